Source: an optimization exercise on an open RTL-to-GDS flow (aim: small area, a short achievable clock period and few clock cycles per item). Production flows keep margins and buffers that such runs may drop.
At most, simulation tests tie the RTL to the original design; equivalence was not proved.
Order is by start time. A run may have started before the one above it ended, and the first run may already hold edits.
Not every run is shown, and edits may drop behaviour that the tests do not exercise.
The RTL of runs 2 to 9, 12 to 16, 19 and 21 to 23 was laid out without a check of its function.
Power is estimated from default activity; no workload was simulated.

### config.mk
export PLATFORM = sky130hd
export DESIGN_NAME = motor_speed_pi_pid_control_core
export DESIGN_NICKNAME = motor_speed_pi_pid_control_core
export VERILOG_FILES = /design/flow/design.v
export SDC_FILE = /design/flow/constraint.sdc
export NUM_CORES = 4
export LEC_CHECK = 0
export CAP_MARGIN = 20
export CORE_MARGIN = 2
export CORE_UTILIZATION = 40
export PLACE_DENSITY = 0.6
export SLEW_MARGIN = 20
### design.v
`default_nettype none
package mspc_pkg;
    localparam int GAIN_W      = 16;
    localparam int LIMIT_W     = 15;
    localparam int INTEG_W     = 16;
    localparam int DRIVE_W     = 16;
    localparam int CFG_ADDR_W  = 3;
    localparam int CFG_DATA_W  = 16;
    localparam int OUT_DATA_W  = ((DRIVE_W + 1 + 7) / 8) * 8;
    localparam logic [CFG_ADDR_W-1:0] REG_MODE           = 3'd0;
    localparam logic [CFG_ADDR_W-1:0] REG_INC_KP         = 3'd1;
    localparam logic [CFG_ADDR_W-1:0] REG_INC_KI         = 3'd2;
    localparam logic [CFG_ADDR_W-1:0] REG_POS_KP         = 3'd3;
    localparam logic [CFG_ADDR_W-1:0] REG_POS_KI         = 3'd4;
    localparam logic [CFG_ADDR_W-1:0] REG_POS_KD         = 3'd5;
    localparam logic [CFG_ADDR_W-1:0] REG_PWM_LIMIT      = 3'd6;
    localparam logic [CFG_ADDR_W-1:0] REG_INTEGRAL_LIMIT = 3'd7;
    localparam logic MODE_INC = 1'b0;
    localparam logic MODE_POS = 1'b1;
    localparam logic signed [GAIN_W-1:0] RST_POS_KP         = 16'sd20;
    localparam logic signed [GAIN_W-1:0] RST_POS_KI         = 16'sd5;
    localparam logic signed [GAIN_W-1:0] RST_POS_KD         = 16'sd0;
    localparam logic [LIMIT_W-1:0]       RST_PWM_LIMIT      = 15'd989;
    localparam logic [LIMIT_W-1:0]       RST_INTEGRAL_LIMIT = 15'd500;
    typedef struct packed {
        logic                       mode;
        logic signed [GAIN_W-1:0]   inc_kp;
        logic signed [GAIN_W-1:0]   inc_ki;
        logic signed [GAIN_W-1:0]   pos_kp;
        logic signed [GAIN_W-1:0]   pos_ki;
        logic signed [GAIN_W-1:0]   pos_kd;
        logic [LIMIT_W-1:0]         pwm_limit;
        logic [LIMIT_W-1:0]         integral_limit;
    } t_cfg;
    typedef struct packed {
        logic signed [DRIVE_W-1:0]  drive;
        logic                       clamped;
    } t_drive;
endpackage
`default_nettype wire
`default_nettype none
module mspc_cfg_regs (
    input  wire logic                               i_clk,
    input  wire logic                               i_rst_n,
    input  wire logic                               i_cfg_we,
    input  wire logic [mspc_pkg::CFG_ADDR_W-1:0]    i_cfg_addr,
    input  wire logic [mspc_pkg::CFG_DATA_W-1:0]    i_cfg_wdata,
    output mspc_pkg::t_cfg                          o_cfg
);
    mspc_pkg::t_cfg r_cfg;
    always_ff @(posedge i_clk) begin
        if (!i_rst_n) begin
            r_cfg.mode           <= mspc_pkg::MODE_INC;
            r_cfg.inc_kp         <= '0;
            r_cfg.inc_ki         <= '0;
            r_cfg.pos_kp         <= mspc_pkg::RST_POS_KP;
            r_cfg.pos_ki         <= mspc_pkg::RST_POS_KI;
            r_cfg.pos_kd         <= mspc_pkg::RST_POS_KD;
            r_cfg.pwm_limit      <= mspc_pkg::RST_PWM_LIMIT;
            r_cfg.integral_limit <= mspc_pkg::RST_INTEGRAL_LIMIT;
        end else if (i_cfg_we) begin
            case (i_cfg_addr)
                mspc_pkg::REG_MODE:           r_cfg.mode   <= i_cfg_wdata[0];
                mspc_pkg::REG_INC_KP:         r_cfg.inc_kp <= i_cfg_wdata;
                mspc_pkg::REG_INC_KI:         r_cfg.inc_ki <= i_cfg_wdata;
                mspc_pkg::REG_POS_KP:         r_cfg.pos_kp <= i_cfg_wdata;
                mspc_pkg::REG_POS_KI:         r_cfg.pos_ki <= i_cfg_wdata;
                mspc_pkg::REG_POS_KD:         r_cfg.pos_kd <= i_cfg_wdata;
                mspc_pkg::REG_PWM_LIMIT: begin
                    r_cfg.pwm_limit <= i_cfg_wdata[mspc_pkg::LIMIT_W-1:0];
                end
                mspc_pkg::REG_INTEGRAL_LIMIT: begin
                    r_cfg.integral_limit <= i_cfg_wdata[mspc_pkg::LIMIT_W-1:0];
                end
                default: begin
                end
            endcase
        end
    end
    assign o_cfg = r_cfg;
endmodule
`default_nettype wire
`default_nettype none
module mspc_inc_pi #(
    parameter int SAMPLE_WIDTH   = 16,
    parameter int GAIN_FRAC_BITS = 8,
    parameter int ACC_WIDTH      = 48
) (
    input  wire logic                                   i_clk,
    input  wire logic                                   i_rst_n,
    input  wire logic                                   i_step,
    input  wire logic signed [SAMPLE_WIDTH:0]           i_error,
    input  wire logic signed [mspc_pkg::GAIN_W-1:0]     i_kp,
    input  wire logic signed [mspc_pkg::GAIN_W-1:0]     i_ki,
    input  wire logic [mspc_pkg::LIMIT_W-1:0]           i_pwm_limit,
    output mspc_pkg::t_drive                            o_res
);
    localparam int EW   = SAMPLE_WIDTH + 1;
    localparam int PW   = SAMPLE_WIDTH + 2;
    localparam int PPW  = mspc_pkg::GAIN_W + PW;
    localparam int PIW  = mspc_pkg::GAIN_W + EW;
    localparam int IW   = PPW + 1;
    localparam int SUMW = ((IW > ACC_WIDTH) ? IW : ACC_WIDTH) + 1;
    logic signed [ACC_WIDTH-1:0] r_acc;
    logic signed [ACC_WIDTH-1:0] n_acc;
    logic signed [PW-1:0]        r_prev;
    logic signed [PW-1:0]        w_err_x;
    logic signed [PW-1:0]        w_diff;
    logic signed [PPW-1:0]       w_prod_p;
    logic signed [PIW-1:0]       w_prod_i;
    logic signed [SUMW-1:0]      w_inc;
    logic signed [SUMW-1:0]      w_sum;
    logic                        w_fits;
    logic                        w_neg;
    logic [ACC_WIDTH-1:0]        w_mag;
    logic [ACC_WIDTH-1:0]        w_q;
    logic                        w_hit;
    logic [mspc_pkg::LIMIT_W-1:0] w_qc;
    assign w_err_x  = {{(PW-EW){i_error[EW-1]}}, i_error};
    assign w_diff   = w_err_x - r_prev;
    assign w_prod_p = i_kp * w_diff;
    assign w_prod_i = i_ki * i_error;
    assign w_inc    = SUMW'(w_prod_p) + SUMW'(w_prod_i);
    assign w_sum    = SUMW'(r_acc) + w_inc;
    assign w_fits = (w_sum[SUMW-1:ACC_WIDTH-1] == '0) || (w_sum[SUMW-1:ACC_WIDTH-1] == '1);
    always_comb begin
        if (w_fits) begin
            n_acc = w_sum[ACC_WIDTH-1:0];
        end else begin
            n_acc = {w_sum[SUMW-1], {(ACC_WIDTH-1){~w_sum[SUMW-1]}}};
        end
    end
    assign w_neg = n_acc[ACC_WIDTH-1];
    assign w_mag = w_neg ? (~n_acc + 1'b1) : n_acc;
    assign w_q   = w_mag >> GAIN_FRAC_BITS;
    assign w_hit = w_q > ACC_WIDTH'(i_pwm_limit);
    assign w_qc  = w_hit ? i_pwm_limit : w_q[mspc_pkg::LIMIT_W-1:0];
    assign o_res.drive   = w_neg ? -$signed({1'b0, w_qc}) : $signed({1'b0, w_qc});
    assign o_res.clamped = w_hit;
    always_ff @(posedge i_clk) begin
        if (!i_rst_n) begin
            r_acc  <= '0;
            r_prev <= '0;
        end else if (i_step) begin
            r_acc  <= n_acc;
            r_prev <= w_err_x;
        end
    end
endmodule
`default_nettype wire
`default_nettype none
module mspc_pos_pid #(
    parameter int SAMPLE_WIDTH = 16
) (
    input  wire logic                                   i_clk,
    input  wire logic                                   i_rst_n,
    input  wire logic                                   i_step,
    input  wire logic signed [SAMPLE_WIDTH:0]           i_error,
    input  wire logic signed [mspc_pkg::GAIN_W-1:0]     i_kp,
    input  wire logic signed [mspc_pkg::GAIN_W-1:0]     i_ki,
    input  wire logic signed [mspc_pkg::GAIN_W-1:0]     i_kd,
    input  wire logic [mspc_pkg::LIMIT_W-1:0]           i_pwm_limit,
    input  wire logic [mspc_pkg::LIMIT_W-1:0]           i_integral_limit,
    output mspc_pkg::t_drive                            o_res
);
    localparam int EW  = SAMPLE_WIDTH + 1;
    localparam int PW  = SAMPLE_WIDTH + 2;
    localparam int IW  = mspc_pkg::INTEG_W;
    localparam int SNW = ((IW > EW) ? IW : EW) + 1;
    localparam int TPW = mspc_pkg::GAIN_W + EW;
    localparam int TIW = mspc_pkg::GAIN_W + IW;
    localparam int TDW = mspc_pkg::GAIN_W + PW;
    localparam int RW  = ((TDW > TIW) ? TDW : TIW) + 2;
    localparam int DW  = mspc_pkg::DRIVE_W;
    logic signed [IW-1:0]  r_isum;
    logic signed [IW-1:0]  n_isum;
    logic signed [PW-1:0]  r_prev;
    logic signed [PW-1:0]  w_err_x;
    logic signed [PW-1:0]  w_diff;
    logic signed [SNW-1:0] w_s;
    logic signed [SNW-1:0] w_ilim;
    logic signed [TPW-1:0] w_tp;
    logic signed [TIW-1:0] w_ti;
    logic signed [TDW-1:0] w_td;
    logic signed [RW-1:0]  w_raw;
    logic signed [RW-1:0]  w_plim;
    logic signed [DW-1:0]  w_plim_d;
    assign w_err_x = {{(PW-EW){i_error[EW-1]}}, i_error};
    assign w_diff  = w_err_x - r_prev;
    assign w_s    = SNW'(r_isum) + SNW'(i_error);
    assign w_ilim = SNW'({1'b0, i_integral_limit});
    always_comb begin
        if (w_s > w_ilim) begin
            n_isum = w_ilim[IW-1:0];
        end else if (w_s < -w_ilim) begin
            n_isum = IW'(-w_ilim);
        end else begin
            n_isum = w_s[IW-1:0];
        end
    end
    assign w_tp  = i_kp * i_error;
    assign w_ti  = i_ki * n_isum;
    assign w_td  = i_kd * w_diff;
    assign w_raw = RW'(w_tp) + RW'(w_ti) + RW'(w_td);
    assign w_plim   = RW'({1'b0, i_pwm_limit});
    assign w_plim_d = DW'({1'b0, i_pwm_limit});
    always_comb begin
        if (w_raw > w_plim) begin
            o_res.drive   = w_plim_d;
            o_res.clamped = 1'b1;
        end else if (w_raw < -w_plim) begin
            o_res.drive   = -w_plim_d;
            o_res.clamped = 1'b1;
        end else begin
            o_res.drive   = w_raw[DW-1:0];
            o_res.clamped = 1'b0;
        end
    end
    always_ff @(posedge i_clk) begin
        if (!i_rst_n) begin
            r_isum <= '0;
            r_prev <= '0;
        end else if (i_step) begin
            r_isum <= n_isum;
            r_prev <= w_err_x;
        end
    end
endmodule
`default_nettype wire
`default_nettype none
module motor_speed_pi_pid_control_core #(
    parameter int SAMPLE_WIDTH   = 16,
    parameter int GAIN_FRAC_BITS = 8,
    parameter int ACC_WIDTH      = 48
) (
    input  wire logic                                   i_clk,
    input  wire logic                                   i_rst_n,
    input  wire logic                                   i_s_axis_tvalid,
    output      logic                                   o_s_axis_tready,
    input  wire logic [((2*SAMPLE_WIDTH+1+7)/8)*8-1:0]  i_s_axis_tdata,
    output      logic                                   o_m_axis_tvalid,
    input  wire logic                                   i_m_axis_tready,
    output      logic [mspc_pkg::OUT_DATA_W-1:0]        o_m_axis_tdata,
    input  wire logic                                   i_cfg_we,
    input  wire logic [mspc_pkg::CFG_ADDR_W-1:0]        i_cfg_addr,
    input  wire logic [mspc_pkg::CFG_DATA_W-1:0]        i_cfg_wdata
);
    localparam int SW = SAMPLE_WIDTH;
    localparam int EW = SAMPLE_WIDTH + 1;
    mspc_pkg::t_cfg   w_cfg;
    mspc_pkg::t_drive w_inc_res;
    mspc_pkg::t_drive w_pos_res;
    mspc_pkg::t_drive r_res;
    logic                 r_in_valid;
    logic                 r_run;
    logic signed [EW-1:0] r_err;
    logic                 r_out_valid;
    logic                 w_out_free;
    logic                 w_advance;
    logic                 w_in_take;
    logic                 w_step;
    logic signed [EW-1:0] w_err;
    logic [SW-1:0]        w_target;
    logic [SW-1:0]        w_measured;
    assign w_target   = i_s_axis_tdata[SW-1:0];
    assign w_measured = i_s_axis_tdata[2*SW-1:SW];
    assign w_err      = $signed({w_target[SW-1], w_target})
                      - $signed({w_measured[SW-1], w_measured});
    assign w_out_free      = !r_out_valid || i_m_axis_tready;
    assign w_advance       = r_in_valid && w_out_free;
    assign o_s_axis_tready = !r_in_valid || w_out_free;
    assign w_in_take       = i_s_axis_tvalid && o_s_axis_tready;
    assign w_step          = w_advance && r_run;
    mspc_cfg_regs u_cfg (
        .i_clk       (i_clk),
        .i_rst_n     (i_rst_n),
        .i_cfg_we    (i_cfg_we),
        .i_cfg_addr  (i_cfg_addr),
        .i_cfg_wdata (i_cfg_wdata),
        .o_cfg       (w_cfg)
    );
    mspc_inc_pi #(
        .SAMPLE_WIDTH   (SAMPLE_WIDTH),
        .GAIN_FRAC_BITS (GAIN_FRAC_BITS),
        .ACC_WIDTH      (ACC_WIDTH)
    ) u_inc (
        .i_clk       (i_clk),
        .i_rst_n     (i_rst_n),
        .i_step      (w_step && (w_cfg.mode == mspc_pkg::MODE_INC)),
        .i_error     (r_err),
        .i_kp        (w_cfg.inc_kp),
        .i_ki        (w_cfg.inc_ki),
        .i_pwm_limit (w_cfg.pwm_limit),
        .o_res       (w_inc_res)
    );
    mspc_pos_pid #(
        .SAMPLE_WIDTH (SAMPLE_WIDTH)
    ) u_pos (
        .i_clk            (i_clk),
        .i_rst_n          (i_rst_n),
        .i_step           (w_step && (w_cfg.mode == mspc_pkg::MODE_POS)),
        .i_error          (r_err),
        .i_kp             (w_cfg.pos_kp),
        .i_ki             (w_cfg.pos_ki),
        .i_kd             (w_cfg.pos_kd),
        .i_pwm_limit      (w_cfg.pwm_limit),
        .i_integral_limit (w_cfg.integral_limit),
        .o_res            (w_pos_res)
    );
    always_ff @(posedge i_clk) begin
        if (!i_rst_n) begin
            r_in_valid  <= 1'b0;
            r_out_valid <= 1'b0;
        end else begin
            if (o_s_axis_tready) begin
                r_in_valid <= i_s_axis_tvalid;
            end
            if (w_out_free) begin
                r_out_valid <= r_in_valid;
            end
        end
    end
    always_ff @(posedge i_clk) begin
        if (w_in_take) begin
            r_err <= w_err;
            r_run <= i_s_axis_tdata[2*SW];
        end
        if (w_advance) begin
            if (!r_run) begin
                r_res <= '0;
            end else if (w_cfg.mode == mspc_pkg::MODE_POS) begin
                r_res <= w_pos_res;
            end else begin
                r_res <= w_inc_res;
            end
        end
    end
    assign o_m_axis_tvalid = r_out_valid;
    assign o_m_axis_tdata  = {{(mspc_pkg::OUT_DATA_W-mspc_pkg::DRIVE_W-1){1'b0}},
                              r_res.clamped, r_res.drive};
endmodule
`default_nettype wire
### constraint.sdc
create_clock -name core_clock -period 20.0 [get_ports {i_clk}]
set_input_delay 4.0000 -clock core_clock [delete_from_list [all_inputs] [get_ports {i_clk}]]
set_output_delay 4.0000 -clock core_clock [all_outputs]
set_load 0.01 [all_outputs]
### run.sh
#!/bin/bash
# synth_recipe.tcl (not shown) runs the flow's synth.tcl, then flattens the netlist and writes it again
# the make line also repeats each setting of config.mk as NAME=value (left out here)
make -C /OpenROAD-flow-scripts/flow DESIGN_CONFIG=/design/flow/config.mk WORK_HOME=/design/flow/orfs CLKGATE_MAP_FILE= SYNTH_SCRIPT=/design/flow/synth_recipe.tcl finish
==> impl_metrics.toml, run 1 <==
[setup_path]
cp_common_cell = "a21oi_1"
crit_start = "r_err[1]$_DFFE_PP_"
rrSetupSlack_ps = 1130
slowest_stage = "a21oi_1"
cp_data_required_time_ps = 20360
cp_max_fo = 16
cp-start-kind = "register"
reg2reg_to = "r_res[13]$_SDFFCE_PN0P_"
cp_num_buf_inv = 10
cp.arrival_ps = 19230
critical_path_class = "reg2reg"
slowest_delay_ps = 590
r2r_cells = 74
r2r-start = "r_err[1]$_DFFE_PP_"
worstSetupEndpointType = "register"
cpLargestDelayFamily = "compound AO/OA/AOI/OAI gates"

[drt]
first_iter_violations = 4219
dr_wl_met3_mm = 13.93
met1Wirelength_mm = 99.03
highest_layer = "met4"
drcViolationCount = 0
drt_pass1_iterations = 6
post_drt_wl_per_cell_um = 20.35
wl_met2_mm = 114.9
via_count = 61140
ant_nets = 0
wl_mm = 235.9
viasPerCell = 5.273

[logic_synthesis]
async_flop_share_pct = 0
yosys_warnings = 4
avgSynthCellArea_um2 = 8.700
syn_area_mm2 = 0.07866
ys_seq_elements = 246
synth-main-ff-cell = "dfxtp_1"
syn_inst = 9041
synth_edf_count = 35
synth_cell_types = 98
yosysSeqAreaShare_pct = 6.707

[run_status]
status = "no timing/DRC/antenna violations"

[layout]
seq_area_mm2 = 0.005275
fill_cells = 19270
multi_input_area_mm2 = 0.06372
fin_area_mm2 = 0.08406
layout.nets = 11340
fin_cells = 11590
drive_above_1_share_pct = 4.169
n_antenna_cell = 0
syn_to_final_growth_pct = 6.867

[global_route]
antenna_found_initial = 6
grt_pass1_vias = 65130
grt_max_degree = 83
track_usage_pct = 24.26
grt_pass1_wl_mm = 376.6
overflow = 0

[pwr]
power.density_mw_per_mm2 = 140.3
p_leak_nw = 39.95
total_power_mw = 11.79
ir_drop_mv = 0.2548

[cts]
clockBufferDepth = 3
cts_tree = "done"
clk-insertion-delay-late_ps = 630
cts_buffers = 36
cts.sinks = 246
cts-root-buf = "clkbuf_16"
htreeDepth = 2
path_clk_slew_ps = 70
postCtsHoldBufs = 0

[worst_hold_path]
hold_end = "u_inc.r_prev[16]$_SDFFE_PN0P_"
min_from = "u_inc.r_prev[16]$_SDFFE_PN0P_"
whs_path_depth = 2
min_path_type = "reg2reg"

[sta]
tightest_slew_ps = 1192
hold_violations = 0
slew_headroom_pct = 20.30
worst_clock_skew_ps = 46.04
drv_slew = 0
setup_ws_ps = 1131
period_needed_ps = 18870
setup_viol = 0
clock.fmax_mhz = 53.00
timing.final.crit_share_pct = 94.34

[placement]
placed_cells = 11510
placed_area_mm2 = 0.08260
hpwl_mm = 199.4
routabilityCongestion = 0.9215
port_buffers = 75
dp_slack_ps = 395.0

[floorplan]
pin_count = 90
die_area_mm2 = 0.2002
die_h_um = 447.4
fp.coreArea_mm2 = 0.1952
placementRows = 162
die_w_um = 447.4
start_util_pct = 40.30

[flow_run]
maxCapViolCount = 0
==> worst register-to-register path, delay by kind of cell (launching register included) <==
kind / cells / cell delay, ps
AO/OA/AOI/OAI: 32 / 6710
adder cells (fa/ha/maj): 13 / 5690
AND/OR/NAND/NOR: 15 / 3900
buffers and inverters: 10 / 1140
multiplexers: 2 / 510
flip-flops: 1 / 360
XOR/XNOR: 2 / 340
==> through the flow <==
stage | hold slack, ps | TNS (ps) | utilization [%]
floorplan | 436.3 | 0 | -
global placement | 441.6 | 0 | 42.31
detailed placement | 446.5 | 0 | 42.32
CTS | 454.6 | 0 | 42.94
global route | 475.8 | -98.50 | 43.06
finish | 454.7 | 0 | 43.06
==> per-layer routing <==
layer | global-route usage, % | up-vias
met5 | 0 | -
met4 | 7.432 | 0
met3 | 2.843 | 326
met2 | 41.40 | 1889
met1 | 32.18 | 31690
li1 | - | 27230
==> registers in the layout (all words and copies together) (netlist names) <==
| signal | flops |
|---|---|
| u_cfg.r_cfg | 111 |
| u_inc.r_acc | 48 |
| r_err | 17 |
| r_res | 17 |
| u_inc.r_prev | 17 |
| u_pos.r_prev | 17 |
| u_pos.r_isum | 16 |
| r_in_valid | 1 |
| r_out_valid | 1 |
| r_run | 1 |
==> synth_stat cells (19+ instances only) <==
master	number	area [um^2]
o211ai_1	49	367.9
dfxtp_1	211	4224
xnor2_1	114	998.5
a21oi_1	288	1441
nand2b_1	99	619.3
ha_1	551	6894
a21boi_0	50	375.4
a21o_1	49	367.9
xor2_1	33	289.0
o311ai_0	19	166.4
nor4_1	43	269.0
or3_1	24	150.1
nor2b_1	122	763.2
o21a_1	54	405.4
and2_1	373	2333
o211a_1	22	220.2
nand4_1	50	312.8
inv_1	2194	8235
and3_1	29	181.4
fa_1	1780	35630
nor3_1	163	815.8
nor2_1	347	1303
nand3_1	98	490.5
a31oi_1	32	200.2
mux2i_1	38	380.4
edfxtp_1	35	1051
a211oi_1	44	330.3
o21ai_0	187	935.9
clkbuf_1	397	1490
nand2_1	1201	4508
==> repair_timing <==
item | CTS | global route
endpoints found under the setup margin | 0 | 8
gates resized for setup | 0 | 43
setup buffers | 0 | 12
==> layout by cell type (no fill, tap or decap), types with 74 or more instances in the layout <==
| master | count |
|---|---|
| a21oi_1 | 287 |
| and2_1 | 373 |
| buf_4 | 199 |
| clkdlybuf4s50_1 | 74 |
| dfxtp_1 | 211 |
| fa_1 | 1778 |
| ha_1 | 548 |
| inv_1 | 2191 |
| nand2_1 | 1199 |
| nand2b_1 | 99 |
| nand3_1 | 98 |
| nor2_1 | 337 |
| nor2b_1 | 122 |
| nor3_1 | 162 |
| o21ai_0 | 183 |
| xnor2_1 | 112 |
==> layout make-up <==
type,count,area share (%)
Multi-Input combinational cell,6179,75.81
Inverter,2202,9.852
Sequential cell,246,6.276
Tap cell,2624,3.906
Timing Repair Buffer,277,2.708
Clock buffer,41,1.130
Clock inverter,25,0.3215
==> logic make-up after synthesis <==
kind of cell | synth area share (%)
and+or+nand+nor | 15.76
buffers and inverters | 12.56
adders and majority gates | 54.07
AOI/OAI and AO/OA | 8.525
DFF | 6.707
xor gates and xnor gates | 1.694
muxes | 0.6840
other | 0.004768
==> report_power, final <==
part,leakage [nW],internal (mW),switching (mW)
combinational,37.3,3.89,6.63
clock,0.584,0.387,0.310
sequential,2.05,0.537,0.0400
==> worst max-delay path by stage <==
stage / end / slack [ps] / cells after the start
after floorplan: r_res[13]$_SDFFCE_PN0P_ / 1880 / 77
after global placement: r_res[15]$_SDFFCE_PN0P_ / 510 / 73
after detailed placement: r_res[13]$_SDFFCE_PN0P_ / 400 / 75
after CTS: r_res[15]$_SDFFCE_PN0P_ / 330 / 75
after global routing: r_res[13]$_SDFFCE_PN0P_ / -60 / 76
final: r_res[13]$_SDFFCE_PN0P_ / 1130 / 74
Testbench counts, summed over its fixed seeds: cycles 19,296, items 19,200.
## Run 2: large edit since run 1, in outline
design.v: 342 -> 1719 lines; modules unchanged: 0
  mspc_cfg_regs: edited, 40 -> 41 lines
  mspc_inc_pi: edited, 66 -> 22 lines
  mspc_shape: new, 28 lines
  mspc_mul3: new, 1385 lines, shown in part
  motor_speed_pi_pid_control_core: edited, 111 -> 209 lines
  removed: mspc_pos_pid
  code outside the modules changed too, not shown
==> module mspc_cfg_regs as of run 2 <==
module mspc_cfg_regs (
    input  wire logic                            i_clk,
    input  wire logic                            i_rst_n,
    input  wire logic                            i_cfg_we,
    input  wire logic [mspc_pkg::CFG_ADDR_W-1:0] i_cfg_addr,
    input  wire logic [mspc_pkg::CFG_DATA_W-1:0] i_cfg_wdata,
    output      logic                            o_mode,
    output      logic [mspc_pkg::GAIN_W-1:0]     o_inc_kp,
    output      logic [mspc_pkg::GAIN_W-1:0]     o_inc_ki,
    output      logic [mspc_pkg::GAIN_W-1:0]     o_pos_kp,
    output      logic [mspc_pkg::GAIN_W-1:0]     o_pos_ki,
    output      logic [mspc_pkg::GAIN_W-1:0]     o_pos_kd,
    output      logic [mspc_pkg::LIMIT_W-1:0]    o_pwm_limit,
    output      logic [mspc_pkg::LIMIT_W-1:0]    o_integral_limit
);
    always_ff @(posedge i_clk) begin
        if (!i_rst_n) begin
            o_mode           <= 1'b0;
            o_inc_kp         <= '0;
            o_inc_ki         <= '0;
            o_pos_kp         <= mspc_pkg::RST_POS_KP;
            o_pos_ki         <= mspc_pkg::RST_POS_KI;
            o_pos_kd         <= mspc_pkg::RST_POS_KD;
            o_pwm_limit      <= mspc_pkg::RST_PWM_LIMIT;
            o_integral_limit <= mspc_pkg::RST_INTEGRAL_LIMIT;
        end else if (i_cfg_we) begin
            case (i_cfg_addr)
                mspc_pkg::REG_MODE:           o_mode           <= i_cfg_wdata[0];
                mspc_pkg::REG_INC_KP:         o_inc_kp         <= i_cfg_wdata;
                mspc_pkg::REG_INC_KI:         o_inc_ki         <= i_cfg_wdata;
                mspc_pkg::REG_POS_KP:         o_pos_kp         <= i_cfg_wdata;
                mspc_pkg::REG_POS_KI:         o_pos_ki         <= i_cfg_wdata;
                mspc_pkg::REG_POS_KD:         o_pos_kd         <= i_cfg_wdata;
                mspc_pkg::REG_PWM_LIMIT:      o_pwm_limit      <= i_cfg_wdata[mspc_pkg::LIMIT_W-1:0];
                mspc_pkg::REG_INTEGRAL_LIMIT: o_integral_limit <= i_cfg_wdata[mspc_pkg::LIMIT_W-1:0];
                default: begin
                end
            endcase
        end
    end
endmodule
==> module mspc_inc_pi as of run 2 <==
module mspc_inc_pi (
    input  wire logic                            i_clk,
    input  wire logic                            i_rst_n,
    input  wire logic                            i_step,
    input  wire logic [mspc_pkg::SUM_W-1:0]      i_inc,
    output      logic [mspc_pkg::ACC_W-1:0]      o_acc
);
    localparam int AW = mspc_pkg::ACC_W;
    localparam int SW = mspc_pkg::SUM_W;
    logic [AW:0]   w_sum;
    logic [AW-1:0] w_next;
    assign w_sum  = {o_acc[AW-1], o_acc} + {{(AW-SW+1){i_inc[SW-1]}}, i_inc};
    assign w_next = (w_sum[AW] != w_sum[AW-1]) ? {w_sum[AW], {(AW-1){~w_sum[AW]}}}
                                               : w_sum[AW-1:0];
    always_ff @(posedge i_clk) begin
        if (!i_rst_n) begin
            o_acc <= '0;
        end else if (i_step) begin
            o_acc <= w_next;
        end
    end
endmodule
==> module mspc_shape as of run 2 <==
module mspc_shape (
    input  wire logic [mspc_pkg::ACC_W-1:0]      i_src,
    input  wire logic [mspc_pkg::LIMIT_W-1:0]    i_limit,
    output      logic [mspc_pkg::DRIVE_W-1:0]    o_drive,
    output      logic                            o_clamped
);
    localparam int AW = mspc_pkg::ACC_W;
    logic              w_neg;
    logic [AW-9:0]     w_h;
    logic              w_r;
    logic              w_big;
    logic [15:0]       w_t;
    logic signed [16:0] w_t17;
    logic signed [16:0] w_l17;
    logic              w_over;
    logic [15:0]       w_lim16;
    assign w_neg   = i_src[AW-1];
    assign w_h     = i_src[AW-1:8];
    assign w_r     = w_neg & (|i_src[7:0]);
    assign w_big   = w_neg ? ~(&w_h[AW-9:15]) : (|w_h[AW-9:15]);
    assign w_t     = w_h[15:0] + {15'd0, w_r};
    assign w_t17   = {w_t[15], w_t};
    assign w_l17   = {2'b00, i_limit};
    assign w_over  = w_neg ? (w_t17 < -w_l17) : (w_t17 > w_l17);
    assign w_lim16 = {1'b0, i_limit};
    assign o_clamped = w_big | w_over;
    assign o_drive   = o_clamped ? (w_neg ? (~w_lim16 + 16'd1) : w_lim16) : w_t;
endmodule
==> module mspc_mul3 as of run 2, first 31 of 1385 lines <==
module mspc_mul3 (
    input  wire logic [15:0] g1,
    input  wire logic [15:0] g2,
    input  wire logic [15:0] g3,
    input  wire logic [17:0] x1,
    input  wire logic [16:0] x2,
    input  wire logic [15:0] x3,
    output      logic [33:0] o_a,
    output      logic [33:0] o_b
);
    wire m0d0_b2 = g1[1], m0d0_b1 = g1[0], m0d0_b0 = 1'b0;
    wire m0d0_one = m0d0_b1 ^ m0d0_b0;
    wire m0d0_two = (m0d0_b2 & ~m0d0_b1 & ~m0d0_b0) | (~m0d0_b2 & m0d0_b1 & m0d0_b0);
    wire m0d0_neg = m0d0_b2;
    wire m0d0_r0 = (((m0d0_one & x1[0]) | (m0d0_two & 1'b0)) ^ m0d0_neg);
    wire m0d0_r1 = (((m0d0_one & x1[1]) | (m0d0_two & x1[0])) ^ m0d0_neg);
    wire m0d0_r2 = (((m0d0_one & x1[2]) | (m0d0_two & x1[1])) ^ m0d0_neg);
    wire m0d0_r3 = (((m0d0_one & x1[3]) | (m0d0_two & x1[2])) ^ m0d0_neg);
    wire m0d0_r4 = (((m0d0_one & x1[4]) | (m0d0_two & x1[3])) ^ m0d0_neg);
    wire m0d0_r5 = (((m0d0_one & x1[5]) | (m0d0_two & x1[4])) ^ m0d0_neg);
    wire m0d0_r6 = (((m0d0_one & x1[6]) | (m0d0_two & x1[5])) ^ m0d0_neg);
    wire m0d0_r7 = (((m0d0_one & x1[7]) | (m0d0_two & x1[6])) ^ m0d0_neg);
    wire m0d0_r8 = (((m0d0_one & x1[8]) | (m0d0_two & x1[7])) ^ m0d0_neg);
    wire m0d0_r9 = (((m0d0_one & x1[9]) | (m0d0_two & x1[8])) ^ m0d0_neg);
    wire m0d0_r10 = (((m0d0_one & x1[10]) | (m0d0_two & x1[9])) ^ m0d0_neg);
    wire m0d0_r11 = (((m0d0_one & x1[11]) | (m0d0_two & x1[10])) ^ m0d0_neg);
    wire m0d0_r12 = (((m0d0_one & x1[12]) | (m0d0_two & x1[11])) ^ m0d0_neg);
    wire m0d0_r13 = (((m0d0_one & x1[13]) | (m0d0_two & x1[12])) ^ m0d0_neg);
    wire m0d0_r14 = (((m0d0_one & x1[14]) | (m0d0_two & x1[13])) ^ m0d0_neg);
    wire m0d0_r15 = (((m0d0_one & x1[15]) | (m0d0_two & x1[14])) ^ m0d0_neg);
    wire m0d0_r16 = (((m0d0_one & x1[16]) | (m0d0_two & x1[15])) ^ m0d0_neg);
==> module motor_speed_pi_pid_control_core as of run 2 <==
module motor_speed_pi_pid_control_core #(
    parameter int SAMPLE_WIDTH   = 16,
    parameter int GAIN_FRAC_BITS = 8,
    parameter int ACC_WIDTH      = 48
) (
    input  wire logic                                   i_clk,
    input  wire logic                                   i_rst_n,
    input  wire logic                                   i_s_axis_tvalid,
    output      logic                                   o_s_axis_tready,
    input  wire logic [((2*SAMPLE_WIDTH+1+7)/8)*8-1:0]  i_s_axis_tdata,
    output      logic                                   o_m_axis_tvalid,
    input  wire logic                                   i_m_axis_tready,
    output      logic [mspc_pkg::OUT_DATA_W-1:0]        o_m_axis_tdata,
    input  wire logic                                   i_cfg_we,
    input  wire logic [mspc_pkg::CFG_ADDR_W-1:0]        i_cfg_addr,
    input  wire logic [mspc_pkg::CFG_DATA_W-1:0]        i_cfg_wdata
);
    localparam int EW = mspc_pkg::ERR_W;
    localparam int SW = mspc_pkg::SUM_W;
    localparam int AW = mspc_pkg::ACC_W;
    localparam int GW = mspc_pkg::GAIN_W;
    localparam int LW = mspc_pkg::LIMIT_W;
    logic          c_mode;
    logic [GW-1:0] c_inc_kp, c_inc_ki, c_pos_kp, c_pos_ki, c_pos_kd;
    logic [LW-1:0] c_pwm_limit, c_int_limit;
    mspc_cfg_regs u_cfg (
        .i_clk            (i_clk),
        .i_rst_n          (i_rst_n),
        .i_cfg_we         (i_cfg_we),
        .i_cfg_addr       (i_cfg_addr),
        .i_cfg_wdata      (i_cfg_wdata),
        .o_mode           (c_mode),
        .o_inc_kp         (c_inc_kp),
        .o_inc_ki         (c_inc_ki),
        .o_pos_kp         (c_pos_kp),
        .o_pos_ki         (c_pos_ki),
        .o_pos_kd         (c_pos_kd),
        .o_pwm_limit      (c_pwm_limit),
        .o_integral_limit (c_int_limit)
    );
    logic r_stall;       
    logic w_en;
    assign w_en            = !r_stall;
    assign o_s_axis_tready = !r_stall;
    logic          r0_v, r0_run;
    logic [EW-1:0] r0_e;
    always_ff @(posedge i_clk) begin
        if (!i_rst_n) begin
            r0_v <= 1'b0;
        end else if (w_en) begin
            r0_v <= i_s_axis_tvalid;
        end
    end
    always_ff @(posedge i_clk) begin
        if (w_en) begin
            r0_e   <= {i_s_axis_tdata[15], i_s_axis_tdata[15:0]}
                    - {i_s_axis_tdata[31], i_s_axis_tdata[31:16]};
            r0_run <= i_s_axis_tdata[32];
        end
    end
    logic          w_step0;
    logic [EW-1:0] r_p, r_d;           
    logic [15:0]   r_i;                
    logic [EW:0]   w_diff;
    logic [EW:0]   w_isum;
    logic [EW:0]   w_ilim;
    logic [15:0]   w_inext;
    assign w_step0 = w_en && r0_v && r0_run;
    assign w_diff  = {r0_e[EW-1], r0_e} - (c_mode ? {r_d[EW-1], r_d} : {r_p[EW-1], r_p});
    assign w_isum  = {{2{r_i[15]}}, r_i} + {r0_e[EW-1], r0_e};
    assign w_ilim  = {3'b000, c_int_limit};
    always_comb begin
        if ($signed(w_isum) > $signed(w_ilim)) begin
            w_inext = w_ilim[15:0];
        end else if ($signed(w_isum) < -$signed(w_ilim)) begin
            w_inext = 16'(-w_ilim);
        end else begin
            w_inext = w_isum[15:0];
        end
    end
    always_ff @(posedge i_clk) begin
        if (!i_rst_n) begin
            r_p <= '0;
            r_d <= '0;
            r_i <= '0;
        end else if (w_step0) begin
            if (c_mode) begin
                r_d <= r0_e;
                r_i <= w_inext;
            end else begin
                r_p <= r0_e;
            end
        end
    end
    logic          r1_v, r1_run;
    logic [EW-1:0] r1_e;
    logic [EW:0]   r1_diff;
    always_ff @(posedge i_clk) begin
        if (!i_rst_n) begin
            r1_v <= 1'b0;
        end else if (w_en) begin
            r1_v <= r0_v;
        end
    end
    always_ff @(posedge i_clk) begin
        if (w_en) begin
            r1_e    <= r0_e;
            r1_diff <= w_diff;
            r1_run  <= r0_run;
        end
    end
    logic [GW-1:0] w_g1, w_g2, w_g3;
    logic [SW-1:0] w_pa, w_pb;
    assign w_g1 = c_mode ? c_pos_kd : c_inc_kp;
    assign w_g2 = c_mode ? c_pos_kp : c_inc_ki;
    assign w_g3 = c_mode ? c_pos_ki : '0;
    mspc_mul3 u_mul (
        .g1  (w_g1),
        .g2  (w_g2),
        .g3  (w_g3),
        .x1  (r1_diff),
        .x2  (r1_e),
        .x3  (r_i),
        .o_a (w_pa),
        .o_b (w_pb)
    );
    logic          r2_v, r2_run;
    logic [SW-1:0] r2_s;
    always_ff @(posedge i_clk) begin
        if (!i_rst_n) begin
            r2_v <= 1'b0;
        end else if (w_en) begin
            r2_v <= r1_v;
        end
    end
    always_ff @(posedge i_clk) begin
        if (w_en) begin
            r2_s   <= w_pa + w_pb;
            r2_run <= r1_run;
        end
    end
    logic          r3_v, r3_run;
    logic [AW-1:0] w_acc;
    mspc_inc_pi u_inc (
        .i_clk   (i_clk),
        .i_rst_n (i_rst_n),
        .i_step  (w_en && r2_v && r2_run && !c_mode),
        .i_inc   (r2_s),
        .o_acc   (w_acc)
    );
    always_ff @(posedge i_clk) begin
        if (!i_rst_n) begin
            r3_v <= 1'b0;
        end else if (w_en) begin
            r3_v <= r2_v && !c_mode;
        end
    end
    always_ff @(posedge i_clk) begin
        if (w_en) begin
            r3_run <= r2_run;
        end
    end
    logic [AW-1:0] w_src;
    logic [15:0]   w_drive;
    logic          w_clamped;
    logic          w_fin_v, w_fin_run;
    logic [16:0]   w_res;
    assign w_src     = c_mode ? {{(AW-SW-8){r2_s[SW-1]}}, r2_s, 8'd0} : w_acc;
    assign w_fin_v   = c_mode ? r2_v : r3_v;
    assign w_fin_run = c_mode ? r2_run : r3_run;
    mspc_shape u_shape (
        .i_src     (w_src),
        .i_limit   (c_pwm_limit),
        .o_drive   (w_drive),
        .o_clamped (w_clamped)
    );
    assign w_res = w_fin_run ? {w_clamped, w_drive} : 17'd0;
    logic        r_ov, r_sv;
    logic [16:0] r_od, r_sd;
    logic        w_arrive, w_pop;
    assign w_arrive = w_en && w_fin_v;
    assign w_pop    = r_ov && i_m_axis_tready;
    always_ff @(posedge i_clk) begin
        if (!i_rst_n) begin
            r_ov    <= 1'b0;
            r_sv    <= 1'b0;
            r_stall <= 1'b0;
        end else begin
            if (!r_ov || w_pop) begin
                r_ov    <= r_sv || w_arrive;
                r_sv    <= 1'b0;
                r_stall <= 1'b0;
            end else if (w_arrive) begin
                r_sv    <= 1'b1;
                r_stall <= 1'b1;
            end
        end
    end
    always_ff @(posedge i_clk) begin
        if (!r_ov || w_pop) begin
            r_od <= r_sv ? r_sd : w_res;
        end
        if (w_arrive) begin
            r_sd <= w_res;
        end
    end
    assign o_m_axis_tvalid = r_ov;
    assign o_m_axis_tdata  = {7'd0, r_od};
endmodule
==> run 2 against run 1 <==
Effect of this change: still clean; via count shrank 29%; clock skew grew 13 ps; count of clock-buffer cells in the layout grew 15; synthesized cell count shrank 32%; register-to-register slack gained 6700 ps; first-iteration DRC count grew 26%; worst hold slack gained 8.0 ps; non-clock buffer count shrank 76; setup slack gained 6700 ps; fmax grew 54%.
==> impl_metrics.toml, run 2 <==
[logic_synthesis]
synth_commonest_cells = "nand2_1, inv_1, o21ai_0, clkbuf_1, nor2_1"
synth-adder-area-share_pct = 24.65
synthMuxAreaShare_pct = 2.287
ys_seq_elements = 339
synth_edf_count = 124
synth-simple-area-share_pct = 17.84
avgSynthCellArea_um2 = 7.533
synth_cell_types = 83
syn_inst = 6123
synth_compound_area_share_pct = 24.31
syn_area_mm2 = 0.04613
yosysTopAreaCell = "fa_1"
synth_xor_area_share_pct = 4.291
yosysSeqAreaShare_pct = 17.40
yosysMostFrequentCell = "nand2_1"
yosys_warnings = 3
synth_area_leaders = "fa_1, dfxtp_1, edfxtp_1, nand2_1, o21ai_0"
async_flop_share_pct = 0
synth-main-ff-cell = "dfxtp_1"
synth_comb_area_leader = "adder cells"
netlist.area_leader.share_pct = 18.06

[drt]
viasPerCell = 5.865
wl_mm = 159.7
post_drt_wl_per_cell_um = 21.72
drt_pass1_iterations = 9
ant_nets = 0
drcViolationCount = 0
via_count = 43120
first_iter_violations = 5318

[run_status]
status = "no timing/DRC/antenna violations"

[layout]
drive_above_1_share_pct = 5.479
n_antenna_cell = 0
mostFrequentLayoutCell = "nand2_1"
syn_to_final_growth_pct = 6.497
regMostFlops = "u_inc.o_acc"
layout.nets = 6473
layout_common_cells = "nand2_1, inv_1, o21ai_0"
reg_top3 = "u_inc.o_acc x48, r2_s x34, r1_diff x18"
largest_reg_flops = 48

[sta]
fin_setup_tns_ps = 0
period_needed_ps = 12210
worst_clock_skew_ps = 59.11
rsz0062_at_grt = "false"
timing.final.crit_share_pct = 61.07
setup_viol = 0
hold_violations = 0
slew_headroom_pct = 18.97
clock.fmax_mhz = 81.87
tightest_slew_ps = 1204
drv_slew = 0

[setup_path]
cp.arrival_ps = 12550
worstSetupEndpointType = "register"
cp-start-kind = "register"
cp_max_fo = 61
cp_data_required_time_ps = 20340
slowest_delay_ps = 860
cp_common_cell = "fa_1"
slowest_stage = "dfxtp_4"
critical_path_class = "reg2reg"

[placement]
hpwl_mm = 120.0
port_buffers = 75
routabilityCongestion = 0.9581

[worst_hold_path]
min_path_type = "reg2reg"

[global_route]
grt_pass1_wl_mm = 245.5
grt_max_degree = 126
overflow = 0
track_usage_pct = 26.63
grt_pass1_vias = 40030
antenna_found_initial = 1

[cts]
postCtsHoldBufs = 0
cts_setup_buffers = 0
cts-root-buf = "clkbuf_16"
cts_buffers = 42
htreeDepth = 2
cts.sinks = 339
cts_resized = 0
cts_tree = "done"
path_clk_slew_ps = 60
clockBufferDepth = 3
clk-insertion-delay-late_ps = 620

[floorplan]
fp.coreArea_mm2 = 0.1143
die_h_um = 343.6
die_area_mm2 = 0.1180
start_util_pct = 40.34
placementRows = 124
die_w_um = 343.6
pin_count = 90

[flow_run]
maxCapViolCount = 0
run 2: cell types whose count changed after synthesis, sizes merged, moves of 136 or more:
| cell | before | now |
|---|---|---|
| a21oi | 288 | 427 |
| ha | 551 | 186 |
| nor2 | 347 | 483 |
| fa | 1780 | 416 |
| and2 | 374 | 41 |
| inv | 2197 | 542 |
| nand2 | 1201 | 923 |
| a22oi | 5 | 200 |
| o21ai | 202 | 534 |
run 2: per-layer routing:
layer | track usage, % | share of wire [%]
met5 | 0 | 0.018
met2 | 41.76 | 45
met4 | 9.625 | 4.1
met3 | 4.327 | 8.3
met1 | 36.95 | 43
run 2: metrics by stage:
step / worst slack (ps) / instances / area [um^2] / utilization [%] / hold slack, ps
after global placement: 7880 / 7272 / 47630 / 41.65 / 449.0
after detailed placement: 7858 / 7272 / 47630 / 41.66 / 457.3
after CTS: 7800 / 7349 / 49040 / 42.89 / 465.5
after global routing: 7219 / 7352 / 49120 / 42.96 / 480.0
after floorplan: 8946 / 6129 / 46150 / - / 400.3
final: 7786 / 7352 / 49120 / 42.96 / 462.7
run 2: cell families after synthesis:
logic type,after synthesis
AOI/OAI and AO/OA,1757
xor gates and xnor gates,226
adders and majority gates,671
buffers and inverters,1112
DFF,339
muxes,104
other,1
and+or+nand+nor,1913
run 2: critical path, delay by kind of cell, from the launching register on:
family / cells / cell delay (ps)
buffers and inverters: 6 / 1250
AOI/OAI and AO/OA: 6 / 1530
xor gates and xnor gates: 1 / 80
adders and majority gates: 15 / 6220
muxes: 1 / 590
and+or+nand+nor: 8 / 1330
DFF: 1 / 860
run 2: worst paths after layout:
kind,startpoint,end,slack [ps],cells after the start
setup / recovery,u_cfg.o_mode$_SDFFE_PN0P_,r2_s[31]$_DFFE_PN_,7790,37
hold / removal,u_cfg.o_inc_ki[10]$_SDFFE_PN0P_,u_cfg.o_inc_ki[10]$_SDFFE_PN0P_,460,2
setup reg to reg,u_cfg.o_mode$_SDFFE_PN0P_,r2_s[31]$_DFFE_PN_,7790,37
hold reg to reg,u_cfg.o_inc_ki[10]$_SDFFE_PN0P_,u_cfg.o_inc_ki[10]$_SDFFE_PN0P_,460,2
run 2: cell type report:
| cell class | instances | area [um^2] |
|---|---|---|
| Fill cell | 11500 | 65220 |
| Clock inverter | 21 | 254.0 |
| Sequential cell | 339 | 8045 |
| Clock buffer | 56 | 1155 |
| Timing Repair Buffer | 201 | 1720 |
| Multi-Input combinational cell | 4678 | 34010 |
| Inverter | 545 | 2048 |
| Tap cell | 1512 | 1892 |
Power of run 2 is not shown: the default activity estimate is doubtful for this run.
==> run 3, diff against run 2 <==
--- a/config.mk
+++ b/config.mk
@@ -5,6 +5,7 @@
 export SDC_FILE = /design/flow/constraint.sdc
 export NUM_CORES = 4
 export LEC_CHECK = 0
+export ABC_AREA = 1
 export CAP_MARGIN = 20
 export CORE_MARGIN = 2
 export CORE_UTILIZATION = 40
==> run 3 against run 2 <==
Effect of this change: still clean; sequential share of layout area increased by 1.9 points; synthesized cell count is 14% lower; setup slack improved by 280 ps; die area down 11%; fmax up 2.4%; register-to-register slack improved by 280 ps; non-clock buffer count shrank 65; worst hold slack worse by 26 ps; count of clock-buffer cells in the layout grew 1; routed wire length is 13% lower.
==> impl_metrics.toml, run 3 <==
[drt]
drt_pass1_iterations = 8
drcViolationCount = 0
highest_layer = "met4"
via_count = 36010
dr_wl_met3_mm = 11.34
first_iter_violations = 3841
ant_nets = 0
wl_met2_mm = 62.93
wl_mm = 138.2
post_drt_wl_per_cell_um = 20.97
met1Wirelength_mm = 57.44
viasPerCell = 5.464

[layout]
drive_above_1_share_pct = 4.633
layout_common_cells = "inv_1, nand2_1, xor2_1"
n_antenna_cell = 0
reg_top3 = "u_inc.o_acc x48, r2_s x34, r1_diff x18"
syn_to_final_growth_pct = 7.752
layout.nets = 5858
fin_area_mm2 = 0.04395
mostFrequentLayoutCell = "inv_1"
largest_reg_flops = 48
regMostFlops = "u_inc.o_acc"

[placement]
placed_area_mm2 = 0.04264
hpwl_mm = 107.7
port_buffers = 75
dp_slack_ps = 8176
routabilityCongestion = 0.9896

[logic_synthesis]
ys_seq_elements = 339
yosysTopAreaCell = "fa_1"
synth_cell_types = 62
syn_inst = 5247
yosys_warnings = 3
synth_commonest_cells = "inv_1, nand2_1, xor2_1, nor2_1, fa_1"
yosysSeqAreaShare_pct = 19.68
synth-main-ff-cell = "dfxtp_1"
async_flop_share_pct = 0
synth_area_leaders = "fa_1, xor2_1, dfxtp_1, edfxtp_1, inv_1"
yosysMostFrequentCell = "inv_1"
avgSynthCellArea_um2 = 7.774
syn_area_mm2 = 0.04079
netlist.area_leader.share_pct = 20.42
synth_edf_count = 124

[global_route]
grt_pass1_vias = 35540
grt_pass1_wl_mm = 211.8
overflow = 0
grt_max_degree = 97
antenna_found_initial = 0
track_usage_pct = 26.41

[cts]
cts-root-buf = "clkbuf_16"
cts_resized = 0
postCtsHoldBufs = 0
clockBufferDepth = 3
clk-insertion-delay-late_ps = 580
path_clk_slew_ps = 60
cts_setup_buffers = 0
htreeDepth = 2
cts_buffers = 40
cts.sinks = 339
cts_tree = "done"

[sta]
drv_slew = 0
rsz0062_at_grt = "false"
worst_clock_skew_ps = 30.78
period_needed_ps = 11930
tightest_slew_ps = 1133
fin_setup_tns_ps = 0
clock.fmax_mhz = 83.80
setup_ws_ps = 8067
hold_violations = 0
timing.final.crit_share_pct = 59.67
setup_viol = 0
slew_headroom_pct = 23.69
hold_slack_ps = 437.1

[setup_path]
r2r-start = "u_cfg.o_mode$_SDFFE_PN0P_"
rrSetupSlack_ps = 8070
cp_common_cell = "fa_1"
cp_num_buf_inv = 6
cp.depth = 36
cpLargestDelayFamily = "adder cells"
cp-start-kind = "register"
slowest_delay_ps = 710
endpoint = "r2_s[29]$_DFFE_PN_"
cp_data_required_time_ps = 20320
r2r_cells = 36
cp_max_fo = 68
slowest_stage = "buf_4"
crit_start = "u_cfg.o_mode$_SDFFE_PN0P_"
worstSetupEndpointType = "register"
critical_path_class = "reg2reg"
reg2reg_to = "r2_s[29]$_DFFE_PN_"
cp.arrival_ps = 12250

[floorplan]
start_util_pct = 40.21
fp.coreArea_mm2 = 0.1014
placementRows = 117
pin_count = 90
die_area_mm2 = 0.1045
die_w_um = 323.3
die_h_um = 323.3

[run_status]
status = "no timing/DRC/antenna violations"

[flow_run]
maxCapViolCount = 0

[worst_hold_path]
min_path_type = "reg2reg"
run 3: cell types whose count changed after synthesis, sizes merged, moves of 119 or more:
| cell | before | now |
|---|---|---|
| a22oi | 200 | 0 |
| a21boi | 165 | 12 |
| nand2 | 923 | 804 |
| xnor2 | 172 | 41 |
| o21ai | 534 | 390 |
| o22ai | 2 | 374 |
| clkbuf | 511 | 138 |
| xor2 | 54 | 495 |
| a21oi | 427 | 297 |
| inv | 542 | 805 |
run 3: layout make-up:
class                           instances  area (um^2)
Clock inverter                         16        178.9
Fill cell                           10350        57500
Inverter                              815         3067
Clock buffer                           57         1095
Timing Repair Buffer                  136         1226
Tap cell                             1368         1712
Sequential cell                       339         8031
Multi-Input combinational cell       3860        28640
run 3: metrics by stage:
stage | cells | utilization, %
finish | 6591 | 43.32
global route | 6591 | 43.32
CTS | 6589 | 43.28
detailed placement | 6516 | 42.03
global placement | 6516 | 42.03
floorplan | 5253 | -
run 3: routing by layer:
layer | track usage (%) | vias to the layer above
met4 | 10.89 | 0
met5 | 0 | -
met2 | 43.33 | 1503
li1 | - | 16930
met1 | 34.18 | 17270
met3 | 4.833 | 313
run 3: kinds of logic after synthesis:
logic type | share of synthesized area (%)
compound gates | 15.84
xor+xnor | 11.53
fa+ha+maj | 26.12
buf+inv | 10.25
flops | 19.68
mux | 0.4816
other cells | 0.009194
simple gates | 16.08
run 3: worst min path at each step:
stage                           startpoint               end  slack (ps)  depth (start not counted)
after floorplan           r1_run$_DFFE_PN_  r2_run$_DFFE_PN_         400                          0
after global placement    r1_run$_DFFE_PN_  r2_run$_DFFE_PN_         410                          0
after detailed placement  r1_run$_DFFE_PN_  r2_run$_DFFE_PN_         410                          0
after CTS                 r1_run$_DFFE_PN_  r2_run$_DFFE_PN_         430                          0
after global routing      r1_run$_DFFE_PN_  r2_run$_DFFE_PN_         430                          0
final                     r1_run$_DFFE_PN_  r2_run$_DFFE_PN_         440                          0
Power of run 3 is left out: the tool's default activity adds up to more than one toggle a clock period on the data nets, which glitch-free logic cannot reach.
## Run 4: large edit since run 3, in outline
design.v: 1719 -> 1721 lines; modules unchanged: 4
  mspc_mul3: edited, 1385 -> 1387 lines, shown in part
==> module mspc_mul3 as of run 4, first 31 of 1387 lines <==
module mspc_mul3 (
    input  wire logic [15:0] g1,
    input  wire logic [15:0] g2,
    input  wire logic [15:0] g3,
    input  wire logic [17:0] x1,
    input  wire logic [16:0] x2,
    input  wire logic [15:0] x3,
    output      logic [33:0] o_a,
    output      logic [33:0] o_b
);
    wire m0d0_b2 = g1[1], m0d0_b1 = g1[0], m0d0_b0 = 1'b0;
    wire m0d0_one = m0d0_b1 ^ m0d0_b0;
    wire m0d0_two = (m0d0_b2 & ~m0d0_b1 & ~m0d0_b0) | (~m0d0_b2 & m0d0_b1 & m0d0_b0);
    wire m0d0_neg = m0d0_b2;
    wire m0d0_r0 = (((m0d0_one & x1[0]) | (m0d0_two & 1'b0)) ^ m0d0_neg);
    wire m0d0_r1 = (((m0d0_one & x1[1]) | (m0d0_two & x1[0])) ^ m0d0_neg);
    wire m0d0_r2 = (((m0d0_one & x1[2]) | (m0d0_two & x1[1])) ^ m0d0_neg);
    wire m0d0_r3 = (((m0d0_one & x1[3]) | (m0d0_two & x1[2])) ^ m0d0_neg);
    wire m0d0_r4 = (((m0d0_one & x1[4]) | (m0d0_two & x1[3])) ^ m0d0_neg);
    wire m0d0_r5 = (((m0d0_one & x1[5]) | (m0d0_two & x1[4])) ^ m0d0_neg);
    wire m0d0_r6 = (((m0d0_one & x1[6]) | (m0d0_two & x1[5])) ^ m0d0_neg);
    wire m0d0_r7 = (((m0d0_one & x1[7]) | (m0d0_two & x1[6])) ^ m0d0_neg);
    wire m0d0_r8 = (((m0d0_one & x1[8]) | (m0d0_two & x1[7])) ^ m0d0_neg);
    wire m0d0_r9 = (((m0d0_one & x1[9]) | (m0d0_two & x1[8])) ^ m0d0_neg);
    wire m0d0_r10 = (((m0d0_one & x1[10]) | (m0d0_two & x1[9])) ^ m0d0_neg);
    wire m0d0_r11 = (((m0d0_one & x1[11]) | (m0d0_two & x1[10])) ^ m0d0_neg);
    wire m0d0_r12 = (((m0d0_one & x1[12]) | (m0d0_two & x1[11])) ^ m0d0_neg);
    wire m0d0_r13 = (((m0d0_one & x1[13]) | (m0d0_two & x1[12])) ^ m0d0_neg);
    wire m0d0_r14 = (((m0d0_one & x1[14]) | (m0d0_two & x1[13])) ^ m0d0_neg);
    wire m0d0_r15 = (((m0d0_one & x1[15]) | (m0d0_two & x1[14])) ^ m0d0_neg);
    wire m0d0_r16 = (((m0d0_one & x1[16]) | (m0d0_two & x1[15])) ^ m0d0_neg);
--- a/config.mk
+++ b/config.mk
@@ -8,6 +8,6 @@
 export ABC_AREA = 1
 export CAP_MARGIN = 20
 export CORE_MARGIN = 2
-export CORE_UTILIZATION = 40
-export PLACE_DENSITY = 0.6
+export CORE_UTILIZATION = 55
+export PLACE_DENSITY = 0.7
 export SLEW_MARGIN = 20
==> run 4 against run 3 <==
Effect of this change: still clean; design area down 0.35%; die area down 26%; final cell count down 3.9%; routed wire length up 3.9%; first-iteration DRC count down 4.0%; critical path type unchanged; critical endpoint unchanged; highest routed layer unchanged.
==> impl_metrics.toml, run 4 <==
[run_status]
status = "no timing/DRC/antenna violations"

[setup_path]
critical_path_class = "reg2reg"
slowest_stage = "nand2_1"
cp_max_fo = 59
worstSetupEndpointType = "register"
cp_data_required_time_ps = 20310
slowest_delay_ps = 720
cp-start-kind = "register"
cp_common_cell = "fa_1"
cp.arrival_ps = 9860

[sta]
tightest_slew_ps = 1213
worst_clock_skew_ps = 39.20
drv_slew = 0
clock.fmax_mhz = 104.7
setup_viol = 0
fin_setup_tns_ps = 0
timing.final.crit_share_pct = 47.76
hold_violations = 0
rsz0062_at_grt = "false"
slew_headroom_pct = 16.82
period_needed_ps = 9552
hold_slack_ps = 436.2

[logic_synthesis]
synth-main-ff-cell = "dfxtp_1"
async_flop_share_pct = 0
synth_area_leaders = "fa_1, dfxtp_1, xor2_1, edfxtp_1, nand2_1"
synth-adder-area-share_pct = 26.13
ys_seq_elements = 339
synth_xor_area_share_pct = 11.33
synth_compound_area_share_pct = 16.36
synth_comb_area_leader = "adder cells"
synth_cell_types = 53
synth-simple-area-share_pct = 16.13
synth_edf_count = 124
yosysMostFrequentCell = "nand2_1"
syn_inst = 5400
avgSynthCellArea_um2 = 7.627
yosys_warnings = 3
synthMuxAreaShare_pct = 0.3736
netlist.area_leader.share_pct = 19.30
syn_area_mm2 = 0.04119
yosysSeqAreaShare_pct = 19.49
synth_commonest_cells = "nand2_1, inv_1, xor2_1, nor2_1, fa_1"
yosysTopAreaCell = "fa_1"

[drt]
drt_pass1_iterations = 8
post_drt_wl_per_cell_um = 22.67
wl_mm = 143.6
viasPerCell = 5.959
ant_nets = 0
via_count = 37740
drcViolationCount = 0
first_iter_violations = 3686

[layout]
fin_area_mm2 = 0.04380
n_antenna_cell = 0
largest_reg_flops = 48
layout.nets = 6021
syn_to_final_growth_pct = 6.334
layout_common_cells = "nand2_1, inv_1, xor2_1"
drive_above_1_share_pct = 3.225
reg_top3 = "u_inc.o_acc x48, r2_s x34, r1_diff x18"
regMostFlops = "u_inc.o_acc"
mostFrequentLayoutCell = "nand2_1"

[cts]
cts_buffers = 40
cts_setup_buffers = 0
clk-insertion-delay-late_ps = 600
clockBufferDepth = 3
cts.sinks = 339
cts_tree = "done"
cts-root-buf = "clkbuf_16"
htreeDepth = 2
cts_resized = 0
postCtsHoldBufs = 0
path_clk_slew_ps = 60

[global_route]
grt_max_degree = 80
antenna_found_initial = 0
grt_pass1_vias = 36880
overflow = 0
grt_pass1_wl_mm = 218.3
track_usage_pct = 37.02

[floorplan]
die_w_um = 277.7
start_util_pct = 55.42
placementRows = 100
fp.coreArea_mm2 = 0.07432
pin_count = 90
die_h_um = 277.7
die_area_mm2 = 0.07709

[worst_hold_path]
min_path_type = "reg2reg"

[flow_run]
maxCapViolCount = 0

[placement]
routabilityCongestion = 1.017
placed_area_mm2 = 0.04245
hpwl_mm = 110.8
port_buffers = 75
## run 4: changes by cell type in the layout (fill, tap and decap cells not counted), sizes merged, moves of 10 or more
cell    previous run  this run
a21oi            297       325
o21ai            390       407
fa               416       397
ha               186       225
a21o               6        19
nand2            804       892
or2               48        24
buf               62        50
o21bai             7        17
nor2             443       458
## run 4: path summary, 6_finish.rpt
path	from	end	slack, ps	cells past startpoint
setup / recovery	u_cfg.o_mode$_SDFFE_PN0P_	r2_s[29]$_DFFE_PN_	10450	30
hold / removal	r1_run$_DFFE_PN_	r2_run$_DFFE_PN_	440	0
setup reg to reg	u_cfg.o_mode$_SDFFE_PN0P_	r2_s[29]$_DFFE_PN_	10450	30
hold reg to reg	r1_run$_DFFE_PN_	r2_run$_DFFE_PN_	440	0
## run 4: per-layer routing
layer	global-route usage, %	wire (um)	vias up	part of all wire [%]
met1	42.86	52330	17740	36
met2	58.84	63770	1941	44
met4	29.85	13990	0	9.7
li1	-	-	17460	-
met3	8.700	13480	599	9.4
met5	0	0	-	0
## run 4: layout make-up
type	count	area, um^2
well taps	969	1212
multi-input cells	4003	29010
fillers	7051	30520
clock inverters	19	215.2
flip-flops and latches	339	8031
clock buffers	53	1091
repair buffers	125	1136
inverters	826	3105
## run 4: cells by family (layout without fill, tap and decap cells)
| family | count (synthesis) | in the layout |
|---|---|---|
| buf+inv | 1064 | 1023 |
| compound gates | 1196 | 1196 |
| simple gates | 1630 | 1630 |
| fa+ha+maj | 622 | 622 |
| xor+xnor | 533 | 533 |
| other cells | 1 | 7 |
| flops | 339 | 339 |
| mux | 15 | 15 |
## run 4: stage by stage
stage               setup WS (ps)  utilization [%]  cells
finish                      10450            58.93   6334
global route                10060            58.93   6334
CTS                         10540            58.88   6332
detailed placement          10610            57.12   6260
global placement            10670            57.12   6260
floorplan                   12470                -   5406
## run 4: critical path, delay by kind of cell, from the launching register on
| family | cells | cell delay [ps] |
|---|---|---|
| xor+xnor | 2 | 280 |
| simple gates | 4 | 1450 |
| flops | 1 | 520 |
| fa+ha+maj | 8 | 3590 |
| compound gates | 7 | 1320 |
| buf+inv | 9 | 2050 |
Power of run 4 is not shown: the default activity estimate is doubtful for this run.
==> run 5, diff against run 4 <==
==> flow/run.sh (new file) <==
#!/bin/bash
set -euo pipefail
bash standard.sh SETUP_SLACK_MARGIN=${MARGIN:-13} finish > standard_flow.log 2>&1
==> standard.sh (new file) <==
#!/bin/bash
# synth_recipe.tcl (not shown) runs the flow's synth.tcl, then flattens the netlist and writes it again
# the make line also repeats each setting of config.mk as NAME=value (left out here)
make -C /OpenROAD-flow-scripts/flow DESIGN_CONFIG=/design/flow/config.mk WORK_HOME=/design/flow/orfs CLKGATE_MAP_FILE= SYNTH_SCRIPT=/design/flow/synth_recipe.tcl "${@:-finish}"
removed: run.sh
==> run 5 against run 4 <==
Effect of this change: non-clock buffer count is 193 higher; first-iteration DRC count rose by 22%; synthesized area unchanged; count of clock-buffer cells in the layout decreased by 8; design area grew 9.0%; still clean; setup slack improved by 2200 ps.
==> impl_metrics.toml, run 5 <==
[run_status]
status = "no timing/DRC/antenna violations"

[worst_hold_path]
min_path_type = "reg2reg"
whs_path_depth = 0

[logic_synthesis]
async_flop_share_pct = 0
syn_area_mm2 = 0.04119
synth_comb_area_leader = "adder cells"
yosys_warnings = 3
yosysTopAreaCell = "fa_1"
synth_edf_count = 124
synth-simple-area-share_pct = 16.13
synth_commonest_cells = "nand2_1, inv_1, xor2_1, nor2_1, fa_1"
syn_inst = 5400
avgSynthCellArea_um2 = 7.627
synth-adder-area-share_pct = 26.13
ys_seq_elements = 339
synth_compound_area_share_pct = 16.36
synth_xor_area_share_pct = 11.33
synth_area_leaders = "fa_1, dfxtp_1, xor2_1, edfxtp_1, nand2_1"
synth_cell_types = 53
synth-main-ff-cell = "dfxtp_1"
synthMuxAreaShare_pct = 0.3736
netlist.area_leader.share_pct = 19.30
yosysSeqAreaShare_pct = 19.49
yosysMostFrequentCell = "nand2_1"

[setup_path]
cp_common_cell = "fa_2"
cp_max_fo = 7
cp.arrival_ps = 7700
cp_data_required_time_ps = 20340
r2r_cells = 33
rrSetupSlack_ps = 12640
slowest_delay_ps = 520
worstSetupEndpointType = "register"
slowest_stage = "fa_2"
cp-start-kind = "register"
critical_path_class = "reg2reg"

[layout]
mostFrequentLayoutCell = "nand2_1"
drive_above_1_share_pct = 11.55
syn_to_final_growth_pct = 15.89
regMostFlops = "u_inc.o_acc"
layout_common_cells = "nand2_1, inv_1, xor2_1"
largest_reg_flops = 48
fill_cells = 6289
reg_top3 = "u_inc.o_acc x48, r2_s x34, r1_diff x18"
fin_cells = 6538
layout.nets = 6220

[drt]
drt_pass1_iterations = 6
wl_mm = 156.1
viasPerCell = 6.105
drcViolationCount = 0
ant_nets = 0
first_iter_violations = 4511
post_drt_wl_per_cell_um = 23.87
via_count = 39910

[cts]
cts-root-buf = "clkbuf_16"
cts_tree = "done"
cts_buffers = 41
clk-insertion-delay-late_ps = 610
clockBufferDepth = 3
cts.sinks = 339
htreeDepth = 2
postCtsHoldBufs = 0
path_clk_slew_ps = 70

[flow_run]
maxCapViolCount = 0

[floorplan]
die_area_mm2 = 0.07709
pin_count = 90
placementRows = 100
fp.coreArea_mm2 = 0.07432
start_util_pct = 55.42
die_w_um = 277.7
die_h_um = 277.7

[sta]
rsz0062_at_grt = "true"
timing.final.crit_share_pct = 36.78
drv_slew = 0
worst_clock_skew_ps = 51.47
setup_ws_ps = 12640
hold_violations = 0
tightest_slew_ps = 1194
fin_setup_tns_ps = 0
slew_headroom_pct = 19.55
clock.fmax_mhz = 135.9
setup_viol = 0
period_needed_ps = 7357
hold_slack_ps = 433.0

[placement]
placed_cells = 6257
port_buffers = 75
dp_slack_ps = 10180
hpwl_mm = 108.8
routabilityCongestion = 1.008

[global_route]
grt_pass1_vias = 39080
grt_max_degree = 117
track_usage_pct = 39.95
antenna_found_initial = 5
grt_pass1_wl_mm = 233.1
overflow = 0
==> run 5: layout make-up <==
cell class	instances	area, um^2	share of cell area, %
sequential	339	8033	16.83
inverter	826	3201	6.705
antenna	2	5.005	0.01048
tap	969	1212	2.540
timing repair buffer	318	3173	6.647
multi-input combinational	4008	30750	64.43
clock inverter	31	285.3	0.5976
clock buffer	45	1072	2.246
==> run 5: repair_timing <==
| item | CTS | global route |
|---|---|---|
| endpoints found under the setup margin | 29 | 21 |
| gates resized for setup | 337 | 135 |
| pin swaps | 83 | 97 |
| setup buffers | 152 | 39 |
| cloned | 10 | 1 |
==> run 5: critical path: cells and delay by family (launching register included) <==
kind                     cells  cell delay (ps)
AO/OA/AOI/OAI                3              440
flip-flops                   1              410
adder cells (fa/ha/maj)      8             3500
buffers and inverters       10             1200
AND/OR/NAND/NOR             11             1220
XOR/XNOR                     1              280
==> run 5: kinds of logic after synthesis <==
| group | count (synthesis) |
|---|---|
| AOI/OAI and AO/OA | 1196 |
| DFF | 339 |
| adders and majority gates | 622 |
| muxes | 15 |
| and+or+nand+nor | 1630 |
| xor gates and xnor gates | 533 |
| other | 1 |
| buffers and inverters | 1064 |
==> run 5: path summary, 6_finish.rpt <==
| kind | start | endpoint |
|---|---|---|
| setup reg to reg | u_cfg.o_mode$_SDFFE_PN0P_ | r2_s[31]$_DFFE_PN_ |
| hold / removal | r1_run$_DFFE_PN_ | r2_run$_DFFE_PN_ |
| hold reg to reg | r1_run$_DFFE_PN_ | r2_run$_DFFE_PN_ |
| setup / recovery | u_cfg.o_mode$_SDFFE_PN0P_ | r2_s[31]$_DFFE_PN_ |
==> run 5: routing by layer <==
metal	up-vias	GRT usage, %	part of all wire, %
met5	-	0	0.022
met4	6	32.70	10
met3	796	12.09	12
met2	2508	62.33	44
met1	18730	45.33	35
li1	17880	-	-
==> run 5: per-stage QoR <==
step	util (%)	cell area, um^2
global placement	57.09	42430
finish	64.23	47730
floorplan	-	41210
global route	64.22	47730
CTS	62.94	46780
detailed placement	57.09	42430
Power of run 5 is not shown: default switching activity piles up to over one toggle a cycle in this logic, so the estimate is an artifact.
==> run 6, diff against run 5 <==
--- a/design.v
+++ b/design.v
@@ -32,37 +32,57 @@
     input  wire logic [mspc_pkg::CFG_ADDR_W-1:0] i_cfg_addr,
     input  wire logic [mspc_pkg::CFG_DATA_W-1:0] i_cfg_wdata,
     output      logic                            o_mode,
-    output      logic [mspc_pkg::GAIN_W-1:0]     o_inc_kp,
-    output      logic [mspc_pkg::GAIN_W-1:0]     o_inc_ki,
-    output      logic [mspc_pkg::GAIN_W-1:0]     o_pos_kp,
+    output      logic                            o_swap,
+    output      logic [mspc_pkg::GAIN_W-1:0]     o_g1,
+    output      logic [mspc_pkg::GAIN_W-1:0]     o_g2,
     output      logic [mspc_pkg::GAIN_W-1:0]     o_pos_ki,
-    output      logic [mspc_pkg::GAIN_W-1:0]     o_pos_kd,
     output      logic [mspc_pkg::LIMIT_W-1:0]    o_pwm_limit,
     output      logic [mspc_pkg::LIMIT_W-1:0]    o_integral_limit
 );
+    localparam int GW = mspc_pkg::GAIN_W;
+    logic [GW-1:0] r_g1b, r_g2b;
+    logic          w_wr_g1, w_wr_g2;      
+    logic          w_wr_g1b, w_wr_g2b;    
+    assign o_swap   = i_cfg_we && (i_cfg_addr == mspc_pkg::REG_MODE) && (i_cfg_wdata[0] != o_mode);
+    assign w_wr_g1  = i_cfg_we && (o_mode ? (i_cfg_addr == mspc_pkg::REG_POS_KD)
+                                          : (i_cfg_addr == mspc_pkg::REG_INC_KP));
+    assign w_wr_g1b = i_cfg_we && (o_mode ? (i_cfg_addr == mspc_pkg::REG_INC_KP)
+                                          : (i_cfg_addr == mspc_pkg::REG_POS_KD));
+    assign w_wr_g2  = i_cfg_we && (o_mode ? (i_cfg_addr == mspc_pkg::REG_POS_KP)
+                                          : (i_cfg_addr == mspc_pkg::REG_INC_KI));
+    assign w_wr_g2b = i_cfg_we && (o_mode ? (i_cfg_addr == mspc_pkg::REG_INC_KI)
+                                          : (i_cfg_addr == mspc_pkg::REG_POS_KP));
     always_ff @(posedge i_clk) begin
         if (!i_rst_n) begin
             o_mode           <= 1'b0;
-            o_inc_kp         <= '0;
-            o_inc_ki         <= '0;
-            o_pos_kp         <= mspc_pkg::RST_POS_KP;
+            o_g1             <= '0;
+            r_g1b            <= mspc_pkg::RST_POS_KD;
+            o_g2             <= '0;
+            r_g2b            <= mspc_pkg::RST_POS_KP;
             o_pos_ki         <= mspc_pkg::RST_POS_KI;
-            o_pos_kd         <= mspc_pkg::RST_POS_KD;
             o_pwm_limit      <= mspc_pkg::RST_PWM_LIMIT;
             o_integral_limit <= mspc_pkg::RST_INTEGRAL_LIMIT;
-        end else if (i_cfg_we) begin
-            case (i_cfg_addr)
-                mspc_pkg::REG_MODE:           o_mode           <= i_cfg_wdata[0];
-                mspc_pkg::REG_INC_KP:         o_inc_kp         <= i_cfg_wdata;
-                mspc_pkg::REG_INC_KI:         o_inc_ki         <= i_cfg_wdata;
-                mspc_pkg::REG_POS_KP:         o_pos_kp         <= i_cfg_wdata;
-                mspc_pkg::REG_POS_KI:         o_pos_ki         <= i_cfg_wdata;
-                mspc_pkg::REG_POS_KD:         o_pos_kd         <= i_cfg_wdata;
-                mspc_pkg::REG_PWM_LIMIT:      o_pwm_limit      <= i_cfg_wdata[mspc_pkg::LIMIT_W-1:0];
-                mspc_pkg::REG_INTEGRAL_LIMIT: o_integral_limit <= i_cfg_wdata[mspc_pkg::LIMIT_W-1:0];
-                default: begin
-                end
-            endcase
+        end else begin
+            if (o_swap) begin
+                o_mode <= i_cfg_wdata[0];
+                o_g1   <= r_g1b;
+                r_g1b  <= o_g1;
+                o_g2   <= r_g2b;
+                r_g2b  <= o_g2;
+            end
+            if (w_wr_g1)  o_g1  <= i_cfg_wdata;
+            if (w_wr_g1b) r_g1b <= i_cfg_wdata;
+            if (w_wr_g2)  o_g2  <= i_cfg_wdata;
+            if (w_wr_g2b) r_g2b <= i_cfg_wdata;
+            if (i_cfg_we && (i_cfg_addr == mspc_pkg::REG_POS_KI)) begin
+                o_pos_ki <= i_cfg_wdata;
+            end
+            if (i_cfg_we && (i_cfg_addr == mspc_pkg::REG_PWM_LIMIT)) begin
+                o_pwm_limit <= i_cfg_wdata[mspc_pkg::LIMIT_W-1:0];
+            end
+            if (i_cfg_we && (i_cfg_addr == mspc_pkg::REG_INTEGRAL_LIMIT)) begin
+                o_integral_limit <= i_cfg_wdata[mspc_pkg::LIMIT_W-1:0];
+            end
         end
     end
 endmodule
@@ -77,11 +97,23 @@
 );
     localparam int AW = mspc_pkg::ACC_W;
     localparam int SW = mspc_pkg::SUM_W;
-    logic [AW:0]   w_sum;
+    localparam int HW = AW - SW;
+    logic [SW:0]   w_lo;
+    logic [HW-1:0] w_hi, w_hi_inc, w_hi_dec, w_hi_next;
+    logic          w_up, w_dn, w_ovf_p, w_ovf_n;
     logic [AW-1:0] w_next;
-    assign w_sum  = {o_acc[AW-1], o_acc} + {{(AW-SW+1){i_inc[SW-1]}}, i_inc};
-    assign w_next = (w_sum[AW] != w_sum[AW-1]) ? {w_sum[AW], {(AW-1){~w_sum[AW]}}}
-                                               : w_sum[AW-1:0];
+    assign w_lo      = {1'b0, o_acc[SW-1:0]} + {1'b0, i_inc};
+    assign w_hi      = o_acc[AW-1:SW];
+    assign w_hi_inc  = w_hi + 1'b1;
+    assign w_hi_dec  = w_hi - 1'b1;
+    assign w_up      = w_lo[SW] & ~i_inc[SW-1];
+    assign w_dn      = ~w_lo[SW] & i_inc[SW-1];
+    assign w_hi_next = w_up ? w_hi_inc : (w_dn ? w_hi_dec : w_hi);
+    assign w_ovf_p   = w_up & (w_hi == {1'b0, {(HW-1){1'b1}}});
+    assign w_ovf_n   = w_dn & (w_hi == {1'b1, {(HW-1){1'b0}}});
+    assign w_next    = w_ovf_p ? {1'b0, {(AW-1){1'b1}}}
+                     : w_ovf_n ? {1'b1, {(AW-1){1'b0}}}
+                     : {w_hi_next, w_lo[SW-1:0]};
     always_ff @(posedge i_clk) begin
         if (!i_rst_n) begin
             o_acc <= '0;
@@ -1531,8 +1563,8 @@
     localparam int AW = mspc_pkg::ACC_W;
     localparam int GW = mspc_pkg::GAIN_W;
     localparam int LW = mspc_pkg::LIMIT_W;
-    logic          c_mode;
-    logic [GW-1:0] c_inc_kp, c_inc_ki, c_pos_kp, c_pos_ki, c_pos_kd;
+    logic          c_mode, c_swap;
+    logic [GW-1:0] c_g1, c_g2, c_pos_ki;
     logic [LW-1:0] c_pwm_limit, c_int_limit;
     mspc_cfg_regs u_cfg (
         .i_clk            (i_clk),
@@ -1541,11 +1573,10 @@
         .i_cfg_addr       (i_cfg_addr),
         .i_cfg_wdata      (i_cfg_wdata),
         .o_mode           (c_mode),
-        .o_inc_kp         (c_inc_kp),
-        .o_inc_ki         (c_inc_ki),
-        .o_pos_kp         (c_pos_kp),
+        .o_swap           (c_swap),
+        .o_g1             (c_g1),
+        .o_g2             (c_g2),
         .o_pos_ki         (c_pos_ki),
-        .o_pos_kd         (c_pos_kd),
         .o_pwm_limit      (c_pwm_limit),
         .o_integral_limit (c_int_limit)
     );
@@ -1570,14 +1601,14 @@
         end
     end
     logic          w_step0;
-    logic [EW-1:0] r_p, r_d;           
+    logic [EW-1:0] r_pa, r_pb;         
     logic [15:0]   r_i;                
     logic [EW:0]   w_diff;
     logic [EW:0]   w_isum;
     logic [EW:0]   w_ilim;
     logic [15:0]   w_inext;
     assign w_step0 = w_en && r0_v && r0_run;
-    assign w_diff  = {r0_e[EW-1], r0_e} - (c_mode ? {r_d[EW-1], r_d} : {r_p[EW-1], r_p});
+    assign w_diff  = {r0_e[EW-1], r0_e} - {r_pa[EW-1], r_pa};
     assign w_isum  = {{2{r_i[15]}}, r_i} + {r0_e[EW-1], r0_e};
     assign w_ilim  = {3'b000, c_int_limit};
     always_comb begin
@@ -1591,20 +1622,23 @@
     end
     always_ff @(posedge i_clk) begin
         if (!i_rst_n) begin
-            r_p <= '0;
-            r_d <= '0;
-            r_i <= '0;
+            r_pa <= '0;
+            r_pb <= '0;
+        end else if (c_swap) begin
+            r_pa <= r_pb;
+            r_pb <= r_pa;
         end else if (w_step0) begin
-            if (c_mode) begin
-                r_d <= r0_e;
-                r_i <= w_inext;
-            end else begin
-                r_p <= r0_e;
-            end
+            r_pa <= r0_e;
+        end
+    end
+    always_ff @(posedge i_clk) begin
+        if (!i_rst_n) begin
+            r_i <= '0;
+        end else if (w_step0 && c_mode) begin
+            r_i <= w_inext;
         end
     end
     logic          r1_v, r1_run;
-    logic [EW-1:0] r1_e;
     logic [EW:0]   r1_diff;
     always_ff @(posedge i_clk) begin
         if (!i_rst_n) begin
@@ -1615,28 +1649,26 @@
     end
     always_ff @(posedge i_clk) begin
         if (w_en) begin
-            r1_e    <= r0_e;
             r1_diff <= w_diff;
             r1_run  <= r0_run;
         end
     end
-    logic [GW-1:0] w_g1, w_g2, w_g3;
+    logic [GW-1:0] w_g3;
     logic [SW-1:0] w_pa, w_pb;
-    assign w_g1 = c_mode ? c_pos_kd : c_inc_kp;
-    assign w_g2 = c_mode ? c_pos_kp : c_inc_ki;
     assign w_g3 = c_mode ? c_pos_ki : '0;
     mspc_mul3 u_mul (
-        .g1  (w_g1),
-        .g2  (w_g2),
+        .g1  (c_g1),
+        .g2  (c_g2),
         .g3  (w_g3),
         .x1  (r1_diff),
-        .x2  (r1_e),
+        .x2  (r_pa),
         .x3  (r_i),
         .o_a (w_pa),
         .o_b (w_pb)
     );
     logic          r2_v, r2_run;
-    logic [SW-1:0] r2_s;
+    logic [SW-1:0] r2_a, r2_b;
+    logic [SW-1:0] w_s;
     always_ff @(posedge i_clk) begin
         if (!i_rst_n) begin
             r2_v <= 1'b0;
@@ -1646,17 +1678,19 @@
     end
     always_ff @(posedge i_clk) begin
         if (w_en) begin
-            r2_s   <= w_pa + w_pb;
+            r2_a   <= w_pa;
+            r2_b   <= w_pb;
             r2_run <= r1_run;
         end
     end
+    assign w_s = r2_a + r2_b;
     logic          r3_v, r3_run;
     logic [AW-1:0] w_acc;
     mspc_inc_pi u_inc (
         .i_clk   (i_clk),
         .i_rst_n (i_rst_n),
         .i_step  (w_en && r2_v && r2_run && !c_mode),
-        .i_inc   (r2_s),
+        .i_inc   (w_s),
         .o_acc   (w_acc)
     );
     always_ff @(posedge i_clk) begin
@@ -1676,7 +1710,7 @@
     logic          w_clamped;
     logic          w_fin_v, w_fin_run;
     logic [16:0]   w_res;
-    assign w_src     = c_mode ? {{(AW-SW-8){r2_s[SW-1]}}, r2_s, 8'd0} : w_acc;
+    assign w_src     = c_mode ? {{(AW-SW-8){w_s[SW-1]}}, w_s, 8'd0} : w_acc;
     assign w_fin_v   = c_mode ? r2_v : r3_v;
     assign w_fin_run = c_mode ? r2_run : r3_run;
     mspc_shape u_shape (
==> run.sh (new file) <==
#!/bin/bash
# synth_recipe.tcl (not shown) runs the flow's synth.tcl, then flattens the netlist and writes it again
# the make line also repeats each setting of config.mk as NAME=value (left out here)
make -C /OpenROAD-flow-scripts/flow DESIGN_CONFIG=/design/flow/config.mk WORK_HOME=/design/flow/orfs CLKGATE_MAP_FILE= SYNTH_SCRIPT=/design/flow/synth_recipe.tcl finish
removed: flow/run.sh
removed: standard.sh
==> run 6 against run 5 <==
Effect of this change: routed wire length down 15%; design area is 8.0% lower; synthesized cell count shrank 3.2%; final cell count is 5.7% lower; synthesized area decreased by 0.50%; via count shrank 7.6%; clock skew down 12 ps; sequential cell count is 17 higher; critical endpoint is now u_inc.o_acc[46]$_SDFFE_PN0P_.
==> impl_metrics.toml, run 6 <==
[run_status]
status = "no timing/DRC/antenna violations"

[cts]
cts_buffers = 43
cts_tree = "done"
cts_resized = 0
cts.sinks = 356
cts_setup_buffers = 0
postCtsHoldBufs = 0
clockBufferDepth = 3
htreeDepth = 2
cts-root-buf = "clkbuf_16"
path_clk_slew_ps = 70
clk-insertion-delay-late_ps = 610

[setup_path]
cpLargestDelayFamily = "compound AO/OA/AOI/OAI gates"
slowest_delay_ps = 410
crit_start = "r2_a[0]$_DFFE_PN_"
cp_max_fo = 14
cp_data_required_time_ps = 20500
critical_path_class = "reg2reg"
slowest_stage = "inv_1"
r2r-start = "r2_a[0]$_DFFE_PN_"
worstSetupEndpointType = "register"
cp-start-kind = "register"
cp.arrival_ps = 7480
cp_num_buf_inv = 7
cp_common_cell = "nand2_1"

[placement]
hpwl_mm = 104.3
dp_slack_ps = 12720
placed_area_mm2 = 0.04237
port_buffers = 75
routabilityCongestion = 1.005

[logic_synthesis]
syn_inst = 5228
netlist.area_leader.share_pct = 19.44
yosysTopAreaCell = "fa_1"
async_flop_share_pct = 0
syn_area_mm2 = 0.04098
synth_cell_types = 59
synth_commonest_cells = "nand2_1, inv_1, xor2_1, fa_1, o22ai_1"
synth-main-ff-cell = "dfxtp_1"
yosysMostFrequentCell = "nand2_1"
yosysSeqAreaShare_pct = 20.83
ys_seq_elements = 356
synth_area_leaders = "fa_1, dfxtp_1, edfxtp_1, xor2_1, nand2_1"
avgSynthCellArea_um2 = 7.839
yosys_warnings = 3
synth_edf_count = 141

[sta]
worst_clock_skew_ps = 39.02
setup_ws_ps = 13020
timing.final.crit_share_pct = 34.90
clock.fmax_mhz = 143.3
tightest_slew_ps = 1065
setup_viol = 0
fin_setup_tns_ps = 0
hold_slack_ps = 425.2
drv_slew = 0
hold_violations = 0
rsz0062_at_grt = "false"
slew_headroom_pct = 28.84
period_needed_ps = 6980

[drt]
post_drt_wl_per_cell_um = 21.64
wl_mm = 133.4
first_iter_violations = 4047
via_count = 36900
viasPerCell = 5.987
drt_pass1_iterations = 7
drcViolationCount = 0
ant_nets = 0

[layout]
multi_input_area_mm2 = 0.02825
regMostFlops = "u_inc.o_acc"
drive_above_1_share_pct = 4.274
layout_common_cells = "nand2_1, inv_1, xor2_1"
fin_area_mm2 = 0.04391
n_antenna_cell = 0
fill_cells = 6845
largest_reg_flops = 48
reg_top3 = "u_inc.o_acc x48, r2_a x34, r2_b x34"
syn_to_final_growth_pct = 7.138
mostFrequentLayoutCell = "nand2_1"
seq_area_mm2 = 0.008539
layout.nets = 5845

[global_route]
antenna_found_initial = 3
grt_pass1_vias = 35680
grt_max_degree = 106
track_usage_pct = 34.54
overflow = 0
grt_pass1_wl_mm = 207.0

[floorplan]
die_w_um = 277.0
die_h_um = 277.0
start_util_pct = 55.33
pin_count = 90
fp.coreArea_mm2 = 0.07407
placementRows = 100
die_area_mm2 = 0.07672

[flow_run]
maxCapViolCount = 0

[pwr]
p_leak_nw = 19.82
ir_drop_mv = 0.06638
power.density_mw_per_mm2 = 88.40
total_power_mw = 3.882

[worst_hold_path]
min_from = "r1_run$_DFFE_PN_"
min_path_type = "reg2reg"
==> run 6: where the power goes <==
part,total (mW),switching [mW],internal [mW]
combinational,2.06,1.35,0.711
clock,0.843,0.343,0.500
sequential,0.974,0.0536,0.920
==> run 6: through the flow <==
stage          instances  utilization, %
2_1_floorplan       5234               -
3_3_place_gp        6084           57.20
3_5_place_dp        6084           57.20
4_1_cts             6162           59.27
5_1_grt             6163           59.28
6_report            6163           59.28
==> run 6: routing by layer <==
layer / track usage, % / share of wire, % / wire (um) / vias to the layer above
met2: 55.64 / 45 / 59680 / 1842
met1: 44.45 / 40 / 53230 / 17560
met5: 0 / 0.019 / 26 / -
met4: 16.23 / 5.5 / 7355 / 4
met3: 7.382 / 9.8 / 13060 / 366
li1: - / - / - / 17120
==> run 6: kinds of logic (layout without fill, tap and decap cells) <==
logic type	count (synthesis)	count (layout)	share of synthesized area, %
flip-flops	356	356	20.83
adder cells (fa/ha/maj)	620	620	26.22
AO/OA/AOI/OAI	1156	1156	16.66
XOR/XNOR	481	481	10.30
AND/OR/NAND/NOR	1515	1515	15.70
buffers and inverters	1099	1059	10.29
other	1	7	0.009150
==> run 6: path summary, 6_finish.rpt <==
check                                 end  slack [ps]  depth (start not counted)
min reg2reg              r2_run$_DFFE_PN_         430                          0
max reg2reg  u_inc.o_acc[46]$_SDFFE_PN0P_       13020                         41
max          u_inc.o_acc[46]$_SDFFE_PN0P_       13020                         41
min                      r2_run$_DFFE_PN_         430                          0
==> run 6: area by class of cell <==
cell class,count,share of cell area (%)
clock buffer,55,2.667
inverter,849,7.281
sequential,356,19.45
timing repair buffer,132,2.673
clock inverter,23,0.8235
tap,969,2.761
multi-input combinational,3779,64.35
==> run 7, diff against run 6 <==
==> flow/run.sh (new file) <==
#!/bin/bash
set -euo pipefail
bash standard.sh SETUP_SLACK_MARGIN=${MARGIN:-14.5} finish > standard_flow.log 2>&1
==> standard.sh (new file) <==
#!/bin/bash
# synth_recipe.tcl (not shown) runs the flow's synth.tcl, then flattens the netlist and writes it again
# the make line also repeats each setting of config.mk as NAME=value (left out here)
make -C /OpenROAD-flow-scripts/flow DESIGN_CONFIG=/design/flow/config.mk WORK_HOME=/design/flow/orfs CLKGATE_MAP_FILE= SYNTH_SCRIPT=/design/flow/synth_recipe.tcl "${@:-finish}"
removed: run.sh
==> run 7 against run 6 <==
Effect of this change: register-to-register slack gained 1400 ps; global-route usage grew 0.52 points; via count grew 2.2%; largest power group unchanged.
==> impl_metrics.toml, run 7 <==
[setup_path]
cp-start-kind = "input pin"
critical_path_class = "in2reg"
cp_max_fo = 2
rrSetupSlack_ps = 14450
cp.arrival_ps = 6020
cp_data_required_time_ps = 20340
worstSetupEndpointType = "register"

[layout]
largest_reg_flops = 48
syn_to_final_growth_pct = 13.13
mostFrequentLayoutCell = "nand2_1"
reg_top3 = "u_inc.o_acc x48, r2_a x34, r2_b x34"
n_antenna_cell = 0
post-route-util_pct = 62.59
fin_cells = 6272
drive_above_1_share_pct = 11.14
layout_common_cells = "nand2_1, inv_1, xor2_1"
regMostFlops = "u_inc.o_acc"
layout.nets = 5952

[global_route]
grt_max_degree = 95
track_usage_pct = 35.05
grt_pass1_vias = 36400
antenna_found_initial = 1
overflow = 0
grt_pass1_wl_mm = 209.9

[cts]
cts-root-buf = "clkbuf_16"
path_clk_slew_ps = 60
cts_buffers = 44
clk-insertion-delay-late_ps = 620
cts.sinks = 356
postCtsHoldBufs = 0
htreeDepth = 2
cts_tree = "done"
clockBufferDepth = 3

[sta]
drv_slew = 0
fin_setup_tns_ps = 0
tightest_slew_ps = 1074
setup_viol = 0
setup_ws_ps = 14320
worst_clock_skew_ps = 36.96
hold_violations = 0
timing.final.crit_share_pct = 28.41
slew_headroom_pct = 28.11
period_needed_ps = 5682
clock.fmax_mhz = 176.0
rsz0062_at_grt = "true"

[floorplan]
die_w_um = 277.0
pin_count = 90
die_h_um = 277.0
fp.coreArea_mm2 = 0.07407
start_util_pct = 55.33
placementRows = 100
die_area_mm2 = 0.07672

[logic_synthesis]
yosysMostFrequentCell = "nand2_1"
synth_edf_count = 141
netlist.area_leader.share_pct = 19.44
synth_area_leaders = "fa_1, dfxtp_1, edfxtp_1, xor2_1, nand2_1"
async_flop_share_pct = 0
avgSynthCellArea_um2 = 7.839
yosysSeqAreaShare_pct = 20.83
synth_cell_types = 59
syn_inst = 5228
yosys_warnings = 3
syn_area_mm2 = 0.04098
yosysTopAreaCell = "fa_1"
synth_commonest_cells = "nand2_1, inv_1, xor2_1, fa_1, o22ai_1"
synth-main-ff-cell = "dfxtp_1"
ys_seq_elements = 356

[pwr]
total_power_mw = 4.027
p_leak_nw = 20.63
clkPwrFrac_pct = 19.1
intPower_mw = 2.179
power.density_mw_per_mm2 = 86.86
ir_drop_mv = 0.06867
switching_share_pct = 45.89
power.switching_mw = 1.848
combPwrFrac_pct = 56.4
power_frac_seq_pct = 24.5

[flow_run]
maxCapViolCount = 0

[placement]
placed_cells = 6081
hpwl_mm = 103.7
port_buffers = 75
routabilityCongestion = 1.006
dp_slack_ps = 12950

[run_status]
status = "no timing/DRC/antenna violations"

[drt]
post_drt_wl_per_cell_um = 22.13
via_count = 37710
first_iter_violations = 3994
drcViolationCount = 0
wl_mm = 138.8
drt_pass1_iterations = 9
viasPerCell = 6.012
ant_nets = 0

[worst_hold_path]
min_path_type = "reg2reg"
==> run 7: repair_timing <==
item                                    in CTS  in global routing
pin swaps                                   58                 77
cloned                                       2                  4
setup buffers                               60                 44
gates resized for setup                    264                212
endpoints found under the setup margin     243                223
==> run 7: layout make-up <==
class                           instances  area (um^2)
Multi-Input combinational cell       3779        29600
Fill cell                            6385        27710
Sequential cell                       356         8557
Inverter                              849         3337
Timing Repair Buffer                  235         2241
Tap cell                              969         1212
Clock buffer                           53         1176
Clock inverter                         28        224.0
Timing Repair inverter                  3        20.02
==> run 7: logic make-up (layout without fill, tap and decap cells) <==
| kind of cell | after synthesis | in the layout | share of synthesized area (%) |
|---|---|---|---|
| AND/OR/NAND/NOR | 1515 | 1515 | 15.70 |
| AO/OA/AOI/OAI | 1156 | 1156 | 16.66 |
| buffers and inverters | 1099 | 1168 | 10.29 |
| adder cells (fa/ha/maj) | 620 | 620 | 26.22 |
| XOR/XNOR | 481 | 481 | 10.30 |
| flip-flops | 356 | 356 | 20.83 |
| other | 1 | 7 | 0.009150 |
==> run 7: power by group through the flow <==
| stage | combinational, mW | clock (mW) | sequential (mW) |
|---|---|---|---|
| floorplan | 1.41 | 0 | 0.974 |
| global placement | 1.99 | 0 | 0.988 |
| detailed placement | 2.02 | 0 | 0.990 |
| CTS | 2.15 | 0.777 | 0.983 |
| global route | 2.51 | 0.804 | 0.996 |
| finish | 2.27 | 0.769 | 0.987 |
==> run 7: worst max-delay path, cell delays in order <==
cell and delay, ps:
buf_8 90, clkinv_8 40, ha_4 160, fa_2 350
nor2_2 100, a211oi_2 60, o21ai_2 190, nand3_2 100
nand2_2 90, a21oi_2 70, o21ai_2 170, nand3_2 90
nand2_2 110, a21oi_2 60, o21ai_2 150, nand2_1 80
nand4_1 70, o21ai_1 60
==> run 7: worst paths after layout <==
kind,endpoint,cells after the start,startpoint
setup reg to reg,u_inc.o_acc[46]$_SDFFE_PN0P_,36,r2_a[0]$_DFFE_PN_
hold reg to reg,r2_run$_DFFE_PN_,0,r1_run$_DFFE_PN_
setup / recovery,r0_e[16]$_DFFE_PN_,18,i_s_axis_tdata[0]
hold / removal,r2_run$_DFFE_PN_,0,r1_run$_DFFE_PN_
==> run 7: per-layer routing <==
layer	vias to the layer above	wire length, um	global-route usage (%)
met5	-	35	0
met4	2	8306	17.28
met3	426	13780	8.032
met2	1989	62210	55.93
met1	17940	54430	44.91
li1	17350	-	-
==> run 7: per-stage QoR <==
stage | instance area, um^2 | hold slack [ps]
2_1_floorplan | 41120 | 400.3
3_3_place_gp | 42450 | 405.1
3_5_place_dp | 42450 | 406.2
4_1_cts | 45190 | 420.4
5_1_grt | 46360 | 435.4
6_report | 46360 | 418.4
==> run 8, diff against run 7 <==
--- a/design.v
+++ b/design.v
@@ -92,28 +92,38 @@
     input  wire logic                            i_clk,
     input  wire logic                            i_rst_n,
     input  wire logic                            i_step,
-    input  wire logic [mspc_pkg::SUM_W-1:0]      i_inc,
+    input  wire logic [mspc_pkg::SUM_W-1:0]      i_a,
+    input  wire logic [mspc_pkg::SUM_W-1:0]      i_b,
+    output      logic [mspc_pkg::SUM_W-1:0]      o_sum,
     output      logic [mspc_pkg::ACC_W-1:0]      o_acc
 );
     localparam int AW = mspc_pkg::ACC_W;
     localparam int SW = mspc_pkg::SUM_W;
     localparam int HW = AW - SW;
-    logic [SW:0]   w_lo;
+    logic [SW:0]   w_ab;
+    logic [SW-1:0] w_cs_s, w_cs_c;
+    logic [SW+1:0] w_t;
+    logic [2:0]    w_d;
     logic [HW-1:0] w_hi, w_hi_inc, w_hi_dec, w_hi_next;
     logic          w_up, w_dn, w_ovf_p, w_ovf_n;
     logic [AW-1:0] w_next;
-    assign w_lo      = {1'b0, o_acc[SW-1:0]} + {1'b0, i_inc};
+    assign w_ab      = {1'b0, i_a} + {1'b0, i_b};
+    assign o_sum     = w_ab[SW-1:0];
+    assign w_cs_s    = o_acc[SW-1:0] ^ i_a ^ i_b;
+    assign w_cs_c    = (o_acc[SW-1:0] & i_a) | (o_acc[SW-1:0] & i_b) | (i_a & i_b);
+    assign w_t       = {2'b00, w_cs_s} + {1'b0, w_cs_c, 1'b0};
+    assign w_d       = {1'b0, w_t[SW+1:SW]} - {2'b00, w_ab[SW]} - {2'b00, w_ab[SW-1]};
+    assign w_up      = (w_d == 3'b001);
+    assign w_dn      = (w_d == 3'b111);
     assign w_hi      = o_acc[AW-1:SW];
     assign w_hi_inc  = w_hi + 1'b1;
     assign w_hi_dec  = w_hi - 1'b1;
-    assign w_up      = w_lo[SW] & ~i_inc[SW-1];
-    assign w_dn      = ~w_lo[SW] & i_inc[SW-1];
     assign w_hi_next = w_up ? w_hi_inc : (w_dn ? w_hi_dec : w_hi);
     assign w_ovf_p   = w_up & (w_hi == {1'b0, {(HW-1){1'b1}}});
     assign w_ovf_n   = w_dn & (w_hi == {1'b1, {(HW-1){1'b0}}});
     assign w_next    = w_ovf_p ? {1'b0, {(AW-1){1'b1}}}
                      : w_ovf_n ? {1'b1, {(AW-1){1'b0}}}
-                     : {w_hi_next, w_lo[SW-1:0]};
+                     : {w_hi_next, w_t[SW-1:0]};
     always_ff @(posedge i_clk) begin
         if (!i_rst_n) begin
             o_acc <= '0;
@@ -1585,7 +1595,8 @@
     assign w_en            = !r_stall;
     assign o_s_axis_tready = !r_stall;
     logic          r0_v, r0_run;
-    logic [EW-1:0] r0_e;
+    logic [15:0]   r0_t, r0_m;
+    logic [EW-1:0] w_e;
     always_ff @(posedge i_clk) begin
         if (!i_rst_n) begin
             r0_v <= 1'b0;
@@ -1595,8 +1606,8 @@
     end
     always_ff @(posedge i_clk) begin
         if (w_en) begin
-            r0_e   <= {i_s_axis_tdata[15], i_s_axis_tdata[15:0]}
-                    - {i_s_axis_tdata[31], i_s_axis_tdata[31:16]};
+            r0_t   <= i_s_axis_tdata[15:0];
+            r0_m   <= i_s_axis_tdata[31:16];
             r0_run <= i_s_axis_tdata[32];
         end
     end
@@ -1607,9 +1618,10 @@
     logic [EW:0]   w_isum;
     logic [EW:0]   w_ilim;
     logic [15:0]   w_inext;
+    assign w_e     = {r0_t[15], r0_t} - {r0_m[15], r0_m};
     assign w_step0 = w_en && r0_v && r0_run;
-    assign w_diff  = {r0_e[EW-1], r0_e} - {r_pa[EW-1], r_pa};
-    assign w_isum  = {{2{r_i[15]}}, r_i} + {r0_e[EW-1], r0_e};
+    assign w_diff  = {w_e[EW-1], w_e} - {r_pa[EW-1], r_pa};
+    assign w_isum  = {{2{r_i[15]}}, r_i} + {w_e[EW-1], w_e};
     assign w_ilim  = {3'b000, c_int_limit};
     always_comb begin
         if ($signed(w_isum) > $signed(w_ilim)) begin
@@ -1628,7 +1640,7 @@
             r_pa <= r_pb;
             r_pb <= r_pa;
         end else if (w_step0) begin
-            r_pa <= r0_e;
+            r_pa <= w_e;
         end
     end
     always_ff @(posedge i_clk) begin
@@ -1683,14 +1695,15 @@
             r2_run <= r1_run;
         end
     end
-    assign w_s = r2_a + r2_b;
     logic          r3_v, r3_run;
     logic [AW-1:0] w_acc;
     mspc_inc_pi u_inc (
         .i_clk   (i_clk),
         .i_rst_n (i_rst_n),
         .i_step  (w_en && r2_v && r2_run && !c_mode),
-        .i_inc   (w_s),
+        .i_a     (r2_a),
+        .i_b     (r2_b),
+        .o_sum   (w_s),
         .o_acc   (w_acc)
     );
     always_ff @(posedge i_clk) begin
==> flow/run.sh (replaced) <==
#!/bin/bash
set -euo pipefail
MARGIN=${MARGIN:-14.5}
sed 's/yosys synth -nofsm -noshare/yosys synth -nofsm -noshare -noabc/' synth_recipe.tcl > synth_noabc.tcl
bash standard.sh SYNTH_SCRIPT="$PWD/synth_noabc.tcl" SETUP_SLACK_MARGIN=$MARGIN finish > standard_flow.log 2>&1
==> run 8 against run 7 <==
Effect of this change: routed wire length up 2.9%; combinational power up 51%; still clean on timing, DRC and antenna; die area is 0.25% higher; clock skew down 1.5 ps; synthesized cell count down 4.0%; core utilization grew 1.6 points.
==> impl_metrics.toml, run 8 <==
[placement]
dp_slack_ps = 12880
hpwl_mm = 102.4
placed_area_mm2 = 0.04274
port_buffers = 75
routabilityCongestion = 0.9971

[floorplan]
placementRows = 100
start_util_pct = 55.37
die_w_um = 277.3
die_h_um = 277.3
die_area_mm2 = 0.07690
fp.coreArea_mm2 = 0.07420
pin_count = 90

[sta]
tightest_slew_ps = 964.2
timing.final.crit_share_pct = 31.77
setup_ws_ps = 13650
hold_violations = 0
slew_headroom_pct = 35.72
fin_setup_tns_ps = 0
period_needed_ps = 6354
setup_viol = 0
clock.fmax_mhz = 157.4
rsz0062_at_grt = "true"
drv_slew = 0
worst_clock_skew_ps = 35.45

[global_route]
grt_max_degree = 88
overflow = 0
grt_pass1_vias = 36810
grt_pass1_wl_mm = 212.2
track_usage_pct = 35.48
antenna_found_initial = 1

[logic_synthesis]
synth_edf_count = 156
avgSynthCellArea_um2 = 8.189
async_flop_share_pct = 0
syn_inst = 5017
netlist.area_leader.share_pct = 21.10
ys_seq_elements = 371
yosysSeqAreaShare_pct = 21.88
synth-main-ff-cell = "dfxtp_1"
yosysMostFrequentCell = "nand2_1"
synth_area_leaders = "fa_1, edfxtp_1, dfxtp_1, xor2_1, nand2_1"
syn_area_mm2 = 0.04109
synth_cell_types = 53
synth_commonest_cells = "nand2_1, inv_1, xor2_1, fa_1, o22ai_1"
yosysTopAreaCell = "fa_1"
yosys_warnings = 3

[pwr]
p_leak_nw = 23.22
power.density_mw_per_mm2 = 112.2
ir_drop_mv = 0.08528
total_power_mw = 5.341

[setup_path]
cp_data_required_time_ps = 20520
critical_path_class = "reg2reg"
rrSetupSlack_ps = 13650
worstSetupEndpointType = "register"
cp_common_cell = "ha_4"
cp_num_buf_inv = 4
slowest_stage = "fa_1"
cpLargestDelayFamily = "adder cells"
cp-start-kind = "register"
cp.arrival_ps = 6870
slowest_delay_ps = 560
cp_max_fo = 7

[drt]
via_count = 38260
first_iter_violations = 4459
ant_nets = 0
drt_pass1_iterations = 6
viasPerCell = 6.228
post_drt_wl_per_cell_um = 23.24
drcViolationCount = 0
wl_mm = 142.7

[cts]
path_clk_slew_ps = 60
cts-root-buf = "clkbuf_16"
cts_buffers = 44
cts_tree = "done"
htreeDepth = 2
cts.sinks = 371
postCtsHoldBufs = 0
clockBufferDepth = 3
clk-insertion-delay-late_ps = 610

[flow_run]
maxCapViolCount = 0

[layout]
fin_area_mm2 = 0.04760
mostFrequentLayoutCell = "nand2_1"
layout.nets = 5864
syn_to_final_growth_pct = 15.87
layout_common_cells = "nand2_1, xor2_1, inv_1"
drive_above_1_share_pct = 13.11
largest_reg_flops = 48
reg_top3 = "u_inc.o_acc x48, r2_a x34, r2_b x34"
fill_cells = 6195
regMostFlops = "u_inc.o_acc"

[run_status]
status = "no timing/DRC/antenna violations"

[worst_hold_path]
min_path_type = "reg2reg"
## run 8: report_power, final
group | leakage (nW) | internal [mW] | total, mW | switching (mW)
clock network | 0.742 | 0.483 | 0.827 | 0.344
registers | 3.44 | 0.979 | 1.09 | 0.109
logic | 19.0 | 1.40 | 3.43 | 2.02
total | 23.2 | 2.87 | 5.34 | 2.47
## run 8: worst paths after layout
check / start / endpoint / cells past startpoint
worst max-delay path: r2_a[15]$_DFFE_PN_ / u_inc.o_acc[44]$_SDFFE_PN0P_ / 32
worst min-delay path: r1_run$_DFFE_PN_ / r2_run$_DFFE_PN_ / 0
worst max register to register: r2_a[15]$_DFFE_PN_ / u_inc.o_acc[44]$_SDFFE_PN0P_ / 32
worst min register to register: r1_run$_DFFE_PN_ / r2_run$_DFFE_PN_ / 0
## run 8: worst reg2reg max path, delay by kind of cell, from the launching register on
family,cells,cell delay (ps)
flip-flops,1,440
buffers and inverters,4,460
adder cells (fa/ha/maj),7,2430
XOR/XNOR,2,390
AND/OR/NAND/NOR,12,1540
AO/OA/AOI/OAI,7,1020
## run 8: per-stage QoR
| step | util (%) | hold WS [ps] | cells |
|---|---|---|---|
| after floorplan | - | 400.3 | 5023 |
| after global placement | 57.61 | 405.9 | 5877 |
| after detailed placement | 57.61 | 412.5 | 5877 |
| after CTS | 61.60 | 424.5 | 6043 |
| after global routing | 64.16 | 436.9 | 6142 |
| final | 64.16 | 423.9 | 6143 |
## run 8: per-layer routing
layer	GRT usage, %	share of wire [%]	up-vias	wire length (um)
met5	0	0	-	0
met4	19.63	6.9	0	9862
met3	9.408	11	605	16120
met2	56.23	45	2371	63920
met1	44.12	37	18200	52830
li1	-	-	17080	-
## run 8: cell families after synthesis
logic type | Yosys count | synth area share (%)
and+or+nand+nor | 1625 | 16.47
AOI/OAI and AO/OA | 1056 | 15.02
buffers and inverters | 779 | 7.388
adders and majority gates | 663 | 28.10
xor gates and xnor gates | 520 | 11.09
DFF | 371 | 21.88
muxes | 2 | 0.05177
other | 1 | 0.009127
## run 8: timing repair
item | 4_1_cts | 5_1_grt
setup endpoints to repair | 247 | 225
endpoints found under the hold margin | 0 | 0
gates resized for setup | 201 | 251
setup buffers | 81 | 89
cloned | 3 | 10
pin swaps | 39 | 91
## run 8: layout make-up
cell class | count | area [um^2] | area share (%)
Tap cell | 969 | 1212 | 2.547
Sequential cell | 371 | 9000 | 18.91
Multi-Input combinational cell | 3874 | 30790 | 64.67
Antenna cell | 1 | 2.502 | 0.005257
Clock inverter | 26 | 254.0 | 0.5336
Inverter | 531 | 2136 | 4.487
Timing Repair Buffer | 310 | 2944 | 6.184
Timing Repair inverter | 5 | 30.03 | 0.06308
Clock buffer | 56 | 1239 | 2.602
==> run 9, diff against run 8 <==
==> flow/run.sh (replaced) <==
#!/bin/bash
set -euo pipefail
MARGIN=${MARGIN:-15}
sed 's/yosys synth -nofsm -noshare/yosys synth -nofsm -noshare -noabc/' synth_recipe.tcl > synth_noabc.tcl
bash standard.sh SYNTH_SCRIPT="$PWD/synth_noabc.tcl" SETUP_SLACK_MARGIN=$MARGIN finish > standard_flow.log 2>&1
==> run 9 against run 8 <==
Effect of this change: non-clock buffer count rose by 242; clock power rose by 1%; register-to-register slack improved by 30 ps; final cell count rose by 4.1%; critical endpoint unchanged; total power rose by 3.7%; combinational power rose by 5%; count of clock-buffer cells in the layout rose by 8.
==> impl_metrics.toml, run 9 <==
[run_status]
status = "no timing/DRC/antenna violations"

[global_route]
overflow = 0
grt_pass1_wl_mm = 229.3
grt_pass1_vias = 38390
grt_max_degree = 106
antenna_found_initial = 3
track_usage_pct = 38.98

[layout]
largest_reg_flops = 48
fill_cells = 5448
seq_area_mm2 = 0.009069
n_antenna_cell = 0
mostFrequentLayoutCell = "nand2_1"
drive_above_1_share_pct = 24.70
layout.nets = 6117
syn_to_final_growth_pct = 27.57
multi_input_area_mm2 = 0.03271
reg_top3 = "u_inc.o_acc x48, r2_a x34, r2_b x34"
layout_common_cells = "nand2_1, xor2_1, inv_1"
regMostFlops = "u_inc.o_acc"

[floorplan]
fp.coreArea_mm2 = 0.07420
start_util_pct = 55.37
placementRows = 100
die_h_um = 277.3
die_w_um = 277.3
die_area_mm2 = 0.07690
pin_count = 90

[setup_path]
cp_max_fo = 4
cp.arrival_ps = 6850
r2r-start = "r2_a[19]$_DFFE_PN_"
slowest_delay_ps = 600
cp-start-kind = "register"
r2r_cells = 32
crit_start = "r2_a[19]$_DFFE_PN_"
reg2reg_to = "u_inc.o_acc[44]$_SDFFE_PN0P_"
slowest_stage = "fa_1"
rrSetupSlack_ps = 13680
critical_path_class = "reg2reg"
cp_data_required_time_ps = 20530
worstSetupEndpointType = "register"
endpoint = "u_inc.o_acc[44]$_SDFFE_PN0P_"

[sta]
tightest_slew_ps = 954.8
hold_violations = 0
fin_setup_tns_ps = 0
drv_slew = 0
period_needed_ps = 6322
clock.fmax_mhz = 158.2
timing.final.crit_share_pct = 31.61
worst_clock_skew_ps = 31.61
slew_headroom_pct = 36.27
setup_viol = 0
rsz0062_at_grt = "true"

[logic_synthesis]
yosysSeqAreaShare_pct = 21.88
syn_inst = 5017
yosysTopAreaCell = "fa_1"
synth_edf_count = 156
avgSynthCellArea_um2 = 8.189
netlist.area_leader.share_pct = 21.10
synth-main-ff-cell = "dfxtp_1"
synth_commonest_cells = "nand2_1, inv_1, xor2_1, fa_1, o22ai_1"
synth_area_leaders = "fa_1, edfxtp_1, dfxtp_1, xor2_1, nand2_1"
yosys_warnings = 3
synth_cell_types = 53
syn_area_mm2 = 0.04109
yosysMostFrequentCell = "nand2_1"
ys_seq_elements = 371
async_flop_share_pct = 0

[cts]
clockBufferDepth = 3
cts.sinks = 371
cts_tree = "done"
cts_buffers = 44
htreeDepth = 2
cts-root-buf = "clkbuf_16"
clk-insertion-delay-late_ps = 630
path_clk_slew_ps = 60

[drt]
wl_mm = 162.2
post_drt_wl_per_cell_um = 25.37
drcViolationCount = 0
viasPerCell = 6.356
via_count = 40650
ant_nets = 0
first_iter_violations = 5351
drt_pass1_iterations = 8

[placement]
port_buffers = 75
hpwl_mm = 103.4
routabilityCongestion = 1.008

[pwr]
power.density_mw_per_mm2 = 105.7
ir_drop_mv = 0.08236
p_leak_nw = 24.70
total_power_mw = 5.540

[flow_run]
maxCapViolCount = 0

[worst_hold_path]
min_path_type = "reg2reg"
[run 9: cell counts after synthesis]
Identical to the previous run, type by type.
[run 9: worst max-delay path: cells and delay by family (launching register included)]
kind,cells,cell delay [ps]
XOR/XNOR,2,420
AND/OR/NAND/NOR,9,1060
flip-flops,1,430
AO/OA/AOI/OAI,10,1470
adder cells (fa/ha/maj),7,2460
buffers and inverters,4,410
[run 9: timing repair]
action / 4_1_cts / 5_1_grt
pin swaps: 124 / 317
cloned: 28 / 9
gates resized for setup: 544 / 471
setup buffers: 231 / 181
hold buffers: 0 / 0
endpoints found under the hold margin: 0 / 0
endpoints found under the setup margin: 289 / 283
[run 9: cells by family after synthesis]
family                   share of synthesized area (%)
AND/OR/NAND/NOR                                  16.47
AO/OA/AOI/OAI                                    15.02
buffers and inverters                            7.388
adder cells (fa/ha/maj)                          28.10
XOR/XNOR                                         11.09
flip-flops                                       21.88
multiplexers                                   0.05177
other                                         0.009127
[run 9: report_power, final]
| part | total, mW | internal, mW | switching [mW] |
|---|---|---|---|
| clock network | 0.836 | 0.484 | 0.351 |
| registers | 1.10 | 0.979 | 0.122 |
| logic | 3.60 | 1.50 | 2.11 |
[run 9: cell type report]
cell class | instances | area share, %
clock buffers | 64 | 2.497
clock inverters | 18 | 0.3748
repair buffers | 552 | 10.57
well taps | 969 | 2.313
flip-flops and latches | 371 | 17.30
multi-input cells | 3881 | 62.42
inverters | 531 | 4.359
repair inverters | 9 | 0.1647
[run 9: worst min-delay path by stage]
stage | startpoint | to | slack [ps] | cells past startpoint
CTS | r1_run$_DFFE_PN_ | r2_run$_DFFE_PN_ | 420 | 0
finish | r1_run$_DFFE_PN_ | r2_run$_DFFE_PN_ | 420 | 0
global placement | r1_run$_DFFE_PN_ | r2_run$_DFFE_PN_ | 410 | 0
detailed placement | r1_run$_DFFE_PN_ | r2_run$_DFFE_PN_ | 410 | 0
global route | r1_run$_DFFE_PN_ | r2_run$_DFFE_PN_ | 420 | 0
floorplan | r1_run$_DFFE_PN_ | r2_run$_DFFE_PN_ | 400 | 0
[run 9: metrics by stage]
| stage | instance area (um^2) | util (%) | setup WS [ps] | hold WS (ps) | std cells |
|---|---|---|---|---|---|
| 2_1_floorplan | 41980 | - | 14330 | 400.3 | 5023 |
| 4_1_cts | 48750 | 65.70 | 13840 | 418.1 | 6205 |
| 3_3_place_gp | 42970 | 57.92 | 13050 | 406.2 | 5864 |
| 3_5_place_dp | 42970 | 57.92 | 12990 | 405.4 | 5864 |
| 5_1_grt | 52410 | 70.64 | 13400 | 422.1 | 6395 |
| 6_report | 52410 | 70.64 | 13680 | 416.9 | 6395 |
[run 9: metal layers]
metal | wire, um | vias up | global-route usage, % | part of all wire [%]
li1 | - | 17600 | - | -
met3 | 20000 | 890 | 12.10 | 12
met2 | 71450 | 2815 | 62.07 | 44
met5 | 130 | - | 1.563 | 0.080
met4 | 13780 | 8 | 23.09 | 8.5
met1 | 56880 | 19330 | 46.33 | 35
==> run 10, diff against run 9 <==
--- a/design.v
+++ b/design.v
@@ -41,17 +41,31 @@
 );
     localparam int GW = mspc_pkg::GAIN_W;
     logic [GW-1:0] r_g1b, r_g2b;
+    logic                            r_we;
+    logic [mspc_pkg::CFG_ADDR_W-1:0] r_addr;
+    logic [mspc_pkg::CFG_DATA_W-1:0] r_wdata;
+    always_ff @(posedge i_clk) begin
+        if (!i_rst_n) begin
+            r_we <= 1'b0;
+        end else begin
+            r_we <= i_cfg_we;
+        end
+    end
+    always_ff @(posedge i_clk) begin
+        r_addr  <= i_cfg_addr;
+        r_wdata <= i_cfg_wdata;
+    end
     logic          w_wr_g1, w_wr_g2;      
     logic          w_wr_g1b, w_wr_g2b;    
-    assign o_swap   = i_cfg_we && (i_cfg_addr == mspc_pkg::REG_MODE) && (i_cfg_wdata[0] != o_mode);
-    assign w_wr_g1  = i_cfg_we && (o_mode ? (i_cfg_addr == mspc_pkg::REG_POS_KD)
-                                          : (i_cfg_addr == mspc_pkg::REG_INC_KP));
-    assign w_wr_g1b = i_cfg_we && (o_mode ? (i_cfg_addr == mspc_pkg::REG_INC_KP)
-                                          : (i_cfg_addr == mspc_pkg::REG_POS_KD));
-    assign w_wr_g2  = i_cfg_we && (o_mode ? (i_cfg_addr == mspc_pkg::REG_POS_KP)
-                                          : (i_cfg_addr == mspc_pkg::REG_INC_KI));
-    assign w_wr_g2b = i_cfg_we && (o_mode ? (i_cfg_addr == mspc_pkg::REG_INC_KI)
-                                          : (i_cfg_addr == mspc_pkg::REG_POS_KP));
+    assign o_swap   = r_we && (r_addr == mspc_pkg::REG_MODE) && (r_wdata[0] != o_mode);
+    assign w_wr_g1  = r_we && (o_mode ? (r_addr == mspc_pkg::REG_POS_KD)
+                                          : (r_addr == mspc_pkg::REG_INC_KP));
+    assign w_wr_g1b = r_we && (o_mode ? (r_addr == mspc_pkg::REG_INC_KP)
+                                          : (r_addr == mspc_pkg::REG_POS_KD));
+    assign w_wr_g2  = r_we && (o_mode ? (r_addr == mspc_pkg::REG_POS_KP)
+                                          : (r_addr == mspc_pkg::REG_INC_KI));
+    assign w_wr_g2b = r_we && (o_mode ? (r_addr == mspc_pkg::REG_INC_KI)
+                                          : (r_addr == mspc_pkg::REG_POS_KP));
     always_ff @(posedge i_clk) begin
         if (!i_rst_n) begin
             o_mode           <= 1'b0;
@@ -64,24 +78,24 @@
             o_integral_limit <= mspc_pkg::RST_INTEGRAL_LIMIT;
         end else begin
             if (o_swap) begin
-                o_mode <= i_cfg_wdata[0];
+                o_mode <= r_wdata[0];
                 o_g1   <= r_g1b;
                 r_g1b  <= o_g1;
                 o_g2   <= r_g2b;
                 r_g2b  <= o_g2;
             end
-            if (w_wr_g1)  o_g1  <= i_cfg_wdata;
-            if (w_wr_g1b) r_g1b <= i_cfg_wdata;
-            if (w_wr_g2)  o_g2  <= i_cfg_wdata;
-            if (w_wr_g2b) r_g2b <= i_cfg_wdata;
-            if (i_cfg_we && (i_cfg_addr == mspc_pkg::REG_POS_KI)) begin
-                o_pos_ki <= i_cfg_wdata;
+            if (w_wr_g1)  o_g1  <= r_wdata;
+            if (w_wr_g1b) r_g1b <= r_wdata;
+            if (w_wr_g2)  o_g2  <= r_wdata;
+            if (w_wr_g2b) r_g2b <= r_wdata;
+            if (r_we && (r_addr == mspc_pkg::REG_POS_KI)) begin
+                o_pos_ki <= r_wdata;
             end
-            if (i_cfg_we && (i_cfg_addr == mspc_pkg::REG_PWM_LIMIT)) begin
-                o_pwm_limit <= i_cfg_wdata[mspc_pkg::LIMIT_W-1:0];
+            if (r_we && (r_addr == mspc_pkg::REG_PWM_LIMIT)) begin
+                o_pwm_limit <= r_wdata[mspc_pkg::LIMIT_W-1:0];
             end
-            if (i_cfg_we && (i_cfg_addr == mspc_pkg::REG_INTEGRAL_LIMIT)) begin
-                o_integral_limit <= i_cfg_wdata[mspc_pkg::LIMIT_W-1:0];
+            if (r_we && (r_addr == mspc_pkg::REG_INTEGRAL_LIMIT)) begin
+                o_integral_limit <= r_wdata[mspc_pkg::LIMIT_W-1:0];
             end
         end
     end
@@ -103,7 +117,7 @@
     logic [SW:0]   w_ab;
     logic [SW-1:0] w_cs_s, w_cs_c;
     logic [SW+1:0] w_t;
-    logic [2:0]    w_d;
+    logic          w_ks0, w_ks1, w_ks2;
     logic [HW-1:0] w_hi, w_hi_inc, w_hi_dec, w_hi_next;
     logic          w_up, w_dn, w_ovf_p, w_ovf_n;
     logic [AW-1:0] w_next;
@@ -112,12 +126,21 @@
     assign w_cs_s    = o_acc[SW-1:0] ^ i_a ^ i_b;
     assign w_cs_c    = (o_acc[SW-1:0] & i_a) | (o_acc[SW-1:0] & i_b) | (i_a & i_b);
     assign w_t       = {2'b00, w_cs_s} + {1'b0, w_cs_c, 1'b0};
-    assign w_d       = {1'b0, w_t[SW+1:SW]} - {2'b00, w_ab[SW]} - {2'b00, w_ab[SW-1]};
-    assign w_up      = (w_d == 3'b001);
-    assign w_dn      = (w_d == 3'b111);
+    assign w_ks1     = w_ab[SW] ^ w_ab[SW-1];
+    assign w_ks2     = w_ab[SW] & w_ab[SW-1];
+    assign w_ks0     = ~(w_ab[SW] | w_ab[SW-1]);
+    assign w_up      = (w_t[SW] & w_ks0) | (w_t[SW+1] & w_ks1);
+    assign w_dn      = (~w_t[SW] & ~w_t[SW+1] & w_ks1) | (w_t[SW] & w_ks2);
     assign w_hi      = o_acc[AW-1:SW];
-    assign w_hi_inc  = w_hi + 1'b1;
-    assign w_hi_dec  = w_hi - 1'b1;
+    for (genvar i = 0; i < HW; i++) begin : g_incdec
+        if (i == 0) begin : g_lsb
+            assign w_hi_inc[i] = ~w_hi[i];
+            assign w_hi_dec[i] = ~w_hi[i];
+        end else begin : g_bit
+            assign w_hi_inc[i] = w_hi[i] ^ (&w_hi[i-1:0]);
+            assign w_hi_dec[i] = w_hi[i] ^ ~(|w_hi[i-1:0]);
+        end
+    end
     assign w_hi_next = w_up ? w_hi_inc : (w_dn ? w_hi_dec : w_hi);
     assign w_ovf_p   = w_up & (w_hi == {1'b0, {(HW-1){1'b1}}});
     assign w_ovf_n   = w_dn & (w_hi == {1'b1, {(HW-1){1'b0}}});
@@ -1590,10 +1613,10 @@
         .o_pwm_limit      (c_pwm_limit),
         .o_integral_limit (c_int_limit)
     );
-    logic r_stall;       
+    logic r_en;          
     logic w_en;
-    assign w_en            = !r_stall;
-    assign o_s_axis_tready = !r_stall;
+    assign w_en            = r_en;
+    assign o_s_axis_tready = r_en;
     logic          r0_v, r0_run;
     logic [15:0]   r0_t, r0_m;
     logic [EW-1:0] w_e;
@@ -1742,15 +1765,15 @@
         if (!i_rst_n) begin
             r_ov    <= 1'b0;
             r_sv    <= 1'b0;
-            r_stall <= 1'b0;
+            r_en    <= 1'b1;
         end else begin
             if (!r_ov || w_pop) begin
                 r_ov    <= r_sv || w_arrive;
                 r_sv    <= 1'b0;
-                r_stall <= 1'b0;
+                r_en    <= 1'b1;
             end else if (w_arrive) begin
                 r_sv    <= 1'b1;
-                r_stall <= 1'b1;
+                r_en    <= 1'b0;
             end
         end
     end
==> flow/run.sh (replaced) <==
#!/bin/bash
set -euo pipefail
MARGIN=${MARGIN:-14}
sed 's/yosys synth -nofsm -noshare/yosys synth -nofsm -noshare -noabc/' synth_recipe.tcl > synth_noabc.tcl
bash standard.sh SYNTH_SCRIPT="$PWD/synth_noabc.tcl" SETUP_SLACK_MARGIN=$MARGIN finish > standard_flow.log 2>&1
==> run 10 against run 9 <==
Effect of this change: largest power group unchanged; fmax grew 8.0%; global-route usage down 4.4 points; die area increased by 1.3%; via count fell by 8.9%; sequential power decreased by 4%.
==> impl_metrics.toml, run 10 <==
[drt]
first_iter_violations = 3603
ant_nets = 0
drcViolationCount = 0
post_drt_wl_per_cell_um = 22.44
via_count = 37050
wl_mm = 135.9
drt_pass1_iterations = 9
viasPerCell = 6.120

[sta]
worst_clock_skew_ps = 20.14
timing.final.crit_share_pct = 29.28
clock.fmax_mhz = 170.8
period_needed_ps = 5856
fin_setup_tns_ps = 0
rsz0062_at_grt = "false"
tightest_slew_ps = 1030
drv_slew = 0
slew_headroom_pct = 31.24
hold_violations = 0
setup_viol = 0

[logic_synthesis]
synth_xor_area_share_pct = 11.08
yosysMostFrequentCell = "nand2_1"
synth-simple-area-share_pct = 16.90
synth_compound_area_share_pct = 14.60
yosys_warnings = 3
syn_inst = 5103
yosysSeqAreaShare_pct = 22.60
avgSynthCellArea_um2 = 8.160
synthMuxAreaShare_pct = 0.02704
synth-main-ff-cell = "dfxtp_1"
yosysTopAreaCell = "fa_1"
async_flop_share_pct = 0
synth_edf_count = 156
synth_cell_types = 59
synth_area_leaders = "fa_1, dfxtp_1, edfxtp_1, xor2_1, nand2_1"
syn_area_mm2 = 0.04164
ys_seq_elements = 392
synth_comb_area_leader = "adder cells"
synth-adder-area-share_pct = 27.21
synth_commonest_cells = "nand2_1, inv_1, xor2_1, fa_1, o22ai_1"
netlist.area_leader.share_pct = 20.72

[layout]
largest_reg_flops = 48
post-route-util_pct = 60.16
syn_to_final_growth_pct = 7.917
regMostFlops = "u_inc.o_acc"
mostFrequentLayoutCell = "nand2_1"
layout_common_cells = "nand2_1, inv_1, xor2_1"
layout.nets = 5762
drive_above_1_share_pct = 5.506
reg_top3 = "u_inc.o_acc x48, r2_a x34, r2_b x34"
n_antenna_cell = 0
fin_area_mm2 = 0.04494

[setup_path]
crit_chain = "buf_12 > nand2_1 > inv_6 > nand2_2 > nor2_1 > o22ai_1 > ha_1 > fa_1 > fa_1 > fa_1 > fa_1 > fa_1 > fa_1"
cpLargestDelayFamily = "adder cells"
slowest_delay_ps = 590
cp_data_required_time_ps = 20320
cp-start-kind = "register"
cp.arrival_ps = 6180
cp_max_fo = 78
slowest_stage = "fa_1"
worstSetupEndpointType = "register"
cp_num_buf_inv = 2
cp_common_cell = "fa_1"
critical_path_class = "reg2reg"

[run_status]
status = "no timing/DRC/antenna violations"

[cts]
cts_buffers = 43
cts_tree = "done"
htreeDepth = 2
cts-root-buf = "clkbuf_16"
postCtsHoldBufs = 0
clockBufferDepth = 3
path_clk_slew_ps = 60
cts.sinks = 392
clk-insertion-delay-late_ps = 600

[global_route]
grt_pass1_wl_mm = 208.0
grt_use_met2_pct = 55.26
overflow = 0
use_met3_pct = 9.874
met1_usage_pct = 43.38
antenna_found_initial = 0
grt_max_degree = 79
grt.busiest_layer = "met2"
grt_pass1_vias = 35850
track_usage_pct = 34.57

[pwr]
total_power_mw = 3.722
power.density_mw_per_mm2 = 82.83
p_leak_nw = 22.48
ir_drop_mv = 0.06766

[flow_run]
maxCapViolCount = 0

[placement]
port_buffers = 75
placed_area_mm2 = 0.04301
routabilityCongestion = 1.009
hpwl_mm = 102.9

[floorplan]
die_area_mm2 = 0.07793
pin_count = 90
die_w_um = 279.2
placementRows = 100
die_h_um = 279.2
start_util_pct = 55.75
fp.coreArea_mm2 = 0.07470

[worst_hold_path]
min_path_type = "reg2reg"
[run 10: cell count changes after synthesis, sizes merged, moves of 14 or more]
cell	change
a21oi	-30
a221oi	-18
dfxtp	+21
o211ai	+36
nand2	+52
inv	+33
ha	-14
[run 10: worst paths after layout]
path                             startpoint            endpoint  slack, ps  cells past startpoint
setup reg to reg  u_cfg.o_mode$_SDFFE_PN0P_  r2_b[16]$_DFFE_PP_      14140                     13
hold / removal             r1_run$_DFFE_PP_    r2_run$_DFFE_PP_        430                      0
hold reg to reg            r1_run$_DFFE_PP_    r2_run$_DFFE_PP_        430                      0
setup / recovery  u_cfg.o_mode$_SDFFE_PN0P_  r2_b[16]$_DFFE_PP_      14140                     13
[run 10: final cells by class]
class,count,area (um^2)
Clock buffer,55,1135
Fill cell,6652,29760
Timing Repair Buffer,148,1354
Tap cell,969,1212
Clock inverter,24,275.3
Sequential cell,392,9414
Multi-Input combinational cell,3899,29400
Inverter,567,2143
[run 10: power breakdown]
group | leakage, nW | internal, mW | total [mW] | switching [mW]
Combinational | 18.2 | 0.669 | 1.85 | 1.18
Clock | 0.681 | 0.468 | 0.808 | 0.339
Sequential | 3.62 | 0.963 | 1.06 | 0.101
[run 10: through the flow]
stage,setup slack (ps),hold slack [ps],instances
global placement,13130,401.8,5951
global route,13980,443.0,6054
detailed placement,13080,425.3,5951
floorplan,14220,400.3,5109
CTS,13980,437.8,6031
finish,14140,427.2,6054
[run 10: kinds of logic after synthesis]
logic type                 after synthesis
AOI/OAI and AO/OA                     1033
xor gates and xnor gates               527
adders and majority gates              647
buffers and inverters                  818
DFF                                    392
muxes                                    1
other                                    1
and+or+nand+nor                       1684
[run 10: metal layers]
layer	vias up	wire length, um
met1	17560	52480
met4	0	7633
li1	16870	-
met2	2109	60850
met5	-	0
met3	507	14920
[run 10: repair_timing]
| action | CTS | global route |
|---|---|---|
| endpoints found under the setup margin | 56 | 70 |
| gates resized for setup | 22 | 48 |
| gates cloned | 0 | 0 |
| setup buffers | 1 | 22 |
| pin swaps | 2 | 11 |
Testbench counts for the RTL of run 10, summed over its fixed seeds: cycles 19,416, items 19,200.
==> run 11, diff against run 10 <==
==> flow/run.sh (replaced) <==
#!/bin/bash
set -euo pipefail
MARGIN=${MARGIN:-14.5}
sed 's/yosys synth -nofsm -noshare/yosys synth -nofsm -noshare -noabc/' synth_recipe.tcl > synth_noabc.tcl
bash standard.sh SYNTH_SCRIPT="$PWD/synth_noabc.tcl" SETUP_SLACK_MARGIN=$MARGIN finish > standard_flow.log 2>&1
==> run 11 against run 10 <==
Effect of this change: worst hold slack got worse by 6.5 ps; count of clock-buffer cells in the layout grew 8; via count increased by 0.83%; register-to-register slack improved by 420 ps.
==> impl_metrics.toml, run 11 <==
[logic_synthesis]
async_flop_share_pct = 0
synth_edf_count = 156
yosysMostFrequentCell = "nand2_1"
syn_inst = 5103
syn_area_mm2 = 0.04164
avgSynthCellArea_um2 = 8.160
synth-main-ff-cell = "dfxtp_1"
synth_commonest_cells = "nand2_1, inv_1, xor2_1, fa_1, o22ai_1"
synth_area_leaders = "fa_1, dfxtp_1, edfxtp_1, xor2_1, nand2_1"
ys_seq_elements = 392
netlist.area_leader.share_pct = 20.72
synth_cell_types = 59
yosysTopAreaCell = "fa_1"
yosys_warnings = 3
yosysSeqAreaShare_pct = 22.60

[drt]
drcViolationCount = 0
post_drt_wl_per_cell_um = 22.58
drt_pass1_iterations = 10
first_iter_violations = 3918
ant_nets = 0
viasPerCell = 6.128
via_count = 37360
wl_mm = 137.7

[cts]
cts.sinks = 392
clockBufferDepth = 3
cts_buffers = 47
cts-root-buf = "clkbuf_16"
clk-insertion-delay-late_ps = 610
cts_tree = "done"
postCtsHoldBufs = 0
path_clk_slew_ps = 60
htreeDepth = 2

[global_route]
grt_max_degree = 98
track_usage_pct = 34.66
overflow = 0
grt_pass1_wl_mm = 208.3
antenna_found_initial = 1
grt_pass1_vias = 36020

[layout]
layout.nets = 5802
regMostFlops = "u_inc.o_acc"
fin_cells = 6096
drive_above_1_share_pct = 7.919
syn_to_final_growth_pct = 10.70
multi_input_area_mm2 = 0.02991
reg_top3 = "u_inc.o_acc x48, r2_a x34, r2_b x34"
layout_common_cells = "nand2_1, inv_1, xor2_1"
largest_reg_flops = 48
mostFrequentLayoutCell = "nand2_1"
fill_cells = 6543
seq_area_mm2 = 0.009422
n_antenna_cell = 0

[placement]
hpwl_mm = 103.1
routabilityCongestion = 1.027
dp_slack_ps = 13080
port_buffers = 75
placed_cells = 5950

[pwr]
ir_drop_mv = 0.06622
power.density_mw_per_mm2 = 82.54
p_leak_nw = 23.01
total_power_mw = 3.805

[sta]
setup_viol = 0
period_needed_ps = 5455
setup_ws_ps = 14540
fin_setup_tns_ps = 0
rsz0062_at_grt = "true"
slew_headroom_pct = 24.69
worst_clock_skew_ps = 45.80
timing.final.crit_share_pct = 27.28
drv_slew = 0
hold_violations = 0
tightest_slew_ps = 1130
clock.fmax_mhz = 183.3

[flow_run]
maxCapViolCount = 0

[setup_path]
cp-start-kind = "register"
crit_chain = "clkdlybuf4s50_1"
cp_data_required_time_ps = 16000
cp_num_buf_inv = 1
slowest_stage = "clkdlybuf4s50_1"
worstSetupEndpointType = "output pin"
cpLargestDelayFamily = "buffers and inverters"
slowest_delay_ps = 530
critical_path_class = "reg2out"
cp.arrival_ps = 1460
cp_max_fo = 1

[floorplan]
pin_count = 90
die_area_mm2 = 0.07793
die_h_um = 279.2
die_w_um = 279.2
fp.coreArea_mm2 = 0.07470
placementRows = 100
start_util_pct = 55.75

[run_status]
status = "no timing/DRC/antenna violations"

[worst_hold_path]
min_path_type = "reg2reg"
run 11: changes by cell type in the layout (fill, tap and decap cells not counted), sizes merged, moves of 2 or more:
cell and delta:
inv -2, clkinvlp +7, clkbuf +10, buf +30, clkdlybuf4s50 -9, dlymetal6s2s +6
clkinv -4, dlygate4sd2 +3
run 11: final cells by class:
| class | instances | share of cell area (%) |
|---|---|---|
| clock buffer | 63 | 2.845 |
| sequential | 392 | 20.44 |
| multi-input combinational | 3901 | 64.88 |
| clock inverter | 22 | 0.5211 |
| timing repair buffer | 180 | 3.922 |
| timing repair inverter | 2 | 0.03257 |
| inverter | 567 | 4.728 |
| tap | 969 | 2.630 |
run 11: power by group:
group	internal [mW]	switching, mW
Clock	0.512	0.349
Sequential	0.963	0.102
Combinational	0.684	1.20
run 11: logic make-up after synthesis:
kind of cell	synth area share, %
AND/OR/NAND/NOR	16.90
AO/OA/AOI/OAI	14.60
buffers and inverters	7.572
adder cells (fa/ha/maj)	27.21
XOR/XNOR	11.08
flip-flops	22.60
other	0.009006
multiplexers	0.02704
run 11: per-layer routing:
metal | wire length (um) | share of wire (%) | up-vias | GRT usage, %
li1 | - | - | 16980 | -
met3 | 14810 | 11 | 483 | 8.794
met1 | 52480 | 38 | 17780 | 43.64
met4 | 7932 | 5.8 | 2 | 17.70
met5 | 10 | 0.0073 | - | 0
met2 | 62430 | 45 | 2112 | 55.27
run 11: stage by stage:
step	util, %	hold slack, ps	instance area, um^2
after floorplan	-	400.3	41670
after global placement	57.55	404.6	42990
after detailed placement	57.55	409.0	42990
after CTS	60.35	422.0	45080
after global routing	61.71	433.4	46100
final	61.71	420.7	46100
run 11: repair_timing:
action / CTS / global route
setup buffers: 22 / 33
pin swaps: 12 / 38
cloned: 1 / 4
setup endpoints to repair: 91 / 79
gates resized for setup: 104 / 167
run 11: worst paths after layout:
| kind | to | depth (start not counted) | slack (ps) | from |
|---|---|---|---|---|
| setup / recovery | o_m_axis_tdata[15] | 1 | 14540 | r_od[15]$_DFFE_PP_ |
| hold / removal | r2_run$_DFFE_PP_ | 0 | 420 | r1_run$_DFFE_PP_ |
| setup reg to reg | r2_b[19]$_DFFE_PP_ | 10 | 14560 | r_pa[5]$_SDFFE_PN0P_ |
| hold reg to reg | r2_run$_DFFE_PP_ | 0 | 420 | r1_run$_DFFE_PP_ |
==> run 12, diff against run 11 <==
--- a/design.v
+++ b/design.v
@@ -115,22 +115,15 @@
     localparam int SW = mspc_pkg::SUM_W;
     localparam int HW = AW - SW;
     logic [SW:0]   w_ab;
-    logic [SW-1:0] w_cs_s, w_cs_c;
-    logic [SW+1:0] w_t;
-    logic          w_ks0, w_ks1, w_ks2;
+    logic [SW:0]   w_t;
     logic [HW-1:0] w_hi, w_hi_inc, w_hi_dec, w_hi_next;
     logic          w_up, w_dn, w_ovf_p, w_ovf_n;
     logic [AW-1:0] w_next;
     assign w_ab      = {1'b0, i_a} + {1'b0, i_b};
     assign o_sum     = w_ab[SW-1:0];
-    assign w_cs_s    = o_acc[SW-1:0] ^ i_a ^ i_b;
-    assign w_cs_c    = (o_acc[SW-1:0] & i_a) | (o_acc[SW-1:0] & i_b) | (i_a & i_b);
-    assign w_t       = {2'b00, w_cs_s} + {1'b0, w_cs_c, 1'b0};
-    assign w_ks1     = w_ab[SW] ^ w_ab[SW-1];
-    assign w_ks2     = w_ab[SW] & w_ab[SW-1];
-    assign w_ks0     = ~(w_ab[SW] | w_ab[SW-1]);
-    assign w_up      = (w_t[SW] & w_ks0) | (w_t[SW+1] & w_ks1);
-    assign w_dn      = (~w_t[SW] & ~w_t[SW+1] & w_ks1) | (w_t[SW] & w_ks2);
+    assign w_t       = {1'b0, o_acc[SW-1:0]} + {1'b0, o_sum};
+    assign w_up      = w_t[SW] & ~o_sum[SW-1];
+    assign w_dn      = ~w_t[SW] & o_sum[SW-1];
     assign w_hi      = o_acc[AW-1:SW];
     for (genvar i = 0; i < HW; i++) begin : g_incdec
         if (i == 0) begin : g_lsb
==> run 12 against run 11 <==
Effect of this change: total power fell by 4.4%; critical endpoint is now r2_b[16]$_DFFE_PP_; largest cell class unchanged; non-clock buffer count rose by 49; critical path type is now reg2reg; still clean; sequential power fell by 5%; routed wire length rose by 0.23%.
==> impl_metrics.toml, run 12 <==
[run_status]
status = "no timing/DRC/antenna violations"

[floorplan]
die_h_um = 274.8
die_w_um = 274.8
pin_count = 90
start_util_pct = 55.37
die_area_mm2 = 0.07551
fp.coreArea_mm2 = 0.07283
placementRows = 99

[cts]
cts_tree = "done"
path_clk_slew_ps = 60
htreeDepth = 2
clk-insertion-delay-late_ps = 610
clockBufferDepth = 3
cts-root-buf = "clkbuf_16"
cts_buffers = 45
cts.sinks = 392

[layout]
regMostFlops = "u_inc.o_acc"
drive_above_1_share_pct = 10.90
seq_area_mm2 = 0.009428
largest_reg_flops = 48
layout_common_cells = "nand2_1, xor2_1, inv_1"
fill_cells = 6220
mostFrequentLayoutCell = "nand2_1"
reg_top3 = "u_inc.o_acc x48, r2_a x34, r2_b x34"
syn_to_final_growth_pct = 13.52
layout.nets = 5613
fin_cells = 5932
multi_input_area_mm2 = 0.02919

[setup_path]
rrSetupSlack_ps = 14510
cp-start-kind = "register"
cp_max_fo = 18
cp.arrival_ps = 5830
reg2reg_to = "r2_b[16]$_DFFE_PP_"
crit_start = "r_pa[13]$_SDFFE_PN0P_"
cp_data_required_time_ps = 20340
r2r_cells = 10
critical_path_class = "reg2reg"
r2r-start = "r_pa[13]$_SDFFE_PN0P_"
worstSetupEndpointType = "register"

[drt]
ant_nets = 0
post_drt_wl_per_cell_um = 23.26
first_iter_violations = 3990
wl_mm = 138.0
drcViolationCount = 0
viasPerCell = 6.202
via_count = 36790
drt_pass1_iterations = 6

[pwr]
ir_drop_mv = 0.1022
p_leak_nw = 22.37
power.density_mw_per_mm2 = 79.48

[placement]
routabilityCongestion = 1.029
dp_slack_ps = 13020
hpwl_mm = 98.37
port_buffers = 75
placed_cells = 5735

[global_route]
grt_max_degree = 110
antenna_found_initial = 3
grt_pass1_vias = 35030
track_usage_pct = 35.24
use_met3_pct = 9.880
met1_usage_pct = 43.90
overflow = 0
grt.busiest_layer = "met2"
grt_pass1_wl_mm = 203.5
grt_use_met2_pct = 55.54

[worst_hold_path]
hold_end = "r2_run$_DFFE_PP_"
whs_path_depth = 0
min_from = "r1_run$_DFFE_PP_"
min_path_type = "reg2reg"

[logic_synthesis]
syn_inst = 4890
yosysTopAreaCell = "fa_1"
ys_seq_elements = 392
yosys_warnings = 3
yosysMostFrequentCell = "nand2_1"
netlist.area_leader.share_pct = 19.71
synth_area_leaders = "fa_1, dfxtp_1, edfxtp_1, xor2_1, nand2_1"
yosysSeqAreaShare_pct = 23.33
syn_area_mm2 = 0.04033
synth_commonest_cells = "nand2_1, inv_1, xor2_1, fa_1, o22ai_1"
synth_cell_types = 63
synth_edf_count = 156
avgSynthCellArea_um2 = 8.247
async_flop_share_pct = 0
synth-main-ff-cell = "dfxtp_1"

[sta]
hold_violations = 0
slew_headroom_pct = 28.93
clock.fmax_mhz = 182.1
period_needed_ps = 5492
timing.final.crit_share_pct = 27.46
setup_viol = 0
setup_ws_ps = 14510
drv_slew = 0
worst_clock_skew_ps = 60.91
rsz0062_at_grt = "true"
fin_setup_tns_ps = 0
tightest_slew_ps = 1066

[flow_run]
maxCapViolCount = 0
-- run 12: cell types whose count changed after synthesis, sizes merged, moves of 24 or more --
cell | previous run | this run
nand2 | 1129 | 965
fa | 431 | 397
o21ai | 223 | 258
inv | 539 | 506
a21oi | 225 | 249
o211ai | 66 | 37
-- run 12: repair_timing --
action / in CTS / in global routing
setup buffers: 54 / 48
cloned: 4 / 7
pin swaps: 32 / 68
hold buffers: 0 / 0
gates resized for setup: 170 / 239
setup endpoints to repair: 152 / 131
-- run 12: worst max path at each step --
| stage | to | slack, ps |
|---|---|---|
| 6_report | r2_b[16]$_DFFE_PP_ | 14510 |
| 5_1_grt | u_inc.o_acc[41]$_SDFFE_PN0P_ | 14350 |
| 4_1_cts | r_i[7]$_SDFFE_PN0P_ | 14500 |
| 3_5_place_dp | u_inc.o_acc[11]$_SDFFE_PN0P_ | 13020 |
| 3_3_place_gp | u_inc.o_acc[11]$_SDFFE_PN0P_ | 13110 |
| 2_1_floorplan | r2_b[19]$_DFFE_PP_ | 14590 |
-- run 12: cell type report --
cell class              instances  area share [%]
repair inverters                7          0.1039
clock buffers                  58           2.777
inverters                     535           4.539
multi-input cells            3726           63.76
clock inverters                25          0.5903
flip-flops and latches        392           20.59
repair buffers                229           5.015
well taps                     959           2.621
diodes                          1        0.005466
-- run 12: power by group --
part	switching, mW	leakage [nW]	internal [mW]
Combinational	1.14	18.0	0.631
Clock	0.357	0.744	0.494
Sequential	0.0582	3.62	0.962
-- run 12: through the flow --
| step | util, % | power, mW | hold slack [ps] | area (um^2) |
|---|---|---|---|---|
| 2_1_floorplan | - | 2.141 | 400.3 | 40360 |
| 3_3_place_gp | 57.24 | 2.588 | 403.5 | 41690 |
| 3_5_place_dp | 57.24 | 2.614 | 417.3 | 41690 |
| 4_1_cts | 60.94 | 3.527 | 432.4 | 44390 |
| 5_1_grt | 62.85 | 3.842 | 435.0 | 45780 |
| 6_report | 62.86 | 3.639 | 430.1 | 45780 |
-- run 12: layer usage --
metal / wire, um / share of wire, %
met5: 16 / 0.012
met2: 61250 / 44
met1: 51820 / 38
met3: 15540 / 11
met4: 9353 / 6.8
-- run 12: worst max-delay path, cell delays in order, from the launching register on --
cell and delay [ps]:
dfxtp_1 340, clkinv_1 620, o22ai_1 540, xor2_1 250, fa_1 460, fa_1 450
fa_2 590, fa_1 480, fa_2 420, fa_2 680, fa_1 430
-- run 12: cell families after synthesis --
group,synth area share (%)
adder cells (fa/ha/maj),26.41
other,0.009298
multiplexers,0.02792
flip-flops,23.33
AND/OR/NAND/NOR,15.68
buffers and inverters,7.471
XOR/XNOR,11.35
AO/OA/AOI/OAI,15.72
==> run 13, diff against run 12 <==
==> flow/run.sh (replaced) <==
#!/bin/bash
set -euo pipefail
MARGIN=${MARGIN:-14.5}
sed 's/yosys synth -nofsm -noshare/yosys synth -nofsm -noshare -noabc/' synth_recipe.tcl > synth_noabc.tcl
bash standard.sh SYNTH_SCRIPT="$PWD/synth_noabc.tcl" SETUP_SLACK_MARGIN=$MARGIN \
    "BUFFER_PORTS_ARGS=-buffer_cell sky130_fd_sc_hd__buf_2" finish > standard_flow.log 2>&1
==> run 13 against run 12 <==
Effect of this change: worst hold slack better by 2.7 ps; synthesized area did not move; combinational power barely moved; setup slack improved by 24 ps; synthesized cell count unchanged; critical endpoint is now r2_b[17]$_DFFE_PP_; register-to-register slack gained 20 ps; largest cell class unchanged; count of clock-buffer cells in the layout is 5 higher; clock power is 0.6% higher.
==> impl_metrics.toml, run 13 <==
[cts]
cts_tree = "done"
postCtsHoldBufs = 0
cts_buffers = 45
path_clk_slew_ps = 60
cts.sinks = 392
clk-insertion-delay-late_ps = 610
clockBufferDepth = 3
htreeDepth = 2
cts-root-buf = "clkbuf_16"

[pwr]
clkPwrFrac_pct = 23.4
combPwrFrac_pct = 48.6
p_leak_nw = 22.41
switching_share_pct = 42.56
ir_drop_mv = 0.1088
power.density_mw_per_mm2 = 80.13
intPower_mw = 2.104
power.switching_mw = 1.559
power_frac_seq_pct = 28.1

[worst_hold_path]
hold_end = "r2_run$_DFFE_PP_"
min_path_type = "reg2reg"
min_from = "r1_run$_DFFE_PP_"
whs_path_depth = 0

[logic_synthesis]
yosys_warnings = 3
synth_xor_area_share_pct = 11.35
synthMuxAreaShare_pct = 0.02792
synth-adder-area-share_pct = 26.41
ys_seq_elements = 392
synth_edf_count = 156
yosysSeqAreaShare_pct = 23.33
avgSynthCellArea_um2 = 8.247
yosysMostFrequentCell = "nand2_1"
async_flop_share_pct = 0
synth_cell_types = 63
netlist.area_leader.share_pct = 19.71
synth-simple-area-share_pct = 15.68
syn_inst = 4890
synth-main-ff-cell = "dfxtp_1"
synth_compound_area_share_pct = 15.72
synth_comb_area_leader = "adder cells"
synth_area_leaders = "fa_1, dfxtp_1, edfxtp_1, xor2_1, nand2_1"
synth_commonest_cells = "nand2_1, inv_1, xor2_1, fa_1, o22ai_1"
yosysTopAreaCell = "fa_1"
syn_area_mm2 = 0.04033

[setup_path]
worstSetupEndpointType = "register"
cp_data_required_time_ps = 20340
r2r_cells = 13
rrSetupSlack_ps = 14530
cp-start-kind = "register"
cp.arrival_ps = 5810
cp_max_fo = 20
r2r-start = "u_cfg.o_g2[13]$_SDFFE_PN0P_"
critical_path_class = "reg2reg"
reg2reg_to = "r2_b[17]$_DFFE_PP_"

[sta]
hold_slack_ps = 432.8
slew_headroom_pct = 29.20
timing.final.crit_share_pct = 27.34
setup_viol = 0
clock.fmax_mhz = 182.9
tightest_slew_ps = 1062
fin_setup_tns_ps = 0
worst_clock_skew_ps = 44.39
hold_violations = 0
setup_ws_ps = 14530
drv_slew = 0
period_needed_ps = 5468
rsz0062_at_grt = "true"

[drt]
ant_nets = 0
first_iter_violations = 4340
via_count = 36980
drcViolationCount = 0
viasPerCell = 6.234
post_drt_wl_per_cell_um = 23.20
drt_pass1_iterations = 9
wl_mm = 137.6

[flow_run]
maxCapViolCount = 0

[placement]
routabilityCongestion = 1.037
port_buffers = 75
dp_slack_ps = 13000
hpwl_mm = 98.34

[global_route]
grt_pass1_wl_mm = 202.7
grt_pass1_vias = 35080
antenna_found_initial = 1
track_usage_pct = 35.04
overflow = 0
grt_max_degree = 110

[layout]
mostFrequentLayoutCell = "nand2_1"
regMostFlops = "u_inc.o_acc"
reg_top3 = "u_inc.o_acc x48, r2_a x34, r2_b x34"
fill_cells = 6114
post-route-util_pct = 62.78
syn_to_final_growth_pct = 13.37
layout_common_cells = "nand2_1, xor2_1, inv_1"
largest_reg_flops = 48
drive_above_1_share_pct = 12.81
layout.nets = 5612

[floorplan]
die_w_um = 274.8
placementRows = 99
fp.coreArea_mm2 = 0.07283
die_h_um = 274.8
start_util_pct = 55.37
die_area_mm2 = 0.07551
pin_count = 90

[run_status]
status = "no timing/DRC/antenna violations"
==> run 13: final cells by class <==
class                           instances  area (um^2)  area share [%]
Timing Repair Buffer                  230         1951           4.266
Multi-Input combinational cell       3728        29470           64.45
Clock inverter                         20        249.0          0.5445
Timing Repair inverter                  3        22.52         0.04926
Sequential cell                       392         9427           20.62
Antenna cell                            2        5.005         0.01095
Tap cell                              959         1200           2.624
Inverter                              535         2093           4.578
Clock buffer                           63         1306           2.857
==> run 13: cells by family after synthesis <==
group           after synthesis
fa+ha+maj                   613
simple gates               1503
compound gates             1080
buf+inv                     778
flops                       392
mux                           1
xor+xnor                    522
other cells                   1
==> run 13: per-stage QoR <==
stage	total power, mW	cells	area (um^2)
2_1_floorplan	2.141	4896	40360
3_3_place_gp	2.571	5743	41380
3_5_place_dp	2.595	5743	41380
4_1_cts	3.518	5870	44050
5_1_grt	3.870	5932	45720
6_report	3.664	5932	45720
==> run 13: repair_timing <==
item,CTS,global route
setup buffers,42,51
gates resized for setup,174,251
pin swaps,26,59
endpoints found under the setup margin,195,126
cloned,2,9
==> run 13: per-layer routing <==
layer / GRT usage, % / part of all wire (%)
met5: 0 / 0.023
met2: 53.91 / 44
met3: 10.13 / 11
met1: 43.99 / 38
met4: 20.55 / 7.1
==> run 13: worst max-delay path by stage <==
| stage | cells past startpoint | to | from |
|---|---|---|---|
| after floorplan | 13 | r2_b[19]$_DFFE_PP_ | u_cfg.o_g2[13]$_SDFFE_PN0P_ |
| after global placement | 34 | u_inc.o_acc[11]$_SDFFE_PN0P_ | r2_a[0]$_DFFE_PP_ |
| after detailed placement | 34 | u_inc.o_acc[11]$_SDFFE_PN0P_ | r2_a[0]$_DFFE_PP_ |
| after CTS | 33 | r_od[9]$_DFFE_PP_ | u_cfg.o_mode$_SDFFE_PN0P_ |
| after global routing | 37 | u_inc.o_acc[38]$_SDFFE_PN0P_ | r2_b[0]$_DFFE_PP_ |
| final | 13 | r2_b[17]$_DFFE_PP_ | u_cfg.o_g2[13]$_SDFFE_PN0P_ |
==> run 13: worst max-delay path: stages (launching register included) <==
cell     delay [ps]
dfxtp_1         350
buf_8           250
inv_2           190
o21ai_2         160
buf_4           280
o22ai_1         130
xor2_1          200
fa_1            590
fa_1            520
fa_1            540
fa_1            520
fa_1            470
fa_1            520
fa_1            470
==> run 13: power groups by stage <==
stage                     combinational (mW)  clock [mW]  sequential [mW]
after floorplan                         1.13           0             1.01
after detailed placement                1.56           0             1.03
after global routing                    1.94       0.900             1.03
final                                   1.78       0.856             1.03
after CTS                               1.63       0.871             1.02
after global placement                  1.54           0             1.03
==> run 14, diff against run 13 <==
==> flow/run.sh (replaced) <==
#!/bin/bash
set -euo pipefail
MARGIN=${MARGIN:-14.5}
sed 's/yosys synth -nofsm -noshare/yosys synth -nofsm -noshare -noabc/' synth_recipe.tcl > synth_noabc.tcl
bash standard.sh SYNTH_SCRIPT="$PWD/synth_noabc.tcl" SYNTH_OPERATIONS_ARGS=-booth SETUP_SLACK_MARGIN=$MARGIN \
    "BUFFER_PORTS_ARGS=-buffer_cell sky130_fd_sc_hd__buf_2" finish > standard_flow.log 2>&1
==> run 14 against run 13 <==
Effect of this change: design area down 5.0%; count of clock-buffer cells in the layout down 2; synthesized cell count is 13% lower; die area is 5.2% lower; still clean; core utilization grew 0.42 points; sequential cell count unchanged; largest power group unchanged; fmax hardly changed; critical endpoint is now r_od[3]$_DFFE_PP_.
==> impl_metrics.toml, run 14 <==
[layout]
largest_reg_flops = 48
drive_above_1_share_pct = 13.87
n_antenna_cell = 0
layout.nets = 5014
syn_to_final_growth_pct = 13.66
layout_common_cells = "nand2_1, xor2_1, fa_1"
mostFrequentLayoutCell = "nand2_1"
regMostFlops = "u_inc.o_acc"
reg_top3 = "u_inc.o_acc x48, r2_a x34, r2_b x34"

[sta]
drv_slew = 0
timing.final.crit_share_pct = 27.32
hold_violations = 0
setup_viol = 0
clock.fmax_mhz = 183.0
worst_clock_skew_ps = 33.28
slew_headroom_pct = 24.15
period_needed_ps = 5463
fin_setup_tns_ps = 0
hold_slack_ps = 423.1
tightest_slew_ps = 1134
rsz0062_at_grt = "true"

[setup_path]
worstSetupEndpointType = "register"
slowest_stage = "fa_2"
cp_max_fo = 7
slowest_delay_ps = 590
cp_data_required_time_ps = 20350
critical_path_class = "reg2reg"
cp_common_cell = "fa_2"
cp.arrival_ps = 5820
cp-start-kind = "register"

[global_route]
met1_usage_pct = 42.13
antenna_found_initial = 0
grt_max_degree = 102
grt_pass1_vias = 31760
grt.busiest_layer = "met2"
grt_pass1_wl_mm = 184.3
use_met3_pct = 8.974
track_usage_pct = 33.61
overflow = 0
grt_use_met2_pct = 52.83

[logic_synthesis]
yosys_warnings = 3
synth_compound_area_share_pct = 14.97
synth_xor_area_share_pct = 11.28
netlist.area_leader.share_pct = 23.74
yosysTopAreaCell = "fa_1"
yosysSeqAreaShare_pct = 24.63
synthMuxAreaShare_pct = 0.07861
synth_commonest_cells = "nand2_1, xor2_1, fa_1, inv_1, o22ai_1"
avgSynthCellArea_um2 = 9.010
synth_cell_types = 47
async_flop_share_pct = 0
synth_area_leaders = "fa_1, dfxtp_1, edfxtp_1, xor2_1, ha_1"
syn_inst = 4240
synth-adder-area-share_pct = 31.21
synth_comb_area_leader = "adder cells"
syn_area_mm2 = 0.03820
synth-main-ff-cell = "dfxtp_1"
synth-simple-area-share_pct = 10.89
yosysMostFrequentCell = "nand2_1"
synth_edf_count = 156
ys_seq_elements = 392

[pwr]
power.switching_mw = 1.329
switching_share_pct = 39.45
power_frac_seq_pct = 30.6
ir_drop_mv = 0.09450
intPower_mw = 2.039
p_leak_nw = 21.29
clkPwrFrac_pct = 25.5
combPwrFrac_pct = 43.8
power.density_mw_per_mm2 = 77.58

[drt]
drcViolationCount = 0
first_iter_violations = 3287
wl_mm = 121.9
ant_nets = 0
drt_pass1_iterations = 8
post_drt_wl_per_cell_um = 23.28
viasPerCell = 6.227
via_count = 32600

[floorplan]
die_area_mm2 = 0.07158
fp.coreArea_mm2 = 0.06871
start_util_pct = 55.60
die_w_um = 267.5
pin_count = 90
placementRows = 96
die_h_um = 267.5

[cts]
path_clk_slew_ps = 60
htreeDepth = 2
clk-insertion-delay-late_ps = 600
clockBufferDepth = 3
cts.sinks = 392
cts-root-buf = "clkbuf_16"
cts_buffers = 45
cts_tree = "done"

[placement]
routabilityCongestion = 1.007
hpwl_mm = 87.98
port_buffers = 75

[run_status]
status = "no timing/DRC/antenna violations"

[flow_run]
maxCapViolCount = 0

[worst_hold_path]
min_path_type = "reg2reg"
-- run 14: cell types whose count changed in the layout (fill, tap and decap cells not counted), moves of 32 or more --
cell,previous run,this run
nand2_1,892,580
nand3_1,152,72
nor2_1,198,148
ha_1,177,209
fa_1,390,435
inv_1,472,372
a21oi_1,231,193
-- run 14: what timing repair did --
action	4_1_cts	5_1_grt
cloned	7	7
endpoints found under the setup margin	132	179
hold buffers	0	0
resized for setup	145	292
pin swaps	38	82
setup buffers	39	44
-- run 14: worst paths after layout --
check	startpoint	slack, ps	endpoint	cells past startpoint
min reg2reg	r1_run$_DFFE_PP_	420	r2_run$_DFFE_PP_	0
min	r1_run$_DFFE_PP_	420	r2_run$_DFFE_PP_	0
max reg2reg	r2_a[0]$_DFFE_PP_	14540	r_od[3]$_DFFE_PP_	29
max	r2_a[0]$_DFFE_PP_	14540	r_od[3]$_DFFE_PP_	29
-- run 14: area by class of cell --
cell class / instances / area, um^2
Timing Repair Buffer: 215 / 1708
Multi-Input combinational cell: 3178 / 27870
Clock inverter: 22 / 230.2
Timing Repair inverter: 2 / 15.01
Inverter: 435 / 1704
Clock buffer: 61 / 1310
Sequential cell: 392 / 9419
Fill cell: 5680 / 25290
Tap cell: 931 / 1165
-- run 14: cells by family (layout without fill, tap and decap cells) --
logic type,after synthesis,after routing
AOI/OAI and AO/OA,980,980
xor gates and xnor gates,492,492
adders and majority gates,681,681
buffers and inverters,685,735
DFF,392,392
muxes,3,3
other,1,7
and+or+nand+nor,1006,1015
-- run 14: power by group through the flow --
stage	clock network, mW	logic, mW	registers, mW
after floorplan	0	0.876	1.02
after global placement	0	1.20	1.04
after detailed placement	0	1.24	1.04
after CTS	0.873	1.29	1.03
after global routing	0.901	1.62	1.04
final	0.860	1.48	1.03
-- run 14: per-layer routing --
metal	vias to the layer above	part of all wire [%]
li1	14390	-
met1	15830	37
met2	1923	45
met3	463	11
met4	0	6.3
met5	-	0
-- run 14: worst max-delay path: cells and delay by family, from the launching register on --
kind	cells	cell delay (ps)
fa+ha+maj	6	1890
compound gates	5	720
flops	1	370
simple gates	14	1630
xor+xnor	1	160
buf+inv	3	440
-- run 14: through the flow --
| step | cells | setup slack [ps] | cell area, um^2 | power [mW] | utilization (%) |
|---|---|---|---|---|---|
| floorplan | 4246 | 14560 | 38230 | 1.895 | - |
| global placement | 5055 | 13100 | 39170 | 2.241 | 57.01 |
| detailed placement | 5056 | 12980 | 39180 | 2.280 | 57.03 |
| CTS | 5185 | 14500 | 41750 | 3.192 | 60.76 |
| global route | 5236 | 14270 | 43420 | 3.555 | 63.20 |
| finish | 5236 | 14540 | 43420 | 3.368 | 63.20 |
==> run 15, diff against run 14 <==
==> flow/run.sh (replaced) <==
#!/bin/bash
set -euo pipefail
MARGIN=${MARGIN:-15}
sed 's/yosys synth -nofsm -noshare/yosys synth -nofsm -noshare -noabc/' synth_recipe.tcl > synth_noabc.tcl
bash standard.sh SYNTH_SCRIPT="$PWD/synth_noabc.tcl" SYNTH_OPERATIONS_ARGS=-booth SETUP_SLACK_MARGIN=$MARGIN \
    "BUFFER_PORTS_ARGS=-buffer_cell sky130_fd_sc_hd__buf_2" finish > standard_flow.log 2>&1
==> run 15 against run 14 <==
Effect of this change: still clean; clock skew is 22 ps higher; fmax is 3.0% lower; setup slack worse by 170 ps; synthesized cell count stayed put; design area is 11% higher; sequential share of layout area is 2.0 points lower; via count is 9.7% higher; clock power is 0.5% higher; combinational power is about 20% higher.
==> impl_metrics.toml, run 15 <==
[run_status]
status = "no timing/DRC/antenna violations"

[pwr]
total_power_mw = 3.686
intPower_mw = 2.206
power_frac_seq_pct = 28.4
p_leak_nw = 22.87
power.density_mw_per_mm2 = 76.46
combPwrFrac_pct = 48.2
power.switching_mw = 1.480
clkPwrFrac_pct = 23.4
switching_share_pct = 40.16
ir_drop_mv = 0.07626

[placement]
routabilityCongestion = 1.013
hpwl_mm = 88.15
port_buffers = 75

[setup_path]
cp_max_fo = 8
cp.arrival_ps = 6010
cp_data_required_time_ps = 20370
critical_path_class = "reg2reg"
slowest_stage = "fa_2"
cp_num_buf_inv = 5
cp-start-kind = "register"
r2r-start = "r2_b[0]$_DFFE_PP_"
cpLargestDelayFamily = "adder cells"
r2r_cells = 30
rrSetupSlack_ps = 14370
reg2reg_to = "r_od[10]$_DFFE_PP_"
worstSetupEndpointType = "register"
slowest_delay_ps = 430

[sta]
hold_violations = 0
period_needed_ps = 5633
drv_slew = 0
tightest_slew_ps = 1205
worst_clock_skew_ps = 55.65
timing.final.crit_share_pct = 28.16
clock.fmax_mhz = 177.5
rsz0062_at_grt = "true"
slew_headroom_pct = 19.35
fin_setup_tns_ps = 0
setup_viol = 0

[drt]
ant_nets = 0
wl_mm = 146.3
viasPerCell = 6.534
first_iter_violations = 5247
post_drt_wl_per_cell_um = 26.74
via_count = 35770
drcViolationCount = 0
drt_pass1_iterations = 13

[logic_synthesis]
syn_area_mm2 = 0.03820
syn_inst = 4240
async_flop_share_pct = 0
synth_area_leaders = "fa_1, dfxtp_1, edfxtp_1, xor2_1, ha_1"
avgSynthCellArea_um2 = 9.010
synth_commonest_cells = "nand2_1, xor2_1, fa_1, inv_1, o22ai_1"
yosysSeqAreaShare_pct = 24.63
synth-main-ff-cell = "dfxtp_1"
synth_cell_types = 47
netlist.area_leader.share_pct = 23.74
ys_seq_elements = 392
synth_edf_count = 156
yosysTopAreaCell = "fa_1"
yosysMostFrequentCell = "nand2_1"
yosys_warnings = 3

[floorplan]
die_area_mm2 = 0.07158
fp.coreArea_mm2 = 0.06871
start_util_pct = 55.60
die_w_um = 267.5
pin_count = 90
placementRows = 96
die_h_um = 267.5

[global_route]
use_met3_pct = 14.82
grt.busiest_layer = "met2"
overflow = 0
grt_pass1_wl_mm = 209.9
track_usage_pct = 39.35
grt_pass1_vias = 34430
met1_usage_pct = 46.42
grt_use_met2_pct = 59.73
antenna_found_initial = 1
grt_max_degree = 102

[worst_hold_path]
hold_end = "r2_run$_DFFE_PP_"
whs_path_depth = 0
min_from = "r1_run$_DFFE_PP_"
min_path_type = "reg2reg"

[cts]
cts_tree = "done"
clockBufferDepth = 3
postCtsHoldBufs = 0
cts.sinks = 392
htreeDepth = 2
clk-insertion-delay-late_ps = 620
cts-root-buf = "clkbuf_16"
path_clk_slew_ps = 60
cts_buffers = 44

[layout]
reg_top3 = "u_inc.o_acc x48, r2_a x34, r2_b x34"
post-route-util_pct = 70.18
largest_reg_flops = 48
drive_above_1_share_pct = 26.33
layout.nets = 5251
mostFrequentLayoutCell = "nand2_1"
regMostFlops = "u_inc.o_acc"
layout_common_cells = "nand2_1, xor2_1, o22ai_1"
syn_to_final_growth_pct = 26.21

[flow_run]
maxCapViolCount = 0
[run 15: cell count changes in the layout (fill, tap and decap cells not counted), sizes merged, moves of 4 or more]
cell      before  now
clkinv        25   38
buf          213  433
clkinvlp      14   26
bufbuf         0   17
inv          417  395
clkbuf        63   59
[run 15: kinds of logic after synthesis]
group / after synthesis / share of synthesized area (%)
AOI/OAI and AO/OA: 980 / 14.97
xor gates and xnor gates: 492 / 11.28
adders and majority gates: 681 / 31.21
buffers and inverters: 685 / 6.934
DFF: 392 / 24.63
muxes: 3 / 0.07861
other: 1 / 0.009816
and+or+nand+nor: 1006 / 10.89
[run 15: layout make-up]
class	count	area [um^2]
diodes	1	2.502
multi-input cells	3178	29580
repair buffers	454	4584
clock inverters	27	309.0
flip-flops and latches	392	9495
repair inverters	1	7.507
well taps	931	1165
clock buffers	55	1225
fillers	4865	20490
inverters	435	1843
[run 15: worst max-delay path by stage]
stage                     depth (start not counted)         startpoint                  to  slack [ps]
final                                            30  r2_b[0]$_DFFE_PP_  r_od[10]$_DFFE_PP_       14370
after global routing                             30  r2_b[0]$_DFFE_PP_  r_od[10]$_DFFE_PP_       14120
after CTS                                        34  r2_a[0]$_DFFE_PP_   r_od[6]$_DFFE_PP_       14500
after floorplan                                   0  r_en$_SDFFE_PP1P_     o_s_axis_tready       14850
after global placement                           26  r2_b[0]$_DFFE_PP_  r_od[14]$_DFFE_PP_       13110
after detailed placement                         26  r2_b[0]$_DFFE_PP_  r_od[14]$_DFFE_PP_       13100
[run 15: power by group through the flow]
stage | registers [mW] | clock network (mW) | logic (mW)
final | 1.05 | 0.864 | 1.78
after global routing | 1.05 | 0.896 | 1.89
after CTS | 1.04 | 0.864 | 1.52
after detailed placement | 1.05 | 0 | 1.25
after global placement | 1.04 | 0 | 1.21
after floorplan | 1.02 | 0 | 0.885
[run 15: per-layer routing]
layer  vias to the layer above  share of wire [%]
li1                      14900                  -
met1                     17120                 34
met2                      2814                 43
met3                       933                 14
met4                         4                9.3
met5                         -              0.083
[run 15: repair_timing]
action,4_1_cts,5_1_grt
endpoints found under the setup margin,221,158
gates cloned,30,1
setup buffers,210,99
resized for setup,577,374
pin swaps,226,268
[run 15: per-stage QoR]
step	instance area [um^2]	instances	hold slack [ps]	setup WS, ps
after CTS	45760	5372	413.1	14500
final	48220	5474	414.9	14370
after global routing	48210	5473	432.5	14120
after detailed placement	39330	5050	405.6	13100
after floorplan	38480	4246	400.3	14850
after global placement	39330	5050	402.9	13110
==> run 16, diff against run 15 <==
==> flow/run.sh (replaced) <==
#!/bin/bash
set -euo pipefail
MARGIN=${MARGIN:-14.5}
sed 's/yosys synth -nofsm -noshare/yosys synth -nofsm -noshare -noabc/' synth_recipe.tcl > synth_noabc.tcl
bash standard.sh SYNTH_SCRIPT="$PWD/synth_noabc.tcl" SYNTH_OPERATIONS_ARGS=-booth SETUP_SLACK_MARGIN=$MARGIN \
    "BUFFER_PORTS_ARGS=-buffer_cell sky130_fd_sc_hd__buf_2" finish > standard_flow.log 2>&1
--- a/config.mk
+++ b/config.mk
@@ -8,6 +8,6 @@
 export ABC_AREA = 1
 export CAP_MARGIN = 20
 export CORE_MARGIN = 2
-export CORE_UTILIZATION = 55
-export PLACE_DENSITY = 0.7
+export CORE_UTILIZATION = 65
+export PLACE_DENSITY = 0.8
 export SLEW_MARGIN = 20
==> run 16 against run 15 <==
Effect of this change: still clean; setup slack worse by 100 ps; count of clock-buffer cells in the layout increased by 4; final cell count fell by 7.5%; sequential cell count did not move; core utilization grew 3.9 points; clock skew fell by 25 ps; non-clock buffer count shrank 238; sequential power about the same; critical path type unchanged; largest power group unchanged.
==> impl_metrics.toml, run 16 <==
[run_status]
status = "no timing/DRC/antenna violations"

[floorplan]
placementRows = 88
die_w_um = 246.4
fp.coreArea_mm2 = 0.05792
pin_count = 90
start_util_pct = 65.96
die_area_mm2 = 0.06073
die_h_um = 246.4

[global_route]
grt.busiest_layer = "met2"
overflow = 0
grt_pass1_vias = 32940
track_usage_pct = 40.48
use_met3_pct = 13.16
grt_use_met2_pct = 62.80
met1_usage_pct = 48.68
grt_pass1_wl_mm = 186.9
grt_max_degree = 102
antenna_found_initial = 2

[drt]
via_count = 34040
first_iter_violations = 4900
drcViolationCount = 0
ant_nets = 0
drt_pass1_iterations = 9
post_drt_wl_per_cell_um = 25.21
viasPerCell = 6.719
wl_mm = 127.7

[setup_path]
cp_common_cell = "nand2_1"
r2r-start = "r0_m[0]$_DFFE_PP_"
cp_data_required_time_ps = 20480
reg2reg_to = "r_i[14]$_SDFFE_PN0P_"
worstSetupEndpointType = "register"
cpLargestDelayFamily = "adder cells"
cp.arrival_ps = 6210
cp_max_fo = 6
r2r_cells = 34
cp-start-kind = "register"
cp_num_buf_inv = 5
slowest_delay_ps = 610
critical_path_class = "reg2reg"
rrSetupSlack_ps = 14270
slowest_stage = "fa_2"

[layout]
fin_cells = 5066
reg_top3 = "u_inc.o_acc x48, r2_a x34, r2_b x34"
syn_to_final_growth_pct = 12.33
n_antenna_cell = 0
largest_reg_flops = 48
regMostFlops = "u_inc.o_acc"
drive_above_1_share_pct = 12.76
layout_common_cells = "nand2_1, xor2_1, fa_1"
mostFrequentLayoutCell = "nand2_1"
layout.nets = 5014

[sta]
tightest_slew_ps = 1185
rsz0062_at_grt = "true"
setup_viol = 0
period_needed_ps = 5733
hold_violations = 0
hold_slack_ps = 432.2
timing.final.crit_share_pct = 28.66
worst_clock_skew_ps = 30.87
drv_slew = 0
fin_setup_tns_ps = 0
clock.fmax_mhz = 174.4
slew_headroom_pct = 20.73

[cts]
htreeDepth = 2
clockBufferDepth = 3
cts.sinks = 392
cts_tree = "done"
clk-insertion-delay-late_ps = 590
path_clk_slew_ps = 60
cts-root-buf = "clkbuf_16"
cts_buffers = 43

[logic_synthesis]
synth-main-ff-cell = "dfxtp_1"
synth_commonest_cells = "nand2_1, xor2_1, fa_1, inv_1, o22ai_1"
syn_inst = 4240
synth_edf_count = 156
yosys_warnings = 3
async_flop_share_pct = 0
synth_cell_types = 47
avgSynthCellArea_um2 = 9.010
synth_area_leaders = "fa_1, dfxtp_1, edfxtp_1, xor2_1, ha_1"
yosysTopAreaCell = "fa_1"
netlist.area_leader.share_pct = 23.74
syn_area_mm2 = 0.03820
yosysSeqAreaShare_pct = 24.63
yosysMostFrequentCell = "nand2_1"
ys_seq_elements = 392

[pwr]
power.density_mw_per_mm2 = 77.46
power.switching_mw = 1.324
p_leak_nw = 21.22
switching_share_pct = 39.84
intPower_mw = 2.000
power_frac_seq_pct = 31.1
combPwrFrac_pct = 44.3
ir_drop_mv = 0.09069
clkPwrFrac_pct = 24.7

[placement]
routabilityCongestion = 1.019
placed_cells = 4882
port_buffers = 75
hpwl_mm = 87.18

[worst_hold_path]
min_from = "r1_run$_DFFE_PP_"
min_path_type = "reg2reg"
whs_path_depth = 0
hold_end = "r2_run$_DFFE_PP_"

[flow_run]
maxCapViolCount = 0
run 16: cell count changes in the layout (fill, tap and decap cells not counted), sizes merged, moves of 3 or more:
cell,before,now
buf,433,213
clkinv,38,25
inv,395,407
bufbuf,17,0
clkinvlp,26,18
clkbuf,59,62
run 16: how the worst max path moves through the flow:
| stage | startpoint | end | slack (ps) | cells after the start |
|---|---|---|---|---|
| 5_1_grt | r0_m[0]$_DFFE_PP_ | r_i[14]$_SDFFE_PN0P_ | 14040 | 27 |
| 3_3_place_gp | u_cfg.o_mode$_SDFFE_PN0P_ | r2_b[16]$_DFFE_PP_ | 13260 | 13 |
| 6_report | r0_m[0]$_DFFE_PP_ | r_i[14]$_SDFFE_PN0P_ | 14270 | 34 |
| 2_1_floorplan | r2_a[0]$_DFFE_PP_ | r_sd[11]$_DFFE_PP_ | 14560 | 32 |
| 3_5_place_dp | r2_a[0]$_DFFE_PP_ | u_inc.o_acc[46]$_SDFFE_PN0P_ | 13150 | 37 |
| 4_1_cts | r0_m[0]$_DFFE_PP_ | r_i[8]$_SDFFE_PN0P_ | 14490 | 28 |
run 16: timing repair:
| item | 4_1_cts | 5_1_grt |
|---|---|---|
| setup buffers | 48 | 44 |
| cloned | 8 | 7 |
| hold buffers | 0 | 0 |
| resized for setup | 194 | 193 |
| setup endpoints to repair | 139 | 125 |
| pin swaps | 37 | 61 |
run 16: cell families after synthesis:
kind of cell             after synthesis  share of synthesized area, %
AND/OR/NAND/NOR                     1006                         10.89
AO/OA/AOI/OAI                        980                         14.97
buffers and inverters                685                         6.934
adder cells (fa/ha/maj)              681                         31.21
XOR/XNOR                             492                         11.28
flip-flops                           392                         24.63
multiplexers                           3                       0.07861
other                                  1                      0.009816
run 16: layout make-up:
cell class | count | area, um^2
fill | 3993 | 15000
timing repair inverter | 2 | 15.01
tap | 765 | 957.2
multi-input combinational | 3179 | 27590
inverter | 435 | 1729
clock inverter | 18 | 257.7
sequential | 392 | 9422
clock buffer | 59 | 1176
timing repair buffer | 216 | 1763
run 16: stage by stage:
stage | power [mW] | worst slack [ps] | utilization [%] | instance area (um^2)
floorplan | 1.895 | 14560 | - | 38230
global placement | 2.234 | 13260 | 67.19 | 38910
detailed placement | 2.276 | 13150 | 67.19 | 38910
CTS | 3.152 | 14490 | 71.80 | 41580
global route | 3.476 | 14040 | 74.10 | 42910
finish | 3.324 | 14270 | 74.10 | 42910
run 16: power by group through the flow:
stage	Combinational [mW]	Clock, mW	Sequential [mW]
global route	1.58	0.852	1.04
floorplan	0.876	0	1.02
global placement	1.19	0	1.04
detailed placement	1.23	0	1.04
CTS	1.31	0.821	1.03
finish	1.47	0.819	1.03
run 16: per-layer routing:
layer	part of all wire (%)	wire length, um
met4	7.9	10030
met5	0.031	39
met3	13	17200
met2	45	56910
met1	34	43560
run 16: worst register-to-register path: cells and delay by family (launching register included):
family,cells,cell delay [ps]
adder cells (fa/ha/maj),6,2140
flip-flops,1,420
AO/OA/AOI/OAI,6,930
buffers and inverters,5,520
AND/OR/NAND/NOR,16,1410
XOR/XNOR,1,200
==> run 17, diff against run 16 <==
--- a/design.v
+++ b/design.v
@@ -149,26 +149,32 @@
     end
 endmodule
 module mspc_shape (
-    input  wire logic [mspc_pkg::ACC_W-1:0]      i_src,
+    input  wire logic                            i_mode,
+    input  wire logic [mspc_pkg::ACC_W-1:0]      i_acc,
+    input  wire logic [mspc_pkg::SUM_W-1:0]      i_raw,
     input  wire logic [mspc_pkg::LIMIT_W-1:0]    i_limit,
     output      logic [mspc_pkg::DRIVE_W-1:0]    o_drive,
     output      logic                            o_clamped
 );
     localparam int AW = mspc_pkg::ACC_W;
-    logic              w_neg;
-    logic [AW-9:0]     w_h;
-    logic              w_r;
-    logic              w_big;
+    localparam int SW = mspc_pkg::SUM_W;
+    logic              w_neg0, w_r0, w_big0;
+    logic [15:0]       w_t0;
+    assign w_neg0 = i_acc[AW-1];
+    assign w_r0   = w_neg0 & (|i_acc[7:0]);
+    assign w_big0 = w_neg0 ? ~(&i_acc[AW-1:23]) : (|i_acc[AW-1:23]);
+    assign w_t0   = i_acc[23:8] + {15'd0, w_r0};
+    logic              w_neg1, w_big1;
+    assign w_neg1 = i_raw[SW-1];
+    assign w_big1 = w_neg1 ? ~(&i_raw[SW-1:15]) : (|i_raw[SW-1:15]);
+    logic              w_neg, w_big, w_over;
     logic [15:0]       w_t;
     logic signed [16:0] w_t17;
     logic signed [16:0] w_l17;
-    logic              w_over;
     logic [15:0]       w_lim16;
-    assign w_neg   = i_src[AW-1];
-    assign w_h     = i_src[AW-1:8];
-    assign w_r     = w_neg & (|i_src[7:0]);
-    assign w_big   = w_neg ? ~(&w_h[AW-9:15]) : (|w_h[AW-9:15]);
-    assign w_t     = w_h[15:0] + {15'd0, w_r};
+    assign w_neg   = i_mode ? w_neg1 : w_neg0;
+    assign w_big   = i_mode ? w_big1 : w_big0;
+    assign w_t     = i_mode ? i_raw[15:0] : w_t0;
     assign w_t17   = {w_t[15], w_t};
     assign w_l17   = {2'b00, i_limit};
     assign w_over  = w_neg ? (w_t17 < -w_l17) : (w_t17 > w_l17);
@@ -1637,7 +1643,13 @@
     assign w_e     = {r0_t[15], r0_t} - {r0_m[15], r0_m};
     assign w_step0 = w_en && r0_v && r0_run;
     assign w_diff  = {w_e[EW-1], w_e} - {r_pa[EW-1], r_pa};
-    assign w_isum  = {{2{r_i[15]}}, r_i} + {w_e[EW-1], w_e};
+    logic [EW:0]   w_i18, w_t18, w_nm18, w_is_s, w_is_c;
+    assign w_i18   = {{2{r_i[15]}}, r_i};
+    assign w_t18   = {{2{r0_t[15]}}, r0_t};
+    assign w_nm18  = ~{{2{r0_m[15]}}, r0_m};
+    assign w_is_s  = w_i18 ^ w_t18 ^ w_nm18;
+    assign w_is_c  = (w_i18 & w_t18) | (w_i18 & w_nm18) | (w_t18 & w_nm18);
+    assign w_isum  = w_is_s + {w_is_c[EW-1:0], 1'b1};
     assign w_ilim  = {3'b000, c_int_limit};
     always_comb begin
         if ($signed(w_isum) > $signed(w_ilim)) begin
@@ -1734,16 +1746,16 @@
             r3_run <= r2_run;
         end
     end
-    logic [AW-1:0] w_src;
     logic [15:0]   w_drive;
     logic          w_clamped;
     logic          w_fin_v, w_fin_run;
     logic [16:0]   w_res;
-    assign w_src     = c_mode ? {{(AW-SW-8){w_s[SW-1]}}, w_s, 8'd0} : w_acc;
     assign w_fin_v   = c_mode ? r2_v : r3_v;
     assign w_fin_run = c_mode ? r2_run : r3_run;
     mspc_shape u_shape (
-        .i_src     (w_src),
+        .i_mode    (c_mode),
+        .i_acc     (w_acc),
+        .i_raw     (w_s),
         .i_limit   (c_pwm_limit),
         .o_drive   (w_drive),
         .o_clamped (w_clamped)
--- a/config.mk
+++ b/config.mk
@@ -8,6 +8,6 @@
 export ABC_AREA = 1
 export CAP_MARGIN = 20
 export CORE_MARGIN = 2
-export CORE_UTILIZATION = 65
-export PLACE_DENSITY = 0.8
+export CORE_UTILIZATION = 55
+export PLACE_DENSITY = 0.7
 export SLEW_MARGIN = 20
==> run 17 against run 16 <==
Effect of this change: via count shrank 2.3%; die area grew 20%; non-clock buffer count shrank 9; routed wire length is essentially flat; critical path type unchanged; critical endpoint is now r2_b[16]$_DFFE_PP_; largest cell class unchanged; highest routed layer unchanged.
==> impl_metrics.toml, run 17 <==
[logic_synthesis]
ys_seq_elements = 392
yosysMostFrequentCell = "nand2_1"
avgSynthCellArea_um2 = 8.958
synth-main-ff-cell = "dfxtp_1"
syn_area_mm2 = 0.03882
netlist.area_leader.share_pct = 24.18
yosysSeqAreaShare_pct = 24.23
synth_cell_types = 52
synth_area_leaders = "fa_1, dfxtp_1, edfxtp_1, xor2_1, ha_1"
syn_inst = 4334
synth_commonest_cells = "nand2_1, fa_1, xor2_1, inv_1, o22ai_1"
yosys_warnings = 3
async_flop_share_pct = 0
yosysTopAreaCell = "fa_1"
synth_edf_count = 156

[placement]
routabilityCongestion = 1.020
port_buffers = 75
placed_cells = 5167
hpwl_mm = 89.53
dp_slack_ps = 13170

[drt]
drcViolationCount = 0
via_count = 33260
first_iter_violations = 3910
ant_nets = 0
wl_mm = 127.8
post_drt_wl_per_cell_um = 24.00
drt_pass1_iterations = 7
viasPerCell = 6.243

[setup_path]
cp_num_buf_inv = 1
cpLargestDelayFamily = "adder cells"
rrSetupSlack_ps = 14510
reg2reg_to = "r2_b[16]$_DFFE_PP_"
cp.arrival_ps = 5810
cp_max_fo = 18
cp-start-kind = "register"
cp_data_required_time_ps = 20320
critical_path_class = "reg2reg"
cp_common_cell = "fa_1"
slowest_delay_ps = 590
slowest_stage = "fa_1"
crit_chain = "nand2_1 > clkinv_4 > nand2_4 > nor2_1 > o22ai_2 > ha_1 > fa_1 > fa_1 > fa_1 > fa_1 > fa_1 > fa_2"
worstSetupEndpointType = "register"
r2r-start = "u_cfg.o_pos_ki[1]$_SDFFE_PN0P_"
r2r_cells = 12

[layout]
syn_to_final_growth_pct = 11.07
fill_cells = 5936
multi_input_area_mm2 = 0.02734
mostFrequentLayoutCell = "nand2_1"
seq_area_mm2 = 0.009430
regMostFlops = "u_inc.o_acc"
fin_cells = 5327
largest_reg_flops = 48
drive_above_1_share_pct = 11.53
layout.nets = 5112
n_antenna_cell = 0
layout_common_cells = "nand2_1, fa_1, xor2_1"
reg_top3 = "u_inc.o_acc x48, r2_a x34, r2_b x34"

[sta]
timing.final.crit_share_pct = 27.44
fin_setup_tns_ps = 0
tightest_slew_ps = 1088
worst_clock_skew_ps = 15.49
rsz0062_at_grt = "true"
clock.fmax_mhz = 182.2
drv_slew = 0
setup_ws_ps = 14510
hold_slack_ps = 443.9
hold_violations = 0
period_needed_ps = 5487
slew_headroom_pct = 27.24
setup_viol = 0

[floorplan]
start_util_pct = 55.54
pin_count = 90
placementRows = 97
die_w_um = 269.7
die_area_mm2 = 0.07273
fp.coreArea_mm2 = 0.06991
die_h_um = 269.7

[flow_run]
maxCapViolCount = 0

[pwr]
p_leak_nw = 21.56
power_frac_seq_pct = 29.6
power.switching_mw = 1.404
clkPwrFrac_pct = 24.5
combPwrFrac_pct = 45.9
intPower_mw = 2.067
switching_share_pct = 40.45
total_power_mw = 3.472
power.density_mw_per_mm2 = 80.50
ir_drop_mv = 0.08232

[cts]
clockBufferDepth = 3
postCtsHoldBufs = 0
cts.sinks = 392
cts-root-buf = "clkbuf_16"
htreeDepth = 2
path_clk_slew_ps = 60
cts_buffers = 45
clk-insertion-delay-late_ps = 600
cts_tree = "done"

[worst_hold_path]
whs_path_depth = 0
min_from = "r1_run$_DFFE_PP_"
hold_end = "r2_run$_DFFE_PP_"
min_path_type = "reg2reg"

[global_route]
grt_pass1_vias = 32960
antenna_found_initial = 1
overflow = 0
track_usage_pct = 33.98
grt_pass1_wl_mm = 190.1
grt_max_degree = 102

[run_status]
status = "no timing/DRC/antenna violations"
-- run 17: cell types whose count changed in the layout (fill, tap and decap cells not counted), sizes merged, moves of 16 or more --
cell and delta:
nand3 +41, nor2 +33, xor2 -27, inv +37
a21oi -34, xnor2 +27, fa +16, o21ai -18
-- run 17: power by group through the flow --
stage	clock [mW]	sequential [mW]	combinational, mW
CTS	0.860	1.02	1.46
detailed placement	0	1.04	1.38
floorplan	0	1.02	0.967
global placement	0	1.04	1.35
finish	0.852	1.03	1.59
global route	0.890	1.03	1.74
-- run 17: repair_timing --
action,in CTS,in global routing
setup endpoints to repair,128,121
pin swaps,11,37
setup buffers,24,46
resized for setup,99,185
cloned,1,7
-- run 17: worst max-delay path by stage --
stage                                               from                           end  cells past startpoint
after floorplan              u_cfg.o_g1[15]$_SDFFE_PN0P_            r2_b[20]$_DFFE_PP_                     13
after global placement                 r2_a[0]$_DFFE_PP_  u_inc.o_acc[46]$_SDFFE_PN0P_                     37
after detailed placement               r2_a[0]$_DFFE_PP_  u_inc.o_acc[46]$_SDFFE_PN0P_                     37
after CTS                    u_cfg.o_g1[11]$_SDFFE_PN0P_            r2_b[15]$_DFFE_PP_                     13
after global routing                   r2_b[0]$_DFFE_PP_  u_inc.o_acc[39]$_SDFFE_PN0P_                     38
final                     u_cfg.o_pos_ki[1]$_SDFFE_PN0P_            r2_b[16]$_DFFE_PP_                     12
-- run 17: cells by family (layout without fill, tap and decap cells) --
kind of cell               after synthesis  after routing  synth area share (%)
DFF                                    392            392                 24.23
other                                    1              7              0.009659
buffers and inverters                  726            772                 7.264
AOI/OAI and AO/OA                      922            922                 13.96
and+or+nand+nor                       1105           1106                 11.94
adders and majority gates              696            696                 31.50
xor gates and xnor gates               492            492                 11.10
-- run 17: cell type report --
cell class | count | area share [%]
clock buffers | 61 | 2.965
multi-input cells | 3223 | 63.39
repair inverters | 3 | 0.04642
clock inverters | 21 | 0.5803
inverters | 480 | 4.471
well taps | 940 | 2.727
flip-flops and latches | 392 | 21.87
repair buffers | 207 | 3.946
-- run 17: worst register-to-register path, stage by stage, from the launching register on --
cell      delay [ps]
dfxtp_1          480
nand2_1          220
clkinv_4         290
nand2_4          290
nor2_1           190
o22ai_2          140
ha_1             410
fa_1             590
fa_1             490
fa_1             560
fa_1             460
fa_1             590
fa_2             490
-- run 17: stage by stage --
step / utilization [%] / instance area [um^2]
after floorplan: - / 38850
after global placement: 57.02 / 39860
after detailed placement: 57.03 / 39870
after CTS: 60.08 / 42000
after global routing: 61.69 / 43120
final: 61.69 / 43120
-- run 17: per-layer routing --
metal	track usage, %	routed length, um	up-vias
met4	20.80	9452	2
met3	9.974	15070	612
met5	0.5263	66	-
li1	-	-	14560
met1	40.87	46190	15850
met2	53.83	57070	2234
Testbench counts for the RTL of run 17, summed over its fixed seeds: cycles 19,416, items 19,200.
==> run 18, diff against run 17 <==
==> flow/run.sh (replaced) <==
#!/bin/bash
set -euo pipefail
MARGIN=${MARGIN:-14.7}
sed 's/yosys synth -nofsm -noshare/yosys synth -nofsm -noshare -noabc/' synth_recipe.tcl > synth_noabc.tcl
bash standard.sh SYNTH_SCRIPT="$PWD/synth_noabc.tcl" SYNTH_OPERATIONS_ARGS=-booth SETUP_SLACK_MARGIN=$MARGIN \
    "BUFFER_PORTS_ARGS=-buffer_cell sky130_fd_sc_hd__buf_2" finish > standard_flow.log 2>&1
==> run 18 against run 17 <==
Effect of this change: still clean; sequential share of layout area fell by 0.46 points; combinational power rose by 6%; non-clock buffer count rose by 44; core utilization rose by 1.6 points; setup slack improved by 170 ps; worst hold slack got worse by 23 ps; register-to-register slack improved by 170 ps; routed wire length rose by 4.2%; final cell count rose by 0.94%; design area rose by 2.5%; synthesized area did not move; critical path type unchanged; largest power group unchanged; highest routed layer unchanged.
==> impl_metrics.toml, run 18 <==
[run_status]
status = "no timing/DRC/antenna violations"

[setup_path]
crit_start = "u_cfg.o_g2[5]$_SDFFE_PN0P_"
cp_max_fo = 17
cp_data_required_time_ps = 20340
slowest_stage = "fa_2"
critical_path_class = "reg2reg"
r2r_cells = 14
worstSetupEndpointType = "register"
cp.arrival_ps = 5650
crit_chain = "buf_12 > nor2_1 > inv_1 > nand2_1 > buf_8 > o22ai_1 > xor2_1 > fa_2 > fa_1 > fa_2 > fa_2 > fa_1 > fa_2 > fa_1"
cp-start-kind = "register"
cp_common_cell = "fa_2"
slowest_delay_ps = 630
r2r-start = "u_cfg.o_g2[5]$_SDFFE_PN0P_"

[placement]
dp_slack_ps = 13120
routabilityCongestion = 0.9793
placed_area_mm2 = 0.03986
hpwl_mm = 89.54
placed_cells = 5166
port_buffers = 75

[global_route]
grt_max_degree = 102
grt_pass1_wl_mm = 189.3
grt_pass1_vias = 32670
track_usage_pct = 33.85
antenna_found_initial = 2
overflow = 0

[cts]
cts.sinks = 392
clockBufferDepth = 3
cts_buffers = 46
path_clk_slew_ps = 60
htreeDepth = 2
postCtsHoldBufs = 0
clk-insertion-delay-late_ps = 610
cts_tree = "done"
cts-root-buf = "clkbuf_16"

[drt]
drcViolationCount = 0
wl_met2_mm = 58.12
first_iter_violations = 4254
wl_mm = 133.2
viasPerCell = 6.236
drt_pass1_iterations = 8
ant_nets = 0
via_count = 33530
met1Wirelength_mm = 45.95
highest_layer = "met5"
post_drt_wl_per_cell_um = 24.77
dr_wl_met3_mm = 16.78

[logic_synthesis]
async_flop_share_pct = 0
ys_seq_elements = 392
yosysMostFrequentCell = "nand2_1"
synth-main-ff-cell = "dfxtp_1"
yosysSeqAreaShare_pct = 24.23
synth_cell_types = 52
syn_inst = 4334
synth_area_leaders = "fa_1, dfxtp_1, edfxtp_1, xor2_1, ha_1"
synth_commonest_cells = "nand2_1, fa_1, xor2_1, inv_1, o22ai_1"
syn_area_mm2 = 0.03882
yosysTopAreaCell = "fa_1"
avgSynthCellArea_um2 = 8.958
yosys_warnings = 3
netlist.area_leader.share_pct = 24.18
synth_edf_count = 156

[floorplan]
pin_count = 90
placementRows = 97
start_util_pct = 55.54
die_h_um = 269.7
die_area_mm2 = 0.07273
fp.coreArea_mm2 = 0.06991
die_w_um = 269.7

[sta]
setup_viol = 0
timing.final.crit_share_pct = 26.57
setup_ws_ps = 14690
clock.fmax_mhz = 188.2
worst_clock_skew_ps = 21.99
hold_slack_ps = 421.3
slew_headroom_pct = 30.42
rsz0062_at_grt = "true"
fin_setup_tns_ps = 0
hold_violations = 0
period_needed_ps = 5314
drv_slew = 0
tightest_slew_ps = 1044

[layout]
largest_reg_flops = 48
fill_cells = 5758
layout_common_cells = "nand2_1, fa_1, xor2_1"
fin_area_mm2 = 0.04422
syn_to_final_growth_pct = 13.89
reg_top3 = "u_inc.o_acc x48, r2_a x34, r2_b x34"
n_antenna_cell = 0
regMostFlops = "u_inc.o_acc"
drive_above_1_share_pct = 14.13
fin_cells = 5377
layout.nets = 5160
mostFrequentLayoutCell = "nand2_1"
post-route-util_pct = 63.25

[pwr]
ir_drop_mv = 0.08307
combPwrFrac_pct = 46.8
total_power_mw = 3.606
power_frac_seq_pct = 28.5
switching_share_pct = 40.25
p_leak_nw = 21.94
clkPwrFrac_pct = 24.7
power.switching_mw = 1.451
intPower_mw = 2.154
power.density_mw_per_mm2 = 81.55

[flow_run]
maxCapViolCount = 0

[worst_hold_path]
min_path_type = "reg2reg"
min_from = "r1_run$_DFFE_PP_"
whs_path_depth = 0
## run 18: cell types whose count changed in the layout (fill, tap and decap cells not counted), sizes merged
| cell | change |
|---|---|
| inv | -2 |
| clkinv | +4 |
| buf | +33 |
| bufinv | +4 |
| clkbuf | +11 |
## run 18: final cells by class
class	count	area (um^2)	share of cell area, %
multi-input combinational	3223	27710	62.67
sequential	392	9468	21.41
timing repair buffer	251	2287	5.173
inverter	480	1939	4.386
clock buffer	61	1247	2.821
tap	940	1176	2.660
clock inverter	24	352.8	0.7980
timing repair inverter	6	37.54	0.08489
## run 18: power by group through the flow
stage	logic [mW]	registers [mW]	clock network, mW
3_3_place_gp	1.36	1.04	0
5_1_grt	1.82	1.04	0.931
3_5_place_dp	1.40	1.04	0
2_1_floorplan	0.967	1.02	0
4_1_cts	1.49	1.03	0.897
6_report	1.69	1.03	0.890
## run 18: what timing repair did
action | CTS | global route
gates cloned | 1 | 23
pin swaps | 17 | 74
setup buffers | 39 | 63
endpoints found under the setup margin | 132 | 141
resized for setup | 181 | 233
## run 18: kinds of logic (layout without fill, tap and decap cells)
family / Yosys count / count (layout) / share of synthesized area [%]
and+or+nand+nor: 1105 / 1106 / 11.94
AOI/OAI and AO/OA: 922 / 922 / 13.96
buffers and inverters: 726 / 822 / 7.264
adders and majority gates: 696 / 696 / 31.50
xor gates and xnor gates: 492 / 492 / 11.10
DFF: 392 / 392 / 24.23
other: 1 / 7 / 0.009659
## run 18: final timing paths
check	to	slack, ps
max	r2_b[16]$_DFFE_PP_	14690
max reg2reg	r2_b[16]$_DFFE_PP_	14690
min reg2reg	r2_run$_DFFE_PP_	420
min	r2_run$_DFFE_PP_	420
## run 18: critical path: cells and delay by family (launching register included)
| family | cells | cell delay (ps) |
|---|---|---|
| simple gates | 2 | 270 |
| compound gates | 1 | 120 |
| flops | 1 | 390 |
| xor+xnor | 1 | 200 |
| fa+ha+maj | 7 | 3550 |
| buf+inv | 3 | 490 |
## run 18: layer usage
layer / up-vias / global-route usage (%)
met3: 745 / 10.14
met1: 15920 / 40.84
met2: 2208 / 53.99
met5: - / 0.5263
li1: 14660 / -
met4: 6 / 19.31
==> run 19, diff against run 18 <==
--- a/design.v
+++ b/design.v
@@ -41,31 +41,17 @@
 );
     localparam int GW = mspc_pkg::GAIN_W;
     logic [GW-1:0] r_g1b, r_g2b;
-    logic                            r_we;
-    logic [mspc_pkg::CFG_ADDR_W-1:0] r_addr;
-    logic [mspc_pkg::CFG_DATA_W-1:0] r_wdata;
-    always_ff @(posedge i_clk) begin
-        if (!i_rst_n) begin
-            r_we <= 1'b0;
-        end else begin
-            r_we <= i_cfg_we;
-        end
-    end
-    always_ff @(posedge i_clk) begin
-        r_addr  <= i_cfg_addr;
-        r_wdata <= i_cfg_wdata;
-    end
     logic          w_wr_g1, w_wr_g2;      
     logic          w_wr_g1b, w_wr_g2b;    
-    assign o_swap   = r_we && (r_addr == mspc_pkg::REG_MODE) && (r_wdata[0] != o_mode);
-    assign w_wr_g1  = r_we && (o_mode ? (r_addr == mspc_pkg::REG_POS_KD)
-                                          : (r_addr == mspc_pkg::REG_INC_KP));
-    assign w_wr_g1b = r_we && (o_mode ? (r_addr == mspc_pkg::REG_INC_KP)
-                                          : (r_addr == mspc_pkg::REG_POS_KD));
-    assign w_wr_g2  = r_we && (o_mode ? (r_addr == mspc_pkg::REG_POS_KP)
-                                          : (r_addr == mspc_pkg::REG_INC_KI));
-    assign w_wr_g2b = r_we && (o_mode ? (r_addr == mspc_pkg::REG_INC_KI)
-                                          : (r_addr == mspc_pkg::REG_POS_KP));
+    assign o_swap   = i_cfg_we && (i_cfg_addr == mspc_pkg::REG_MODE) && (i_cfg_wdata[0] != o_mode);
+    assign w_wr_g1  = i_cfg_we && (o_mode ? (i_cfg_addr == mspc_pkg::REG_POS_KD)
+                                          : (i_cfg_addr == mspc_pkg::REG_INC_KP));
+    assign w_wr_g1b = i_cfg_we && (o_mode ? (i_cfg_addr == mspc_pkg::REG_INC_KP)
+                                          : (i_cfg_addr == mspc_pkg::REG_POS_KD));
+    assign w_wr_g2  = i_cfg_we && (o_mode ? (i_cfg_addr == mspc_pkg::REG_POS_KP)
+                                          : (i_cfg_addr == mspc_pkg::REG_INC_KI));
+    assign w_wr_g2b = i_cfg_we && (o_mode ? (i_cfg_addr == mspc_pkg::REG_INC_KI)
+                                          : (i_cfg_addr == mspc_pkg::REG_POS_KP));
     always_ff @(posedge i_clk) begin
         if (!i_rst_n) begin
             o_mode           <= 1'b0;
@@ -78,24 +64,24 @@
             o_integral_limit <= mspc_pkg::RST_INTEGRAL_LIMIT;
         end else begin
             if (o_swap) begin
-                o_mode <= r_wdata[0];
+                o_mode <= i_cfg_wdata[0];
                 o_g1   <= r_g1b;
                 r_g1b  <= o_g1;
                 o_g2   <= r_g2b;
                 r_g2b  <= o_g2;
             end
-            if (w_wr_g1)  o_g1  <= r_wdata;
-            if (w_wr_g1b) r_g1b <= r_wdata;
-            if (w_wr_g2)  o_g2  <= r_wdata;
-            if (w_wr_g2b) r_g2b <= r_wdata;
-            if (r_we && (r_addr == mspc_pkg::REG_POS_KI)) begin
-                o_pos_ki <= r_wdata;
+            if (w_wr_g1)  o_g1  <= i_cfg_wdata;
+            if (w_wr_g1b) r_g1b <= i_cfg_wdata;
+            if (w_wr_g2)  o_g2  <= i_cfg_wdata;
+            if (w_wr_g2b) r_g2b <= i_cfg_wdata;
+            if (i_cfg_we && (i_cfg_addr == mspc_pkg::REG_POS_KI)) begin
+                o_pos_ki <= i_cfg_wdata;
             end
-            if (r_we && (r_addr == mspc_pkg::REG_PWM_LIMIT)) begin
-                o_pwm_limit <= r_wdata[mspc_pkg::LIMIT_W-1:0];
+            if (i_cfg_we && (i_cfg_addr == mspc_pkg::REG_PWM_LIMIT)) begin
+                o_pwm_limit <= i_cfg_wdata[mspc_pkg::LIMIT_W-1:0];
             end
-            if (r_we && (r_addr == mspc_pkg::REG_INTEGRAL_LIMIT)) begin
-                o_integral_limit <= r_wdata[mspc_pkg::LIMIT_W-1:0];
+            if (i_cfg_we && (i_cfg_addr == mspc_pkg::REG_INTEGRAL_LIMIT)) begin
+                o_integral_limit <= i_cfg_wdata[mspc_pkg::LIMIT_W-1:0];
             end
         end
     end
==> run 19 against run 18 <==
Effect of this change: clock skew up 16 ps; count of clock-buffer cells in the layout up 1; still clean; worst hold slack better by 16 ps; sequential share of layout area down 1.2 points; core utilization up 2.1 points; critical endpoint is now r2_b[17]$_DFFE_PP_; setup slack worse by 40 ps; synthesized cell count down 0.69%; first-iteration DRC count up 2.9%.
==> impl_metrics.toml, run 19 <==
[run_status]
status = "no timing/DRC/antenna violations"

[placement]
hpwl_mm = 92.08
routabilityCongestion = 1.062
port_buffers = 75

[setup_path]
reg2reg_to = "r2_b[17]$_DFFE_PP_"
cp_max_fo = 16
worstSetupEndpointType = "register"
rrSetupSlack_ps = 14650
cp.arrival_ps = 5660
r2r-start = "r1_diff[7]$_DFFE_PP_"
cp_data_required_time_ps = 20310
critical_path_class = "reg2reg"
cp-start-kind = "register"
r2r_cells = 10

[drt]
ant_nets = 0
drt_pass1_iterations = 9
first_iter_violations = 4376
post_drt_wl_per_cell_um = 26.28
via_count = 34780
wl_mm = 142.6
viasPerCell = 6.412
drcViolationCount = 0

[floorplan]
pin_count = 90
die_w_um = 268.3
start_util_pct = 55.83
die_h_um = 268.3
placementRows = 96
fp.coreArea_mm2 = 0.06883
die_area_mm2 = 0.07200

[sta]
hold_violations = 0
clock.fmax_mhz = 186.8
timing.final.crit_share_pct = 26.77
slew_headroom_pct = 22.47
worst_clock_skew_ps = 37.94
setup_viol = 0
tightest_slew_ps = 1162
rsz0062_at_grt = "true"
period_needed_ps = 5355
drv_slew = 0
fin_setup_tns_ps = 0

[logic_synthesis]
synth_xor_area_share_pct = 11.21
synth-simple-area-share_pct = 11.97
synth_compound_area_share_pct = 14.06
syn_inst = 4304
synth_edf_count = 156
synth_area_leaders = "fa_1, edfxtp_1, dfxtp_1, xor2_1, ha_1"
synth_cell_types = 54
yosys_warnings = 3
synth-adder-area-share_pct = 31.82
yosysSeqAreaShare_pct = 23.44
syn_area_mm2 = 0.03843
yosysMostFrequentCell = "nand2_1"
synth_comb_area_leader = "adder cells"
yosysTopAreaCell = "fa_1"
avgSynthCellArea_um2 = 8.928
synth-main-ff-cell = "dfxtp_1"
synthMuxAreaShare_pct = 0.02930
async_flop_share_pct = 0
synth_commonest_cells = "nand2_1, fa_1, xor2_1, inv_1, o22ai_1"
ys_seq_elements = 372
netlist.area_leader.share_pct = 24.43

[layout]
layout.nets = 5217
largest_reg_flops = 48
syn_to_final_growth_pct = 17.03
post-route-util_pct = 65.34
layout_common_cells = "nand2_1, xor2_1, fa_1"
reg_top3 = "u_inc.o_acc x48, r2_a x34, r2_b x34"
regMostFlops = "u_inc.o_acc"
mostFrequentLayoutCell = "nand2_1"
drive_above_1_share_pct = 17.28

[pwr]
power.switching_mw = 1.749
switching_share_pct = 42.81
combPwrFrac_pct = 55.1
p_leak_nw = 22.14
intPower_mw = 2.337
clkPwrFrac_pct = 19.4
power.density_mw_per_mm2 = 90.87
ir_drop_mv = 0.08139
power_frac_seq_pct = 25.5

[global_route]
antenna_found_initial = 3
grt_pass1_vias = 33330
grt_max_degree = 70
grt_pass1_wl_mm = 200.9
track_usage_pct = 37.62
overflow = 0

[worst_hold_path]
min_from = "r1_run$_DFFE_PP_"
min_path_type = "reg2reg"
whs_path_depth = 0
hold_end = "r2_run$_DFFE_PP_"

[cts]
cts_buffers = 44
path_clk_slew_ps = 60
htreeDepth = 2
clk-insertion-delay-late_ps = 600
cts-root-buf = "clkbuf_16"
clockBufferDepth = 3
postCtsHoldBufs = 0
cts_tree = "done"
cts.sinks = 372

[flow_run]
maxCapViolCount = 0
-- run 19: cell count changes after synthesis, sizes merged, moves of 3 or more --
| cell | before | now |
|---|---|---|
| nor2 | 188 | 177 |
| o21a | 7 | 3 |
| o211ai | 27 | 30 |
| nand3 | 141 | 146 |
| o21ai | 215 | 209 |
| a21oi | 168 | 161 |
| nor4 | 8 | 12 |
| o221ai | 3 | 7 |
| dfxtp | 236 | 216 |
-- run 19: how the worst max path moves through the flow --
stage                                      from  slack [ps]                        endpoint
global route                  r2_b[0]$_DFFE_PP_       14540    u_inc.o_acc[43]$_SDFFE_PN0P_
CTS                               i_cfg_addr[0]       14680  u_cfg.o_pos_ki[7]$_SDFFE_PN0P_
floorplan           u_cfg.o_g2[11]$_SDFFE_PN0P_       14710              r2_b[18]$_DFFE_PP_
global placement                 i_cfg_wdata[0]       12950            r_pa[5]$_SDFFE_PN0P_
detailed placement               i_cfg_wdata[0]       12900            r_pa[5]$_SDFFE_PN0P_
finish                     r1_diff[7]$_DFFE_PP_       14650              r2_b[17]$_DFFE_PP_
-- run 19: worst max-delay path, stage by stage (launching register included) --
cell        delay (ps)
edfxtp_1           450
clkinvlp_4         420
o22ai_1            390
xor2_1             250
fa_1               480
fa_1               520
fa_1               530
fa_1               560
fa_2               430
fa_2               610
fa_1               440
-- run 19: layout make-up --
class                      count  area [um^2]
antenna                        2        5.005
clock buffer                  62         1220
clock inverter                19        180.2
fill                        5488        23860
inverter                     481         1986
multi-input combinational   3213        28070
sequential                   372         9071
tap                          931         1165
timing repair buffer         343         3262
timing repair inverter         2        12.51
-- run 19: cells by family (layout without fill, tap and decap cells) --
family / count (synthesis) / in the layout
and+or+nand+nor: 1098 / 1102
AOI/OAI and AO/OA: 915 / 915
buffers and inverters: 729 / 907
adders and majority gates: 696 / 696
xor gates and xnor gates: 492 / 492
DFF: 372 / 372
other: 1 / 9
muxes: 1 / 1
-- run 19: power by group through the flow --
stage / Sequential, mW / Clock [mW] / Combinational, mW
2_1_floorplan: 1.02 / 0 / 1.26
3_3_place_gp: 1.04 / 0 / 1.76
3_5_place_dp: 1.05 / 0 / 1.82
4_1_cts: 1.03 / 0.799 / 1.97
5_1_grt: 1.05 / 0.827 / 2.42
6_report: 1.04 / 0.792 / 2.25
-- run 19: repair_timing --
item,CTS,global route
setup buffers,91,95
setup endpoints to repair,238,160
gates resized for setup,265,287
hold endpoints to repair,0,0
cloned,11,14
pin swaps,40,111
-- run 19: per-layer routing --
metal	wire, um	track usage (%)
met4	13380	23.95
met1	48280	44.68
met3	19510	13.20
met5	27	0
met2	61370	58.28
-- run 19: per-stage QoR --
step,cell area [um^2],setup WS (ps),hold slack [ps],std cells,power [mW]
2_1_floorplan,38460,14710,400.3,4310,2.283
3_3_place_gp,39440,12950,405.2,5131,2.808
3_5_place_dp,39440,12900,405.7,5131,2.860
4_1_cts,42880,14680,419.4,5314,3.801
5_1_grt,44960,14540,452.6,5423,4.299
6_report,44970,14650,437.1,5425,4.086
==> run 20, diff against run 19 <==
==> design.v: back to that of run 17 <==
--- a/config.mk
+++ b/config.mk
@@ -8,6 +8,6 @@
 export ABC_AREA = 1
 export CAP_MARGIN = 20
 export CORE_MARGIN = 2
-export CORE_UTILIZATION = 55
-export PLACE_DENSITY = 0.7
+export CORE_UTILIZATION = 45
+export PLACE_DENSITY = 0.6
 export SLEW_MARGIN = 20
==> run 20 against run 19 <==
Effect of this change: largest power group unchanged; design area is 1.1% lower; setup slack improved by 46 ps; sequential cell count is 20 higher; first-iteration DRC count decreased by 28%; sequential share of layout area rose by 1.1 points; final cell count up 2.9%; clock skew is 16 ps lower; core utilization decreased by 13 points; die area grew 23%; clock power up 11%; via count decreased by 4.9%.
==> impl_metrics.toml, run 20 <==
[floorplan]
pin_count = 90
placementRows = 107
start_util_pct = 45.53
die_area_mm2 = 0.08864
fp.coreArea_mm2 = 0.08528
die_w_um = 297.7
die_h_um = 297.7

[drt]
drt_pass1_iterations = 8
post_drt_wl_per_cell_um = 24.29
wl_mm = 135.5
viasPerCell = 5.925
first_iter_violations = 3143
drcViolationCount = 0
via_count = 33060
ant_nets = 0

[pwr]
ir_drop_mv = 0.07390
power_frac_seq_pct = 29.4
combPwrFrac_pct = 45.8
clkPwrFrac_pct = 24.8
intPower_mw = 2.108
power.density_mw_per_mm2 = 79.54
p_leak_nw = 21.99
switching_share_pct = 40.42
power.switching_mw = 1.430

[setup_path]
cp_max_fo = 16
cp.arrival_ps = 5650
cp_data_required_time_ps = 20340
r2r_cells = 14
worstSetupEndpointType = "register"
critical_path_class = "reg2reg"
cp-start-kind = "register"

[placement]
routabilityCongestion = 0.9513
hpwl_mm = 92.68
port_buffers = 75
placed_area_mm2 = 0.04010

[logic_synthesis]
synth_edf_count = 156
syn_inst = 4334
yosys_warnings = 3
avgSynthCellArea_um2 = 8.958
yosysMostFrequentCell = "nand2_1"
synth_cell_types = 52
synth_commonest_cells = "nand2_1, fa_1, xor2_1, inv_1, o22ai_1"
yosysTopAreaCell = "fa_1"
yosysSeqAreaShare_pct = 24.23
syn_area_mm2 = 0.03882
synth_area_leaders = "fa_1, dfxtp_1, edfxtp_1, xor2_1, ha_1"
ys_seq_elements = 392
netlist.area_leader.share_pct = 24.18
synth-main-ff-cell = "dfxtp_1"
async_flop_share_pct = 0

[layout]
multi_input_area_mm2 = 0.02767
layout.nets = 5159
fill_cells = 7813
layout_common_cells = "nand2_1, fa_1, xor2_1"
drive_above_1_share_pct = 14.25
n_antenna_cell = 0
largest_reg_flops = 48
fin_area_mm2 = 0.04449
regMostFlops = "u_inc.o_acc"
mostFrequentLayoutCell = "nand2_1"
reg_top3 = "u_inc.o_acc x48, r2_a x34, r2_b x34"
syn_to_final_growth_pct = 14.60
seq_area_mm2 = 0.009472

[sta]
hold_slack_ps = 431.7
rsz0062_at_grt = "true"
drv_slew = 0
setup_viol = 0
period_needed_ps = 5308
tightest_slew_ps = 1080
clock.fmax_mhz = 188.4
timing.final.crit_share_pct = 26.54
fin_setup_tns_ps = 0
slew_headroom_pct = 27.75
hold_violations = 0
worst_clock_skew_ps = 21.64

[flow_run]
maxCapViolCount = 0

[cts]
postCtsHoldBufs = 0
clockBufferDepth = 3
path_clk_slew_ps = 60
cts.sinks = 392
htreeDepth = 2
cts-root-buf = "clkbuf_16"
cts_tree = "done"
clk-insertion-delay-late_ps = 620
cts_buffers = 45

[worst_hold_path]
min_path_type = "reg2reg"
whs_path_depth = 0

[run_status]
status = "no timing/DRC/antenna violations"

[global_route]
track_usage_pct = 28.84
grt_max_degree = 103
grt_pass1_wl_mm = 195.1
overflow = 0
antenna_found_initial = 2
grt_pass1_vias = 32090
-- run 20: changes by cell type after synthesis, moves of 4 or more --
cell | before | now
dfxtp_1 | 216 | 236
nor2_1 | 175 | 183
nand3_1 | 146 | 139
a21oi_1 | 161 | 167
o21ai_0 | 193 | 199
buf_1 | 23 | 18
buf_2 | 29 | 34
nand2_2 | 4 | 9
o21a_1 | 3 | 7
o221ai_1 | 7 | 3
-- run 20: power by group through the flow --
stage | Clock [mW] | Combinational (mW) | Sequential (mW)
6_report | 0.879 | 1.62 | 1.04
4_1_cts | 0.897 | 1.50 | 1.03
2_1_floorplan | 0 | 0.967 | 1.02
5_1_grt | 0.927 | 1.77 | 1.05
3_3_place_gp | 0 | 1.38 | 1.04
3_5_place_dp | 0 | 1.40 | 1.04
-- run 20: metal layers --
layer  global-route usage (%)  vias to the layer above  wire length [um]
li1                         -                    14670                 -
met1                    35.94                    15950             50380
met2                    45.73                     1894             61160
met3                    7.445                      548             14160
met4                    15.89                        2              9817
met5                        0                        -                13
-- run 20: stage by stage --
stage | cells | util [%] | setup slack [ps] | power, mW
after global routing | 5580 | 52.17 | 14610 | 3.747
after CTS | 5499 | 50.28 | 14700 | 3.428
after detailed placement | 5369 | 47.03 | 13140 | 2.439
final | 5580 | 52.17 | 14690 | 3.539
after floorplan | 4340 | - | 14720 | 1.985
after global placement | 5369 | 47.03 | 13160 | 2.419
-- run 20: cells by family (layout without fill, tap and decap cells) --
group           Yosys count  in the layout  synth area share [%]
simple gates           1105           1106                 11.94
compound gates          922            922                 13.96
buf+inv                 726            821                 7.264
fa+ha+maj               696            696                 31.50
xor+xnor                492            492                 11.10
flops                   392            392                 24.23
other cells               1              7              0.009659
-- run 20: repair_timing --
| action | 4_1_cts | 5_1_grt |
|---|---|---|
| endpoints found under the setup margin | 173 | 128 |
| resized for setup | 216 | 205 |
| endpoints found under the hold margin | 0 | 0 |
| setup buffers | 43 | 65 |
| pin swaps | 19 | 62 |
| cloned | 3 | 16 |
-- run 20: path summary, 6_finish.rpt --
kind | from | to | slack [ps]
max | u_cfg.o_g2[5]$_SDFFE_PN0P_ | r2_b[17]$_DFFE_PP_ | 14690
min | r1_run$_DFFE_PP_ | r2_run$_DFFE_PP_ | 430
max reg2reg | u_cfg.o_g2[5]$_SDFFE_PN0P_ | r2_b[17]$_DFFE_PP_ | 14690
min reg2reg | r1_run$_DFFE_PP_ | r2_run$_DFFE_PP_ | 430
-- run 20: final cells by class --
class                      instances  area share [%]
clock buffer                      59           2.975
clock inverter                    25          0.5849
inverter                         480           4.502
multi-input combinational       3223           62.19
sequential                       392           21.29
tap                             1144           3.217
timing repair buffer             254           5.191
timing repair inverter             3         0.05062
-- run 20: worst max-delay path: stages (launching register included) --
cell and delay (ps):
dfxtp_4 440, buf_12 200, nand2_2 130, nand2_1 110
o21ai_2 70, buf_12 170, o22ai_1 150, xor2_1 290
fa_1 490, fa_1 490, fa_1 610, fa_1 460
fa_1 460, fa_1 490, fa_1 470
Testbench counts for the RTL of run 20, summed over its fixed seeds: cycles 19,416, items 19,200.
==> run 21, diff against run 20 <==
--- a/design.v
+++ b/design.v
@@ -1617,8 +1617,7 @@
     assign w_en            = r_en;
     assign o_s_axis_tready = r_en;
     logic          r0_v, r0_run;
-    logic [15:0]   r0_t, r0_m;
-    logic [EW-1:0] w_e;
+    logic [EW-1:0] r0_e;
     always_ff @(posedge i_clk) begin
         if (!i_rst_n) begin
             r0_v <= 1'b0;
@@ -1628,8 +1627,8 @@
     end
     always_ff @(posedge i_clk) begin
         if (w_en) begin
-            r0_t   <= i_s_axis_tdata[15:0];
-            r0_m   <= i_s_axis_tdata[31:16];
+            r0_e   <= {i_s_axis_tdata[15], i_s_axis_tdata[15:0]}
+                    - {i_s_axis_tdata[31], i_s_axis_tdata[31:16]};
             r0_run <= i_s_axis_tdata[32];
         end
     end
@@ -1640,16 +1639,9 @@
     logic [EW:0]   w_isum;
     logic [EW:0]   w_ilim;
     logic [15:0]   w_inext;
-    assign w_e     = {r0_t[15], r0_t} - {r0_m[15], r0_m};
     assign w_step0 = w_en && r0_v && r0_run;
-    assign w_diff  = {w_e[EW-1], w_e} - {r_pa[EW-1], r_pa};
-    logic [EW:0]   w_i18, w_t18, w_nm18, w_is_s, w_is_c;
-    assign w_i18   = {{2{r_i[15]}}, r_i};
-    assign w_t18   = {{2{r0_t[15]}}, r0_t};
-    assign w_nm18  = ~{{2{r0_m[15]}}, r0_m};
-    assign w_is_s  = w_i18 ^ w_t18 ^ w_nm18;
-    assign w_is_c  = (w_i18 & w_t18) | (w_i18 & w_nm18) | (w_t18 & w_nm18);
-    assign w_isum  = w_is_s + {w_is_c[EW-1:0], 1'b1};
+    assign w_diff  = {r0_e[EW-1], r0_e} - {r_pa[EW-1], r_pa};
+    assign w_isum  = {{2{r_i[15]}}, r_i} + {r0_e[EW-1], r0_e};
     assign w_ilim  = {3'b000, c_int_limit};
     always_comb begin
         if ($signed(w_isum) > $signed(w_ilim)) begin
@@ -1668,7 +1660,7 @@
             r_pa <= r_pb;
             r_pb <= r_pa;
         end else if (w_step0) begin
-            r_pa <= w_e;
+            r_pa <= r0_e;
         end
     end
     always_ff @(posedge i_clk) begin
--- a/config.mk
+++ b/config.mk
@@ -8,6 +8,6 @@
 export ABC_AREA = 1
 export CAP_MARGIN = 20
 export CORE_MARGIN = 2
-export CORE_UTILIZATION = 45
-export PLACE_DENSITY = 0.6
+export CORE_UTILIZATION = 55
+export PLACE_DENSITY = 0.7
 export SLEW_MARGIN = 20
==> run 21 against run 20 <==
Effect of this change: still clean; register-to-register slack improved by 40 ps; synthesized area decreased by 1.6%; clock power decreased by 6.8%; critical path depth decreased by 1; core utilization increased by 11 points.
==> impl_metrics.toml, run 21 <==
[cts]
postCtsHoldBufs = 0
cts_buffers = 44
cts_tree = "done"
clockBufferDepth = 3
clk-insertion-delay-late_ps = 600
cts.sinks = 377
cts-root-buf = "clkbuf_16"
htreeDepth = 2
path_clk_slew_ps = 60

[logic_synthesis]
syn_inst = 4298
synth_edf_count = 141
yosysMostFrequentCell = "nand2_1"
synth_commonest_cells = "nand2_1, xor2_1, fa_1, inv_1, o22ai_1"
yosysTopAreaCell = "fa_1"
async_flop_share_pct = 0
ys_seq_elements = 377
synth_cell_types = 56
synth-main-ff-cell = "dfxtp_1"
avgSynthCellArea_um2 = 8.886
synth_area_leaders = "fa_1, dfxtp_1, edfxtp_1, xor2_1, ha_1"
yosysSeqAreaShare_pct = 23.46
netlist.area_leader.share_pct = 23.74
yosys_warnings = 3
syn_area_mm2 = 0.03819

[pwr]
combPwrFrac_pct = 48.2
power.density_mw_per_mm2 = 81.00
clkPwrFrac_pct = 23.3
intPower_mw = 2.061
ir_drop_mv = 0.06775
total_power_mw = 3.518
p_leak_nw = 21.79
power_frac_seq_pct = 28.5
power.switching_mw = 1.457
switching_share_pct = 41.43

[layout]
n_antenna_cell = 0
multi_input_area_mm2 = 0.02748
seq_area_mm2 = 0.009024
regMostFlops = "u_inc.o_acc"
reg_top3 = "u_inc.o_acc x48, r2_a x34, r2_b x34"
largest_reg_flops = 48
drive_above_1_share_pct = 14.67
mostFrequentLayoutCell = "nand2_1"
layout_common_cells = "nand2_1, xor2_1, fa_1"
layout.nets = 5106
syn_to_final_growth_pct = 13.71
fill_cells = 5752
post-route-util_pct = 63.21

[setup_path]
slowest_stage = "fa_1"
slowest_delay_ps = 420
reg2reg_to = "r2_b[20]$_DFFE_PP_"
cp_data_required_time_ps = 20460
worstSetupEndpointType = "register"
crit_chain = "buf_2 > ha_4 > nand2_1 > nand2_2 > a31oi_4 > inv_2 > a221oi_4 > inv_2 > a21oi_2 > nor2_1 > nor2_1 > fa_1 > inv_1"
cp-start-kind = "input pin"
cp_max_fo = 3
cp.arrival_ps = 5860
rrSetupSlack_ps = 14730
r2r_cells = 14
critical_path_class = "in2reg"
cp_num_buf_inv = 4
cpLargestDelayFamily = "adder cells"
r2r-start = "u_cfg.o_g2[5]$_SDFFE_PN0P_"

[sta]
rsz0062_at_grt = "true"
worst_clock_skew_ps = 29.80
timing.final.crit_share_pct = 27.00
clock.fmax_mhz = 185.2
fin_setup_tns_ps = 0
tightest_slew_ps = 1104
drv_slew = 0
slew_headroom_pct = 26.35
setup_viol = 0
hold_violations = 0
period_needed_ps = 5401

[drt]
viasPerCell = 6.117
first_iter_violations = 3637
drt_pass1_iterations = 7
via_count = 32580
post_drt_wl_per_cell_um = 23.15
wl_mm = 123.3
ant_nets = 0
drcViolationCount = 0

[flow_run]
maxCapViolCount = 0

[global_route]
met1_usage_pct = 43.16
use_met3_pct = 7.080
grt_max_degree = 105
grt_pass1_wl_mm = 180.4
overflow = 0
antenna_found_initial = 0
grt_pass1_vias = 31100
grt_use_met2_pct = 51.21
grt.busiest_layer = "met2"
track_usage_pct = 33.10

[floorplan]
die_w_um = 267.5
die_h_um = 267.5
placementRows = 96
die_area_mm2 = 0.07157
start_util_pct = 55.59
pin_count = 90
fp.coreArea_mm2 = 0.06871

[run_status]
status = "no timing/DRC/antenna violations"

[placement]
routabilityCongestion = 0.9967
hpwl_mm = 86.16
port_buffers = 75

[worst_hold_path]
hold_end = "r2_run$_DFFE_PP_"
min_path_type = "reg2reg"
min_from = "r1_run$_DFFE_PP_"
whs_path_depth = 0
-- run 21: logic make-up after synthesis --
family / Yosys count / share of synthesized area (%)
fa+ha+maj: 681 / 31.21
compound gates: 916 / 14.19
xor+xnor: 493 / 11.31
buf+inv: 720 / 7.479
simple gates: 1109 / 12.32
other cells: 1 / 0.009818
flops: 377 / 23.46
mux: 1 / 0.02948
-- run 21: worst max path at each step --
stage,start,end,slack (ps),depth (start not counted)
2_1_floorplan,i_s_axis_tdata[0],r0_e[14]$_DFFE_PP_,14050,13
3_5_place_dp,r2_a[0]$_DFFE_PP_,u_inc.o_acc[45]$_SDFFE_PN0P_,12890,33
3_3_place_gp,r2_a[0]$_DFFE_PP_,u_inc.o_acc[40]$_SDFFE_PN0P_,12950,33
4_1_cts,i_s_axis_tdata[0],r0_e[14]$_DFFE_PP_,14590,14
5_1_grt,i_s_axis_tdata[0],r0_e[14]$_DFFE_PP_,14490,14
6_report,i_s_axis_tdata[3],r0_e[14]$_DFFE_PP_,14600,13
-- run 21: final cells by class --
type | count | share of cell area, %
Timing Repair Buffer | 261 | 5.557
Sequential cell | 377 | 20.78
Timing Repair inverter | 1 | 0.01729
Tap cell | 931 | 2.682
Clock inverter | 24 | 0.5416
Clock buffer | 57 | 2.858
Inverter | 466 | 4.304
Multi-Input combinational cell | 3210 | 63.26
-- run 21: routing by layer --
| layer | part of all wire (%) | wire length (um) |
|---|---|---|
| met4 | 7.0 | 8657 |
| met2 | 44 | 54380 |
| met3 | 11 | 13450 |
| met1 | 38 | 46810 |
| met5 | 0 | 0 |
-- run 21: power groups by stage --
stage	Clock [mW]	Combinational (mW)	Sequential, mW
finish	0.819	1.70	1.00
global route	0.861	1.86	1.01
detailed placement	0	1.41	1.01
floorplan	0	0.959	0.996
global placement	0	1.37	1.01
CTS	0.832	1.56	0.997
-- run 21: through the flow --
step	cell area (um^2)	hold slack, ps	setup WS (ps)	std cells
after floorplan	38310	400.3	14050	4304
after global placement	39180	403.3	12950	5108
after detailed placement	39180	406.5	12890	5108
after CTS	41760	416.8	14590	5243
after global routing	43430	433.2	14490	5327
final	43430	426.8	14600	5327
-- run 21: timing repair --
item                       CTS  global route
pin swaps                   29            68
gates resized for setup    154           224
setup endpoints to repair  125           133
gates cloned                 3            16
setup buffers               51            68
==> run 22, diff against run 21 <==
--- a/design.v
+++ b/design.v
@@ -148,6 +148,33 @@
         end
     end
 endmodule
+module mspc_sub_ks #(
+    parameter int W = 17
+) (
+    input  wire logic [W-1:0] i_a,
+    input  wire logic [W-1:0] i_b,
+    output      logic [W-1:0] o_d
+);
+    localparam int L = $clog2(W);
+    logic [W-1:0] w_p [0:L];
+    logic [W-1:0] w_g [0:L];
+    logic [W-1:0] w_nb;
+    assign w_nb     = ~i_b;
+    assign w_p[0]   = i_a ^ w_nb;
+    assign w_g[0]   = (i_a & w_nb) | {{(W-1){1'b0}}, i_a[0] | w_nb[0]};
+    for (genvar l = 0; l < L; l++) begin : g_lvl
+        for (genvar i = 0; i < W; i++) begin : g_bit
+            if (i >= (1 << l)) begin : g_op
+                assign w_g[l+1][i] = w_g[l][i] | (w_p[l][i] & w_g[l][i-(1<<l)]);
+                assign w_p[l+1][i] = w_p[l][i] & w_p[l][i-(1<<l)];
+            end else begin : g_pass
+                assign w_g[l+1][i] = w_g[l][i];
+                assign w_p[l+1][i] = w_p[l][i];
+            end
+        end
+    end
+    assign o_d = w_p[0] ^ {w_g[L][W-2:0], 1'b1};
+endmodule
 module mspc_shape (
     input  wire logic                            i_mode,
     input  wire logic [mspc_pkg::ACC_W-1:0]      i_acc,
@@ -1625,10 +1652,15 @@
             r0_v <= i_s_axis_tvalid;
         end
     end
+    logic [EW-1:0] w_e_in;
+    mspc_sub_ks #(.W(EW)) u_sub (
+        .i_a ({i_s_axis_tdata[15], i_s_axis_tdata[15:0]}),
+        .i_b ({i_s_axis_tdata[31], i_s_axis_tdata[31:16]}),
+        .o_d (w_e_in)
+    );
     always_ff @(posedge i_clk) begin
         if (w_en) begin
-            r0_e   <= {i_s_axis_tdata[15], i_s_axis_tdata[15:0]}
-                    - {i_s_axis_tdata[31], i_s_axis_tdata[31:16]};
+            r0_e   <= w_e_in;
             r0_run <= i_s_axis_tdata[32];
         end
     end
==> run 22 against run 21 <==
Effect of this change: still clean on timing, DRC and antenna; register-to-register slack is essentially flat; routed wire length shrank 0.53%; global-route usage grew 0.20 points; critical path type is now reg2reg; highest routed layer is now met5.
==> impl_metrics.toml, run 22 <==
[placement]
placed_cells = 5104
hpwl_mm = 86.03
routabilityCongestion = 0.9933
port_buffers = 75

[pwr]
clkPwrFrac_pct = 23.5
ir_drop_mv = 0.06981
power.density_mw_per_mm2 = 82.21
switching_share_pct = 41.18
power_frac_seq_pct = 28.2
intPower_mw = 2.100
p_leak_nw = 21.63
combPwrFrac_pct = 48.4
power.switching_mw = 1.470

[logic_synthesis]
synth_edf_count = 141
yosysSeqAreaShare_pct = 23.53
synth-main-ff-cell = "dfxtp_1"
netlist.area_leader.share_pct = 23.46
synth_commonest_cells = "nand2_1, xor2_1, fa_1, inv_1, o22ai_1"
async_flop_share_pct = 0
yosys_warnings = 6
avgSynthCellArea_um2 = 8.881
synth_cell_types = 55
synth_area_leaders = "fa_1, dfxtp_1, edfxtp_1, xor2_1, ha_1"
ys_seq_elements = 377
syn_area_mm2 = 0.03807
yosysMostFrequentCell = "nand2_1"
yosysTopAreaCell = "fa_1"
syn_inst = 4286

[drt]
ant_nets = 0
first_iter_violations = 3325
drcViolationCount = 0
highest_layer = "met5"
met1Wirelength_mm = 45.55
viasPerCell = 6.144
via_count = 32710
post_drt_wl_per_cell_um = 23.04
dr_wl_met3_mm = 13.21
drt_pass1_iterations = 6
wl_met2_mm = 54.66
wl_mm = 122.6

[global_route]
grt_pass1_wl_mm = 181.4
grt_max_degree = 103
track_usage_pct = 33.30
overflow = 0
antenna_found_initial = 1
grt_pass1_vias = 31010

[setup_path]
crit_chain = "buf_12 > nand2_1 > nand2_2 > o21ai_4 > buf_12 > o22ai_1 > xor2_1 > fa_1 > fa_1 > fa_1 > fa_1 > fa_1 > fa_1 > fa_2"
cp.depth = 14
worstSetupEndpointType = "register"
cp-start-kind = "register"
critical_path_class = "reg2reg"
cp_max_fo = 14
cp_common_cell = "fa_1"
cp_num_buf_inv = 2
slowest_delay_ps = 550
r2r_cells = 14
cp_data_required_time_ps = 20320
cp.arrival_ps = 5600
slowest_stage = "fa_1"
cpLargestDelayFamily = "adder cells"

[floorplan]
die_h_um = 267.1
die_area_mm2 = 0.07133
fp.coreArea_mm2 = 0.06859
die_w_um = 267.1
start_util_pct = 55.50
pin_count = 90
placementRows = 96

[layout]
largest_reg_flops = 48
mostFrequentLayoutCell = "nand2_1"
regMostFlops = "u_inc.o_acc"
fin_cells = 5324
reg_top3 = "u_inc.o_acc x48, r2_a x34, r2_b x34"
layout.nets = 5095
syn_to_final_growth_pct = 14.10
layout_common_cells = "nand2_1, xor2_1, fa_1"
drive_above_1_share_pct = 14.98

[cts]
cts_buffers = 44
clockBufferDepth = 3
path_clk_slew_ps = 60
cts.sinks = 377
cts_tree = "done"
postCtsHoldBufs = 0
cts-root-buf = "clkbuf_16"
htreeDepth = 2
clk-insertion-delay-late_ps = 600

[sta]
clock.fmax_mhz = 189.5
rsz0062_at_grt = "true"
slew_headroom_pct = 31.61
tightest_slew_ps = 1026
hold_slack_ps = 433.0
fin_setup_tns_ps = 0
timing.final.crit_share_pct = 26.38
setup_viol = 0
period_needed_ps = 5277
worst_clock_skew_ps = 18.36
hold_violations = 0
drv_slew = 0

[worst_hold_path]
whs_path_depth = 0
min_path_type = "reg2reg"

[run_status]
status = "no timing/DRC/antenna violations"

[flow_run]
maxCapViolCount = 0
==> run 22: cell types whose count changed in the layout (fill, tap and decap cells not counted), sizes merged, moves of 7 or more <==
cell    before  now
nand3      170  137
inv        439  421
a21oi      158  172
o21ai      213  226
xor2       462  475
o211ai      50   62
nor2       145  155
xnor2       31   22
fa         453  446
==> run 22: kinds of logic after synthesis <==
kind of cell    after synthesis  synth area share (%)
compound gates              957                 14.82
xor+xnor                    497                 11.47
fa+ha+maj                   675                 30.98
buf+inv                     695                 7.129
flops                       377                 23.53
mux                           1               0.02958
other cells                   1              0.009852
simple gates               1083                 12.02
==> run 22: worst paths after layout <==
path	startpoint	end	slack (ps)
worst min register to register	r1_run$_DFFE_PP_	r2_run$_DFFE_PP_	430
worst max register to register	u_cfg.o_g1[9]$_SDFFE_PN0P_	r2_b[21]$_DFFE_PP_	14720
worst min-delay path	r1_run$_DFFE_PP_	r2_run$_DFFE_PP_	430
worst max-delay path	u_cfg.o_g1[9]$_SDFFE_PN0P_	r2_b[21]$_DFFE_PP_	14720
==> run 22: per-stage QoR <==
stage / worst slack, ps / power [mW] / area [um^2] / util, %
after floorplan: 14430 / 1.956 / 38230 / -
after CTS: 14690 / 3.420 / 41790 / 60.93
after global routing: 14450 / 3.785 / 43430 / 63.32
after detailed placement: 12920 / 2.433 / 39170 / 57.11
final: 14720 / 3.570 / 43430 / 63.32
after global placement: 13040 / 2.393 / 39170 / 57.11
==> run 22: routing by layer <==
metal / GRT usage [%] / up-vias
met3: 8.293 / 464
met5: 0 / -
met1: 41.99 / 15690
met2: 51.96 / 1939
met4: 19.78 / 2
li1: - / 14610
==> run 22: repair_timing <==
action,CTS,global route
setup endpoints to repair,121,133
gates cloned,5,14
pin swaps,32,91
resized for setup,176,228
setup buffers,43,74
==> run 22: area by class of cell <==
class,count,area (um^2)
multi-input cells,3224,27600
diodes,1,2.502
clock inverters,20,224.0
clock buffers,62,1284
well taps,931,1165
fillers,5622,25150
flip-flops and latches,377,9016
repair inverters,4,27.53
repair buffers,258,2303
inverters,447,1805
==> run 22: power groups by stage <==
stage / Combinational, mW / Clock, mW / Sequential [mW]
2_1_floorplan: 0.959 / 0 / 0.996
6_report: 1.73 / 0.838 / 1.01
4_1_cts: 1.57 / 0.849 / 1.00
5_1_grt: 1.89 / 0.880 / 1.02
3_5_place_dp: 1.42 / 0 / 1.02
3_3_place_gp: 1.38 / 0 / 1.01
==> run 23, diff against run 22 <==
==> flow/run.sh (replaced) <==
#!/bin/bash
set -euo pipefail
MARGIN=${MARGIN:-14.9}
sed 's/yosys synth -nofsm -noshare/yosys synth -nofsm -noshare -noabc/' synth_recipe.tcl > synth_noabc.tcl
bash standard.sh SYNTH_SCRIPT="$PWD/synth_noabc.tcl" SYNTH_OPERATIONS_ARGS=-booth SETUP_SLACK_MARGIN=$MARGIN \
    "BUFFER_PORTS_ARGS=-buffer_cell sky130_fd_sc_hd__buf_2" finish > standard_flow.log 2>&1
==> run 23 against run 22 <==
Effect of this change: setup slack better by 1.6 ps; sequential power hardly changed; sequential cell count unchanged; critical path depth rose by 16; synthesized cell count unchanged; global-route usage increased by 2.0 points; die area unchanged; non-clock buffer count up 98; worst hold slack got worse by 5.7 ps; total power grew 2.0%; combinational power grew 7%; largest power group unchanged.
==> impl_metrics.toml, run 23 <==
[run_status]
status = "no timing/DRC/antenna violations"

[global_route]
grt_pass1_vias = 32120
overflow = 0
grt_max_degree = 93
track_usage_pct = 35.34
antenna_found_initial = 0
grt_pass1_wl_mm = 191.1

[cts]
cts_tree = "done"
cts-root-buf = "clkbuf_16"
cts_buffers = 44
cts.sinks = 377
path_clk_slew_ps = 70
clockBufferDepth = 3
clk-insertion-delay-late_ps = 590
htreeDepth = 2

[sta]
rsz0062_at_grt = "true"
setup_ws_ps = 14730
setup_viol = 0
tightest_slew_ps = 1033
hold_violations = 0
period_needed_ps = 5275
clock.fmax_mhz = 189.6
timing.final.crit_share_pct = 26.38
drv_slew = 0
fin_setup_tns_ps = 0
slew_headroom_pct = 30.75
worst_clock_skew_ps = 26.14

[placement]
dp_slack_ps = 12920
port_buffers = 75
hpwl_mm = 85.30
routabilityCongestion = 1.014
placed_cells = 5097
placed_area_mm2 = 0.03918

[floorplan]
die_h_um = 267.1
start_util_pct = 55.50
die_w_um = 267.1
pin_count = 90
placementRows = 96
die_area_mm2 = 0.07133
fp.coreArea_mm2 = 0.06859

[worst_hold_path]
min_path_type = "reg2reg"

[logic_synthesis]
synth_commonest_cells = "nand2_1, xor2_1, fa_1, inv_1, o22ai_1"
async_flop_share_pct = 0
yosysMostFrequentCell = "nand2_1"
yosys_warnings = 6
ys_seq_elements = 377
syn_area_mm2 = 0.03807
synth_cell_types = 55
syn_inst = 4286
synth_edf_count = 141
avgSynthCellArea_um2 = 8.881
synth-main-ff-cell = "dfxtp_1"
synth_area_leaders = "fa_1, dfxtp_1, edfxtp_1, xor2_1, ha_1"
yosysSeqAreaShare_pct = 23.53
netlist.area_leader.share_pct = 23.46
yosysTopAreaCell = "fa_1"

[drt]
wl_mm = 128.5
via_count = 33530
post_drt_wl_per_cell_um = 23.72
drcViolationCount = 0
ant_nets = 0
drt_pass1_iterations = 7
first_iter_violations = 4099
viasPerCell = 6.187

[flow_run]
maxCapViolCount = 0

[layout]
drive_above_1_share_pct = 19.23
n_antenna_cell = 0
layout.nets = 5193
syn_to_final_growth_pct = 18.38
layout_common_cells = "nand2_1, xor2_1, fa_1"
fin_area_mm2 = 0.04506
largest_reg_flops = 48
reg_top3 = "u_inc.o_acc x48, r2_a x34, r2_b x34"
post-route-util_pct = 65.70
regMostFlops = "u_inc.o_acc"
mostFrequentLayoutCell = "nand2_1"
fin_cells = 5419

[setup_path]
rrSetupSlack_ps = 14730
worstSetupEndpointType = "register"
cp_num_buf_inv = 4
slowest_delay_ps = 450
critical_path_class = "reg2reg"
cp_max_fo = 17
cp-start-kind = "register"
cpLargestDelayFamily = "adder cells"
cp_data_required_time_ps = 20470
cp_common_cell = "nand2_2"
slowest_stage = "fa_1"
cp.arrival_ps = 5750

[pwr]
combPwrFrac_pct = 50.8
p_leak_nw = 22.36
power.switching_mw = 1.519
ir_drop_mv = 0.07782
clkPwrFrac_pct = 21.6
power_frac_seq_pct = 27.6
power.density_mw_per_mm2 = 80.84
switching_share_pct = 41.70
intPower_mw = 2.124
## run 23: through the flow
| step | power, mW | hold WS, ps |
|---|---|---|
| detailed placement | 2.433 | 414.1 |
| global placement | 2.398 | 401.6 |
| global route | 3.839 | 446.6 |
| floorplan | 1.967 | 400.3 |
| finish | 3.643 | 427.3 |
| CTS | 3.413 | 428.6 |
## run 23: kinds of logic (layout without fill, tap and decap cells)
logic type | count (synthesis) | count (layout) | synth area share [%]
buffers and inverters | 695 | 885 | 7.129
muxes | 1 | 1 | 0.02958
and+or+nand+nor | 1083 | 1089 | 12.02
AOI/OAI and AO/OA | 957 | 957 | 14.82
DFF | 377 | 377 | 23.53
adders and majority gates | 675 | 675 | 30.98
xor gates and xnor gates | 497 | 497 | 11.47
other | 1 | 7 | 0.009852
## run 23: cell type report
type | instances | area, um^2
flip-flops and latches | 377 | 9042
multi-input cells | 3226 | 28270
well taps | 931 | 1165
repair inverters | 2 | 15.01
fillers | 5397 | 23530
inverters | 447 | 1838
clock buffers | 59 | 1219
clock inverters | 21 | 178.9
repair buffers | 356 | 3337
## run 23: worst paths after layout
path,from,to,cells past startpoint
setup / recovery,r2_a[0]$_DFFE_PP_,u_inc.o_acc[44]$_SDFFE_PN0P_,30
hold / removal,r1_run$_DFFE_PP_,r2_run$_DFFE_PP_,0
setup reg to reg,r2_a[0]$_DFFE_PP_,u_inc.o_acc[44]$_SDFFE_PN0P_,30
hold reg to reg,r1_run$_DFFE_PP_,r2_run$_DFFE_PP_,0
## run 23: worst register-to-register path: cells and delay by family, from the launching register on
kind            cells  cell delay [ps]
xor+xnor            1              390
flops               1              370
simple gates       16             1420
fa+ha+maj           5             1550
buf+inv             4              530
compound gates      4              900
## run 23: per-layer routing
layer | track usage (%) | up-vias | wire (um)
met5 | 0 | - | 0
met2 | 55.22 | 2053 | 56930
met4 | 22.41 | 0 | 10840
met1 | 44.00 | 16130 | 46430
met3 | 8.680 | 534 | 14310
li1 | - | 14810 | -
## run 23: repair_timing
action,CTS,global route
pin swaps,104,181
gates cloned,18,7
setup buffers,142,75
setup endpoints to repair,146,266
hold buffers,0,0
resized for setup,338,218
endpoints found under the hold margin,0,0
## run 23: power groups by stage
stage / logic [mW] / clock network, mW / registers, mW
after detailed placement: 1.42 / 0 / 1.01
final: 1.85 / 0.788 / 1.01
after CTS: 1.61 / 0.798 / 1.00
after global routing: 1.99 / 0.830 / 1.02
after global placement: 1.39 / 0 / 1.01
after floorplan: 0.971 / 0 / 0.997
==> run 24, diff against run 23 <==
--- a/design.v
+++ b/design.v
@@ -149,13 +149,13 @@
     end
 endmodule
 module mspc_sub_ks #(
-    parameter int W = 17
+    parameter int W = 17,
+    parameter int L = 5          
 ) (
     input  wire logic [W-1:0] i_a,
     input  wire logic [W-1:0] i_b,
     output      logic [W-1:0] o_d
 );
-    localparam int L = $clog2(W);
     logic [W-1:0] w_p [0:L];
     logic [W-1:0] w_g [0:L];
     logic [W-1:0] w_nb;
==> flow/run.sh (replaced) <==
#!/bin/bash
set -euo pipefail
MARGIN=${MARGIN:-14.7}
sed 's/yosys synth -nofsm -noshare/yosys synth -nofsm -noshare -noabc/' synth_recipe.tcl > synth_noabc.tcl
bash standard.sh SYNTH_SCRIPT="$PWD/synth_noabc.tcl" SYNTH_OPERATIONS_ARGS=-booth SETUP_SLACK_MARGIN=$MARGIN \
    "BUFFER_PORTS_ARGS=-buffer_cell sky130_fd_sc_hd__buf_2" finish > standard_flow.log 2>&1
==> run 24 against run 23 <==
Effect of this change: sequential cell count unchanged; setup slack got worse by 1.6 ps; register-to-register slack about the same; combinational power decreased by 6%; highest routed layer is now met5.
==> impl_metrics.toml, run 24 <==
[run_status]
status = "no timing/DRC/antenna violations"

[layout]
regMostFlops = "u_inc.o_acc"
layout_common_cells = "nand2_1, xor2_1, fa_1"
fill_cells = 5622
fin_area_mm2 = 0.04343
mostFrequentLayoutCell = "nand2_1"
layout.nets = 5095
multi_input_area_mm2 = 0.02760
seq_area_mm2 = 0.009016
syn_to_final_growth_pct = 14.10
largest_reg_flops = 48
drive_above_1_share_pct = 14.98
reg_top3 = "u_inc.o_acc x48, r2_a x34, r2_b x34"

[pwr]
intPower_mw = 2.100
switching_share_pct = 41.18
clkPwrFrac_pct = 23.5
power.density_mw_per_mm2 = 82.21
p_leak_nw = 21.63
power.switching_mw = 1.470
combPwrFrac_pct = 48.4
ir_drop_mv = 0.06981
power_frac_seq_pct = 28.2

[setup_path]
cp_num_buf_inv = 2
cp.arrival_ps = 5600
slowest_stage = "fa_1"
critical_path_class = "reg2reg"
slowest_delay_ps = 550
cpLargestDelayFamily = "adder cells"
cp_max_fo = 14
cp_data_required_time_ps = 20320
worstSetupEndpointType = "register"
cp_common_cell = "fa_1"
cp-start-kind = "register"
crit_chain = "buf_12 > nand2_1 > nand2_2 > o21ai_4 > buf_12 > o22ai_1 > xor2_1 > fa_1 > fa_1 > fa_1 > fa_1 > fa_1 > fa_1 > fa_2"

[drt]
wl_mm = 122.6
first_iter_violations = 3325
via_count = 32710
viasPerCell = 6.144
drt_pass1_iterations = 6
drcViolationCount = 0
ant_nets = 0
post_drt_wl_per_cell_um = 23.04

[logic_synthesis]
synth_commonest_cells = "nand2_1, xor2_1, fa_1, inv_1, o22ai_1"
yosysTopAreaCell = "fa_1"
synth_area_leaders = "fa_1, dfxtp_1, edfxtp_1, xor2_1, ha_1"
synth-main-ff-cell = "dfxtp_1"
yosysMostFrequentCell = "nand2_1"
async_flop_share_pct = 0
syn_inst = 4286
yosysSeqAreaShare_pct = 23.53
synth_cell_types = 55
avgSynthCellArea_um2 = 8.881
synth_edf_count = 141
yosys_warnings = 6
netlist.area_leader.share_pct = 23.46
ys_seq_elements = 377
syn_area_mm2 = 0.03807

[cts]
cts_buffers = 44
clk-insertion-delay-late_ps = 600
htreeDepth = 2
cts-root-buf = "clkbuf_16"
clockBufferDepth = 3
path_clk_slew_ps = 60
cts_tree = "done"
cts.sinks = 377

[global_route]
grt_pass1_wl_mm = 181.4
antenna_found_initial = 1
grt_pass1_vias = 31010
overflow = 0
grt_max_degree = 103
track_usage_pct = 33.30

[floorplan]
fp.coreArea_mm2 = 0.06859
start_util_pct = 55.50
die_area_mm2 = 0.07133
die_w_um = 267.1
placementRows = 96
die_h_um = 267.1
pin_count = 90

[worst_hold_path]
min_path_type = "reg2reg"

[sta]
period_needed_ps = 5277
hold_violations = 0
rsz0062_at_grt = "true"
clock.fmax_mhz = 189.5
tightest_slew_ps = 1026
timing.final.crit_share_pct = 26.38
slew_headroom_pct = 31.61
setup_viol = 0
fin_setup_tns_ps = 0
drv_slew = 0
worst_clock_skew_ps = 18.36

[flow_run]
maxCapViolCount = 0

[placement]
placed_area_mm2 = 0.03917
hpwl_mm = 86.03
routabilityCongestion = 0.9933
port_buffers = 75
==> run 24: cell counts after synthesis <==
No cell type changed its count.
==> run 24: power groups by stage <==
| stage | registers, mW | logic, mW | clock network (mW) |
|---|---|---|---|
| CTS | 1.00 | 1.57 | 0.849 |
| detailed placement | 1.02 | 1.42 | 0 |
| finish | 1.01 | 1.73 | 0.838 |
| global route | 1.02 | 1.89 | 0.880 |
| global placement | 1.01 | 1.38 | 0 |
| floorplan | 0.996 | 0.959 | 0 |
==> run 24: path summary, 6_finish.rpt <==
check | from | end | slack (ps) | cells after the start
worst max-delay path | u_cfg.o_g1[9]$_SDFFE_PN0P_ | r2_b[21]$_DFFE_PP_ | 14720 | 14
worst min-delay path | r1_run$_DFFE_PP_ | r2_run$_DFFE_PP_ | 430 | 0
worst max register to register | u_cfg.o_g1[9]$_SDFFE_PN0P_ | r2_b[21]$_DFFE_PP_ | 14720 | 14
worst min register to register | r1_run$_DFFE_PP_ | r2_run$_DFFE_PP_ | 430 | 0
==> run 24: routing by layer <==
metal | share of wire [%] | track usage (%) | routed length, um | up-vias
li1 | - | - | - | 14610
met1 | 37 | 41.99 | 45550 | 15690
met2 | 45 | 51.96 | 54660 | 1939
met3 | 11 | 8.293 | 13210 | 464
met4 | 7.5 | 19.78 | 9159 | 2
met5 | 0.055 | 0 | 68 | -
==> run 24: logic make-up after synthesis <==
logic type      share of synthesized area [%]
compound gates                          14.82
flops                                   23.53
other cells                          0.009852
fa+ha+maj                               30.98
simple gates                            12.02
mux                                   0.02958
buf+inv                                 7.129
xor+xnor                                11.47
==> run 24: cell type report <==
| type | count | share of cell area [%] |
|---|---|---|
| clock buffers | 62 | 2.956 |
| repair inverters | 4 | 0.06338 |
| clock inverters | 20 | 0.5157 |
| inverters | 447 | 4.157 |
| diodes | 1 | 0.005762 |
| flip-flops and latches | 377 | 20.76 |
| well taps | 931 | 2.682 |
| multi-input cells | 3224 | 63.56 |
| repair buffers | 258 | 5.304 |
==> run 24: timing repair <==
item | CTS | global route
gates cloned | 5 | 14
hold buffers | 0 | 0
setup buffers | 43 | 74
pin swaps | 32 | 91
setup endpoints to repair | 121 | 133
resized for setup | 176 | 228
==> run 24: worst register-to-register path, stage by stage, from the launching register on <==
cell	delay, ps
dfxtp_2	420
buf_12	210
nand2_1	180
nand2_2	120
o21ai_4	80
buf_12	160
o22ai_1	160
xor2_1	230
fa_1	460
fa_1	450
fa_1	500
fa_1	530
fa_1	460
fa_1	550
fa_2	490
==> run 24: stage by stage <==
stage	cells	worst slack, ps	util [%]	power, mW	hold WS [ps]
detailed placement	5104	12920	57.11	2.433	423.9
global placement	5104	13040	57.11	2.393	401.3
global route	5323	14450	63.32	3.785	453.0
finish	5324	14720	63.32	3.570	433.0
CTS	5234	14690	60.93	3.420	438.1
floorplan	4292	14430	-	1.956	400.3
Testbench counts for the RTL of run 24, summed over its fixed seeds: cycles 19,416, items 19,200.
==> run 25, diff against run 24 <==
--- a/config.mk
+++ b/config.mk
@@ -9,5 +9,7 @@
 export CAP_MARGIN = 20
 export CORE_MARGIN = 2
 export CORE_UTILIZATION = 55
+export CTS_CLUSTER_DIAMETER = 100
+export CTS_CLUSTER_SIZE = 30
 export PLACE_DENSITY = 0.7
 export SLEW_MARGIN = 20
==> run 25 against run 24 <==
Effect of this change: total power down 8.7%; fmax down 0.27%; die area unchanged; routed wire length up 0.10%; synthesized area unchanged; worst hold slack better by 4.6 ps; core utilization down 0.61 points; sequential power about the same; final cell count down 0.28%; sequential share of layout area up 0.23 points; largest power group unchanged.
==> impl_metrics.toml, run 25 <==
[run_status]
status = "no timing/DRC/antenna violations"

[logic_synthesis]
avgSynthCellArea_um2 = 8.881
syn_area_mm2 = 0.03807
synth-main-ff-cell = "dfxtp_1"
yosysSeqAreaShare_pct = 23.53
syn_inst = 4286
ys_seq_elements = 377
synth_cell_types = 55
yosys_warnings = 6
yosysMostFrequentCell = "nand2_1"
synth_commonest_cells = "nand2_1, xor2_1, fa_1, inv_1, o22ai_1"
netlist.area_leader.share_pct = 23.46
synth_edf_count = 141
async_flop_share_pct = 0
synth_area_leaders = "fa_1, dfxtp_1, edfxtp_1, xor2_1, ha_1"
yosysTopAreaCell = "fa_1"

[cts]
clk-insertion-delay-late_ps = 600
postCtsHoldBufs = 0
cts_tree = "done"
path_clk_slew_ps = 120
htreeDepth = 1
cts.sinks = 377
clockBufferDepth = 3
cts_buffers = 20
cts-root-buf = "clkbuf_16"

[setup_path]
critical_path_class = "reg2reg"
cpLargestDelayFamily = "adder cells"
cp_max_fo = 15
cp_data_required_time_ps = 20350
cp_num_buf_inv = 3
crit_chain = "clkbuf_4 > nand2_1 > inv_6 > o21ai_4 > buf_4 > o22ai_1 > xor2_1 > fa_1 > fa_1 > fa_1 > fa_1 > fa_1 > fa_1"
slowest_stage = "fa_1"
cp.arrival_ps = 5640
worstSetupEndpointType = "register"
cp-start-kind = "register"
cp_common_cell = "fa_1"
slowest_delay_ps = 540

[pwr]
ir_drop_mv = 0.08097
power.density_mw_per_mm2 = 75.77
total_power_mw = 3.259
p_leak_nw = 21.41

[sta]
hold_violations = 0
clock.fmax_mhz = 189.0
drv_slew = 0
fin_setup_tns_ps = 0
tightest_slew_ps = 1052
setup_viol = 0
slew_headroom_pct = 29.88
setup_ws_ps = 14710
worst_clock_skew_ps = 42.51
rsz0062_at_grt = "true"
period_needed_ps = 5291
timing.final.crit_share_pct = 26.45
hold_slack_ps = 437.6

[global_route]
track_usage_pct = 32.83
antenna_found_initial = 0
overflow = 0
grt_pass1_wl_mm = 179.2
grt_max_degree = 103
grt_pass1_vias = 30470

[floorplan]
die_area_mm2 = 0.07133
die_w_um = 267.1
placementRows = 96
die_h_um = 267.1
start_util_pct = 55.50
fp.coreArea_mm2 = 0.06859
pin_count = 90

[placement]
dp_slack_ps = 12920
hpwl_mm = 86.03
placed_area_mm2 = 0.03917
placed_cells = 5104
routabilityCongestion = 0.9933
port_buffers = 75

[layout]
layout.nets = 5102
fill_cells = 5668
seq_area_mm2 = 0.009030
largest_reg_flops = 48
reg_top3 = "u_inc.o_acc x48, r2_a x34, r2_b x34"
layout_common_cells = "nand2_1, xor2_1, fa_1"
syn_to_final_growth_pct = 12.99
regMostFlops = "u_inc.o_acc"
mostFrequentLayoutCell = "nand2_1"
drive_above_1_share_pct = 14.92
post-route-util_pct = 62.71
fin_cells = 5309
multi_input_area_mm2 = 0.02762
fin_area_mm2 = 0.04301

[drt]
drcViolationCount = 0
first_iter_violations = 3334
post_drt_wl_per_cell_um = 23.13
via_count = 32530
ant_nets = 0
drt_pass1_iterations = 7
viasPerCell = 6.127
wl_mm = 122.8

[worst_hold_path]
min_path_type = "reg2reg"

[flow_run]
maxCapViolCount = 0
-- run 25: changes by cell type in the layout (fill, tap and decap cells not counted), moves of 6 or more --
cell       change
buf_4         +22
o21ai_1        +6
clkbuf_16     -25
buf_12         +6
-- run 25: power breakdown --
part           total, mW  switching, mW  internal [mW]
sequential          1.00         0.0753          0.928
clock              0.515          0.298          0.217
combinational       1.74           1.05          0.694
total               3.26           1.42           1.84
-- run 25: cell families (layout without fill, tap and decap cells) --
kind of cell | after synthesis | count (layout) | share of synthesized area (%)
DFF | 377 | 377 | 23.53
AOI/OAI and AO/OA | 957 | 957 | 14.82
buffers and inverters | 695 | 776 | 7.129
xor gates and xnor gates | 497 | 497 | 11.47
and+or+nand+nor | 1083 | 1086 | 12.02
adders and majority gates | 675 | 675 | 30.98
muxes | 1 | 2 | 0.02958
other | 1 | 8 | 0.009852
-- run 25: timing repair --
| action | 4_1_cts | 5_1_grt |
|---|---|---|
| pin swaps | 37 | 90 |
| gates resized for setup | 183 | 240 |
| gates cloned | 3 | 13 |
| endpoints found under the hold margin | 0 | 0 |
| endpoints found under the setup margin | 121 | 132 |
| setup buffers | 43 | 109 |
-- run 25: layout make-up --
type | instances | area share (%)
Multi-Input combinational cell | 3224 | 64.20
Sequential cell | 377 | 20.99
Antenna cell | 1 | 0.005818
Timing Repair Buffer | 293 | 6.161
Clock inverter | 10 | 0.3985
Tap cell | 931 | 2.708
Clock buffer | 26 | 1.289
Inverter | 447 | 4.238
-- run 25: per-layer routing --
| metal | global-route usage (%) | part of all wire, % | wire length, um | up-vias |
|---|---|---|---|---|
| met5 | 0 | 0 | 0 | - |
| met4 | 17.49 | 7.8 | 9565 | 0 |
| met3 | 7.696 | 10 | 12460 | 456 |
| met2 | 52.10 | 45 | 54740 | 1787 |
| met1 | 41.75 | 37 | 46000 | 15680 |
| li1 | - | - | - | 14600 |
-- run 25: path summary, 6_finish.rpt --
| path | from | end | slack (ps) | depth (start not counted) |
|---|---|---|---|---|
| worst max-delay path | u_cfg.o_mode$_SDFFE_PN0P_ | r2_b[18]$_DFFE_PP_ | 14710 | 13 |
| worst max register to register | u_cfg.o_mode$_SDFFE_PN0P_ | r2_b[18]$_DFFE_PP_ | 14710 | 13 |
| worst min register to register | r_pb[9]$_SDFFE_PN0P_ | r_pa[9]$_SDFFE_PN0P_ | 440 | 2 |
| worst min-delay path | r_pb[9]$_SDFFE_PN0P_ | r_pa[9]$_SDFFE_PN0P_ | 440 | 2 |
-- run 25: worst reg2reg max path, delay by kind of cell, from the launching register on --
family          cells  cell delay [ps]
compound gates      2              300
simple gates        1              300
buf+inv             3              710
xor+xnor            1              330
fa+ha+maj           6             2980
flops               1              430
==> run 26, diff against run 25 <==
--- a/config.mk
+++ b/config.mk
@@ -9,7 +9,6 @@
 export CAP_MARGIN = 20
 export CORE_MARGIN = 2
 export CORE_UTILIZATION = 55
-export CTS_CLUSTER_DIAMETER = 100
-export CTS_CLUSTER_SIZE = 30
+export CTS_BUF_LIST = sky130_fd_sc_hd__clkbuf_4 sky130_fd_sc_hd__clkbuf_8
 export PLACE_DENSITY = 0.7
 export SLEW_MARGIN = 20
==> run 26 against run 25 <==
Effect of this change: combinational power shrank 3%; total power grew 6.8%; routed wire length shrank 0.24%; final cell count grew 0.55%; die area is the same; fmax grew 1.0%; setup slack gained 54 ps; clock power grew 54%; register-to-register slack gained 50 ps.
==> impl_metrics.toml, run 26 <==
[cts]
cts_tree = "done"
cts.sinks = 377
cts_buffers = 67
clk-insertion-delay-late_ps = 670
postCtsHoldBufs = 0
path_clk_slew_ps = 60
clockBufferDepth = 3
htreeDepth = 3
cts-root-buf = "clkbuf_8"

[floorplan]
pin_count = 90
die_w_um = 267.1
die_h_um = 267.1
fp.coreArea_mm2 = 0.06859
die_area_mm2 = 0.07133
start_util_pct = 55.50
placementRows = 96

[global_route]
overflow = 0
antenna_found_initial = 1
track_usage_pct = 33.19
grt_pass1_vias = 30940
grt_max_degree = 103
grt_pass1_wl_mm = 180.6

[logic_synthesis]
async_flop_share_pct = 0
avgSynthCellArea_um2 = 8.881
syn_area_mm2 = 0.03807
yosysSeqAreaShare_pct = 23.53
synth_cell_types = 55
synth_commonest_cells = "nand2_1, xor2_1, fa_1, inv_1, o22ai_1"
yosysTopAreaCell = "fa_1"
synth_edf_count = 141
syn_inst = 4286
synth-main-ff-cell = "dfxtp_1"
ys_seq_elements = 377
synth_area_leaders = "fa_1, dfxtp_1, edfxtp_1, xor2_1, ha_1"
yosys_warnings = 6
netlist.area_leader.share_pct = 23.46
yosysMostFrequentCell = "nand2_1"

[layout]
regMostFlops = "u_inc.o_acc"
syn_to_final_growth_pct = 13.11
layout.nets = 5091
reg_top3 = "u_inc.o_acc x48, r2_a x34, r2_b x34"
mostFrequentLayoutCell = "nand2_1"
post-route-util_pct = 62.77
seq_area_mm2 = 0.009011
multi_input_area_mm2 = 0.02754
fin_cells = 5338
largest_reg_flops = 48
layout_common_cells = "nand2_1, xor2_1, fa_1"
drive_above_1_share_pct = 15.07
fill_cells = 5676

[drt]
ant_nets = 0
wl_mm = 122.5
viasPerCell = 6.117
via_count = 32650
drt_pass1_iterations = 7
first_iter_violations = 3537
post_drt_wl_per_cell_um = 22.94
drcViolationCount = 0

[setup_path]
cp-start-kind = "register"
cp_data_required_time_ps = 16000
r2r_cells = 39
crit_chain = "buf_2"
critical_path_class = "reg2out"
rrSetupSlack_ps = 14760
worstSetupEndpointType = "output pin"
r2r-start = "r2_a[0]$_DFFE_PP_"
cp_max_fo = 2
reg2reg_to = "u_inc.o_acc[43]$_SDFFE_PN0P_"
cp.arrival_ps = 1240
cpLargestDelayFamily = "flip-flops"
slowest_delay_ps = 430
cp_num_buf_inv = 1
slowest_stage = "dfxtp_4"

[placement]
routabilityCongestion = 0.9933
hpwl_mm = 86.03
placed_cells = 5104
port_buffers = 75

[pwr]
power.density_mw_per_mm2 = 80.84
total_power_mw = 3.480
ir_drop_mv = 0.07193
p_leak_nw = 21.49

[sta]
tightest_slew_ps = 1095
fin_setup_tns_ps = 0
drv_slew = 0
rsz0062_at_grt = "true"
period_needed_ps = 5237
hold_slack_ps = 431.7
slew_headroom_pct = 26.72
timing.final.crit_share_pct = 26.18
clock.fmax_mhz = 191.0
worst_clock_skew_ps = 38.78
hold_violations = 0
setup_viol = 0

[flow_run]
maxCapViolCount = 0

[worst_hold_path]
whs_path_depth = 0
hold_end = "r2_run$_DFFE_PP_"
min_from = "r1_run$_DFFE_PP_"
min_path_type = "reg2reg"

[run_status]
status = "no timing/DRC/antenna violations"
-- run 26: kinds of logic after synthesis --
| group | count (synthesis) | synth area share (%) |
|---|---|---|
| simple gates | 1083 | 12.02 |
| flops | 377 | 23.53 |
| other cells | 1 | 0.009852 |
| mux | 1 | 0.02958 |
| buf+inv | 695 | 7.129 |
| xor+xnor | 497 | 11.47 |
| fa+ha+maj | 675 | 30.98 |
| compound gates | 957 | 14.82 |
-- run 26: repair_timing --
item	CTS	global route
cloned	3	13
resized for setup	165	220
endpoints found under the setup margin	119	129
setup buffers	36	58
pin swaps	25	85
-- run 26: final cells by class --
cell class | instances | area share [%]
multi-input combinational | 3224 | 63.96
sequential | 377 | 20.93
timing repair buffer | 232 | 4.775
inverter | 447 | 4.214
clock buffer | 99 | 2.845
tap | 931 | 2.706
clock inverter | 24 | 0.5231
timing repair inverter | 3 | 0.04069
antenna | 1 | 0.005812
-- run 26: worst register-to-register path: cells and delay by family (launching register included) --
kind / cells / cell delay [ps]
AND/OR/NAND/NOR: 25 / 2070
adder cells (fa/ha/maj): 5 / 1420
AO/OA/AOI/OAI: 4 / 710
flip-flops: 1 / 370
XOR/XNOR: 1 / 330
buffers and inverters: 4 / 310
-- run 26: per-layer routing --
metal / GRT usage (%) / up-vias / share of wire, %
li1: - / 14610 / -
met1: 41.96 / 15830 / 38
met2: 52.02 / 1785 / 45
met3: 8.146 / 427 / 10
met4: 19.15 / 0 / 7.1
met5: 0 / - / 0
-- run 26: report_power, final --
| group | switching [mW] | leakage (nW) | internal (mW) | total [mW] |
|---|---|---|---|---|
| combinational | 1.03 | 17.2 | 0.648 | 1.68 |
| clock | 0.345 | 0.768 | 0.447 | 0.792 |
| sequential | 0.0752 | 3.47 | 0.930 | 1.01 |
| total | 1.46 | 21.5 | 2.03 | 3.48 |
-- run 26: through the flow --
stage          cell area, um^2  worst slack (ps)
2_1_floorplan            38230             14430
3_3_place_gp             39170             13040
3_5_place_dp             39170             12920
4_1_cts                  41570             14680
5_1_grt                  43050             14490
6_report                 43050             14760
-- run 26: worst max-delay path by stage --
stage                            from                            to  slack (ps)  depth (start not counted)
floorplan           i_s_axis_tdata[0]            r0_e[12]$_DFFE_PP_       14430                         11
global placement    r2_a[0]$_DFFE_PP_  u_inc.o_acc[43]$_SDFFE_PN0P_       13040                         33
detailed placement  r2_a[0]$_DFFE_PP_  u_inc.o_acc[45]$_SDFFE_PN0P_       12920                         33
CTS                 r2_b[0]$_DFFE_PP_  u_inc.o_acc[41]$_SDFFE_PN0P_       14680                         40
global route        r2_a[0]$_DFFE_PP_  u_inc.o_acc[45]$_SDFFE_PN0P_       14490                         39
finish              r_en$_SDFFE_PP1P_               o_s_axis_tready       14760                          1
==> run 27, diff against run 26 <==
--- a/config.mk
+++ b/config.mk
@@ -9,6 +9,7 @@
 export CAP_MARGIN = 20
 export CORE_MARGIN = 2
 export CORE_UTILIZATION = 55
-export CTS_BUF_LIST = sky130_fd_sc_hd__clkbuf_4 sky130_fd_sc_hd__clkbuf_8
+export CTS_CLUSTER_DIAMETER = 100
+export CTS_CLUSTER_SIZE = 25
 export PLACE_DENSITY = 0.7
 export SLEW_MARGIN = 20
==> run 27 against run 26 <==
Effect of this change: critical path depth increased by 14; total power shrank 7.0%; combinational power grew 2%; synthesized cell count unchanged; count of clock-buffer cells in the layout shrank 70; setup slack worse by 46 ps; register-to-register slack got worse by 50 ps; synthesized area stayed put; sequential cell count is the same; sequential share of layout area increased by 0.20 points; sequential power hardly changed; clock skew decreased by 16 ps.
==> impl_metrics.toml, run 27 <==
[run_status]
status = "no timing/DRC/antenna violations"

[pwr]
ir_drop_mv = 0.08014
p_leak_nw = 21.25
power.density_mw_per_mm2 = 75.89
total_power_mw = 3.238

[sta]
slew_headroom_pct = 31.56
tightest_slew_ps = 1027
clock.fmax_mhz = 189.3
worst_clock_skew_ps = 23.08
rsz0062_at_grt = "true"
hold_violations = 0
setup_viol = 0
setup_ws_ps = 14720
drv_slew = 0
fin_setup_tns_ps = 0
period_needed_ps = 5283
timing.final.crit_share_pct = 26.41

[logic_synthesis]
yosysSeqAreaShare_pct = 23.53
synth-main-ff-cell = "dfxtp_1"
yosys_warnings = 6
synth_edf_count = 141
synth_cell_types = 55
ys_seq_elements = 377
async_flop_share_pct = 0
syn_area_mm2 = 0.03807
avgSynthCellArea_um2 = 8.881
synth_commonest_cells = "nand2_1, xor2_1, fa_1, inv_1, o22ai_1"
syn_inst = 4286
synth_area_leaders = "fa_1, dfxtp_1, edfxtp_1, xor2_1, ha_1"
netlist.area_leader.share_pct = 23.46
yosysTopAreaCell = "fa_1"
yosysMostFrequentCell = "nand2_1"

[global_route]
track_usage_pct = 32.94
grt_pass1_wl_mm = 179.9
overflow = 0
grt_max_degree = 103
grt_pass1_vias = 30620
antenna_found_initial = 0

[setup_path]
crit_chain = "buf_2 > buf_4 > nand2_2 > nor2_1 > inv_1 > o21ai_2 > inv_2 > o22ai_1 > xor2_1 > fa_1 > fa_1 > fa_1 > fa_1 > fa_1 > fa_1"
cp.arrival_ps = 5600
slowest_delay_ps = 560
worstSetupEndpointType = "register"
cp_max_fo = 9
cp-start-kind = "register"
cp_data_required_time_ps = 20320
slowest_stage = "fa_1"
critical_path_class = "reg2reg"
cp_common_cell = "fa_1"

[drt]
drt_pass1_iterations = 5
viasPerCell = 6.150
ant_nets = 0
drcViolationCount = 0
via_count = 32540
post_drt_wl_per_cell_um = 23.01
first_iter_violations = 3464
wl_mm = 121.7

[layout]
layout_common_cells = "nand2_1, xor2_1, fa_1"
syn_to_final_growth_pct = 12.10
reg_top3 = "u_inc.o_acc x48, r2_a x34, r2_b x34"
regMostFlops = "u_inc.o_acc"
fill_cells = 5711
drive_above_1_share_pct = 14.27
largest_reg_flops = 48
fin_area_mm2 = 0.04267
post-route-util_pct = 62.22
layout.nets = 5082
mostFrequentLayoutCell = "nand2_1"

[worst_hold_path]
min_path_type = "reg2reg"

[cts]
htreeDepth = 1
clockBufferDepth = 3
cts-root-buf = "clkbuf_16"
cts_buffers = 22
cts.sinks = 377
path_clk_slew_ps = 100
clk-insertion-delay-late_ps = 590
postCtsHoldBufs = 0
cts_tree = "done"

[floorplan]
fp.coreArea_mm2 = 0.06859
die_h_um = 267.1
start_util_pct = 55.50
die_area_mm2 = 0.07133
die_w_um = 267.1
placementRows = 96
pin_count = 90

[placement]
dp_slack_ps = 12920
hpwl_mm = 86.03
placed_area_mm2 = 0.03917
routabilityCongestion = 0.9933
port_buffers = 75

[flow_run]
maxCapViolCount = 0
[run 27: changes by cell type in the layout (fill, tap and decap cells not counted), moves of 3 or more]
cell        before  now
buf_4          110  142
buf_6           17   20
bufinv_16        4    0
clkbuf_1         0    7
clkbuf_16        9   31
clkbuf_4        23    1
clkbuf_8        77    0
clkinv_1        18    9
clkinv_2        10    6
clkinv_4         2    5
clkinvlp_4      22   18
nand2_4         13   10
nor2_2          12    9
[run 27: per-stage QoR]
stage / hold WS [ps] / instances
after detailed placement: 423.9 / 5104
after global routing: 465.3 / 5290
after floorplan: 400.3 / 4292
final: 443.5 / 5291
after global placement: 401.3 / 5104
after CTS: 448.5 / 5194
[run 27: area by class of cell]
| type | instances | area, um^2 | area share (%) |
|---|---|---|---|
| Multi-Input combinational cell | 3224 | 27550 | 64.57 |
| Sequential cell | 377 | 9016 | 21.13 |
| Timing Repair Buffer | 271 | 2407 | 5.641 |
| Inverter | 447 | 1813 | 4.249 |
| Tap cell | 931 | 1165 | 2.730 |
| Clock buffer | 29 | 576.8 | 1.352 |
| Clock inverter | 11 | 138.9 | 0.3255 |
| Antenna cell | 1 | 2.502 | 0.005864 |
[run 27: final timing paths]
check | start | to | slack [ps] | depth (start not counted)
setup / recovery | u_cfg.o_mode$_SDFFE_PN0P_ | r2_b[17]$_DFFE_PP_ | 14720 | 15
setup reg to reg | u_cfg.o_mode$_SDFFE_PN0P_ | r2_b[17]$_DFFE_PP_ | 14720 | 15
hold / removal | r1_run$_DFFE_PP_ | r2_run$_DFFE_PP_ | 440 | 0
hold reg to reg | r1_run$_DFFE_PP_ | r2_run$_DFFE_PP_ | 440 | 0
[run 27: critical path: cells and delay by family, from the launching register on]
family	cells	cell delay [ps]
compound gates	2	310
buf+inv	4	600
flops	1	420
fa+ha+maj	6	3140
simple gates	2	240
xor+xnor	1	300
[run 27: logic make-up after synthesis]
logic type	Yosys count	synth area share [%]
simple gates	1083	12.02
compound gates	957	14.82
buf+inv	695	7.129
xor+xnor	497	11.47
other cells	1	0.009852
flops	377	23.53
mux	1	0.02958
fa+ha+maj	675	30.98
[run 27: power breakdown]
group | switching [mW] | internal (mW) | total (mW)
Combinational | 1.04 | 0.681 | 1.72
Clock | 0.296 | 0.219 | 0.515
Sequential | 0.0753 | 0.929 | 1.00
Total | 1.41 | 1.83 | 3.24
[run 27: what timing repair did]
item                       4_1_cts  5_1_grt
setup buffers                   46       86
resized for setup              180      211
cloned                           4       10
setup endpoints to repair      119      133
pin swaps                       29       83
[run 27: metal layers]
layer / global-route usage (%) / vias up / part of all wire (%)
met5: 0 / - / 0
met3: 7.218 / 435 / 10
met2: 52.05 / 1812 / 45
li1: - / 14570 / -
met4: 18.10 / 0 / 7.5
met1: 42.21 / 15730 / 38
==> run 28, diff against run 27 <==
==> flow/run.sh (replaced) <==
#!/bin/bash
set -euo pipefail
MARGIN=${MARGIN:-14.7}
sed 's/yosys synth -nofsm -noshare/yosys synth -nofsm -noshare -noabc/' synth_recipe.tcl > synth_noabc.tcl
bash standard.sh SYNTH_SCRIPT="$PWD/synth_noabc.tcl" SYNTH_OPERATIONS_ARGS=-booth SETUP_SLACK_MARGIN=$MARGIN MATCH_CELL_FOOTPRINT=0 \
    "BUFFER_PORTS_ARGS=-buffer_cell sky130_fd_sc_hd__buf_2" finish > standard_flow.log 2>&1
--- a/config.mk
+++ b/config.mk
@@ -10,6 +10,6 @@
 export CORE_MARGIN = 2
 export CORE_UTILIZATION = 55
 export CTS_CLUSTER_DIAMETER = 100
-export CTS_CLUSTER_SIZE = 25
+export CTS_CLUSTER_SIZE = 20
 export PLACE_DENSITY = 0.7
 export SLEW_MARGIN = 20
==> run 28 against run 27 <==
Effect of this change: critical endpoint is now u_cfg.o_integral_limit[12]$_SDFFE_PN0P_; sequential power about the same; largest cell class unchanged; highest routed layer unchanged; sequential share of layout area down 0.17 points; via count is 0.37% higher.
==> impl_metrics.toml, run 28 <==
[layout]
mostFrequentLayoutCell = "nand2_1"
reg_top3 = "u_inc.o_acc x48, r2_a x34, r2_b x34"
regMostFlops = "u_inc.o_acc"
drive_above_1_share_pct = 15.17
n_antenna_cell = 0
syn_to_final_growth_pct = 13.15
fin_area_mm2 = 0.04307
largest_reg_flops = 48
layout.nets = 5107
fill_cells = 5585
layout_common_cells = "nand2_1, xor2_1, fa_1"

[cts]
clockBufferDepth = 3
htreeDepth = 1
path_clk_slew_ps = 90
cts_tree = "done"
cts_buffers = 24
cts.sinks = 377
cts-root-buf = "clkbuf_16"
clk-insertion-delay-late_ps = 630

[placement]
port_buffers = 75
hpwl_mm = 85.69
placed_area_mm2 = 0.03911
routabilityCongestion = 1.002

[flow_run]
maxCapViolCount = 0

[sta]
drv_slew = 0
tightest_slew_ps = 1122
rsz0062_at_grt = "true"
timing.final.crit_share_pct = 26.46
slew_headroom_pct = 25.22
fin_setup_tns_ps = 0
hold_violations = 0
worst_clock_skew_ps = 27.07
setup_viol = 0
period_needed_ps = 5291
clock.fmax_mhz = 189.0

[logic_synthesis]
syn_inst = 4286
synth_cell_types = 55
synth_commonest_cells = "nand2_1, xor2_1, fa_1, inv_1, o22ai_1"
netlist.area_leader.share_pct = 23.46
yosys_warnings = 6
yosysTopAreaCell = "fa_1"
async_flop_share_pct = 0
ys_seq_elements = 377
syn_area_mm2 = 0.03807
avgSynthCellArea_um2 = 8.881
yosysSeqAreaShare_pct = 23.53
synth_edf_count = 141
synth_area_leaders = "fa_1, dfxtp_1, edfxtp_1, xor2_1, ha_1"
yosysMostFrequentCell = "nand2_1"
synth-main-ff-cell = "dfxtp_1"

[floorplan]
placementRows = 96
die_area_mm2 = 0.07133
start_util_pct = 55.50
fp.coreArea_mm2 = 0.06859
pin_count = 90
die_h_um = 267.1
die_w_um = 267.1

[drt]
via_count = 32660
post_drt_wl_per_cell_um = 23.23
drcViolationCount = 0
first_iter_violations = 3781
wl_mm = 123.4
ant_nets = 0
viasPerCell = 6.146
drt_pass1_iterations = 7

[pwr]
p_leak_nw = 21.40
power.density_mw_per_mm2 = 75.87
ir_drop_mv = 0.08816

[setup_path]
cp_data_required_time_ps = 20540
r2r-start = "r2_a[0]$_DFFE_PP_"
rrSetupSlack_ps = 14740
critical_path_class = "in2reg"
worstSetupEndpointType = "register"
r2r_cells = 39
endpoint = "u_cfg.o_integral_limit[12]$_SDFFE_PN0P_"
reg2reg_to = "u_inc.o_acc[41]$_SDFFE_PN0P_"
cp.arrival_ps = 5830
cp_max_fo = 85
cp-start-kind = "input pin"
crit_start = "i_rst_n"

[global_route]
grt_max_degree = 91
track_usage_pct = 33.01
grt_pass1_wl_mm = 180.4
antenna_found_initial = 1
grt_pass1_vias = 30690
overflow = 0

[worst_hold_path]
min_path_type = "reg2reg"

[run_status]
status = "no timing/DRC/antenna violations"
run 28: cell counts after synthesis:
Identical to the previous run, type by type.
run 28: final cells by class:
type                       count  area, um^2  area share (%)
multi-input combinational   3224       27690           64.29
sequential                   377        9026           20.96
timing repair buffer         291        2615           6.072
inverter                     447        1829           4.247
tap                          931        1165           2.705
clock buffer                  36       645.6           1.499
clock inverter                 5       77.57          0.1801
timing repair inverter         3       22.52         0.05229
run 28: how the worst min path moves through the flow:
stage	start	to	cells after the start	slack (ps)
floorplan	r1_run$_DFFE_PP_	r2_run$_DFFE_PP_	0	400
global placement	r1_run$_DFFE_PP_	r2_run$_DFFE_PP_	0	400
detailed placement	r1_run$_DFFE_PP_	r2_run$_DFFE_PP_	0	420
CTS	r1_run$_DFFE_PP_	r2_run$_DFFE_PP_	0	440
global route	r1_run$_DFFE_PP_	r2_run$_DFFE_PP_	0	450
finish	r1_run$_DFFE_PP_	r2_run$_DFFE_PP_	0	440
run 28: per-stage QoR:
stage | setup WS [ps] | instances | hold WS (ps) | total power, mW | utilization (%)
3_3_place_gp | 13020 | 5098 | 400.6 | 2.381 | 57.03
5_1_grt | 14420 | 5314 | 454.6 | 3.473 | 62.80
6_report | 14710 | 5314 | 438.1 | 3.268 | 62.80
4_1_cts | 14690 | 5191 | 436.9 | 3.089 | 59.83
3_5_place_dp | 12980 | 5098 | 422.7 | 2.418 | 57.03
2_1_floorplan | 14430 | 4292 | 400.3 | 1.955 | -
run 28: timing repair:
item                                    in CTS  in global routing
endpoints found under the setup margin     118                128
cloned                                       4                 16
hold buffers                                 0                  0
pin swaps                                   38                 88
resized for setup                          195                235
setup buffers                               48                106
run 28: power breakdown:
part / switching (mW) / internal (mW)
Combinational: 1.04 / 0.702
Sequential: 0.0752 / 0.928
Clock: 0.296 / 0.231
Total: 1.41 / 1.86
run 28: kinds of logic after synthesis:
group / Yosys count / share of synthesized area (%)
xor+xnor: 497 / 11.47
compound gates: 957 / 14.82
buf+inv: 695 / 7.129
flops: 377 / 23.53
other cells: 1 / 0.009852
fa+ha+maj: 675 / 30.98
mux: 1 / 0.02958
simple gates: 1083 / 12.02
run 28: worst max-delay path, stage by stage:
cell,delay (ps)
buf_4,400
buf_4,740
o21ai_0,370
a21oi_1,210
run 28: layer usage:
layer / global-route usage (%) / vias to the layer above / share of wire, %
met1: 42.45 / 15730 / 37
met4: 17.96 / 0 / 7.5
met2: 52.14 / 1856 / 44
li1: - / 14630 / -
met5: 0 / - / 0
met3: 7.107 / 452 / 11
==> run 29, diff against run 28 <==
==> flow/run.sh (replaced) <==
#!/bin/bash
set -euo pipefail
MARGIN=${MARGIN:-14.7}
sed 's/yosys synth -nofsm -noshare/yosys synth -nofsm -noshare -noabc/' synth_recipe.tcl > synth_noabc.tcl
bash standard.sh SYNTH_SCRIPT="$PWD/synth_noabc.tcl" SYNTH_OPERATIONS_ARGS=-booth SETUP_SLACK_MARGIN=$MARGIN \
    "BUFFER_PORTS_ARGS=-buffer_cell sky130_fd_sc_hd__buf_2" finish > standard_flow.log 2>&1
==> run 29 against run 28 <==
Effect of this change: core utilization fell by 0.77 points; first-iteration DRC count fell by 6.5%; total power fell by 0.94%; design area fell by 1.2%; clock skew fell by 2.0 ps; count of clock-buffer cells in the layout did not move; final cell count fell by 0.75%; critical path type is now reg2reg; largest cell class unchanged; largest power group unchanged.
==> impl_metrics.toml, run 29 <==
[pwr]
ir_drop_mv = 0.07095
power_frac_seq_pct = 31.0
power.switching_mw = 1.405
intPower_mw = 1.833
power.density_mw_per_mm2 = 76.10
total_power_mw = 3.237
switching_share_pct = 43.39
clkPwrFrac_pct = 17.0
p_leak_nw = 21.20
combPwrFrac_pct = 52.0

[setup_path]
slowest_delay_ps = 530
crit_chain = "buf_12 > nand2_2 > nand2_1 > o21ai_1 > buf_6 > buf_4 > o22ai_1 > xor2_1 > fa_1 > inv_1 > fa_1 > fa_1 > fa_1 > fa_1 > fa_1 > fa_1"
slowest_stage = "fa_1"
rrSetupSlack_ps = 14770
cp-start-kind = "register"
reg2reg_to = "r2_b[19]$_DFFE_PP_"
r2r_cells = 16
cp_max_fo = 12
worstSetupEndpointType = "register"
cp_num_buf_inv = 4
cp.arrival_ps = 5580
r2r-start = "u_cfg.o_g1[11]$_SDFFE_PN0P_"
cpLargestDelayFamily = "adder cells"
cp_common_cell = "fa_1"
critical_path_class = "reg2reg"
cp_data_required_time_ps = 20340

[sta]
rsz0062_at_grt = "true"
slew_headroom_pct = 30.77
drv_slew = 0
timing.final.crit_share_pct = 26.17
worst_clock_skew_ps = 25.09
setup_viol = 0
tightest_slew_ps = 1038
clock.fmax_mhz = 191.1
hold_slack_ps = 438.7
hold_violations = 0
period_needed_ps = 5234
fin_setup_tns_ps = 0

[cts]
clockBufferDepth = 3
path_clk_slew_ps = 90
cts_buffers = 25
cts-root-buf = "clkbuf_16"
cts_tree = "done"
cts.sinks = 377
postCtsHoldBufs = 0
clk-insertion-delay-late_ps = 600
htreeDepth = 1

[layout]
largest_reg_flops = 48
fin_cells = 5274
syn_to_final_growth_pct = 11.75
n_antenna_cell = 0
reg_top3 = "u_inc.o_acc x48, r2_a x34, r2_b x34"
drive_above_1_share_pct = 13.70
fin_area_mm2 = 0.04254
layout.nets = 5065
mostFrequentLayoutCell = "nand2_1"
regMostFlops = "u_inc.o_acc"
layout_common_cells = "nand2_1, xor2_1, fa_1"

[logic_synthesis]
ys_seq_elements = 377
yosys_warnings = 6
syn_area_mm2 = 0.03807
synth_edf_count = 141
synth_area_leaders = "fa_1, dfxtp_1, edfxtp_1, xor2_1, ha_1"
netlist.area_leader.share_pct = 23.46
yosysTopAreaCell = "fa_1"
async_flop_share_pct = 0
avgSynthCellArea_um2 = 8.881
synth-main-ff-cell = "dfxtp_1"
synth_commonest_cells = "nand2_1, xor2_1, fa_1, inv_1, o22ai_1"
yosysMostFrequentCell = "nand2_1"
yosysSeqAreaShare_pct = 23.53
syn_inst = 4286
synth_cell_types = 55

[placement]
port_buffers = 75
routabilityCongestion = 0.9933
hpwl_mm = 86.03
placed_area_mm2 = 0.03917
placed_cells = 5104

[global_route]
track_usage_pct = 33.08
grt_max_degree = 103
grt.busiest_layer = "met2"
overflow = 0
grt_use_met2_pct = 51.67
met1_usage_pct = 42.32
grt_pass1_vias = 30750
grt_pass1_wl_mm = 180.7
antenna_found_initial = 0
use_met3_pct = 7.282

[worst_hold_path]
min_from = "r1_run$_DFFE_PP_"
min_path_type = "reg2reg"
whs_path_depth = 0
hold_end = "r2_run$_DFFE_PP_"

[drt]
drt_pass1_iterations = 6
wl_mm = 122.1
first_iter_violations = 3534
ant_nets = 0
viasPerCell = 6.148
via_count = 32420
post_drt_wl_per_cell_um = 23.15
drcViolationCount = 0

[flow_run]
maxCapViolCount = 0

[floorplan]
die_area_mm2 = 0.07133
die_h_um = 267.1
placementRows = 96
die_w_um = 267.1
fp.coreArea_mm2 = 0.06859
start_util_pct = 55.50
pin_count = 90

[run_status]
status = "no timing/DRC/antenna violations"
==> run 29: logic make-up (layout without fill, tap and decap cells) <==
kind of cell	Yosys count	after routing	synth area share, %
adders and majority gates	675	675	30.98
other	1	7	0.009852
xor gates and xnor gates	497	497	11.47
DFF	377	377	23.53
buffers and inverters	695	742	7.129
AOI/OAI and AO/OA	957	957	14.82
muxes	1	2	0.02958
and+or+nand+nor	1083	1086	12.02
==> run 29: worst max path at each step <==
stage | slack [ps] | to | cells after the start | from
floorplan | 14430 | r0_e[12]$_DFFE_PP_ | 11 | i_s_axis_tdata[0]
global placement | 13040 | u_inc.o_acc[43]$_SDFFE_PN0P_ | 33 | r2_a[0]$_DFFE_PP_
detailed placement | 12920 | u_inc.o_acc[45]$_SDFFE_PN0P_ | 33 | r2_a[0]$_DFFE_PP_
CTS | 14680 | u_inc.o_acc[45]$_SDFFE_PN0P_ | 39 | r2_b[0]$_DFFE_PP_
global route | 14430 | u_inc.o_acc[41]$_SDFFE_PN0P_ | 38 | r2_a[0]$_DFFE_PP_
finish | 14770 | r2_b[19]$_DFFE_PP_ | 16 | u_cfg.o_g1[11]$_SDFFE_PN0P_
==> run 29: cell type report <==
| type | count | area, um^2 |
|---|---|---|
| multi-input combinational | 3224 | 27520 |
| fill | 5722 | 26050 |
| sequential | 377 | 9017 |
| timing repair buffer | 248 | 2228 |
| inverter | 447 | 1807 |
| tap | 931 | 1165 |
| clock buffer | 36 | 691.9 |
| clock inverter | 8 | 97.59 |
| timing repair inverter | 3 | 17.52 |
==> run 29: power groups by stage <==
| stage | Clock (mW) | Sequential [mW] | Combinational [mW] |
|---|---|---|---|
| 2_1_floorplan | 0 | 0.996 | 0.959 |
| 3_3_place_gp | 0 | 1.01 | 1.38 |
| 5_1_grt | 0.583 | 1.01 | 1.85 |
| 3_5_place_dp | 0 | 1.02 | 1.42 |
| 4_1_cts | 0.557 | 0.999 | 1.55 |
| 6_report | 0.550 | 1.00 | 1.68 |
==> run 29: worst reg2reg max path, stage by stage, from the launching register on <==
cell	delay, ps
dfxtp_4	440
buf_12	190
nand2_2	140
nand2_1	90
o21ai_1	90
buf_6	170
buf_4	150
o22ai_1	130
xor2_1	130
fa_1	380
inv_1	80
fa_1	460
fa_1	530
fa_1	530
fa_1	450
fa_1	510
fa_1	510
==> run 29: layer usage <==
layer	part of all wire (%)	routed length [um]
met5	0	0
met4	7.5	9151
met3	11	12910
met2	45	54460
met1	37	45600
==> run 29: timing repair <==
item,in CTS,in global routing
gates cloned,5,12
pin swaps,27,79
endpoints found under the setup margin,120,132
resized for setup,175,209
setup buffers,39,70
==> run 29: stage by stage <==
step	setup WS, ps	utilization (%)
3_3_place_gp	13040	57.11
4_1_cts	14680	59.79
3_5_place_dp	12920	57.11
6_report	14770	62.02
2_1_floorplan	14430	-
5_1_grt	14430	62.02
==> run 30, diff against run 29 <==
--- a/config.mk
+++ b/config.mk
@@ -9,7 +9,7 @@
 export CAP_MARGIN = 20
 export CORE_MARGIN = 2
 export CORE_UTILIZATION = 55
-export CTS_CLUSTER_DIAMETER = 100
+export CTS_CLUSTER_DIAMETER = 150
 export CTS_CLUSTER_SIZE = 20
 export PLACE_DENSITY = 0.7
 export SLEW_MARGIN = 20
==> run 30 against run 29 <==
Effect of this change: sequential cell count did not move; register-to-register slack got worse by 30 ps; clock power down about 10%; die area is the same; critical path depth increased by 23; clock skew down 3.7 ps; sequential share of layout area rose by 0.069 points; still clean on timing, DRC and antenna; routed wire length down 0.60%; global-route usage fell by 0.058 points; design area fell by 0.31%; non-clock buffer count down 1; largest cell class unchanged.
==> impl_metrics.toml, run 30 <==
[run_status]
status = "no timing/DRC/antenna violations"

[logic_synthesis]
yosysTopAreaCell = "fa_1"
synth-adder-area-share_pct = 30.98
synth_commonest_cells = "nand2_1, xor2_1, fa_1, inv_1, o22ai_1"
synth_compound_area_share_pct = 14.82
synthMuxAreaShare_pct = 0.02958
yosysSeqAreaShare_pct = 23.53
netlist.area_leader.share_pct = 23.46
yosys_warnings = 6
synth_comb_area_leader = "adder cells"
synth_edf_count = 141
async_flop_share_pct = 0
synth_xor_area_share_pct = 11.47
synth-main-ff-cell = "dfxtp_1"
syn_inst = 4286
syn_area_mm2 = 0.03807
synth-simple-area-share_pct = 12.02
synth_cell_types = 55
ys_seq_elements = 377
synth_area_leaders = "fa_1, dfxtp_1, edfxtp_1, xor2_1, ha_1"
avgSynthCellArea_um2 = 8.881
yosysMostFrequentCell = "nand2_1"

[setup_path]
slowest_delay_ps = 380
reg2reg_to = "u_inc.o_acc[43]$_SDFFE_PN0P_"
cp-start-kind = "register"
worstSetupEndpointType = "register"
r2r_cells = 39
cp_max_fo = 7
cpLargestDelayFamily = "simple AND/OR/NAND/NOR gates"
cp_data_required_time_ps = 20530
slowest_stage = "edfxtp_1"
cp_common_cell = "nand2_2"
cp.arrival_ps = 5790
r2r-start = "r2_a[0]$_DFFE_PP_"
rrSetupSlack_ps = 14740
cp_num_buf_inv = 4
critical_path_class = "reg2reg"

[layout]
layout_common_cells = "nand2_1, xor2_1, fa_1"
layout.nets = 5060
largest_reg_flops = 48
drive_above_1_share_pct = 13.52
fin_area_mm2 = 0.04241
regMostFlops = "u_inc.o_acc"
mostFrequentLayoutCell = "nand2_1"
syn_to_final_growth_pct = 11.41
fill_cells = 5708
multi_input_area_mm2 = 0.02753
reg_top3 = "u_inc.o_acc x48, r2_a x34, r2_b x34"
seq_area_mm2 = 0.009019

[sta]
setup_ws_ps = 14740
worst_clock_skew_ps = 21.43
tightest_slew_ps = 1041
clock.fmax_mhz = 190.0
drv_slew = 0
rsz0062_at_grt = "true"
hold_violations = 0
period_needed_ps = 5263
hold_slack_ps = 441.7
slew_headroom_pct = 30.62
fin_setup_tns_ps = 0
timing.final.crit_share_pct = 26.31
setup_viol = 0

[drt]
wl_mm = 121.4
via_count = 32350
ant_nets = 0
drcViolationCount = 0
viasPerCell = 6.142
post_drt_wl_per_cell_um = 23.05
drt_pass1_iterations = 6
first_iter_violations = 3260

[placement]
hpwl_mm = 86.03
port_buffers = 75
routabilityCongestion = 0.9933
dp_slack_ps = 12920
placed_area_mm2 = 0.03917

[pwr]
power.switching_mw = 1.386
p_leak_nw = 21.14
power_frac_seq_pct = 31.6
clkPwrFrac_pct = 15.6
intPower_mw = 1.793
combPwrFrac_pct = 52.9
ir_drop_mv = 0.07542
power.density_mw_per_mm2 = 74.97
switching_share_pct = 43.60

[cts]
clockBufferDepth = 3
path_clk_slew_ps = 90
clk-insertion-delay-late_ps = 580
htreeDepth = 1
cts_tree = "done"
cts.sinks = 377
cts_buffers = 22
cts-root-buf = "clkbuf_16"

[global_route]
antenna_found_initial = 0
overflow = 0
grt_pass1_vias = 30560
grt_max_degree = 103
grt_pass1_wl_mm = 180.2
track_usage_pct = 33.02

[floorplan]
start_util_pct = 55.50
die_area_mm2 = 0.07133
placementRows = 96
fp.coreArea_mm2 = 0.06859
pin_count = 90
die_h_um = 267.1
die_w_um = 267.1

[flow_run]
maxCapViolCount = 0

[worst_hold_path]
hold_end = "r2_run$_DFFE_PP_"
min_path_type = "reg2reg"
min_from = "r1_run$_DFFE_PP_"
whs_path_depth = 0
-- run 30: cell count changes in the layout (fill, tap and decap cells not counted), sizes merged --
| cell | change |
|---|---|
| clkinv | -3 |
| clkinvlp | -1 |
| diode | +1 |
| inv | -5 |
| nand3 | +1 |
-- run 30: through the flow --
stage,util (%),power (mW),instances
3_3_place_gp,57.11,2.393,5104
6_report,61.83,3.179,5267
4_1_cts,59.66,3.065,5187
2_1_floorplan,-,1.956,4292
5_1_grt,61.83,3.378,5266
3_5_place_dp,57.11,2.433,5104
-- run 30: timing repair --
action,4_1_cts,5_1_grt
setup endpoints to repair,122,123
cloned,5,10
gates resized for setup,180,211
setup buffers,40,69
pin swaps,28,80
hold buffers,0,0
-- run 30: metal layers --
layer / up-vias / GRT usage, % / share of wire [%]
met5: - / 0 / 0
met4: 0 / 18.24 / 7.2
met3: 427 / 7.576 / 10
met2: 1829 / 52.05 / 45
met1: 15590 / 42.17 / 37
li1: 14510 / - / -
-- run 30: cells by family (layout without fill, tap and decap cells) --
kind of cell	after synthesis	after routing
AO/OA/AOI/OAI	957	957
XOR/XNOR	497	497
adder cells (fa/ha/maj)	675	675
buffers and inverters	695	733
flip-flops	377	377
multiplexers	1	2
other	1	8
AND/OR/NAND/NOR	1083	1087
-- run 30: worst max path at each step --
stage | endpoint | depth (start not counted) | start
after global routing | u_inc.o_acc[45]$_SDFFE_PN0P_ | 39 | r2_a[0]$_DFFE_PP_
after global placement | u_inc.o_acc[43]$_SDFFE_PN0P_ | 33 | r2_a[0]$_DFFE_PP_
after detailed placement | u_inc.o_acc[45]$_SDFFE_PN0P_ | 33 | r2_a[0]$_DFFE_PP_
after CTS | u_inc.o_acc[45]$_SDFFE_PN0P_ | 34 | r2_b[0]$_DFFE_PP_
final | u_inc.o_acc[43]$_SDFFE_PN0P_ | 39 | r2_a[0]$_DFFE_PP_
after floorplan | r0_e[12]$_DFFE_PP_ | 11 | i_s_axis_tdata[0]
-- run 30: power groups by stage --
stage | Clock [mW] | Sequential, mW | Combinational, mW
floorplan | 0 | 0.996 | 0.959
global placement | 0 | 1.01 | 1.38
detailed placement | 0 | 1.02 | 1.42
CTS | 0.502 | 0.999 | 1.56
global route | 0.526 | 1.01 | 1.84
finish | 0.495 | 1.00 | 1.68
-- run 30: cell type report --
| type | count | share of cell area, % |
|---|---|---|
| clock buffers | 37 | 1.505 |
| well taps | 931 | 2.747 |
| inverters | 447 | 4.269 |
| multi-input cells | 3225 | 64.91 |
| clock inverters | 1 | 0.04131 |
| flip-flops and latches | 377 | 21.27 |
| repair inverters | 1 | 0.01770 |
| repair buffers | 247 | 5.240 |
| diodes | 1 | 0.005901 |
-- run 30: worst register-to-register path: cells and delay by family (launching register included) --
family,cells,cell delay [ps]
adder cells (fa/ha/maj),5,1410
AO/OA/AOI/OAI,4,720
buffers and inverters,4,310
flip-flops,1,380
XOR/XNOR,1,340
AND/OR/NAND/NOR,25,2060
==> run 31, diff against run 30 <==
==> flow/run.sh (replaced) <==
#!/bin/bash
set -euo pipefail
MARGIN=${MARGIN:-14.8}
sed 's/yosys synth -nofsm -noshare/yosys synth -nofsm -noshare -noabc/' synth_recipe.tcl > synth_noabc.tcl
bash standard.sh SYNTH_SCRIPT="$PWD/synth_noabc.tcl" SYNTH_OPERATIONS_ARGS=-booth SETUP_SLACK_MARGIN=$MARGIN \
    "BUFFER_PORTS_ARGS=-buffer_cell sky130_fd_sc_hd__buf_2" finish > standard_flow.log 2>&1
--- a/config.mk
+++ b/config.mk
@@ -9,7 +9,7 @@
 export CAP_MARGIN = 20
 export CORE_MARGIN = 2
 export CORE_UTILIZATION = 55
-export CTS_CLUSTER_DIAMETER = 150
+export CTS_CLUSTER_DIAMETER = 100
 export CTS_CLUSTER_SIZE = 20
 export PLACE_DENSITY = 0.7
 export SLEW_MARGIN = 20
==> run 31 against run 30 <==
Effect of this change: still clean; combinational power is 8% higher; synthesized cell count stayed put; total power is 5.7% higher; critical endpoint is now u_inc.o_acc[47]$_SDFFE_PN0P_; highest routed layer unchanged.
==> impl_metrics.toml, run 31 <==
[layout]
mostFrequentLayoutCell = "nand2_1"
fin_area_mm2 = 0.04391
syn_to_final_growth_pct = 15.36
reg_top3 = "u_inc.o_acc x48, r2_a x34, r2_b x34"
fill_cells = 5600
n_antenna_cell = 0
drive_above_1_share_pct = 17.50
multi_input_area_mm2 = 0.02796
post-route-util_pct = 64.02
regMostFlops = "u_inc.o_acc"
seq_area_mm2 = 0.009036
layout.nets = 5163
largest_reg_flops = 48
layout_common_cells = "nand2_1, xor2_1, fa_1"

[logic_synthesis]
async_flop_share_pct = 0
avgSynthCellArea_um2 = 8.881
syn_inst = 4286
yosys_warnings = 6
synth_comb_area_leader = "adder cells"
netlist.area_leader.share_pct = 23.46
synth-adder-area-share_pct = 30.98
synth_xor_area_share_pct = 11.47
synth_compound_area_share_pct = 14.82
synth_cell_types = 55
synth-main-ff-cell = "dfxtp_1"
yosysMostFrequentCell = "nand2_1"
synth_edf_count = 141
ys_seq_elements = 377
synthMuxAreaShare_pct = 0.02958
synth_area_leaders = "fa_1, dfxtp_1, edfxtp_1, xor2_1, ha_1"
yosysTopAreaCell = "fa_1"
yosysSeqAreaShare_pct = 23.53
syn_area_mm2 = 0.03807
synth_commonest_cells = "nand2_1, xor2_1, fa_1, inv_1, o22ai_1"
synth-simple-area-share_pct = 12.02

[pwr]
power.density_mw_per_mm2 = 76.53
p_leak_nw = 21.81
ir_drop_mv = 0.08353

[cts]
cts_tree = "done"
cts.sinks = 377
postCtsHoldBufs = 0
clk-insertion-delay-late_ps = 630
cts-root-buf = "clkbuf_16"
clockBufferDepth = 3
cts_buffers = 24
htreeDepth = 1
path_clk_slew_ps = 90

[sta]
worst_clock_skew_ps = 26.29
slew_headroom_pct = 30.65
period_needed_ps = 5237
setup_viol = 0
timing.final.crit_share_pct = 26.19
hold_violations = 0
clock.fmax_mhz = 190.9
rsz0062_at_grt = "true"
drv_slew = 0
fin_setup_tns_ps = 0
tightest_slew_ps = 1035

[floorplan]
die_area_mm2 = 0.07133
placementRows = 96
die_h_um = 267.1
die_w_um = 267.1
start_util_pct = 55.50
fp.coreArea_mm2 = 0.06859
pin_count = 90

[setup_path]
worstSetupEndpointType = "register"
cp_data_required_time_ps = 20530
cp-start-kind = "register"
slowest_stage = "edfxtp_1"
slowest_delay_ps = 400
cp_common_cell = "nand2_2"
cp_max_fo = 7
critical_path_class = "reg2reg"
cp.arrival_ps = 5760

[global_route]
overflow = 0
antenna_found_initial = 0
track_usage_pct = 34.28
grt_max_degree = 78
grt_pass1_vias = 31590
grt_pass1_wl_mm = 186.2

[placement]
routabilityCongestion = 0.9833
hpwl_mm = 86.09
port_buffers = 75
placed_area_mm2 = 0.03913

[drt]
drt_pass1_iterations = 8
first_iter_violations = 3574
wl_mm = 125.8
via_count = 33000
ant_nets = 0
drcViolationCount = 0
viasPerCell = 6.143
post_drt_wl_per_cell_um = 23.42

[worst_hold_path]
min_path_type = "reg2reg"

[flow_run]
maxCapViolCount = 0

[run_status]
status = "no timing/DRC/antenna violations"
run 31: what timing repair did:
| item | 4_1_cts | 5_1_grt |
|---|---|---|
| setup endpoints to repair | 122 | 173 |
| setup buffers | 96 | 112 |
| hold endpoints to repair | 0 | 0 |
| resized for setup | 278 | 229 |
| pin swaps | 65 | 150 |
| gates cloned | 16 | 7 |
run 31: worst max-delay path, delay by kind of cell (launching register included):
kind	cells	cell delay [ps]
buf+inv	5	400
fa+ha+maj	5	1350
xor+xnor	1	170
simple gates	22	1880
flops	1	400
compound gates	6	910
run 31: cell type report:
cell class,count,area share [%]
inverters,447,4.146
well taps,931,2.653
repair buffers,346,7.212
clock buffers,38,1.510
multi-input cells,3225,63.67
repair inverters,3,0.05129
clock inverters,5,0.1795
flip-flops and latches,377,20.58
run 31: stage by stage:
step                instances  power (mW)  setup WS (ps)  hold WS [ps]
global placement         5098       2.384          13010         404.4
floorplan                4292       1.956          14430         400.3
CTS                      5253       3.143          14680         419.0
finish                   5372       3.360          14760         413.8
detailed placement       5098       2.429          12800         408.3
global route             5372       3.565          14520         439.3
run 31: worst paths after layout:
path	startpoint	endpoint	slack (ps)	cells past startpoint
min	r1_run$_DFFE_PP_	r2_run$_DFFE_PP_	410	0
min reg2reg	r1_run$_DFFE_PP_	r2_run$_DFFE_PP_	410	0
max reg2reg	r2_a[0]$_DFFE_PP_	u_inc.o_acc[47]$_SDFFE_PN0P_	14760	39
max	r2_a[0]$_DFFE_PP_	u_inc.o_acc[47]$_SDFFE_PN0P_	14760	39
run 31: logic make-up after synthesis:
kind of cell,Yosys count
flops,377
mux,1
fa+ha+maj,675
compound gates,957
other cells,1
simple gates,1083
xor+xnor,497
buf+inv,695
run 31: layer usage:
layer	vias to the layer above	track usage, %	routed length (um)
li1	14730	-	-
met1	16000	43.04	47030
met2	1809	53.62	56020
met3	458	8.266	13240
met4	0	20.98	9541
met5	-	0	0
run 31: report_power, final:
| part | internal, mW | switching, mW | leakage (nW) | total (mW) |
|---|---|---|---|---|
| clock network | 0.236 | 0.296 | 0.357 | 0.532 |
| logic | 0.742 | 1.08 | 18.0 | 1.82 |
| registers | 0.928 | 0.0759 | 3.48 | 1.00 |
==> run 32, diff against run 31 <==
==> flow/run.sh (replaced) <==
#!/bin/bash
set -euo pipefail
MARGIN=${MARGIN:-14.7}
sed 's/yosys synth -nofsm -noshare/yosys synth -nofsm -noshare -noabc/' synth_recipe.tcl > synth_noabc.tcl
bash standard.sh SYNTH_SCRIPT="$PWD/synth_noabc.tcl" SYNTH_OPERATIONS_ARGS=-booth SETUP_SLACK_MARGIN=$MARGIN \
    "BUFFER_PORTS_ARGS=-buffer_cell sky130_fd_sc_hd__buf_2" finish > standard_flow.log 2>&1
--- a/config.mk
+++ b/config.mk
@@ -11,5 +11,6 @@
 export CORE_UTILIZATION = 55
 export CTS_CLUSTER_DIAMETER = 100
 export CTS_CLUSTER_SIZE = 20
+export GPL_ROUTABILITY_DRIVEN = 0
 export PLACE_DENSITY = 0.7
 export SLEW_MARGIN = 20
==> run 32 against run 31 <==
Effect of this change: clock power is 6.8% lower; synthesized cell count unchanged; routed wire length fell by 3.8%; critical path depth decreased by 10; design area shrank 2.3%.
==> impl_metrics.toml, run 32 <==
[run_status]
status = "no timing/DRC/antenna violations"

[pwr]
total_power_mw = 3.221
power.density_mw_per_mm2 = 75.07
p_leak_nw = 21.37
ir_drop_mv = 0.07771

[placement]
placed_cells = 5106
placed_area_mm2 = 0.03919
port_buffers = 75
hpwl_mm = 84.77
dp_slack_ps = 12910

[logic_synthesis]
synth_commonest_cells = "nand2_1, xor2_1, fa_1, inv_1, o22ai_1"
netlist.area_leader.share_pct = 23.46
synth_area_leaders = "fa_1, dfxtp_1, edfxtp_1, xor2_1, ha_1"
async_flop_share_pct = 0
synth_cell_types = 55
synth_edf_count = 141
yosysTopAreaCell = "fa_1"
yosysSeqAreaShare_pct = 23.53
synth-main-ff-cell = "dfxtp_1"
syn_area_mm2 = 0.03807
yosys_warnings = 6
avgSynthCellArea_um2 = 8.881
syn_inst = 4286
ys_seq_elements = 377
yosysMostFrequentCell = "nand2_1"

[floorplan]
fp.coreArea_mm2 = 0.06859
die_w_um = 267.1
die_h_um = 267.1
start_util_pct = 55.50
pin_count = 90
placementRows = 96
die_area_mm2 = 0.07133

[sta]
timing.final.crit_share_pct = 26.90
setup_ws_ps = 14620
slew_headroom_pct = 19.46
rsz0062_at_grt = "true"
period_needed_ps = 5381
tightest_slew_ps = 1195
fin_setup_tns_ps = 0
clock.fmax_mhz = 185.8
drv_slew = 0
setup_viol = 0
hold_violations = 0
worst_clock_skew_ps = 25.04
hold_slack_ps = 444.1

[drt]
drt_pass1_iterations = 8
drcViolationCount = 0
ant_nets = 0
highest_layer = "met5"
wl_mm = 121.1
met1Wirelength_mm = 44.93
dr_wl_met3_mm = 13.10
viasPerCell = 6.155
post_drt_wl_per_cell_um = 22.83
via_count = 32650
wl_met2_mm = 53.77
first_iter_violations = 3862

[flow_run]
maxCapViolCount = 0

[layout]
layout_common_cells = "nand2_1, xor2_1, fa_1"
fin_cells = 5305
n_antenna_cell = 0
reg_top3 = "u_inc.o_acc x48, r2_a x34, r2_b x34"
post-route-util_pct = 62.55
layout.nets = 5097
largest_reg_flops = 48
regMostFlops = "u_inc.o_acc"
mostFrequentLayoutCell = "nand2_1"
drive_above_1_share_pct = 15.00
syn_to_final_growth_pct = 12.71
fin_area_mm2 = 0.04290

[cts]
cts_tree = "done"
clockBufferDepth = 3
htreeDepth = 1
cts-root-buf = "clkbuf_16"
clk-insertion-delay-late_ps = 590
path_clk_slew_ps = 90
cts_buffers = 23
cts.sinks = 377

[setup_path]
cp_max_fo = 5
critical_path_class = "reg2reg"
slowest_stage = "o21ai_0"
slowest_delay_ps = 490
cp_common_cell = "nand3_2"
cp_data_required_time_ps = 20330
cp.arrival_ps = 5710
cp-start-kind = "register"
worstSetupEndpointType = "register"

[worst_hold_path]
min_path_type = "reg2reg"

[global_route]
grt_max_degree = 103
grt_pass1_wl_mm = 178.5
antenna_found_initial = 1
track_usage_pct = 32.52
grt_pass1_vias = 30780
overflow = 0
[run 32: cell types whose count changed in the layout (fill, tap and decap cells not counted), sizes merged, moves of 2 or more]
cell	change
inv	+9
clkbuf	+3
clkinvlp	-2
bufbuf	-9
clkinv	-10
buf	-57
[run 32: where the power goes]
group / switching, mW / internal, mW
registers: 0.0721 / 0.928
clock network: 0.275 / 0.221
logic: 1.05 / 0.674
[run 32: cell type report]
type,instances,area [um^2]
fillers,5587,25680
flip-flops and latches,377,9024
repair inverters,2,15.01
clock buffers,38,633.1
multi-input cells,3224,27780
well taps,931,1165
clock inverters,3,33.78
repair buffers,283,2452
inverters,447,1795
[run 32: cells by family after synthesis]
kind of cell	after synthesis	synth area share (%)
simple gates	1083	12.02
compound gates	957	14.82
buf+inv	695	7.129
fa+ha+maj	675	30.98
xor+xnor	497	11.47
flops	377	23.53
other cells	1	0.009852
mux	1	0.02958
[run 32: worst paths after layout]
path              depth (start not counted)                end  slack (ps)               from
hold reg to reg                           0   r3_run$_DFFE_PP_         440   r2_run$_DFFE_PP_
hold / removal                            0   r3_run$_DFFE_PP_         440   r2_run$_DFFE_PP_
setup reg to reg                         29  r_od[7]$_DFFE_PP_       14620  r2_a[0]$_DFFE_PP_
setup / recovery                         29  r_od[7]$_DFFE_PP_       14620  r2_a[0]$_DFFE_PP_
[run 32: what timing repair did]
action | in CTS | in global routing
gates cloned | 2 | 16
hold endpoints to repair | 0 | 0
setup buffers | 56 | 84
gates resized for setup | 173 | 253
hold buffers | 0 | 0
setup endpoints to repair | 122 | 124
pin swaps | 30 | 105
[run 32: worst max-delay path: cells and delay by family (launching register included)]
kind,cells,cell delay [ps]
XOR/XNOR,1,170
adder cells (fa/ha/maj),5,1710
AND/OR/NAND/NOR,13,1170
flip-flops,1,390
AO/OA/AOI/OAI,5,990
buffers and inverters,5,660
[run 32: routing by layer]
| layer | up-vias | global-route usage, % |
|---|---|---|
| met2 | 1914 | 51.23 |
| li1 | 14590 | - |
| met5 | - | 0 |
| met4 | 2 | 18.04 |
| met1 | 15670 | 41.40 |
| met3 | 474 | 7.641 |
==> run 33, diff against run 32 <==
--- a/design.v
+++ b/design.v
@@ -204,7 +204,11 @@
     assign w_t     = i_mode ? i_raw[15:0] : w_t0;
     assign w_t17   = {w_t[15], w_t};
     assign w_l17   = {2'b00, i_limit};
-    assign w_over  = w_neg ? (w_t17 < -w_l17) : (w_t17 > w_l17);
+    logic [16:0]       w_m17;
+    logic [17:0]       w_cmp;
+    assign w_m17   = w_t17 ^ {17{w_t17[16]}};
+    assign w_cmp   = {1'b0, w_m17} + {1'b0, ~w_l17} + {17'd0, w_t17[16]};
+    assign w_over  = w_cmp[17];
     assign w_lim16 = {1'b0, i_limit};
     assign o_clamped = w_big | w_over;
     assign o_drive   = o_clamped ? (w_neg ? (~w_lim16 + 16'd1) : w_lim16) : w_t;
@@ -1675,15 +1679,14 @@
     assign w_diff  = {r0_e[EW-1], r0_e} - {r_pa[EW-1], r_pa};
     assign w_isum  = {{2{r_i[15]}}, r_i} + {r0_e[EW-1], r0_e};
     assign w_ilim  = {3'b000, c_int_limit};
-    always_comb begin
-        if ($signed(w_isum) > $signed(w_ilim)) begin
-            w_inext = w_ilim[15:0];
-        end else if ($signed(w_isum) < -$signed(w_ilim)) begin
-            w_inext = 16'(-w_ilim);
-        end else begin
-            w_inext = w_isum[15:0];
-        end
-    end
+    logic          w_ineg, w_iclamp;
+    logic [EW:0]   w_im;
+    logic [EW+1:0] w_icmp;
+    assign w_ineg   = w_isum[EW];
+    assign w_im     = w_isum ^ {(EW+1){w_ineg}};
+    assign w_icmp   = {1'b0, w_im} + {1'b0, ~w_ilim} + {{(EW+1){1'b0}}, w_ineg};
+    assign w_iclamp = w_icmp[EW+1];
+    assign w_inext  = w_iclamp ? (w_ineg ? 16'(-w_ilim) : w_ilim[15:0]) : w_isum[15:0];
     always_ff @(posedge i_clk) begin
         if (!i_rst_n) begin
             r_pa <= '0;
--- a/config.mk
+++ b/config.mk
@@ -11,6 +11,5 @@
 export CORE_UTILIZATION = 55
 export CTS_CLUSTER_DIAMETER = 100
 export CTS_CLUSTER_SIZE = 20
-export GPL_ROUTABILITY_DRIVEN = 0
 export PLACE_DENSITY = 0.7
 export SLEW_MARGIN = 20
==> run 33 against run 32 <==
Effect of this change: total power up 2.6%; register-to-register slack better by 100 ps; setup slack better by 88 ps; still clean on timing, DRC and antenna; fmax up 1.7%; sequential power about the same; clock power up 14%; first-iteration DRC count down 0.31%; critical path depth down 17; die area down 2.1%; largest power group unchanged; clock skew up 12 ps.
==> impl_metrics.toml, run 33 <==
[run_status]
status = "no timing/DRC/antenna violations"

[sta]
hold_violations = 0
clock.fmax_mhz = 188.9
fin_setup_tns_ps = 0
tightest_slew_ps = 1008
hold_slack_ps = 428.2
drv_slew = 0
setup_ws_ps = 14710
slew_headroom_pct = 32.80
setup_viol = 0
worst_clock_skew_ps = 36.85
timing.final.crit_share_pct = 26.47
rsz0062_at_grt = "true"
period_needed_ps = 5293

[global_route]
grt_max_degree = 101
grt_use_met2_pct = 50.38
use_met3_pct = 7.709
antenna_found_initial = 4
track_usage_pct = 32.75
grt.busiest_layer = "met2"
grt_pass1_vias = 30620
grt_pass1_wl_mm = 177.7
overflow = 0
met1_usage_pct = 42.41

[placement]
hpwl_mm = 83.51
port_buffers = 75
routabilityCongestion = 0.9999
placed_area_mm2 = 0.03824
dp_slack_ps = 13500

[layout]
mostFrequentLayoutCell = "nand2_1"
regMostFlops = "u_inc.o_acc"
reg_top3 = "u_inc.o_acc x48, r2_a x34, r2_b x34"
layout.nets = 4885
fin_area_mm2 = 0.04197
largest_reg_flops = 48
syn_to_final_growth_pct = 12.67
drive_above_1_share_pct = 14.02
layout_common_cells = "nand2_1, xor2_1, fa_1"

[logic_synthesis]
yosysTopAreaCell = "fa_1"
avgSynthCellArea_um2 = 9.029
synth_cell_types = 54
synth_edf_count = 141
yosysMostFrequentCell = "nand2_1"
netlist.area_leader.share_pct = 23.92
yosysSeqAreaShare_pct = 24.05
yosys_warnings = 6
synth-main-ff-cell = "dfxtp_1"
synth_area_leaders = "fa_1, dfxtp_1, xor2_1, edfxtp_1, ha_1"
ys_seq_elements = 377
syn_inst = 4125
async_flop_share_pct = 0
synth_commonest_cells = "nand2_1, xor2_1, fa_1, o22ai_1, inv_1"
syn_area_mm2 = 0.03725

[cts]
clockBufferDepth = 3
cts.sinks = 377
clk-insertion-delay-late_ps = 610
path_clk_slew_ps = 80
cts_tree = "done"
cts-root-buf = "clkbuf_16"
htreeDepth = 1
cts_buffers = 26

[drt]
wl_mm = 121.0
first_iter_violations = 3850
ant_nets = 0
viasPerCell = 6.289
drcViolationCount = 0
drt_pass1_iterations = 6
post_drt_wl_per_cell_um = 23.86
via_count = 31910

[setup_path]
rrSetupSlack_ps = 14720
reg2reg_to = "r2_b[16]$_DFFE_PP_"
slowest_delay_ps = 340
cp_data_required_time_ps = 20360
crit_chain = "buf_8 > inv_8 > ha_4 > fa_2 > nor4_2 > nor2_1 > o21ai_2 > a21boi_2 > o21ai_2 > nand2_1 > nand3_1 > nand2_1"
cpLargestDelayFamily = "simple AND/OR/NAND/NOR gates"
crit_start = "i_s_axis_tdata[0]"
worstSetupEndpointType = "register"
critical_path_class = "in2reg"
cp.arrival_ps = 5660
cp_num_buf_inv = 2
r2r-start = "u_cfg.o_mode$_SDFFE_PN0P_"
slowest_stage = "fa_2"
cp-start-kind = "input pin"
cp.depth = 12
cp_max_fo = 2
r2r_cells = 12

[floorplan]
pin_count = 90
die_area_mm2 = 0.06982
placementRows = 95
fp.coreArea_mm2 = 0.06716
die_w_um = 264.2
die_h_um = 264.2
start_util_pct = 55.46

[pwr]
combPwrFrac_pct = 52.5
p_leak_nw = 20.38
power.density_mw_per_mm2 = 78.71
switching_share_pct = 42.90
power.switching_mw = 1.417
intPower_mw = 1.886
clkPwrFrac_pct = 17.1
total_power_mw = 3.303
power_frac_seq_pct = 30.4
ir_drop_mv = 0.09329

[worst_hold_path]
min_from = "r1_run$_DFFE_PP_"
min_path_type = "reg2reg"
hold_end = "r2_run$_DFFE_PP_"
whs_path_depth = 0

[flow_run]
maxCapViolCount = 0
run 33: routing by layer:
layer	vias up	part of all wire [%]
met5	-	0.013
met4	2	7.6
met3	485	11
met2	1861	44
met1	15440	38
li1	14120	-
run 33: power by group through the flow:
stage               clock network (mW)  registers [mW]  logic, mW
finish                           0.565            1.00       1.74
CTS                              0.575           0.997       1.50
global placement                     0            1.01       1.35
detailed placement                   0            1.01       1.39
global route                     0.602            1.01       1.89
floorplan                            0           0.995      0.939
run 33: final cells by class:
class / count / area (um^2)
Clock inverter: 9 / 97.59
Timing Repair Buffer: 269 / 2535
Timing Repair inverter: 4 / 20.02
Antenna cell: 1 / 2.502
Tap cell: 873 / 1092
Inverter: 370 / 1535
Fill cell: 5554 / 25190
Multi-Input combinational cell: 3133 / 26930
Sequential cell: 377 / 9015
Clock buffer: 38 / 742.0
run 33: through the flow:
| step | util (%) | instances |
|---|---|---|
| 3_5_place_dp | 56.94 | 4880 |
| 6_report | 62.49 | 5074 |
| 4_1_cts | 59.75 | 4967 |
| 3_3_place_gp | 56.94 | 4880 |
| 5_1_grt | 62.49 | 5073 |
| 2_1_floorplan | - | 4131 |
run 33: logic make-up after synthesis:
group | share of synthesized area [%]
adder cells (fa/ha/maj) | 30.47
AND/OR/NAND/NOR | 11.44
multiplexers | 0.2721
XOR/XNOR | 12.50
AO/OA/AOI/OAI | 14.70
flip-flops | 24.05
other | 0.01007
buffers and inverters | 6.554
run 33: how the worst max path moves through the flow:
stage / to / slack [ps]
5_1_grt: u_inc.o_acc[45]$_SDFFE_PN0P_ / 14570
3_5_place_dp: u_inc.o_acc[46]$_SDFFE_PN0P_ / 13500
2_1_floorplan: r0_e[14]$_DFFE_PP_ / 14290
3_3_place_gp: u_inc.o_acc[46]$_SDFFE_PN0P_ / 13520
4_1_cts: r2_b[21]$_DFFE_PP_ / 14700
6_report: r0_e[14]$_DFFE_PP_ / 14710
run 33: timing repair:
action                     CTS  global route
setup endpoints to repair  216           125
gates resized for setup    149           210
setup buffers               35            91
pin swaps                   14            54
hold buffers                 0             0
cloned                       5            15
Testbench counts for the RTL of run 33, summed over its fixed seeds: cycles 19,416, items 19,200.
==> run 34, diff against run 33 <==
--- a/config.mk
+++ b/config.mk
@@ -10,6 +10,6 @@
 export CORE_MARGIN = 2
 export CORE_UTILIZATION = 55
 export CTS_CLUSTER_DIAMETER = 100
-export CTS_CLUSTER_SIZE = 20
+export CTS_CLUSTER_SIZE = 16
 export PLACE_DENSITY = 0.7
 export SLEW_MARGIN = 20
==> run 34 against run 33 <==
Effect of this change: final cell count is essentially flat; setup slack lost 0.60 ps; first-iteration DRC count is 2.5% lower; sequential power barely moved; routed wire length shrank 0.23%; die area is the same; critical path type is now reg2reg; critical endpoint is now r2_b[20]$_DFFE_PP_.
==> impl_metrics.toml, run 34 <==
[setup_path]
cp.arrival_ps = 5640
cp_data_required_time_ps = 20350
cp_common_cell = "fa_1"
crit_chain = "clkinvlp_4 > o22ai_1 > xor2_1 > fa_1 > fa_1 > fa_1 > fa_1 > fa_1 > fa_1 > fa_1"
slowest_stage = "fa_1"
worstSetupEndpointType = "register"
cp_max_fo = 16
cp-start-kind = "register"
slowest_delay_ps = 560
critical_path_class = "reg2reg"

[logic_synthesis]
ys_seq_elements = 377
synth_area_leaders = "fa_1, dfxtp_1, xor2_1, edfxtp_1, ha_1"
avgSynthCellArea_um2 = 9.029
synth-main-ff-cell = "dfxtp_1"
netlist.area_leader.share_pct = 23.92
synth_commonest_cells = "nand2_1, xor2_1, fa_1, o22ai_1, inv_1"
syn_area_mm2 = 0.03725
synth_edf_count = 141
yosysTopAreaCell = "fa_1"
async_flop_share_pct = 0
yosys_warnings = 6
yosysSeqAreaShare_pct = 24.05
yosysMostFrequentCell = "nand2_1"
synth_cell_types = 54
syn_inst = 4125

[sta]
setup_viol = 0
fin_setup_tns_ps = 0
tightest_slew_ps = 1025
period_needed_ps = 5294
hold_violations = 0
clock.fmax_mhz = 188.9
timing.final.crit_share_pct = 26.47
drv_slew = 0
slew_headroom_pct = 31.67
worst_clock_skew_ps = 27.75
rsz0062_at_grt = "false"
setup_ws_ps = 14710

[drt]
drcViolationCount = 0
ant_nets = 0
drt_pass1_iterations = 8
post_drt_wl_per_cell_um = 23.79
first_iter_violations = 3752
viasPerCell = 6.271
wl_mm = 120.8
via_count = 31830

[global_route]
grt_pass1_wl_mm = 177.5
antenna_found_initial = 1
met1_usage_pct = 42.16
use_met3_pct = 8.194
overflow = 0
grt_pass1_vias = 30630
track_usage_pct = 32.79
grt_max_degree = 101
grt.busiest_layer = "met2"
grt_use_met2_pct = 50.60

[floorplan]
die_w_um = 264.2
fp.coreArea_mm2 = 0.06716
start_util_pct = 55.46
pin_count = 90
die_h_um = 264.2
die_area_mm2 = 0.06982
placementRows = 95

[pwr]
total_power_mw = 3.273
p_leak_nw = 20.37
power.density_mw_per_mm2 = 77.98
ir_drop_mv = 0.06290

[placement]
port_buffers = 75
hpwl_mm = 83.51
routabilityCongestion = 0.9999
placed_cells = 4880
dp_slack_ps = 13500

[layout]
layout.nets = 4889
reg_top3 = "u_inc.o_acc x48, r2_a x34, r2_b x34"
mostFrequentLayoutCell = "nand2_1"
regMostFlops = "u_inc.o_acc"
largest_reg_flops = 48
syn_to_final_growth_pct = 12.67
n_antenna_cell = 0
layout_common_cells = "nand2_1, xor2_1, fa_1"
fin_cells = 5076
drive_above_1_share_pct = 14.09
fill_cells = 5545

[cts]
cts_buffers = 28
cts_tree = "done"
clk-insertion-delay-late_ps = 640
cts.sinks = 377
cts-root-buf = "clkbuf_16"
htreeDepth = 1
clockBufferDepth = 3
path_clk_slew_ps = 80

[run_status]
status = "no timing/DRC/antenna violations"

[flow_run]
maxCapViolCount = 0

[worst_hold_path]
min_path_type = "reg2reg"
[run 34: worst paths after layout]
| kind | from | endpoint | slack [ps] | depth (start not counted) |
|---|---|---|---|---|
| setup reg to reg | r1_diff[4]$_DFFE_PP_ | r2_b[20]$_DFFE_PP_ | 14710 | 10 |
| setup / recovery | r1_diff[4]$_DFFE_PP_ | r2_b[20]$_DFFE_PP_ | 14710 | 10 |
| hold reg to reg | r1_run$_DFFE_PP_ | r2_run$_DFFE_PP_ | 430 | 0 |
| hold / removal | r1_run$_DFFE_PP_ | r2_run$_DFFE_PP_ | 430 | 0 |
[run 34: cell type report]
type	instances	area, um^2	share of cell area (%)
Multi-Input combinational cell	3133	26900	64.11
Timing Repair inverter	4	20.02	0.04770
Clock inverter	2	41.29	0.09839
Timing Repair Buffer	271	2521	6.008
Sequential cell	377	9020	21.49
Inverter	370	1536	3.661
Tap cell	873	1092	2.603
Clock buffer	46	830.8	1.980
[run 34: cell families after synthesis]
| logic type | count (synthesis) | synth area share [%] |
|---|---|---|
| other cells | 1 | 0.01007 |
| simple gates | 1005 | 11.44 |
| compound gates | 939 | 14.70 |
| fa+ha+maj | 640 | 30.47 |
| flops | 377 | 24.05 |
| buf+inv | 623 | 6.554 |
| mux | 10 | 0.2721 |
| xor+xnor | 530 | 12.50 |
[run 34: timing repair]
item / 4_1_cts / 5_1_grt
hold endpoints to repair: 0 / 0
setup endpoints to repair: 198 / 124
cloned: 5 / 17
resized for setup: 152 / 209
pin swaps: 13 / 66
hold buffers: 0 / 0
setup buffers: 31 / 95
[run 34: routing by layer]
layer  part of all wire, %  routed length (um)
met1                    37               45000
met2                    44               52920
met3                    11               13820
met4                   7.5                9028
met5                     0                   0
[run 34: per-stage QoR]
step           instance area, um^2  utilization, %  hold slack (ps)
2_1_floorplan                37390               -            400.3
3_3_place_gp                 38240           56.94            403.5
3_5_place_dp                 38240           56.94            405.7
4_1_cts                      40130           59.75            424.2
5_1_grt                      41970           62.49            427.4
6_report                     41970           62.49            428.2
[run 34: power by group]
group          internal, mW  leakage (nW)  switching (mW)  total, mW
Combinational         0.659          16.5            1.03       1.69
Clock                 0.285         0.418           0.296      0.582
Sequential            0.928          3.47          0.0746       1.00
[run 34: worst max-delay path, delay by kind of cell (launching register included)]
kind / cells / cell delay (ps)
xor+xnor: 1 / 130
flops: 1 / 380
compound gates: 1 / 390
fa+ha+maj: 7 / 3590
buf+inv: 1 / 500
==> run 35, diff against run 34 <==
--- a/config.mk
+++ b/config.mk
@@ -10,6 +10,6 @@
 export CORE_MARGIN = 2
 export CORE_UTILIZATION = 55
 export CTS_CLUSTER_DIAMETER = 100
-export CTS_CLUSTER_SIZE = 16
-export PLACE_DENSITY = 0.7
+export CTS_CLUSTER_SIZE = 20
+export PLACE_DENSITY = 0.65
 export SLEW_MARGIN = 20
==> run 35 against run 34 <==
Effect of this change: still clean; synthesized cell count stayed put; register-to-register slack gained 70 ps; global-route usage grew 0.26 points; die area did not move; worst hold slack worse by 2.4 ps; critical path depth decreased by 9; sequential power barely moved; design area is 0.33% lower; count of clock-buffer cells in the layout down 8; largest cell class unchanged; highest routed layer unchanged.
==> impl_metrics.toml, run 35 <==
[run_status]
status = "no timing/DRC/antenna violations"

[layout]
multi_input_area_mm2 = 0.02690
layout.nets = 4875
syn_to_final_growth_pct = 12.30
largest_reg_flops = 48
n_antenna_cell = 0
fill_cells = 5703
reg_top3 = "u_inc.o_acc x48, r2_a x34, r2_b x34"
mostFrequentLayoutCell = "nand2_1"
seq_area_mm2 = 0.009022
post-route-util_pct = 62.28
layout_common_cells = "nand2_1, xor2_1, fa_1"
regMostFlops = "u_inc.o_acc"
drive_above_1_share_pct = 13.97

[setup_path]
r2r_cells = 12
slowest_delay_ps = 420
rrSetupSlack_ps = 14780
cp-start-kind = "register"
cpLargestDelayFamily = "flip-flops"
cp_data_required_time_ps = 16000
reg2reg_to = "r2_b[17]$_DFFE_PP_"
cp.depth = 1
cp.arrival_ps = 1230
r2r-start = "u_cfg.o_g1[5]$_SDFFE_PN0P_"
cp_max_fo = 2
crit_chain = "buf_4"
slowest_stage = "dfxtp_4"
crit_start = "r_en$_SDFFE_PP1P_"
critical_path_class = "reg2out"
cp_num_buf_inv = 1
endpoint = "o_s_axis_tready"
worstSetupEndpointType = "output pin"

[sta]
worst_clock_skew_ps = 30.53
timing.final.crit_share_pct = 26.13
tightest_slew_ps = 1112
fin_setup_tns_ps = 0
slew_headroom_pct = 25.87
hold_violations = 0
setup_viol = 0
rsz0062_at_grt = "true"
period_needed_ps = 5227
clock.fmax_mhz = 191.3
drv_slew = 0

[drt]
drcViolationCount = 0
first_iter_violations = 3058
wl_mm = 121.7
ant_nets = 0
via_count = 31280
post_drt_wl_per_cell_um = 24.05
drt_pass1_iterations = 6
viasPerCell = 6.181

[logic_synthesis]
synth-main-ff-cell = "dfxtp_1"
yosysSeqAreaShare_pct = 24.05
synth_area_leaders = "fa_1, dfxtp_1, xor2_1, edfxtp_1, ha_1"
synth_commonest_cells = "nand2_1, xor2_1, fa_1, o22ai_1, inv_1"
avgSynthCellArea_um2 = 9.029
synth_edf_count = 141
netlist.area_leader.share_pct = 23.92
async_flop_share_pct = 0
yosysMostFrequentCell = "nand2_1"
syn_area_mm2 = 0.03725
ys_seq_elements = 377
yosysTopAreaCell = "fa_1"
synth_cell_types = 54
syn_inst = 4125
yosys_warnings = 6

[global_route]
track_usage_pct = 33.04
grt_max_degree = 110
grt_pass1_vias = 29780
grt_pass1_wl_mm = 177.9
overflow = 0
antenna_found_initial = 0

[cts]
cts.sinks = 377
htreeDepth = 1
cts-root-buf = "clkbuf_16"
cts_buffers = 25
path_clk_slew_ps = 80
clk-insertion-delay-late_ps = 640
clockBufferDepth = 3
cts_tree = "done"

[floorplan]
fp.coreArea_mm2 = 0.06716
die_h_um = 264.2
die_w_um = 264.2
start_util_pct = 55.46
die_area_mm2 = 0.06982
pin_count = 90
placementRows = 95

[placement]
hpwl_mm = 86.39
routabilityCongestion = 1.013
port_buffers = 75

[flow_run]
maxCapViolCount = 0

[pwr]
ir_drop_mv = 0.06298
power.density_mw_per_mm2 = 76.65
p_leak_nw = 20.29

[worst_hold_path]
min_path_type = "reg2reg"
whs_path_depth = 0
## run 35: per-stage QoR
| stage | setup WS (ps) | std cells | hold slack, ps | cell area (um^2) | power, mW |
|---|---|---|---|---|---|
| floorplan | 14290 | 4131 | 400.3 | 37390 | 1.935 |
| global placement | 13610 | 4884 | 403.1 | 38270 | 2.381 |
| detailed placement | 13600 | 4884 | 408.9 | 38270 | 2.409 |
| CTS | 14680 | 4959 | 428.4 | 39960 | 3.082 |
| global route | 14590 | 5061 | 441.9 | 41830 | 3.412 |
| finish | 14770 | 5061 | 425.8 | 41830 | 3.206 |
## run 35: area by class of cell
type	instances	area share, %
clock buffers	38	1.810
clock inverters	6	0.1885
inverters	370	3.664
multi-input cells	3132	64.30
flip-flops and latches	377	21.57
well taps	873	2.611
repair buffers	264	5.842
repair inverters	1	0.01197
## run 35: per-layer routing
layer  GRT usage, %  wire (um)  share of wire, %  vias up
met5              0          0                 0        -
li1               -          -                 -    14080
met1          42.99      47240                39    15310
met2          52.58      55180                45     1545
met3          5.938      10330               8.5      351
met4          17.94       8949               7.4        0
## run 35: how the worst min path moves through the flow
| stage | slack [ps] | start | end |
|---|---|---|---|
| 2_1_floorplan | 400 | r1_run$_DFFE_PP_ | r2_run$_DFFE_PP_ |
| 3_3_place_gp | 400 | r1_run$_DFFE_PP_ | r2_run$_DFFE_PP_ |
| 3_5_place_dp | 410 | r1_run$_DFFE_PP_ | r2_run$_DFFE_PP_ |
| 4_1_cts | 430 | r1_run$_DFFE_PP_ | r2_run$_DFFE_PP_ |
| 5_1_grt | 440 | r1_run$_DFFE_PP_ | r2_run$_DFFE_PP_ |
| 6_report | 430 | r1_run$_DFFE_PP_ | r2_run$_DFFE_PP_ |
## run 35: repair_timing
| action | in CTS | in global routing |
|---|---|---|
| endpoints found under the setup margin | 136 | 123 |
| gates resized for setup | 141 | 217 |
| cloned | 2 | 15 |
| hold buffers | 0 | 0 |
| pin swaps | 13 | 71 |
| setup buffers | 29 | 87 |
## run 35: power by group
group	internal [mW]	total, mW	switching, mW	leakage (nW)
combinational	0.632	1.64	1.01	16.4
sequential	0.928	0.998	0.0707	3.47
clock	0.269	0.567	0.298	0.407
total	1.83	3.21	1.38	20.3
## run 35: cell families after synthesis
family	count (synthesis)	synth area share, %
other	1	0.01007
AND/OR/NAND/NOR	1005	11.44
XOR/XNOR	530	12.50
AO/OA/AOI/OAI	939	14.70
buffers and inverters	623	6.554
flip-flops	377	24.05
multiplexers	10	0.2721
adder cells (fa/ha/maj)	640	30.47
==> run 36, diff against run 35 <==
--- a/config.mk
+++ b/config.mk
@@ -11,5 +11,5 @@
 export CORE_UTILIZATION = 55
 export CTS_CLUSTER_DIAMETER = 100
 export CTS_CLUSTER_SIZE = 20
-export PLACE_DENSITY = 0.65
+export PLACE_DENSITY = 0.6
 export SLEW_MARGIN = 20
==> run 36 against run 35 <==
Effect of this change: sequential share of layout area up 0.13 points; die area did not move; design area decreased by 0.61%; via count is 1.0% lower; largest power group unchanged; global-route usage increased by 0.59 points; still clean on timing, DRC and antenna; sequential cell count did not move.
==> impl_metrics.toml, run 36 <==
[run_status]
status = "no timing/DRC/antenna violations"

[sta]
clock.fmax_mhz = 190.0
hold_slack_ps = 424.8
tightest_slew_ps = 1013
timing.final.crit_share_pct = 26.32
period_needed_ps = 5264
setup_viol = 0
slew_headroom_pct = 32.44
drv_slew = 0
fin_setup_tns_ps = 0
worst_clock_skew_ps = 37.15
rsz0062_at_grt = "true"
hold_violations = 0

[cts]
cts-root-buf = "clkbuf_16"
htreeDepth = 1
clk-insertion-delay-late_ps = 640
cts_buffers = 26
clockBufferDepth = 3
path_clk_slew_ps = 90
cts.sinks = 377
cts_tree = "done"
postCtsHoldBufs = 0

[drt]
first_iter_violations = 3336
post_drt_wl_per_cell_um = 24.45
wl_mm = 123.1
drcViolationCount = 0
viasPerCell = 6.151
ant_nets = 0
via_count = 30970
drt_pass1_iterations = 7

[setup_path]
reg2reg_to = "r2_b[16]$_DFFE_PP_"
cp_data_required_time_ps = 20390
crit_start = "u_cfg.o_mode$_SDFFE_PN0P_"
cp_max_fo = 24
worstSetupEndpointType = "register"
endpoint = "r2_b[16]$_DFFE_PP_"
rrSetupSlack_ps = 14740
cp-start-kind = "register"
critical_path_class = "reg2reg"
r2r-start = "u_cfg.o_mode$_SDFFE_PN0P_"
cp.arrival_ps = 5660
r2r_cells = 10

[worst_hold_path]
min_path_type = "reg2reg"
min_from = "r1_run$_DFFE_PP_"
whs_path_depth = 0

[logic_synthesis]
ys_seq_elements = 377
netlist.area_leader.share_pct = 23.92
synth_edf_count = 141
async_flop_share_pct = 0
yosysSeqAreaShare_pct = 24.05
synth-main-ff-cell = "dfxtp_1"
avgSynthCellArea_um2 = 9.029
yosysTopAreaCell = "fa_1"
yosys_warnings = 6
syn_inst = 4125
synth_area_leaders = "fa_1, dfxtp_1, xor2_1, edfxtp_1, ha_1"
yosysMostFrequentCell = "nand2_1"
synth_commonest_cells = "nand2_1, xor2_1, fa_1, o22ai_1, inv_1"
syn_area_mm2 = 0.03725
synth_cell_types = 54

[placement]
routabilityCongestion = 1.011
placed_area_mm2 = 0.03825
hpwl_mm = 87.19
port_buffers = 75
placed_cells = 4881

[floorplan]
placementRows = 95
die_w_um = 264.2
fp.coreArea_mm2 = 0.06716
start_util_pct = 55.46
die_h_um = 264.2
pin_count = 90
die_area_mm2 = 0.06982

[global_route]
overflow = 0
grt_pass1_vias = 29410
grt_pass1_wl_mm = 179.3
track_usage_pct = 33.64
grt_max_degree = 99
antenna_found_initial = 0

[pwr]
total_power_mw = 3.177
power.density_mw_per_mm2 = 76.42
p_leak_nw = 20.15
ir_drop_mv = 0.07242

[layout]
mostFrequentLayoutCell = "nand2_1"
fin_cells = 5034
regMostFlops = "u_inc.o_acc"
fin_area_mm2 = 0.04157
n_antenna_cell = 0
reg_top3 = "u_inc.o_acc x48, r2_a x34, r2_b x34"
largest_reg_flops = 48
layout_common_cells = "nand2_1, xor2_1, fa_1"
syn_to_final_growth_pct = 11.62
layout.nets = 4845
fill_cells = 5853
drive_above_1_share_pct = 12.86

[flow_run]
maxCapViolCount = 0
-- run 36: cell type report --
| class | count | area (um^2) | area share, % |
|---|---|---|---|
| clock inverter | 12 | 171.4 | 0.4123 |
| timing repair inverter | 1 | 5.005 | 0.01204 |
| sequential | 377 | 9021 | 21.70 |
| inverter | 370 | 1524 | 3.666 |
| tap | 873 | 1092 | 2.627 |
| multi-input combinational | 3131 | 26880 | 64.66 |
| timing repair buffer | 234 | 2191 | 5.270 |
| clock buffer | 36 | 688.2 | 1.655 |
-- run 36: worst min-delay path by stage --
| stage | endpoint | slack [ps] |
|---|---|---|
| after floorplan | r2_run$_DFFE_PP_ | 400 |
| final | r2_run$_DFFE_PP_ | 420 |
| after global placement | r2_run$_DFFE_PP_ | 400 |
| after detailed placement | r2_run$_DFFE_PP_ | 400 |
| after global routing | r2_run$_DFFE_PP_ | 440 |
| after CTS | r2_run$_DFFE_PP_ | 430 |
-- run 36: where the power goes --
part           internal, mW  leakage (nW)  total [mW]  switching, mW
registers             0.928          3.47        1.01         0.0777
clock network         0.276         0.413       0.585          0.309
logic                 0.610          16.3        1.59          0.977
-- run 36: worst max-delay path, cell delays in order (launching register included) --
cell and delay, ps:
dfxtp_4 470, buf_4 460, nand3_1 200, o22ai_1 490, ha_1 370, fa_1 590
fa_1 460, fa_1 520, fa_1 450, fa_1 520, fa_1 480
-- run 36: cells by family (layout without fill, tap and decap cells) --
logic type,count (synthesis),count (layout),synth area share [%]
buffers and inverters,623,653,6.554
adder cells (fa/ha/maj),640,640,30.47
AND/OR/NAND/NOR,1005,1005,11.44
flip-flops,377,377,24.05
XOR/XNOR,530,530,12.50
AO/OA/AOI/OAI,939,939,14.70
other,1,7,0.01007
multiplexers,10,10,0.2721
-- run 36: metrics by stage --
step                util, %  setup slack, ps
global route          61.90            14610
detailed placement    56.96            13820
global placement      56.96            13850
finish                61.90            14740
CTS                   59.63            14680
floorplan                 -            14290
-- run 36: what timing repair did --
item / CTS / global route
resized for setup: 142 / 200
setup buffers: 29 / 60
pin swaps: 11 / 44
setup endpoints to repair: 140 / 129
cloned: 2 / 14
-- run 36: layer usage --
layer	track usage, %	vias up	routed length (um)
met5	0	-	0
met4	17.91	0	9000
met3	4.316	365	9688
met2	53.41	1520	55430
met1	45.12	15060	48970
li1	-	14020	-
==> run 37, diff against run 36 <==
--- a/config.mk
+++ b/config.mk
@@ -11,5 +11,5 @@
 export CORE_UTILIZATION = 55
 export CTS_CLUSTER_DIAMETER = 100
 export CTS_CLUSTER_SIZE = 20
-export PLACE_DENSITY = 0.6
+export PLACE_DENSITY = 0.55
 export SLEW_MARGIN = 20
==> run 37 against run 36 <==
Effect of this change: still clean; routed wire length rose by 5.7%; synthesized cell count unchanged; sequential power barely moved; worst hold slack got worse by 0.78 ps; global-route usage up 1.7 points; register-to-register slack better by 30 ps; via count rose by 3.9%; setup slack better by 27 ps; fmax is 0.51% higher; largest power group unchanged.
==> impl_metrics.toml, run 37 <==
[logic_synthesis]
yosysTopAreaCell = "fa_1"
synth_xor_area_share_pct = 12.50
synth_area_leaders = "fa_1, dfxtp_1, xor2_1, edfxtp_1, ha_1"
synth_edf_count = 141
synthMuxAreaShare_pct = 0.2721
netlist.area_leader.share_pct = 23.92
ys_seq_elements = 377
yosysSeqAreaShare_pct = 24.05
synth_cell_types = 54
synth-main-ff-cell = "dfxtp_1"
synth_commonest_cells = "nand2_1, xor2_1, fa_1, o22ai_1, inv_1"
syn_inst = 4125
async_flop_share_pct = 0
yosysMostFrequentCell = "nand2_1"
synth_comb_area_leader = "adder cells"
avgSynthCellArea_um2 = 9.029
synth_compound_area_share_pct = 14.70
synth-adder-area-share_pct = 30.47
synth-simple-area-share_pct = 11.44
yosys_warnings = 6
syn_area_mm2 = 0.03725

[placement]
hpwl_mm = 92.26
placed_area_mm2 = 0.03826
routabilityCongestion = 0.9815
placed_cells = 4882
port_buffers = 75

[drt]
first_iter_violations = 3497
drt_pass1_iterations = 6
viasPerCell = 6.335
wl_mm = 130.1
ant_nets = 0
via_count = 32170
drcViolationCount = 0
post_drt_wl_per_cell_um = 25.61

[pwr]
ir_drop_mv = 0.1098
power.density_mw_per_mm2 = 76.13
clkPwrFrac_pct = 17.7
total_power_mw = 3.213
power.switching_mw = 1.395
p_leak_nw = 20.47
combPwrFrac_pct = 51.1
power_frac_seq_pct = 31.2
intPower_mw = 1.818
switching_share_pct = 43.42

[cts]
htreeDepth = 1
clockBufferDepth = 3
cts-root-buf = "clkbuf_16"
clk-insertion-delay-late_ps = 620
cts.sinks = 377
path_clk_slew_ps = 90
cts_tree = "done"
cts_buffers = 25

[setup_path]
worstSetupEndpointType = "output pin"
r2r-start = "r2_b[0]$_DFFE_PP_"
slowest_delay_ps = 470
cp-start-kind = "register"
reg2reg_to = "u_inc.o_acc[47]$_SDFFE_PN0P_"
cpLargestDelayFamily = "flip-flops"
cp_data_required_time_ps = 16000
critical_path_class = "reg2out"
rrSetupSlack_ps = 14770
r2r_cells = 35
cp_max_fo = 2
cp.arrival_ps = 1240
cp_num_buf_inv = 1
slowest_stage = "dfxtp_4"
crit_chain = "buf_6"

[floorplan]
placementRows = 95
fp.coreArea_mm2 = 0.06716
die_area_mm2 = 0.06982
pin_count = 90
start_util_pct = 55.46
die_w_um = 264.2
die_h_um = 264.2

[layout]
layout_common_cells = "nand2_1, xor2_1, fa_1"
largest_reg_flops = 48
fill_cells = 5690
drive_above_1_share_pct = 14.58
fin_cells = 5078
n_antenna_cell = 0
syn_to_final_growth_pct = 13.32
regMostFlops = "u_inc.o_acc"
fin_area_mm2 = 0.04221
layout.nets = 4890
post-route-util_pct = 62.85
reg_top3 = "u_inc.o_acc x48, r2_a x34, r2_b x34"
mostFrequentLayoutCell = "nand2_1"

[worst_hold_path]
min_from = "r1_run$_DFFE_PP_"
min_path_type = "reg2reg"
hold_end = "r2_run$_DFFE_PP_"
whs_path_depth = 0

[sta]
setup_viol = 0
timing.final.crit_share_pct = 26.18
fin_setup_tns_ps = 0
tightest_slew_ps = 923.3
worst_clock_skew_ps = 29.39
period_needed_ps = 5237
clock.fmax_mhz = 191.0
rsz0062_at_grt = "true"
hold_violations = 0
slew_headroom_pct = 38.22
drv_slew = 0

[flow_run]
maxCapViolCount = 0

[global_route]
overflow = 0
grt_max_degree = 105
grt_pass1_vias = 31720
antenna_found_initial = 1
grt_pass1_wl_mm = 188.1
track_usage_pct = 35.34

[run_status]
status = "no timing/DRC/antenna violations"
==> run 37: what timing repair did <==
action | in CTS | in global routing
pin swaps | 20 | 65
cloned | 5 | 15
resized for setup | 189 | 210
hold endpoints to repair | 0 | 0
setup buffers | 40 | 90
hold buffers | 0 | 0
setup endpoints to repair | 220 | 120
==> run 37: cell families (layout without fill, tap and decap cells) <==
group	count (synthesis)	after routing
multiplexers	10	10
other	1	7
AO/OA/AOI/OAI	939	939
adder cells (fa/ha/maj)	640	640
XOR/XNOR	530	530
AND/OR/NAND/NOR	1005	1007
buffers and inverters	623	695
flip-flops	377	377
==> run 37: metrics by stage <==
step           hold slack (ps)  worst slack, ps
5_1_grt                  441.9            14450
6_report                 424.0            14760
4_1_cts                  431.0            14700
3_3_place_gp             408.5            13050
2_1_floorplan            400.3            14290
3_5_place_dp             405.6            12950
==> run 37: layout make-up <==
cell class | instances | area, um^2 | area share, %
Timing Repair inverter | 2 | 10.01 | 0.02371
Timing Repair Buffer | 277 | 2591 | 6.139
Inverter | 370 | 1543 | 3.655
Sequential cell | 377 | 9025 | 21.38
Tap cell | 873 | 1092 | 2.588
Clock inverter | 10 | 133.9 | 0.3172
Clock buffer | 36 | 698.2 | 1.654
Multi-Input combinational cell | 3133 | 27110 | 64.24
==> run 37: layer usage <==
layer	vias to the layer above	part of all wire (%)	track usage, %	wire length, um
li1	14100	-	-	-
met1	15850	38	44.55	49390
met2	1787	46	57.40	60040
met3	425	8.3	6.189	10860
met4	0	7.5	20.50	9770
met5	-	0	0	0
==> run 37: how the worst max path moves through the flow <==
stage	startpoint	to	slack, ps	cells after the start
global route	r2_b[0]$_DFFE_PP_	u_inc.o_acc[47]$_SDFFE_PN0P_	14450	33
finish	r_en$_SDFFE_PP1P_	o_s_axis_tready	14760	1
global placement	r2_a[0]$_DFFE_PP_	u_inc.o_acc[46]$_SDFFE_PN0P_	13050	35
detailed placement	r2_a[0]$_DFFE_PP_	u_inc.o_acc[41]$_SDFFE_PN0P_	12950	35
CTS	r_en$_SDFFE_PP1P_	o_s_axis_tready	14700	1
floorplan	i_s_axis_tdata[0]	r0_e[14]$_DFFE_PP_	14290	11
==> run 37: power groups by stage <==
stage / sequential [mW] / clock [mW] / combinational [mW]
after detailed placement: 1.01 / 0 / 1.39
after floorplan: 0.995 / 0 / 0.939
final: 1.00 / 0.570 / 1.64
after global routing: 1.01 / 0.606 / 1.79
after global placement: 1.01 / 0 / 1.34
after CTS: 0.998 / 0.582 / 1.54

separate check: timing with driven ports:
The flow's constraints put no driver on any port. The routed layouts listed below were extracted and timed again, unchanged, in two steps. Step 1 assumes that a clkbuf_16 drives the clock port and a buf_2 every other input. Step 2 also shifts input and output timing later by t, the mid clock arrival at the registers, as if the neighbouring blocks saw the same clock. Three values: ideal ports, drivers, drivers and shift; two values: the first two.
run	shift t [ns]	setup slack, ns	hold slack, ns	worst setup path at the end
run 1	0.679	1.131 / 1.131 / 1.131	0.455 / 0.455 / 0.455	register to register
run 2	0.669	7.786 / 7.786 / 7.786	0.463 / 0.463 / 0.463	register to register
run 3	0.643	8.067 / 8.067 / 8.067	0.437 / 0.437 / 0.437	register to register
run 4	0.649	10.449 / 10.449 / 10.449	0.436 / 0.436 / 0.436	register to register
run 5	0.657	12.643 / 12.643 / 12.643	0.433 / 0.433 / 0.433	register to register
run 6	0.657	13.020 / 13.020 / 12.769	0.425 / 0.425 / 0.425	input to register
run 7	0.671	14.318 / 14.338 / 13.667	0.418 / 0.418 / 0.418	input to register
run 8	0.655	13.646 / 13.646 / 13.646	0.424 / 0.424 / 0.424	register to register
run 9	0.684	13.678 / 13.678 / 13.678	0.417 / 0.417 / 0.417	register to register
run 10	0.652	14.144 / 14.144 / 13.657	0.427 / 0.427 / 0.427	input to register
run 11	0.651	14.545 / 14.478 / 14.188	0.421 / 0.421 / 0.421	input to register
run 12	0.653	14.508 / 14.470 / 14.132	0.430 / 0.430 / 0.430	input to register
run 13	0.657	14.532 / 14.532 / 14.076	0.433 / 0.433 / 0.433	input to register
run 14	0.646	14.537 / 14.537 / 14.023	0.423 / 0.423 / 0.423	input to register
run 15	0.660	14.367 / 14.367 / 14.367	0.415 / 0.415 / 0.415	register to register
run 16	0.644	14.267 / 14.267 / 14.017	0.432 / 0.432 / 0.432	input to register
run 17	0.659	14.513 / 14.513 / 14.021	0.444 / 0.444 / 0.444	input to register
run 18	0.663	14.686 / 14.686 / 14.222	0.421 / 0.421 / 0.421	input to register
run 19	0.653	14.645 / 14.645 / 14.161	0.437 / 0.437 / 0.437	input to register
run 20	0.672	14.692 / 14.692 / 14.152	0.432 / 0.432 / 0.432	input to register
run 21	0.657	14.599 / 14.614 / 13.957	0.427 / 0.427 / 0.427	input to register
run 22	0.655	14.723 / 14.723 / 14.166	0.433 / 0.433 / 0.433	input to register
run 23	0.647	14.725 / 14.725 / 14.227	0.427 / 0.427 / 0.427	input to register
run 24	0.655	14.723 / 14.723 / 14.166	0.433 / 0.433 / 0.433	input to register
run 25	0.655	14.709 / 14.709 / 14.180	0.438 / 0.438 / 0.438	input to register
run 26	0.718	14.763 / 14.692 / 14.142	0.432 / 0.432 / 0.432	input to register
run 27	0.645	14.717 / 14.717 / 14.204	0.443 / 0.443 / 0.443	input to register
run 28	0.686	14.709 / 14.711 / 14.064	0.438 / 0.438 / 0.438	input to register
run 29	0.653	14.766 / 14.746 / 14.191	0.439 / 0.439 / 0.439	input to register
run 30	0.638	14.737 / 14.737 / 14.186	0.442 / 0.442 / 0.442	input to register
run 31	0.678	14.763 / 14.740 / 14.188	0.414 / 0.414 / 0.414	input to register
run 32	0.641	14.619 / 14.619 / 14.154	0.444 / 0.444 / 0.444	input to register
run 33	0.659	14.707 / 14.715 / 14.062	0.428 / 0.428 / 0.428	input to register
run 34	0.696	14.706 / 14.706 / 14.141	0.428 / 0.428 / 0.428	input to register
run 35	0.692	14.773 / 14.707 / 14.168	0.426 / 0.426 / 0.426	input to register
run 36	0.696	14.736 / 14.698 / 14.167	0.425 / 0.425 / 0.425	input to register
run 37	0.674	14.763 / 14.693 / 14.164	0.424 / 0.424 / 0.424	input to register
After both steps every run listed still meets setup and hold. For run 7, which loses most, drivers alone change the setup slack by +0.020 ns; drivers and shift together by -0.651 ns.
